Context: an optimization exercise on an open-source flow, tuned for a short achievable clock period and few clock cycles per item. The choices shown serve that exercise and are no tape-out recipe.
At most, simulation tests tie the RTL to the original design; equivalence was not proved.
Order is by start time. A run may have started before the one above it ended, and the first run may already hold edits.
Some runs may be left out. An edit can pass the tests and still lose a function that they never use.
The RTL of runs 3 to 5, 7, 8 and 10 was laid out without a check of its function.
No activity file was given, so power comes from the tool's default toggle rates.

==> design/flow/design.v <==
`default_nettype none
package cta_pkg;
    localparam int DAY_W    = 5;
    localparam int MONTH_W  = 4;
    localparam int YEAR_W   = 16;
    localparam int HOUR_W   = 5;
    localparam int MINUTE_W = 6;
    localparam int ADD_W    = 16;
    localparam int DOY_W = 9;     
    localparam int MOD_W = 11;    
    localparam int Y400_W = 9;    
    localparam int RSP_W = DAY_W + MONTH_W + YEAR_W + HOUR_W + MINUTE_W + 1 + DAY_W;
    localparam logic [MOD_W-1:0] MIN_PER_DAY = 11'd1440;
    localparam logic [HOUR_W-1:0]   HOUR_MAX   = 5'd23;
    localparam logic [MINUTE_W-1:0] MINUTE_MAX = 6'd59;
    localparam logic [MONTH_W-1:0] MONTH_JAN = 4'd1;
    localparam logic [MONTH_W-1:0] MONTH_FEB = 4'd2;
    localparam logic [MONTH_W-1:0] MONTH_DEC = 4'd12;
    localparam logic [YEAR_W-1:0] RESET_YEAR = 16'd2000;
    localparam logic REQ_LOAD = 1'b0;
    localparam logic REQ_ADD  = 1'b1;
    localparam int CAP     = 16;
    localparam int QDEPTH  = 16;
    localparam int QPTR_W  = 4;
    localparam int CNT_W   = 6;
endpackage
`default_nettype wire
`default_nettype none
module cta_divider #(
    parameter int W     = 11,
    parameter int QW    = 6,
    parameter int RECIP = 1457,
    parameter int SHIFT = 16
) (
    input  wire logic [W-1:0]  dividend,
    output wire logic [QW-1:0] quot
);
    localparam int PW = W + SHIFT;
    logic [PW-1:0] product;
    assign product = PW'(dividend) * PW'(RECIP);
    assign quot    = QW'(product >> SHIFT);
endmodule
`default_nettype wire
`default_nettype none
import cta_pkg::*;
module calendar_time_add_minutes #(
    parameter int MAX_ADD_MINUTES = 65535
) (
    input  wire logic                     clk,
    input  wire logic                     rst_n,
    input  wire logic                     cmd_valid,
    output wire logic                     cmd_ready,
    input  wire logic                     cmd_req_type,
    input  wire logic [cta_pkg::ADD_W-1:0]    cmd_add_minutes,
    input  wire logic [cta_pkg::DAY_W-1:0]    cmd_load_day,
    input  wire logic [cta_pkg::MONTH_W-1:0]  cmd_load_month,
    input  wire logic [cta_pkg::YEAR_W-1:0]   cmd_load_year,
    input  wire logic [cta_pkg::HOUR_W-1:0]   cmd_load_hour,
    input  wire logic [cta_pkg::MINUTE_W-1:0] cmd_load_minute,
    output wire logic                     rsp_valid,
    input  wire logic                     rsp_ready,
    output wire logic [cta_pkg::DAY_W-1:0]    rsp_out_day,
    output wire logic [cta_pkg::MONTH_W-1:0]  rsp_out_month,
    output wire logic [cta_pkg::YEAR_W-1:0]   rsp_out_year,
    output wire logic [cta_pkg::HOUR_W-1:0]   rsp_out_hour,
    output wire logic [cta_pkg::MINUTE_W-1:0] rsp_out_minute,
    output wire logic                     rsp_leap_flag,
    output wire logic [cta_pkg::DAY_W-1:0]    rsp_month_length
);
    localparam int SAT_W = ($clog2(MAX_ADD_MINUTES + 1) > ADD_W) ?
                           $clog2(MAX_ADD_MINUTES + 1) : ADD_W;
    function automatic logic [DAY_W-1:0] month_len(input logic [MONTH_W-1:0] month,
                                                   input logic leap);
        logic [DAY_W-1:0] len;
        case (month)
            4'd2:                    len = leap ? 5'd29 : 5'd28;
            4'd4, 4'd6, 4'd9, 4'd11: len = 5'd30;
            default:                 len = 5'd31;
        endcase
        month_len = len;
    endfunction
    function automatic logic [DOY_W-1:0] month_start(input logic [MONTH_W-1:0] month,
                                                     input logic leap);
        logic [DOY_W-1:0] s;
        case (month)
            4'd1:    s = 9'd0;
            4'd2:    s = 9'd31;
            4'd3:    s = 9'd59;
            4'd4:    s = 9'd90;
            4'd5:    s = 9'd120;
            4'd6:    s = 9'd151;
            4'd7:    s = 9'd181;
            4'd8:    s = 9'd212;
            4'd9:    s = 9'd243;
            4'd10:   s = 9'd273;
            4'd11:   s = 9'd304;
            default: s = 9'd334;
        endcase
        if (leap && (month > 4'd2))
        begin
            s = s + 9'd1;
        end
        month_start = s;
    endfunction
    logic              cmd_ready_reg;
    logic              cmd_fire;
    logic [CNT_W-1:0]  pend_reg;       
    logic              pop_reg;        
    logic              out_valid_reg;
    logic              out_load;
    logic              q_nonempty;
    logic [QPTR_W:0]   q_wr_reg, q_rd_reg;
    assign cmd_fire = cmd_valid && cmd_ready_reg;
    logic                s0_v;
    logic                s0_typ;
    logic [ADD_W-1:0]    s0_add;
    logic [DAY_W-1:0]    s0_day;
    logic [MONTH_W-1:0]  s0_month;
    logic [YEAR_W-1:0]   s0_year;
    logic [HOUR_W-1:0]   s0_hour;
    logic [MINUTE_W-1:0] s0_minute;
    always_ff @(posedge clk)
    begin
        s0_typ    <= cmd_req_type;
        s0_add    <= cmd_add_minutes;
        s0_day    <= cmd_load_day;
        s0_month  <= cmd_load_month;
        s0_year   <= cmd_load_year;
        s0_hour   <= cmd_load_hour;
        s0_minute <= cmd_load_minute;
    end
    logic [ADD_W-1:0]    add_sat;
    logic [5:0]          s0_days_q;      
    logic [6:0]          s0_y400_q;      
    logic                s1_v;
    logic                s1_typ;
    logic [5:0]          s1_adays;
    logic [10:0]         s1_ahi;         
    logic [4:0]          s1_alo;         
    logic [MONTH_W-1:0]  s1_month;
    logic [DAY_W-1:0]    s1_day;         
    logic [YEAR_W-1:0]   s1_year;
    logic [6:0]          s1_y400_q;
    logic [HOUR_W-1:0]   s1_hour;
    logic [MINUTE_W-1:0] s1_minute;
    assign add_sat = (SAT_W'(s0_add) > SAT_W'(MAX_ADD_MINUTES)) ?
                     ADD_W'(MAX_ADD_MINUTES) : s0_add;
    cta_divider #(.W(11), .QW(6), .RECIP(1457), .SHIFT(16)) u_div_days (
        .dividend (add_sat[15:5]),
        .quot     (s0_days_q)
    );
    cta_divider #(.W(12), .QW(7), .RECIP(1311), .SHIFT(15)) u_div_y400 (
        .dividend (s0_year[15:4]),
        .quot     (s0_y400_q)
    );
    always_ff @(posedge clk)
    begin
        s1_typ    <= s0_typ;
        s1_adays  <= s0_days_q;
        s1_ahi    <= add_sat[15:5];
        s1_alo    <= add_sat[4:0];
        if (s0_month < MONTH_JAN)
        begin
            s1_month <= MONTH_JAN;
        end
        else if (s0_month > MONTH_DEC)
        begin
            s1_month <= MONTH_DEC;
        end
        else
        begin
            s1_month <= s0_month;
        end
        s1_day    <= (s0_day == '0) ? DAY_W'(1) : s0_day;
        s1_year   <= s0_year;
        s1_y400_q <= s0_y400_q;
        s1_hour   <= (s0_hour > HOUR_MAX) ? HOUR_MAX : s0_hour;
        s1_minute <= (s0_minute > MINUTE_MAX) ? MINUTE_MAX : s0_minute;
    end
    logic [5:0]          s1_ahi_rem;     
    logic [4:0]          s1_y_rem;       
    logic [Y400_W-1:0]   s1_y400;
    logic                s1_leap, s1_leap1;
    logic [DAY_W-1:0]    s1_len_n, s1_len_l;
    logic [DAY_W-1:0]    s1_day_n, s1_day_l;
    logic [DOY_W-1:0]    s1_doy_n, s1_doy_l;
    logic                s2_v;
    logic                s2_typ;
    logic [5:0]          s2_adays;
    logic [MOD_W-1:0]    s2_amod;
    logic [DOY_W-1:0]    s2_ldoy;
    logic [MOD_W-1:0]    s2_lmod;
    logic [YEAR_W-1:0]   s2_lyear;
    logic [Y400_W-1:0]   s2_ly400;
    logic                s2_lleap, s2_lleap1;
    assign s1_ahi_rem = 6'(s1_ahi[5:0] - 6'(s1_adays * 6'd45));
    assign s1_y_rem   = 5'(s1_year[8:4] - 5'(s1_y400_q * 5'd25));
    assign s1_y400    = {s1_y_rem, s1_year[3:0]};
    assign s1_leap    = (s1_year[1:0] == 2'd0) &&
                        (s1_y400 != 9'd100) && (s1_y400 != 9'd200) && (s1_y400 != 9'd300);
    assign s1_leap1   = (s1_year[1:0] == 2'd3) &&
                        (s1_y400 != 9'd99) && (s1_y400 != 9'd199) && (s1_y400 != 9'd299);
    assign s1_len_n   = month_len(s1_month, 1'b0);
    assign s1_len_l   = month_len(s1_month, 1'b1);
    assign s1_day_n   = (s1_day > s1_len_n) ? s1_len_n : s1_day;
    assign s1_day_l   = (s1_day > s1_len_l) ? s1_len_l : s1_day;
    assign s1_doy_n   = month_start(s1_month, 1'b0) + DOY_W'(s1_day_n) - DOY_W'(1);
    assign s1_doy_l   = month_start(s1_month, 1'b1) + DOY_W'(s1_day_l) - DOY_W'(1);
    always_ff @(posedge clk)
    begin
        s2_typ    <= s1_typ;
        s2_adays  <= s1_adays;
        s2_amod   <= {s1_ahi_rem, s1_alo};
        s2_ldoy   <= s1_leap ? s1_doy_l : s1_doy_n;
        s2_lmod   <= MOD_W'(s1_hour) * MOD_W'(60) + MOD_W'(s1_minute);
        s2_lyear  <= s1_year;
        s2_ly400  <= s1_y400;
        s2_lleap  <= s1_leap;
        s2_lleap1 <= s1_leap1;
    end
    logic                s3_v;
    logic [DOY_W-1:0]    st_doy;
    logic [MOD_W-1:0]    st_mod;
    logic [YEAR_W-1:0]   st_year;
    logic [Y400_W-1:0]   st_y400;
    logic                st_leap;        
    logic                st_leap1;       
    logic [MOD_W:0]      m_sum, m_dif;
    logic                m_carry;
    logic [MOD_W-1:0]    m_new;
    logic [DOY_W:0]      d_a, d_b, d_a_w, d_b_w;
    logic [DOY_W:0]      ylen;
    logic                w_a, w_b, y_carry;
    logic [DOY_W-1:0]    d_new;
    logic                leap2;          
    logic [Y400_W-1:0]   y400_inc;
    assign m_sum   = (MOD_W+1)'(st_mod) + (MOD_W+1)'(s2_amod);
    assign m_dif   = m_sum - (MOD_W+1)'(MIN_PER_DAY);
    assign m_carry = (m_sum >= (MOD_W+1)'(MIN_PER_DAY));
    assign m_new   = m_carry ? m_dif[MOD_W-1:0] : m_sum[MOD_W-1:0];
    assign ylen    = st_leap ? 10'd366 : 10'd365;
    assign d_a     = (DOY_W+1)'(st_doy) + (DOY_W+1)'(s2_adays);
    assign d_b     = d_a + 10'd1;
    assign d_a_w   = d_a - ylen;
    assign d_b_w   = d_b - ylen;
    assign w_a     = (d_a >= ylen);
    assign w_b     = (d_b >= ylen);
    assign y_carry = m_carry ? w_b : w_a;
    always_comb
    begin
        case ({m_carry, y_carry})
            2'b00:   d_new = d_a[DOY_W-1:0];
            2'b01:   d_new = d_a_w[DOY_W-1:0];
            2'b10:   d_new = d_b[DOY_W-1:0];
            default: d_new = d_b_w[DOY_W-1:0];
        endcase
    end
    assign leap2    = (st_year[1:0] == 2'd2) &&
                      (st_y400 != 9'd98) && (st_y400 != 9'd198) && (st_y400 != 9'd298);
    assign y400_inc = ((st_y400 == 9'd399) || (st_year == 16'hFFFF)) ? '0 : st_y400 + 1'b1;
    always_ff @(posedge clk or negedge rst_n)
    begin
        if (!rst_n)
        begin
            s0_v     <= 1'b0;
            s1_v     <= 1'b0;
            s2_v     <= 1'b0;
            s3_v     <= 1'b0;
            st_doy   <= '0;
            st_mod   <= '0;
            st_year  <= RESET_YEAR;
            st_y400  <= '0;
            st_leap  <= 1'b1;
            st_leap1 <= 1'b0;
        end
        else
        begin
            s0_v <= cmd_fire;
            s1_v <= s0_v;
            s2_v <= s1_v;
            s3_v <= s2_v;
            if (s2_v)
            begin
                if (s2_typ == REQ_LOAD)
                begin
                    st_doy   <= s2_ldoy;
                    st_mod   <= s2_lmod;
                    st_year  <= s2_lyear;
                    st_y400  <= s2_ly400;
                    st_leap  <= s2_lleap;
                    st_leap1 <= s2_lleap1;
                end
                else
                begin
                    st_doy <= d_new;
                    st_mod <= m_new;
                    if (y_carry)
                    begin
                        st_year  <= st_year + 1'b1;
                        st_y400  <= y400_inc;
                        st_leap  <= st_leap1;
                        st_leap1 <= leap2;
                    end
                end
            end
        end
    end
    logic [12:1]         after_start;    
    logic [12:1]         in_month;
    logic [MONTH_W-1:0]  st_month;
    logic [DOY_W-1:0]    st_mstart;
    logic [HOUR_W-1:0]   st_hour;
    logic                s4_v;
    logic [MONTH_W-1:0]  s4_month;
    logic [4:0]          s4_doy;         
    logic [4:0]          s4_mstart;
    logic [DAY_W-1:0]    s4_len;
    logic [YEAR_W-1:0]   s4_year;
    logic                s4_leap;
    logic [HOUR_W-1:0]   s4_hour;
    logic [5:0]          s4_mod;
    cta_divider #(.W(11), .QW(5), .RECIP(1093), .SHIFT(16)) u_div_hour (
        .dividend (st_mod),
        .quot     (st_hour)
    );
    always_comb
    begin
        for (int m = 1; m <= 12; m++)
        begin
            after_start[m] = (st_doy >= month_start(MONTH_W'(m), st_leap));
        end
        for (int m = 1; m <= 11; m++)
        begin
            in_month[m] = after_start[m] && !after_start[m+1];
        end
        in_month[12] = after_start[12];
        st_month  = '0;
        st_mstart = '0;
        for (int m = 1; m <= 12; m++)
        begin
            st_month  = st_month | (in_month[m] ? MONTH_W'(m) : '0);
            st_mstart = st_mstart | (in_month[m] ? month_start(MONTH_W'(m), st_leap) : '0);
        end
    end
    always_ff @(posedge clk)
    begin
        s4_month  <= st_month;
        s4_doy    <= st_doy[4:0];
        s4_mstart <= st_mstart[4:0];
        s4_len    <= month_len(st_month, st_leap);
        s4_year   <= st_year;
        s4_leap   <= st_leap;
        s4_hour   <= st_hour;
        s4_mod    <= st_mod[5:0];
    end
    logic [DAY_W-1:0]    s4_day;
    logic [MINUTE_W-1:0] s4_minute;
    logic [RSP_W-1:0]    s4_rsp;
    logic [RSP_W-1:0]    q_mem [QDEPTH];
    logic [RSP_W-1:0]    out_reg;
    assign s4_day    = s4_doy - s4_mstart + 5'd1;
    assign s4_minute = s4_mod + {s4_hour[3:0], 2'b00};    
    assign s4_rsp    = {s4_day, s4_month, s4_year, s4_hour, s4_minute, s4_leap, s4_len};
    always_ff @(posedge clk)
    begin
        if (s4_v)
        begin
            q_mem[q_wr_reg[QPTR_W-1:0]] <= s4_rsp;
        end
        if (out_load)
        begin
            out_reg <= q_mem[q_rd_reg[QPTR_W-1:0]];
        end
    end
    assign q_nonempty = (q_wr_reg != q_rd_reg);
    assign out_load   = !out_valid_reg || rsp_ready;
    always_ff @(posedge clk or negedge rst_n)
    begin
        if (!rst_n)
        begin
            s4_v          <= 1'b0;
            q_wr_reg      <= '0;
            q_rd_reg      <= '0;
            out_valid_reg <= 1'b0;
            pop_reg       <= 1'b0;
            pend_reg      <= '0;
            cmd_ready_reg <= 1'b1;
        end
        else
        begin
            s4_v <= s3_v;
            if (s4_v)
            begin
                q_wr_reg <= q_wr_reg + 1'b1;
            end
            if (out_load)
            begin
                out_valid_reg <= q_nonempty;
                if (q_nonempty)
                begin
                    q_rd_reg <= q_rd_reg + 1'b1;
                end
            end
            pop_reg  <= out_valid_reg && rsp_ready;
            pend_reg <= pend_reg + CNT_W'(s0_v) - CNT_W'(pop_reg);
            cmd_ready_reg <= ((pend_reg + CNT_W'(s0_v) + CNT_W'(cmd_ready_reg) + 1'b1)
                              <= CNT_W'(CAP));
        end
    end
    assign cmd_ready        = cmd_ready_reg;
    assign rsp_valid        = out_valid_reg;
    assign rsp_out_day      = out_reg[41:37];
    assign rsp_out_month    = out_reg[36:33];
    assign rsp_out_year     = out_reg[32:17];
    assign rsp_out_hour     = out_reg[16:12];
    assign rsp_out_minute   = out_reg[11:6];
    assign rsp_leap_flag    = out_reg[5];
    assign rsp_month_length = out_reg[4:0];
endmodule
`default_nettype wire
==> design/flow/run.sh <==
#!/bin/bash
# synth_recipe.tcl (not shown) runs the flow's synth.tcl, then flattens the netlist and writes it again
# the make line also repeats each setting of config.mk as NAME=value (left out here)
make -C /OpenROAD-flow-scripts/flow DESIGN_CONFIG=/design/flow/config.mk WORK_HOME=/design/flow/orfs CLKGATE_MAP_FILE= SYNTH_SCRIPT=/design/flow/synth_recipe.tcl finish
==> design/flow/config.mk <==
export PLATFORM = sky130hd
export DESIGN_NAME = calendar_time_add_minutes
export DESIGN_NICKNAME = calendar_time_add_minutes
export VERILOG_FILES = /design/flow/design.v
export SDC_FILE = /design/flow/constraint.sdc
export NUM_CORES = 4
export LEC_CHECK = 0
export CAP_MARGIN = 20
export CORE_MARGIN = 2
export CORE_UTILIZATION = 40
export SLEW_MARGIN = 20
==> design/flow/constraint.sdc <==
create_clock -name core_clock -period 10.0 [get_ports {clk}]
set_input_delay 2.0000 -clock core_clock [delete_from_list [all_inputs] [get_ports {clk}]]
set_output_delay 2.0000 -clock core_clock [all_outputs]
set_load 0.01 [all_outputs]
==> impl_metrics.env, run 1 <==
export IMPL_antenna_cells=0
export IMPL_synth_top_cell_by_area="edfxtp_1"
export IMPL_pre_cts_slack_ns=4.69
export IMPL_synth_area_leaders="edfxtp_1, mux4_2, dfxtp_1"
export IMPL_row_count=121
export IMPL_ys_warn_count=1
export IMPL_cp_startpoint="st_doy[0]"
export IMPL_crit_fanout=10
export IMPL_start_util=0.403
export IMPL_seq_area_frac_synth=0.592
export IMPL_grt_antenna_before_repair=1
export IMPL_final_setup_tns_ns=0
export IMPL_die_area_um2=113000
export IMPL_power_density_nw_per_um2=352
export IMPL_finalCritPeriodShare=0.541
export IMPL_avgSynthCellArea_um2=15.1
export IMPL_fin_nets=3506
export IMPL_hold_viol=0
export IMPL_via_per_inst=5.28
export IMPL_cts_buffers=99
export IMPL_postSynthCellCount=2908
export IMPL_synth_ff_type="edfxtp_1"
export IMPL_area_delta_synth_final_pct=13.6
export IMPL_fmax_ghz=0.185
export IMPL_slew_headroom=0.260
export IMPL_vias=23900
export IMPL_synth_edf_count=663
export IMPL_core_um2=109000
export IMPL_track_usage=0.173
export IMPL_postCtsHoldBufs=0
export IMPL_critical_path_cell_chain="ha_1 > fa_1 > xor2_2 > nand3_1 > o21a_1 > o311ai_4 > nand2_4 > nand2_1 > o21ai_0 > ha_1 > a21o_1 > nand2_1 > or4_1 > a22o_1 > o311a_1 > a311o_1 > a221o_1"
export IMPL_largest_reg_flops=624
export IMPL_dpl_cell_count=4348
export IMPL_hold_class="flop to flop"
export IMPL_cts_setup_buffers=0
export IMPL_drtAntennaViolNets=0
export IMPL_clk_pin_slew_ns=0.06
export IMPL_critPathArrivalTime_ns=5.96
export IMPL_rr_startpoint="st_doy[0]"
export IMPL_rsz0062_at_grt="no"
export IMPL_drt_iter0_markers=1584
export IMPL_gp_congestion=0.827
export IMPL_critPathSlowestCell="xor2_2"
export IMPL_cp_top_family="compound AO/OA/AOI/OAI gates"
export IMPL_slowest_delay_ns=0.51
export IMPL_worst_slew_pin_slew_ns=1.11
export IMPL_cts_resized=0
export IMPL_grt_max_degree=97
export IMPL_leakagePower_uw=0.0192
export IMPL_maxSlewViolCount=0
export IMPL_drive_above_1_share=0.141
export IMPL_synth_most_common_cell="edfxtp_1"
export IMPL_setup_violations=0
export IMPL_clock_latency_ns=0.67
export IMPL_wl_mm=95.5
export IMPL_synthDominantCellAreaShare=0.453
export IMPL_required_ns=10.55
export IMPL_cp_end_kind="flop"
export IMPL_ys_seq_elements=951
export IMPL_ys_types=89
export IMPL_synth_area_um2=44000
export IMPL_cts_root_buf="clkbuf_16"
export IMPL_maxCapViolations=0
export IMPL_fp_dieH_um=336
export IMPL_portBuffers=97
export IMPL_hold_start="s0_year[2]"
export IMPL_cts_htree_levels=3
export IMPL_remaining_drc_errors=0
export IMPL_dp_hpwl_mm=60.2
export IMPL_cts_buffer_depth=3
export IMPL_finalPower_uw=17600
export IMPL_first_global_vias=25500
export IMPL_peakVddDrop_uv=294
export IMPL_fin_crit_ns=5.41
export IMPL_synthArstFlopShare=0.0747
export IMPL_drt_pass1_iterations=6
export IMPL_path_buf_inv=0
export IMPL_start_kind="flop"
export IMPL_overflow=0
export IMPL_fillers=9486
export IMPL_cts_tree="built"
export IMPL_yosys_top_cells_count="edfxtp_1, ha_1, inv_1"
export IMPL_die_w_um=336
export IMPL_fin_ws_ns=4.59
export IMPL_grt_pass1_wl_mm=149
export IMPL_wl_per_cell_um=21.1
export IMPL_io_pins=101
export IMPL_stdcell_count=4529
export IMPL_status="complete, no violations"
export IMPL_worst_clock_skew_ns=0.0366
export IMPL_cts_sinks=951
export IMPL_crit_type="flop to flop"
export IMPL_fin_hold_ws_ns=0.306
## report_power, final
group          internal [uW]  switching, uW  total, uW
clock                   2100           1520       3620
sequential              5430            750       6180
combinational           3410           4390       7800
total                  10900           6660      17600
## kinds of logic after synthesis
| group | count (synthesis) | synth area share |
|---|---|---|
| other | 1 | 0.0000853 |
| multiplexers | 235 | 0.109 |
| flip-flops | 951 | 0.592 |
| AO/OA/AOI/OAI | 387 | 0.0589 |
| buffers and inverters | 404 | 0.0354 |
| XOR/XNOR | 129 | 0.0265 |
| adder cells (fa/ha/maj) | 414 | 0.134 |
| AND/OR/NAND/NOR | 387 | 0.0440 |
## final cells by class
class	instances	area (um^2)	share of cell area
clock buffer	138	2780	0.0557
clock inverter	43	453	0.00907
inverter	300	1130	0.0225
multi-input combinational	1555	16500	0.331
sequential	951	26100	0.522
tap	1414	1770	0.0354
timing repair buffer	128	1230	0.0246
## per-layer routing
layer / vias to the layer above / wire length (um) / GRT usage
met3: 146 / 3990 / 0.0243
met5: - / 0 / 0
met2: 519 / 47200 / 0.296
li1: 11100 / - / -
met1: 12200 / 42200 / 0.230
met4: 0 / 2170 / 0.0449
## placed cells by master, fill, tap and decap left out, types with 12 or more instances in the layout
master / count
edfxtp_1: 663
ha_1: 321
inv_1: 300
dfxtp_1: 216
mux4_2: 195
a21oi_1: 114
nand2_1: 110
clkbuf_16: 102
clkdlybuf4s50_1: 96
fa_1: 93
xnor2_1: 84
nor2_1: 64
o21ai_0: 63
dfrtp_1: 58
a21o_1: 38
xor2_1: 38
nand3_1: 37
mux2i_1: 36
buf_4: 30
and3_1: 29
nand2b_1: 26
clkbuf_1: 26
nor3_1: 20
o22ai_1: 19
nand4_1: 18
and2_1: 15
o21a_1: 15
clkinv_2: 15
o21bai_1: 14
o211ai_1: 14
nor2_4: 14
a31oi_1: 12
## final timing paths
kind / cells after the start / slack [ns] / end
max: 17 / 4.59 / st_doy[3]
max reg2reg: 17 / 4.59 / st_doy[3]
min in group asynchronous: 1 / 1.14 / pend_reg[0]
min: 0 / 0.31 / s1_year[2]
max in group asynchronous: 2 / 7.65 / q_rd_reg[0]
min reg2reg: 0 / 0.31 / s1_year[2]
## through the flow
stage	cell area, um^2	utilization
after floorplan	44000	-
after global placement	46700	0.428
after detailed placement	46700	0.428
after CTS	49900	0.458
after global routing	49900	0.458
final	49900	0.458
Testbench counts, summed over its fixed seeds: cycles 2,456, items 2,400.
==> run 2: changes to the inputs <==
--- a/design/flow/config.mk
+++ b/design/flow/config.mk
@@ -5,7 +5,9 @@
 export SDC_FILE = /design/flow/constraint.sdc
 export NUM_CORES = 4
 export LEC_CHECK = 0
+export ABC_CLOCK_PERIOD_IN_PS = 1500
 export CAP_MARGIN = 20
 export CORE_MARGIN = 2
 export CORE_UTILIZATION = 40
+export SETUP_SLACK_MARGIN = 5
 export SLEW_MARGIN = 20
==> run 2 against run 1 <==
Net effect: sequential share of layout area down 0.22 points; setup slack better by 0.60 ns; clock power hardly changed; combinational power rose by 3.2%; critical path type unchanged; maximum frequency grew 12%; register-to-register slack improved by 0.60 ns; routed wire length increased by 0.33%; largest cell class unchanged; first-iteration DRC count grew 3.3%; sequential power barely moved; global-route usage grew 0.067 points; total power increased by 1.4%; clock-buffer cell count stayed put.
==> impl_metrics.env, run 2 <==
export IMPL_synth_edf_count=663
export IMPL_via_per_inst=5.28
export IMPL_crit_type="flop to flop"
export IMPL_rsz0062_at_grt="yes"
export IMPL_drt_iter0_markers=1637
export IMPL_fin_nets=3515
export IMPL_postSynthCellCount=2908
export IMPL_swShare=0.379
export IMPL_dpl_cell_count=4348
export IMPL_worst_clock_skew_ns=0.0366
export IMPL_row_count=121
export IMPL_cts_buffers=99
export IMPL_busiest_layer="met2"
export IMPL_ys_types=89
export IMPL_postCtsHoldBufs=0
export IMPL_cts_htree_levels=3
export IMPL_finalCritPeriodShare=0.482
export IMPL_gp_congestion=0.827
export IMPL_clk_pin_slew_ns=0.06
export IMPL_dp_hpwl_mm=60.2
export IMPL_final_setup_tns_ns=0
export IMPL_synthArstFlopShare=0.0747
export IMPL_cts_tree="built"
export IMPL_fp_dieH_um=336
export IMPL_clock_latency_ns=0.68
export IMPL_largest_reg_flops=624
export IMPL_portBuffers=97
export IMPL_p_seq_frac=0.346
export IMPL_cts_sinks=951
export IMPL_area_delta_synth_final_pct=14.1
export IMPL_critPathArrivalTime_ns=5.37
export IMPL_seq_area_frac_synth=0.592
export IMPL_grt_max_degree=97
export IMPL_core_um2=109000
export IMPL_overflow=0
export IMPL_hold_class="flop to flop"
export IMPL_setup_violations=0
export IMPL_synthDominantCellAreaShare=0.453
export IMPL_avgSynthCellArea_um2=15.1
export IMPL_track_usage=0.173
export IMPL_synth_top_cell_by_area="edfxtp_1"
export IMPL_ys_seq_elements=951
export IMPL_die_area_um2=113000
export IMPL_layout_common_cells="edfxtp_1, ha_1, inv_1"
export IMPL_grt_pass1_wl_mm=150
export IMPL_first_global_vias=25500
export IMPL_met3_usage=0.0249
export IMPL_start_util=0.403
export IMPL_wl_per_cell_um=21.1
export IMPL_synth_area_um2=44000
export IMPL_leakagePower_uw=0.0193
export IMPL_fin_crit_ns=4.82
export IMPL_required_ns=10.55
export IMPL_io_pins=101
export IMPL_vias=23900
export IMPL_slew_headroom=0.261
export IMPL_worst_slew_pin_slew_ns=1.11
export IMPL_gr_usage_met1=0.231
export IMPL_final_common_cell="edfxtp_1"
export IMPL_yosys_top_cells_count="edfxtp_1, ha_1, inv_1"
export IMPL_p_switching_uw=6760
export IMPL_cts_buffer_depth=3
export IMPL_fin_hold_ws_ns=0.307
export IMPL_stdcell_count=4538
export IMPL_ys_warn_count=1
export IMPL_drive_above_1_share=0.149
export IMPL_crit_fanout=13
export IMPL_p_int_uw=11100
export IMPL_status="complete, no violations"
export IMPL_antenna_cells=0
export IMPL_power_density_nw_per_um2=356
export IMPL_cts_root_buf="clkbuf_16"
export IMPL_fmax_ghz=0.208
export IMPL_combPwrFrac=0.451
export IMPL_synth_most_common_cell="edfxtp_1"
export IMPL_synth_area_leaders="edfxtp_1, mux4_2, dfxtp_1"
export IMPL_hold_viol=0
export IMPL_grtUsageMet2=0.297
export IMPL_start_kind="flop"
export IMPL_synth_ff_type="edfxtp_1"
export IMPL_peakVddDrop_uv=294
export IMPL_drtAntennaViolNets=0
export IMPL_die_w_um=336
export IMPL_maxSlewViolCount=0
export IMPL_remaining_drc_errors=0
export IMPL_cp_end_kind="flop"
export IMPL_grt_antenna_before_repair=1
export IMPL_wl_mm=95.9
export IMPL_maxCapViolations=0
export IMPL_drt_pass1_iterations=5
export IMPL_pwr_share_clk=0.203
run 2: cell counts after synthesis:
Identical to the previous run, type by type.
run 2: routing by layer:
metal	part of all wire	routed length, um
met1	0.44	42000
met2	0.49	47400
met3	0.043	4140
met4	0.023	2250
met5	0	0
run 2: layout make-up:
class | instances | area, um^2
clock buffers | 138 | 2780
clock inverters | 43 | 453
fillers | 9457 | 58800
inverters | 300 | 1130
multi-input cells | 1555 | 16700
flip-flops and latches | 951 | 26100
well taps | 1414 | 1770
repair buffers | 137 | 1290
run 2: cell families (layout without fill, tap and decap cells):
kind of cell / after synthesis / after routing / synth area share
AOI/OAI and AO/OA: 387 / 387 / 0.0589
muxes: 235 / 235 / 0.109
buffers and inverters: 404 / 618 / 0.0354
DFF: 951 / 951 / 0.592
adders and majority gates: 414 / 414 / 0.134
xor gates and xnor gates: 129 / 129 / 0.0265
other: 1 / 3 / 0.0000853
and+or+nand+nor: 387 / 387 / 0.0440
run 2: what timing repair did:
action                                  in CTS  in global routing
resized for setup                           10                 18
gates cloned                                 0                  0
endpoints found under the setup margin       4                 18
setup buffers                                2                  7
pin swaps                                    3                  7
run 2: power by group through the flow:
stage          clock, uW  combinational [uW]  sequential, uW
3_5_place_dp           0                7780            6270
2_1_floorplan          0                5870            5880
6_report            3620                8050            6170
3_3_place_gp           0                7640            6210
4_1_cts             3720                7960            6190
5_1_grt             3860                8990            6290
run 2: stage by stage:
step	setup WS, ns	cell area [um^2]	total power (uW)	util
after detailed placement	4.69	46700	14100	0.428
after global routing	4.98	50200	19100	0.460
after CTS	5.02	50000	17900	0.459
after global placement	4.71	46700	13900	0.428
after floorplan	5.36	44000	11700	-
final	5.18	50200	17800	0.460
run 2: worst max-delay path, stage by stage, from the launching register on:
cell and delay [ns]:
dfrtp_2 0.51, ha_2 0.42, and3_1 0.24, o21ai_1 0.26
nand3_1 0.26, o21a_1 0.27, o311ai_4 0.35, nand2_4 0.15
nand2_1 0.09, o21ai_1 0.10, ha_1 0.30, a21o_1 0.19
nand2_1 0.09, or4_1 0.40, a22o_1 0.21, o311a_1 0.16
a311o_1 0.36, a221o_1 0.33
run 2: final timing paths:
kind,startpoint,endpoint,slack [ns],depth (start not counted)
worst max-delay path,st_doy[2],st_doy[3],5.18,17
worst min-delay path,s0_year[2],s1_year[2],0.31,0
worst max register to register,st_doy[2],st_doy[3],5.18,17
worst min register to register,s0_year[2],s1_year[2],0.31,0
max in group asynchronous,rst_n,q_rd_reg[0],7.66,2
min in group asynchronous,rst_n,pend_reg[0],1.14,1
==> run 3: changes to the inputs <==
==> design/flow/design.v (replaced) <==
`default_nettype none
package cta_pkg;
    localparam int DAY_W    = 5;
    localparam int MONTH_W  = 4;
    localparam int YEAR_W   = 16;
    localparam int HOUR_W   = 5;
    localparam int MINUTE_W = 6;
    localparam int ADD_W    = 16;
    localparam int DOY_W  = 9;     
    localparam int MOD_W  = 11;    
    localparam int Y400_W = 9;     
    localparam int RSP_W  = DAY_W + MONTH_W + YEAR_W + HOUR_W + MINUTE_W + 1 + DAY_W;
    localparam logic [HOUR_W-1:0]   HOUR_MAX   = 5'd23;
    localparam logic [MINUTE_W-1:0] MINUTE_MAX = 6'd59;
    localparam logic [MONTH_W-1:0] MONTH_JAN = 4'd1;
    localparam logic [MONTH_W-1:0] MONTH_DEC = 4'd12;
    localparam logic [YEAR_W-1:0] RESET_YEAR = 16'd2000;
    localparam logic REQ_LOAD = 1'b0;
    localparam logic REQ_ADD  = 1'b1;
    localparam int CAP    = 10;
    localparam int QDEPTH = CAP - 1;
    localparam int QPTR_W = 4;
    localparam int CNT_W  = 5;
endpackage
`default_nettype wire
`default_nettype none
module cta_div45_hi (
    input  wire logic [5:0] x,
    output logic [5:0] q,
    output logic [5:0] r
);
    always_comb
    begin
        case (x)
            6'd0: begin q = 6'd0; r = 6'd0; end
            6'd1: begin q = 6'd0; r = 6'd32; end
            6'd2: begin q = 6'd1; r = 6'd19; end
            6'd3: begin q = 6'd2; r = 6'd6; end
            6'd4: begin q = 6'd2; r = 6'd38; end
            6'd5: begin q = 6'd3; r = 6'd25; end
            6'd6: begin q = 6'd4; r = 6'd12; end
            6'd7: begin q = 6'd4; r = 6'd44; end
            6'd8: begin q = 6'd5; r = 6'd31; end
            6'd9: begin q = 6'd6; r = 6'd18; end
            6'd10: begin q = 6'd7; r = 6'd5; end
            6'd11: begin q = 6'd7; r = 6'd37; end
            6'd12: begin q = 6'd8; r = 6'd24; end
            6'd13: begin q = 6'd9; r = 6'd11; end
            6'd14: begin q = 6'd9; r = 6'd43; end
            6'd15: begin q = 6'd10; r = 6'd30; end
            6'd16: begin q = 6'd11; r = 6'd17; end
            6'd17: begin q = 6'd12; r = 6'd4; end
            6'd18: begin q = 6'd12; r = 6'd36; end
            6'd19: begin q = 6'd13; r = 6'd23; end
            6'd20: begin q = 6'd14; r = 6'd10; end
            6'd21: begin q = 6'd14; r = 6'd42; end
            6'd22: begin q = 6'd15; r = 6'd29; end
            6'd23: begin q = 6'd16; r = 6'd16; end
            6'd24: begin q = 6'd17; r = 6'd3; end
            6'd25: begin q = 6'd17; r = 6'd35; end
            6'd26: begin q = 6'd18; r = 6'd22; end
            6'd27: begin q = 6'd19; r = 6'd9; end
            6'd28: begin q = 6'd19; r = 6'd41; end
            6'd29: begin q = 6'd20; r = 6'd28; end
            6'd30: begin q = 6'd21; r = 6'd15; end
            6'd31: begin q = 6'd22; r = 6'd2; end
            6'd32: begin q = 6'd22; r = 6'd34; end
            6'd33: begin q = 6'd23; r = 6'd21; end
            6'd34: begin q = 6'd24; r = 6'd8; end
            6'd35: begin q = 6'd24; r = 6'd40; end
            6'd36: begin q = 6'd25; r = 6'd27; end
            6'd37: begin q = 6'd26; r = 6'd14; end
            6'd38: begin q = 6'd27; r = 6'd1; end
            6'd39: begin q = 6'd27; r = 6'd33; end
            6'd40: begin q = 6'd28; r = 6'd20; end
            6'd41: begin q = 6'd29; r = 6'd7; end
            6'd42: begin q = 6'd29; r = 6'd39; end
            6'd43: begin q = 6'd30; r = 6'd26; end
            6'd44: begin q = 6'd31; r = 6'd13; end
            6'd45: begin q = 6'd32; r = 6'd0; end
            6'd46: begin q = 6'd32; r = 6'd32; end
            6'd47: begin q = 6'd33; r = 6'd19; end
            6'd48: begin q = 6'd34; r = 6'd6; end
            6'd49: begin q = 6'd34; r = 6'd38; end
            6'd50: begin q = 6'd35; r = 6'd25; end
            6'd51: begin q = 6'd36; r = 6'd12; end
            6'd52: begin q = 6'd36; r = 6'd44; end
            6'd53: begin q = 6'd37; r = 6'd31; end
            6'd54: begin q = 6'd38; r = 6'd18; end
            6'd55: begin q = 6'd39; r = 6'd5; end
            6'd56: begin q = 6'd39; r = 6'd37; end
            6'd57: begin q = 6'd40; r = 6'd24; end
            6'd58: begin q = 6'd41; r = 6'd11; end
            6'd59: begin q = 6'd41; r = 6'd43; end
            6'd60: begin q = 6'd42; r = 6'd30; end
            6'd61: begin q = 6'd43; r = 6'd17; end
            6'd62: begin q = 6'd44; r = 6'd4; end
            6'd63: begin q = 6'd44; r = 6'd36; end
            default: begin q = '0; r = '0; end
        endcase
    end
endmodule
module cta_mod25_hi (
    input  wire logic [5:0] x,
    output logic [4:0] r
);
    always_comb
    begin
        case (x)
            6'd0: begin r = 5'd0; end
            6'd1: begin r = 5'd14; end
            6'd2: begin r = 5'd3; end
            6'd3: begin r = 5'd17; end
            6'd4: begin r = 5'd6; end
            6'd5: begin r = 5'd20; end
            6'd6: begin r = 5'd9; end
            6'd7: begin r = 5'd23; end
            6'd8: begin r = 5'd12; end
            6'd9: begin r = 5'd1; end
            6'd10: begin r = 5'd15; end
            6'd11: begin r = 5'd4; end
            6'd12: begin r = 5'd18; end
            6'd13: begin r = 5'd7; end
            6'd14: begin r = 5'd21; end
            6'd15: begin r = 5'd10; end
            6'd16: begin r = 5'd24; end
            6'd17: begin r = 5'd13; end
            6'd18: begin r = 5'd2; end
            6'd19: begin r = 5'd16; end
            6'd20: begin r = 5'd5; end
            6'd21: begin r = 5'd19; end
            6'd22: begin r = 5'd8; end
            6'd23: begin r = 5'd22; end
            6'd24: begin r = 5'd11; end
            6'd25: begin r = 5'd0; end
            6'd26: begin r = 5'd14; end
            6'd27: begin r = 5'd3; end
            6'd28: begin r = 5'd17; end
            6'd29: begin r = 5'd6; end
            6'd30: begin r = 5'd20; end
            6'd31: begin r = 5'd9; end
            6'd32: begin r = 5'd23; end
            6'd33: begin r = 5'd12; end
            6'd34: begin r = 5'd1; end
            6'd35: begin r = 5'd15; end
            6'd36: begin r = 5'd4; end
            6'd37: begin r = 5'd18; end
            6'd38: begin r = 5'd7; end
            6'd39: begin r = 5'd21; end
            6'd40: begin r = 5'd10; end
            6'd41: begin r = 5'd24; end
            6'd42: begin r = 5'd13; end
            6'd43: begin r = 5'd2; end
            6'd44: begin r = 5'd16; end
            6'd45: begin r = 5'd5; end
            6'd46: begin r = 5'd19; end
            6'd47: begin r = 5'd8; end
            6'd48: begin r = 5'd22; end
            6'd49: begin r = 5'd11; end
            6'd50: begin r = 5'd0; end
            6'd51: begin r = 5'd14; end
            6'd52: begin r = 5'd3; end
            6'd53: begin r = 5'd17; end
            6'd54: begin r = 5'd6; end
            6'd55: begin r = 5'd20; end
            6'd56: begin r = 5'd9; end
            6'd57: begin r = 5'd23; end
            6'd58: begin r = 5'd12; end
            6'd59: begin r = 5'd1; end
            6'd60: begin r = 5'd15; end
            6'd61: begin r = 5'd4; end
            6'd62: begin r = 5'd18; end
            6'd63: begin r = 5'd7; end
            default: begin r = '0; end
        endcase
    end
endmodule
module cta_mod25_lo (
    input  wire logic [5:0] x,
    output logic [4:0] r
);
    always_comb
    begin
        case (x)
            6'd0: begin r = 5'd0; end
            6'd1: begin r = 5'd1; end
            6'd2: begin r = 5'd2; end
            6'd3: begin r = 5'd3; end
            6'd4: begin r = 5'd4; end
            6'd5: begin r = 5'd5; end
            6'd6: begin r = 5'd6; end
            6'd7: begin r = 5'd7; end
            6'd8: begin r = 5'd8; end
            6'd9: begin r = 5'd9; end
            6'd10: begin r = 5'd10; end
            6'd11: begin r = 5'd11; end
            6'd12: begin r = 5'd12; end
            6'd13: begin r = 5'd13; end
            6'd14: begin r = 5'd14; end
            6'd15: begin r = 5'd15; end
            6'd16: begin r = 5'd16; end
            6'd17: begin r = 5'd17; end
            6'd18: begin r = 5'd18; end
            6'd19: begin r = 5'd19; end
            6'd20: begin r = 5'd20; end
            6'd21: begin r = 5'd21; end
            6'd22: begin r = 5'd22; end
            6'd23: begin r = 5'd23; end
            6'd24: begin r = 5'd24; end
            6'd25: begin r = 5'd0; end
            6'd26: begin r = 5'd1; end
            6'd27: begin r = 5'd2; end
            6'd28: begin r = 5'd3; end
            6'd29: begin r = 5'd4; end
            6'd30: begin r = 5'd5; end
            6'd31: begin r = 5'd6; end
            6'd32: begin r = 5'd7; end
            6'd33: begin r = 5'd8; end
            6'd34: begin r = 5'd9; end
            6'd35: begin r = 5'd10; end
            6'd36: begin r = 5'd11; end
            6'd37: begin r = 5'd12; end
            6'd38: begin r = 5'd13; end
            6'd39: begin r = 5'd14; end
            6'd40: begin r = 5'd15; end
            6'd41: begin r = 5'd16; end
            6'd42: begin r = 5'd17; end
            6'd43: begin r = 5'd18; end
            6'd44: begin r = 5'd19; end
            6'd45: begin r = 5'd20; end
            6'd46: begin r = 5'd21; end
            6'd47: begin r = 5'd22; end
            6'd48: begin r = 5'd23; end
            6'd49: begin r = 5'd24; end
            6'd50: begin r = 5'd0; end
            6'd51: begin r = 5'd1; end
            6'd52: begin r = 5'd2; end
            6'd53: begin r = 5'd3; end
            6'd54: begin r = 5'd4; end
            6'd55: begin r = 5'd5; end
            6'd56: begin r = 5'd6; end
            6'd57: begin r = 5'd7; end
            6'd58: begin r = 5'd8; end
            6'd59: begin r = 5'd9; end
            6'd60: begin r = 5'd10; end
            6'd61: begin r = 5'd11; end
            6'd62: begin r = 5'd12; end
            6'd63: begin r = 5'd13; end
            default: begin r = '0; end
        endcase
    end
endmodule
`default_nettype wire
`default_nettype none
import cta_pkg::*;
module calendar_time_add_minutes #(
    parameter int MAX_ADD_MINUTES = 65535
) (
    input  wire logic                     clk,
    input  wire logic                     rst_n,
    input  wire logic                     cmd_valid,
    output wire logic                     cmd_ready,
    input  wire logic                     cmd_req_type,
    input  wire logic [cta_pkg::ADD_W-1:0]    cmd_add_minutes,
    input  wire logic [cta_pkg::DAY_W-1:0]    cmd_load_day,
    input  wire logic [cta_pkg::MONTH_W-1:0]  cmd_load_month,
    input  wire logic [cta_pkg::YEAR_W-1:0]   cmd_load_year,
    input  wire logic [cta_pkg::HOUR_W-1:0]   cmd_load_hour,
    input  wire logic [cta_pkg::MINUTE_W-1:0] cmd_load_minute,
    output wire logic                     rsp_valid,
    input  wire logic                     rsp_ready,
    output wire logic [cta_pkg::DAY_W-1:0]    rsp_out_day,
    output wire logic [cta_pkg::MONTH_W-1:0]  rsp_out_month,
    output wire logic [cta_pkg::YEAR_W-1:0]   rsp_out_year,
    output wire logic [cta_pkg::HOUR_W-1:0]   rsp_out_hour,
    output wire logic [cta_pkg::MINUTE_W-1:0] rsp_out_minute,
    output wire logic                     rsp_leap_flag,
    output wire logic [cta_pkg::DAY_W-1:0]    rsp_month_length
);
    localparam int SAT_W = ($clog2(MAX_ADD_MINUTES + 1) > ADD_W) ?
                           $clog2(MAX_ADD_MINUTES + 1) : ADD_W;
    function automatic logic [DAY_W-1:0] month_len(input logic [MONTH_W-1:0] month,
                                                   input logic leap);
        logic [DAY_W-1:0] len;
        case (month)
            4'd2:                    len = leap ? 5'd29 : 5'd28;
            4'd4, 4'd6, 4'd9, 4'd11: len = 5'd30;
            default:                 len = 5'd31;
        endcase
        month_len = len;
    endfunction
    function automatic logic [DOY_W-1:0] month_start(input logic [MONTH_W-1:0] month,
                                                     input logic leap);
        logic [DOY_W-1:0] s;
        case (month)
            4'd1:    s = 9'd0;
            4'd2:    s = 9'd31;
            4'd3:    s = 9'd59;
            4'd4:    s = 9'd90;
            4'd5:    s = 9'd120;
            4'd6:    s = 9'd151;
            4'd7:    s = 9'd181;
            4'd8:    s = 9'd212;
            4'd9:    s = 9'd243;
            4'd10:   s = 9'd273;
            4'd11:   s = 9'd304;
            default: s = 9'd334;
        endcase
        if (leap && (month > 4'd2))
        begin
            s = s + 9'd1;
        end
        month_start = s;
    endfunction
    logic              cmd_ready_reg;
    logic              cmd_fire;
    logic [CNT_W-1:0]  pend_reg;       
    logic              pop_reg;        
    logic              out_valid_reg;
    logic              out_load;
    logic              q_nonempty;
    logic [QPTR_W-1:0] q_wr_reg, q_rd_reg;
    logic              q_wr_lap, q_rd_lap;
    assign cmd_fire = cmd_valid && cmd_ready_reg;
    logic                s0_v;
    logic                s0_typ;
    logic [ADD_W-1:0]    s0_add;
    logic [DAY_W-1:0]    s0_day;
    logic [MONTH_W-1:0]  s0_month;
    logic [YEAR_W-1:0]   s0_year;
    logic [HOUR_W-1:0]   s0_hour;
    logic [MINUTE_W-1:0] s0_minute;
    always_ff @(posedge clk)
    begin
        s0_typ    <= cmd_req_type;
        s0_add    <= cmd_add_minutes;
        s0_day    <= cmd_load_day;
        s0_month  <= cmd_load_month;
        s0_year   <= cmd_load_year;
        s0_hour   <= cmd_load_hour;
        s0_minute <= cmd_load_minute;
    end
    logic [ADD_W-1:0]    add_sat;
    logic [5:0]          s0_dq, s0_dr;   
    logic [4:0]          s0_yrh, s0_yrl;
    logic                s1_v;
    logic                s1_typ;
    logic [5:0]          s1_dq, s1_dr;
    logic [4:0]          s1_ahl;         
    logic [4:0]          s1_alo;         
    logic [MONTH_W-1:0]  s1_month;
    logic [DAY_W-1:0]    s1_day;         
    logic [YEAR_W-1:0]   s1_year;
    logic [4:0]          s1_yrh, s1_yrl;
    logic [HOUR_W-1:0]   s1_hour;
    logic [MINUTE_W-1:0] s1_minute;
    assign add_sat = (SAT_W'(s0_add) > SAT_W'(MAX_ADD_MINUTES)) ?
                     ADD_W'(MAX_ADD_MINUTES) : s0_add;
    cta_div45_hi u_div45 (.x(add_sat[15:10]), .q(s0_dq), .r(s0_dr));
    cta_mod25_hi u_mod25h (.x(s0_year[15:10]), .r(s0_yrh));
    cta_mod25_lo u_mod25l (.x(s0_year[9:4]), .r(s0_yrl));
    always_ff @(posedge clk)
    begin
        s1_typ <= s0_typ;
        s1_dq  <= s0_dq;
        s1_dr  <= s0_dr;
        s1_ahl <= add_sat[9:5];
        s1_alo <= add_sat[4:0];
        if (s0_month < MONTH_JAN)
        begin
            s1_month <= MONTH_JAN;
        end
        else if (s0_month > MONTH_DEC)
        begin
            s1_month <= MONTH_DEC;
        end
        else
        begin
            s1_month <= s0_month;
        end
        s1_day    <= (s0_day == '0) ? DAY_W'(1) : s0_day;
        s1_year   <= s0_year;
        s1_yrh    <= s0_yrh;
        s1_yrl    <= s0_yrl;
        s1_hour   <= (s0_hour > HOUR_MAX) ? HOUR_MAX : s0_hour;
        s1_minute <= (s0_minute > MINUTE_MAX) ? MINUTE_MAX : s0_minute;
    end
    logic [6:0]          s1_dt;          
    logic                s1_dc;
    logic [5:0]          s1_drem;        
    logic [5:0]          s1_yt;          
    logic [4:0]          s1_yrem;        
    logic [DAY_W-1:0]    s1_len_n, s1_len_l;
    logic [DOY_W-1:0]    s1_doy_n, s1_doy_l;
    logic                s2_v;
    logic                s2_typ;
    logic [5:0]          s2_ad;          
    logic [MOD_W-1:0]    s2_amod;        
    logic [DOY_W-1:0]    s2_doy_n, s2_doy_l;
    logic [MOD_W-1:0]    s2_lmod;
    logic [YEAR_W-1:0]   s2_lyear;
    logic [Y400_W-1:0]   s2_ly400;
    assign s1_dt   = 7'(s1_dr) + 7'(s1_ahl);
    assign s1_dc   = (s1_dt >= 7'd45);
    assign s1_drem = s1_dc ? 6'(s1_dt - 7'd45) : s1_dt[5:0];
    assign s1_yt   = 6'(s1_yrh) + 6'(s1_yrl);
    assign s1_yrem = (s1_yt >= 6'd25) ? 5'(s1_yt - 6'd25) : s1_yt[4:0];
    assign s1_len_n = month_len(s1_month, 1'b0);
    assign s1_len_l = month_len(s1_month, 1'b1);
    assign s1_doy_n = (s1_day > s1_len_n) ?
                      month_start(s1_month, 1'b0) + DOY_W'(s1_len_n) - DOY_W'(1) :
                      month_start(s1_month, 1'b0) + DOY_W'(s1_day) - DOY_W'(1);
    assign s1_doy_l = (s1_day > s1_len_l) ?
                      month_start(s1_month, 1'b1) + DOY_W'(s1_len_l) - DOY_W'(1) :
                      month_start(s1_month, 1'b1) + DOY_W'(s1_day) - DOY_W'(1);
    always_ff @(posedge clk)
    begin
        s2_typ   <= s1_typ;
        s2_ad    <= s1_dq + 6'(s1_dc);
        s2_amod  <= {s1_drem, s1_alo};
        s2_doy_n <= s1_doy_n;
        s2_doy_l <= s1_doy_l;
        s2_lmod  <= MOD_W'(s1_hour) * MOD_W'(60) + MOD_W'(s1_minute);
        s2_lyear <= s1_year;
        s2_ly400 <= {s1_yrem, s1_year[3:0]};
    end
    logic                s2_add, s2_load;
    logic                s2_leap, s2_leap1;
    logic [5:0]          s2_ad_v;
    logic [MOD_W-1:0]    s2_amod_v;
    logic                s3_v;
    logic                s3_load;
    logic [MOD_W-1:0]    s3_m0;          
    logic [MOD_W:0]      s3_m1;          
    logic [DOY_W-1:0]    s3_d0, s3_d1;   
    logic [DOY_W:0]      s3_d0_n, s3_d0_l, s3_d1_n, s3_d1_l;   
    logic [DOY_W-1:0]    s3_ldoy;
    logic [MOD_W-1:0]    s3_lmod;
    logic [YEAR_W-1:0]   s3_lyear;
    logic [Y400_W-1:0]   s3_ly400;
    logic                s3_lleap, s3_lleap1;
    assign s2_add  = s2_v && (s2_typ == REQ_ADD);
    assign s2_load = s2_v && (s2_typ == REQ_LOAD);
    assign s2_leap  = (s2_lyear[1:0] == 2'd0) &&
                      (s2_ly400 != 9'd100) && (s2_ly400 != 9'd200) && (s2_ly400 != 9'd300);
    assign s2_leap1 = (s2_lyear[1:0] == 2'd3) &&
                      (s2_ly400 != 9'd99) && (s2_ly400 != 9'd199) && (s2_ly400 != 9'd299);
    assign s2_ad_v   = s2_add ? s2_ad : '0;
    assign s2_amod_v = s2_add ? s2_amod : '0;
    always_ff @(posedge clk)
    begin
        s3_load   <= s2_load;
        s3_m0     <= s2_amod_v;
        s3_m1     <= (MOD_W+1)'(s2_amod_v) - (MOD_W+1)'(1440);
        s3_d0     <= DOY_W'(s2_ad_v);
        s3_d1     <= DOY_W'(s2_ad_v) + DOY_W'(1);
        s3_d0_n   <= (DOY_W+1)'(s2_ad_v) - (DOY_W+1)'(365);
        s3_d0_l   <= (DOY_W+1)'(s2_ad_v) - (DOY_W+1)'(366);
        s3_d1_n   <= (DOY_W+1)'(s2_ad_v) - (DOY_W+1)'(364);
        s3_d1_l   <= (DOY_W+1)'(s2_ad_v) - (DOY_W+1)'(365);
        s3_ldoy   <= s2_leap ? s2_doy_l : s2_doy_n;
        s3_lmod   <= s2_lmod;
        s3_lyear  <= s2_lyear;
        s3_ly400  <= s2_ly400;
        s3_lleap  <= s2_leap;
        s3_lleap1 <= s2_leap1;
    end
    logic [DOY_W-1:0]    st_doy;
    logic [MOD_W-1:0]    st_mod;
    logic [YEAR_W-1:0]   st_year;
    logic [Y400_W-1:0]   st_y400;
    logic                st_leap;        
    logic                st_leap1;       
    logic                st_v;
    logic [MOD_W-1:0]    m_sum0;
    logic [MOD_W:0]      m_sum1;
    logic                m_carry;
    logic [MOD_W-1:0]    m_new;
    logic [DOY_W-1:0]    d_sum0, d_sum1;
    logic [DOY_W:0]      d_sum0_n, d_sum0_l, d_sum1_n, d_sum1_l;
    logic                w0, w1, y_carry;
    logic [DOY_W-1:0]    d_new;
    logic                leap2;          
    logic [Y400_W-1:0]   y400_inc;
    logic [YEAR_W-1:0]   year_inc;
    assign m_sum0   = st_mod + s3_m0;
    assign m_sum1   = (MOD_W+1)'(st_mod) + s3_m1;
    assign m_carry  = !m_sum1[MOD_W];                     
    assign m_new    = m_carry ? m_sum1[MOD_W-1:0] : m_sum0;
    assign d_sum0   = st_doy + s3_d0;
    assign d_sum1   = st_doy + s3_d1;
    assign d_sum0_n = (DOY_W+1)'(st_doy) + s3_d0_n;
    assign d_sum0_l = (DOY_W+1)'(st_doy) + s3_d0_l;
    assign d_sum1_n = (DOY_W+1)'(st_doy) + s3_d1_n;
    assign d_sum1_l = (DOY_W+1)'(st_doy) + s3_d1_l;
    assign w0       = st_leap ? !d_sum0_l[DOY_W] : !d_sum0_n[DOY_W];
    assign w1       = st_leap ? !d_sum1_l[DOY_W] : !d_sum1_n[DOY_W];
    assign y_carry  = m_carry ? w1 : w0;
    always_comb
    begin
        case ({m_carry, y_carry, st_leap})
            3'b000, 3'b001: d_new = d_sum0;
            3'b010:         d_new = d_sum0_n[DOY_W-1:0];
            3'b011:         d_new = d_sum0_l[DOY_W-1:0];
            3'b100, 3'b101: d_new = d_sum1;
            3'b110:         d_new = d_sum1_n[DOY_W-1:0];
            default:        d_new = d_sum1_l[DOY_W-1:0];
        endcase
    end
    assign leap2    = (st_year[1:0] == 2'd2) &&
                      (st_y400 != 9'd98) && (st_y400 != 9'd198) && (st_y400 != 9'd298);
    assign y400_inc = ((st_y400 == 9'd399) || (st_year == 16'hFFFF)) ? '0 : st_y400 + 1'b1;
    assign year_inc = st_year + 1'b1;
    always_ff @(posedge clk or negedge rst_n)
    begin
        if (!rst_n)
        begin
            s0_v     <= 1'b0;
            s1_v     <= 1'b0;
            s2_v     <= 1'b0;
            s3_v     <= 1'b0;
            st_v     <= 1'b0;
            st_doy   <= '0;
            st_mod   <= '0;
            st_year  <= RESET_YEAR;
            st_y400  <= '0;
            st_leap  <= 1'b1;
            st_leap1 <= 1'b0;
        end
        else
        begin
            s0_v <= cmd_fire;
            s1_v <= s0_v;
            s2_v <= s1_v;
            s3_v <= s2_v;
            st_v <= s3_v;
            if (s3_load)
            begin
                st_doy   <= s3_ldoy;
                st_mod   <= s3_lmod;
                st_year  <= s3_lyear;
                st_y400  <= s3_ly400;
                st_leap  <= s3_lleap;
                st_leap1 <= s3_lleap1;
            end
            else
            begin
                st_doy <= d_new;
                st_mod <= m_new;
                if (y_carry)
                begin
                    st_year  <= year_inc;
                    st_y400  <= y400_inc;
                    st_leap  <= st_leap1;
                    st_leap1 <= leap2;
                end
            end
        end
    end
    logic [12:1]         after_month;    
    logic [23:0]         after_hour;     
    logic [MONTH_W-1:0]  r_month;
    logic [DAY_W-1:0]    r_day;
    logic [DAY_W-1:0]    r_len;
    logic [HOUR_W-1:0]   r_hour;
    logic [MINUTE_W-1:0] r_minute;
    logic [RSP_W-1:0]    r_rsp;
    logic [RSP_W-1:0]    q_mem [QDEPTH];
    logic [RSP_W-1:0]    out_reg;
    always_comb
    begin
        for (int m = 1; m <= 12; m++)
        begin
            after_month[m] = (st_doy >= month_start(MONTH_W'(m), st_leap));
        end
        r_month = '0;
        r_day   = '0;
        r_len   = '0;
        for (int m = 1; m <= 12; m++)
        begin
            if (after_month[m] && ((m == 12) || !after_month[(m == 12) ? 12 : m + 1]))
            begin
                r_month = r_month | MONTH_W'(m);
                r_day   = r_day | DAY_W'(st_doy - month_start(MONTH_W'(m), st_leap) + 9'd1);
                r_len   = r_len | month_len(MONTH_W'(m), st_leap);
            end
        end
        for (int h = 0; h < 24; h++)
        begin
            after_hour[h] = (st_mod >= MOD_W'(60 * h));
        end
        r_hour   = '0;
        r_minute = '0;
        for (int h = 0; h < 24; h++)
        begin
            if (after_hour[h] && ((h == 23) || !after_hour[(h == 23) ? 23 : h + 1]))
            begin
                r_hour   = r_hour | HOUR_W'(h);
                r_minute = r_minute | MINUTE_W'(st_mod - MOD_W'(60 * h));
            end
        end
    end
    assign r_rsp = {r_day, r_month, st_year, r_hour, r_minute, st_leap, r_len};
    always_ff @(posedge clk)
    begin
        if (st_v)
        begin
            q_mem[q_wr_reg] <= r_rsp;
        end
        if (out_load)
        begin
            out_reg <= q_mem[q_rd_reg];
        end
    end
    assign q_nonempty = (q_wr_reg != q_rd_reg) || (q_wr_lap != q_rd_lap);
    assign out_load   = !out_valid_reg || rsp_ready;
    always_ff @(posedge clk or negedge rst_n)
    begin
        if (!rst_n)
        begin
            q_wr_reg      <= '0;
            q_wr_lap      <= 1'b0;
            q_rd_reg      <= '0;
            q_rd_lap      <= 1'b0;
            out_valid_reg <= 1'b0;
            pop_reg       <= 1'b0;
            pend_reg      <= '0;
            cmd_ready_reg <= 1'b1;
        end
        else
        begin
            if (st_v)
            begin
                if (q_wr_reg == QPTR_W'(QDEPTH - 1))
                begin
                    q_wr_reg <= '0;
                    q_wr_lap <= !q_wr_lap;
                end
                else
                begin
                    q_wr_reg <= q_wr_reg + 1'b1;
                end
            end
            if (out_load)
            begin
                out_valid_reg <= q_nonempty;
                if (q_nonempty)
                begin
                    if (q_rd_reg == QPTR_W'(QDEPTH - 1))
                    begin
                        q_rd_reg <= '0;
                        q_rd_lap <= !q_rd_lap;
                    end
                    else
                    begin
                        q_rd_reg <= q_rd_reg + 1'b1;
                    end
                end
            end
            pop_reg  <= out_valid_reg && rsp_ready;
            pend_reg <= pend_reg + CNT_W'(s0_v) - CNT_W'(pop_reg);
            cmd_ready_reg <= ((pend_reg + CNT_W'(s0_v) + CNT_W'(cmd_ready_reg) + 1'b1)
                              <= CNT_W'(CAP));
        end
    end
    assign cmd_ready        = cmd_ready_reg;
    assign rsp_valid        = out_valid_reg;
    assign rsp_out_day      = out_reg[41:37];
    assign rsp_out_month    = out_reg[36:33];
    assign rsp_out_year     = out_reg[32:17];
    assign rsp_out_hour     = out_reg[16:12];
    assign rsp_out_minute   = out_reg[11:6];
    assign rsp_leap_flag    = out_reg[5];
    assign rsp_month_length = out_reg[4:0];
endmodule
`default_nettype wire
==> run 3 against run 2 <==
Net effect: non-clock buffer count decreased by 11; sequential power fell by 23%; synthesized area down 20%; clock skew up 0.024 ns; setup slack better by 0.073 ns; register-to-register slack improved by 0.07 ns; clock power down 14%; highest routed layer unchanged; first-iteration DRC count grew 20%; utilization rose by 0.39 points; sequential share of layout area down 3.9 points; cell count is 7.3% lower; critical path type unchanged.
==> impl_metrics.env, run 3 <==
export IMPL_drt_pass1_iterations=5
export IMPL_overflow=0
export IMPL_final_util=0.464
export IMPL_largest_reg_flops=360
export IMPL_clk_pin_slew_ns=0.06
export IMPL_fillers=7807
export IMPL_dpl_cell_area_um2=37400
export IMPL_synth_top_cell_by_area="edfxtp_1"
export IMPL_synthArstFlopShare=0.0932
export IMPL_remaining_drc_errors=0
export IMPL_vias=22600
export IMPL_start_kind="flop"
export IMPL_fin_crit_ns=4.75
export IMPL_slew_headroom=0.316
export IMPL_dp_hpwl_mm=54.0
export IMPL_cts_htree_levels=3
export IMPL_hold_class="flop to flop"
export IMPL_gp_congestion=0.892
export IMPL_drt_iter0_markers=1962
export IMPL_cts_sinks=751
export IMPL_slowest_delay_ns=0.59
export IMPL_portBuffers=100
export IMPL_r2r_slack_ns=5.25
export IMPL_worst_clock_skew_ns=0.0605
export IMPL_final_cell_area_um2=40400
export IMPL_maxCapViolations=0
export IMPL_worst_slew_pin_slew_ns=1.02
export IMPL_seq_area_frac_synth=0.550
export IMPL_cts_root_buf="clkbuf_16"
export IMPL_io_pins=101
export IMPL_wl_mm=80.5
export IMPL_ys_types=90
export IMPL_start_util=0.405
export IMPL_cts_buffer_depth=3
export IMPL_first_global_vias=22800
export IMPL_required_ns=10.49
export IMPL_path_buf_inv=1
export IMPL_fin_nets=3293
export IMPL_synthDominantCellAreaShare=0.341
export IMPL_grt_pass1_wl_mm=127
export IMPL_core_um2=87000
export IMPL_grt_antenna_before_repair=0
export IMPL_cp_top_family="compound AO/OA/AOI/OAI gates"
export IMPL_fp_dieH_um=301
export IMPL_crit_fanout=16
export IMPL_clock_latency_ns=0.66
export IMPL_drtAntennaViolNets=0
export IMPL_fmax_ghz=0.211
export IMPL_peakVddDrop_uv=208
export IMPL_die_area_um2=90500
export IMPL_maxSlewViolCount=0
export IMPL_synth_edf_count=400
export IMPL_ys_warn_count=4
export IMPL_via_per_inst=5.37
export IMPL_status="complete, no violations"
export IMPL_cts_buffers=81
export IMPL_setup_violations=0
export IMPL_postSynthCellCount=2897
export IMPL_row_count=108
export IMPL_power_density_nw_per_um2=306
export IMPL_track_usage=0.178
export IMPL_antenna_cells=0
export IMPL_crit_type="flop to flop"
export IMPL_final_common_cell="edfxtp_1"
export IMPL_dpl_cell_count=4055
export IMPL_ys_seq_elements=751
export IMPL_cp_end_kind="flop"
export IMPL_cts_tree="built"
export IMPL_drive_above_1_share=0.108
export IMPL_finalCritPeriodShare=0.475
export IMPL_grt_max_degree=86
export IMPL_avgSynthCellArea_um2=12.2
export IMPL_final_setup_tns_ns=0
export IMPL_synth_most_common_cell="edfxtp_1"
export IMPL_synth_ff_type="edfxtp_1"
export IMPL_stdcell_count=4207
export IMPL_cp_common_cell="a21oi_1"
export IMPL_area_delta_synth_final_pct=14.6
export IMPL_critPathArrivalTime_ns=5.24
export IMPL_leakagePower_uw=0.0155
export IMPL_critPathSlowestCell="dfrtp_4"
export IMPL_yosys_top_cells_count="edfxtp_1, dfxtp_1, ha_1"
export IMPL_rsz0062_at_grt="no"
export IMPL_critical_path_cell_chain="ha_1 > a211oi_1 > nor2_1 > o31ai_1 > a21oi_1 > a311oi_4 > mux2_2 > ha_1 > inv_1 > fa_1 > nor2b_1 > o21ai_0 > a21boi_0 > o21bai_1 > a21oi_1 > xor2_1 > a2111oi_0 > a21oi_1"
export IMPL_die_w_um=301
export IMPL_synth_area_leaders="edfxtp_1, dfxtp_1, ha_1"
export IMPL_synth_area_um2=35200
export IMPL_wl_per_cell_um=19.1
export IMPL_hold_viol=0
export IMPL_layout_common_cells="edfxtp_1, dfxtp_1, ha_1"
export IMPL_postCtsHoldBufs=0
-- run 3: changes by cell type in the layout (fill, tap and decap cells not counted), moves of 82 or more --
| cell | delta |
|---|---|
| o21ai_0 | +101 |
| nand2_1 | +82 |
| inv_1 | -108 |
| edfxtp_1 | -263 |
| ha_1 | -91 |
| mux4_2 | -108 |
-- run 3: repair_timing --
| item | in CTS | in global routing |
|---|---|---|
| setup buffers | 1 | 0 |
| gates cloned | 0 | 0 |
| resized for setup | 1 | 8 |
| setup endpoints to repair | 2 | 12 |
| pin swaps | 1 | 1 |
-- run 3: where the power goes --
part,switching (uW),internal [uW],total [uW],leakage (uW)
logic,2570,1890,4450,0.00734
clock network,1260,1860,3130,0.00140
registers,627,4150,4780,0.00677
-- run 3: final timing paths --
kind	start	end	cells after the start
setup / recovery	st_doy[1]	st_doy[8]	18
hold / removal	s1_alo[4]	s2_amod[4]	0
setup reg to reg	st_doy[1]	st_doy[8]	18
hold reg to reg	s1_alo[4]	s2_amod[4]	0
max in group asynchronous	rst_n	st_doy[1]	2
min in group asynchronous	rst_n	q_rd_reg[2]	1
-- run 3: final cells by class --
type	instances	area (um^2)	area share
inverters	195	732	0.0181
flip-flops and latches	751	19400	0.481
repair buffers	126	1210	0.0301
multi-input cells	1830	14700	0.364
clock buffers	100	2210	0.0547
well taps	1155	1450	0.0358
clock inverters	50	678	0.0168
-- run 3: kinds of logic (layout without fill, tap and decap cells) --
logic type	count (synthesis)	after routing	share of synthesized area
AND/OR/NAND/NOR	610	610	0.0841
other	1	9	0.000106
buffers and inverters	324	471	0.0350
flip-flops	751	751	0.550
adder cells (fa/ha/maj)	251	251	0.0944
AO/OA/AOI/OAI	634	634	0.116
XOR/XNOR	141	141	0.0350
multiplexers	185	185	0.0846
-- run 3: through the flow --
stage                     hold slack, ns  power (uW)  worst slack [ns]
after floorplan                    0.310        7760              5.72
after global placement             0.312        9110              4.80
after detailed placement           0.312        9230              4.76
after CTS                          0.326       12400              5.01
after global routing               0.330       13100              4.97
final                              0.326       12400              5.25
-- run 3: per-layer routing --
| layer | part of all wire | global-route usage | vias to the layer above |
|---|---|---|---|
| li1 | - | - | 10800 |
| met1 | 0.45 | 0.239 | 11100 |
| met2 | 0.48 | 0.295 | 574 |
| met3 | 0.046 | 0.0268 | 122 |
| met4 | 0.025 | 0.0591 | 0 |
| met5 | 0 | 0 | - |
==> run 4: changes to the inputs <==
==> design/flow/flow/run.sh (new file) <==
#!/bin/bash
set -euo pipefail
cd "$(dirname "$0")/.."
bash standard.sh SETUP_SLACK_MARGIN=7 finish > standard_make.log 2>&1
==> design/flow/standard.sh (new file) <==
#!/bin/bash
# synth_recipe.tcl (not shown) runs the flow's synth.tcl, then flattens the netlist and writes it again
# the make line also repeats each setting of config.mk as NAME=value (left out here)
make -C /OpenROAD-flow-scripts/flow DESIGN_CONFIG=/design/flow/config.mk WORK_HOME=/design/flow/orfs CLKGATE_MAP_FILE= SYNTH_SCRIPT=/design/flow/synth_recipe.tcl "${@:-finish}"
removed: design/flow/run.sh
==> run 4 against run 3 <==
Net effect: still clean on timing, DRC and antenna; combinational power up about 40%; via count grew 6.2%; utilization up 4.2 points; final area increased by 9.0%; total power up 12%; clock skew down 0.022 ns; critical endpoint is now st_doy[6]; highest routed layer unchanged.
==> impl_metrics.env, run 4 <==
export IMPL_status="complete, no violations"
export IMPL_crit_fanout=4
export IMPL_p_switching_uw=5150
export IMPL_leakagePower_uw=0.0168
export IMPL_crit_type="flop to flop"
export IMPL_r2r_cells=20
export IMPL_overflow=0
export IMPL_synth_top_cell_by_area="edfxtp_1"
export IMPL_worst_clock_skew_ns=0.0386
export IMPL_synthArstFlopShare=0.0932
export IMPL_clock_latency_ns=0.65
export IMPL_cp_end_kind="flop"
export IMPL_drt_pass1_iterations=6
export IMPL_remaining_drc_errors=0
export IMPL_io_pins=101
export IMPL_required_ns=10.49
export IMPL_first_global_vias=23800
export IMPL_postSynthCellCount=2897
export IMPL_reg2reg_to="st_doy[6]"
export IMPL_final_setup_tns_ns=0
export IMPL_avgSynthCellArea_um2=12.2
export IMPL_die_w_um=301
export IMPL_cts_sinks=751
export IMPL_core_um2=87000
export IMPL_ys_warn_count=4
export IMPL_fp_dieH_um=301
export IMPL_die_area_um2=90500
export IMPL_rsz0062_at_grt="yes"
export IMPL_gp_congestion=0.897
export IMPL_start_util=0.405
export IMPL_layout_common_cells="edfxtp_1, dfxtp_1, nand2_1"
export IMPL_fillers=7453
export IMPL_fin_hold_ws_ns=0.323
export IMPL_antenna_cells=0
export IMPL_holdPathStages=0
export IMPL_ys_types=90
export IMPL_p_seq_frac=0.336
export IMPL_combPwrFrac=0.449
export IMPL_cts_root_buf="clkbuf_16"
export IMPL_synth_most_common_cell="edfxtp_1"
export IMPL_setup_violations=0
export IMPL_peakVddDrop_uv=187
export IMPL_area_delta_synth_final_pct=24.9
export IMPL_clk_pin_slew_ns=0.06
export IMPL_synthDominantCellAreaShare=0.341
export IMPL_rr_startpoint="st_mod[3]"
export IMPL_cts_htree_levels=3
export IMPL_fin_crit_ns=4.07
export IMPL_seq_area_frac_synth=0.550
export IMPL_p_int_uw=8730
export IMPL_cts_buffer_depth=3
export IMPL_drt_iter0_markers=1812
export IMPL_hold_start="s2_lmod[4]"
export IMPL_track_usage=0.189
export IMPL_drtAntennaViolNets=0
export IMPL_row_count=108
export IMPL_final_common_cell="edfxtp_1"
export IMPL_start_kind="flop"
export IMPL_fin_nets=3511
export IMPL_synth_edf_count=400
export IMPL_hold_class="flop to flop"
export IMPL_vias=24000
export IMPL_power_density_nw_per_um2=315
export IMPL_pwr_share_clk=0.215
export IMPL_holdPathEnd="s3_lmod[4]"
export IMPL_portBuffers=100
export IMPL_grt_antenna_before_repair=2
export IMPL_r2r_slack_ns=5.93
export IMPL_synth_ff_type="edfxtp_1"
export IMPL_drive_above_1_share=0.268
export IMPL_hold_viol=0
export IMPL_yosys_top_cells_count="edfxtp_1, dfxtp_1, ha_1"
export IMPL_wl_mm=88.1
export IMPL_swShare=0.371
export IMPL_cts_buffers=81
export IMPL_dp_hpwl_mm=53.6
export IMPL_maxCapViolations=0
export IMPL_finalCritPeriodShare=0.407
export IMPL_maxSlewViolCount=0
export IMPL_ys_seq_elements=751
export IMPL_worst_slew_pin_slew_ns=0.978
export IMPL_synth_area_leaders="edfxtp_1, dfxtp_1, ha_1"
export IMPL_grt_pass1_wl_mm=135
export IMPL_largest_reg_flops=360
export IMPL_via_per_inst=5.42
export IMPL_synth_area_um2=35200
export IMPL_critPathArrivalTime_ns=4.57
export IMPL_wl_per_cell_um=19.9
export IMPL_slew_headroom=0.348
export IMPL_fmax_ghz=0.246
export IMPL_cts_tree="built"
export IMPL_grt_max_degree=85
run 4: what timing repair did:
item | in CTS | in global routing
gates resized for setup | 436 | 216
setup buffers | 124 | 87
gates cloned | 7 | 4
pin swaps | 101 | 98
hold buffers | 0 | 0
endpoints found under the hold margin | 0 | 0
setup endpoints to repair | 285 | 267
run 4: final cells by class:
cell class | instances | area [um^2] | share of cell area
timing repair buffer | 335 | 2900 | 0.0659
multi-input combinational | 1839 | 16700 | 0.380
clock inverter | 51 | 547 | 0.0124
sequential | 751 | 19500 | 0.443
tap | 1155 | 1450 | 0.0328
clock buffer | 98 | 2150 | 0.0489
inverter | 195 | 783 | 0.0178
run 4: cells by family (layout without fill, tap and decap cells):
| family | count (synthesis) | after routing | synth area share |
|---|---|---|---|
| other | 1 | 9 | 0.000106 |
| AOI/OAI and AO/OA | 634 | 636 | 0.116 |
| and+or+nand+nor | 610 | 614 | 0.0841 |
| muxes | 185 | 187 | 0.0846 |
| xor gates and xnor gates | 141 | 142 | 0.0350 |
| adders and majority gates | 251 | 251 | 0.0944 |
| DFF | 751 | 751 | 0.550 |
| buffers and inverters | 324 | 679 | 0.0350 |
run 4: power by group through the flow:
stage,combinational [uW],clock [uW],sequential (uW)
6_report,6240,2980,4660
5_1_grt,6760,3180,4720
4_1_cts,5370,3060,4680
3_5_place_dp,4460,0,4850
3_3_place_gp,4380,0,4830
2_1_floorplan,3340,0,4520
run 4: metrics by stage:
stage          std cells  setup WS (ns)  total power [uW]  utilization  cell area (um^2)
3_5_place_dp        4053           5.02              9310        0.434             37800
3_3_place_gp        4053           5.10              9200        0.434             37800
6_report            4424           5.93             13900        0.506             44000
4_1_cts             4333           5.98             13100        0.486             42300
5_1_grt             4424           5.81             14700        0.506             44000
2_1_floorplan       2905           6.20              7860            -             35700
run 4: metal layers:
metal | part of all wire | global-route usage | up-vias
met1 | 0.44 | 0.254 | 11900
met2 | 0.49 | 0.319 | 705
met5 | 0 | 0 | -
met3 | 0.047 | 0.0263 | 154
met4 | 0.023 | 0.0539 | 0
li1 | - | - | 11300
run 4: worst max-delay path by stage:
stage / start / endpoint / slack (ns) / cells after the start
floorplan: st_doy[1] / st_doy[8] / 6.20 / 18
global placement: st_mod[10] / st_doy[8] / 5.10 / 18
detailed placement: st_mod[10] / st_doy[8] / 5.02 / 18
CTS: st_mod[6] / st_doy[8] / 5.98 / 19
global route: st_mod[3] / st_doy[6] / 5.81 / 20
finish: st_mod[3] / st_doy[6] / 5.93 / 20
run 4: worst max-delay path, stage by stage, from the launching register on:
cell,delay [ns]
dfrtp_2,0.42
ha_1,0.33
o21a_1,0.16
nand2_2,0.11
a2111oi_4,0.43
a211oi_4,0.11
a311oi_4,0.28
buf_4,0.16
mux2_4,0.30
ha_4,0.16
inv_2,0.05
fa_2,0.20
nor2b_2,0.05
o21ai_2,0.17
a21boi_2,0.09
buf_4,0.14
o21ai_1,0.10
nand2b_1,0.08
xnor2_1,0.19
o221ai_1,0.14
mux2_4,0.28
==> run 5: changes to the inputs <==
--- a/design/flow/design.v
+++ b/design/flow/design.v
@@ -17,9 +17,9 @@
     localparam logic [YEAR_W-1:0] RESET_YEAR = 16'd2000;
     localparam logic REQ_LOAD = 1'b0;
     localparam logic REQ_ADD  = 1'b1;
-    localparam int CAP    = 10;
+    localparam int CAP    = 8;
     localparam int QDEPTH = CAP - 1;
-    localparam int QPTR_W = 4;
+    localparam int QPTR_W = 3;
     localparam int CNT_W  = 5;
 endpackage
 `default_nettype wire
@@ -27,76 +27,82 @@
 module cta_div45_hi (
     input  wire logic [5:0] x,
     output logic [5:0] q,
-    output logic [5:0] r
+    output logic [5:0] r,
+    output logic [5:0] q_p1,
+    output logic [5:0] q_p2,
+    output logic [9:0] q_m366,
+    output logic [9:0] q_m365,
+    output logic [9:0] q_m364,
+    output logic [9:0] q_m363
 );
     always_comb
     begin
         case (x)
-            6'd0: begin q = 6'd0; r = 6'd0; end
-            6'd1: begin q = 6'd0; r = 6'd32; end
-            6'd2: begin q = 6'd1; r = 6'd19; end
-            6'd3: begin q = 6'd2; r = 6'd6; end
-            6'd4: begin q = 6'd2; r = 6'd38; end
-            6'd5: begin q = 6'd3; r = 6'd25; end
-            6'd6: begin q = 6'd4; r = 6'd12; end
-            6'd7: begin q = 6'd4; r = 6'd44; end
-            6'd8: begin q = 6'd5; r = 6'd31; end
-            6'd9: begin q = 6'd6; r = 6'd18; end
-            6'd10: begin q = 6'd7; r = 6'd5; end
-            6'd11: begin q = 6'd7; r = 6'd37; end
-            6'd12: begin q = 6'd8; r = 6'd24; end
-            6'd13: begin q = 6'd9; r = 6'd11; end
-            6'd14: begin q = 6'd9; r = 6'd43; end
-            6'd15: begin q = 6'd10; r = 6'd30; end
-            6'd16: begin q = 6'd11; r = 6'd17; end
-            6'd17: begin q = 6'd12; r = 6'd4; end
-            6'd18: begin q = 6'd12; r = 6'd36; end
-            6'd19: begin q = 6'd13; r = 6'd23; end
-            6'd20: begin q = 6'd14; r = 6'd10; end
-            6'd21: begin q = 6'd14; r = 6'd42; end
-            6'd22: begin q = 6'd15; r = 6'd29; end
-            6'd23: begin q = 6'd16; r = 6'd16; end
-            6'd24: begin q = 6'd17; r = 6'd3; end
-            6'd25: begin q = 6'd17; r = 6'd35; end
-            6'd26: begin q = 6'd18; r = 6'd22; end
-            6'd27: begin q = 6'd19; r = 6'd9; end
-            6'd28: begin q = 6'd19; r = 6'd41; end
-            6'd29: begin q = 6'd20; r = 6'd28; end
-            6'd30: begin q = 6'd21; r = 6'd15; end
-            6'd31: begin q = 6'd22; r = 6'd2; end
-            6'd32: begin q = 6'd22; r = 6'd34; end
-            6'd33: begin q = 6'd23; r = 6'd21; end
-            6'd34: begin q = 6'd24; r = 6'd8; end
-            6'd35: begin q = 6'd24; r = 6'd40; end
-            6'd36: begin q = 6'd25; r = 6'd27; end
-            6'd37: begin q = 6'd26; r = 6'd14; end
-            6'd38: begin q = 6'd27; r = 6'd1; end
-            6'd39: begin q = 6'd27; r = 6'd33; end
-            6'd40: begin q = 6'd28; r = 6'd20; end
-            6'd41: begin q = 6'd29; r = 6'd7; end
-            6'd42: begin q = 6'd29; r = 6'd39; end
-            6'd43: begin q = 6'd30; r = 6'd26; end
-            6'd44: begin q = 6'd31; r = 6'd13; end
-            6'd45: begin q = 6'd32; r = 6'd0; end
-            6'd46: begin q = 6'd32; r = 6'd32; end
-            6'd47: begin q = 6'd33; r = 6'd19; end
-            6'd48: begin q = 6'd34; r = 6'd6; end
-            6'd49: begin q = 6'd34; r = 6'd38; end
-            6'd50: begin q = 6'd35; r = 6'd25; end
-            6'd51: begin q = 6'd36; r = 6'd12; end
-            6'd52: begin q = 6'd36; r = 6'd44; end
-            6'd53: begin q = 6'd37; r = 6'd31; end
-            6'd54: begin q = 6'd38; r = 6'd18; end
-            6'd55: begin q = 6'd39; r = 6'd5; end
-            6'd56: begin q = 6'd39; r = 6'd37; end
-            6'd57: begin q = 6'd40; r = 6'd24; end
-            6'd58: begin q = 6'd41; r = 6'd11; end
-            6'd59: begin q = 6'd41; r = 6'd43; end
-            6'd60: begin q = 6'd42; r = 6'd30; end
-            6'd61: begin q = 6'd43; r = 6'd17; end
-            6'd62: begin q = 6'd44; r = 6'd4; end
-            6'd63: begin q = 6'd44; r = 6'd36; end
-            default: begin q = '0; r = '0; end
+            6'd0: begin q = 6'd0; r = 6'd0; q_p1 = 6'd1; q_p2 = 6'd2; q_m366 = 10'd658; q_m365 = 10'd659; q_m364 = 10'd660; q_m363 = 10'd661; end
+            6'd1: begin q = 6'd0; r = 6'd32; q_p1 = 6'd1; q_p2 = 6'd2; q_m366 = 10'd658; q_m365 = 10'd659; q_m364 = 10'd660; q_m363 = 10'd661; end
+            6'd2: begin q = 6'd1; r = 6'd19; q_p1 = 6'd2; q_p2 = 6'd3; q_m366 = 10'd659; q_m365 = 10'd660; q_m364 = 10'd661; q_m363 = 10'd662; end
+            6'd3: begin q = 6'd2; r = 6'd6; q_p1 = 6'd3; q_p2 = 6'd4; q_m366 = 10'd660; q_m365 = 10'd661; q_m364 = 10'd662; q_m363 = 10'd663; end
+            6'd4: begin q = 6'd2; r = 6'd38; q_p1 = 6'd3; q_p2 = 6'd4; q_m366 = 10'd660; q_m365 = 10'd661; q_m364 = 10'd662; q_m363 = 10'd663; end
+            6'd5: begin q = 6'd3; r = 6'd25; q_p1 = 6'd4; q_p2 = 6'd5; q_m366 = 10'd661; q_m365 = 10'd662; q_m364 = 10'd663; q_m363 = 10'd664; end
+            6'd6: begin q = 6'd4; r = 6'd12; q_p1 = 6'd5; q_p2 = 6'd6; q_m366 = 10'd662; q_m365 = 10'd663; q_m364 = 10'd664; q_m363 = 10'd665; end
+            6'd7: begin q = 6'd4; r = 6'd44; q_p1 = 6'd5; q_p2 = 6'd6; q_m366 = 10'd662; q_m365 = 10'd663; q_m364 = 10'd664; q_m363 = 10'd665; end
+            6'd8: begin q = 6'd5; r = 6'd31; q_p1 = 6'd6; q_p2 = 6'd7; q_m366 = 10'd663; q_m365 = 10'd664; q_m364 = 10'd665; q_m363 = 10'd666; end
+            6'd9: begin q = 6'd6; r = 6'd18; q_p1 = 6'd7; q_p2 = 6'd8; q_m366 = 10'd664; q_m365 = 10'd665; q_m364 = 10'd666; q_m363 = 10'd667; end
+            6'd10: begin q = 6'd7; r = 6'd5; q_p1 = 6'd8; q_p2 = 6'd9; q_m366 = 10'd665; q_m365 = 10'd666; q_m364 = 10'd667; q_m363 = 10'd668; end
+            6'd11: begin q = 6'd7; r = 6'd37; q_p1 = 6'd8; q_p2 = 6'd9; q_m366 = 10'd665; q_m365 = 10'd666; q_m364 = 10'd667; q_m363 = 10'd668; end
+            6'd12: begin q = 6'd8; r = 6'd24; q_p1 = 6'd9; q_p2 = 6'd10; q_m366 = 10'd666; q_m365 = 10'd667; q_m364 = 10'd668; q_m363 = 10'd669; end
+            6'd13: begin q = 6'd9; r = 6'd11; q_p1 = 6'd10; q_p2 = 6'd11; q_m366 = 10'd667; q_m365 = 10'd668; q_m364 = 10'd669; q_m363 = 10'd670; end
+            6'd14: begin q = 6'd9; r = 6'd43; q_p1 = 6'd10; q_p2 = 6'd11; q_m366 = 10'd667; q_m365 = 10'd668; q_m364 = 10'd669; q_m363 = 10'd670; end
+            6'd15: begin q = 6'd10; r = 6'd30; q_p1 = 6'd11; q_p2 = 6'd12; q_m366 = 10'd668; q_m365 = 10'd669; q_m364 = 10'd670; q_m363 = 10'd671; end
+            6'd16: begin q = 6'd11; r = 6'd17; q_p1 = 6'd12; q_p2 = 6'd13; q_m366 = 10'd669; q_m365 = 10'd670; q_m364 = 10'd671; q_m363 = 10'd672; end
+            6'd17: begin q = 6'd12; r = 6'd4; q_p1 = 6'd13; q_p2 = 6'd14; q_m366 = 10'd670; q_m365 = 10'd671; q_m364 = 10'd672; q_m363 = 10'd673; end
+            6'd18: begin q = 6'd12; r = 6'd36; q_p1 = 6'd13; q_p2 = 6'd14; q_m366 = 10'd670; q_m365 = 10'd671; q_m364 = 10'd672; q_m363 = 10'd673; end
+            6'd19: begin q = 6'd13; r = 6'd23; q_p1 = 6'd14; q_p2 = 6'd15; q_m366 = 10'd671; q_m365 = 10'd672; q_m364 = 10'd673; q_m363 = 10'd674; end
+            6'd20: begin q = 6'd14; r = 6'd10; q_p1 = 6'd15; q_p2 = 6'd16; q_m366 = 10'd672; q_m365 = 10'd673; q_m364 = 10'd674; q_m363 = 10'd675; end
+            6'd21: begin q = 6'd14; r = 6'd42; q_p1 = 6'd15; q_p2 = 6'd16; q_m366 = 10'd672; q_m365 = 10'd673; q_m364 = 10'd674; q_m363 = 10'd675; end
+            6'd22: begin q = 6'd15; r = 6'd29; q_p1 = 6'd16; q_p2 = 6'd17; q_m366 = 10'd673; q_m365 = 10'd674; q_m364 = 10'd675; q_m363 = 10'd676; end
+            6'd23: begin q = 6'd16; r = 6'd16; q_p1 = 6'd17; q_p2 = 6'd18; q_m366 = 10'd674; q_m365 = 10'd675; q_m364 = 10'd676; q_m363 = 10'd677; end
+            6'd24: begin q = 6'd17; r = 6'd3; q_p1 = 6'd18; q_p2 = 6'd19; q_m366 = 10'd675; q_m365 = 10'd676; q_m364 = 10'd677; q_m363 = 10'd678; end
+            6'd25: begin q = 6'd17; r = 6'd35; q_p1 = 6'd18; q_p2 = 6'd19; q_m366 = 10'd675; q_m365 = 10'd676; q_m364 = 10'd677; q_m363 = 10'd678; end
+            6'd26: begin q = 6'd18; r = 6'd22; q_p1 = 6'd19; q_p2 = 6'd20; q_m366 = 10'd676; q_m365 = 10'd677; q_m364 = 10'd678; q_m363 = 10'd679; end
+            6'd27: begin q = 6'd19; r = 6'd9; q_p1 = 6'd20; q_p2 = 6'd21; q_m366 = 10'd677; q_m365 = 10'd678; q_m364 = 10'd679; q_m363 = 10'd680; end
+            6'd28: begin q = 6'd19; r = 6'd41; q_p1 = 6'd20; q_p2 = 6'd21; q_m366 = 10'd677; q_m365 = 10'd678; q_m364 = 10'd679; q_m363 = 10'd680; end
+            6'd29: begin q = 6'd20; r = 6'd28; q_p1 = 6'd21; q_p2 = 6'd22; q_m366 = 10'd678; q_m365 = 10'd679; q_m364 = 10'd680; q_m363 = 10'd681; end
+            6'd30: begin q = 6'd21; r = 6'd15; q_p1 = 6'd22; q_p2 = 6'd23; q_m366 = 10'd679; q_m365 = 10'd680; q_m364 = 10'd681; q_m363 = 10'd682; end
+            6'd31: begin q = 6'd22; r = 6'd2; q_p1 = 6'd23; q_p2 = 6'd24; q_m366 = 10'd680; q_m365 = 10'd681; q_m364 = 10'd682; q_m363 = 10'd683; end
+            6'd32: begin q = 6'd22; r = 6'd34; q_p1 = 6'd23; q_p2 = 6'd24; q_m366 = 10'd680; q_m365 = 10'd681; q_m364 = 10'd682; q_m363 = 10'd683; end
+            6'd33: begin q = 6'd23; r = 6'd21; q_p1 = 6'd24; q_p2 = 6'd25; q_m366 = 10'd681; q_m365 = 10'd682; q_m364 = 10'd683; q_m363 = 10'd684; end
+            6'd34: begin q = 6'd24; r = 6'd8; q_p1 = 6'd25; q_p2 = 6'd26; q_m366 = 10'd682; q_m365 = 10'd683; q_m364 = 10'd684; q_m363 = 10'd685; end
+            6'd35: begin q = 6'd24; r = 6'd40; q_p1 = 6'd25; q_p2 = 6'd26; q_m366 = 10'd682; q_m365 = 10'd683; q_m364 = 10'd684; q_m363 = 10'd685; end
+            6'd36: begin q = 6'd25; r = 6'd27; q_p1 = 6'd26; q_p2 = 6'd27; q_m366 = 10'd683; q_m365 = 10'd684; q_m364 = 10'd685; q_m363 = 10'd686; end
+            6'd37: begin q = 6'd26; r = 6'd14; q_p1 = 6'd27; q_p2 = 6'd28; q_m366 = 10'd684; q_m365 = 10'd685; q_m364 = 10'd686; q_m363 = 10'd687; end
+            6'd38: begin q = 6'd27; r = 6'd1; q_p1 = 6'd28; q_p2 = 6'd29; q_m366 = 10'd685; q_m365 = 10'd686; q_m364 = 10'd687; q_m363 = 10'd688; end
+            6'd39: begin q = 6'd27; r = 6'd33; q_p1 = 6'd28; q_p2 = 6'd29; q_m366 = 10'd685; q_m365 = 10'd686; q_m364 = 10'd687; q_m363 = 10'd688; end
+            6'd40: begin q = 6'd28; r = 6'd20; q_p1 = 6'd29; q_p2 = 6'd30; q_m366 = 10'd686; q_m365 = 10'd687; q_m364 = 10'd688; q_m363 = 10'd689; end
+            6'd41: begin q = 6'd29; r = 6'd7; q_p1 = 6'd30; q_p2 = 6'd31; q_m366 = 10'd687; q_m365 = 10'd688; q_m364 = 10'd689; q_m363 = 10'd690; end
+            6'd42: begin q = 6'd29; r = 6'd39; q_p1 = 6'd30; q_p2 = 6'd31; q_m366 = 10'd687; q_m365 = 10'd688; q_m364 = 10'd689; q_m363 = 10'd690; end
+            6'd43: begin q = 6'd30; r = 6'd26; q_p1 = 6'd31; q_p2 = 6'd32; q_m366 = 10'd688; q_m365 = 10'd689; q_m364 = 10'd690; q_m363 = 10'd691; end
+            6'd44: begin q = 6'd31; r = 6'd13; q_p1 = 6'd32; q_p2 = 6'd33; q_m366 = 10'd689; q_m365 = 10'd690; q_m364 = 10'd691; q_m363 = 10'd692; end
+            6'd45: begin q = 6'd32; r = 6'd0; q_p1 = 6'd33; q_p2 = 6'd34; q_m366 = 10'd690; q_m365 = 10'd691; q_m364 = 10'd692; q_m363 = 10'd693; end
+            6'd46: begin q = 6'd32; r = 6'd32; q_p1 = 6'd33; q_p2 = 6'd34; q_m366 = 10'd690; q_m365 = 10'd691; q_m364 = 10'd692; q_m363 = 10'd693; end
+            6'd47: begin q = 6'd33; r = 6'd19; q_p1 = 6'd34; q_p2 = 6'd35; q_m366 = 10'd691; q_m365 = 10'd692; q_m364 = 10'd693; q_m363 = 10'd694; end
+            6'd48: begin q = 6'd34; r = 6'd6; q_p1 = 6'd35; q_p2 = 6'd36; q_m366 = 10'd692; q_m365 = 10'd693; q_m364 = 10'd694; q_m363 = 10'd695; end
+            6'd49: begin q = 6'd34; r = 6'd38; q_p1 = 6'd35; q_p2 = 6'd36; q_m366 = 10'd692; q_m365 = 10'd693; q_m364 = 10'd694; q_m363 = 10'd695; end
+            6'd50: begin q = 6'd35; r = 6'd25; q_p1 = 6'd36; q_p2 = 6'd37; q_m366 = 10'd693; q_m365 = 10'd694; q_m364 = 10'd695; q_m363 = 10'd696; end
+            6'd51: begin q = 6'd36; r = 6'd12; q_p1 = 6'd37; q_p2 = 6'd38; q_m366 = 10'd694; q_m365 = 10'd695; q_m364 = 10'd696; q_m363 = 10'd697; end
+            6'd52: begin q = 6'd36; r = 6'd44; q_p1 = 6'd37; q_p2 = 6'd38; q_m366 = 10'd694; q_m365 = 10'd695; q_m364 = 10'd696; q_m363 = 10'd697; end
+            6'd53: begin q = 6'd37; r = 6'd31; q_p1 = 6'd38; q_p2 = 6'd39; q_m366 = 10'd695; q_m365 = 10'd696; q_m364 = 10'd697; q_m363 = 10'd698; end
+            6'd54: begin q = 6'd38; r = 6'd18; q_p1 = 6'd39; q_p2 = 6'd40; q_m366 = 10'd696; q_m365 = 10'd697; q_m364 = 10'd698; q_m363 = 10'd699; end
+            6'd55: begin q = 6'd39; r = 6'd5; q_p1 = 6'd40; q_p2 = 6'd41; q_m366 = 10'd697; q_m365 = 10'd698; q_m364 = 10'd699; q_m363 = 10'd700; end
+            6'd56: begin q = 6'd39; r = 6'd37; q_p1 = 6'd40; q_p2 = 6'd41; q_m366 = 10'd697; q_m365 = 10'd698; q_m364 = 10'd699; q_m363 = 10'd700; end
+            6'd57: begin q = 6'd40; r = 6'd24; q_p1 = 6'd41; q_p2 = 6'd42; q_m366 = 10'd698; q_m365 = 10'd699; q_m364 = 10'd700; q_m363 = 10'd701; end
+            6'd58: begin q = 6'd41; r = 6'd11; q_p1 = 6'd42; q_p2 = 6'd43; q_m366 = 10'd699; q_m365 = 10'd700; q_m364 = 10'd701; q_m363 = 10'd702; end
+            6'd59: begin q = 6'd41; r = 6'd43; q_p1 = 6'd42; q_p2 = 6'd43; q_m366 = 10'd699; q_m365 = 10'd700; q_m364 = 10'd701; q_m363 = 10'd702; end
+            6'd60: begin q = 6'd42; r = 6'd30; q_p1 = 6'd43; q_p2 = 6'd44; q_m366 = 10'd700; q_m365 = 10'd701; q_m364 = 10'd702; q_m363 = 10'd703; end
+            6'd61: begin q = 6'd43; r = 6'd17; q_p1 = 6'd44; q_p2 = 6'd45; q_m366 = 10'd701; q_m365 = 10'd702; q_m364 = 10'd703; q_m363 = 10'd704; end
+            6'd62: begin q = 6'd44; r = 6'd4; q_p1 = 6'd45; q_p2 = 6'd46; q_m366 = 10'd702; q_m365 = 10'd703; q_m364 = 10'd704; q_m363 = 10'd705; end
+            6'd63: begin q = 6'd44; r = 6'd36; q_p1 = 6'd45; q_p2 = 6'd46; q_m366 = 10'd702; q_m365 = 10'd703; q_m364 = 10'd704; q_m363 = 10'd705; end
+            default: begin q = '0; r = '0; q_p1 = '0; q_p2 = '0; q_m366 = '0; q_m365 = '0; q_m364 = '0; q_m363 = '0; end
         endcase
     end
 endmodule
@@ -250,6 +256,49 @@
         endcase
     end
 endmodule
+module cta_hour_minutes (
+    input  wire logic [4:0] x,
+    output logic [10:0] m
+);
+    always_comb
+    begin
+        case (x)
+            5'd0: begin m = 11'd0; end
+            5'd1: begin m = 11'd60; end
+            5'd2: begin m = 11'd120; end
+            5'd3: begin m = 11'd180; end
+            5'd4: begin m = 11'd240; end
+            5'd5: begin m = 11'd300; end
+            5'd6: begin m = 11'd360; end
+            5'd7: begin m = 11'd420; end
+            5'd8: begin m = 11'd480; end
+            5'd9: begin m = 11'd540; end
+            5'd10: begin m = 11'd600; end
+            5'd11: begin m = 11'd660; end
+            5'd12: begin m = 11'd720; end
+            5'd13: begin m = 11'd780; end
+            5'd14: begin m = 11'd840; end
+            5'd15: begin m = 11'd900; end
+            5'd16: begin m = 11'd960; end
+            5'd17: begin m = 11'd1020; end
+            5'd18: begin m = 11'd1080; end
+            5'd19: begin m = 11'd1140; end
+            5'd20: begin m = 11'd1200; end
+            5'd21: begin m = 11'd1260; end
+            5'd22: begin m = 11'd1320; end
+            5'd23: begin m = 11'd1380; end
+            5'd24: begin m = 11'd1380; end
+            5'd25: begin m = 11'd1380; end
+            5'd26: begin m = 11'd1380; end
+            5'd27: begin m = 11'd1380; end
+            5'd28: begin m = 11'd1380; end
+            5'd29: begin m = 11'd1380; end
+            5'd30: begin m = 11'd1380; end
+            5'd31: begin m = 11'd1380; end
+            default: begin m = '0; end
+        endcase
+    end
+endmodule
 `default_nettype wire
 `default_nettype none
 import cta_pkg::*;
@@ -312,6 +361,70 @@
         end
         month_start = s;
     endfunction
+    function automatic logic [DOY_W-1:0] month_first(input logic [MONTH_W-1:0] month,
+                                                input logic leap);
+        logic [DOY_W-1:0] d;
+        case ({leap, month})
+            {1'b0, 4'd1}: d = 9'd511;
+            {1'b0, 4'd2}: d = 9'd30;
+            {1'b0, 4'd3}: d = 9'd58;
+            {1'b0, 4'd4}: d = 9'd89;
+            {1'b0, 4'd5}: d = 9'd119;
+            {1'b0, 4'd6}: d = 9'd150;
+            {1'b0, 4'd7}: d = 9'd180;
+            {1'b0, 4'd8}: d = 9'd211;
+            {1'b0, 4'd9}: d = 9'd242;
+            {1'b0, 4'd10}: d = 9'd272;
+            {1'b0, 4'd11}: d = 9'd303;
+            {1'b0, 4'd12}: d = 9'd333;
+            {1'b1, 4'd1}: d = 9'd511;
+            {1'b1, 4'd2}: d = 9'd30;
+            {1'b1, 4'd3}: d = 9'd59;
+            {1'b1, 4'd4}: d = 9'd90;
+            {1'b1, 4'd5}: d = 9'd120;
+            {1'b1, 4'd6}: d = 9'd151;
+            {1'b1, 4'd7}: d = 9'd181;
+            {1'b1, 4'd8}: d = 9'd212;
+            {1'b1, 4'd9}: d = 9'd243;
+            {1'b1, 4'd10}: d = 9'd273;
+            {1'b1, 4'd11}: d = 9'd304;
+            {1'b1, 4'd12}: d = 9'd334;
+            default: d = 9'd0;
+        endcase
+        month_first = d;
+    endfunction
+    function automatic logic [DOY_W-1:0] month_last(input logic [MONTH_W-1:0] month,
+                                                input logic leap);
+        logic [DOY_W-1:0] d;
+        case ({leap, month})
+            {1'b0, 4'd1}: d = 9'd30;
+            {1'b0, 4'd2}: d = 9'd58;
+            {1'b0, 4'd3}: d = 9'd89;
+            {1'b0, 4'd4}: d = 9'd119;
+            {1'b0, 4'd5}: d = 9'd150;
+            {1'b0, 4'd6}: d = 9'd180;
+            {1'b0, 4'd7}: d = 9'd211;
+            {1'b0, 4'd8}: d = 9'd242;
+            {1'b0, 4'd9}: d = 9'd272;
+            {1'b0, 4'd10}: d = 9'd303;
+            {1'b0, 4'd11}: d = 9'd333;
+            {1'b0, 4'd12}: d = 9'd364;
+            {1'b1, 4'd1}: d = 9'd30;
+            {1'b1, 4'd2}: d = 9'd59;
+            {1'b1, 4'd3}: d = 9'd90;
+            {1'b1, 4'd4}: d = 9'd120;
+            {1'b1, 4'd5}: d = 9'd151;
+            {1'b1, 4'd6}: d = 9'd181;
+            {1'b1, 4'd7}: d = 9'd212;
+            {1'b1, 4'd8}: d = 9'd243;
+            {1'b1, 4'd9}: d = 9'd273;
+            {1'b1, 4'd10}: d = 9'd304;
+            {1'b1, 4'd11}: d = 9'd334;
+            {1'b1, 4'd12}: d = 9'd365;
+            default: d = 9'd0;
+        endcase
+        month_last = d;
+    endfunction
     logic              cmd_ready_reg;
     logic              cmd_fire;
     logic [CNT_W-1:0]  pend_reg;       
@@ -341,129 +454,158 @@
         s0_minute <= cmd_load_minute;
     end
     logic [ADD_W-1:0]    add_sat;
-    logic [5:0]          s0_dq, s0_dr;   
+    logic [MONTH_W-1:0]  s0_month_c;
+    logic [5:0]          s0_dq, s0_dr, s0_dq_p1, s0_dq_p2;
+    logic [9:0]          s0_dq_m366, s0_dq_m365, s0_dq_m364, s0_dq_m363;
     logic [4:0]          s0_yrh, s0_yrl;
+    logic [MOD_W-1:0]    s0_h60;
     logic                s1_v;
     logic                s1_typ;
-    logic [5:0]          s1_dq, s1_dr;
+    logic [5:0]          s1_dq, s1_dr, s1_dq_p1, s1_dq_p2;   
+    logic [9:0]          s1_dq_m366, s1_dq_m365, s1_dq_m364, s1_dq_m363;
     logic [4:0]          s1_ahl;         
     logic [4:0]          s1_alo;         
-    logic [MONTH_W-1:0]  s1_month;
     logic [DAY_W-1:0]    s1_day;         
+    logic [DAY_W-1:0]    s1_len_n, s1_len_l;      
+    logic [DOY_W-1:0]    s1_first_n, s1_first_l;  
+    logic [DOY_W-1:0]    s1_last_n, s1_last_l;    
     logic [YEAR_W-1:0]   s1_year;
-    logic [4:0]          s1_yrh, s1_yrl;
-    logic [HOUR_W-1:0]   s1_hour;
+    logic [4:0]          s1_yrh, s1_yrl;          
+    logic [MOD_W-1:0]    s1_h60;                  
     logic [MINUTE_W-1:0] s1_minute;
     assign add_sat = (SAT_W'(s0_add) > SAT_W'(MAX_ADD_MINUTES)) ?
                      ADD_W'(MAX_ADD_MINUTES) : s0_add;
-    cta_div45_hi u_div45 (.x(add_sat[15:10]), .q(s0_dq), .r(s0_dr));
+    cta_div45_hi u_div45 (
+        .x      (add_sat[15:10]),
+        .q      (s0_dq),
+        .r      (s0_dr),
+        .q_p1   (s0_dq_p1),
+        .q_p2   (s0_dq_p2),
+        .q_m366 (s0_dq_m366),
+        .q_m365 (s0_dq_m365),
+        .q_m364 (s0_dq_m364),
+        .q_m363 (s0_dq_m363)
+    );
     cta_mod25_hi u_mod25h (.x(s0_year[15:10]), .r(s0_yrh));
     cta_mod25_lo u_mod25l (.x(s0_year[9:4]), .r(s0_yrl));
-    always_ff @(posedge clk)
+    cta_hour_minutes u_h60 (.x(s0_hour), .m(s0_h60));
+    always_comb
     begin
-        s1_typ <= s0_typ;
-        s1_dq  <= s0_dq;
-        s1_dr  <= s0_dr;
-        s1_ahl <= add_sat[9:5];
-        s1_alo <= add_sat[4:0];
         if (s0_month < MONTH_JAN)
         begin
-            s1_month <= MONTH_JAN;
+            s0_month_c = MONTH_JAN;
         end
         else if (s0_month > MONTH_DEC)
         begin
-            s1_month <= MONTH_DEC;
+            s0_month_c = MONTH_DEC;
         end
         else
         begin
-            s1_month <= s0_month;
+            s0_month_c = s0_month;
         end
-        s1_day    <= (s0_day == '0) ? DAY_W'(1) : s0_day;
-        s1_year   <= s0_year;
-        s1_yrh    <= s0_yrh;
-        s1_yrl    <= s0_yrl;
-        s1_hour   <= (s0_hour > HOUR_MAX) ? HOUR_MAX : s0_hour;
-        s1_minute <= (s0_minute > MINUTE_MAX) ? MINUTE_MAX : s0_minute;
     end
+    always_ff @(posedge clk)
+    begin
+        s1_typ     <= s0_typ;
+        s1_dq      <= s0_dq;
+        s1_dr      <= s0_dr;
+        s1_dq_p1   <= s0_dq_p1;
+        s1_dq_p2   <= s0_dq_p2;
+        s1_dq_m366 <= s0_dq_m366;
+        s1_dq_m365 <= s0_dq_m365;
+        s1_dq_m364 <= s0_dq_m364;
+        s1_dq_m363 <= s0_dq_m363;
+        s1_ahl     <= add_sat[9:5];
+        s1_alo     <= add_sat[4:0];
+        s1_day     <= (s0_day == '0) ? DAY_W'(1) : s0_day;
+        s1_len_n   <= month_len(s0_month_c, 1'b0);
+        s1_len_l   <= month_len(s0_month_c, 1'b1);
+        s1_first_n <= month_first(s0_month_c, 1'b0);
+        s1_first_l <= month_first(s0_month_c, 1'b1);
+        s1_last_n  <= month_last(s0_month_c, 1'b0);
+        s1_last_l  <= month_last(s0_month_c, 1'b1);
+        s1_year    <= s0_year;
+        s1_yrh     <= s0_yrh;
+        s1_yrl     <= s0_yrl;
+        s1_h60     <= s0_h60;
+        s1_minute  <= (s0_minute > MINUTE_MAX) ? MINUTE_MAX : s0_minute;
+    end
+    logic                s1_add, s1_load;
     logic [6:0]          s1_dt;          
-    logic                s1_dc;
+    logic                s1_dc;          
     logic [5:0]          s1_drem;        
+    logic [6:0]          s1_drem_m45;    
     logic [5:0]          s1_yt;          
     logic [4:0]          s1_yrem;        
-    logic [DAY_W-1:0]    s1_len_n, s1_len_l;
+    logic [Y400_W-1:0]   s1_y400;
+    logic                s1_leap, s1_leap1;
     logic [DOY_W-1:0]    s1_doy_n, s1_doy_l;
     logic                s2_v;
-    logic                s2_typ;
-    logic [5:0]          s2_ad;          
-    logic [MOD_W-1:0]    s2_amod;        
-    logic [DOY_W-1:0]    s2_doy_n, s2_doy_l;
+    logic                s2_load;
+    logic [MOD_W-1:0]    s2_m0;          
+    logic [MOD_W:0]      s2_m1;          
+    logic [DOY_W-1:0]    s2_d0, s2_d1;   
+    logic [DOY_W:0]      s2_d0_n, s2_d0_l, s2_d1_n;   
+    logic [DOY_W-1:0]    s2_ldoy_n, s2_ldoy_l;
     logic [MOD_W-1:0]    s2_lmod;
     logic [YEAR_W-1:0]   s2_lyear;
     logic [Y400_W-1:0]   s2_ly400;
-    assign s1_dt   = 7'(s1_dr) + 7'(s1_ahl);
-    assign s1_dc   = (s1_dt >= 7'd45);
-    assign s1_drem = s1_dc ? 6'(s1_dt - 7'd45) : s1_dt[5:0];
+    logic                s2_lleap, s2_lleap1;
+    assign s1_add  = s1_v && (s1_typ == REQ_ADD);
+    assign s1_load = s1_v && (s1_typ == REQ_LOAD);
+    assign s1_dt       = 7'(s1_dr) + 7'(s1_ahl);
+    assign s1_dc       = (s1_dt >= 7'd45);
+    assign s1_drem     = s1_dc ? 6'(s1_dt - 7'd45) : s1_dt[5:0];
+    assign s1_drem_m45 = s1_dc ? (s1_dt - 7'd90) : (s1_dt - 7'd45);
     assign s1_yt   = 6'(s1_yrh) + 6'(s1_yrl);
     assign s1_yrem = (s1_yt >= 6'd25) ? 5'(s1_yt - 6'd25) : s1_yt[4:0];
-    assign s1_len_n = month_len(s1_month, 1'b0);
-    assign s1_len_l = month_len(s1_month, 1'b1);
-    assign s1_doy_n = (s1_day > s1_len_n) ?
-                      month_start(s1_month, 1'b0) + DOY_W'(s1_len_n) - DOY_W'(1) :
-                      month_start(s1_month, 1'b0) + DOY_W'(s1_day) - DOY_W'(1);
-    assign s1_doy_l = (s1_day > s1_len_l) ?
-                      month_start(s1_month, 1'b1) + DOY_W'(s1_len_l) - DOY_W'(1) :
-                      month_start(s1_month, 1'b1) + DOY_W'(s1_day) - DOY_W'(1);
+    assign s1_y400 = {s1_yrem, s1_year[3:0]};
+    assign s1_leap  = (s1_year[1:0] == 2'd0) &&
+                      (s1_y400 != 9'd100) && (s1_y400 != 9'd200) && (s1_y400 != 9'd300);
+    assign s1_leap1 = (s1_year[1:0] == 2'd3) &&
+                      (s1_y400 != 9'd99) && (s1_y400 != 9'd199) && (s1_y400 != 9'd299);
+    assign s1_doy_n = (s1_day > s1_len_n) ? s1_last_n : s1_first_n + DOY_W'(s1_day);
+    assign s1_doy_l = (s1_day > s1_len_l) ? s1_last_l : s1_first_l + DOY_W'(s1_day);
     always_ff @(posedge clk)
     begin
-        s2_typ   <= s1_typ;
-        s2_ad    <= s1_dq + 6'(s1_dc);
-        s2_amod  <= {s1_drem, s1_alo};
-        s2_doy_n <= s1_doy_n;
-        s2_doy_l <= s1_doy_l;
-        s2_lmod  <= MOD_W'(s1_hour) * MOD_W'(60) + MOD_W'(s1_minute);
-        s2_lyear <= s1_year;
-        s2_ly400 <= {s1_yrem, s1_year[3:0]};
-    end
-    logic                s2_add, s2_load;
-    logic                s2_leap, s2_leap1;
-    logic [5:0]          s2_ad_v;
-    logic [MOD_W-1:0]    s2_amod_v;
-    logic                s3_v;
-    logic                s3_load;
-    logic [MOD_W-1:0]    s3_m0;          
-    logic [MOD_W:0]      s3_m1;          
-    logic [DOY_W-1:0]    s3_d0, s3_d1;   
-    logic [DOY_W:0]      s3_d0_n, s3_d0_l, s3_d1_n, s3_d1_l;   
-    logic [DOY_W-1:0]    s3_ldoy;
-    logic [MOD_W-1:0]    s3_lmod;
-    logic [YEAR_W-1:0]   s3_lyear;
-    logic [Y400_W-1:0]   s3_ly400;
-    logic                s3_lleap, s3_lleap1;
-    assign s2_add  = s2_v && (s2_typ == REQ_ADD);
-    assign s2_load = s2_v && (s2_typ == REQ_LOAD);
-    assign s2_leap  = (s2_lyear[1:0] == 2'd0) &&
-                      (s2_ly400 != 9'd100) && (s2_ly400 != 9'd200) && (s2_ly400 != 9'd300);
-    assign s2_leap1 = (s2_lyear[1:0] == 2'd3) &&
-                      (s2_ly400 != 9'd99) && (s2_ly400 != 9'd199) && (s2_ly400 != 9'd299);
-    assign s2_ad_v   = s2_add ? s2_ad : '0;
-    assign s2_amod_v = s2_add ? s2_amod : '0;
-    always_ff @(posedge clk)
-    begin
-        s3_load   <= s2_load;
-        s3_m0     <= s2_amod_v;
-        s3_m1     <= (MOD_W+1)'(s2_amod_v) - (MOD_W+1)'(1440);
-        s3_d0     <= DOY_W'(s2_ad_v);
-        s3_d1     <= DOY_W'(s2_ad_v) + DOY_W'(1);
-        s3_d0_n   <= (DOY_W+1)'(s2_ad_v) - (DOY_W+1)'(365);
-        s3_d0_l   <= (DOY_W+1)'(s2_ad_v) - (DOY_W+1)'(366);
-        s3_d1_n   <= (DOY_W+1)'(s2_ad_v) - (DOY_W+1)'(364);
-        s3_d1_l   <= (DOY_W+1)'(s2_ad_v) - (DOY_W+1)'(365);
-        s3_ldoy   <= s2_leap ? s2_doy_l : s2_doy_n;
-        s3_lmod   <= s2_lmod;
-        s3_lyear  <= s2_lyear;
-        s3_ly400  <= s2_ly400;
-        s3_lleap  <= s2_leap;
-        s3_lleap1 <= s2_leap1;
+        s2_load <= s1_load;
+        if (!s1_add)
+        begin
+            s2_m0   <= '0;
+            s2_m1   <= -(MOD_W+1)'(1440);
+            s2_d0   <= '0;
+            s2_d1   <= DOY_W'(1);
+            s2_d0_n <= -(DOY_W+1)'(365);
+            s2_d0_l <= -(DOY_W+1)'(366);
+            s2_d1_n <= -(DOY_W+1)'(364);
+        end
+        else if (s1_dc)
+        begin
+            s2_m0   <= {s1_drem, s1_alo};
+            s2_m1   <= {s1_drem_m45, s1_alo};
+            s2_d0   <= DOY_W'(s1_dq_p1);
+            s2_d1   <= DOY_W'(s1_dq_p2);
+            s2_d0_n <= s1_dq_m364;
+            s2_d0_l <= s1_dq_m365;
+            s2_d1_n <= s1_dq_m363;
+        end
+        else
+        begin
+            s2_m0   <= {s1_drem, s1_alo};
+            s2_m1   <= {s1_drem_m45, s1_alo};
+            s2_d0   <= DOY_W'(s1_dq);
+            s2_d1   <= DOY_W'(s1_dq_p1);
+            s2_d0_n <= s1_dq_m365;
+            s2_d0_l <= s1_dq_m366;
+            s2_d1_n <= s1_dq_m364;
+        end
+        s2_ldoy_n <= s1_doy_n;
+        s2_ldoy_l <= s1_doy_l;
+        s2_lmod   <= s1_h60 + MOD_W'(s1_minute);
+        s2_lyear  <= s1_year;
+        s2_ly400  <= s1_y400;
+        s2_lleap  <= s1_leap;
+        s2_lleap1 <= s1_leap1;
     end
     logic [DOY_W-1:0]    st_doy;
     logic [MOD_W-1:0]    st_mod;
@@ -480,37 +622,46 @@
     logic [DOY_W:0]      d_sum0_n, d_sum0_l, d_sum1_n, d_sum1_l;
     logic                w0, w1, y_carry;
     logic [DOY_W-1:0]    d_new;
+    logic                sel_00, sel_01n, sel_01l, sel_10, sel_11n, sel_11l;
     logic                leap2;          
     logic [Y400_W-1:0]   y400_inc;
     logic [YEAR_W-1:0]   year_inc;
-    assign m_sum0   = st_mod + s3_m0;
-    assign m_sum1   = (MOD_W+1)'(st_mod) + s3_m1;
+    logic [YEAR_W-1:0]   year_add;
+    logic [Y400_W-1:0]   y400_add;
+    logic                leap_add, leap1_add;
+    assign m_sum0   = st_mod + s2_m0;
+    assign m_sum1   = (MOD_W+1)'(st_mod) + s2_m1;
     assign m_carry  = !m_sum1[MOD_W];                     
-    assign m_new    = m_carry ? m_sum1[MOD_W-1:0] : m_sum0;
-    assign d_sum0   = st_doy + s3_d0;
-    assign d_sum1   = st_doy + s3_d1;
-    assign d_sum0_n = (DOY_W+1)'(st_doy) + s3_d0_n;
-    assign d_sum0_l = (DOY_W+1)'(st_doy) + s3_d0_l;
-    assign d_sum1_n = (DOY_W+1)'(st_doy) + s3_d1_n;
-    assign d_sum1_l = (DOY_W+1)'(st_doy) + s3_d1_l;
+    assign m_new    = ({MOD_W{m_carry}} & m_sum1[MOD_W-1:0]) | ({MOD_W{!m_carry}} & m_sum0);
+    assign d_sum0   = st_doy + s2_d0;
+    assign d_sum1   = st_doy + s2_d1;
+    assign d_sum0_n = (DOY_W+1)'(st_doy) + s2_d0_n;
+    assign d_sum0_l = (DOY_W+1)'(st_doy) + s2_d0_l;
+    assign d_sum1_n = (DOY_W+1)'(st_doy) + s2_d1_n;
+    assign d_sum1_l = d_sum0_n;
     assign w0       = st_leap ? !d_sum0_l[DOY_W] : !d_sum0_n[DOY_W];
     assign w1       = st_leap ? !d_sum1_l[DOY_W] : !d_sum1_n[DOY_W];
     assign y_carry  = m_carry ? w1 : w0;
-    always_comb
-    begin
-        case ({m_carry, y_carry, st_leap})
-            3'b000, 3'b001: d_new = d_sum0;
-            3'b010:         d_new = d_sum0_n[DOY_W-1:0];
-            3'b011:         d_new = d_sum0_l[DOY_W-1:0];
-            3'b100, 3'b101: d_new = d_sum1;
-            3'b110:         d_new = d_sum1_n[DOY_W-1:0];
-            default:        d_new = d_sum1_l[DOY_W-1:0];
-        endcase
-    end
-    assign leap2    = (st_year[1:0] == 2'd2) &&
-                      (st_y400 != 9'd98) && (st_y400 != 9'd198) && (st_y400 != 9'd298);
-    assign y400_inc = ((st_y400 == 9'd399) || (st_year == 16'hFFFF)) ? '0 : st_y400 + 1'b1;
-    assign year_inc = st_year + 1'b1;
+    assign sel_00  = !m_carry && !y_carry;
+    assign sel_01n = !m_carry && y_carry && !st_leap;
+    assign sel_01l = !m_carry && y_carry && st_leap;
+    assign sel_10  = m_carry && !y_carry;
+    assign sel_11n = m_carry && y_carry && !st_leap;
+    assign sel_11l = m_carry && y_carry && st_leap;
+    assign d_new   = ({DOY_W{sel_00}}  & d_sum0) |
+                     ({DOY_W{sel_01n}} & d_sum0_n[DOY_W-1:0]) |
+                     ({DOY_W{sel_01l}} & d_sum0_l[DOY_W-1:0]) |
+                     ({DOY_W{sel_10}}  & d_sum1) |
+                     ({DOY_W{sel_11n}} & d_sum1_n[DOY_W-1:0]) |
+                     ({DOY_W{sel_11l}} & d_sum1_l[DOY_W-1:0]);
+    assign leap2     = (st_year[1:0] == 2'd2) &&
+                       (st_y400 != 9'd98) && (st_y400 != 9'd198) && (st_y400 != 9'd298);
+    assign y400_inc  = ((st_y400 == 9'd399) || (st_year == 16'hFFFF)) ? '0 : st_y400 + 1'b1;
+    assign year_inc  = st_year + 1'b1;
+    assign year_add  = ({YEAR_W{y_carry}} & year_inc) | ({YEAR_W{!y_carry}} & st_year);
+    assign y400_add  = ({Y400_W{y_carry}} & y400_inc) | ({Y400_W{!y_carry}} & st_y400);
+    assign leap_add  = (y_carry && st_leap1) || (!y_carry && st_leap);
+    assign leap1_add = (y_carry && leap2) || (!y_carry && st_leap1);
     always_ff @(posedge clk or negedge rst_n)
     begin
         if (!rst_n)
@@ -518,7 +669,6 @@
             s0_v     <= 1'b0;
             s1_v     <= 1'b0;
             s2_v     <= 1'b0;
-            s3_v     <= 1'b0;
             st_v     <= 1'b0;
             st_doy   <= '0;
             st_mod   <= '0;
@@ -532,32 +682,31 @@
             s0_v <= cmd_fire;
             s1_v <= s0_v;
             s2_v <= s1_v;
-            s3_v <= s2_v;
-            st_v <= s3_v;
-            if (s3_load)
+            st_v <= s2_v;
+            if (s2_load)
             begin
-                st_doy   <= s3_ldoy;
-                st_mod   <= s3_lmod;
-                st_year  <= s3_lyear;
-                st_y400  <= s3_ly400;
-                st_leap  <= s3_lleap;
-                st_leap1 <= s3_lleap1;
+                st_doy   <= s2_lleap ? s2_ldoy_l : s2_ldoy_n;
+                st_mod   <= s2_lmod;
+                st_year  <= s2_lyear;
+                st_y400  <= s2_ly400;
+                st_leap  <= s2_lleap;
+                st_leap1 <= s2_lleap1;
             end
             else
             begin
-                st_doy <= d_new;
-                st_mod <= m_new;
-                if (y_carry)
-                begin
-                    st_year  <= year_inc;
-                    st_y400  <= y400_inc;
-                    st_leap  <= st_leap1;
-                    st_leap1 <= leap2;
-                end
+                st_doy   <= d_new;
+                st_mod   <= m_new;
+                st_year  <= year_add;
+                st_y400  <= y400_add;
+                st_leap  <= leap_add;
+                st_leap1 <= leap1_add;
             end
         end
     end
     logic [12:1]         after_month;    
+    logic [12:1]         after_month_n, after_month_l;
+    logic [DAY_W-1:0]    day_n [1:12];
+    logic [DAY_W-1:0]    day_l [1:12];
     logic [23:0]         after_hour;     
     logic [MONTH_W-1:0]  r_month;
     logic [DAY_W-1:0]    r_day;
@@ -571,7 +720,11 @@
     begin
         for (int m = 1; m <= 12; m++)
         begin
-            after_month[m] = (st_doy >= month_start(MONTH_W'(m), st_leap));
+            after_month_n[m] = (st_doy >= month_start(MONTH_W'(m), 1'b0));
+            after_month_l[m] = (st_doy >= month_start(MONTH_W'(m), 1'b1));
+            after_month[m]   = st_leap ? after_month_l[m] : after_month_n[m];
+            day_n[m]         = DAY_W'(st_doy - month_start(MONTH_W'(m), 1'b0) + 9'd1);
+            day_l[m]         = DAY_W'(st_doy - month_start(MONTH_W'(m), 1'b1) + 9'd1);
         end
         r_month = '0;
         r_day   = '0;
@@ -581,7 +734,7 @@
             if (after_month[m] && ((m == 12) || !after_month[(m == 12) ? 12 : m + 1]))
             begin
                 r_month = r_month | MONTH_W'(m);
-                r_day   = r_day | DAY_W'(st_doy - month_start(MONTH_W'(m), st_leap) + 9'd1);
+                r_day   = r_day | (st_leap ? day_l[m] : day_n[m]);
                 r_len   = r_len | month_len(MONTH_W'(m), st_leap);
             end
         end
@@ -601,6 +754,8 @@
         end
     end
     assign r_rsp = {r_day, r_month, st_year, r_hour, r_minute, st_leap, r_len};
+    assign q_nonempty = (q_wr_reg != q_rd_reg) || (q_wr_lap != q_rd_lap);
+    assign out_load   = !out_valid_reg || rsp_ready;
     always_ff @(posedge clk)
     begin
         if (st_v)
@@ -609,11 +764,9 @@
         end
         if (out_load)
         begin
-            out_reg <= q_mem[q_rd_reg];
+            out_reg <= q_nonempty ? q_mem[q_rd_reg] : r_rsp;
         end
     end
-    assign q_nonempty = (q_wr_reg != q_rd_reg) || (q_wr_lap != q_rd_lap);
-    assign out_load   = !out_valid_reg || rsp_ready;
     always_ff @(posedge clk or negedge rst_n)
     begin
         if (!rst_n)
@@ -625,7 +778,7 @@
             out_valid_reg <= 1'b0;
             pop_reg       <= 1'b0;
             pend_reg      <= '0;
-            cmd_ready_reg <= 1'b1;
+            cmd_ready_reg <= 1'b0;
         end
         else
         begin
@@ -643,8 +796,8 @@
             end
             if (out_load)
             begin
-                out_valid_reg <= q_nonempty;
-                if (q_nonempty)
+                out_valid_reg <= q_nonempty || st_v;
+                if (q_nonempty || st_v)
                 begin
                     if (q_rd_reg == QPTR_W'(QDEPTH - 1))
                     begin
==> run 5 against run 4 <==
Net effect: cell count up 1.4%; non-clock buffer count down 50; total power down 1.5%; synthesized cell count up 9.4%; die area down 5.7%; critical endpoint is now rsp_out_day[4]; sequential power down 11%; first-iteration DRC count up 5.9%; clock skew down 0.015 ns; routed wire length down 0.68%; sequential cell count down 86; worst hold slack worse by 0.0066 ns.
==> impl_metrics.env, run 5 <==
export IMPL_finalCritPeriodShare=0.321
export IMPL_track_usage=0.199
export IMPL_cp_top_family="flip-flops"
export IMPL_die_w_um=292
export IMPL_ys_types=97
export IMPL_fillers=7368
export IMPL_seq_area_frac_synth=0.508
export IMPL_yosys_top_cells_count="edfxtp_1, nand2_1, dfxtp_1"
export IMPL_area_delta_synth_final_pct=22.8
export IMPL_final_util=0.497
export IMPL_r2r_slack_ns=6.90
export IMPL_fin_crit_ns=3.21
export IMPL_dp_hpwl_mm=52.8
export IMPL_synthDominantCellAreaShare=0.289
export IMPL_worst_clock_skew_ns=0.0235
export IMPL_fmax_ghz=0.311
export IMPL_via_per_inst=5.60
export IMPL_clk_pin_slew_ns=0.06
export IMPL_postSynthCellCount=3169
export IMPL_grt_max_degree=81
export IMPL_gp_congestion=0.937
export IMPL_holdPathStages=0
export IMPL_slew_headroom=0.332
export IMPL_leakagePower_uw=0.0155
export IMPL_slowest_delay_ns=0.42
export IMPL_regArea_um2=16900
export IMPL_cts_root_buf="clkbuf_16"
export IMPL_critical_path_cell_chain="buf_2"
export IMPL_fp_dieH_um=292
export IMPL_finalPower_uw=13700
export IMPL_overflow=0
export IMPL_final_common_cell="edfxtp_1"
export IMPL_antenna_cells=0
export IMPL_start_kind="flop"
export IMPL_wl_mm=87.5
export IMPL_synth_area_leaders="edfxtp_1, dfxtp_1, ha_1"
export IMPL_p_int_uw=8330
export IMPL_largest_reg_flops=280
export IMPL_cts_buffers=76
export IMPL_maxCapViolations=0
export IMPL_hold_viol=0
export IMPL_ys_warn_count=7
export IMPL_hold_class="flop to flop"
export IMPL_final_setup_tns_ns=0
export IMPL_synthArstFlopShare=0.101
export IMPL_holdPathEnd="s1_alo[0]"
export IMPL_cts_buffer_depth=3
export IMPL_multiInputGateArea_um2=16900
export IMPL_power_density_nw_per_um2=335
export IMPL_clock_latency_ns=0.63
export IMPL_synth_area_um2=33200
export IMPL_wl_per_cell_um=19.5
export IMPL_swShare=0.392
export IMPL_drtAntennaViolNets=0
export IMPL_vias=25100
export IMPL_ys_seq_elements=665
export IMPL_critPathSlowestCell="edfxtp_1"
export IMPL_portBuffers=100
export IMPL_grt_antenna_before_repair=2
export IMPL_maxSlewViolCount=0
export IMPL_cts_sinks=665
export IMPL_status="complete, no violations"
export IMPL_cts_tree="built"
export IMPL_rsz0062_at_grt="yes"
export IMPL_stdcell_count=4487
export IMPL_fin_nets=3582
export IMPL_drive_above_1_share=0.210
export IMPL_avgSynthCellArea_um2=10.5
export IMPL_die_area_um2=85400
export IMPL_hold_start="s0_add[0]"
export IMPL_postCtsHoldBufs=0
export IMPL_drt_pass1_iterations=6
export IMPL_synth_edf_count=320
export IMPL_start_util=0.404
export IMPL_cts_htree_levels=3
export IMPL_crit_cells=1
export IMPL_peakVddDrop_uv=150
export IMPL_crit_fanout=1
export IMPL_reg2reg_to="st_y400[3]"
export IMPL_synth_top_cell_by_area="edfxtp_1"
export IMPL_first_global_vias=24200
export IMPL_synth_most_common_cell="edfxtp_1"
export IMPL_grt_pass1_wl_mm=136
export IMPL_pwr_share_clk=0.210
export IMPL_layout_common_cells="edfxtp_1, nand2_1, dfxtp_1"
export IMPL_remaining_drc_errors=0
export IMPL_p_seq_frac=0.302
export IMPL_crit_type="flop to output port"
export IMPL_required_ns=8.00
export IMPL_row_count=105
export IMPL_path_buf_inv=1
export IMPL_critPathArrivalTime_ns=1.21
export IMPL_synth_ff_type="edfxtp_1"
export IMPL_worst_slew_pin_slew_ns=0.992
export IMPL_drt_iter0_markers=1919
export IMPL_r2r_cells=12
export IMPL_p_switching_uw=5360
export IMPL_rr_startpoint="st_doy[1]"
export IMPL_setup_violations=0
export IMPL_io_pins=101
export IMPL_core_um2=82100
export IMPL_dpl_cell_count=4184
export IMPL_cp_end_kind="output port"
export IMPL_combPwrFrac=0.487
## run 5: logic make-up (layout without fill, tap and decap cells)
logic type | after synthesis | after routing | share of synthesized area
xor gates and xnor gates | 112 | 112 | 0.0295
muxes | 184 | 184 | 0.0753
and+or+nand+nor | 875 | 880 | 0.123
buffers and inverters | 317 | 554 | 0.0367
DFF | 665 | 665 | 0.508
other | 1 | 7 | 0.000113
AOI/OAI and AO/OA | 845 | 845 | 0.162
adders and majority gates | 170 | 170 | 0.0663
## run 5: worst reg2reg max path, delay by kind of cell (launching register included)
family	cells	cell delay, ns
DFF	1	0.54
adders and majority gates	1	0.27
AOI/OAI and AO/OA	5	0.90
and+or+nand+nor	3	0.82
buffers and inverters	3	0.45
## run 5: final cells by class
cell class	instances	share of cell area
sequential	665	0.415
clock inverter	31	0.0112
timing repair buffer	285	0.0609
timing repair inverter	2	0.000245
tap	1070	0.0328
clock buffer	109	0.0536
inverter	127	0.0124
multi-input combinational	2198	0.414
## run 5: what timing repair did
| action | CTS | global route |
|---|---|---|
| endpoints found under the setup margin | 276 | 197 |
| pin swaps | 51 | 86 |
| resized for setup | 375 | 197 |
| cloned | 7 | 4 |
| setup buffers | 102 | 50 |
| endpoints found under the hold margin | 0 | 0 |
## run 5: through the flow
stage	hold WS [ns]	setup slack, ns	area (um^2)
finish	0.317	6.79	40800
global placement	0.312	6.07	35200
CTS	0.325	6.75	39300
floorplan	0.310	6.16	33300
detailed placement	0.312	6.06	35200
global route	0.329	6.75	40800
## run 5: how the worst max path moves through the flow
| stage | start | endpoint | slack (ns) |
|---|---|---|---|
| 3_5_place_dp | rsp_ready | q_rd_lap | 6.06 |
| 6_report | out_reg[41] | rsp_out_day[4] | 6.79 |
| 2_1_floorplan | q_wr_reg[2] | q_mem[0][0] | 6.16 |
| 3_3_place_gp | rsp_ready | q_rd_lap | 6.07 |
| 5_1_grt | out_reg[41] | rsp_out_day[4] | 6.75 |
| 4_1_cts | out_reg[41] | rsp_out_day[4] | 6.75 |
## run 5: metal layers
metal	vias to the layer above	global-route usage	wire length [um]
li1	12000	-	-
met1	12200	0.269	38800
met2	767	0.330	41800
met3	174	0.0307	4560
met4	0	0.0590	2280
met5	-	0	0
## run 5: power by group through the flow
stage                     sequential [uW]  combinational (uW)  clock [uW]
after floorplan                      3970                3680           0
after global placement               4300                4790           0
final                                4140                6670        2880
after CTS                            4150                5750        2960
after detailed placement             4300                4800           0
after global routing                 4200                7200        3060
==> run 6: changes to the inputs <==
==> design/flow/design.v (replaced) <==
`default_nettype none
package cta_pkg;
    localparam int DAY_W    = 5;
    localparam int MONTH_W  = 4;
    localparam int YEAR_W   = 16;
    localparam int HOUR_W   = 5;
    localparam int MINUTE_W = 6;
    localparam int ADD_W    = 16;
    localparam int DOY_W  = 9;     
    localparam int MOD_W  = 11;    
    localparam int Y400_W = 9;     
    localparam int RSP_W  = DAY_W + MONTH_W + YEAR_W + HOUR_W + MINUTE_W + 1 + DAY_W;
    localparam logic [HOUR_W-1:0]   HOUR_MAX   = 5'd23;
    localparam logic [MINUTE_W-1:0] MINUTE_MAX = 6'd59;
    localparam logic [MONTH_W-1:0] MONTH_JAN = 4'd1;
    localparam logic [MONTH_W-1:0] MONTH_DEC = 4'd12;
    localparam logic [YEAR_W-1:0] RESET_YEAR = 16'd2000;
    localparam logic REQ_LOAD = 1'b0;
    localparam logic REQ_ADD  = 1'b1;
    localparam int CAP    = 10;
    localparam int QDEPTH = CAP - 1;
    localparam int QPTR_W = 4;
    localparam int CNT_W  = 5;
endpackage
`default_nettype wire
`default_nettype none
module cta_div45_hi (
    input  wire logic [5:0] x,
    output logic [5:0] q,
    output logic [5:0] r
);
    always_comb
    begin
        case (x)
            6'd0: begin q = 6'd0; r = 6'd0; end
            6'd1: begin q = 6'd0; r = 6'd32; end
            6'd2: begin q = 6'd1; r = 6'd19; end
            6'd3: begin q = 6'd2; r = 6'd6; end
            6'd4: begin q = 6'd2; r = 6'd38; end
            6'd5: begin q = 6'd3; r = 6'd25; end
            6'd6: begin q = 6'd4; r = 6'd12; end
            6'd7: begin q = 6'd4; r = 6'd44; end
            6'd8: begin q = 6'd5; r = 6'd31; end
            6'd9: begin q = 6'd6; r = 6'd18; end
            6'd10: begin q = 6'd7; r = 6'd5; end
            6'd11: begin q = 6'd7; r = 6'd37; end
            6'd12: begin q = 6'd8; r = 6'd24; end
            6'd13: begin q = 6'd9; r = 6'd11; end
            6'd14: begin q = 6'd9; r = 6'd43; end
            6'd15: begin q = 6'd10; r = 6'd30; end
            6'd16: begin q = 6'd11; r = 6'd17; end
            6'd17: begin q = 6'd12; r = 6'd4; end
            6'd18: begin q = 6'd12; r = 6'd36; end
            6'd19: begin q = 6'd13; r = 6'd23; end
            6'd20: begin q = 6'd14; r = 6'd10; end
            6'd21: begin q = 6'd14; r = 6'd42; end
            6'd22: begin q = 6'd15; r = 6'd29; end
            6'd23: begin q = 6'd16; r = 6'd16; end
            6'd24: begin q = 6'd17; r = 6'd3; end
            6'd25: begin q = 6'd17; r = 6'd35; end
            6'd26: begin q = 6'd18; r = 6'd22; end
            6'd27: begin q = 6'd19; r = 6'd9; end
            6'd28: begin q = 6'd19; r = 6'd41; end
            6'd29: begin q = 6'd20; r = 6'd28; end
            6'd30: begin q = 6'd21; r = 6'd15; end
            6'd31: begin q = 6'd22; r = 6'd2; end
            6'd32: begin q = 6'd22; r = 6'd34; end
            6'd33: begin q = 6'd23; r = 6'd21; end
            6'd34: begin q = 6'd24; r = 6'd8; end
            6'd35: begin q = 6'd24; r = 6'd40; end
            6'd36: begin q = 6'd25; r = 6'd27; end
            6'd37: begin q = 6'd26; r = 6'd14; end
            6'd38: begin q = 6'd27; r = 6'd1; end
            6'd39: begin q = 6'd27; r = 6'd33; end
            6'd40: begin q = 6'd28; r = 6'd20; end
            6'd41: begin q = 6'd29; r = 6'd7; end
            6'd42: begin q = 6'd29; r = 6'd39; end
            6'd43: begin q = 6'd30; r = 6'd26; end
            6'd44: begin q = 6'd31; r = 6'd13; end
            6'd45: begin q = 6'd32; r = 6'd0; end
            6'd46: begin q = 6'd32; r = 6'd32; end
            6'd47: begin q = 6'd33; r = 6'd19; end
            6'd48: begin q = 6'd34; r = 6'd6; end
            6'd49: begin q = 6'd34; r = 6'd38; end
            6'd50: begin q = 6'd35; r = 6'd25; end
            6'd51: begin q = 6'd36; r = 6'd12; end
            6'd52: begin q = 6'd36; r = 6'd44; end
            6'd53: begin q = 6'd37; r = 6'd31; end
            6'd54: begin q = 6'd38; r = 6'd18; end
            6'd55: begin q = 6'd39; r = 6'd5; end
            6'd56: begin q = 6'd39; r = 6'd37; end
            6'd57: begin q = 6'd40; r = 6'd24; end
            6'd58: begin q = 6'd41; r = 6'd11; end
            6'd59: begin q = 6'd41; r = 6'd43; end
            6'd60: begin q = 6'd42; r = 6'd30; end
            6'd61: begin q = 6'd43; r = 6'd17; end
            6'd62: begin q = 6'd44; r = 6'd4; end
            6'd63: begin q = 6'd44; r = 6'd36; end
            default: begin q = '0; r = '0; end
        endcase
    end
endmodule
module cta_mod25_hi (
    input  wire logic [5:0] x,
    output logic [4:0] r
);
    always_comb
    begin
        case (x)
            6'd0: begin r = 5'd0; end
            6'd1: begin r = 5'd14; end
            6'd2: begin r = 5'd3; end
            6'd3: begin r = 5'd17; end
            6'd4: begin r = 5'd6; end
            6'd5: begin r = 5'd20; end
            6'd6: begin r = 5'd9; end
            6'd7: begin r = 5'd23; end
            6'd8: begin r = 5'd12; end
            6'd9: begin r = 5'd1; end
            6'd10: begin r = 5'd15; end
            6'd11: begin r = 5'd4; end
            6'd12: begin r = 5'd18; end
            6'd13: begin r = 5'd7; end
            6'd14: begin r = 5'd21; end
            6'd15: begin r = 5'd10; end
            6'd16: begin r = 5'd24; end
            6'd17: begin r = 5'd13; end
            6'd18: begin r = 5'd2; end
            6'd19: begin r = 5'd16; end
            6'd20: begin r = 5'd5; end
            6'd21: begin r = 5'd19; end
            6'd22: begin r = 5'd8; end
            6'd23: begin r = 5'd22; end
            6'd24: begin r = 5'd11; end
            6'd25: begin r = 5'd0; end
            6'd26: begin r = 5'd14; end
            6'd27: begin r = 5'd3; end
            6'd28: begin r = 5'd17; end
            6'd29: begin r = 5'd6; end
            6'd30: begin r = 5'd20; end
            6'd31: begin r = 5'd9; end
            6'd32: begin r = 5'd23; end
            6'd33: begin r = 5'd12; end
            6'd34: begin r = 5'd1; end
            6'd35: begin r = 5'd15; end
            6'd36: begin r = 5'd4; end
            6'd37: begin r = 5'd18; end
            6'd38: begin r = 5'd7; end
            6'd39: begin r = 5'd21; end
            6'd40: begin r = 5'd10; end
            6'd41: begin r = 5'd24; end
            6'd42: begin r = 5'd13; end
            6'd43: begin r = 5'd2; end
            6'd44: begin r = 5'd16; end
            6'd45: begin r = 5'd5; end
            6'd46: begin r = 5'd19; end
            6'd47: begin r = 5'd8; end
            6'd48: begin r = 5'd22; end
            6'd49: begin r = 5'd11; end
            6'd50: begin r = 5'd0; end
            6'd51: begin r = 5'd14; end
            6'd52: begin r = 5'd3; end
            6'd53: begin r = 5'd17; end
            6'd54: begin r = 5'd6; end
            6'd55: begin r = 5'd20; end
            6'd56: begin r = 5'd9; end
            6'd57: begin r = 5'd23; end
            6'd58: begin r = 5'd12; end
            6'd59: begin r = 5'd1; end
            6'd60: begin r = 5'd15; end
            6'd61: begin r = 5'd4; end
            6'd62: begin r = 5'd18; end
            6'd63: begin r = 5'd7; end
            default: begin r = '0; end
        endcase
    end
endmodule
module cta_mod25_lo (
    input  wire logic [5:0] x,
    output logic [4:0] r
);
    always_comb
    begin
        case (x)
            6'd0: begin r = 5'd0; end
            6'd1: begin r = 5'd1; end
            6'd2: begin r = 5'd2; end
            6'd3: begin r = 5'd3; end
            6'd4: begin r = 5'd4; end
            6'd5: begin r = 5'd5; end
            6'd6: begin r = 5'd6; end
            6'd7: begin r = 5'd7; end
            6'd8: begin r = 5'd8; end
            6'd9: begin r = 5'd9; end
            6'd10: begin r = 5'd10; end
            6'd11: begin r = 5'd11; end
            6'd12: begin r = 5'd12; end
            6'd13: begin r = 5'd13; end
            6'd14: begin r = 5'd14; end
            6'd15: begin r = 5'd15; end
            6'd16: begin r = 5'd16; end
            6'd17: begin r = 5'd17; end
            6'd18: begin r = 5'd18; end
            6'd19: begin r = 5'd19; end
            6'd20: begin r = 5'd20; end
            6'd21: begin r = 5'd21; end
            6'd22: begin r = 5'd22; end
            6'd23: begin r = 5'd23; end
            6'd24: begin r = 5'd24; end
            6'd25: begin r = 5'd0; end
            6'd26: begin r = 5'd1; end
            6'd27: begin r = 5'd2; end
            6'd28: begin r = 5'd3; end
            6'd29: begin r = 5'd4; end
            6'd30: begin r = 5'd5; end
            6'd31: begin r = 5'd6; end
            6'd32: begin r = 5'd7; end
            6'd33: begin r = 5'd8; end
            6'd34: begin r = 5'd9; end
            6'd35: begin r = 5'd10; end
            6'd36: begin r = 5'd11; end
            6'd37: begin r = 5'd12; end
            6'd38: begin r = 5'd13; end
            6'd39: begin r = 5'd14; end
            6'd40: begin r = 5'd15; end
            6'd41: begin r = 5'd16; end
            6'd42: begin r = 5'd17; end
            6'd43: begin r = 5'd18; end
            6'd44: begin r = 5'd19; end
            6'd45: begin r = 5'd20; end
            6'd46: begin r = 5'd21; end
            6'd47: begin r = 5'd22; end
            6'd48: begin r = 5'd23; end
            6'd49: begin r = 5'd24; end
            6'd50: begin r = 5'd0; end
            6'd51: begin r = 5'd1; end
            6'd52: begin r = 5'd2; end
            6'd53: begin r = 5'd3; end
            6'd54: begin r = 5'd4; end
            6'd55: begin r = 5'd5; end
            6'd56: begin r = 5'd6; end
            6'd57: begin r = 5'd7; end
            6'd58: begin r = 5'd8; end
            6'd59: begin r = 5'd9; end
            6'd60: begin r = 5'd10; end
            6'd61: begin r = 5'd11; end
            6'd62: begin r = 5'd12; end
            6'd63: begin r = 5'd13; end
            default: begin r = '0; end
        endcase
    end
endmodule
`default_nettype wire
`default_nettype none
import cta_pkg::*;
module calendar_time_add_minutes #(
    parameter int MAX_ADD_MINUTES = 65535
) (
    input  wire logic                     clk,
    input  wire logic                     rst_n,
    input  wire logic                     cmd_valid,
    output wire logic                     cmd_ready,
    input  wire logic                     cmd_req_type,
    input  wire logic [cta_pkg::ADD_W-1:0]    cmd_add_minutes,
    input  wire logic [cta_pkg::DAY_W-1:0]    cmd_load_day,
    input  wire logic [cta_pkg::MONTH_W-1:0]  cmd_load_month,
    input  wire logic [cta_pkg::YEAR_W-1:0]   cmd_load_year,
    input  wire logic [cta_pkg::HOUR_W-1:0]   cmd_load_hour,
    input  wire logic [cta_pkg::MINUTE_W-1:0] cmd_load_minute,
    output wire logic                     rsp_valid,
    input  wire logic                     rsp_ready,
    output wire logic [cta_pkg::DAY_W-1:0]    rsp_out_day,
    output wire logic [cta_pkg::MONTH_W-1:0]  rsp_out_month,
    output wire logic [cta_pkg::YEAR_W-1:0]   rsp_out_year,
    output wire logic [cta_pkg::HOUR_W-1:0]   rsp_out_hour,
    output wire logic [cta_pkg::MINUTE_W-1:0] rsp_out_minute,
    output wire logic                     rsp_leap_flag,
    output wire logic [cta_pkg::DAY_W-1:0]    rsp_month_length
);
    localparam int SAT_W = ($clog2(MAX_ADD_MINUTES + 1) > ADD_W) ?
                           $clog2(MAX_ADD_MINUTES + 1) : ADD_W;
    function automatic logic [DAY_W-1:0] month_len(input logic [MONTH_W-1:0] month,
                                                   input logic leap);
        logic [DAY_W-1:0] len;
        case (month)
            4'd2:                    len = leap ? 5'd29 : 5'd28;
            4'd4, 4'd6, 4'd9, 4'd11: len = 5'd30;
            default:                 len = 5'd31;
        endcase
        month_len = len;
    endfunction
    function automatic logic [DOY_W-1:0] month_start(input logic [MONTH_W-1:0] month,
                                                     input logic leap);
        logic [DOY_W-1:0] s;
        case (month)
            4'd1:    s = 9'd0;
            4'd2:    s = 9'd31;
            4'd3:    s = 9'd59;
            4'd4:    s = 9'd90;
            4'd5:    s = 9'd120;
            4'd6:    s = 9'd151;
            4'd7:    s = 9'd181;
            4'd8:    s = 9'd212;
            4'd9:    s = 9'd243;
            4'd10:   s = 9'd273;
            4'd11:   s = 9'd304;
            default: s = 9'd334;
        endcase
        if (leap && (month > 4'd2))
        begin
            s = s + 9'd1;
        end
        month_start = s;
    endfunction
    function automatic logic [DOY_W-1:0] month_first(input logic [MONTH_W-1:0] month,
                                                input logic leap);
        logic [DOY_W-1:0] d;
        case ({leap, month})
            {1'b0, 4'd1}: d = 9'd511;
            {1'b0, 4'd2}: d = 9'd30;
            {1'b0, 4'd3}: d = 9'd58;
            {1'b0, 4'd4}: d = 9'd89;
            {1'b0, 4'd5}: d = 9'd119;
            {1'b0, 4'd6}: d = 9'd150;
            {1'b0, 4'd7}: d = 9'd180;
            {1'b0, 4'd8}: d = 9'd211;
            {1'b0, 4'd9}: d = 9'd242;
            {1'b0, 4'd10}: d = 9'd272;
            {1'b0, 4'd11}: d = 9'd303;
            {1'b0, 4'd12}: d = 9'd333;
            {1'b1, 4'd1}: d = 9'd511;
            {1'b1, 4'd2}: d = 9'd30;
            {1'b1, 4'd3}: d = 9'd59;
            {1'b1, 4'd4}: d = 9'd90;
            {1'b1, 4'd5}: d = 9'd120;
            {1'b1, 4'd6}: d = 9'd151;
            {1'b1, 4'd7}: d = 9'd181;
            {1'b1, 4'd8}: d = 9'd212;
            {1'b1, 4'd9}: d = 9'd243;
            {1'b1, 4'd10}: d = 9'd273;
            {1'b1, 4'd11}: d = 9'd304;
            {1'b1, 4'd12}: d = 9'd334;
            default: d = 9'd0;
        endcase
        month_first = d;
    endfunction
    function automatic logic [DOY_W-1:0] month_last(input logic [MONTH_W-1:0] month,
                                                input logic leap);
        logic [DOY_W-1:0] d;
        case ({leap, month})
            {1'b0, 4'd1}: d = 9'd30;
            {1'b0, 4'd2}: d = 9'd58;
            {1'b0, 4'd3}: d = 9'd89;
            {1'b0, 4'd4}: d = 9'd119;
            {1'b0, 4'd5}: d = 9'd150;
            {1'b0, 4'd6}: d = 9'd180;
            {1'b0, 4'd7}: d = 9'd211;
            {1'b0, 4'd8}: d = 9'd242;
            {1'b0, 4'd9}: d = 9'd272;
            {1'b0, 4'd10}: d = 9'd303;
            {1'b0, 4'd11}: d = 9'd333;
            {1'b0, 4'd12}: d = 9'd364;
            {1'b1, 4'd1}: d = 9'd30;
            {1'b1, 4'd2}: d = 9'd59;
            {1'b1, 4'd3}: d = 9'd90;
            {1'b1, 4'd4}: d = 9'd120;
            {1'b1, 4'd5}: d = 9'd151;
            {1'b1, 4'd6}: d = 9'd181;
            {1'b1, 4'd7}: d = 9'd212;
            {1'b1, 4'd8}: d = 9'd243;
            {1'b1, 4'd9}: d = 9'd273;
            {1'b1, 4'd10}: d = 9'd304;
            {1'b1, 4'd11}: d = 9'd334;
            {1'b1, 4'd12}: d = 9'd365;
            default: d = 9'd0;
        endcase
        month_last = d;
    endfunction
    logic              cmd_ready_reg;
    logic              cmd_fire;
    logic [CNT_W-1:0]  pend_reg;       
    logic              pop_reg;        
    logic              out_valid_reg;
    logic              out_load;
    logic              q_nonempty;
    logic [QPTR_W-1:0] q_wr_reg, q_rd_reg;
    logic              q_wr_lap, q_rd_lap;
    assign cmd_fire = cmd_valid && cmd_ready_reg;
    logic                s0_v;
    logic                s0_typ;
    logic [ADD_W-1:0]    s0_add;
    logic [DAY_W-1:0]    s0_day;
    logic [MONTH_W-1:0]  s0_month;
    logic [YEAR_W-1:0]   s0_year;
    logic [HOUR_W-1:0]   s0_hour;
    logic [MINUTE_W-1:0] s0_minute;
    always_ff @(posedge clk)
    begin
        s0_typ    <= cmd_req_type;
        s0_add    <= cmd_add_minutes;
        s0_day    <= cmd_load_day;
        s0_month  <= cmd_load_month;
        s0_year   <= cmd_load_year;
        s0_hour   <= cmd_load_hour;
        s0_minute <= cmd_load_minute;
    end
    logic [ADD_W-1:0]    add_sat;
    logic [5:0]          s0_dq, s0_dr;   
    logic [4:0]          s0_yrh, s0_yrl;
    logic [MONTH_W-1:0]  s0_month_c;
    logic                s1_v;
    logic                s1_typ;
    logic [5:0]          s1_dq, s1_dr;
    logic [DAY_W-1:0]    s1_len_n, s1_len_l;      
    logic [DOY_W-1:0]    s1_first_n, s1_first_l;  
    logic [DOY_W-1:0]    s1_last_n, s1_last_l;    
    logic [4:0]          s1_ahl;         
    logic [4:0]          s1_alo;         
    logic [MONTH_W-1:0]  s1_month;
    logic [DAY_W-1:0]    s1_day;         
    logic [YEAR_W-1:0]   s1_year;
    logic [4:0]          s1_yrh, s1_yrl;
    logic [HOUR_W-1:0]   s1_hour;
    logic [MINUTE_W-1:0] s1_minute;
    assign add_sat = (SAT_W'(s0_add) > SAT_W'(MAX_ADD_MINUTES)) ?
                     ADD_W'(MAX_ADD_MINUTES) : s0_add;
    cta_div45_hi u_div45 (.x(add_sat[15:10]), .q(s0_dq), .r(s0_dr));
    cta_mod25_hi u_mod25h (.x(s0_year[15:10]), .r(s0_yrh));
    cta_mod25_lo u_mod25l (.x(s0_year[9:4]), .r(s0_yrl));
    always_comb
    begin
        if (s0_month < MONTH_JAN)
        begin
            s0_month_c = MONTH_JAN;
        end
        else if (s0_month > MONTH_DEC)
        begin
            s0_month_c = MONTH_DEC;
        end
        else
        begin
            s0_month_c = s0_month;
        end
    end
    always_ff @(posedge clk)
    begin
        s1_typ <= s0_typ;
        s1_dq  <= s0_dq;
        s1_dr  <= s0_dr;
        s1_ahl <= add_sat[9:5];
        s1_alo <= add_sat[4:0];
        s1_month   <= s0_month_c;
        s1_len_n   <= month_len(s0_month_c, 1'b0);
        s1_len_l   <= month_len(s0_month_c, 1'b1);
        s1_first_n <= month_first(s0_month_c, 1'b0);
        s1_first_l <= month_first(s0_month_c, 1'b1);
        s1_last_n  <= month_last(s0_month_c, 1'b0);
        s1_last_l  <= month_last(s0_month_c, 1'b1);
        s1_day    <= (s0_day == '0) ? DAY_W'(1) : s0_day;
        s1_year   <= s0_year;
        s1_yrh    <= s0_yrh;
        s1_yrl    <= s0_yrl;
        s1_hour   <= (s0_hour > HOUR_MAX) ? HOUR_MAX : s0_hour;
        s1_minute <= (s0_minute > MINUTE_MAX) ? MINUTE_MAX : s0_minute;
    end
    logic [6:0]          s1_dt;          
    logic                s1_dc;
    logic [5:0]          s1_drem;        
    logic [5:0]          s1_yt;          
    logic [4:0]          s1_yrem;        
    logic [DOY_W-1:0]    s1_doy_n, s1_doy_l;
    logic                s2_v;
    logic                s2_typ;
    logic [5:0]          s2_ad;          
    logic [MOD_W-1:0]    s2_amod;        
    logic [DOY_W-1:0]    s2_doy_n, s2_doy_l;
    logic [MOD_W-1:0]    s2_lmod;
    logic [YEAR_W-1:0]   s2_lyear;
    logic [Y400_W-1:0]   s2_ly400;
    assign s1_dt   = 7'(s1_dr) + 7'(s1_ahl);
    assign s1_dc   = (s1_dt >= 7'd45);
    assign s1_drem = s1_dc ? 6'(s1_dt - 7'd45) : s1_dt[5:0];
    assign s1_yt   = 6'(s1_yrh) + 6'(s1_yrl);
    assign s1_yrem = (s1_yt >= 6'd25) ? 5'(s1_yt - 6'd25) : s1_yt[4:0];
    assign s1_doy_n = (s1_day > s1_len_n) ? s1_last_n : s1_first_n + DOY_W'(s1_day);
    assign s1_doy_l = (s1_day > s1_len_l) ? s1_last_l : s1_first_l + DOY_W'(s1_day);
    always_ff @(posedge clk)
    begin
        s2_typ   <= s1_typ;
        s2_ad    <= s1_dq + 6'(s1_dc);
        s2_amod  <= {s1_drem, s1_alo};
        s2_doy_n <= s1_doy_n;
        s2_doy_l <= s1_doy_l;
        s2_lmod  <= MOD_W'(s1_hour) * MOD_W'(60) + MOD_W'(s1_minute);
        s2_lyear <= s1_year;
        s2_ly400 <= {s1_yrem, s1_year[3:0]};
    end
    logic                s2_add, s2_load;
    logic                s2_leap, s2_leap1;
    logic [5:0]          s2_ad_v;
    logic [MOD_W-1:0]    s2_amod_v;
    logic                s3_v;
    logic                s3_load;
    logic [MOD_W-1:0]    s3_m0;          
    logic [MOD_W:0]      s3_m1;          
    logic [DOY_W-1:0]    s3_d0, s3_d1;   
    logic [DOY_W:0]      s3_d0_n, s3_d0_l, s3_d1_n;   
    logic [DOY_W-1:0]    s3_ldoy;
    logic [MOD_W-1:0]    s3_lmod;
    logic [YEAR_W-1:0]   s3_lyear;
    logic [Y400_W-1:0]   s3_ly400;
    logic                s3_lleap, s3_lleap1;
    assign s2_add  = s2_v && (s2_typ == REQ_ADD);
    assign s2_load = s2_v && (s2_typ == REQ_LOAD);
    assign s2_leap  = (s2_lyear[1:0] == 2'd0) &&
                      (s2_ly400 != 9'd100) && (s2_ly400 != 9'd200) && (s2_ly400 != 9'd300);
    assign s2_leap1 = (s2_lyear[1:0] == 2'd3) &&
                      (s2_ly400 != 9'd99) && (s2_ly400 != 9'd199) && (s2_ly400 != 9'd299);
    assign s2_ad_v   = s2_add ? s2_ad : '0;
    assign s2_amod_v = s2_add ? s2_amod : '0;
    always_ff @(posedge clk)
    begin
        s3_load   <= s2_load;
        s3_m0     <= s2_amod_v;
        s3_m1     <= (MOD_W+1)'(s2_amod_v) - (MOD_W+1)'(1440);
        s3_d0     <= DOY_W'(s2_ad_v);
        s3_d1     <= DOY_W'(s2_ad_v) + DOY_W'(1);
        s3_d0_n   <= (DOY_W+1)'(s2_ad_v) - (DOY_W+1)'(365);
        s3_d0_l   <= (DOY_W+1)'(s2_ad_v) - (DOY_W+1)'(366);
        s3_d1_n   <= (DOY_W+1)'(s2_ad_v) - (DOY_W+1)'(364);
        s3_ldoy   <= s2_leap ? s2_doy_l : s2_doy_n;
        s3_lmod   <= s2_lmod;
        s3_lyear  <= s2_lyear;
        s3_ly400  <= s2_ly400;
        s3_lleap  <= s2_leap;
        s3_lleap1 <= s2_leap1;
    end
    logic [DOY_W-1:0]    st_doy;
    logic [MOD_W-1:0]    st_mod;
    logic [YEAR_W-1:0]   st_year;
    logic [Y400_W-1:0]   st_y400;
    logic                st_leap;        
    logic                st_leap1;       
    logic                st_v;
    logic [MOD_W-1:0]    m_sum0;
    logic [MOD_W:0]      m_sum1;
    logic                m_carry;
    logic [MOD_W-1:0]    m_new;
    logic [DOY_W-1:0]    d_sum0, d_sum1;
    logic [DOY_W:0]      d_sum0_n, d_sum0_l, d_sum1_n, d_sum1_l;
    logic                w0, w1, y_carry;
    logic [DOY_W-1:0]    d_new;
    logic                sel_00, sel_01n, sel_01l, sel_10, sel_11n, sel_11l;
    logic [YEAR_W-1:0]   year_add;
    logic [Y400_W-1:0]   y400_add;
    logic                leap_add, leap1_add;
    logic                leap2;          
    logic [Y400_W-1:0]   y400_inc;
    logic [YEAR_W-1:0]   year_inc;
    assign m_sum0   = st_mod + s3_m0;
    assign m_sum1   = (MOD_W+1)'(st_mod) + s3_m1;
    assign m_carry  = !m_sum1[MOD_W];                     
    assign m_new    = ({MOD_W{m_carry}} & m_sum1[MOD_W-1:0]) | ({MOD_W{!m_carry}} & m_sum0);
    assign d_sum0   = st_doy + s3_d0;
    assign d_sum1   = st_doy + s3_d1;
    assign d_sum0_n = (DOY_W+1)'(st_doy) + s3_d0_n;
    assign d_sum0_l = (DOY_W+1)'(st_doy) + s3_d0_l;
    assign d_sum1_n = (DOY_W+1)'(st_doy) + s3_d1_n;
    assign d_sum1_l = d_sum0_n;
    assign w0       = st_leap ? !d_sum0_l[DOY_W] : !d_sum0_n[DOY_W];
    assign w1       = st_leap ? !d_sum1_l[DOY_W] : !d_sum1_n[DOY_W];
    assign y_carry  = m_carry ? w1 : w0;
    assign sel_00  = !m_carry && !y_carry;
    assign sel_01n = !m_carry && y_carry && !st_leap;
    assign sel_01l = !m_carry && y_carry && st_leap;
    assign sel_10  = m_carry && !y_carry;
    assign sel_11n = m_carry && y_carry && !st_leap;
    assign sel_11l = m_carry && y_carry && st_leap;
    assign d_new   = ({DOY_W{sel_00}}  & d_sum0) |
                     ({DOY_W{sel_01n}} & d_sum0_n[DOY_W-1:0]) |
                     ({DOY_W{sel_01l}} & d_sum0_l[DOY_W-1:0]) |
                     ({DOY_W{sel_10}}  & d_sum1) |
                     ({DOY_W{sel_11n}} & d_sum1_n[DOY_W-1:0]) |
                     ({DOY_W{sel_11l}} & d_sum1_l[DOY_W-1:0]);
    assign leap2    = (st_year[1:0] == 2'd2) &&
                      (st_y400 != 9'd98) && (st_y400 != 9'd198) && (st_y400 != 9'd298);
    assign y400_inc = ((st_y400 == 9'd399) || (st_year == 16'hFFFF)) ? '0 : st_y400 + 1'b1;
    assign year_inc = st_year + 1'b1;
    assign year_add  = ({YEAR_W{y_carry}} & year_inc) | ({YEAR_W{!y_carry}} & st_year);
    assign y400_add  = ({Y400_W{y_carry}} & y400_inc) | ({Y400_W{!y_carry}} & st_y400);
    assign leap_add  = (y_carry && st_leap1) || (!y_carry && st_leap);
    assign leap1_add = (y_carry && leap2) || (!y_carry && st_leap1);
    always_ff @(posedge clk or negedge rst_n)
    begin
        if (!rst_n)
        begin
            s0_v     <= 1'b0;
            s1_v     <= 1'b0;
            s2_v     <= 1'b0;
            s3_v     <= 1'b0;
            st_v     <= 1'b0;
            st_doy   <= '0;
            st_mod   <= '0;
            st_year  <= RESET_YEAR;
            st_y400  <= '0;
            st_leap  <= 1'b1;
            st_leap1 <= 1'b0;
        end
        else
        begin
            s0_v <= cmd_fire;
            s1_v <= s0_v;
            s2_v <= s1_v;
            s3_v <= s2_v;
            st_v <= s3_v;
            if (s3_load)
            begin
                st_doy   <= s3_ldoy;
                st_mod   <= s3_lmod;
                st_year  <= s3_lyear;
                st_y400  <= s3_ly400;
                st_leap  <= s3_lleap;
                st_leap1 <= s3_lleap1;
            end
            else
            begin
                st_doy   <= d_new;
                st_mod   <= m_new;
                st_year  <= year_add;
                st_y400  <= y400_add;
                st_leap  <= leap_add;
                st_leap1 <= leap1_add;
            end
        end
    end
    logic [12:1]         after_month;    
    logic [12:1]         after_month_n, after_month_l;
    logic [DAY_W-1:0]    day_n [1:12];
    logic [DAY_W-1:0]    day_l [1:12];
    logic [23:0]         after_hour;     
    logic [MONTH_W-1:0]  r_month;
    logic [DAY_W-1:0]    r_day;
    logic [DAY_W-1:0]    r_len;
    logic [HOUR_W-1:0]   r_hour;
    logic [MINUTE_W-1:0] r_minute;
    logic [RSP_W-1:0]    r_rsp;
    logic [RSP_W-1:0]    q_mem [QDEPTH];
    logic [RSP_W-1:0]    out_reg;
    always_comb
    begin
        for (int m = 1; m <= 12; m++)
        begin
            after_month_n[m] = (st_doy >= month_start(MONTH_W'(m), 1'b0));
            after_month_l[m] = (st_doy >= month_start(MONTH_W'(m), 1'b1));
            after_month[m]   = st_leap ? after_month_l[m] : after_month_n[m];
            day_n[m]         = DAY_W'(st_doy - month_start(MONTH_W'(m), 1'b0) + 9'd1);
            day_l[m]         = DAY_W'(st_doy - month_start(MONTH_W'(m), 1'b1) + 9'd1);
        end
        r_month = '0;
        r_day   = '0;
        r_len   = '0;
        for (int m = 1; m <= 12; m++)
        begin
            if (after_month[m] && ((m == 12) || !after_month[(m == 12) ? 12 : m + 1]))
            begin
                r_month = r_month | MONTH_W'(m);
                r_day   = r_day | (st_leap ? day_l[m] : day_n[m]);
                r_len   = r_len | month_len(MONTH_W'(m), st_leap);
            end
        end
        for (int h = 0; h < 24; h++)
        begin
            after_hour[h] = (st_mod >= MOD_W'(60 * h));
        end
        r_hour   = '0;
        r_minute = '0;
        for (int h = 0; h < 24; h++)
        begin
            if (after_hour[h] && ((h == 23) || !after_hour[(h == 23) ? 23 : h + 1]))
            begin
                r_hour   = r_hour | HOUR_W'(h);
                r_minute = r_minute | MINUTE_W'(st_mod - MOD_W'(60 * h));
            end
        end
    end
    assign r_rsp = {r_day, r_month, st_year, r_hour, r_minute, st_leap, r_len};
    always_ff @(posedge clk)
    begin
        if (st_v)
        begin
            q_mem[q_wr_reg] <= r_rsp;
        end
        if (out_load)
        begin
            out_reg <= q_mem[q_rd_reg];
        end
    end
    assign q_nonempty = (q_wr_reg != q_rd_reg) || (q_wr_lap != q_rd_lap);
    assign out_load   = !out_valid_reg || rsp_ready;
    always_ff @(posedge clk or negedge rst_n)
    begin
        if (!rst_n)
        begin
            q_wr_reg      <= '0;
            q_wr_lap      <= 1'b0;
            q_rd_reg      <= '0;
            q_rd_lap      <= 1'b0;
            out_valid_reg <= 1'b0;
            pop_reg       <= 1'b0;
            pend_reg      <= '0;
            cmd_ready_reg <= 1'b1;
        end
        else
        begin
            if (st_v)
            begin
                if (q_wr_reg == QPTR_W'(QDEPTH - 1))
                begin
                    q_wr_reg <= '0;
                    q_wr_lap <= !q_wr_lap;
                end
                else
                begin
                    q_wr_reg <= q_wr_reg + 1'b1;
                end
            end
            if (out_load)
            begin
                out_valid_reg <= q_nonempty;
                if (q_nonempty)
                begin
                    if (q_rd_reg == QPTR_W'(QDEPTH - 1))
                    begin
                        q_rd_reg <= '0;
                        q_rd_lap <= !q_rd_lap;
                    end
                    else
                    begin
                        q_rd_reg <= q_rd_reg + 1'b1;
                    end
                end
            end
            pop_reg  <= out_valid_reg && rsp_ready;
            pend_reg <= pend_reg + CNT_W'(s0_v) - CNT_W'(pop_reg);
            cmd_ready_reg <= ((pend_reg + CNT_W'(s0_v) + CNT_W'(cmd_ready_reg) + 1'b1)
                              <= CNT_W'(CAP));
        end
    end
    assign cmd_ready        = cmd_ready_reg;
    assign rsp_valid        = out_valid_reg;
    assign rsp_out_day      = out_reg[41:37];
    assign rsp_out_month    = out_reg[36:33];
    assign rsp_out_year     = out_reg[32:17];
    assign rsp_out_hour     = out_reg[16:12];
    assign rsp_out_minute   = out_reg[11:6];
    assign rsp_leap_flag    = out_reg[5];
    assign rsp_month_length = out_reg[4:0];
endmodule
`default_nettype wire
==> run 6 against run 5 <==
Net effect: clock skew increased by 0.028 ns; sequential power up 17%; setup slack got worse by 0.079 ns; clock-buffer cell count decreased by 7; non-clock buffer count grew 29; utilization grew 0.13 points; die area grew 5.5%; worst hold slack improved by 0.0043 ns; sequential cell count is 111 higher; cell count shrank 1.2%; synthesized cell count down 7.1%; register-to-register slack worse by 0.15 ns; highest routed layer unchanged.
==> impl_metrics.env, run 6 <==
export IMPL_synth_top_cell_by_area="edfxtp_1"
export IMPL_fp_dieH_um=300
export IMPL_synthDominantCellAreaShare=0.343
export IMPL_p_switching_uw=5280
export IMPL_fin_nets=3458
export IMPL_crit_fanout=2
export IMPL_status="complete, no violations"
export IMPL_regArea_um2=20000
export IMPL_cp_end_kind="output port"
export IMPL_cts_root_buf="clkbuf_16"
export IMPL_drtAntennaViolNets=0
export IMPL_synth_edf_count=400
export IMPL_dpl_cell_area_um2=37200
export IMPL_final_cell_area_um2=43300
export IMPL_portBuffers=100
export IMPL_vias=24400
export IMPL_postSynthCellCount=2945
export IMPL_critical_path_cell_chain="buf_6"
export IMPL_row_count=108
export IMPL_ys_seq_elements=776
export IMPL_cts_htree_levels=3
export IMPL_final_common_cell="edfxtp_1"
export IMPL_seq_area_frac_synth=0.567
export IMPL_final_setup_tns_ns=0
export IMPL_setup_violations=0
export IMPL_wl_per_cell_um=20.5
export IMPL_maxCapViolations=0
export IMPL_grt_pass1_wl_mm=137
export IMPL_cp_top_family="flip-flops"
export IMPL_critPathSlowestCell="dfstp_2"
export IMPL_remaining_drc_errors=0
export IMPL_rsz0062_at_grt="yes"
export IMPL_required_ns=8.00
export IMPL_pwr_share_clk=0.212
export IMPL_cts_sinks=776
export IMPL_overflow=0
export IMPL_io_pins=101
export IMPL_layout_common_cells="edfxtp_1, dfxtp_1, nand2_1"
export IMPL_slew_headroom=0.329
export IMPL_slowest_delay_ns=0.55
export IMPL_fmax_ghz=0.304
export IMPL_hold_class="flop to flop"
export IMPL_synth_area_leaders="edfxtp_1, dfxtp_1, ha_1"
export IMPL_wl_mm=91.0
export IMPL_worst_clock_skew_ns=0.0517
export IMPL_power_density_nw_per_um2=325
export IMPL_synth_area_um2=35100
export IMPL_first_global_vias=24200
export IMPL_postCtsHoldBufs=0
export IMPL_die_area_um2=90100
export IMPL_fin_crit_ns=3.29
export IMPL_path_buf_inv=1
export IMPL_multiInputGateArea_um2=15900
export IMPL_gp_congestion=0.905
export IMPL_p_seq_frac=0.345
export IMPL_finalCritPeriodShare=0.329
export IMPL_p_int_uw=8780
export IMPL_clock_latency_ns=0.64
export IMPL_drt_iter0_markers=1976
export IMPL_start_kind="flop"
export IMPL_grt_antenna_before_repair=2
export IMPL_drive_above_1_share=0.239
export IMPL_peakVddDrop_uv=279
export IMPL_dp_hpwl_mm=55.4
export IMPL_grt_max_degree=86
export IMPL_cts_tree="built"
export IMPL_swShare=0.376
export IMPL_ys_types=91
export IMPL_via_per_inst=5.50
export IMPL_track_usage=0.194
export IMPL_core_um2=86900
export IMPL_cts_buffer_depth=3
export IMPL_maxSlewViolCount=0
export IMPL_drt_pass1_iterations=6
export IMPL_avgSynthCellArea_um2=11.9
export IMPL_ys_warn_count=6
export IMPL_synthArstFlopShare=0.0902
export IMPL_cts_buffers=82
export IMPL_area_delta_synth_final_pct=23.4
export IMPL_synth_most_common_cell="edfxtp_1"
export IMPL_start_util=0.404
export IMPL_clk_pin_slew_ns=0.06
export IMPL_critPathArrivalTime_ns=1.29
export IMPL_combPwrFrac=0.442
export IMPL_hold_viol=0
export IMPL_die_w_um=300
export IMPL_synth_ff_type="edfxtp_1"
export IMPL_largest_reg_flops=360
export IMPL_worst_slew_pin_slew_ns=1.00
export IMPL_crit_type="flop to output port"
export IMPL_fillers=7435
export IMPL_leakagePower_uw=0.0163
export IMPL_yosys_top_cells_count="edfxtp_1, dfxtp_1, nand2_1"
## run 6: cell count changes after synthesis, sizes merged, moves of 15 or more
cell,before,now
a21o,51,33
a21oi,244,184
clkbuf,146,99
dfxtp,278,306
edfxtp,320,400
mux2i,117,64
mux4,51,86
nand2,316,255
nand3,89,58
nor2,215,192
o211ai,31,16
o21ai,230,196
xor2,36,54
## run 6: cell families (layout without fill, tap and decap cells)
kind of cell    count (synthesis)  count (layout)  share of synthesized area
xor+xnor                      139             139                     0.0349
other cells                     1              10                   0.000107
compound gates                694             697                      0.126
buf+inv                       285             603                     0.0318
flops                         776             776                      0.567
mux                           164             164                     0.0780
fa+ha+maj                     187             187                     0.0704
simple gates                  699             703                     0.0916
## run 6: timing repair
| action | 4_1_cts | 5_1_grt |
|---|---|---|
| pin swaps | 41 | 110 |
| setup endpoints to repair | 268 | 207 |
| gates resized for setup | 370 | 231 |
| cloned | 6 | 5 |
| setup buffers | 106 | 77 |
## run 6: cell type report
cell class	count	share of cell area
tap	1155	0.0334
clock inverter	46	0.0120
multi-input combinational	1899	0.366
sequential	776	0.461
timing repair buffer	314	0.0641
inverter	141	0.0128
clock buffer	102	0.0501
antenna	1	0.0000578
## run 6: metrics by stage
stage	hold slack (ns)	total power (uW)	setup slack (ns)	std cells	utilization
6_report	0.321	14100	6.71	4434	0.498
5_1_grt	0.326	14800	6.65	4433	0.498
4_1_cts	0.321	13200	6.66	4351	0.478
3_5_place_dp	0.312	9350	5.64	4091	0.428
3_3_place_gp	0.312	9290	5.73	4091	0.428
2_1_floorplan	0.310	7890	7.00	2953	-
## run 6: path summary, 6_finish.rpt
check,from,end,slack (ns),depth (start not counted)
setup / recovery,cmd_ready_reg,cmd_ready,6.71,1
hold / removal,s2_lmod[5],s3_lmod[5],0.32,0
setup reg to reg,st_doy[1],q_mem[8][40],6.75,14
hold reg to reg,s2_lmod[5],s3_lmod[5],0.32,0
max in group asynchronous,rst_n,st_mod[9],7.88,1
min in group asynchronous,rst_n,st_v,1.37,1
## run 6: layer usage
| metal | global-route usage | routed length, um |
|---|---|---|
| met5 | 0 | 0 |
| met4 | 0.0674 | 3220 |
| met3 | 0.0293 | 5190 |
| met2 | 0.325 | 43100 |
| met1 | 0.258 | 39500 |
## run 6: power groups by stage
stage               Sequential [uW]  Clock (uW)  Combinational, uW
floorplan                      4620           0               3270
global placement               4970           0               4310
detailed placement             5000           0               4350
CTS                            4840        3060               5250
global route                   4920        3180               6690
finish                         4860        2980               6220
Testbench counts for the RTL of run 6, summed over its fixed seeds: cycles 2,456, items 2,400.
==> run 7: changes to the inputs <==
--- a/design/flow/design.v
+++ b/design/flow/design.v
@@ -17,9 +17,9 @@
     localparam logic [YEAR_W-1:0] RESET_YEAR = 16'd2000;
     localparam logic REQ_LOAD = 1'b0;
     localparam logic REQ_ADD  = 1'b1;
-    localparam int CAP    = 10;
-    localparam int QDEPTH = CAP - 1;
-    localparam int QPTR_W = 4;
+    localparam int CAP    = 8;
+    localparam int QPTR_W = 3;
+    localparam int QDEPTH = 1 << QPTR_W;
     localparam int CNT_W  = 5;
 endpackage
 `default_nettype wire
@@ -27,76 +27,82 @@
 module cta_div45_hi (
     input  wire logic [5:0] x,
     output logic [5:0] q,
-    output logic [5:0] r
+    output logic [5:0] r,
+    output logic [5:0] q_p1,
+    output logic [5:0] q_p2,
+    output logic [9:0] q_m366,
+    output logic [9:0] q_m365,
+    output logic [9:0] q_m364,
+    output logic [9:0] q_m363
 );
     always_comb
     begin
         case (x)
-            6'd0: begin q = 6'd0; r = 6'd0; end
-            6'd1: begin q = 6'd0; r = 6'd32; end
-            6'd2: begin q = 6'd1; r = 6'd19; end
-            6'd3: begin q = 6'd2; r = 6'd6; end
-            6'd4: begin q = 6'd2; r = 6'd38; end
-            6'd5: begin q = 6'd3; r = 6'd25; end
-            6'd6: begin q = 6'd4; r = 6'd12; end
-            6'd7: begin q = 6'd4; r = 6'd44; end
-            6'd8: begin q = 6'd5; r = 6'd31; end
-            6'd9: begin q = 6'd6; r = 6'd18; end
-            6'd10: begin q = 6'd7; r = 6'd5; end
-            6'd11: begin q = 6'd7; r = 6'd37; end
-            6'd12: begin q = 6'd8; r = 6'd24; end
-            6'd13: begin q = 6'd9; r = 6'd11; end
-            6'd14: begin q = 6'd9; r = 6'd43; end
-            6'd15: begin q = 6'd10; r = 6'd30; end
-            6'd16: begin q = 6'd11; r = 6'd17; end
-            6'd17: begin q = 6'd12; r = 6'd4; end
-            6'd18: begin q = 6'd12; r = 6'd36; end
-            6'd19: begin q = 6'd13; r = 6'd23; end
-            6'd20: begin q = 6'd14; r = 6'd10; end
-            6'd21: begin q = 6'd14; r = 6'd42; end
-            6'd22: begin q = 6'd15; r = 6'd29; end
-            6'd23: begin q = 6'd16; r = 6'd16; end
-            6'd24: begin q = 6'd17; r = 6'd3; end
-            6'd25: begin q = 6'd17; r = 6'd35; end
-            6'd26: begin q = 6'd18; r = 6'd22; end
-            6'd27: begin q = 6'd19; r = 6'd9; end
-            6'd28: begin q = 6'd19; r = 6'd41; end
-            6'd29: begin q = 6'd20; r = 6'd28; end
-            6'd30: begin q = 6'd21; r = 6'd15; end
-            6'd31: begin q = 6'd22; r = 6'd2; end
-            6'd32: begin q = 6'd22; r = 6'd34; end
-            6'd33: begin q = 6'd23; r = 6'd21; end
-            6'd34: begin q = 6'd24; r = 6'd8; end
-            6'd35: begin q = 6'd24; r = 6'd40; end
-            6'd36: begin q = 6'd25; r = 6'd27; end
-            6'd37: begin q = 6'd26; r = 6'd14; end
-            6'd38: begin q = 6'd27; r = 6'd1; end
-            6'd39: begin q = 6'd27; r = 6'd33; end
-            6'd40: begin q = 6'd28; r = 6'd20; end
-            6'd41: begin q = 6'd29; r = 6'd7; end
-            6'd42: begin q = 6'd29; r = 6'd39; end
-            6'd43: begin q = 6'd30; r = 6'd26; end
-            6'd44: begin q = 6'd31; r = 6'd13; end
-            6'd45: begin q = 6'd32; r = 6'd0; end
-            6'd46: begin q = 6'd32; r = 6'd32; end
-            6'd47: begin q = 6'd33; r = 6'd19; end
-            6'd48: begin q = 6'd34; r = 6'd6; end
-            6'd49: begin q = 6'd34; r = 6'd38; end
-            6'd50: begin q = 6'd35; r = 6'd25; end
-            6'd51: begin q = 6'd36; r = 6'd12; end
-            6'd52: begin q = 6'd36; r = 6'd44; end
-            6'd53: begin q = 6'd37; r = 6'd31; end
-            6'd54: begin q = 6'd38; r = 6'd18; end
-            6'd55: begin q = 6'd39; r = 6'd5; end
-            6'd56: begin q = 6'd39; r = 6'd37; end
-            6'd57: begin q = 6'd40; r = 6'd24; end
-            6'd58: begin q = 6'd41; r = 6'd11; end
-            6'd59: begin q = 6'd41; r = 6'd43; end
-            6'd60: begin q = 6'd42; r = 6'd30; end
-            6'd61: begin q = 6'd43; r = 6'd17; end
-            6'd62: begin q = 6'd44; r = 6'd4; end
-            6'd63: begin q = 6'd44; r = 6'd36; end
-            default: begin q = '0; r = '0; end
+            6'd0: begin q = 6'd0; r = 6'd0; q_p1 = 6'd1; q_p2 = 6'd2; q_m366 = 10'd658; q_m365 = 10'd659; q_m364 = 10'd660; q_m363 = 10'd661; end
+            6'd1: begin q = 6'd0; r = 6'd32; q_p1 = 6'd1; q_p2 = 6'd2; q_m366 = 10'd658; q_m365 = 10'd659; q_m364 = 10'd660; q_m363 = 10'd661; end
+            6'd2: begin q = 6'd1; r = 6'd19; q_p1 = 6'd2; q_p2 = 6'd3; q_m366 = 10'd659; q_m365 = 10'd660; q_m364 = 10'd661; q_m363 = 10'd662; end
+            6'd3: begin q = 6'd2; r = 6'd6; q_p1 = 6'd3; q_p2 = 6'd4; q_m366 = 10'd660; q_m365 = 10'd661; q_m364 = 10'd662; q_m363 = 10'd663; end
+            6'd4: begin q = 6'd2; r = 6'd38; q_p1 = 6'd3; q_p2 = 6'd4; q_m366 = 10'd660; q_m365 = 10'd661; q_m364 = 10'd662; q_m363 = 10'd663; end
+            6'd5: begin q = 6'd3; r = 6'd25; q_p1 = 6'd4; q_p2 = 6'd5; q_m366 = 10'd661; q_m365 = 10'd662; q_m364 = 10'd663; q_m363 = 10'd664; end
+            6'd6: begin q = 6'd4; r = 6'd12; q_p1 = 6'd5; q_p2 = 6'd6; q_m366 = 10'd662; q_m365 = 10'd663; q_m364 = 10'd664; q_m363 = 10'd665; end
+            6'd7: begin q = 6'd4; r = 6'd44; q_p1 = 6'd5; q_p2 = 6'd6; q_m366 = 10'd662; q_m365 = 10'd663; q_m364 = 10'd664; q_m363 = 10'd665; end
+            6'd8: begin q = 6'd5; r = 6'd31; q_p1 = 6'd6; q_p2 = 6'd7; q_m366 = 10'd663; q_m365 = 10'd664; q_m364 = 10'd665; q_m363 = 10'd666; end
+            6'd9: begin q = 6'd6; r = 6'd18; q_p1 = 6'd7; q_p2 = 6'd8; q_m366 = 10'd664; q_m365 = 10'd665; q_m364 = 10'd666; q_m363 = 10'd667; end
+            6'd10: begin q = 6'd7; r = 6'd5; q_p1 = 6'd8; q_p2 = 6'd9; q_m366 = 10'd665; q_m365 = 10'd666; q_m364 = 10'd667; q_m363 = 10'd668; end
+            6'd11: begin q = 6'd7; r = 6'd37; q_p1 = 6'd8; q_p2 = 6'd9; q_m366 = 10'd665; q_m365 = 10'd666; q_m364 = 10'd667; q_m363 = 10'd668; end
+            6'd12: begin q = 6'd8; r = 6'd24; q_p1 = 6'd9; q_p2 = 6'd10; q_m366 = 10'd666; q_m365 = 10'd667; q_m364 = 10'd668; q_m363 = 10'd669; end
+            6'd13: begin q = 6'd9; r = 6'd11; q_p1 = 6'd10; q_p2 = 6'd11; q_m366 = 10'd667; q_m365 = 10'd668; q_m364 = 10'd669; q_m363 = 10'd670; end
+            6'd14: begin q = 6'd9; r = 6'd43; q_p1 = 6'd10; q_p2 = 6'd11; q_m366 = 10'd667; q_m365 = 10'd668; q_m364 = 10'd669; q_m363 = 10'd670; end
+            6'd15: begin q = 6'd10; r = 6'd30; q_p1 = 6'd11; q_p2 = 6'd12; q_m366 = 10'd668; q_m365 = 10'd669; q_m364 = 10'd670; q_m363 = 10'd671; end
+            6'd16: begin q = 6'd11; r = 6'd17; q_p1 = 6'd12; q_p2 = 6'd13; q_m366 = 10'd669; q_m365 = 10'd670; q_m364 = 10'd671; q_m363 = 10'd672; end
+            6'd17: begin q = 6'd12; r = 6'd4; q_p1 = 6'd13; q_p2 = 6'd14; q_m366 = 10'd670; q_m365 = 10'd671; q_m364 = 10'd672; q_m363 = 10'd673; end
+            6'd18: begin q = 6'd12; r = 6'd36; q_p1 = 6'd13; q_p2 = 6'd14; q_m366 = 10'd670; q_m365 = 10'd671; q_m364 = 10'd672; q_m363 = 10'd673; end
+            6'd19: begin q = 6'd13; r = 6'd23; q_p1 = 6'd14; q_p2 = 6'd15; q_m366 = 10'd671; q_m365 = 10'd672; q_m364 = 10'd673; q_m363 = 10'd674; end
+            6'd20: begin q = 6'd14; r = 6'd10; q_p1 = 6'd15; q_p2 = 6'd16; q_m366 = 10'd672; q_m365 = 10'd673; q_m364 = 10'd674; q_m363 = 10'd675; end
+            6'd21: begin q = 6'd14; r = 6'd42; q_p1 = 6'd15; q_p2 = 6'd16; q_m366 = 10'd672; q_m365 = 10'd673; q_m364 = 10'd674; q_m363 = 10'd675; end
+            6'd22: begin q = 6'd15; r = 6'd29; q_p1 = 6'd16; q_p2 = 6'd17; q_m366 = 10'd673; q_m365 = 10'd674; q_m364 = 10'd675; q_m363 = 10'd676; end
+            6'd23: begin q = 6'd16; r = 6'd16; q_p1 = 6'd17; q_p2 = 6'd18; q_m366 = 10'd674; q_m365 = 10'd675; q_m364 = 10'd676; q_m363 = 10'd677; end
+            6'd24: begin q = 6'd17; r = 6'd3; q_p1 = 6'd18; q_p2 = 6'd19; q_m366 = 10'd675; q_m365 = 10'd676; q_m364 = 10'd677; q_m363 = 10'd678; end
+            6'd25: begin q = 6'd17; r = 6'd35; q_p1 = 6'd18; q_p2 = 6'd19; q_m366 = 10'd675; q_m365 = 10'd676; q_m364 = 10'd677; q_m363 = 10'd678; end
+            6'd26: begin q = 6'd18; r = 6'd22; q_p1 = 6'd19; q_p2 = 6'd20; q_m366 = 10'd676; q_m365 = 10'd677; q_m364 = 10'd678; q_m363 = 10'd679; end
+            6'd27: begin q = 6'd19; r = 6'd9; q_p1 = 6'd20; q_p2 = 6'd21; q_m366 = 10'd677; q_m365 = 10'd678; q_m364 = 10'd679; q_m363 = 10'd680; end
+            6'd28: begin q = 6'd19; r = 6'd41; q_p1 = 6'd20; q_p2 = 6'd21; q_m366 = 10'd677; q_m365 = 10'd678; q_m364 = 10'd679; q_m363 = 10'd680; end
+            6'd29: begin q = 6'd20; r = 6'd28; q_p1 = 6'd21; q_p2 = 6'd22; q_m366 = 10'd678; q_m365 = 10'd679; q_m364 = 10'd680; q_m363 = 10'd681; end
+            6'd30: begin q = 6'd21; r = 6'd15; q_p1 = 6'd22; q_p2 = 6'd23; q_m366 = 10'd679; q_m365 = 10'd680; q_m364 = 10'd681; q_m363 = 10'd682; end
+            6'd31: begin q = 6'd22; r = 6'd2; q_p1 = 6'd23; q_p2 = 6'd24; q_m366 = 10'd680; q_m365 = 10'd681; q_m364 = 10'd682; q_m363 = 10'd683; end
+            6'd32: begin q = 6'd22; r = 6'd34; q_p1 = 6'd23; q_p2 = 6'd24; q_m366 = 10'd680; q_m365 = 10'd681; q_m364 = 10'd682; q_m363 = 10'd683; end
+            6'd33: begin q = 6'd23; r = 6'd21; q_p1 = 6'd24; q_p2 = 6'd25; q_m366 = 10'd681; q_m365 = 10'd682; q_m364 = 10'd683; q_m363 = 10'd684; end
+            6'd34: begin q = 6'd24; r = 6'd8; q_p1 = 6'd25; q_p2 = 6'd26; q_m366 = 10'd682; q_m365 = 10'd683; q_m364 = 10'd684; q_m363 = 10'd685; end
+            6'd35: begin q = 6'd24; r = 6'd40; q_p1 = 6'd25; q_p2 = 6'd26; q_m366 = 10'd682; q_m365 = 10'd683; q_m364 = 10'd684; q_m363 = 10'd685; end
+            6'd36: begin q = 6'd25; r = 6'd27; q_p1 = 6'd26; q_p2 = 6'd27; q_m366 = 10'd683; q_m365 = 10'd684; q_m364 = 10'd685; q_m363 = 10'd686; end
+            6'd37: begin q = 6'd26; r = 6'd14; q_p1 = 6'd27; q_p2 = 6'd28; q_m366 = 10'd684; q_m365 = 10'd685; q_m364 = 10'd686; q_m363 = 10'd687; end
+            6'd38: begin q = 6'd27; r = 6'd1; q_p1 = 6'd28; q_p2 = 6'd29; q_m366 = 10'd685; q_m365 = 10'd686; q_m364 = 10'd687; q_m363 = 10'd688; end
+            6'd39: begin q = 6'd27; r = 6'd33; q_p1 = 6'd28; q_p2 = 6'd29; q_m366 = 10'd685; q_m365 = 10'd686; q_m364 = 10'd687; q_m363 = 10'd688; end
+            6'd40: begin q = 6'd28; r = 6'd20; q_p1 = 6'd29; q_p2 = 6'd30; q_m366 = 10'd686; q_m365 = 10'd687; q_m364 = 10'd688; q_m363 = 10'd689; end
+            6'd41: begin q = 6'd29; r = 6'd7; q_p1 = 6'd30; q_p2 = 6'd31; q_m366 = 10'd687; q_m365 = 10'd688; q_m364 = 10'd689; q_m363 = 10'd690; end
+            6'd42: begin q = 6'd29; r = 6'd39; q_p1 = 6'd30; q_p2 = 6'd31; q_m366 = 10'd687; q_m365 = 10'd688; q_m364 = 10'd689; q_m363 = 10'd690; end
+            6'd43: begin q = 6'd30; r = 6'd26; q_p1 = 6'd31; q_p2 = 6'd32; q_m366 = 10'd688; q_m365 = 10'd689; q_m364 = 10'd690; q_m363 = 10'd691; end
+            6'd44: begin q = 6'd31; r = 6'd13; q_p1 = 6'd32; q_p2 = 6'd33; q_m366 = 10'd689; q_m365 = 10'd690; q_m364 = 10'd691; q_m363 = 10'd692; end
+            6'd45: begin q = 6'd32; r = 6'd0; q_p1 = 6'd33; q_p2 = 6'd34; q_m366 = 10'd690; q_m365 = 10'd691; q_m364 = 10'd692; q_m363 = 10'd693; end
+            6'd46: begin q = 6'd32; r = 6'd32; q_p1 = 6'd33; q_p2 = 6'd34; q_m366 = 10'd690; q_m365 = 10'd691; q_m364 = 10'd692; q_m363 = 10'd693; end
+            6'd47: begin q = 6'd33; r = 6'd19; q_p1 = 6'd34; q_p2 = 6'd35; q_m366 = 10'd691; q_m365 = 10'd692; q_m364 = 10'd693; q_m363 = 10'd694; end
+            6'd48: begin q = 6'd34; r = 6'd6; q_p1 = 6'd35; q_p2 = 6'd36; q_m366 = 10'd692; q_m365 = 10'd693; q_m364 = 10'd694; q_m363 = 10'd695; end
+            6'd49: begin q = 6'd34; r = 6'd38; q_p1 = 6'd35; q_p2 = 6'd36; q_m366 = 10'd692; q_m365 = 10'd693; q_m364 = 10'd694; q_m363 = 10'd695; end
+            6'd50: begin q = 6'd35; r = 6'd25; q_p1 = 6'd36; q_p2 = 6'd37; q_m366 = 10'd693; q_m365 = 10'd694; q_m364 = 10'd695; q_m363 = 10'd696; end
+            6'd51: begin q = 6'd36; r = 6'd12; q_p1 = 6'd37; q_p2 = 6'd38; q_m366 = 10'd694; q_m365 = 10'd695; q_m364 = 10'd696; q_m363 = 10'd697; end
+            6'd52: begin q = 6'd36; r = 6'd44; q_p1 = 6'd37; q_p2 = 6'd38; q_m366 = 10'd694; q_m365 = 10'd695; q_m364 = 10'd696; q_m363 = 10'd697; end
+            6'd53: begin q = 6'd37; r = 6'd31; q_p1 = 6'd38; q_p2 = 6'd39; q_m366 = 10'd695; q_m365 = 10'd696; q_m364 = 10'd697; q_m363 = 10'd698; end
+            6'd54: begin q = 6'd38; r = 6'd18; q_p1 = 6'd39; q_p2 = 6'd40; q_m366 = 10'd696; q_m365 = 10'd697; q_m364 = 10'd698; q_m363 = 10'd699; end
+            6'd55: begin q = 6'd39; r = 6'd5; q_p1 = 6'd40; q_p2 = 6'd41; q_m366 = 10'd697; q_m365 = 10'd698; q_m364 = 10'd699; q_m363 = 10'd700; end
+            6'd56: begin q = 6'd39; r = 6'd37; q_p1 = 6'd40; q_p2 = 6'd41; q_m366 = 10'd697; q_m365 = 10'd698; q_m364 = 10'd699; q_m363 = 10'd700; end
+            6'd57: begin q = 6'd40; r = 6'd24; q_p1 = 6'd41; q_p2 = 6'd42; q_m366 = 10'd698; q_m365 = 10'd699; q_m364 = 10'd700; q_m363 = 10'd701; end
+            6'd58: begin q = 6'd41; r = 6'd11; q_p1 = 6'd42; q_p2 = 6'd43; q_m366 = 10'd699; q_m365 = 10'd700; q_m364 = 10'd701; q_m363 = 10'd702; end
+            6'd59: begin q = 6'd41; r = 6'd43; q_p1 = 6'd42; q_p2 = 6'd43; q_m366 = 10'd699; q_m365 = 10'd700; q_m364 = 10'd701; q_m363 = 10'd702; end
+            6'd60: begin q = 6'd42; r = 6'd30; q_p1 = 6'd43; q_p2 = 6'd44; q_m366 = 10'd700; q_m365 = 10'd701; q_m364 = 10'd702; q_m363 = 10'd703; end
+            6'd61: begin q = 6'd43; r = 6'd17; q_p1 = 6'd44; q_p2 = 6'd45; q_m366 = 10'd701; q_m365 = 10'd702; q_m364 = 10'd703; q_m363 = 10'd704; end
+            6'd62: begin q = 6'd44; r = 6'd4; q_p1 = 6'd45; q_p2 = 6'd46; q_m366 = 10'd702; q_m365 = 10'd703; q_m364 = 10'd704; q_m363 = 10'd705; end
+            6'd63: begin q = 6'd44; r = 6'd36; q_p1 = 6'd45; q_p2 = 6'd46; q_m366 = 10'd702; q_m365 = 10'd703; q_m364 = 10'd704; q_m363 = 10'd705; end
+            default: begin q = '0; r = '0; q_p1 = '0; q_p2 = '0; q_m366 = '0; q_m365 = '0; q_m364 = '0; q_m363 = '0; end
         endcase
     end
 endmodule
@@ -250,6 +256,49 @@
         endcase
     end
 endmodule
+module cta_hour_minutes (
+    input  wire logic [4:0] x,
+    output logic [10:0] m
+);
+    always_comb
+    begin
+        case (x)
+            5'd0: begin m = 11'd0; end
+            5'd1: begin m = 11'd60; end
+            5'd2: begin m = 11'd120; end
+            5'd3: begin m = 11'd180; end
+            5'd4: begin m = 11'd240; end
+            5'd5: begin m = 11'd300; end
+            5'd6: begin m = 11'd360; end
+            5'd7: begin m = 11'd420; end
+            5'd8: begin m = 11'd480; end
+            5'd9: begin m = 11'd540; end
+            5'd10: begin m = 11'd600; end
+            5'd11: begin m = 11'd660; end
+            5'd12: begin m = 11'd720; end
+            5'd13: begin m = 11'd780; end
+            5'd14: begin m = 11'd840; end
+            5'd15: begin m = 11'd900; end
+            5'd16: begin m = 11'd960; end
+            5'd17: begin m = 11'd1020; end
+            5'd18: begin m = 11'd1080; end
+            5'd19: begin m = 11'd1140; end
+            5'd20: begin m = 11'd1200; end
+            5'd21: begin m = 11'd1260; end
+            5'd22: begin m = 11'd1320; end
+            5'd23: begin m = 11'd1380; end
+            5'd24: begin m = 11'd1380; end
+            5'd25: begin m = 11'd1380; end
+            5'd26: begin m = 11'd1380; end
+            5'd27: begin m = 11'd1380; end
+            5'd28: begin m = 11'd1380; end
+            5'd29: begin m = 11'd1380; end
+            5'd30: begin m = 11'd1380; end
+            5'd31: begin m = 11'd1380; end
+            default: begin m = '0; end
+        endcase
+    end
+endmodule
 `default_nettype wire
 `default_nettype none
 import cta_pkg::*;
@@ -381,8 +430,6 @@
     logic [CNT_W-1:0]  pend_reg;       
     logic              pop_reg;        
     logic              out_valid_reg;
-    logic              out_load;
-    logic              q_nonempty;
     logic [QPTR_W-1:0] q_wr_reg, q_rd_reg;
     logic              q_wr_lap, q_rd_lap;
     assign cmd_fire = cmd_valid && cmd_ready_reg;
@@ -405,28 +452,41 @@
         s0_minute <= cmd_load_minute;
     end
     logic [ADD_W-1:0]    add_sat;
-    logic [5:0]          s0_dq, s0_dr;   
-    logic [4:0]          s0_yrh, s0_yrl;
     logic [MONTH_W-1:0]  s0_month_c;
+    logic [5:0]          s0_dq, s0_dr, s0_dq_p1, s0_dq_p2;
+    logic [9:0]          s0_dq_m366, s0_dq_m365, s0_dq_m364, s0_dq_m363;
+    logic [4:0]          s0_yrh, s0_yrl;
+    logic [MOD_W-1:0]    s0_h60;
     logic                s1_v;
     logic                s1_typ;
-    logic [5:0]          s1_dq, s1_dr;
-    logic [DAY_W-1:0]    s1_len_n, s1_len_l;      
-    logic [DOY_W-1:0]    s1_first_n, s1_first_l;  
-    logic [DOY_W-1:0]    s1_last_n, s1_last_l;    
+    logic [5:0]          s1_dq, s1_dr, s1_dq_p1, s1_dq_p2;   
+    logic [9:0]          s1_dq_m366, s1_dq_m365, s1_dq_m364, s1_dq_m363;
     logic [4:0]          s1_ahl;         
     logic [4:0]          s1_alo;         
-    logic [MONTH_W-1:0]  s1_month;
     logic [DAY_W-1:0]    s1_day;         
+    logic [DAY_W-1:0]    s1_len_n, s1_len_l;      
+    logic [DOY_W-1:0]    s1_first_n, s1_first_l;  
+    logic [DOY_W-1:0]    s1_last_n, s1_last_l;    
     logic [YEAR_W-1:0]   s1_year;
-    logic [4:0]          s1_yrh, s1_yrl;
-    logic [HOUR_W-1:0]   s1_hour;
+    logic [4:0]          s1_yrh, s1_yrl;          
+    logic [MOD_W-1:0]    s1_h60;                  
     logic [MINUTE_W-1:0] s1_minute;
     assign add_sat = (SAT_W'(s0_add) > SAT_W'(MAX_ADD_MINUTES)) ?
                      ADD_W'(MAX_ADD_MINUTES) : s0_add;
-    cta_div45_hi u_div45 (.x(add_sat[15:10]), .q(s0_dq), .r(s0_dr));
+    cta_div45_hi u_div45 (
+        .x      (add_sat[15:10]),
+        .q      (s0_dq),
+        .r      (s0_dr),
+        .q_p1   (s0_dq_p1),
+        .q_p2   (s0_dq_p2),
+        .q_m366 (s0_dq_m366),
+        .q_m365 (s0_dq_m365),
+        .q_m364 (s0_dq_m364),
+        .q_m363 (s0_dq_m363)
+    );
     cta_mod25_hi u_mod25h (.x(s0_year[15:10]), .r(s0_yrh));
     cta_mod25_lo u_mod25l (.x(s0_year[9:4]), .r(s0_yrl));
+    cta_hour_minutes u_h60 (.x(s0_hour), .m(s0_h60));
     always_comb
     begin
         if (s0_month < MONTH_JAN)
@@ -444,96 +504,106 @@
     end
     always_ff @(posedge clk)
     begin
-        s1_typ <= s0_typ;
-        s1_dq  <= s0_dq;
-        s1_dr  <= s0_dr;
-        s1_ahl <= add_sat[9:5];
-        s1_alo <= add_sat[4:0];
-        s1_month   <= s0_month_c;
+        s1_typ     <= s0_typ;
+        s1_dq      <= s0_dq;
+        s1_dr      <= s0_dr;
+        s1_dq_p1   <= s0_dq_p1;
+        s1_dq_p2   <= s0_dq_p2;
+        s1_dq_m366 <= s0_dq_m366;
+        s1_dq_m365 <= s0_dq_m365;
+        s1_dq_m364 <= s0_dq_m364;
+        s1_dq_m363 <= s0_dq_m363;
+        s1_ahl     <= add_sat[9:5];
+        s1_alo     <= add_sat[4:0];
+        s1_day     <= (s0_day == '0) ? DAY_W'(1) : s0_day;
         s1_len_n   <= month_len(s0_month_c, 1'b0);
         s1_len_l   <= month_len(s0_month_c, 1'b1);
         s1_first_n <= month_first(s0_month_c, 1'b0);
         s1_first_l <= month_first(s0_month_c, 1'b1);
         s1_last_n  <= month_last(s0_month_c, 1'b0);
         s1_last_l  <= month_last(s0_month_c, 1'b1);
-        s1_day    <= (s0_day == '0) ? DAY_W'(1) : s0_day;
-        s1_year   <= s0_year;
-        s1_yrh    <= s0_yrh;
-        s1_yrl    <= s0_yrl;
-        s1_hour   <= (s0_hour > HOUR_MAX) ? HOUR_MAX : s0_hour;
-        s1_minute <= (s0_minute > MINUTE_MAX) ? MINUTE_MAX : s0_minute;
+        s1_year    <= s0_year;
+        s1_yrh     <= s0_yrh;
+        s1_yrl     <= s0_yrl;
+        s1_h60     <= s0_h60;
+        s1_minute  <= (s0_minute > MINUTE_MAX) ? MINUTE_MAX : s0_minute;
     end
+    logic                s1_add, s1_load;
     logic [6:0]          s1_dt;          
-    logic                s1_dc;
+    logic                s1_dc;          
     logic [5:0]          s1_drem;        
+    logic [6:0]          s1_drem_m45;    
     logic [5:0]          s1_yt;          
     logic [4:0]          s1_yrem;        
+    logic [Y400_W-1:0]   s1_y400;
+    logic                s1_leap, s1_leap1;
     logic [DOY_W-1:0]    s1_doy_n, s1_doy_l;
     logic                s2_v;
-    logic                s2_typ;
-    logic [5:0]          s2_ad;          
-    logic [MOD_W-1:0]    s2_amod;        
-    logic [DOY_W-1:0]    s2_doy_n, s2_doy_l;
+    logic                s2_load;
+    logic [MOD_W-1:0]    s2_m0;          
+    logic [MOD_W:0]      s2_m1;          
+    logic [DOY_W-1:0]    s2_d0, s2_d1;   
+    logic [DOY_W:0]      s2_d0_n, s2_d0_l, s2_d1_n;   
+    logic [DOY_W-1:0]    s2_ldoy_n, s2_ldoy_l;
     logic [MOD_W-1:0]    s2_lmod;
     logic [YEAR_W-1:0]   s2_lyear;
     logic [Y400_W-1:0]   s2_ly400;
-    assign s1_dt   = 7'(s1_dr) + 7'(s1_ahl);
-    assign s1_dc   = (s1_dt >= 7'd45);
-    assign s1_drem = s1_dc ? 6'(s1_dt - 7'd45) : s1_dt[5:0];
+    logic                s2_lleap, s2_lleap1;
+    assign s1_add  = s1_v && (s1_typ == REQ_ADD);
+    assign s1_load = s1_v && (s1_typ == REQ_LOAD);
+    assign s1_dt       = 7'(s1_dr) + 7'(s1_ahl);
+    assign s1_dc       = (s1_dt >= 7'd45);
+    assign s1_drem     = s1_dc ? 6'(s1_dt - 7'd45) : s1_dt[5:0];
+    assign s1_drem_m45 = s1_dc ? (s1_dt - 7'd90) : (s1_dt - 7'd45);
     assign s1_yt   = 6'(s1_yrh) + 6'(s1_yrl);
     assign s1_yrem = (s1_yt >= 6'd25) ? 5'(s1_yt - 6'd25) : s1_yt[4:0];
+    assign s1_y400 = {s1_yrem, s1_year[3:0]};
+    assign s1_leap  = (s1_year[1:0] == 2'd0) &&
+                      (s1_y400 != 9'd100) && (s1_y400 != 9'd200) && (s1_y400 != 9'd300);
+    assign s1_leap1 = (s1_year[1:0] == 2'd3) &&
+                      (s1_y400 != 9'd99) && (s1_y400 != 9'd199) && (s1_y400 != 9'd299);
     assign s1_doy_n = (s1_day > s1_len_n) ? s1_last_n : s1_first_n + DOY_W'(s1_day);
     assign s1_doy_l = (s1_day > s1_len_l) ? s1_last_l : s1_first_l + DOY_W'(s1_day);
     always_ff @(posedge clk)
     begin
-        s2_typ   <= s1_typ;
-        s2_ad    <= s1_dq + 6'(s1_dc);
-        s2_amod  <= {s1_drem, s1_alo};
-        s2_doy_n <= s1_doy_n;
-        s2_doy_l <= s1_doy_l;
-        s2_lmod  <= MOD_W'(s1_hour) * MOD_W'(60) + MOD_W'(s1_minute);
-        s2_lyear <= s1_year;
-        s2_ly400 <= {s1_yrem, s1_year[3:0]};
-    end
-    logic                s2_add, s2_load;
-    logic                s2_leap, s2_leap1;
-    logic [5:0]          s2_ad_v;
-    logic [MOD_W-1:0]    s2_amod_v;
-    logic                s3_v;
-    logic                s3_load;
-    logic [MOD_W-1:0]    s3_m0;          
-    logic [MOD_W:0]      s3_m1;          
-    logic [DOY_W-1:0]    s3_d0, s3_d1;   
-    logic [DOY_W:0]      s3_d0_n, s3_d0_l, s3_d1_n;   
-    logic [DOY_W-1:0]    s3_ldoy;
-    logic [MOD_W-1:0]    s3_lmod;
-    logic [YEAR_W-1:0]   s3_lyear;
-    logic [Y400_W-1:0]   s3_ly400;
-    logic                s3_lleap, s3_lleap1;
-    assign s2_add  = s2_v && (s2_typ == REQ_ADD);
-    assign s2_load = s2_v && (s2_typ == REQ_LOAD);
-    assign s2_leap  = (s2_lyear[1:0] == 2'd0) &&
-                      (s2_ly400 != 9'd100) && (s2_ly400 != 9'd200) && (s2_ly400 != 9'd300);
-    assign s2_leap1 = (s2_lyear[1:0] == 2'd3) &&
-                      (s2_ly400 != 9'd99) && (s2_ly400 != 9'd199) && (s2_ly400 != 9'd299);
-    assign s2_ad_v   = s2_add ? s2_ad : '0;
-    assign s2_amod_v = s2_add ? s2_amod : '0;
-    always_ff @(posedge clk)
-    begin
-        s3_load   <= s2_load;
-        s3_m0     <= s2_amod_v;
-        s3_m1     <= (MOD_W+1)'(s2_amod_v) - (MOD_W+1)'(1440);
-        s3_d0     <= DOY_W'(s2_ad_v);
-        s3_d1     <= DOY_W'(s2_ad_v) + DOY_W'(1);
-        s3_d0_n   <= (DOY_W+1)'(s2_ad_v) - (DOY_W+1)'(365);
-        s3_d0_l   <= (DOY_W+1)'(s2_ad_v) - (DOY_W+1)'(366);
-        s3_d1_n   <= (DOY_W+1)'(s2_ad_v) - (DOY_W+1)'(364);
-        s3_ldoy   <= s2_leap ? s2_doy_l : s2_doy_n;
-        s3_lmod   <= s2_lmod;
-        s3_lyear  <= s2_lyear;
-        s3_ly400  <= s2_ly400;
-        s3_lleap  <= s2_leap;
-        s3_lleap1 <= s2_leap1;
+        s2_load <= s1_load;
+        if (!s1_add)
+        begin
+            s2_m0   <= '0;
+            s2_m1   <= -(MOD_W+1)'(1440);
+            s2_d0   <= '0;
+            s2_d1   <= DOY_W'(1);
+            s2_d0_n <= -(DOY_W+1)'(365);
+            s2_d0_l <= -(DOY_W+1)'(366);
+            s2_d1_n <= -(DOY_W+1)'(364);
+        end
+        else if (s1_dc)
+        begin
+            s2_m0   <= {s1_drem, s1_alo};
+            s2_m1   <= {s1_drem_m45, s1_alo};
+            s2_d0   <= DOY_W'(s1_dq_p1);
+            s2_d1   <= DOY_W'(s1_dq_p2);
+            s2_d0_n <= s1_dq_m364;
+            s2_d0_l <= s1_dq_m365;
+            s2_d1_n <= s1_dq_m363;
+        end
+        else
+        begin
+            s2_m0   <= {s1_drem, s1_alo};
+            s2_m1   <= {s1_drem_m45, s1_alo};
+            s2_d0   <= DOY_W'(s1_dq);
+            s2_d1   <= DOY_W'(s1_dq_p1);
+            s2_d0_n <= s1_dq_m365;
+            s2_d0_l <= s1_dq_m366;
+            s2_d1_n <= s1_dq_m364;
+        end
+        s2_ldoy_n <= s1_doy_n;
+        s2_ldoy_l <= s1_doy_l;
+        s2_lmod   <= s1_h60 + MOD_W'(s1_minute);
+        s2_lyear  <= s1_year;
+        s2_ly400  <= s1_y400;
+        s2_lleap  <= s1_leap;
+        s2_lleap1 <= s1_leap1;
     end
     logic [DOY_W-1:0]    st_doy;
     logic [MOD_W-1:0]    st_mod;
@@ -551,21 +621,21 @@
     logic                w0, w1, y_carry;
     logic [DOY_W-1:0]    d_new;
     logic                sel_00, sel_01n, sel_01l, sel_10, sel_11n, sel_11l;
-    logic [YEAR_W-1:0]   year_add;
-    logic [Y400_W-1:0]   y400_add;
-    logic                leap_add, leap1_add;
     logic                leap2;          
     logic [Y400_W-1:0]   y400_inc;
     logic [YEAR_W-1:0]   year_inc;
-    assign m_sum0   = st_mod + s3_m0;
-    assign m_sum1   = (MOD_W+1)'(st_mod) + s3_m1;
+    logic [YEAR_W-1:0]   year_add;
+    logic [Y400_W-1:0]   y400_add;
+    logic                leap_add, leap1_add;
+    assign m_sum0   = st_mod + s2_m0;
+    assign m_sum1   = (MOD_W+1)'(st_mod) + s2_m1;
     assign m_carry  = !m_sum1[MOD_W];                     
     assign m_new    = ({MOD_W{m_carry}} & m_sum1[MOD_W-1:0]) | ({MOD_W{!m_carry}} & m_sum0);
-    assign d_sum0   = st_doy + s3_d0;
-    assign d_sum1   = st_doy + s3_d1;
-    assign d_sum0_n = (DOY_W+1)'(st_doy) + s3_d0_n;
-    assign d_sum0_l = (DOY_W+1)'(st_doy) + s3_d0_l;
-    assign d_sum1_n = (DOY_W+1)'(st_doy) + s3_d1_n;
+    assign d_sum0   = st_doy + s2_d0;
+    assign d_sum1   = st_doy + s2_d1;
+    assign d_sum0_n = (DOY_W+1)'(st_doy) + s2_d0_n;
+    assign d_sum0_l = (DOY_W+1)'(st_doy) + s2_d0_l;
+    assign d_sum1_n = (DOY_W+1)'(st_doy) + s2_d1_n;
     assign d_sum1_l = d_sum0_n;
     assign w0       = st_leap ? !d_sum0_l[DOY_W] : !d_sum0_n[DOY_W];
     assign w1       = st_leap ? !d_sum1_l[DOY_W] : !d_sum1_n[DOY_W];
@@ -582,10 +652,10 @@
                      ({DOY_W{sel_10}}  & d_sum1) |
                      ({DOY_W{sel_11n}} & d_sum1_n[DOY_W-1:0]) |
                      ({DOY_W{sel_11l}} & d_sum1_l[DOY_W-1:0]);
-    assign leap2    = (st_year[1:0] == 2'd2) &&
-                      (st_y400 != 9'd98) && (st_y400 != 9'd198) && (st_y400 != 9'd298);
-    assign y400_inc = ((st_y400 == 9'd399) || (st_year == 16'hFFFF)) ? '0 : st_y400 + 1'b1;
-    assign year_inc = st_year + 1'b1;
+    assign leap2     = (st_year[1:0] == 2'd2) &&
+                       (st_y400 != 9'd98) && (st_y400 != 9'd198) && (st_y400 != 9'd298);
+    assign y400_inc  = ((st_y400 == 9'd399) || (st_year == 16'hFFFF)) ? '0 : st_y400 + 1'b1;
+    assign year_inc  = st_year + 1'b1;
     assign year_add  = ({YEAR_W{y_carry}} & year_inc) | ({YEAR_W{!y_carry}} & st_year);
     assign y400_add  = ({Y400_W{y_carry}} & y400_inc) | ({Y400_W{!y_carry}} & st_y400);
     assign leap_add  = (y_carry && st_leap1) || (!y_carry && st_leap);
@@ -594,11 +664,23 @@
     begin
         if (!rst_n)
         begin
-            s0_v     <= 1'b0;
-            s1_v     <= 1'b0;
-            s2_v     <= 1'b0;
-            s3_v     <= 1'b0;
-            st_v     <= 1'b0;
+            s0_v <= 1'b0;
+            s1_v <= 1'b0;
+            s2_v <= 1'b0;
+            st_v <= 1'b0;
+        end
+        else
+        begin
+            s0_v <= cmd_fire;
+            s1_v <= s0_v;
+            s2_v <= s1_v;
+            st_v <= s2_v;
+        end
+    end
+    always_ff @(posedge clk)
+    begin
+        if (!rst_n)
+        begin
             st_doy   <= '0;
             st_mod   <= '0;
             st_year  <= RESET_YEAR;
@@ -608,19 +690,14 @@
         end
         else
         begin
-            s0_v <= cmd_fire;
-            s1_v <= s0_v;
-            s2_v <= s1_v;
-            s3_v <= s2_v;
-            st_v <= s3_v;
-            if (s3_load)
+            if (s2_load)
             begin
-                st_doy   <= s3_ldoy;
-                st_mod   <= s3_lmod;
-                st_year  <= s3_lyear;
-                st_y400  <= s3_ly400;
-                st_leap  <= s3_lleap;
-                st_leap1 <= s3_lleap1;
+                st_doy   <= s2_lleap ? s2_ldoy_l : s2_ldoy_n;
+                st_mod   <= s2_lmod;
+                st_year  <= s2_lyear;
+                st_y400  <= s2_ly400;
+                st_leap  <= s2_lleap;
+                st_leap1 <= s2_lleap1;
             end
             else
             begin
@@ -684,19 +761,23 @@
         end
     end
     assign r_rsp = {r_day, r_month, st_year, r_hour, r_minute, st_leap, r_len};
+    logic [QPTR_W:0]     q_count;        
+    logic                pop;            
+    logic [QPTR_W-1:0]   q_rd_next;
+    logic [RSP_W-1:0]    out_keep, out_adv;
+    assign q_count   = {q_wr_lap, q_wr_reg} - {q_rd_lap, q_rd_reg};
+    assign pop       = out_valid_reg && rsp_ready;
+    assign q_rd_next = q_rd_reg + 1'b1;
+    assign out_keep  = (q_count != '0) ? q_mem[q_rd_reg] : r_rsp;
+    assign out_adv   = (q_count > (QPTR_W+1)'(1)) ? q_mem[q_rd_next] : r_rsp;
     always_ff @(posedge clk)
     begin
         if (st_v)
         begin
             q_mem[q_wr_reg] <= r_rsp;
         end
-        if (out_load)
-        begin
-            out_reg <= q_mem[q_rd_reg];
-        end
+        out_reg <= pop ? out_adv : out_keep;
     end
-    assign q_nonempty = (q_wr_reg != q_rd_reg) || (q_wr_lap != q_rd_lap);
-    assign out_load   = !out_valid_reg || rsp_ready;
     always_ff @(posedge clk or negedge rst_n)
     begin
         if (!rst_n)
@@ -708,39 +789,24 @@
             out_valid_reg <= 1'b0;
             pop_reg       <= 1'b0;
             pend_reg      <= '0;
-            cmd_ready_reg <= 1'b1;
+            cmd_ready_reg <= 1'b0;
         end
         else
         begin
             if (st_v)
             begin
-                if (q_wr_reg == QPTR_W'(QDEPTH - 1))
-                begin
-                    q_wr_reg <= '0;
-                    q_wr_lap <= !q_wr_lap;
-                end
-                else
-                begin
-                    q_wr_reg <= q_wr_reg + 1'b1;
-                end
+                {q_wr_lap, q_wr_reg} <= {q_wr_lap, q_wr_reg} + 1'b1;
             end
-            if (out_load)
+            if (pop)
+            begin
+                {q_rd_lap, q_rd_reg} <= {q_rd_lap, q_rd_reg} + 1'b1;
+                out_valid_reg <= (q_count > (QPTR_W+1)'(1)) || st_v;
+            end
+            else
             begin
-                out_valid_reg <= q_nonempty;
-                if (q_nonempty)
-                begin
-                    if (q_rd_reg == QPTR_W'(QDEPTH - 1))
-                    begin
-                        q_rd_reg <= '0;
-                        q_rd_lap <= !q_rd_lap;
-                    end
-                    else
-                    begin
-                        q_rd_reg <= q_rd_reg + 1'b1;
-                    end
-                end
+                out_valid_reg <= (q_count != '0) || st_v;
             end
-            pop_reg  <= out_valid_reg && rsp_ready;
+            pop_reg  <= pop;
             pend_reg <= pend_reg + CNT_W'(s0_v) - CNT_W'(pop_reg);
             cmd_ready_reg <= ((pend_reg + CNT_W'(s0_v) + CNT_W'(cmd_ready_reg) + 1'b1)
                               <= CNT_W'(CAP));
==> run 7 against run 6 <==
Net effect: still clean; synthesized cell count grew 13%; global-route usage is 0.49 points higher; non-clock buffer count fell by 29; final area is 2.2% higher; utilization decreased by 0.75 points; first-iteration DRC count up 25%; setup slack better by 0.073 ns; sequential power decreased by 16%; maximum frequency up 2.3%; via count is 12% higher; critical path type unchanged; largest cell class is now multi-input combinational cells.
==> impl_metrics.env, run 7 <==
export IMPL_grt_antenna_before_repair=0
export IMPL_crit_type="flop to output port"
export IMPL_pre_cts_slack_ns=5.44
export IMPL_setup_violations=0
export IMPL_io_pins=101
export IMPL_vias=27300
export IMPL_hold_viol=0
export IMPL_final_setup_tns_ns=0
export IMPL_layout_common_cells="edfxtp_1, dfxtp_1, nand2_1"
export IMPL_area_delta_synth_final_pct=21.5
export IMPL_fillers=7986
export IMPL_gp_congestion=0.909
export IMPL_critical_path_cell_chain="buf_6"
export IMPL_critPathSlowestCell="dfrtp_1"
export IMPL_required_ns=8.00
export IMPL_worst_clock_skew_ns=0.0505
export IMPL_cp_startpoint="out_valid_reg"
export IMPL_fin_crit_ns=3.22
export IMPL_ys_warn_count=7
export IMPL_cts_buffers=81
export IMPL_maxCapViolations=0
export IMPL_synthArstFlopShare=0.0284
export IMPL_drive_above_1_share=0.236
export IMPL_status="complete, no violations"
export IMPL_rsz0062_at_grt="yes"
export IMPL_multiInputGateArea_um2=19100
export IMPL_fmax_ghz=0.311
export IMPL_dp_hpwl_mm=59.1
export IMPL_synthDominantCellAreaShare=0.264
export IMPL_wl_per_cell_um=20.6
export IMPL_overflow=0
export IMPL_hold_start="s1_year[14]"
export IMPL_cts_tree="built"
export IMPL_seq_area_frac_synth=0.479
export IMPL_leakagePower_uw=0.0164
export IMPL_rr_startpoint="st_mod[4]"
export IMPL_fin_ws_ns=6.78
export IMPL_synth_area_um2=36400
export IMPL_crit_cells=1
export IMPL_start_util=0.404
export IMPL_finalCritPeriodShare=0.322
export IMPL_drtAntennaViolNets=0
export IMPL_final_common_cell="edfxtp_1"
export IMPL_die_w_um=306
export IMPL_clock_latency_ns=0.69
export IMPL_critPathArrivalTime_ns=1.22
export IMPL_cts_buffer_depth=3
export IMPL_slowest_delay_ns=0.42
export IMPL_portBuffers=100
export IMPL_row_count=110
export IMPL_via_per_inst=5.76
export IMPL_die_area_um2=93400
export IMPL_grt_pass1_wl_mm=149
export IMPL_avgSynthCellArea_um2=10.9
export IMPL_fin_nets=3737
export IMPL_core_um2=90100
export IMPL_power_density_nw_per_um2=318
export IMPL_cts_root_buf="clkbuf_16"
export IMPL_fp_dieH_um=306
export IMPL_first_global_vias=26300
export IMPL_holdPathStages=0
export IMPL_hold_class="flop to flop"
export IMPL_largest_reg_flops=320
export IMPL_synth_ff_type="dfxtp_1"
export IMPL_crit_fanout=2
export IMPL_yosys_top_cells_count="dfxtp_1, edfxtp_1, nand2_1"
export IMPL_peakVddDrop_uv=342
export IMPL_slew_headroom=0.362
export IMPL_path_buf_inv=1
export IMPL_remaining_drc_errors=0
export IMPL_regArea_um2=17600
export IMPL_synth_edf_count=320
export IMPL_start_kind="flop"
export IMPL_postSynthCellCount=3338
export IMPL_synth_area_leaders="edfxtp_1, dfxtp_1, mux4_2"
export IMPL_cts_htree_levels=3
export IMPL_wl_mm=97.5
export IMPL_cp_top_family="flip-flops"
export IMPL_drt_pass1_iterations=5
export IMPL_r2r_slack_ns=6.88
export IMPL_ys_types=99
export IMPL_track_usage=0.199
export IMPL_cp_end_kind="output port"
export IMPL_clk_pin_slew_ns=0.06
export IMPL_synth_most_common_cell="dfxtp_1"
export IMPL_worst_slew_pin_slew_ns=0.957
export IMPL_r2r_cells=13
export IMPL_maxSlewViolCount=0
export IMPL_grt_max_degree=86
export IMPL_drt_iter0_markers=2475
export IMPL_cts_sinks=705
export IMPL_ys_seq_elements=705
export IMPL_synth_top_cell_by_area="edfxtp_1"
-- run 7: changes by cell type after synthesis, sizes merged, moves of 19 or more --
cell,change
inv,-19
dfxtp,+59
nand2b,+22
a21oi,+65
nand2,+51
edfxtp,-80
clkbuf,+60
dfrtp,-42
nand3,+52
nor3,+39
mux4,+80
-- run 7: through the flow --
step                      instance area [um^2]  instances  power (uW)  hold slack (ns)   util
after CTS                                42600       4658       13300            0.323  0.472
after global placement                   38400       4437        9600            0.310  0.426
after global routing                     44200       4744       14800            0.326  0.491
final                                    44200       4745       14100            0.324  0.491
after floorplan                          36500       3345        8100            0.310      -
after detailed placement                 38400       4438        9640            0.312  0.426
-- run 7: area by class of cell --
| cell class | instances | share of cell area |
|---|---|---|
| diodes | 1 | 0.0000566 |
| flip-flops and latches | 705 | 0.397 |
| well taps | 1176 | 0.0333 |
| inverters | 124 | 0.0114 |
| repair buffers | 285 | 0.0639 |
| clock inverters | 43 | 0.0110 |
| clock buffers | 104 | 0.0501 |
| repair inverters | 2 | 0.000226 |
| multi-input cells | 2305 | 0.433 |
-- run 7: report_power, final --
part	internal, uW	leakage [uW]	switching, uW
Combinational	3230	0.00892	3800
Clock	1720	0.00132	1240
Sequential	3660	0.00615	404
-- run 7: routing by layer --
layer	track usage	vias to the layer above	part of all wire
met2	0.328	919	0.47
met5	0	-	0
met1	0.275	13400	0.44
met3	0.0260	157	0.062
met4	0.0567	0	0.024
li1	-	12800	-
-- run 7: logic make-up (layout without fill, tap and decap cells) --
kind of cell / count (synthesis) / in the layout / share of synthesized area
and+or+nand+nor: 907 / 910 / 0.119
AOI/OAI and AO/OA: 844 / 845 / 0.148
DFF: 705 / 705 / 0.479
buffers and inverters: 340 / 558 / 0.0368
muxes: 256 / 256 / 0.128
adders and majority gates: 176 / 176 / 0.0628
xor gates and xnor gates: 109 / 110 / 0.0262
other: 1 / 9 / 0.000103
-- run 7: repair_timing --
item                       in CTS  in global routing
setup endpoints to repair     313                267
hold buffers                    0                  0
setup buffers                  69                 78
gates cloned                    4                  8
hold endpoints to repair        0                  0
resized for setup             430                170
pin swaps                      40                 69
-- run 7: path summary, 6_finish.rpt --
path,end
setup / recovery,rsp_valid
hold / removal,s2_lyear[14]
setup reg to reg,out_reg[11]
hold reg to reg,s2_lyear[14]
max in group asynchronous,q_rd_reg[1]
min in group asynchronous,pend_reg[4]
==> run 8: changes to the inputs <==
--- a/design/flow/design.v
+++ b/design/flow/design.v
@@ -664,23 +664,10 @@
     begin
         if (!rst_n)
         begin
-            s0_v <= 1'b0;
-            s1_v <= 1'b0;
-            s2_v <= 1'b0;
-            st_v <= 1'b0;
-        end
-        else
-        begin
-            s0_v <= cmd_fire;
-            s1_v <= s0_v;
-            s2_v <= s1_v;
-            st_v <= s2_v;
-        end
-    end
-    always_ff @(posedge clk)
-    begin
-        if (!rst_n)
-        begin
+            s0_v     <= 1'b0;
+            s1_v     <= 1'b0;
+            s2_v     <= 1'b0;
+            st_v     <= 1'b0;
             st_doy   <= '0;
             st_mod   <= '0;
             st_year  <= RESET_YEAR;
@@ -690,6 +677,10 @@
         end
         else
         begin
+            s0_v <= cmd_fire;
+            s1_v <= s0_v;
+            s2_v <= s1_v;
+            st_v <= s2_v;
             if (s2_load)
             begin
                 st_doy   <= s2_lleap ? s2_ldoy_l : s2_ldoy_n;
==> design/flow/flow/run.sh (replaced) <==
#!/bin/bash
set -euo pipefail
cd "$(dirname "$0")/.."
bash standard.sh SETUP_SLACK_MARGIN=8 finish > standard_make.log 2>&1
==> run 8 against run 7 <==
Net effect: first-iteration DRC count is 14% higher; clock skew is 0.013 ns lower; clock-buffer cell count down 7; sequential share of layout area decreased by 3.9 points; total power grew 31%; die area up 1.0%; synthesized cell count decreased by 0.27%; critical path depth grew 14; register-to-register slack worse by 0.13 ns; critical endpoint is now st_y400[6].
==> impl_metrics.env, run 8 <==
export IMPL_synth_area_um2=36800
export IMPL_vias=29900
export IMPL_largest_reg_flops=320
export IMPL_crit_type="flop to flop"
export IMPL_hold_viol=0
export IMPL_synth_top_cell_by_area="edfxtp_1"
export IMPL_r2r_cells=15
export IMPL_power_density_nw_per_um2=369
export IMPL_fin_nets=3967
export IMPL_grt_pass1_wl_mm=168
export IMPL_finalCritPeriodShare=0.325
export IMPL_crit_fanout=7
export IMPL_start_kind="flop"
export IMPL_slew_headroom=0.306
export IMPL_worst_slew_pin_slew_ns=1.04
export IMPL_ys_seq_elements=705
export IMPL_final_setup_tns_ns=0
export IMPL_grt_max_degree=79
export IMPL_slowest_delay_ns=0.52
export IMPL_r2r_slack_ns=6.75
export IMPL_synthDominantCellAreaShare=0.261
export IMPL_synth_ff_type="edfxtp_1"
export IMPL_portBuffers=100
export IMPL_yosys_top_cells_count="nand2_1, edfxtp_1, dfxtp_1"
export IMPL_cts_root_buf="clkbuf_16"
export IMPL_synth_comb_area_leader="compound AO/OA/AOI/OAI gates"
export IMPL_grt_antenna_before_repair=0
export IMPL_rr_startpoint="st_doy[1]"
export IMPL_setup_violations=0
export IMPL_fmax_ghz=0.308
export IMPL_synth_edf_count=320
export IMPL_drtAntennaViolNets=0
export IMPL_worst_clock_skew_ns=0.0375
export IMPL_die_w_um=307
export IMPL_critical_path_cell_chain="buf_6 > ha_4 > a211oi_4 > o21ai_2 > a2111o_1 > a31oi_4 > nor4_4 > buf_6 > buf_12 > buf_8 > o21bai_4 > buf_12 > buf_16 > nor3b_4 > a221o_1"
export IMPL_ys_warn_count=7
export IMPL_drt_pass1_iterations=6
export IMPL_synthAdderAreaFrac=0.0621
export IMPL_synth_simple_area_share=0.119
export IMPL_peakVddDrop_uv=204
export IMPL_seq_area_frac_synth=0.480
export IMPL_synthXorXnorAreaFrac=0.0286
export IMPL_drt_iter0_markers=2815
export IMPL_maxSlewViolCount=0
export IMPL_cts_sinks=705
export IMPL_finalPower_uw=18400
export IMPL_holdPathEnd="s2_lyear[9]"
export IMPL_overflow=0
export IMPL_area_delta_synth_final_pct=35.7
export IMPL_fin_hold_ws_ns=0.320
export IMPL_critPathArrivalTime_ns=3.76
export IMPL_antenna_cells=0
export IMPL_remaining_drc_errors=0
export IMPL_holdPathStages=0
export IMPL_clock_latency_ns=0.65
export IMPL_die_area_um2=94400
export IMPL_critPathSlowestCell="dfrtp_4"
export IMPL_track_usage=0.226
export IMPL_postSynthCellCount=3329
export IMPL_gp_congestion=0.896
export IMPL_hold_class="flop to flop"
export IMPL_status="complete, no violations"
export IMPL_wl_per_cell_um=22.8
export IMPL_hold_start="s1_year[9]"
export IMPL_required_ns=10.51
export IMPL_final_common_cell="edfxtp_1"
export IMPL_start_util=0.402
export IMPL_maxCapViolations=0
export IMPL_pre_cts_slack_ns=5.82
export IMPL_fillers=7496
export IMPL_synth_compound_area_frac=0.150
export IMPL_cts_buffers=77
export IMPL_synth_area_leaders="edfxtp_1, dfxtp_1, mux4_2"
export IMPL_cts_buffer_depth=3
export IMPL_row_count=111
export IMPL_wl_mm=114
export IMPL_avgSynthCellArea_um2=11.0
export IMPL_io_pins=101
export IMPL_leakagePower_uw=0.0188
export IMPL_dpl_cell_area_um2=39500
export IMPL_final_cell_area_um2=49900
export IMPL_muxShareOfSynthArea=0.125
export IMPL_fin_ws_ns=6.75
export IMPL_cts_tree="built"
export IMPL_first_global_vias=28900
export IMPL_dp_hpwl_mm=62.5
export IMPL_layout_common_cells="edfxtp_1, nand2_1, dfxtp_1"
export IMPL_via_per_inst=6.01
export IMPL_postCtsHoldBufs=0
export IMPL_drive_above_1_share=0.374
export IMPL_reg2reg_to="st_y400[6]"
export IMPL_clk_pin_slew_ns=0.07
export IMPL_fp_dieH_um=307
export IMPL_fin_crit_ns=3.25
export IMPL_ys_types=107
export IMPL_synthArstFlopShare=0.0950
export IMPL_synth_most_common_cell="nand2_1"
export IMPL_cp_end_kind="flop"
export IMPL_cts_htree_levels=3
export IMPL_rsz0062_at_grt="yes"
export IMPL_core_um2=91400
run 8: cells by family after synthesis:
family          count (synthesis)
simple gates                  921
compound gates                831
flops                         705
buf+inv                       332
mux                           243
fa+ha+maj                     176
xor+xnor                      120
other cells                     1
run 8: final cells by class:
type	count	area, um^2	area share
well taps	1186	1480	0.0297
repair inverters	1	7.51	0.000150
inverters	118	566	0.0113
multi-input cells	2309	21400	0.430
repair buffers	522	5880	0.118
clock inverters	45	490	0.00983
flip-flops and latches	705	17900	0.358
clock buffers	97	2170	0.0435
run 8: metrics by stage:
stage,utilization,std cells
4_1_cts,0.522,4874
6_report,0.546,4983
3_5_place_dp,0.432,4443
2_1_floorplan,-,3336
5_1_grt,0.546,4983
3_3_place_gp,0.432,4443
run 8: worst max-delay path by stage:
stage                       start          end  slack [ns]  cells after the start
floorplan               st_doy[1]  out_reg[41]        7.10                     10
global placement        rsp_ready  out_reg[38]        5.83                      7
detailed placement      rsp_ready  out_reg[38]        5.82                      7
CTS                 out_valid_reg    rsp_valid        6.71                      1
global route            st_doy[1]   st_year[7]        6.65                     14
finish                  st_doy[1]   st_y400[6]        6.75                     15
run 8: per-layer routing:
metal / track usage / wire, um / vias to the layer above
met2: 0.372 / 53500 / 1508
met5: 0 / 0 / -
met1: 0.303 / 46500 / 14700
li1: - / - / 13300
met4: 0.0824 / 4450 / 0
met3: 0.0367 / 9110 / 360
run 8: worst max-delay path, delay by kind of cell, from the launching register on:
family | cells | cell delay (ns)
AND/OR/NAND/NOR | 2 | 0.09
adder cells (fa/ha/maj) | 1 | 0.22
buffers and inverters | 6 | 0.78
flip-flops | 1 | 0.52
AO/OA/AOI/OAI | 6 | 1.50
run 8: report_power, final:
part | internal [uW] | switching, uW | total [uW]
Clock | 1780 | 1180 | 2960
Sequential | 3870 | 550 | 4420
Combinational | 5380 | 5640 | 11000
Total | 11000 | 7370 | 18400
run 8: what timing repair did:
action,in CTS,in global routing
gates cloned,35,9
setup buffers,254,100
resized for setup,837,270
setup endpoints to repair,679,378
pin swaps,168,176
==> run 9: changes to the inputs <==
--- a/design/flow/design.v
+++ b/design/flow/design.v
@@ -570,12 +570,12 @@
         if (!s1_add)
         begin
             s2_m0   <= '0;
-            s2_m1   <= -(MOD_W+1)'(1440);
+            s2_m1   <= (MOD_W+1)'((1 << (MOD_W+1)) - 1440);
             s2_d0   <= '0;
             s2_d1   <= DOY_W'(1);
-            s2_d0_n <= -(DOY_W+1)'(365);
-            s2_d0_l <= -(DOY_W+1)'(366);
-            s2_d1_n <= -(DOY_W+1)'(364);
+            s2_d0_n <= (DOY_W+1)'((1 << (DOY_W+1)) - 365);
+            s2_d0_l <= (DOY_W+1)'((1 << (DOY_W+1)) - 366);
+            s2_d1_n <= (DOY_W+1)'((1 << (DOY_W+1)) - 364);
         end
         else if (s1_dc)
         begin
==> design/flow/flow/run.sh (replaced) <==
#!/bin/bash
set -euo pipefail
cd "$(dirname "$0")/.."
bash standard.sh SETUP_SLACK_MARGIN=7 finish > standard_make.log 2>&1
==> run 9 against run 8 <==
Net effect: first-iteration DRC count decreased by 22%; routed wire length decreased by 11%; non-clock buffer count decreased by 183; synthesized cell count decreased by 1.7%; still clean; largest power group unchanged; clock skew increased by 0.013 ns; critical path type unchanged; sequential cell count decreased by 2; register-to-register slack got worse by 0.12 ns.
==> impl_metrics.env, run 9 <==
export IMPL_status="complete, no violations"
export IMPL_die_w_um=305
export IMPL_required_ns=10.53
export IMPL_cts_tree="built"
export IMPL_start_util=0.404
export IMPL_cp_end_kind="flop"
export IMPL_fin_nets=3730
export IMPL_leakagePower_uw=0.0169
export IMPL_die_area_um2=93100
export IMPL_grt_pass1_wl_mm=155
export IMPL_rr_startpoint="st_doy[6]"
export IMPL_cts_buffer_depth=3
export IMPL_finalCritPeriodShare=0.337
export IMPL_setup_violations=0
export IMPL_peakVddDrop_uv=222
export IMPL_worst_slew_pin_slew_ns=0.997
export IMPL_ys_types=100
export IMPL_drt_met1_wl_mm=42.6
export IMPL_track_usage=0.209
export IMPL_maxSlewViolCount=0
export IMPL_top_layer_used="met4"
export IMPL_drt_pass1_iterations=6
export IMPL_holdPathStages=0
export IMPL_fin_crit_ns=3.37
export IMPL_dpl_cell_count=4382
export IMPL_hold_start="s0_year[2]"
export IMPL_remaining_drc_errors=0
export IMPL_worst_clock_skew_ns=0.0506
export IMPL_layout_common_cells="nand2_1, edfxtp_1, dfxtp_1"
export IMPL_final_common_cell="nand2_1"
export IMPL_synth_most_common_cell="nand2_1"
export IMPL_core_um2=89900
export IMPL_clock_latency_ns=0.66
export IMPL_row_count=110
export IMPL_cts_sinks=703
export IMPL_ys_warn_count=7
export IMPL_reg2reg_to="st_y400[6]"
export IMPL_cts_buffers=79
export IMPL_postCtsHoldBufs=0
export IMPL_antenna_cells=0
export IMPL_grt_antenna_before_repair=0
export IMPL_synth_area_um2=36300
export IMPL_drt_iter0_markers=2197
export IMPL_yosys_top_cells_count="nand2_1, edfxtp_1, dfxtp_1"
export IMPL_stdcell_count=4742
export IMPL_avgSynthCellArea_um2=11.1
export IMPL_critPathArrivalTime_ns=3.90
export IMPL_hold_class="flop to flop"
export IMPL_ys_seq_elements=703
export IMPL_io_pins=101
export IMPL_drive_above_1_share=0.265
export IMPL_grt_max_degree=92
export IMPL_vias=27500
export IMPL_via_per_inst=5.81
export IMPL_synthDominantCellAreaShare=0.265
export IMPL_drtAntennaViolNets=0
export IMPL_synth_ff_type="edfxtp_1"
export IMPL_final_setup_tns_ns=0
export IMPL_maxCapViolations=0
export IMPL_wl_per_cell_um=21.2
export IMPL_synth_area_leaders="edfxtp_1, dfxtp_1, mux4_2"
export IMPL_wl_met2_mm=48.4
export IMPL_power_density_nw_per_um2=344
export IMPL_hold_viol=0
export IMPL_start_kind="flop"
export IMPL_gp_congestion=0.916
export IMPL_synthArstFlopShare=0.0953
export IMPL_rsz0062_at_grt="yes"
export IMPL_slew_headroom=0.334
export IMPL_crit_type="flop to flop"
export IMPL_fmax_ghz=0.296
export IMPL_postSynthCellCount=3271
export IMPL_dp_hpwl_mm=60.0
export IMPL_clk_pin_slew_ns=0.07
export IMPL_holdPathEnd="s1_year[2]"
export IMPL_synth_edf_count=320
export IMPL_overflow=0
export IMPL_wl_mm=101
export IMPL_cts_htree_levels=3
export IMPL_portBuffers=100
export IMPL_first_global_vias=26900
export IMPL_cts_root_buf="clkbuf_16"
export IMPL_r2r_slack_ns=6.63
export IMPL_crit_fanout=21
export IMPL_r2r_cells=12
export IMPL_synth_top_cell_by_area="edfxtp_1"
export IMPL_seq_area_frac_synth=0.486
export IMPL_route_met3_wl_mm=6.50
export IMPL_largest_reg_flops=320
export IMPL_area_delta_synth_final_pct=24.4
export IMPL_fp_dieH_um=305
## run 9: cell count changes in the layout (fill, tap and decap cells not counted), sizes merged, moves of 10 or more
cell   before  now
nor2      194  176
a21o       54   38
mux2i      49   62
nor2b      24   34
buf       456  280
nand3      93   82
o31ai      18    7
## run 9: layer usage
metal	vias to the layer above	track usage
li1	12700	-
met1	13600	0.280
met2	1029	0.345
met3	237	0.0299
met4	0	0.0766
met5	-	0
## run 9: area by class of cell
class,instances,area [um^2]
inverter,116,487
sequential,703,17700
tap,1176,1470
timing repair buffer,339,3450
clock inverter,42,467
clock buffer,105,2240
multi-input combinational,2261,19300
fill,7809,44700
## run 9: metrics by stage
step	utilization	cell area [um^2]	hold WS, ns	setup WS (ns)	power, uW
floorplan	-	36500	0.310	6.94	8740
global placement	0.428	38500	0.310	5.55	10500
detailed placement	0.428	38500	0.312	5.52	10500
CTS	0.489	44000	0.318	6.69	14900
global route	0.502	45100	0.328	6.52	16300
finish	0.502	45100	0.321	6.63	15500
## run 9: power by group
group,internal [uW],switching [uW],leakage (uW)
sequential,3850,562,0.00628
clock,1730,1230,0.00133
combinational,3780,4340,0.00925
total,9370,6140,0.0169
## run 9: what timing repair did
action	4_1_cts	5_1_grt
cloned	8	5
setup buffers	146	54
pin swaps	95	76
endpoints found under the setup margin	312	299
hold endpoints to repair	0	0
gates resized for setup	577	130
## run 9: how the worst max path moves through the flow
stage	startpoint	endpoint	slack, ns	depth (start not counted)
finish	st_doy[6]	st_y400[6]	6.63	12
global route	st_doy[3]	st_year[10]	6.52	11
CTS	cmd_ready_reg	cmd_ready	6.69	1
detailed placement	rsp_ready	out_reg[36]	5.52	7
global placement	q_rd_reg[1]	out_reg[36]	5.55	11
floorplan	st_mod[4]	out_reg[8]	6.94	12
## run 9: critical path: stages (launching register included)
cell and delay (ns):
dfrtp_1 0.69, ha_1 0.38, or3_1 0.37, o22ai_1 0.36, mux2i_1 0.15, o21ai_2 0.26, a21oi_4 0.07, buf_12 0.15
buf_12 0.13, buf_8 0.12, nor3_4 0.23, o2bb2a_1 0.26, o311ai_1 0.07
## run 9: kinds of logic after synthesis
| group | after synthesis | share of synthesized area |
|---|---|---|
| xor+xnor | 118 | 0.0285 |
| buf+inv | 321 | 0.0348 |
| compound gates | 819 | 0.147 |
| fa+ha+maj | 173 | 0.0620 |
| simple gates | 887 | 0.113 |
| other cells | 1 | 0.000103 |
| mux | 249 | 0.128 |
| flops | 703 | 0.486 |
Testbench counts for the RTL of run 9, summed over its fixed seeds: cycles 2,440, items 2,400.
==> run 10: changes to the inputs <==
--- a/design/flow/design.v
+++ b/design/flow/design.v
@@ -17,7 +17,7 @@
     localparam logic [YEAR_W-1:0] RESET_YEAR = 16'd2000;
     localparam logic REQ_LOAD = 1'b0;
     localparam logic REQ_ADD  = 1'b1;
-    localparam int CAP    = 8;
+    localparam int CAP    = 7;
     localparam int QPTR_W = 3;
     localparam int QDEPTH = 1 << QPTR_W;
     localparam int CNT_W  = 5;
@@ -433,7 +433,6 @@
     logic [QPTR_W-1:0] q_wr_reg, q_rd_reg;
     logic              q_wr_lap, q_rd_lap;
     assign cmd_fire = cmd_valid && cmd_ready_reg;
-    logic                s0_v;
     logic                s0_typ;
     logic [ADD_W-1:0]    s0_add;
     logic [DAY_W-1:0]    s0_day;
@@ -441,16 +440,13 @@
     logic [YEAR_W-1:0]   s0_year;
     logic [HOUR_W-1:0]   s0_hour;
     logic [MINUTE_W-1:0] s0_minute;
-    always_ff @(posedge clk)
-    begin
-        s0_typ    <= cmd_req_type;
-        s0_add    <= cmd_add_minutes;
-        s0_day    <= cmd_load_day;
-        s0_month  <= cmd_load_month;
-        s0_year   <= cmd_load_year;
-        s0_hour   <= cmd_load_hour;
-        s0_minute <= cmd_load_minute;
-    end
+    assign s0_typ    = cmd_req_type;
+    assign s0_add    = cmd_add_minutes;
+    assign s0_day    = cmd_load_day;
+    assign s0_month  = cmd_load_month;
+    assign s0_year   = cmd_load_year;
+    assign s0_hour   = cmd_load_hour;
+    assign s0_minute = cmd_load_minute;
     logic [ADD_W-1:0]    add_sat;
     logic [MONTH_W-1:0]  s0_month_c;
     logic [5:0]          s0_dq, s0_dr, s0_dq_p1, s0_dq_p2;
@@ -664,7 +660,6 @@
     begin
         if (!rst_n)
         begin
-            s0_v     <= 1'b0;
             s1_v     <= 1'b0;
             s2_v     <= 1'b0;
             st_v     <= 1'b0;
@@ -677,8 +672,7 @@
         end
         else
         begin
-            s0_v <= cmd_fire;
-            s1_v <= s0_v;
+            s1_v <= cmd_fire;
             s2_v <= s1_v;
             st_v <= s2_v;
             if (s2_load)
@@ -798,8 +792,8 @@
                 out_valid_reg <= (q_count != '0) || st_v;
             end
             pop_reg  <= pop;
-            pend_reg <= pend_reg + CNT_W'(s0_v) - CNT_W'(pop_reg);
-            cmd_ready_reg <= ((pend_reg + CNT_W'(s0_v) + CNT_W'(cmd_ready_reg) + 1'b1)
+            pend_reg <= pend_reg + CNT_W'(s1_v) - CNT_W'(pop_reg);
+            cmd_ready_reg <= ((pend_reg + CNT_W'(s1_v) + CNT_W'(cmd_ready_reg) + 1'b1)
                               <= CNT_W'(CAP));
         end
     end
==> run 10 against run 9 <==
Net effect: synthesized cell count decreased by 2.3%; die area down 2.7%; register-to-register slack improved by 0.14 ns; utilization rose by 0.92 points; critical path depth down 1; largest cell class unchanged; via count is 0.78% higher.
==> impl_metrics.env, run 10 <==
export IMPL_synth_most_common_cell="edfxtp_1"
export IMPL_fmax_ghz=0.309
export IMPL_status="complete, no violations"
export IMPL_critical_path_cell_chain="buf_12 > clkinv_8 > ha_4 > or4bb_1 > o211ai_1 > nor3_2 > and2_4 > a221oi_2 > a31oi_2 > a2111oi_4 > nand3b_1"
export IMPL_drtAntennaViolNets=0
export IMPL_start_util=0.405
export IMPL_cts_htree_levels=3
export IMPL_postCtsHoldBufs=0
export IMPL_dpl_cell_area_um2=37800
export IMPL_largest_reg_flops=320
export IMPL_wl_mm=101
export IMPL_row_count=108
export IMPL_slew_headroom=0.280
export IMPL_maxCapViolations=0
export IMPL_fin_ws_ns=6.77
export IMPL_remaining_drc_errors=0
export IMPL_layout_common_cells="edfxtp_1, nand2_1, dfxtp_1"
export IMPL_clock_latency_ns=0.64
export IMPL_die_w_um=301
export IMPL_first_global_vias=26700
export IMPL_antenna_cells=0
export IMPL_route_met3_wl_mm=6.86
export IMPL_crit_type="flop to flop"
export IMPL_leakagePower_uw=0.0165
export IMPL_wl_per_cell_um=21.8
export IMPL_cts_sinks=649
export IMPL_ys_warn_count=7
export IMPL_cts_root_buf="clkbuf_16"
export IMPL_grt_antenna_before_repair=0
export IMPL_synthArstFlopShare=0.102
export IMPL_final_common_cell="edfxtp_1"
export IMPL_vias=27800
export IMPL_yosys_top_cells_count="edfxtp_1, nand2_1, dfxtp_1"
export IMPL_peakVddDrop_uv=236
export IMPL_synthDominantCellAreaShare=0.272
export IMPL_path_buf_inv=2
export IMPL_drt_met1_wl_mm=42.8
export IMPL_start_kind="flop"
export IMPL_portBuffers=100
export IMPL_required_ns=10.30
export IMPL_worst_slew_pin_slew_ns=1.08
export IMPL_hold_viol=0
export IMPL_rsz0062_at_grt="yes"
export IMPL_clk_pin_slew_ns=0.06
export IMPL_worst_clock_skew_ns=0.0423
export IMPL_stdcell_count=4643
export IMPL_hold_class="flop to flop"
export IMPL_grt_max_degree=78
export IMPL_drt_iter0_markers=2549
export IMPL_final_setup_tns_ns=0
export IMPL_cts_buffer_depth=3
export IMPL_cts_tree="built"
export IMPL_synth_area_leaders="edfxtp_1, dfxtp_1, mux4_2"
export IMPL_fin_nets=3656
export IMPL_fp_dieH_um=301
export IMPL_synth_area_um2=35300
export IMPL_fin_crit_ns=3.23
export IMPL_critPathArrivalTime_ns=3.53
export IMPL_overflow=0
export IMPL_io_pins=101
export IMPL_cp_end_kind="flop"
export IMPL_drt_pass1_iterations=8
export IMPL_seq_area_frac_synth=0.468
export IMPL_slowest_delay_ns=0.51
export IMPL_die_area_um2=90600
export IMPL_maxSlewViolCount=0
export IMPL_finalPower_uw=15200
export IMPL_power_density_nw_per_um2=340
export IMPL_critPathSlowestCell="dfrtp_4"
export IMPL_gp_congestion=0.901
export IMPL_synth_ff_type="edfxtp_1"
export IMPL_track_usage=0.215
export IMPL_core_um2=87200
export IMPL_grt_pass1_wl_mm=154
export IMPL_ys_seq_elements=649
export IMPL_pre_cts_slack_ns=5.22
export IMPL_setup_violations=0
export IMPL_area_delta_synth_final_pct=26.3
export IMPL_cp_top_family="compound AO/OA/AOI/OAI gates"
export IMPL_finalCritPeriodShare=0.323
export IMPL_dpl_cell_count=4284
export IMPL_postSynthCellCount=3196
export IMPL_drive_above_1_share=0.300
export IMPL_crit_fanout=8
export IMPL_final_cell_area_um2=44600
export IMPL_dp_hpwl_mm=60.8
export IMPL_avgSynthCellArea_um2=11.0
export IMPL_cts_buffers=74
export IMPL_synth_edf_count=320
export IMPL_synth_top_cell_by_area="edfxtp_1"
export IMPL_ys_types=95
export IMPL_top_layer_used="met4"
export IMPL_via_per_inst=5.98
export IMPL_wl_met2_mm=48.2
[run 10: cell types whose count changed in the layout (fill, tap and decap cells not counted), moves of 14 or more]
cell,previous run,this run
nand2_1,359,290
ha_1,133,109
ha_2,5,21
clkdlybuf4s50_1,55,34
mux2_2,10,34
o21ai_1,17,45
o22ai_1,28,43
buf_6,89,65
buf_4,157,182
nor2b_1,29,15
dfxtp_1,273,233
o21ai_0,156,115
[run 10: per-stage QoR]
stage,utilization,hold slack [ns]
2_1_floorplan,-,0.310
3_3_place_gp,0.433,0.311
3_5_place_dp,0.433,0.313
4_1_cts,0.492,0.328
5_1_grt,0.511,0.331
6_report,0.511,0.326
[run 10: what timing repair did]
action                                  CTS  global route
pin swaps                                63            83
setup buffers                           137            71
endpoints found under the setup margin  386           260
resized for setup                       562           238
cloned                                    7             6
[run 10: path summary, 6_finish.rpt]
path | startpoint | to | slack (ns) | depth (start not counted)
setup / recovery | st_doy[2] | q_mem[5][40] | 6.77 | 11
hold / removal | s1_year[7] | s2_lyear[7] | 0.33 | 0
setup reg to reg | st_doy[2] | q_mem[5][40] | 6.77 | 11
hold reg to reg | s1_year[7] | s2_lyear[7] | 0.33 | 0
max in group asynchronous | rst_n | st_mod[7] | 7.68 | 1
min in group asynchronous | rst_n | st_year[5] | 1.51 | 1
[run 10: area by class of cell]
class / instances / area [um^2]
inverters: 124 / 542
fillers: 7497 / 42600
clock buffers: 102 / 2070
multi-input cells: 2224 / 19800
flip-flops and latches: 649 / 16700
clock inverters: 36 / 541
well taps: 1155 / 1450
repair inverters: 2 / 15.0
repair buffers: 351 / 3500
[run 10: cell families after synthesis]
group                    after synthesis  share of synthesized area
AND/OR/NAND/NOR                      813                      0.108
other                                  1                   0.000106
XOR/XNOR                             114                     0.0287
flip-flops                           649                      0.468
AO/OA/AOI/OAI                        842                      0.158
multiplexers                         271                      0.137
buffers and inverters                333                     0.0361
adder cells (fa/ha/maj)              173                     0.0637
[run 10: routing by layer]
layer,track usage,up-vias
met5,0,-
met1,0.291,13700
met4,0.0731,0
met2,0.354,1247
li1,-,12600
met3,0.0313,251
[run 10: where the power goes]
group | internal [uW] | switching [uW]
sequential | 3600 | 495
combinational | 3800 | 4400
clock | 1730 | 1130
==> run 11: changes to the inputs <==
--- a/design/flow/design.v
+++ b/design/flow/design.v
@@ -660,9 +660,21 @@
     begin
         if (!rst_n)
         begin
-            s1_v     <= 1'b0;
-            s2_v     <= 1'b0;
-            st_v     <= 1'b0;
+            s1_v <= 1'b0;
+            s2_v <= 1'b0;
+            st_v <= 1'b0;
+        end
+        else
+        begin
+            s1_v <= cmd_fire;
+            s2_v <= s1_v;
+            st_v <= s2_v;
+        end
+    end
+    always_ff @(posedge clk)
+    begin
+        if (!rst_n)
+        begin
             st_doy   <= '0;
             st_mod   <= '0;
             st_year  <= RESET_YEAR;
@@ -670,29 +682,23 @@
             st_leap  <= 1'b1;
             st_leap1 <= 1'b0;
         end
+        else if (s2_load)
+        begin
+            st_doy   <= s2_lleap ? s2_ldoy_l : s2_ldoy_n;
+            st_mod   <= s2_lmod;
+            st_year  <= s2_lyear;
+            st_y400  <= s2_ly400;
+            st_leap  <= s2_lleap;
+            st_leap1 <= s2_lleap1;
+        end
         else
         begin
-            s1_v <= cmd_fire;
-            s2_v <= s1_v;
-            st_v <= s2_v;
-            if (s2_load)
-            begin
-                st_doy   <= s2_lleap ? s2_ldoy_l : s2_ldoy_n;
-                st_mod   <= s2_lmod;
-                st_year  <= s2_lyear;
-                st_y400  <= s2_ly400;
-                st_leap  <= s2_lleap;
-                st_leap1 <= s2_lleap1;
-            end
-            else
-            begin
-                st_doy   <= d_new;
-                st_mod   <= m_new;
-                st_year  <= year_add;
-                st_y400  <= y400_add;
-                st_leap  <= leap_add;
-                st_leap1 <= leap1_add;
-            end
+            st_doy   <= d_new;
+            st_mod   <= m_new;
+            st_year  <= year_add;
+            st_y400  <= y400_add;
+            st_leap  <= leap_add;
+            st_leap1 <= leap1_add;
         end
     end
     logic [12:1]         after_month;    
@@ -749,19 +755,21 @@
     logic [QPTR_W:0]     q_count;        
     logic                pop;            
     logic [QPTR_W-1:0]   q_rd_next;
-    logic [RSP_W-1:0]    out_keep, out_adv;
+    logic [RSP_W-1:0]    out_mem, out_next;
+    logic                out_new;
     assign q_count   = {q_wr_lap, q_wr_reg} - {q_rd_lap, q_rd_reg};
     assign pop       = out_valid_reg && rsp_ready;
     assign q_rd_next = q_rd_reg + 1'b1;
-    assign out_keep  = (q_count != '0) ? q_mem[q_rd_reg] : r_rsp;
-    assign out_adv   = (q_count > (QPTR_W+1)'(1)) ? q_mem[q_rd_next] : r_rsp;
+    assign out_mem   = pop ? q_mem[q_rd_next] : q_mem[q_rd_reg];
+    assign out_new   = pop ? (q_count <= (QPTR_W+1)'(1)) : (q_count == '0);
+    assign out_next  = ({RSP_W{out_new}} & r_rsp) | ({RSP_W{!out_new}} & out_mem);
     always_ff @(posedge clk)
     begin
         if (st_v)
         begin
             q_mem[q_wr_reg] <= r_rsp;
         end
-        out_reg <= pop ? out_adv : out_keep;
+        out_reg <= out_next;
     end
     always_ff @(posedge clk or negedge rst_n)
     begin
==> run 11 against run 10 <==
Net effect: still clean; clock skew increased by 0.0070 ns; sequential cell count unchanged; worst hold slack got worse by 0.014 ns; routed wire length decreased by 2.3%; sequential share of layout area increased by 0.36 points; final area decreased by 2.4%; sequential power decreased by about 10%; critical endpoint is now rsp_month_length[4]; largest power group unchanged; highest routed layer is now met5.
==> impl_metrics.env, run 11 <==
export IMPL_status="complete, no violations"
export IMPL_fmax_ghz=0.313
export IMPL_synthDominantCellAreaShare=0.278
export IMPL_track_usage=0.210
export IMPL_grt_antenna_before_repair=1
export IMPL_worst_clock_skew_ns=0.0493
export IMPL_ys_types=96
export IMPL_critPathArrivalTime_ns=1.20
export IMPL_slew_headroom=0.283
export IMPL_die_area_um2=88700
export IMPL_synth_area_um2=34500
export IMPL_fin_crit_ns=3.20
export IMPL_wl_per_cell_um=21.8
export IMPL_io_pins=101
export IMPL_synth_area_leaders="edfxtp_1, dfxtp_1, mux4_2"
export IMPL_setup_violations=0
export IMPL_r2r_cells=13
export IMPL_hold_viol=0
export IMPL_avgSynthCellArea_um2=11.0
export IMPL_gp_congestion=0.910
export IMPL_crit_type="flop to output port"
export IMPL_required_ns=8.00
export IMPL_synth_ff_type="edfxtp_1"
export IMPL_largest_reg_flops=320
export IMPL_start_util=0.404
export IMPL_drive_above_1_share=0.288
export IMPL_holdPathEnd="s2_lyear[14]"
export IMPL_rr_startpoint="st_mod[3]"
export IMPL_first_global_vias=25900
export IMPL_drtAntennaViolNets=0
export IMPL_reg2reg_to="out_reg[11]"
export IMPL_cts_sinks=649
export IMPL_synth_most_common_cell="edfxtp_1"
export IMPL_synthArstFlopShare=0.0293
export IMPL_yosys_top_cells_count="edfxtp_1, dfxtp_1, nand2_1"
export IMPL_crit_fanout=3
export IMPL_fin_nets=3580
export IMPL_start_kind="flop"
export IMPL_drt_pass1_iterations=8
export IMPL_postCtsHoldBufs=0
export IMPL_overflow=0
export IMPL_rsz0062_at_grt="yes"
export IMPL_clock_latency_ns=0.64
export IMPL_holdPathStages=0
export IMPL_synth_edf_count=320
export IMPL_dp_hpwl_mm=56.5
export IMPL_final_setup_tns_ns=0
export IMPL_row_count=107
export IMPL_hold_start="s1_year[14]"
export IMPL_leakagePower_uw=0.0163
export IMPL_postSynthCellCount=3146
export IMPL_cts_root_buf="clkbuf_16"
export IMPL_ys_warn_count=7
export IMPL_fin_ws_ns=6.80
export IMPL_synth_top_cell_by_area="edfxtp_1"
export IMPL_worst_slew_pin_slew_ns=1.06
export IMPL_fp_dieH_um=298
export IMPL_cts_tree="built"
export IMPL_die_w_um=298
export IMPL_power_density_nw_per_um2=264
export IMPL_final_common_cell="edfxtp_1"
export IMPL_core_um2=85400
export IMPL_pre_cts_slack_ns=5.07
export IMPL_finalCritPeriodShare=0.320
export IMPL_ys_seq_elements=649
export IMPL_remaining_drc_errors=0
export IMPL_hold_class="flop to flop"
export IMPL_clk_pin_slew_ns=0.06
export IMPL_area_delta_synth_final_pct=26.0
export IMPL_grt_max_degree=83
export IMPL_drt_iter0_markers=2704
export IMPL_cts_htree_levels=3
export IMPL_maxCapViolations=0
export IMPL_vias=27000
export IMPL_layout_common_cells="edfxtp_1, dfxtp_1, nand2_1"
export IMPL_cts_buffer_depth=3
export IMPL_fin_hold_ws_ns=0.313
export IMPL_cts_buffers=71
export IMPL_wl_mm=99.1
export IMPL_cp_end_kind="output port"
export IMPL_peakVddDrop_uv=216
export IMPL_portBuffers=100
export IMPL_via_per_inst=5.94
export IMPL_grt_pass1_wl_mm=149
export IMPL_seq_area_frac_synth=0.472
export IMPL_r2r_slack_ns=6.81
export IMPL_maxSlewViolCount=0
[run 11: changes by cell type in the layout (fill, tap and decap cells not counted), moves of 17 or more]
| cell | delta |
|---|---|
| a21oi_1 | +39 |
| a221oi_1 | +25 |
| a22o_1 | +34 |
| a22oi_1 | +17 |
| buf_4 | -21 |
| dfrtp_1 | -21 |
| dfxtp_1 | +31 |
| mux2_2 | -22 |
| mux2i_1 | -42 |
| nand2_1 | -52 |
| nor2_1 | +48 |
| nor3_1 | -18 |
| o22ai_1 | -25 |
[run 11: logic make-up (layout without fill, tap and decap cells)]
logic type | Yosys count | count (layout) | synth area share
XOR/XNOR | 107 | 107 | 0.0275
flip-flops | 649 | 649 | 0.472
AND/OR/NAND/NOR | 806 | 810 | 0.109
buffers and inverters | 343 | 591 | 0.0382
other | 1 | 9 | 0.000109
adder cells (fa/ha/maj) | 173 | 173 | 0.0651
multiplexers | 211 | 211 | 0.124
AO/OA/AOI/OAI | 856 | 859 | 0.164
[run 11: how the worst max path moves through the flow]
stage / start / depth (start not counted) / slack [ns] / to
CTS: cmd_ready_reg / 1 / 6.75 / cmd_ready
detailed placement: cmd_add_minutes[11] / 8 / 5.07 / s1_dq_m364[1]
global placement: cmd_add_minutes[11] / 7 / 5.08 / s1_dq_m366[1]
floorplan: cmd_add_minutes[10] / 8 / 6.65 / s1_dq_m364[1]
global route: st_mod[3] / 13 / 6.75 / out_reg[11]
finish: out_reg[4] / 2 / 6.80 / rsp_month_length[4]
[run 11: critical path, cell delays in order, from the launching register on]
cell	delay, ns
dfxtp_2	0.33
buf_4	0.13
buf_6	0.11
[run 11: cell type report]
cell class                 instances  area, um^2
fill                            7428       41900
multi-input combinational       2168       19200
sequential                       649       16400
timing repair buffer             324        3290
clock buffer                     101        2050
tap                             1144        1430
inverter                         136         621
clock inverter                    30         531
antenna                            1        2.50
[run 11: through the flow]
stage                util  instance area, um^2  cells  total power (uW)
floorplan               -                35400   3153              6680
global placement    0.433                37000   4227              7730
detailed placement  0.433                37000   4227              7770
CTS                 0.488                41700   4464             11100
global route        0.509                43500   4552             12000
finish              0.509                43500   4553             11500
[run 11: report_power, final]
group	switching [uW]	leakage (uW)	internal, uW
sequential	321	0.00570	3350
combinational	2620	0.00938	2350
clock	1130	0.00125	1700
[run 11: routing by layer]
layer | GRT usage | vias to the layer above | share of wire
met1 | 0.290 | 13200 | 0.43
met2 | 0.337 | 1232 | 0.46
met4 | 0.0729 | 2 | 0.033
met5 | 0 | - | 0.00013
li1 | - | 12300 | -
met3 | 0.0308 | 244 | 0.074
[run 11: repair_timing]
| action | in CTS | in global routing |
|---|---|---|
| pin swaps | 45 | 94 |
| gates cloned | 12 | 7 |
| setup endpoints to repair | 387 | 295 |
| setup buffers | 94 | 81 |
| hold endpoints to repair | 0 | 0 |
| resized for setup | 524 | 217 |
Testbench counts for the RTL of run 11, summed over its fixed seeds: cycles 2,432, items 2,400.
==> run 12: changes to the inputs <==
--- a/design/flow/design.v
+++ b/design/flow/design.v
@@ -608,6 +608,10 @@
     logic                st_leap;        
     logic                st_leap1;       
     logic                st_v;
+    logic [12:2]         st_am;          
+    logic [23:1]         st_ah;          
+    logic [12:2]         am_add, am_load;
+    logic [23:1]         ah_add, ah_load;
     logic [MOD_W-1:0]    m_sum0;
     logic [MOD_W:0]      m_sum1;
     logic                m_carry;
@@ -648,6 +652,33 @@
                      ({DOY_W{sel_10}}  & d_sum1) |
                      ({DOY_W{sel_11n}} & d_sum1_n[DOY_W-1:0]) |
                      ({DOY_W{sel_11l}} & d_sum1_l[DOY_W-1:0]);
+    always_comb
+    begin
+        for (int m = 2; m <= 12; m++)
+        begin
+            am_add[m] =
+                (sel_00  && (st_leap  ? (d_sum0 >= month_start(MONTH_W'(m), 1'b1)) :
+                                        (d_sum0 >= month_start(MONTH_W'(m), 1'b0)))) ||
+                (sel_10  && (st_leap  ? (d_sum1 >= month_start(MONTH_W'(m), 1'b1)) :
+                                        (d_sum1 >= month_start(MONTH_W'(m), 1'b0)))) ||
+                (sel_01n && (st_leap1 ? (d_sum0_n[DOY_W-1:0] >= month_start(MONTH_W'(m), 1'b1)) :
+                                        (d_sum0_n[DOY_W-1:0] >= month_start(MONTH_W'(m), 1'b0)))) ||
+                (sel_01l && (st_leap1 ? (d_sum0_l[DOY_W-1:0] >= month_start(MONTH_W'(m), 1'b1)) :
+                                        (d_sum0_l[DOY_W-1:0] >= month_start(MONTH_W'(m), 1'b0)))) ||
+                (sel_11n && (st_leap1 ? (d_sum1_n[DOY_W-1:0] >= month_start(MONTH_W'(m), 1'b1)) :
+                                        (d_sum1_n[DOY_W-1:0] >= month_start(MONTH_W'(m), 1'b0)))) ||
+                (sel_11l && (st_leap1 ? (d_sum1_l[DOY_W-1:0] >= month_start(MONTH_W'(m), 1'b1)) :
+                                        (d_sum1_l[DOY_W-1:0] >= month_start(MONTH_W'(m), 1'b0))));
+            am_load[m] = s2_lleap ? (s2_ldoy_l >= month_start(MONTH_W'(m), 1'b1)) :
+                                    (s2_ldoy_n >= month_start(MONTH_W'(m), 1'b0));
+        end
+        for (int h = 1; h < 24; h++)
+        begin
+            ah_add[h]  = (m_carry && (m_sum1[MOD_W-1:0] >= MOD_W'(60 * h))) ||
+                         (!m_carry && (m_sum0 >= MOD_W'(60 * h)));
+            ah_load[h] = (s2_lmod >= MOD_W'(60 * h));
+        end
+    end
     assign leap2     = (st_year[1:0] == 2'd2) &&
                        (st_y400 != 9'd98) && (st_y400 != 9'd198) && (st_y400 != 9'd298);
     assign y400_inc  = ((st_y400 == 9'd399) || (st_year == 16'hFFFF)) ? '0 : st_y400 + 1'b1;
@@ -681,9 +712,13 @@
             st_y400  <= '0;
             st_leap  <= 1'b1;
             st_leap1 <= 1'b0;
+            st_am    <= '0;
+            st_ah    <= '0;
         end
         else if (s2_load)
         begin
+            st_am    <= am_load;
+            st_ah    <= ah_load;
             st_doy   <= s2_lleap ? s2_ldoy_l : s2_ldoy_n;
             st_mod   <= s2_lmod;
             st_year  <= s2_lyear;
@@ -693,6 +728,8 @@
         end
         else
         begin
+            st_am    <= am_add;
+            st_ah    <= ah_add;
             st_doy   <= d_new;
             st_mod   <= m_new;
             st_year  <= year_add;
@@ -702,7 +739,6 @@
         end
     end
     logic [12:1]         after_month;    
-    logic [12:1]         after_month_n, after_month_l;
     logic [DAY_W-1:0]    day_n [1:12];
     logic [DAY_W-1:0]    day_l [1:12];
     logic [23:0]         after_hour;     
@@ -718,9 +754,7 @@
     begin
         for (int m = 1; m <= 12; m++)
         begin
-            after_month_n[m] = (st_doy >= month_start(MONTH_W'(m), 1'b0));
-            after_month_l[m] = (st_doy >= month_start(MONTH_W'(m), 1'b1));
-            after_month[m]   = st_leap ? after_month_l[m] : after_month_n[m];
+            after_month[m]   = (m == 1) || st_am[(m == 1) ? 2 : m];
             day_n[m]         = DAY_W'(st_doy - month_start(MONTH_W'(m), 1'b0) + 9'd1);
             day_l[m]         = DAY_W'(st_doy - month_start(MONTH_W'(m), 1'b1) + 9'd1);
         end
@@ -738,7 +772,7 @@
         end
         for (int h = 0; h < 24; h++)
         begin
-            after_hour[h] = (st_mod >= MOD_W'(60 * h));
+            after_hour[h] = (h == 0) || st_ah[(h == 0) ? 1 : h];
         end
         r_hour   = '0;
         r_minute = '0;
==> run 12 against run 11 <==
Net effect: critical path type unchanged; sequential share of layout area down 1.4 points; maximum frequency up 0.99%; largest power group unchanged; clock power up 2%; utilization down 1.3 points; still clean on timing, DRC and antenna; synthesized cell count up 18%; largest cell class unchanged; die area up 10%; first-iteration DRC count up 31%.
==> impl_metrics.env, run 12 <==
export IMPL_critPathSlowestCell="dfrtp_2"
export IMPL_reg2reg_to="st_am[7]"
export IMPL_regArea_um2=17100
export IMPL_clock_latency_ns=0.66
export IMPL_status="complete, no violations"
export IMPL_cp_end_kind="output port"
export IMPL_postSynthCellCount=3727
export IMPL_grt_max_degree=67
export IMPL_synth_area_um2=38200
export IMPL_cp_top_family="flip-flops"
export IMPL_drt_pass1_iterations=8
export IMPL_cts_buffer_depth=3
export IMPL_peakVddDrop_uv=169
export IMPL_synthArstFlopShare=0.0278
export IMPL_drt_iter0_markers=3551
export IMPL_power_density_nw_per_um2=287
export IMPL_core_um2=94700
export IMPL_dpl_cell_area_um2=40900
export IMPL_cts_sinks=684
export IMPL_postCtsHoldBufs=0
export IMPL_fp_dieH_um=313
export IMPL_required_ns=8.00
export IMPL_wl_mm=116
export IMPL_grt_pass1_wl_mm=175
export IMPL_drtAntennaViolNets=0
export IMPL_multiInputGateArea_um2=21900
export IMPL_wl_per_cell_um=22.3
export IMPL_worst_slew_pin_slew_ns=1.16
export IMPL_path_buf_inv=1
export IMPL_area_delta_synth_final_pct=23.2
export IMPL_hold_viol=0
export IMPL_slew_headroom=0.221
export IMPL_layout_common_cells="edfxtp_1, nand2_1, dfxtp_1"
export IMPL_yosys_top_cells_count="dfxtp_1, a21oi_1, edfxtp_1"
export IMPL_remaining_drc_errors=0
export IMPL_synth_edf_count=320
export IMPL_fin_nets=4099
export IMPL_worst_clock_skew_ns=0.0458
export IMPL_crit_fanout=2
export IMPL_antenna_cells=0
export IMPL_holdPathEnd="s2_lyear[12]"
export IMPL_synth_area_leaders="edfxtp_1, dfxtp_1, mux4_2"
export IMPL_dpl_cell_count=4899
export IMPL_overflow=0
export IMPL_finalPower_uw=13500
export IMPL_cp_startpoint="out_valid_reg"
export IMPL_drive_above_1_share=0.243
export IMPL_ys_seq_elements=684
export IMPL_vias=31500
export IMPL_ys_types=92
export IMPL_die_area_um2=97900
export IMPL_ys_warn_count=7
export IMPL_cts_htree_levels=3
export IMPL_fmax_ghz=0.316
export IMPL_fin_crit_ns=3.17
export IMPL_start_util=0.403
export IMPL_grt_antenna_before_repair=4
export IMPL_seq_area_frac_synth=0.445
export IMPL_maxCapViolations=0
export IMPL_critPathArrivalTime_ns=1.17
export IMPL_holdPathStages=0
export IMPL_clk_pin_slew_ns=0.06
export IMPL_finalCritPeriodShare=0.317
export IMPL_track_usage=0.226
export IMPL_io_pins=101
export IMPL_final_common_cell="edfxtp_1"
export IMPL_via_per_inst=6.05
export IMPL_slowest_delay_ns=0.40
export IMPL_critical_path_cell_chain="buf_6"
export IMPL_fin_hold_ws_ns=0.317
export IMPL_r2r_cells=12
export IMPL_gp_congestion=0.963
export IMPL_start_kind="flop"
export IMPL_final_setup_tns_ns=0
export IMPL_fillers=8502
export IMPL_synth_most_common_cell="dfxtp_1"
export IMPL_rsz0062_at_grt="yes"
export IMPL_setup_violations=0
export IMPL_crit_type="flop to output port"
export IMPL_first_global_vias=29800
export IMPL_hold_class="flop to flop"
export IMPL_hold_start="s1_year[12]"
export IMPL_portBuffers=100
export IMPL_dp_hpwl_mm=70.9
export IMPL_cts_tree="built"
export IMPL_maxSlewViolCount=0
export IMPL_rr_startpoint="st_doy[0]"
export IMPL_largest_reg_flops=320
export IMPL_avgSynthCellArea_um2=10.2
export IMPL_cts_root_buf="clkbuf_16"
export IMPL_row_count=113
export IMPL_cts_buffers=78
export IMPL_final_cell_area_um2=47000
export IMPL_r2r_slack_ns=6.83
export IMPL_synth_top_cell_by_area="edfxtp_1"
export IMPL_stdcell_count=5210
export IMPL_synth_ff_type="dfxtp_1"
export IMPL_synthDominantCellAreaShare=0.252
export IMPL_die_w_um=313
export IMPL_leakagePower_uw=0.0171
run 12: changes by cell type in the layout (fill, tap and decap cells not counted), sizes merged, moves of 12 or more:
cell	change
nor2b	+12
xnor2	+25
a311oi	+21
nor3	+41
nand2	+51
o21ai	+73
o211ai	+17
nor2	+67
a211oi	+35
dfxtp	+35
a21oi	+80
mux2i	+17
clkbuf	+18
nand2b	+14
run 12: where the power goes:
part	total [uW]	internal, uW	switching [uW]	leakage [uW]
sequential	3990	3560	425	0.00595
combinational	6600	2940	3650	0.00991
clock	2890	1700	1200	0.00127
run 12: worst max path at each step:
stage / slack (ns) / to / depth (start not counted)
3_3_place_gp: 5.31 / s1_dq_p1[2] / 6
5_1_grt: 6.75 / st_am[6] / 12
3_5_place_dp: 5.28 / s1_dq_p1[2] / 6
6_report: 6.83 / rsp_valid / 1
2_1_floorplan: 6.69 / s1_last_l[2] / 9
4_1_cts: 6.79 / rsp_valid / 1
run 12: repair_timing:
item | in CTS | in global routing
gates resized for setup | 532 | 160
pin swaps | 67 | 68
setup endpoints to repair | 282 | 224
cloned | 12 | 11
setup buffers | 85 | 58
run 12: area by class of cell:
type / instances / share of cell area
multi-input cells: 2672 / 0.465
flip-flops and latches: 684 / 0.364
repair buffers: 312 / 0.0699
clock buffers: 114 / 0.0474
well taps: 1265 / 0.0337
inverters: 131 / 0.0122
clock inverters: 31 / 0.00825
repair inverters: 1 / 0.000160
run 12: logic make-up after synthesis:
kind of cell / share of synthesized area
AOI/OAI and AO/OA: 0.191
and+or+nand+nor: 0.124
DFF: 0.445
buffers and inverters: 0.0383
muxes: 0.114
adders and majority gates: 0.0553
xor gates and xnor gates: 0.0322
other: 0.0000982
run 12: worst register-to-register path, stage by stage, from the launching register on:
cell	delay, ns
dfxtp_4	0.38
ha_4	0.18
fa_2	0.37
buf_8	0.15
a211oi_4	0.29
o211ai_1	0.17
a211oi_2	0.32
xnor2_2	0.12
buf_6	0.16
o21ai_4	0.15
nand2_1	0.07
a221o_1	0.30
o311a_1	0.38
run 12: metal layers:
metal  global-route usage  vias to the layer above  part of all wire
li1                     -                    14400                 -
met1                0.309                    15400              0.42
met2                0.368                     1436              0.47
met3               0.0305                      260             0.075
met4               0.0792                        2             0.033
met5                    0                        -           0.00011
run 12: per-stage QoR:
stage               setup WS [ns]   util
global placement             5.31  0.432
CTS                          6.79  0.482
floorplan                    6.69      -
detailed placement           5.28  0.432
finish                       6.83  0.496
global route                 6.75  0.496
Testbench counts for the RTL of run 12, summed over its fixed seeds: cycles 2,432, items 2,400.
==> run 13: changes to the inputs <==
--- a/design/flow/config.mk
+++ b/design/flow/config.mk
@@ -8,6 +8,6 @@
 export ABC_CLOCK_PERIOD_IN_PS = 1500
 export CAP_MARGIN = 20
 export CORE_MARGIN = 2
-export CORE_UTILIZATION = 40
+export CORE_UTILIZATION = 55
 export SETUP_SLACK_MARGIN = 5
 export SLEW_MARGIN = 20
==> run 13 against run 12 <==
Net effect: worst hold slack better by 0.0073 ns; via count rose by 2.2%; global-route usage grew 9.7 points; setup slack worse by 0.061 ns; final area down 0.44%; critical endpoint is now st_year[14]; still clean on timing, DRC and antenna; synthesized area did not move; utilization grew 19 points; die area fell by 27%; clock-buffer cell count fell by 22; routed wire length increased by 2.8%.
==> impl_metrics.env, run 13 <==
export IMPL_synth_edf_count=320
export IMPL_critPathArrivalTime_ns=3.76
export IMPL_cts_sinks=684
export IMPL_cts_root_buf="clkbuf_16"
export IMPL_required_ns=10.53
export IMPL_track_usage=0.323
export IMPL_final_util=0.682
export IMPL_hold_class="flop to flop"
export IMPL_maxSlewViolCount=0
export IMPL_largest_reg_flops=320
export IMPL_cts_htree_levels=3
export IMPL_core_um2=68700
export IMPL_p_switching_uw=5300
export IMPL_drt_pass1_iterations=8
export IMPL_critical_path_cell_chain="ha_4 > a211oi_4 > o211ai_1 > buf_4 > a211oi_4 > buf_6 > xor2_4 > buf_6 > mux2i_4 > o21ai_4 > buf_12 > or4b_4 > o2111a_1"
export IMPL_clk_pin_slew_ns=0.06
export IMPL_synth_area_leaders="edfxtp_1, dfxtp_1, mux4_2"
export IMPL_p_seq_frac=0.300
export IMPL_dpl_cell_count=4562
export IMPL_postCtsHoldBufs=0
export IMPL_via_per_inst=6.62
export IMPL_stdcell_count=4868
export IMPL_p_int_uw=7960
export IMPL_cp_end_kind="flop"
export IMPL_area_delta_synth_final_pct=22.6
export IMPL_status="complete, no violations"
export IMPL_vias=32200
export IMPL_wl_mm=120
export IMPL_worst_clock_skew_ns=0.0245
export IMPL_wl_per_cell_um=24.6
export IMPL_final_common_cell="edfxtp_1"
export IMPL_peakVddDrop_uv=231
export IMPL_slowest_delay_ns=0.48
export IMPL_postSynthCellCount=3727
export IMPL_cp_top_family="compound AO/OA/AOI/OAI gates"
export IMPL_pre_cts_slack_ns=5.25
export IMPL_ys_types=92
export IMPL_final_cell_area_um2=46800
export IMPL_fp_dieH_um=267
export IMPL_grt_max_degree=85
export IMPL_gp_congestion=0.966
export IMPL_yosys_top_cells_count="dfxtp_1, a21oi_1, edfxtp_1"
export IMPL_synth_most_common_cell="dfxtp_1"
export IMPL_seq_area_frac_synth=0.445
export IMPL_hold_viol=0
export IMPL_slew_headroom=0.291
export IMPL_ys_warn_count=7
export IMPL_portBuffers=100
export IMPL_fmax_ghz=0.310
export IMPL_synthArstFlopShare=0.0278
export IMPL_dpl_cell_area_um2=40500
export IMPL_rsz0062_at_grt="yes"
export IMPL_swShare=0.400
export IMPL_clock_latency_ns=0.64
export IMPL_leakagePower_uw=0.0171
export IMPL_dp_hpwl_mm=74.7
export IMPL_crit_type="flop to flop"
export IMPL_fin_crit_ns=3.23
export IMPL_crit_fanout=5
export IMPL_start_util=0.556
export IMPL_layout_common_cells="edfxtp_1, dfxtp_1, nand2_1"
export IMPL_fin_ws_ns=6.77
export IMPL_power_density_nw_per_um2=283
export IMPL_synth_ff_type="dfxtp_1"
export IMPL_final_setup_tns_ns=0
export IMPL_antenna_cells=0
export IMPL_cts_buffers=73
export IMPL_critPathSlowestCell="or4b_4"
export IMPL_combPwrFrac=0.490
export IMPL_cts_buffer_depth=3
export IMPL_path_buf_inv=4
export IMPL_cts_tree="built"
export IMPL_worst_slew_pin_slew_ns=1.06
export IMPL_fin_nets=4099
export IMPL_setup_violations=0
export IMPL_row_count=96
export IMPL_pwr_share_clk=0.210
export IMPL_grt_pass1_wl_mm=180
export IMPL_avgSynthCellArea_um2=10.2
export IMPL_remaining_drc_errors=0
export IMPL_grt_antenna_before_repair=0
export IMPL_ys_seq_elements=684
export IMPL_synth_area_um2=38200
export IMPL_die_w_um=267
export IMPL_overflow=0
export IMPL_start_kind="flop"
export IMPL_die_area_um2=71500
export IMPL_synth_top_cell_by_area="edfxtp_1"
export IMPL_drive_above_1_share=0.250
export IMPL_drtAntennaViolNets=0
export IMPL_maxCapViolations=0
export IMPL_io_pins=101
export IMPL_drt_iter0_markers=3416
export IMPL_first_global_vias=31400
export IMPL_finalCritPeriodShare=0.323
export IMPL_synthDominantCellAreaShare=0.252
==> run 13: cell types whose count changed in the layout (fill, tap and decap cells not counted), moves of 7 or more <==
cell and change:
a211oi_1 -7, buf_6 -7, dfxtp_1 +11, dfxtp_2 -8
clkbuf_8 -7, clkbuf_16 -8, clkbuf_1 -9
==> run 13: cell type report <==
| class | count | area [um^2] |
|---|---|---|
| multi-input combinational | 2674 | 22200 |
| fill | 5055 | 21900 |
| sequential | 684 | 17100 |
| timing repair buffer | 314 | 3270 |
| clock buffer | 92 | 1950 |
| tap | 931 | 1160 |
| inverter | 131 | 573 |
| clock inverter | 40 | 547 |
| timing repair inverter | 2 | 15.0 |
==> run 13: power by group through the flow <==
stage / registers [uW] / logic, uW / clock network (uW)
after floorplan: 3810 / 4070 / 0
after global placement: 4030 / 5270 / 0
after detailed placement: 4050 / 5370 / 0
after CTS: 3970 / 6020 / 2820
after global routing: 4020 / 6940 / 2930
final: 3980 / 6500 / 2780
==> run 13: routing by layer <==
| layer | share of wire | global-route usage | routed length (um) |
|---|---|---|---|
| met5 | 0 | 0.00347 | 0 |
| met4 | 0.044 | 0.144 | 5290 |
| met2 | 0.49 | 0.548 | 58900 |
| met1 | 0.39 | 0.412 | 46700 |
| met3 | 0.073 | 0.0424 | 8730 |
==> run 13: what timing repair did <==
action                     in CTS  in global routing
setup endpoints to repair     300                214
pin swaps                      81                 70
gates cloned                   13                  8
resized for setup             554                180
setup buffers                 104                 49
==> run 13: worst paths after layout <==
| check | startpoint | end | slack, ns | cells after the start |
|---|---|---|---|---|
| hold / removal | s1_year[4] | s2_lyear[4] | 0.32 | 0 |
| setup / recovery | s2_m1[1] | st_year[14] | 6.77 | 13 |
| max in group asynchronous | rst_n | q_rd_reg[0] | 7.93 | 3 |
| hold reg to reg | s1_year[4] | s2_lyear[4] | 0.32 | 0 |
| setup reg to reg | s2_m1[1] | st_year[14] | 6.77 | 13 |
| min in group asynchronous | rst_n | pop_reg | 1.80 | 3 |
==> run 13: kinds of logic (layout without fill, tap and decap cells) <==
logic type	after synthesis	after routing	share of synthesized area
compound gates	1120	1120	0.191
xor+xnor	138	140	0.0322
fa+ha+maj	162	162	0.0553
buf+inv	381	579	0.0383
flops	684	684	0.445
mux	226	226	0.114
other cells	1	8	0.0000982
simple gates	1015	1018	0.124
==> run 13: metrics by stage <==
stage,power [uW],hold WS (ns)
detailed placement,9410,0.312
CTS,12800,0.327
global route,13900,0.333
finish,13300,0.324
global placement,9300,0.316
floorplan,7880,0.310
==> run 14: changes to the inputs <==
==> design/flow/flow/run.sh (replaced) <==
#!/bin/bash
set -euo pipefail
cd "$(dirname "$0")/.."
bash standard.sh SETUP_SLACK_MARGIN=6.5 finish > standard_make.log 2>&1
--- a/design/flow/config.mk
+++ b/design/flow/config.mk
@@ -8,6 +8,6 @@
 export ABC_CLOCK_PERIOD_IN_PS = 1500
 export CAP_MARGIN = 20
 export CORE_MARGIN = 2
-export CORE_UTILIZATION = 55
+export CORE_UTILIZATION = 40
 export SETUP_SLACK_MARGIN = 5
 export SLEW_MARGIN = 20
==> run 14 against run 13 <==
Net effect: register-to-register slack worse by 0.30 ns; sequential cell count unchanged; non-clock buffer count down 145; clock skew up 0.036 ns.
==> impl_metrics.env, run 14 <==
export IMPL_status="complete, no violations"
export IMPL_cp_end_kind="flop"
export IMPL_wl_per_cell_um=21.7
export IMPL_ys_warn_count=7
export IMPL_hold_viol=0
export IMPL_ys_types=92
export IMPL_cts_htree_levels=3
export IMPL_grt_antenna_before_repair=1
export IMPL_wl_mm=110
export IMPL_peakVddDrop_uv=256
export IMPL_portBuffers=100
export IMPL_die_area_um2=97900
export IMPL_first_global_vias=29300
export IMPL_overflow=0
export IMPL_antenna_cells=0
export IMPL_synth_area_leaders="edfxtp_1, dfxtp_1, mux4_2"
export IMPL_holdPathStages=0
export IMPL_fin_nets=3956
export IMPL_stdcell_count=5067
export IMPL_dp_hpwl_mm=70.7
export IMPL_maxCapViolations=0
export IMPL_worst_slew_pin_slew_ns=1.16
export IMPL_gp_congestion=0.959
export IMPL_drt_pass1_iterations=6
export IMPL_layout_common_cells="dfxtp_1, edfxtp_1, a21oi_1"
export IMPL_vias=30600
export IMPL_drive_above_1_share=0.135
export IMPL_synth_area_um2=38200
export IMPL_cts_root_buf="clkbuf_16"
export IMPL_fillers=8875
export IMPL_synth_most_common_cell="dfxtp_1"
export IMPL_cts_tree="built"
export IMPL_grt_max_degree=137
export IMPL_yosys_top_cells_count="dfxtp_1, a21oi_1, edfxtp_1"
export IMPL_area_delta_synth_final_pct=14.3
export IMPL_synthArstFlopShare=0.0278
export IMPL_largest_reg_flops=320
export IMPL_avgSynthCellArea_um2=10.2
export IMPL_hold_start="s1_year[14]"
export IMPL_hold_class="flop to flop"
export IMPL_holdPathEnd="s2_lyear[14]"
export IMPL_crit_type="flop to flop"
export IMPL_worst_clock_skew_ns=0.0602
export IMPL_track_usage=0.220
export IMPL_drt_iter0_markers=3388
export IMPL_synth_ff_type="dfxtp_1"
export IMPL_postSynthCellCount=3727
export IMPL_via_per_inst=6.03
export IMPL_setup_violations=0
export IMPL_cts_sinks=684
export IMPL_rr_startpoint="st_doy[3]"
export IMPL_maxSlewViolCount=0
export IMPL_critPathArrivalTime_ns=4.04
export IMPL_dpl_cell_count=4895
export IMPL_ys_seq_elements=684
export IMPL_required_ns=10.51
export IMPL_slew_headroom=0.221
export IMPL_clk_pin_slew_ns=0.06
export IMPL_finalCritPeriodShare=0.353
export IMPL_r2r_slack_ns=6.47
export IMPL_synth_edf_count=320
export IMPL_start_util=0.403
export IMPL_crit_fanout=21
export IMPL_synth_top_cell_by_area="edfxtp_1"
export IMPL_cts_buffer_depth=3
export IMPL_final_setup_tns_ns=0
export IMPL_remaining_drc_errors=0
export IMPL_fmax_ghz=0.283
export IMPL_reg2reg_to="st_am[5]"
export IMPL_die_w_um=313
export IMPL_rsz0062_at_grt="yes"
export IMPL_power_density_nw_per_um2=286
export IMPL_r2r_cells=9
export IMPL_final_common_cell="dfxtp_1"
export IMPL_fin_crit_ns=3.53
export IMPL_start_kind="flop"
export IMPL_row_count=113
export IMPL_fp_dieH_um=313
export IMPL_seq_area_frac_synth=0.445
export IMPL_postCtsHoldBufs=0
export IMPL_grt_pass1_wl_mm=171
export IMPL_io_pins=101
export IMPL_drtAntennaViolNets=0
export IMPL_clock_latency_ns=0.67
export IMPL_core_um2=94700
export IMPL_fin_hold_ws_ns=0.325
export IMPL_leakagePower_uw=0.0159
export IMPL_synthDominantCellAreaShare=0.252
export IMPL_finalPower_uw=12500
export IMPL_cts_buffers=77
run 14: cell type report:
type / instances / area (um^2) / share of cell area
clock buffer: 96 / 2090 / 0.0479
clock inverter: 48 / 613 / 0.0140
inverter: 131 / 505 / 0.0116
multi-input combinational: 2674 / 20300 / 0.466
sequential: 684 / 17000 / 0.390
tap: 1265 / 1580 / 0.0363
timing repair buffer: 169 / 1510 / 0.0346
run 14: routing by layer:
layer	wire, um	GRT usage
met1	47600	0.305
met2	50700	0.350
met3	7700	0.0316
met4	4220	0.0822
met5	0	0
run 14: per-stage QoR:
step	area [um^2]	setup slack (ns)	utilization
finish	43600	6.47	0.461
global placement	40300	5.35	0.425
floorplan	38200	6.50	-
detailed placement	40300	5.31	0.425
CTS	43300	6.50	0.458
global route	43600	6.39	0.461
run 14: worst max-delay path by stage:
stage | from | endpoint | slack, ns
2_1_floorplan | cmd_load_month[3] | s1_last_l[2] | 6.50
5_1_grt | st_doy[3] | st_am[5] | 6.39
3_3_place_gp | cmd_add_minutes[11] | s1_dr[4] | 5.35
3_5_place_dp | cmd_add_minutes[11] | s1_dq_p1[2] | 5.31
6_report | st_doy[3] | st_am[5] | 6.47
4_1_cts | st_doy[0] | st_am[7] | 6.50
run 14: cell families after synthesis:
logic type               after synthesis  share of synthesized area
other                                  1                  0.0000982
multiplexers                         226                      0.114
XOR/XNOR                             138                     0.0322
flip-flops                           684                      0.445
AO/OA/AOI/OAI                       1120                      0.191
AND/OR/NAND/NOR                     1015                      0.124
buffers and inverters                381                     0.0383
adder cells (fa/ha/maj)              162                     0.0553
run 14: power by group:
group          internal (uW)  leakage (uW)  switching [uW]
logic                   2300       0.00865            3260
registers               3540       0.00594             432
clock network           1730       0.00131            1230
run 14: repair_timing:
| item | in CTS | in global routing |
|---|---|---|
| setup buffers | 17 | 6 |
| cloned | 5 | 0 |
| endpoints found under the hold margin | 0 | 0 |
| setup endpoints to repair | 179 | 141 |
| gates resized for setup | 100 | 67 |
| pin swaps | 8 | 2 |
run 14: worst max-delay path: stages, from the launching register on:
cell       delay [ns]
dfxtp_1          0.31
buf_4            0.34
ha_2             0.44
a21o_1           0.25
a221oi_1         0.44
xnor2_2          0.28
nand2_1          0.23
o41ai_1          0.54
a2111oi_0        0.22
a31oi_1          0.32
==> run 15: changes to the inputs <==
==> design/flow/flow/run.sh (replaced) <==
#!/bin/bash
set -euo pipefail
cd "$(dirname "$0")/.."
bash standard.sh SETUP_SLACK_MARGIN=7 finish > standard_make.log 2>&1
--- a/design/flow/config.mk
+++ b/design/flow/config.mk
@@ -5,7 +5,7 @@
 export SDC_FILE = /design/flow/constraint.sdc
 export NUM_CORES = 4
 export LEC_CHECK = 0
-export ABC_CLOCK_PERIOD_IN_PS = 1500
+export ABC_CLOCK_PERIOD_IN_PS = 3000
 export CAP_MARGIN = 20
 export CORE_MARGIN = 2
 export CORE_UTILIZATION = 40
==> run 15 against run 14 <==
Net effect: utilization grew 3.6 points; clock-buffer cell count grew 18; setup slack gained 0.36 ns; critical path depth shrank 8; die area is the same; worst hold slack lost 0.0084 ns; sequential power is essentially flat; largest cell class unchanged; first-iteration DRC count grew 4.8%; synthesized cell count is the same; clock skew shrank 0.014 ns; combinational power grew 19%; maximum frequency grew 11%.
==> impl_metrics.env, run 15 <==
export IMPL_drtAntennaViolNets=0
export IMPL_track_usage=0.226
export IMPL_synthArstFlopShare=0.0278
export IMPL_io_pins=101
export IMPL_dpl_cell_count=4899
export IMPL_first_global_vias=29800
export IMPL_cts_sinks=684
export IMPL_crit_fanout=2
export IMPL_remaining_drc_errors=0
export IMPL_final_setup_tns_ns=0
export IMPL_pre_cts_slack_ns=5.28
export IMPL_synthDominantCellAreaShare=0.252
export IMPL_peakVddDrop_uv=169
export IMPL_largest_reg_flops=320
export IMPL_worst_clock_skew_ns=0.0458
export IMPL_clk_pin_slew_ns=0.06
export IMPL_hold_start="s1_year[12]"
export IMPL_combPwrFrac=0.490
export IMPL_cts_tree="built"
export IMPL_cts_root_buf="clkbuf_16"
export IMPL_drt_pass1_iterations=8
export IMPL_p_switching_uw=5280
export IMPL_cts_buffer_depth=3
export IMPL_synth_top_cell_by_area="edfxtp_1"
export IMPL_synth_ff_type="dfxtp_1"
export IMPL_p_int_uw=8200
export IMPL_grt_pass1_wl_mm=175
export IMPL_synth_edf_count=320
export IMPL_layout_common_cells="edfxtp_1, nand2_1, dfxtp_1"
export IMPL_fin_crit_ns=3.17
export IMPL_postCtsHoldBufs=0
export IMPL_fin_nets=4099
export IMPL_stdcell_count=5210
export IMPL_vias=31500
export IMPL_fin_hold_ws_ns=0.317
export IMPL_drive_above_1_share=0.243
export IMPL_hold_viol=0
export IMPL_ys_types=92
export IMPL_grt_antenna_before_repair=4
export IMPL_path_buf_inv=1
export IMPL_cts_htree_levels=3
export IMPL_yosys_top_cells_count="dfxtp_1, a21oi_1, edfxtp_1"
export IMPL_start_util=0.403
export IMPL_grt_max_degree=67
export IMPL_critPathSlowestCell="dfrtp_2"
export IMPL_slowest_delay_ns=0.40
export IMPL_slew_headroom=0.221
export IMPL_finalCritPeriodShare=0.317
export IMPL_synth_area_leaders="edfxtp_1, dfxtp_1, mux4_2"
export IMPL_drt_iter0_markers=3551
export IMPL_hold_class="flop to flop"
export IMPL_fillers=8502
export IMPL_cp_top_family="flip-flops"
export IMPL_fp_dieH_um=313
export IMPL_via_per_inst=6.05
export IMPL_clock_latency_ns=0.66
export IMPL_gp_congestion=0.963
export IMPL_worst_slew_pin_slew_ns=1.16
export IMPL_p_seq_frac=0.296
export IMPL_postSynthCellCount=3727
export IMPL_portBuffers=100
export IMPL_cp_end_kind="output port"
export IMPL_rsz0062_at_grt="yes"
export IMPL_cp_startpoint="out_valid_reg"
export IMPL_cts_buffers=78
export IMPL_die_w_um=313
export IMPL_rr_startpoint="st_doy[0]"
export IMPL_critical_path_cell_chain="buf_6"
export IMPL_leakagePower_uw=0.0171
export IMPL_ys_seq_elements=684
export IMPL_synth_area_um2=38200
export IMPL_overflow=0
export IMPL_required_ns=8.00
export IMPL_fin_ws_ns=6.83
export IMPL_maxSlewViolCount=0
export IMPL_antenna_cells=0
export IMPL_avgSynthCellArea_um2=10.2
export IMPL_final_common_cell="edfxtp_1"
export IMPL_setup_violations=0
export IMPL_row_count=113
export IMPL_wl_mm=116
export IMPL_wl_per_cell_um=22.3
export IMPL_synth_most_common_cell="dfxtp_1"
export IMPL_crit_type="flop to output port"
export IMPL_seq_area_frac_synth=0.445
export IMPL_ys_warn_count=7
export IMPL_maxCapViolations=0
export IMPL_swShare=0.391
export IMPL_pwr_share_clk=0.215
export IMPL_critPathArrivalTime_ns=1.17
export IMPL_fmax_ghz=0.316
export IMPL_status="complete, no violations"
export IMPL_area_delta_synth_final_pct=23.2
export IMPL_die_area_um2=97900
export IMPL_dp_hpwl_mm=70.9
export IMPL_power_density_nw_per_um2=287
export IMPL_core_um2=94700
export IMPL_start_kind="flop"
-- run 15: cell counts after synthesis --
Identical to the previous run, type by type.
-- run 15: cells by family after synthesis --
kind of cell             Yosys count  share of synthesized area
AND/OR/NAND/NOR                 1015                      0.124
flip-flops                       684                      0.445
XOR/XNOR                         138                     0.0322
multiplexers                     226                      0.114
AO/OA/AOI/OAI                   1120                      0.191
adder cells (fa/ha/maj)          162                     0.0553
buffers and inverters            381                     0.0383
other                              1                  0.0000982
-- run 15: path summary, 6_finish.rpt --
check | endpoint | slack (ns) | cells past startpoint
min | s2_lyear[12] | 0.32 | 0
max in group asynchronous | q_rd_reg[0] | 7.90 | 3
min in group asynchronous | s2_v | 1.77 | 3
max | rsp_valid | 6.83 | 1
min reg2reg | s2_lyear[12] | 0.32 | 0
max reg2reg | st_am[7] | 6.83 | 12
-- run 15: final cells by class --
cell class | instances | area, um^2 | area share
Multi-Input combinational cell | 2672 | 21900 | 0.465
Tap cell | 1265 | 1580 | 0.0337
Clock inverter | 31 | 388 | 0.00825
Sequential cell | 684 | 17100 | 0.364
Timing Repair Buffer | 312 | 3290 | 0.0699
Clock buffer | 114 | 2230 | 0.0474
Timing Repair inverter | 1 | 7.51 | 0.000160
Inverter | 131 | 573 | 0.0122
-- run 15: layer usage --
layer / global-route usage / vias to the layer above / wire length [um]
li1: - / 14400 / -
met1: 0.309 / 15400 / 48800
met2: 0.368 / 1436 / 55000
met3: 0.0305 / 260 / 8710
met4: 0.0792 / 2 / 3890
met5: 0 / - / 13
-- run 15: power groups by stage --
stage / sequential (uW) / combinational [uW] / clock (uW)
3_3_place_gp: 4050 / 5270 / 0
3_5_place_dp: 4050 / 5290 / 0
5_1_grt: 4030 / 7060 / 3070
4_1_cts: 3970 / 6030 / 2950
6_report: 3990 / 6600 / 2890
2_1_floorplan: 3810 / 4070 / 0
-- run 15: what timing repair did --
action / 4_1_cts / 5_1_grt
setup buffers: 85 / 58
resized for setup: 532 / 160
cloned: 12 / 11
setup endpoints to repair: 282 / 224
pin swaps: 67 / 68
-- run 15: metrics by stage --
step / util / power, uW / area (um^2)
floorplan: - / 7880 / 39200
global route: 0.496 / 14200 / 47000
global placement: 0.432 / 9320 / 40900
finish: 0.496 / 13500 / 47000
CTS: 0.482 / 13000 / 45600
detailed placement: 0.432 / 9340 / 40900
==> run 16: changes to the inputs <==
==> design/flow/flow/run.sh (replaced) <==
#!/bin/bash
set -euo pipefail
cd "$(dirname "$0")/.."
bash standard.sh SETUP_SLACK_MARGIN=7.5 finish > standard_make.log 2>&1
--- a/design/flow/config.mk
+++ b/design/flow/config.mk
@@ -5,7 +5,7 @@
 export SDC_FILE = /design/flow/constraint.sdc
 export NUM_CORES = 4
 export LEC_CHECK = 0
-export ABC_CLOCK_PERIOD_IN_PS = 3000
+export ABC_CLOCK_PERIOD_IN_PS = 1500
 export CAP_MARGIN = 20
 export CORE_MARGIN = 2
 export CORE_UTILIZATION = 40
==> run 16 against run 15 <==
Net effect: still clean; sequential share of layout area decreased by 4.7 points; combinational power grew 37%; clock power grew 2%; register-to-register slack worse by 0.08 ns; critical path depth increased by 13; maximum frequency is 2.4% lower; sequential cell count unchanged; worst hold slack improved by 0.0019 ns; die area stayed put; utilization is 7.5 points higher; first-iteration DRC count increased by 19%; largest cell class unchanged.
==> impl_metrics.env, run 16 <==
export IMPL_cts_buffers=78
export IMPL_wl_mm=137
export IMPL_area_delta_synth_final_pct=41.7
export IMPL_avgSynthCellArea_um2=10.2
export IMPL_critPathArrivalTime_ns=3.82
export IMPL_rsz0062_at_grt="yes"
export IMPL_fmax_ghz=0.308
export IMPL_postCtsHoldBufs=0
export IMPL_clk_pin_slew_ns=0.07
export IMPL_synthDominantCellAreaShare=0.252
export IMPL_required_ns=10.58
export IMPL_regArea_um2=17100
export IMPL_ys_seq_elements=684
export IMPL_finalCritPeriodShare=0.325
export IMPL_final_common_cell="edfxtp_1"
export IMPL_row_count=113
export IMPL_drt_pass1_iterations=7
export IMPL_core_um2=94700
export IMPL_peakVddDrop_uv=253
export IMPL_portBuffers=100
export IMPL_cts_htree_levels=3
export IMPL_synthArstFlopShare=0.0278
export IMPL_track_usage=0.265
export IMPL_drt_iter0_markers=4208
export IMPL_status="complete, no violations"
export IMPL_met3_usage=0.0540
export IMPL_busiest_layer="met2"
export IMPL_hold_class="flop to flop"
export IMPL_wl_per_cell_um=24.9
export IMPL_maxSlewViolCount=0
export IMPL_vias=34500
export IMPL_overflow=0
export IMPL_io_pins=101
export IMPL_via_per_inst=6.26
export IMPL_synth_ff_type="dfxtp_1"
export IMPL_postSynthCellCount=3727
export IMPL_dpl_cell_count=4889
export IMPL_pre_cts_slack_ns=5.28
export IMPL_layout_common_cells="edfxtp_1, dfxtp_1, buf_4"
export IMPL_leakagePower_uw=0.0197
export IMPL_dp_hpwl_mm=70.7
export IMPL_seq_area_frac_synth=0.445
export IMPL_ys_warn_count=7
export IMPL_synth_area_um2=38200
export IMPL_first_global_vias=33200
export IMPL_crit_fanout=5
export IMPL_gr_usage_met1=0.344
export IMPL_start_kind="flop"
export IMPL_grt_max_degree=60
export IMPL_synth_most_common_cell="dfxtp_1"
export IMPL_fillers=7553
export IMPL_grt_antenna_before_repair=2
export IMPL_start_util=0.403
export IMPL_yosys_top_cells_count="dfxtp_1, a21oi_1, edfxtp_1"
export IMPL_gp_congestion=0.946
export IMPL_die_area_um2=97900
export IMPL_cts_tree="built"
export IMPL_hold_viol=0
export IMPL_fin_crit_ns=3.25
export IMPL_drtAntennaViolNets=0
export IMPL_power_density_nw_per_um2=296
export IMPL_synth_top_cell_by_area="edfxtp_1"
export IMPL_maxCapViolations=0
export IMPL_clock_latency_ns=0.67
export IMPL_fp_dieH_um=313
export IMPL_ys_types=92
export IMPL_cts_sinks=684
export IMPL_multiInputGateArea_um2=25300
export IMPL_slew_headroom=0.372
export IMPL_cts_buffer_depth=3
export IMPL_stdcell_count=5517
export IMPL_synth_area_leaders="edfxtp_1, dfxtp_1, mux4_2"
export IMPL_worst_clock_skew_ns=0.0519
export IMPL_drive_above_1_share=0.400
export IMPL_cp_end_kind="flop"
export IMPL_die_w_um=313
export IMPL_grt_pass1_wl_mm=202
export IMPL_r2r_slack_ns=6.75
export IMPL_setup_violations=0
export IMPL_largest_reg_flops=320
export IMPL_cts_root_buf="clkbuf_16"
export IMPL_synth_edf_count=320
export IMPL_fin_ws_ns=6.75
export IMPL_crit_type="flop to flop"
export IMPL_fin_nets=4406
export IMPL_grtUsageMet2=0.427
export IMPL_final_setup_tns_ns=0
export IMPL_remaining_drc_errors=0
export IMPL_worst_slew_pin_slew_ns=0.942
## run 16: worst max-delay path, stage by stage (launching register included)
cell,delay [ns]
dfxtp_2,0.34
ha_4,0.25
a211oi_4,0.28
o211ai_1,0.13
buf_4,0.17
a211oi_4,0.26
buf_12,0.15
xor2_4,0.09
buf_6,0.16
buf_12,0.12
buf_8,0.13
or3_4,0.39
buf_4,0.19
o221ai_4,0.27
o311a_1,0.23
## run 16: worst paths after layout
path / from / endpoint / cells past startpoint
worst min register to register: s1_year[5] / s2_lyear[5] / 0
min in group asynchronous: rst_n / q_rd_reg[0] / 1
worst max register to register: s2_m1[1] / st_am[7] / 14
worst min-delay path: s1_year[5] / s2_lyear[5] / 0
worst max-delay path: s2_m1[1] / st_am[7] / 14
max in group asynchronous: rst_n / q_rd_reg[1] / 1
## run 16: final cells by class
class,count,share of cell area
diodes,1,0.0000463
inverters,131,0.0128
repair buffers,591,0.125
well taps,1265,0.0293
repair inverters,3,0.000601
multi-input cells,2698,0.467
clock inverters,51,0.0108
clock buffers,93,0.0381
flip-flops and latches,684,0.317
## run 16: repair_timing
action	in CTS	in global routing
setup buffers	326	83
pin swaps	279	218
resized for setup	1076	371
cloned	68	5
endpoints found under the setup margin	330	314
## run 16: power by group
part	internal, uW	switching, uW	total (uW)
logic	4140	4930	9070
clock network	1680	1260	2940
registers	3570	416	3980
## run 16: logic make-up after synthesis
logic type	share of synthesized area
buffers and inverters	0.0383
adders and majority gates	0.0553
and+or+nand+nor	0.124
other	0.0000982
muxes	0.114
AOI/OAI and AO/OA	0.191
DFF	0.445
xor gates and xnor gates	0.0322
## run 16: per-layer routing
| metal | vias up | part of all wire | routed length (um) |
|---|---|---|---|
| met5 | - | 0.000087 | 12 |
| met4 | 2 | 0.049 | 6750 |
| met3 | 502 | 0.094 | 13000 |
| met2 | 2047 | 0.47 | 64200 |
| met1 | 16900 | 0.39 | 53600 |
| li1 | 15100 | - | - |
## run 16: through the flow
step | utilization | hold WS, ns | instance area, um^2 | total power, uW
after floorplan | - | 0.310 | 40600 | 8100
after global placement | 0.440 | 0.312 | 41700 | 9510
after detailed placement | 0.440 | 0.312 | 41700 | 9530
after CTS | 0.546 | 0.318 | 51700 | 14900
after global routing | 0.571 | 0.332 | 54100 | 16600
final | 0.571 | 0.319 | 54100 | 16000

[re-timing with driven ports]
The results above use ideal ports. As a check the final layouts listed here were re-extracted and re-timed, cells and wires unchanged. Step 1 assumes that a clkbuf_16 drives the clock port and a buf_2 every other input. Step 2 moves the port delays by t, midway between the first and last clock arrival at a register: inputs arrive t later, outputs are due t later. That takes back most of the time a late clock gives input paths. Three values: no drivers, after step 1, after step 2; two values: the first two.
run	shift t [ns]	setup slack, ns	hold WS [ns]	clock arrival spread, ns
run 1	0.722	4.585 / 4.585 / 4.585	0.306 / 0.306 / 0.306	0.038 / 0.037
run 2	0.726	5.182 / 5.182 / 5.182	0.307 / 0.307 / 0.307	0.040 / 0.040
run 3	0.699	5.255 / 5.255 / 5.255	0.326 / 0.326 / 0.326	0.063 / 0.063
run 4	0.695	5.928 / 5.928 / 5.928	0.323 / 0.323 / 0.323	0.040 / 0.041
run 5	0.684	6.789 / 6.723 / 6.502	0.317 / 0.317 / 0.317	0.025 / 0.026
run 6	0.678	6.710 / 6.646 / 6.466	0.321 / 0.321 / 0.321	0.054 / 0.054
run 7	0.724	6.783 / 6.715 / 6.338	0.324 / 0.324 / 0.324	0.060 / 0.061
run 8	0.695	6.752 / 6.744 / 6.740	0.320 / 0.320 / 0.320	0.040 / 0.041
run 9	0.696	6.627 / 6.627 / 6.387	0.321 / 0.321 / 0.321	0.052 / 0.052
run 10	0.697	6.769 / 6.734 / 6.359	0.326 / 0.326 / 0.326	0.046 / 0.046
run 11	0.676	6.800 / 6.739 / 6.332	0.313 / 0.313 / 0.313	0.052 / 0.052
run 12	0.707	6.832 / 6.768 / 6.339	0.317 / 0.317 / 0.317	0.047 / 0.047
run 13	0.697	6.770 / 6.766 / 6.318	0.324 / 0.324 / 0.324	0.026 / 0.027
run 14	0.704	6.472 / 6.472 / 5.951	0.325 / 0.325 / 0.325	0.060 / 0.061
run 15	0.707	6.832 / 6.768 / 6.339	0.317 / 0.317 / 0.317	0.047 / 0.047
run 16	0.712	6.753 / 6.741 / 6.436	0.319 / 0.319 / 0.319	0.052 / 0.051
After both steps setup and hold are still met in every run listed. The setup slack of run 14, which loses most, moves by 0.000 ns with the drivers and by -0.521 ns with both steps.
